What follows belongs to an exercise in optimizing a design on an open flow for small area, a short achievable clock period and few clock cycles per item; a production flow would make more cautious choices.
RTL that was checked went through simulation tests only; none was proved equivalent to the original.
Runs are listed by start time; runs that overlapped did not see each other's results, and the first one shown may already differ from the original design.
Not every run is shown, and edits may drop behaviour that the tests do not exercise.
No functional check of the RTL was part of run 23.
Power figures rest on the tool's default switching activity, not on a simulated workload.

## config.mk

```make
export PLATFORM = sky130hd
export DESIGN_NAME = proof_emul
export DESIGN_NICKNAME = proof_emul
export VERILOG_FILES = /design/flow/design.v
export SDC_FILE = /design/flow/constraint.sdc
export NUM_CORES = 4
export LEC_CHECK = 0
export CAP_MARGIN = 20
export CORE_MARGIN = 2
export CORE_UTILIZATION = 40
export SLEW_MARGIN = 20
```

## constraint.sdc

```tcl
create_clock -name core_clock -period 17.5 [get_ports {clk_i}]
set_input_delay 3.5000 -clock core_clock [delete_from_list [all_inputs] [get_ports {clk_i}]]
set_output_delay 3.5000 -clock core_clock [all_outputs]
set_load 0.01 [all_outputs]
```

## design.v

```verilog
module proof_emul #(
  parameter int BMAX = 256
) (
  input  logic            clk_i,
  input  logic            arst_ni,
  input  logic            istr_i,
  input  logic [BMAX-1:0] modp_i,
  input  logic [BMAX-1:0] opa_i,
  input  logic [BMAX-1:0] opb_i,
  output logic            busy_o,
  output logic            vlid_o,
  output logic            ierr_o,
  output logic [BMAX-1:0] prod_o
);
  localparam int CW = $clog2(BMAX) + 1;
  typedef enum logic {IDLE, RUN} state_t;
  state_t          state, state_nxt;
  logic [BMAX-1:0] p_r, a_r, b_r;
  logic [BMAX:0]   acc;
  logic [CW-1:0]   cnt;
  logic [BMAX:0]   t1, t2;
  logic            last;
  function automatic logic [BMAX:0] mod_sub(input logic [BMAX:0] x, input logic [BMAX-1:0] p);
    mod_sub = (x >= {1'b0, p}) ? x - {1'b0, p} : x;
  endfunction
  always_comb begin
    t1 = mod_sub(acc << 1, p_r);
    t2 = mod_sub(t1 + (b_r[BMAX-1] ? {1'b0, a_r} : '0), p_r);
  end
  assign last   = (state == RUN) && (cnt == CW'(1));
  assign busy_o = (state == RUN);
  always_comb begin
    state_nxt = state;
    if (istr_i)    state_nxt = RUN;
    else if (last) state_nxt = IDLE;
  end
  always_ff @(posedge clk_i or negedge arst_ni) begin
    if (!arst_ni) state <= IDLE;
    else          state <= state_nxt;
  end
  always_ff @(posedge clk_i or negedge arst_ni) begin
    if (!arst_ni) begin
      p_r    <= '0;
      a_r    <= '0;
      b_r    <= '0;
      acc    <= '0;
      cnt    <= '0;
      prod_o <= '0;
      vlid_o <= 1'b0;
    end else begin
      vlid_o <= 1'b0;
      if (istr_i) begin
        p_r <= modp_i;
        a_r <= opa_i;
        b_r <= opb_i;
        acc <= '0;
        cnt <= CW'(BMAX);
      end else if (state == RUN) begin
        acc <= t2;
        b_r <= b_r << 1;
        cnt <= cnt - CW'(1);
        if (last) begin
          prod_o <= t2[BMAX-1:0];
          vlid_o <= 1'b1;
        end
      end
    end
  end
  logic err_r;
  always_ff @(posedge clk_i or negedge arst_ni) begin
    if (!arst_ni)    err_r <= 1'b0;
    else if (istr_i) err_r <= (opa_i >= modp_i) | (opb_i >= modp_i) | ~modp_i[0];
  end
  assign ierr_o = vlid_o & err_r;
endmodule
```

## run.sh

```bash
#!/bin/bash
# synth_recipe.tcl (not shown) runs the flow's synth.tcl, then flattens the netlist and writes it again
# the make line also repeats each setting of config.mk as NAME=value (left out here)
make -C /OpenROAD-flow-scripts/flow DESIGN_CONFIG=/design/flow/config.mk WORK_HOME=/design/flow/orfs CLKGATE_MAP_FILE= SYNTH_SCRIPT=/design/flow/synth_recipe.tcl finish
```

==> flow_summary.toml, run 1 <==
[cts]
clock_latency_ns = 0.92
clock_path_buffers = 4
cts_buffers = 169
cts.sinks = 1292
cts_tree = "built"
path_clk_slew_ns = 0.06
clock-root-buffer = "clkbuf_16"
cts_max_level = 4

[setup_path]
startpoint = "p_r[38]$_DFFE_PN0P_"
critPathKind = "flop to flop"
crit_end = "acc[254]$_DFFE_PN0P_"
r2r_end = "acc[254]$_DFFE_PN0P_"
arrival_ns = 17.69
worst_path_most_repeated_cell = "buf_4"
endpoint_kind = "flop"
reg2reg_depth = 68
cp.required_ns = 18.21
path_max_fanout = 13
cp_slowest_stage_delay_ns = 0.52
reg2reg_slack_ns = 0.52
startpoint_type = "flop"
crit_slowest_cell = "or3_1"
r2r_start = "p_r[38]$_DFFE_PN0P_"

[synthesis]
synth.net_count = 17400
yosysSeqAreaShare_pct = 27.1
synth_edf_count = 0
avgSynthCellArea_um2 = 7.79
ys.warnings.count = 1
synth_cell_type_count = 99
synth_top_area_share_pct = 27.1
synthArstFlopShare_pct = 100
synth_seq_cells = 1292
synth_area_um2 = 119000
syn_inst = 15300
synth_ff_type = "dfrtp_1"
yosysTopAreaCell = "dfrtp_1"
yosys-top-cells-area = "dfrtp_1 (27%), ha_1 (13%), a21oi_1 (7.1%)"

[outcome]
status = "complete, no violations"

[finish]
syn_to_final_growth_pct = 17.6
multiInputGateArea_um2 = 80700
fin_util_pct = 47.3
regArea_um2 = 32300
final_area_um2 = 140000
drive_gt1_share_pct = 6.95
fillerInstances = 29800
nNetsFinal = 18100

[die]
initial_core_util_pct = 40.2
fp.dieW_um = 550
core-area_um2 = 297000
num_rows = 200
die_y_um = 550
io_pins = 1030
dieArea_um2 = 302000

[global_routing]
grt_usage_pct = 35.1
antenna_found_initial = 31
overflow = 0
grt_max_degree = 210
grt_pass1_vias = 115000
grt_pass1_wl_um = 789000

[timing]
final-hold-violation-count = 0
hold_ws_ns = 0.473
skew_ns = 0.0873
max_slew.worst_pin.slew_ns = 1.21
slew_headroom_pct = 19.0
finalCritPeriodShare_pct = 97.0
setup_viol = 0
min_period_ns = 16.98
slew_viol_final = 0
fmax_mhz = 58.9

[detailed_routing]
wl_um = 550000
dr_total_vias = 119000
drcViolationCount = 0
ant_nets = 0
dr.pass1.iters = 6
wl_per_cell_um = 27.3
drt_iter0_drc = 11700
vias_per_cell = 5.90

[placed_design]
hpwl_um = 455000
place.gp.congestion = 1.07
dpl-instance-area_um2 = 134000
port-buffer-count = 1029

[hold_path]
hp-class = "flop to flop"

[flow_run]
maxCapViolCount = 0
-- cells in the mapped netlist, drive strengths merged (26+ instances only) --
master,count
a21oi,1695
nand2b,182
nor2,986
buf,74
nand3,95
or2,53
o21ai,1756
inv,851
nor4,70
and3,27
nor3,182
or3,42
dfrtp,1292
o21bai,280
a21boi,54
clkbuf,733
a211oi,50
and4,26
mux2i,382
nor2b,191
o31ai,64
o21a,97
o211ai,43
nand4,525
a221oi,30
a21o,345
mux2,367
ha,1283
xor2,273
nand2,2125
xnor2,492
a31oi,70
and2,277
-- layout make-up --
cell class / instances / area share, %
multi-input combinational: 12300 / 57.6
antenna: 19 / 0.0339
inverter: 851 / 2.28
clock buffer: 233 / 3.43
clock inverter: 74 / 0.679
tap: 3939 / 3.52
sequential: 1292 / 23.1
timing repair buffer: 1370 / 9.38
-- registers in the layout, indices dropped and copies added, names as in the netlist --
register	cells
b_r	256
err_r	1
acc	256
p_r	256
a_r	256
state	1
prod_o	256
vlid_o	1
cnt	9
-- timing repair --
item,in CTS,in global routing
pin swaps,0,3
endpoints found under the hold margin,0,0
setup buffers,0,6
hold buffers,0,0
resized for setup,2,31
setup endpoints to repair,5,512
-- worst min path at each step --
| stage | startpoint | to | slack, ns | cells after the start |
|---|---|---|---|---|
| after global placement | prod_o[163]$_DFFE_PN0P_ | prod_o[163]$_DFFE_PN0P_ | 0.46 | 2 |
| after detailed placement | prod_o[212]$_DFFE_PN0P_ | prod_o[212]$_DFFE_PN0P_ | 0.46 | 2 |
| after CTS | prod_o[212]$_DFFE_PN0P_ | prod_o[212]$_DFFE_PN0P_ | 0.48 | 2 |
| after floorplan | a_r[255]$_DFFE_PN0P_ | a_r[255]$_DFFE_PN0P_ | 0.47 | 1 |
| after global routing | a_r[155]$_DFFE_PN0P_ | a_r[155]$_DFFE_PN0P_ | 0.50 | 1 |
| final | prod_o[153]$_DFFE_PN0P_ | prod_o[153]$_DFFE_PN0P_ | 0.47 | 2 |
-- cell families (layout without fill, tap and decap cells) --
| kind of cell | after synthesis | after routing | share of synthesized area [%] |
|---|---|---|---|
| compound gates | 4721 | 4721 | 22.9 |
| xor+xnor | 765 | 765 | 5.62 |
| fa+ha+maj | 1286 | 1286 | 13.5 |
| buf+inv | 1658 | 2528 | 5.34 |
| flops | 1292 | 1292 | 27.1 |
| mux | 749 | 749 | 6.87 |
| other cells | 0 | 19 | 0 |
| simple gates | 4825 | 4825 | 18.6 |
-- per-stage QoR --
step | setup WS (ns) | TNS [ns] | instances
after detailed placement | -0.143 | -0.229 | 19800
after CTS | 0.0485 | 0 | 20100
after global routing | -0.0172 | -0.0319 | 20100
after floorplan | 4.61 | 0 | 15300
final | 0.520 | 0 | 20100
after global placement | -1.79 | -637.12 | 19800
-- layout by cell type (no fill, tap or decap), types with 382 or more instances in the layout --
cell	count
nand2_1	2124
a21oi_1	1692
o21ai_0	1473
dfrtp_1	1290
ha_1	1283
clkdlybuf4s50_1	1027
nor2_1	984
inv_1	850
nand4_1	525
xnor2_1	490
mux2i_1	382
-- routing by layer --
| metal | track usage, % | vias to the layer above | wire, um | share of wire, % |
|---|---|---|---|---|
| li1 | - | 55700 | - | - |
| met3 | 6.50 | 1139 | 43100 | 7.8 |
| met2 | 55.7 | 4758 | 244000 | 44 |
| met4 | 20.5 | 12 | 36900 | 6.7 |
| met1 | 44.6 | 57100 | 225000 | 41 |
| met5 | 0 | - | 86 | 0.016 |
-- worst max-delay path: cells and delay by family (launching register included) --
kind	cells	cell delay (ns)
xor+xnor	2	0.33
fa+ha+maj	3	1.00
buf+inv	9	1.53
flops	1	0.36
simple gates	22	4.92
mux	2	0.41
compound gates	30	8.15
Testbench counts, summed over its fixed seeds: cycles 49,344, items 192.
Power of run 1 is left out: the tool's default activity adds up to more than one toggle a clock period on the data nets, which glitch-free logic cannot reach.
==> inputs of run 2 (changes only) <==
==> design.v (replaced) <==
module proof_emul #(
  parameter int BMAX = 256
) (
  input  logic            clk_i,
  input  logic            arst_ni,
  input  logic            istr_i,
  input  logic [BMAX-1:0] modp_i,
  input  logic [BMAX-1:0] opa_i,
  input  logic [BMAX-1:0] opb_i,
  output logic            busy_o,
  output logic            vlid_o,
  output logic            ierr_o,
  output logic [BMAX-1:0] prod_o
);
  localparam int W  = 261;    
  localparam int WT = 263;    
  localparam int G  = 252;    
  logic [255:0] p_r, a_r;
  logic [257:0] b_r;
  logic [W-1:0] ss_r, sc_r;
  logic       busy_r, vlid_r;
  logic       m_norm, m_loop, m_res, m_rot;
  logic       first_r, c1_r, cor_r;
  logic [7:0] cnt_r;
  logic [6:0] sh_r;
  logic          mx4, mx1;
  logic [WT-1:0] xs, ys, yq, zd, mp, s1, c1, c1s, s2, c2;
  logic [2:0]    win;
  logic          dsel1, dsel2, dneg;
  logic          qsel1, qsel2, qneg;
  logic signed [12:0] te2, pe1, pe3;
  logic [WT-1:0] pw1, pw2;
  logic          sc_zero, s_neg;
  logic          est_p2, est_p1, est_m1, est_m2;
  assign mx4 = (m_loop & ~first_r) | m_rot;
  assign mx1 = ~(m_loop | m_rot);
  assign win   = m_loop ? b_r[257:255] : 3'b000;
  assign dsel1 = win[1] ^ win[0];
  assign dsel2 = (win[2] & ~win[1] & ~win[0]) | (~win[2] & win[1] & win[0]);
  assign dneg  = win[2] & ~(win[1] & win[0]);
  always_comb begin
    xs = '0;
    ys = '0;
    if (mx4) begin
      xs = {ss_r, 2'b00};
      ys = {sc_r, 2'b00};
    end else if (mx1) begin
      xs = {2'b00, ss_r};
      ys = {2'b00, sc_r};
    end
    xs[0] = xs[0] | dneg;
    zd = ({7'b0, a_r} & {WT{dsel1}}) | ({6'b0, a_r, 1'b0} & {WT{dsel2}});
    zd = zd ^ {WT{dneg}};
    if (m_rot) zd[5:4] = ss_r[259:258];
  end
  assign te2 = 13'(signed'(11'(xs[WT-1:G] + ys[WT-1:G] + zd[WT-1:G]))) <<< 1;
  assign pe1 = 13'({5'b0, p_r[255:248]});
  assign pe3 = pe1 + (pe1 <<< 1);
  assign est_p2 = (te2 >= pe3);
  assign est_p1 = (te2 >= pe1);
  assign est_m1 = (te2 >= -pe1);
  assign est_m2 = (te2 >= -pe3);
  assign sc_zero = (sc_r == '0);
  assign s_neg   = ss_r[W-1];
  always_comb begin
    qsel1 = 1'b0;
    qsel2 = 1'b0;
    qneg  = 1'b0;
    if (m_loop) begin
      qsel2 = est_p2 | ~est_m2;
      qsel1 = (est_p1 & ~est_p2) | (~est_m1 & est_m2);
      qneg  = est_p1;                  
    end else if (m_res) begin
      qsel1 = sc_zero & s_neg & ~cor_r;   
    end
  end
  assign pw1 = {3'b0, p_r, 4'b0};
  assign pw2 = {2'b0, p_r, 5'b0};
  always_comb begin
    mp = (pw1 & {WT{qsel1}}) | (pw2 & {WT{qsel2}});
    mp = mp ^ {WT{qneg}};
    yq = ys;
    yq[0] = yq[0] | qneg;
    s1  = xs ^ yq ^ zd;
    c1  = (xs & yq) | (xs & zd) | (yq & zd);
    c1s = {c1[WT-2:0], 1'b0};
    s2  = s1 ^ c1s ^ mp;
    c2  = (s1 & c1s) | (s1 & mp) | (c1s & mp);
  end
  always_ff @(posedge clk_i) begin
    ss_r <= s2[W-1:0];
    sc_r <= {c2[W-2:0], 1'b0};
  end
  always_ff @(posedge clk_i) begin
    if (istr_i) begin
      p_r <= modp_i;
      a_r <= opa_i;
    end else if (m_norm) begin
      p_r <= p_r << 2;
    end
    b_r <= istr_i ? {2'b00, opb_i} : (b_r << 2);
  end
  always_ff @(posedge clk_i or negedge arst_ni) begin
    if (!arst_ni) begin
      busy_r  <= 1'b0;
      vlid_r  <= 1'b0;
      m_norm  <= 1'b0;
      m_loop  <= 1'b0;
      m_res   <= 1'b0;
      m_rot   <= 1'b0;
      first_r <= 1'b0;
      c1_r    <= 1'b0;
      cor_r   <= 1'b0;
      cnt_r   <= '0;
      sh_r    <= '0;
    end else if (istr_i) begin
      busy_r  <= 1'b1;
      vlid_r  <= 1'b0;
      m_norm  <= ~(modp_i[255] | modp_i[254]);
      m_loop  <= modp_i[255] | modp_i[254];
      m_res   <= 1'b0;
      m_rot   <= 1'b0;
      first_r <= 1'b1;
      c1_r    <= 1'b1;
      cor_r   <= 1'b0;
      cnt_r   <= 8'd130;
      sh_r    <= '0;
    end else begin
      vlid_r <= 1'b0;
      c1_r   <= 1'b0;
      if (m_norm) begin
        sh_r <= sh_r + 7'd1;
        if ((p_r[253:252] != 2'b00) || (sh_r == 7'd126)) begin
          m_norm <= 1'b0;
          m_loop <= 1'b1;
        end
      end
      if (m_loop) begin
        first_r <= 1'b0;
        cnt_r   <= cnt_r - 8'd1;
        if (cnt_r == 8'd0) begin
          m_loop <= 1'b0;
          m_res  <= 1'b1;
        end
      end
      if (m_res && sc_zero) begin
        if (s_neg && !cor_r) begin
          cor_r <= 1'b1;
        end else begin
          m_res <= 1'b0;
          if (sh_r == 7'd0) begin
            busy_r <= 1'b0;
            vlid_r <= 1'b1;
          end else begin
            m_rot <= 1'b1;
            cnt_r <= 8'd127 - {1'b0, sh_r};
          end
        end
      end
      if (m_rot) begin
        cnt_r <= cnt_r - 8'd1;
        if (cnt_r == 8'd0) begin
          m_rot  <= 1'b0;
          busy_r <= 1'b0;
          vlid_r <= 1'b1;
        end
      end
    end
  end
  assign busy_o = busy_r;
  assign vlid_o = vlid_r;
  assign prod_o = ss_r[259:4];
  logic err_r;
  always_ff @(posedge clk_i) begin
    if (c1_r) err_r <= (a_r >= p_r) | (b_r[255:0] >= p_r) | ~p_r[0];
  end
  assign ierr_o = vlid_r & err_r;
endmodule
==> flow_summary.toml, run 2 <==
[detailed_routing]
vias_per_cell = 5.79
dr.pass1.iters = 6
dr_total_vias = 63600
ant_nets = 0
wl_um = 306000
wl_per_cell_um = 27.9
drcViolationCount = 0
drt_iter0_drc = 5839

[setup_path]
endpoint_kind = "flop"
crit_slowest_cell = "dfrtp_1"
cp.required_ns = 18.18
critPathKind = "flop to flop"
startpoint = "m_loop$_DFF_PN0_"
cp_slowest_stage_delay_ns = 0.87
startpoint_type = "flop"
r2r_start = "m_loop$_DFF_PN0_"
path_max_fanout = 79
path_cells = "clkinv_1 > o21ai_4 > buf_4 > a22oi_1 > fa_1 > inv_1 > ha_1 > a21oi_1 > nor2_1 > or2_1 > o311ai_2 > inv_2 > ha_1 > and4_1 > a311o_1 > o21ai_0 > and2_1 > a221o_4 > buf_16 > buf_4 > buf_4 > o221ai_2 > xnor2_1 > fa_1"
worst_path_most_repeated_cell = "buf_4"
arrival_ns = 10.57

[global_routing]
grt_usage_pct = 28.1
grt_pass1_wl_um = 446000
grt_pass1_vias = 64800
overflow = 0
antenna_found_initial = 22
grt_max_degree = 203

[synthesis]
yosysSeqAreaShare_pct = 37.7
syn_inst = 7483
synth_edf_count = 513
synth_common_cells = "dfxtp_1 (779), nand2_1 (614), o21ai_0 (608), ha_1 (580), xnor2_1 (542)"
synth_seq_cells = 1316
synth_most_common_cell = "dfxtp_1"
synthArstFlopShare_pct = 1.82
yosysTopAreaCell = "dfxtp_1"
ys.warnings.count = 1
avgSynthCellArea_um2 = 11.2
yosys-top-cells-area = "dfxtp_1 (19%), edfxtp_1 (18%), fa_1 (12%)"
synth_area_um2 = 83900
synth_top_area_share_pct = 18.6
synth.net_count = 9357
synth_cell_type_count = 77
synth_ff_type = "dfxtp_1"

[finish]
fin_util_pct = 47.9
syn_to_final_growth_pct = 19.2
multiInputGateArea_um2 = 47300
final_cell_mix = "clkdlybuf4s50_1 (1027), dfxtp_1 (779), nand2_1 (614)"
largest_register = "ss_r"
regArea_um2 = 31600
largest_reg_flops = 261
drive_gt1_share_pct = 10.7
final_cells = 11000
final_common_cell = "clkdlybuf4s50_1"
fillerInstances = 18800
nNetsFinal = 9902
reg_top3 = "ss_r (261), sc_r (260), b_r (258)"

[cts]
path_clk_slew_ns = 0.06
clock_path_buffers = 3
clock_latency_ns = 0.83
cts_hold_buffers = 0
cts_max_level = 4
cts.sinks = 1316
cts_resized = 0
clock-root-buffer = "clkbuf_16"
cts_tree = "built"
post_cts_buffers = 0
cts_buffers = 159

[hold_path]
worstHoldStart = "c1_r$_DFF_PN0_"
hp-class = "flop to flop"

[timing]
slew_headroom_pct = 15.5
layout_setup_ws_ns = 7.61
min_period_ns = 9.89
final-hold-violation-count = 0
slew_viol_final = 0
fin_setup_tns_ns = 0
max_slew.worst_pin.slew_ns = 1.27
fmax_mhz = 101
finalCritPeriodShare_pct = 56.5
rsz0062_at_grt = "false"
setup_viol = 0
skew_ns = 0.0443

[die]
fp.dieW_um = 462
dieArea_um2 = 213000
core-area_um2 = 209000
initial_core_util_pct = 40.1
io_pins = 1030
die_y_um = 462
num_rows = 168

[pwr]
power_mw = 20.2
leakagePower_nw = 38.9
cellPowerDensity_nw_per_um2 = 202
ir_drop_uv = 200

[placed_design]
dp.cells = 10700
dp_slack_ns = 7.66
port-buffer-count = 1029
hpwl_um = 237000
place.gp.congestion = 0.954

[flow_run]
maxCapViolCount = 0

[outcome]
status = "complete, no violations"
==> run 2: cell count changes after synthesis, moves of 513 or more <==
cell	delta
a21oi_1	-1542
dfrtp_1	-1268
dfxtp_1	+779
edfxtp_1	+513
fa_1	+520
ha_1	-703
inv_1	-533
nand2_1	-1511
nor2_1	-903
o21ai_0	-871
==> run 2: critical path, delay by kind of cell (launching register included) <==
family | cells | cell delay (ns)
xor gates and xnor gates | 1 | 0.23
and+or+nand+nor | 4 | 0.81
adders and majority gates | 4 | 1.68
AOI/OAI and AO/OA | 8 | 2.75
DFF | 1 | 0.87
buffers and inverters | 7 | 3.24
==> run 2: layout make-up <==
class | instances | area share [%]
diodes | 9 | 0.0225
clock buffers | 212 | 4.53
clock inverters | 86 | 0.906
inverters | 322 | 1.22
multi-input cells | 5125 | 47.3
flip-flops and latches | 1316 | 31.6
well taps | 2805 | 3.51
repair buffers | 1104 | 10.9
==> run 2: final timing paths <==
check	end	cells past startpoint	slack, ns
min in group asynchronous	c1_r$_DFF_PN0_	1	2.70
max in group asynchronous	sh_r[3]$_DFFE_PN0P_	1	14.41
worst max register to register	ss_r[104]$_DFF_P_	24	7.61
worst min-delay path	err_r$_DFFE_PP_	0	0.45
worst max-delay path	ss_r[104]$_DFF_P_	24	7.61
worst min register to register	err_r$_DFFE_PP_	0	0.45
==> run 2: report_power, final <==
part           internal (mW)  switching (mW)  leakage (nW)
clock network           2.02            1.45          2.64
logic                   4.94            6.50          24.3
registers               4.30           0.992          12.0
==> run 2: stage by stage <==
stage | hold WS, ns | cell area, um^2
floorplan | 0.429 | 83900
finish | 0.454 | 100000
global route | 0.475 | 100000
CTS | 0.461 | 100000
detailed placement | 0.433 | 94500
global placement | 0.432 | 94500
==> run 2: cells by family after synthesis <==
kind of cell | Yosys count | synth area share (%)
compound gates | 2109 | 19.7
xor+xnor | 555 | 5.79
mux | 255 | 3.42
buf+inv | 1042 | 6.14
flops | 1316 | 37.7
simple gates | 1101 | 6.09
fa+ha+maj | 1105 | 21.2
==> run 2: metal layers <==
layer	GRT usage, %	vias up	part of all wire [%]
met1	36.7	32100	41
li1	-	28300	-
met4	11.9	14	4.6
met5	0	-	0.033
met3	5.61	466	7.6
met2	45.3	2658	46
Testbench counts for the RTL of run 2, summed over its fixed seeds: cycles 26,724, items 192.
==> inputs of run 3 (changes only) <==
--- a/config.mk
+++ b/config.mk
@@ -7,2 +7,3 @@
 export LEC_CHECK = 0
+export ABC_CLOCK_PERIOD_IN_PS = 4000
 export CAP_MARGIN = 20
==> flow_summary.toml, run 3 <==
[synthesis]
yosysTopAreaCell = "dfxtp_1"
yosysSeqAreaShare_pct = 37.7
synth_cell_type_count = 77
synth_mux_area_share_pct = 3.42
synth_seq_cells = 1316
syn_inst = 7483
synthAdderAreaFrac_pct = 21.2
synth_xor_area_share_pct = 5.79
synth.net_count = 9357
yosys-top-cells-area = "dfxtp_1 (19%), edfxtp_1 (18%), fa_1 (12%)"
synth_common_cells = "dfxtp_1 (779), nand2_1 (614), o21ai_0 (608), ha_1 (580), xnor2_1 (542)"
synth_edf_count = 513
avgSynthCellArea_um2 = 11.2
synth_top_area_share_pct = 18.6
yosys.area_share.simple_pct = 6.09
synth_area_um2 = 83900
synth_ff_type = "dfxtp_1"
synthArstFlopShare_pct = 1.82
synth_compound_gate_area_share_pct = 19.7
synth_comb_area_leader = "adder cells"
synth_most_common_cell = "dfxtp_1"
ys.warnings.count = 1

[setup_path]
crit_slowest_cell = "dfrtp_1"
critPathTopFamily = "buffers and inverters"
endpoint_kind = "flop"
path_cells = "clkinv_1 > o21ai_4 > buf_4 > a22oi_1 > fa_1 > inv_1 > ha_1 > a21oi_1 > nor2_1 > or2_1 > o311ai_2 > inv_2 > ha_1 > and4_1 > a311o_1 > o21ai_0 > and2_1 > a221o_4 > buf_16 > buf_4 > buf_4 > o221ai_2 > xnor2_1 > fa_1"
crit_cells = 24
worst_path_most_repeated_cell = "buf_4"
reg2reg_depth = 24
critPathBufInv = 7
startpoint_type = "flop"
cp_slowest_stage_delay_ns = 0.87
critPathKind = "flop to flop"
arrival_ns = 10.57
path_max_fanout = 79
cp.required_ns = 18.18

[detailed_routing]
drcViolationCount = 0
drt_iter0_drc = 5839
dr_total_vias = 63600
vias_per_cell = 5.79
dr.pass1.iters = 6
wl_um = 306000
wl_per_cell_um = 27.9
ant_nets = 0

[timing]
slew_viol_final = 0
fin_setup_tns_ns = 0
final-hold-violation-count = 0
min_period_ns = 9.89
slew_headroom_pct = 15.5
skew_ns = 0.0443
fmax_mhz = 101
finalCritPeriodShare_pct = 56.5
setup_viol = 0
rsz0062_at_grt = "false"
max_slew.worst_pin.slew_ns = 1.27

[pwr]
ir_drop_uv = 200
cellPowerDensity_nw_per_um2 = 202
leakagePower_nw = 38.9

[cts]
path_clk_slew_ns = 0.06
cts.sinks = 1316
cts_resized = 0
cts_buffers = 159
clock_latency_ns = 0.83
cts_tree = "built"
clock_path_buffers = 3
post_cts_buffers = 0
cts_max_level = 4
cts_hold_buffers = 0
clock-root-buffer = "clkbuf_16"

[finish]
final_common_cell = "clkdlybuf4s50_1"
syn_to_final_growth_pct = 19.2
fillerInstances = 18800
final_cell_mix = "clkdlybuf4s50_1 (1027), dfxtp_1 (779), nand2_1 (614)"
largest_register = "ss_r"
largest_reg_flops = 261
nNetsFinal = 9902
final_cells = 11000
reg_top3 = "ss_r (261), sc_r (260), b_r (258)"
final_area_um2 = 100000
drive_gt1_share_pct = 10.7

[global_routing]
grt_max_degree = 203
grt_usage_pct = 28.1
grt_pass1_wl_um = 446000
overflow = 0
antenna_found_initial = 22
grt_pass1_vias = 64800

[placed_design]
place.gp.congestion = 0.954
dpl-instance-area_um2 = 94500
dp.cells = 10700
port-buffer-count = 1029
hpwl_um = 237000

[die]
core-area_um2 = 209000
fp.dieW_um = 462
num_rows = 168
io_pins = 1030
initial_core_util_pct = 40.1
dieArea_um2 = 213000
die_y_um = 462

[hold_path]
hold_depth = 0
hp-class = "flop to flop"

[flow_run]
maxCapViolCount = 0

[outcome]
status = "complete, no violations"
[run 3: cell counts in the layout (fill, tap and decap cells not counted)]
Identical to the previous run, type by type.
[run 3: kinds of logic after synthesis]
group / count (synthesis)
simple gates: 1101
flops: 1316
compound gates: 2109
fa+ha+maj: 1105
xor+xnor: 555
buf+inv: 1042
mux: 255
[run 3: where the power goes]
part / internal [mW] / switching [mW] / leakage [nW]
logic: 4.94 / 6.50 / 24.3
clock network: 2.02 / 1.45 / 2.64
registers: 4.30 / 0.992 / 12.0
[run 3: layer usage]
layer,GRT usage (%),part of all wire [%],vias to the layer above
met1,36.7,41,32100
met4,11.9,4.6,14
met2,45.3,46,2658
li1,-,-,28300
met3,5.61,7.6,466
met5,0,0.033,-
[run 3: path summary, 6_finish.rpt]
check	from	end	slack, ns
min in group asynchronous	arst_ni	c1_r$_DFF_PN0_	2.70
setup reg to reg	m_loop$_DFF_PN0_	ss_r[104]$_DFF_P_	7.61
hold / removal	c1_r$_DFF_PN0_	err_r$_DFFE_PP_	0.45
hold reg to reg	c1_r$_DFF_PN0_	err_r$_DFFE_PP_	0.45
setup / recovery	m_loop$_DFF_PN0_	ss_r[104]$_DFF_P_	7.61
max in group asynchronous	arst_ni	sh_r[3]$_DFFE_PN0P_	14.41
[run 3: area by class of cell]
type,instances,area [um^2],area share [%]
sequential,1316,31600,31.6
antenna,9,22.5,0.0225
multi-input combinational,5125,47300,47.3
clock buffer,212,4530,4.53
clock inverter,86,906,0.906
timing repair buffer,1104,10900,10.9
inverter,322,1220,1.22
tap,2805,3510,3.51
[run 3: worst register-to-register path, stage by stage (launching register included)]
cell and delay [ns]:
dfrtp_1 0.87, clkinv_1 0.62, o21ai_4 0.27, buf_4 0.69, a22oi_1 0.32, fa_1 0.59, inv_1 0.09, ha_1 0.31
a21oi_1 0.25, nor2_1 0.12, or2_1 0.27, o311ai_2 0.50, inv_2 0.14, ha_1 0.33, and4_1 0.21, a311o_1 0.39
o21ai_0 0.40, and2_1 0.21, a221o_4 0.51, buf_16 0.32, buf_4 0.60, buf_4 0.82, o221ai_2 0.29, xnor2_1 0.23
fa_1 0.45
[run 3: through the flow]
stage	worst slack [ns]	hold WS, ns	total power, mW	utilization, %
3_5_place_dp	7.66	0.433	16.7	45.2
3_3_place_gp	7.58	0.432	16.3	45.2
2_1_floorplan	9.27	0.429	13.2	-
6_report	7.61	0.454	20.2	47.9
5_1_grt	7.01	0.475	21.7	47.8
4_1_cts	7.64	0.461	20.3	47.8
==> inputs of run 4 (changes only) <==
==> design.v (replaced) <==
module proof_emul #(
  parameter int BMAX = 256
) (
  input  logic            clk_i,
  input  logic            arst_ni,
  input  logic            istr_i,
  input  logic [BMAX-1:0] modp_i,
  input  logic [BMAX-1:0] opa_i,
  input  logic [BMAX-1:0] opb_i,
  output logic            busy_o,
  output logic            vlid_o,
  output logic            ierr_o,
  output logic [BMAX-1:0] prod_o
);
  localparam int W  = 261;    
  localparam int WT = 263;    
  localparam int EW = 12;     
  logic [255:0] p_r, a_r;
  logic [257:0] b_r;
  logic [W-1:0] ss_r, sc_r;
  logic g4_r, g1_r;                
  logic ds1_r, ds2_r, dng_r;       
  logic qs1_r, qs2_r, qng_r;       
  logic rot_r;                     
  logic       busy_r, vlid_r;
  logic       m_norm, m_loop, m_res, m_rot;
  logic       first_r, cor_r;
  logic [7:0] j_r;                 
  logic [7:0] ka_r;                
  logic [6:0] sh_r;                
  logic [6:0] rc_r;                
  logic [WT-1:0] xs, ys, zd, mp, s1, c1, c1s, s2, c2;
  logic [WT-1:0] pw1, pw2;
  assign pw1 = {3'b0, p_r, 4'b0};
  assign pw2 = {2'b0, p_r, 5'b0};
  always_comb begin
    xs = '0;
    ys = '0;
    if (g4_r) begin
      xs = {ss_r, 2'b00};
      ys = {sc_r, 2'b00};
    end else if (g1_r) begin
      xs = {2'b00, ss_r};
      ys = {2'b00, sc_r};
    end
    xs[0] = xs[0] | dng_r;
    ys[0] = ys[0] | qng_r;
    zd = ({7'b0, a_r} & {WT{ds1_r}}) | ({6'b0, a_r, 1'b0} & {WT{ds2_r}});
    zd = zd ^ {WT{dng_r}};
    if (rot_r) zd[5:4] = ss_r[259:258];
    mp = (pw1 & {WT{qs1_r}}) | (pw2 & {WT{qs2_r}});
    mp = mp ^ {WT{qng_r}};
    s1  = xs ^ ys ^ zd;
    c1  = (xs & ys) | (xs & zd) | (ys & zd);
    c1s = {c1[WT-2:0], 1'b0};
    s2  = s1 ^ c1s ^ mp;
    c2  = (s1 & c1s) | (s1 & mp) | (c1s & mp);
  end
  always_ff @(posedge clk_i) begin
    ss_r <= s2[W-1:0];
    sc_r <= {c2[W-2:0], 1'b0};
  end
  logic [2:0] nwin;
  logic       nds1, nds2, ndng;
  assign nwin = b_r[255:253];
  assign nds1 = nwin[1] ^ nwin[0];
  assign nds2 = (nwin[2] & ~nwin[1] & ~nwin[0]) | (~nwin[2] & nwin[1] & nwin[0]);
  assign ndng = nwin[2] & ~(nwin[1] & nwin[0]);
  logic [EW-1:0] ea, eb, ec, ed, ee;
  logic [EW-1:0] ena;
  logic [EW-1:0] u1s, u1c, u2s, u2c, u3s, u3c;
  logic [12:0]   tx, ty;
  logic [12:0]   pe1, pe3;
  logic          ge3, ge1, gem1, gem3, ge3t, gem3t;
  logic          nqs1, nqs2, nqng;
  assign ea  = first_r ? '0 : ss_r[258:247];
  assign eb  = first_r ? '0 : sc_r[258:247];
  assign ec  = zd[260:249];
  assign ed  = mp[260:249];
  assign ena = (({7'b0, a_r[255:251]} & {EW{nds1}}) |
                ({6'b0, a_r[255:250]} & {EW{nds2}})) ^ {EW{ndng}};
  assign ee  = m_loop ? ena : '0;
  always_comb begin
    u1s = ea ^ eb ^ ec;
    u1c = ((ea & eb) | (ea & ec) | (eb & ec)) << 1;
    u2s = u1s ^ u1c ^ ed;
    u2c = ((u1s & u1c) | (u1s & ed) | (u1c & ed)) << 1;
    u3s = u2s ^ u2c ^ ee;
    u3c = ((u2s & u2c) | (u2s & ee) | (u2c & ee)) << 1;
  end
  assign tx = {u3s, 1'b0};
  assign ty = {u3c, 1'b0};
  assign pe1 = {4'b0, p_r[255:247]};
  assign pe3 = pe1 + {pe1[11:0], 1'b0};
  function automatic logic sgn3(input logic [12:0] x, input logic [12:0] y,
                                input logic [12:0] k);
    logic [12:0] s, c, g, p, gn, pn;
    s = x ^ y ^ k;
    c = ((x & y) | (x & k) | (y & k)) << 1;
    g = s & c;
    p = s ^ c;
    for (int d = 1; d < 13; d = d * 2) begin
      gn = g;
      pn = p;
      for (int i = d; i < 13; i++) begin
        gn[i] = g[i] | (p[i] & g[i-d]);
        pn[i] = p[i] & p[i-d];
      end
      g = gn;
      p = pn;
    end
    sgn3 = s[12] ^ c[12] ^ g[11];
  endfunction
  assign ge3  = ~sgn3(tx, ty, -pe3);
  assign ge1  = ~sgn3(tx, ty, -pe1);
  assign gem1 = ~sgn3(tx, ty, pe1);
  assign gem3 = ~sgn3(tx, ty, pe3);
  assign ge3t  = ge3 & ge1;
  assign gem3t = gem3 | gem1;
  assign nqs2 = ge3t | ~gem3t;
  assign nqs1 = (ge1 & ~ge3t) | (gem3t & ~gem1);
  assign nqng = ge1;
  always_ff @(posedge clk_i) begin
    if (istr_i) begin
      p_r <= modp_i;
      a_r <= opa_i;
    end else if (m_norm) begin
      p_r <= p_r << 2;
    end
    b_r <= istr_i ? {2'b00, opb_i} : (b_r << 2);
  end
  logic last_step, zero_next, neg_next, norm_done;
  assign last_step = (j_r == 8'd130);
  assign zero_next = (c2[W-2:0] == '0);
  assign neg_next  = s2[W-1];
  assign norm_done = (p_r[253:252] != 2'b00) || (sh_r == 7'd126);
  always_ff @(posedge clk_i or negedge arst_ni) begin
    if (!arst_ni) begin
      busy_r  <= 1'b0;
      vlid_r  <= 1'b0;
      m_norm  <= 1'b0;
      m_loop  <= 1'b0;
      m_res   <= 1'b0;
      m_rot   <= 1'b0;
      first_r <= 1'b0;
      cor_r   <= 1'b0;
      g4_r    <= 1'b0;
      g1_r    <= 1'b1;
      ds1_r   <= 1'b0;
      ds2_r   <= 1'b0;
      dng_r   <= 1'b0;
      qs1_r   <= 1'b0;
      qs2_r   <= 1'b0;
      qng_r   <= 1'b0;
      rot_r   <= 1'b0;
      j_r     <= '0;
      ka_r    <= '0;
      sh_r    <= '0;
      rc_r    <= '0;
    end else if (istr_i) begin
      busy_r  <= 1'b1;
      vlid_r  <= 1'b0;
      m_norm  <= ~(modp_i[255] | modp_i[254]);
      m_loop  <= modp_i[255] | modp_i[254];
      m_res   <= 1'b0;
      m_rot   <= 1'b0;
      first_r <= 1'b1;
      cor_r   <= 1'b0;
      g4_r    <= 1'b0;
      g1_r    <= 1'b0;
      ds1_r   <= (modp_i[255] | modp_i[254]) & opb_i[255];
      ds2_r   <= 1'b0;
      dng_r   <= 1'b0;
      qs1_r   <= 1'b0;
      qs2_r   <= 1'b0;
      qng_r   <= 1'b0;
      rot_r   <= 1'b0;
      j_r     <= '0;
      ka_r    <= '0;
      sh_r    <= '0;
      rc_r    <= '0;
    end else begin
      vlid_r <= 1'b0;
      if (m_norm) begin
        sh_r <= sh_r + 7'd1;
        ka_r <= ka_r + 8'd1;
        if (norm_done) begin
          m_norm <= 1'b0;
          m_loop <= 1'b1;
          ds1_r  <= nds1;
          ds2_r  <= nds2;
          dng_r  <= ndng;
        end
      end
      if (m_loop) begin
        first_r <= 1'b0;
        j_r     <= j_r + 8'd1;
        ka_r    <= ka_r + 8'd1;
        if (last_step) begin
          m_loop <= 1'b0;
          m_res  <= 1'b1;
          g4_r   <= 1'b0;
          g1_r   <= 1'b1;
          ds1_r  <= 1'b0;
          ds2_r  <= 1'b0;
          dng_r  <= 1'b0;
          qs1_r  <= ~gem1;
          qs2_r  <= 1'b0;
          qng_r  <= 1'b0;
          cor_r  <= ~gem1;
        end else begin
          g4_r   <= 1'b1;
          g1_r   <= 1'b0;
          ds1_r  <= nds1;
          ds2_r  <= nds2;
          dng_r  <= ndng;
          qs1_r  <= nqs1;
          qs2_r  <= nqs2;
          qng_r  <= nqng;
        end
      end
      if (m_res) begin
        if (qs1_r) begin
          qs1_r <= 1'b0;
        end else if (zero_next) begin
          if (neg_next && !cor_r) begin
            qs1_r <= 1'b1;
            cor_r <= 1'b1;
          end else begin
            m_res <= 1'b0;
            if (sh_r == 7'd0) begin
              busy_r <= 1'b0;
              vlid_r <= 1'b1;
            end else begin
              m_rot <= 1'b1;
              g4_r  <= 1'b1;
              g1_r  <= 1'b0;
              rot_r <= 1'b1;
              rc_r  <= 7'd127 - sh_r;
            end
          end
        end
      end
      if (m_rot) begin
        rc_r <= rc_r - 7'd1;
        if (rc_r == 7'd0) begin
          m_rot  <= 1'b0;
          busy_r <= 1'b0;
          vlid_r <= 1'b1;
          g4_r   <= 1'b0;
          g1_r   <= 1'b1;
          rot_r  <= 1'b0;
        end
      end
    end
  end
  assign busy_o = busy_r;
  assign vlid_o = vlid_r;
  assign prod_o = ss_r[259:4];
  logic       pev_r, aovf_r, bovf_r, adec_r, age_r, bdec_r, bge_r;
  logic [1:0] pp, ap, bp;
  logic       cmp_on;
  assign pp = p_r[8'd255 - {j_r[6:0], 1'b0} -: 2];
  assign ap = ka_r[7] ? 2'b00 : a_r[8'd255 - {ka_r[6:0], 1'b0} -: 2];
  assign bp = b_r[255:254];
  assign cmp_on = m_loop & ~j_r[7];
  always_ff @(posedge clk_i) begin
    if (istr_i) begin
      pev_r  <= ~modp_i[0];
      aovf_r <= 1'b0;
      bovf_r <= 1'b0;
      adec_r <= 1'b0;
      age_r  <= 1'b1;
      bdec_r <= 1'b0;
      bge_r  <= 1'b1;
    end else begin
      if (m_norm) begin
        aovf_r <= aovf_r | (ap != 2'b00);
        bovf_r <= bovf_r | (b_r[257:256] != 2'b00);
      end
      if (m_loop && first_r) bovf_r <= bovf_r | (b_r[257:256] != 2'b00);
      if (cmp_on) begin
        if (!adec_r && (ap != pp)) begin
          adec_r <= 1'b1;
          age_r  <= (ap > pp);
        end
        if (!bdec_r && (bp != pp)) begin
          bdec_r <= 1'b1;
          bge_r  <= (bp > pp);
        end
      end
    end
  end
  assign ierr_o = vlid_r & (pev_r | aovf_r | bovf_r | age_r | bge_r);
endmodule
--- a/config.mk
+++ b/config.mk
@@ -7,3 +7,2 @@
 export LEC_CHECK = 0
-export ABC_CLOCK_PERIOD_IN_PS = 4000
 export CAP_MARGIN = 20
==> flow_summary.toml, run 4 <==
[synthesis]
synthAdderAreaFrac_pct = 16.9
synthArstFlopShare_pct = 3.49
yosys.area_share.simple_pct = 2.40
synth_ff_type = "dfxtp_1"
synth_edf_count = 513
synth_area_um2 = 74400
synth_most_common_cell = "dfxtp_1"
synth_xor_area_share_pct = 6.99
synth.net_count = 6984
synth_seq_cells = 1345
yosys-top-cells-area = "dfxtp_1 (21%), edfxtp_1 (21%), fa_1 (16%)"
yosysSeqAreaShare_pct = 43.4
synth_cell_type_count = 61
ys.warnings.count = 1
syn_inst = 5561
yosysTopAreaCell = "dfxtp_1"
synth_common_cells = "dfxtp_1 (785), fa_1 (579), xnor2_1 (544), a22oi_1 (533), edfxtp_1 (513)"
synth_mux_area_share_pct = 12.6
synth_compound_gate_area_share_pct = 12.4
synth_comb_area_leader = "adder cells"
avgSynthCellArea_um2 = 13.4
synth_top_area_share_pct = 21.1

[setup_path]
critPathKind = "flop to flop"
critPathBufInv = 3
worst_path_most_repeated_cell = "buf_4"
cp_slowest_stage_delay_ns = 0.82
reg2reg_depth = 14
endpoint_kind = "flop"
crit_cells = 14
startpoint_type = "flop"
cp.required_ns = 18.19
arrival_ns = 8.00
path_cells = "buf_4 > buf_4 > buf_4 > a22oi_1 > xnor2_1 > fa_1 > nor4_1 > nand4_1 > nor4_4 > nand4_1 > nor4_1 > nand3_1 > and2_1 > o31a_1"
critPathTopFamily = "simple AND/OR/NAND/NOR gates"
path_max_fanout = 63
r2r_start = "qs1_r$_DFF_PN0_"
crit_slowest_cell = "nor4_1"
startpoint = "qs1_r$_DFF_PN0_"
r2r_end = "rc_r[5]$_DFFE_PN0P_"
reg2reg_slack_ns = 10.19
crit_end = "rc_r[5]$_DFFE_PN0P_"

[pwr]
power_mw = 15.3
ir_drop_uv = 144
leakagePower_nw = 33.3
cellPowerDensity_nw_per_um2 = 170

[finish]
nNetsFinal = 7575
largest_reg_flops = 261
drive_gt1_share_pct = 15.9
largest_register = "ss_r"
fin_util_pct = 48.8
final_common_cell = "clkdlybuf4s50_1"
fillerInstances = 16400
multiInputGateArea_um2 = 38200
reg_top3 = "ss_r (261), sc_r (260), b_r (258)"
syn_to_final_growth_pct = 21.4
regArea_um2 = 32300
final_cell_mix = "clkdlybuf4s50_1 (1027), dfxtp_1 (785), fa_1 (579)"

[die]
num_rows = 158
fp.dieW_um = 435
io_pins = 1030
initial_core_util_pct = 40.2
die_y_um = 435
core-area_um2 = 185000
dieArea_um2 = 189000

[timing]
rsz0062_at_grt = "false"
finalCritPeriodShare_pct = 41.8
setup_viol = 0
skew_ns = 0.0330
slew_headroom_pct = 25.4
fin_setup_tns_ns = 0
max_slew.worst_pin.slew_ns = 1.12
hold_ws_ns = 0.443
final-hold-violation-count = 0
fmax_mhz = 137
slew_viol_final = 0
min_period_ns = 7.31

[cts]
clock_path_buffers = 3
clock-root-buffer = "clkbuf_16"
cts_tree = "built"
cts_resized = 0
cts_max_level = 4
cts_buffers = 156
cts_hold_buffers = 0
path_clk_slew_ns = 0.06
cts.sinks = 1345
clock_latency_ns = 0.82
post_cts_buffers = 0

[detailed_routing]
ant_nets = 0
wl_met3_um = 19600
wl_per_cell_um = 30.0
drt_iter0_drc = 4483
met2_length_um = 128000
dr_total_vias = 50400
top_layer_used = "met5"
drcViolationCount = 0
wl_met1_um = 102000
wl_um = 264000
dr.pass1.iters = 6
vias_per_cell = 5.72

[hold_path]
hp-class = "flop to flop"

[placed_design]
hpwl_um = 207000
place.gp.congestion = 0.926
port-buffer-count = 1029

[flow_run]
maxCapViolCount = 0

[outcome]
status = "complete, no violations"

[global_routing]
grt_pass1_vias = 52300
overflow = 0
grt_usage_pct = 27.4
grt_max_degree = 150
grt_pass1_wl_um = 378000
antenna_found_initial = 92
==> run 4: cell count changes after synthesis, sizes merged, moves of 116 or more <==
cell	delta
mux2	+249
ha	-507
o21ai	-567
mux4	+164
a21o	-163
inv	-189
a22oi	+262
o221ai	-257
a21oi	-116
nand2	-539
==> run 4: layout make-up <==
cell class	count	share of cell area, %
antenna	36	0.0998
clock buffer	224	5.06
clock inverter	65	0.762
inverter	134	0.557
multi-input combinational	3422	42.3
sequential	1345	35.8
tap	2480	3.44
timing repair buffer	1093	12.0
==> run 4: stage by stage <==
step | area [um^2] | worst slack [ns] | instances
after floorplan | 74400 | 9.61 | 5561
after global placement | 84900 | 9.91 | 8473
after detailed placement | 84900 | 9.84 | 8473
after CTS | 90200 | 10.04 | 8762
after global routing | 90300 | 9.90 | 8793
final | 90300 | 10.19 | 8799
==> run 4: logic make-up after synthesis <==
logic type | Yosys count
AO/OA/AOI/OAI | 1166
XOR/XNOR | 589
adder cells (fa/ha/maj) | 655
buffers and inverters | 794
flip-flops | 1345
multiplexers | 669
AND/OR/NAND/NOR | 343
==> run 4: metal layers <==
layer	up-vias	GRT usage, %
li1	21500	-
met1	26100	33.3
met2	2229	45.4
met3	536	6.61
met4	36	13.7
met5	-	0
==> run 4: worst register-to-register path, delay by kind of cell, from the launching register on <==
kind	cells	cell delay, ns
fa+ha+maj	1	0.48
simple gates	7	3.30
xor+xnor	1	0.21
flops	1	0.75
compound gates	2	0.49
buf+inv	3	1.96
==> run 4: worst min-delay path by stage <==
stage / to / depth (start not counted) / slack, ns / from
2_1_floorplan: bovf_r$_SDFFE_PP0P_ / 2 / 0.43 / bovf_r$_SDFFE_PP0P_
3_3_place_gp: b_r[190]$_DFF_P_ / 1 / 0.44 / b_r[188]$_DFF_P_
3_5_place_dp: b_r[149]$_DFF_P_ / 1 / 0.44 / b_r[147]$_DFF_P_
4_1_cts: b_r[209]$_DFF_P_ / 1 / 0.44 / b_r[207]$_DFF_P_
5_1_grt: b_r[120]$_DFF_P_ / 1 / 0.46 / b_r[118]$_DFF_P_
6_report: b_r[209]$_DFF_P_ / 1 / 0.44 / b_r[207]$_DFF_P_
==> run 4: power breakdown <==
part,switching [mW],internal [mW]
Sequential,0.859,4.07
Combinational,3.79,3.25
Clock,1.43,1.93
Testbench counts for the RTL of run 4, summed over its fixed seeds: cycles 26,287, items 192.
==> inputs of run 5 (changes only) <==
==> flow/run.sh (new file) <==
#!/bin/bash
# Standard ORFS layout, with the port buffers made of buf_2 cells instead of the
# default cell that buffer_ports picks. Full make output goes to make_finish.log.
set -euo pipefail
export BUFFER_PORTS_ARGS="-buffer_cell sky130_fd_sc_hd__buf_2"
bash standard.sh finish > make_finish.log 2>&1
==> standard.sh (new file) <==
#!/bin/bash
# synth_recipe.tcl (not shown) runs the flow's synth.tcl, then flattens the netlist and writes it again
# the make line also repeats each setting of config.mk as NAME=value (left out here)
make -C /OpenROAD-flow-scripts/flow DESIGN_CONFIG=/design/flow/config.mk WORK_HOME=/design/flow/orfs CLKGATE_MAP_FILE= SYNTH_SCRIPT=/design/flow/synth_recipe.tcl "${@:-finish}"
--- a/config.mk
+++ b/config.mk
@@ -10,2 +10,3 @@
 export CORE_UTILIZATION = 40
+export GPL_TIMING_DRIVEN = 0
 export SLEW_MARGIN = 20
removed: run.sh
==> flow_summary.toml, run 5 <==
[outcome]
status = "complete, no violations"

[global_routing]
grt_pass1_wl_um = 450000
antenna_found_initial = 65
grt_max_degree = 77
overflow = 0
grt_pass1_vias = 56000
grt_usage_pct = 34.3

[die]
fp.dieW_um = 435
core-area_um2 = 185000
dieArea_um2 = 189000
num_rows = 158
die_y_um = 435
initial_core_util_pct = 40.2
io_pins = 1030

[setup_path]
critPathTopFamily = "simple AND/OR/NAND/NOR gates"
path_max_fanout = 10
critPathBufInv = 5
path_cells = "clkbuf_1 > nor2b_1 > clkbuf_1 > clkbuf_1 > clkbuf_1 > clkbuf_1 > a22o_1 > fa_1 > fa_1 > nor4_1 > nand4_1 > nor4_1 > nand4_1 > nor4_1 > nand2_1 > a21oi_1 > nor2_1"
endpoint_kind = "flop"
arrival_ns = 10.35
r2r_end = "busy_r$_DFF_PN0_"
worst_path_most_repeated_cell = "clkbuf_1"
reg2reg_slack_ns = 7.81
crit_slowest_cell = "nor4_1"
critPathKind = "flop to flop"
cp_slowest_stage_delay_ns = 1.02
startpoint_type = "flop"
cp.required_ns = 18.17
reg2reg_depth = 17
r2r_start = "g4_r$_DFF_PN0_"

[cts]
cts_max_level = 4
cts_hold_buffers = 0
path_clk_slew_ns = 0.06
clock-root-buffer = "clkbuf_16"
cts_tree = "built"
clock_latency_ns = 0.86
cts_resized = 0
cts.sinks = 1345
cts_buffers = 156
post_cts_buffers = 0
clock_path_buffers = 3

[pwr]
ir_drop_uv = 124
power_frac_comb_pct = 48.2
power_mw = 16.0
p_switching_mw = 6.70
power.clock.fraction_pct = 21.3
pwr-share-seq_pct = 30.5
cellPowerDensity_nw_per_um2 = 180
leakagePower_nw = 35.1
p_int_mw = 9.25
switching_share_pct = 42.0

[detailed_routing]
wl_um = 331000
dr_total_vias = 55500
wl_per_cell_um = 35.2
vias_per_cell = 5.90
drcViolationCount = 0
dr.pass1.iters = 6
drt_iter0_drc = 6529
ant_nets = 0

[synthesis]
ys.warnings.count = 1
avgSynthCellArea_um2 = 13.4
syn_inst = 5561
yosysSeqAreaShare_pct = 43.4
synth_most_common_cell = "dfxtp_1"
synth_seq_cells = 1345
synth_top_area_share_pct = 21.1
synth_area_um2 = 74400
yosysTopAreaCell = "dfxtp_1"
synth_edf_count = 513
synth_common_cells = "dfxtp_1 (785), fa_1 (579), xnor2_1 (544), a22oi_1 (533), edfxtp_1 (513)"
synth_cell_type_count = 61
synthArstFlopShare_pct = 3.49
synth_ff_type = "dfxtp_1"
synth.net_count = 6984
yosys-top-cells-area = "dfxtp_1 (21%), edfxtp_1 (21%), fa_1 (16%)"

[timing]
fin_setup_tns_ns = 0
fmax_mhz = 103
skew_ns = 0.0539
setup_viol = 0
final-hold-violation-count = 0
layout_setup_ws_ns = 7.81
rsz0062_at_grt = "false"
min_period_ns = 9.69
slew_headroom_pct = 16.0
finalCritPeriodShare_pct = 55.4
slew_viol_final = 0
max_slew.worst_pin.slew_ns = 1.26

[finish]
reg_top3 = "ss_r (261), sc_r (260), b_r (258)"
regArea_um2 = 32300
final_cell_mix = "buf_2 (1063), dfxtp_1 (785), fa_1 (579)"
nNetsFinal = 8192
drive_gt1_share_pct = 33.2
largest_reg_flops = 261
largest_register = "ss_r"
final_common_cell = "buf_2"
syn_to_final_growth_pct = 19.0
fillerInstances = 16900
multiInputGateArea_um2 = 38100

[hold_path]
hold_end = "b_r[61]$_DFF_P_"
hp-class = "flop to flop"
hold_depth = 1
worstHoldStart = "b_r[59]$_DFF_P_"

[placed_design]
dp_slack_ns = 8.69
place.gp.congestion = 1.01
hpwl_um = 269000
port-buffer-count = 1029

[flow_run]
maxCapViolCount = 0
## run 5: cell counts after synthesis
No cell type changed its count.
## run 5: stage by stage
| step | hold slack [ns] | instances | util [%] | instance area (um^2) |
|---|---|---|---|---|
| after detailed placement | 0.440 | 9089 | 44.9 | 83200 |
| after global routing | 0.462 | 9394 | 47.8 | 88500 |
| after CTS | 0.443 | 9382 | 47.8 | 88400 |
| after global placement | 0.436 | 9070 | 44.7 | 82600 |
| after floorplan | 0.432 | 5561 | - | 74400 |
| final | 0.449 | 9403 | 47.8 | 88500 |
## run 5: cell type report
cell class / instances / share of cell area, %
antenna: 19 / 0.0537
multi-input combinational: 3422 / 43.1
clock inverter: 68 / 0.829
timing repair buffer: 1050 / 6.38
clock buffer: 225 / 5.11
tap: 2480 / 3.51
buffer: 660 / 3.99
sequential: 1345 / 36.5
inverter: 134 / 0.568
## run 5: routing by layer
metal,vias up,routed length (um),global-route usage [%]
li1,22700,-,-
met2,3485,151000,53.8
met5,-,228,0
met3,793,30000,8.08
met4,36,27800,24.0
met1,28400,122000,41.7
## run 5: worst max path at each step
| stage | from | end | slack, ns | cells past startpoint |
|---|---|---|---|---|
| 6_report | g4_r$_DFF_PN0_ | busy_r$_DFF_PN0_ | 7.81 | 17 |
| 3_5_place_dp | g4_r$_DFF_PN0_ | busy_r$_DFF_PN0_ | 8.69 | 17 |
| 2_1_floorplan | istr_i | p_r[0]$_SDFFCE_PN0P_ | 9.61 | 4 |
| 5_1_grt | g4_r$_DFF_PN0_ | busy_r$_DFF_PN0_ | 7.98 | 17 |
| 4_1_cts | g4_r$_DFF_PN0_ | busy_r$_DFF_PN0_ | 8.61 | 17 |
| 3_3_place_gp | istr_i | p_r[90]$_DFFE_PP_ | 0.63 | 5 |
## run 5: power by group through the flow
stage	clock network (mW)	logic, mW	registers, mW
2_1_floorplan	0	4.90	4.47
3_3_place_gp	0	7.41	4.89
3_5_place_dp	0	7.54	4.87
4_1_cts	3.42	7.61	4.82
5_1_grt	3.54	8.34	4.89
6_report	3.39	7.70	4.86
## run 5: logic make-up after synthesis
group / synth area share (%)
AOI/OAI and AO/OA: 12.4
DFF: 43.4
buffers and inverters: 5.36
adders and majority gates: 16.9
and+or+nand+nor: 2.40
muxes: 12.6
xor gates and xnor gates: 6.99
==> inputs of run 6 (changes only) <==
==> run.sh (new file) <==
#!/bin/bash
# synth_recipe.tcl (not shown) runs the flow's synth.tcl, then flattens the netlist and writes it again
# the make line also repeats each setting of config.mk as NAME=value (left out here)
make -C /OpenROAD-flow-scripts/flow DESIGN_CONFIG=/design/flow/config.mk WORK_HOME=/design/flow/orfs CLKGATE_MAP_FILE= SYNTH_SCRIPT=/design/flow/synth_recipe.tcl finish
removed: flow/run.sh
removed: standard.sh
==> flow_summary.toml, run 6 <==
[synthesis]
yosys-top-cells-area = "dfxtp_1 (21%), edfxtp_1 (21%), fa_1 (16%)"
yosys.area_share.simple_pct = 2.40
ys.warnings.count = 1
synth.net_count = 6984
synthArstFlopShare_pct = 3.49
yosysTopAreaCell = "dfxtp_1"
synth_area_um2 = 74400
avgSynthCellArea_um2 = 13.4
syn_inst = 5561
synthAdderAreaFrac_pct = 16.9
synth_compound_gate_area_share_pct = 12.4
synth_top_area_share_pct = 21.1
yosysSeqAreaShare_pct = 43.4
synth_mux_area_share_pct = 12.6
synth_edf_count = 513
synth_comb_area_leader = "adder cells"
synth_most_common_cell = "dfxtp_1"
synth_ff_type = "dfxtp_1"
synth_xor_area_share_pct = 6.99
synth_cell_type_count = 61
synth_seq_cells = 1345
synth_common_cells = "dfxtp_1 (785), fa_1 (579), xnor2_1 (544), a22oi_1 (533), edfxtp_1 (513)"

[pwr]
cellPowerDensity_nw_per_um2 = 176
p_switching_mw = 6.72
pwr-share-seq_pct = 29.4
ir_drop_uv = 155
power_frac_comb_pct = 49.1
switching_share_pct = 40.7
p_int_mw = 9.79
power.clock.fraction_pct = 21.5
leakagePower_nw = 35.2

[setup_path]
worst_path_most_repeated_cell = "clkbuf_1"
endpoint_kind = "flop"
critPathBufInv = 5
r2r_start = "g4_r$_DFF_PN0_"
path_max_fanout = 10
cp_slowest_stage_delay_ns = 1.00
arrival_ns = 9.37
crit_slowest_cell = "nor4_1"
reg2reg_depth = 17
path_cells = "clkbuf_1 > nor2b_1 > clkbuf_1 > clkbuf_1 > clkbuf_1 > clkbuf_1 > a22o_1 > fa_1 > fa_1 > nor4_1 > nand4_1 > nor4_1 > nand4_1 > nor4_2 > nand2_1 > a21oi_1 > nor2_1"
critPathKind = "flop to flop"
startpoint_type = "flop"
critPathTopFamily = "simple AND/OR/NAND/NOR gates"
r2r_end = "busy_r$_DFF_PN0_"
cp.required_ns = 18.18
startpoint = "g4_r$_DFF_PN0_"
reg2reg_slack_ns = 8.81

[finish]
fillerInstances = 16400
final_cell_mix = "clkdlybuf4s50_1 (1027), dfxtp_1 (785), fa_1 (579)"
nNetsFinal = 8194
drive_gt1_share_pct = 18.4
final_area_um2 = 93900
final_common_cell = "clkdlybuf4s50_1"
final_cells = 9392
reg_top3 = "ss_r (261), sc_r (260), b_r (258)"
largest_register = "ss_r"
syn_to_final_growth_pct = 26.2
largest_reg_flops = 261

[global_routing]
grt_pass1_vias = 56000
grt_pass1_wl_um = 454000
grt_usage_pct = 34.5
antenna_found_initial = 45
overflow = 0
grt_max_degree = 81

[placed_design]
hpwl_um = 272000
port-buffer-count = 1029
place.gp.congestion = 0.993
dp.cells = 9090
dpl-instance-area_um2 = 88300
dp_slack_ns = 8.43

[die]
core-area_um2 = 185000
die_y_um = 435
num_rows = 158
initial_core_util_pct = 40.2
dieArea_um2 = 189000
io_pins = 1030
fp.dieW_um = 435

[flow_run]
maxCapViolCount = 0

[cts]
cts_resized = 0
post_cts_buffers = 0
clock_latency_ns = 0.85
cts_hold_buffers = 0
cts.sinks = 1345
cts_max_level = 4
clock-root-buffer = "clkbuf_16"
cts_buffers = 158
clock_path_buffers = 3
cts_tree = "built"
path_clk_slew_ns = 0.07

[detailed_routing]
dr_total_vias = 55000
ant_nets = 0
drt_iter0_drc = 6238
drcViolationCount = 0
vias_per_cell = 5.86
wl_um = 334000
wl_per_cell_um = 35.5
dr.pass1.iters = 8

[timing]
hold_ws_ns = 0.448
finalCritPeriodShare_pct = 49.7
final-hold-violation-count = 0
rsz0062_at_grt = "false"
setup_viol = 0
min_period_ns = 8.69
skew_ns = 0.0471
fin_setup_tns_ns = 0
max_slew.worst_pin.slew_ns = 1.35
fmax_mhz = 115
slew_headroom_pct = 10.1
layout_setup_ws_ns = 8.81
slew_viol_final = 0

[hold_path]
worstHoldStart = "b_r[43]$_DFF_P_"
hold_end = "b_r[45]$_DFF_P_"
hold_depth = 1
hp-class = "flop to flop"

[outcome]
status = "complete, no violations"
## run 6: cell counts after synthesis
Identical to the previous run, type by type.
## run 6: power groups by stage
stage / sequential [mW] / clock, mW / combinational [mW]
after detailed placement: 4.86 / 0 / 7.97
after global placement: 4.90 / 0 / 7.82
after CTS: 4.81 / 3.57 / 8.05
after floorplan: 4.47 / 0 / 4.90
after global routing: 4.88 / 3.69 / 8.76
final: 4.85 / 3.55 / 8.11
## run 6: logic make-up (layout without fill, tap and decap cells)
logic type | after synthesis | in the layout
simple gates | 343 | 343
mux | 669 | 669
flops | 1345 | 1345
xor+xnor | 589 | 589
compound gates | 1166 | 1166
other cells | 0 | 6
fa+ha+maj | 655 | 655
buf+inv | 794 | 2139
## run 6: metrics by stage
stage	utilization, %	total power [mW]
2_1_floorplan	-	9.37
3_3_place_gp	47.4	12.7
3_5_place_dp	47.7	12.8
4_1_cts	50.7	16.4
5_1_grt	50.7	17.3
6_report	50.7	16.5
## run 6: worst register-to-register path: stages, from the launching register on
cell	delay, ns
dfrtp_1	0.36
clkbuf_1	0.28
nor2b_1	0.18
clkbuf_1	0.75
clkbuf_1	0.50
clkbuf_1	0.71
clkbuf_1	0.57
a22o_1	0.26
fa_1	0.44
fa_1	0.44
nor4_1	0.82
nand4_1	0.33
nor4_1	1.00
nand4_1	0.37
nor4_2	0.67
nand2_1	0.11
a21oi_1	0.64
nor2_1	0.10
## run 6: final cells by class
type                    count  area, um^2  share of cell area, %
diodes                      6        15.0                 0.0160
clock buffers             214        4520                   4.81
clock inverters            81        1010                   1.07
well taps                2480        3100                   3.31
inverters                 134         503                  0.536
plain buffers             660        3530                   3.76
multi-input cells        3422       38100                   40.6
repair buffers           1050       10800                   11.5
flip-flops and latches   1345       32300                   34.4
## run 6: worst max-delay path by stage
stage	slack (ns)	to	cells after the start
2_1_floorplan	9.61	p_r[0]$_SDFFCE_PN0P_	4
3_5_place_dp	8.43	p_r[116]$_DFFE_PP_	11
4_1_cts	8.89	busy_r$_DFF_PN0_	17
3_3_place_gp	-4.54	p_r[117]$_DFFE_PP_	5
5_1_grt	8.93	busy_r$_DFF_PN0_	17
6_report	8.81	busy_r$_DFF_PN0_	17
## run 6: metal layers
layer,vias up,routed length (um),track usage [%]
met5,-,211,0
met4,34,27500,23.7
met3,801,30100,8.06
met2,3245,152000,54.3
met1,28200,124000,42.1
li1,22700,-,-
==> inputs of run 7 (changes only) <==
--- a/design.v
+++ b/design.v
@@ -20,6 +20,10 @@
   logic [W-1:0] ss_r, sc_r;
-  logic g4_r, g1_r;                
-  logic ds1_r, ds2_r, dng_r;       
-  logic qs1_r, qs2_r, qng_r;       
-  logic rot_r;                     
+  localparam int NS = 4;
+  localparam int SW = 9;
+  localparam int S_G4 = 0, S_G1 = 1, S_DS1 = 2, S_DS2 = 3, S_DNG = 4,
+                 S_QS1 = 5, S_QS2 = 6, S_QNG = 7, S_ROT = 8;
+  logic [SW-1:0] sel_n;           
+  logic [SW-1:0] sel_q [NS];      
+  logic [SW-1:0] sel_c [NS];      
+  logic [SW-1:0] sel0;            
   logic       busy_r, vlid_r;
@@ -35,19 +39,25 @@
   assign pw2 = {2'b0, p_r, 5'b0};
+  logic [WT-1:0] vg4, vg1, vds1, vds2, vdng, vqs1, vqs2, vqng;
   always_comb begin
-    xs = '0;
-    ys = '0;
-    if (g4_r) begin
-      xs = {ss_r, 2'b00};
-      ys = {sc_r, 2'b00};
-    end else if (g1_r) begin
-      xs = {2'b00, ss_r};
-      ys = {2'b00, sc_r};
+    for (int i = 0; i < WT; i++) begin
+      vg4[i]  = sel_c[i*NS/WT][S_G4];
+      vg1[i]  = sel_c[i*NS/WT][S_G1];
+      vds1[i] = sel_c[i*NS/WT][S_DS1];
+      vds2[i] = sel_c[i*NS/WT][S_DS2];
+      vdng[i] = sel_c[i*NS/WT][S_DNG];
+      vqs1[i] = sel_c[i*NS/WT][S_QS1];
+      vqs2[i] = sel_c[i*NS/WT][S_QS2];
+      vqng[i] = sel_c[i*NS/WT][S_QNG];
     end
-    xs[0] = xs[0] | dng_r;
-    ys[0] = ys[0] | qng_r;
-    zd = ({7'b0, a_r} & {WT{ds1_r}}) | ({6'b0, a_r, 1'b0} & {WT{ds2_r}});
-    zd = zd ^ {WT{dng_r}};
-    if (rot_r) zd[5:4] = ss_r[259:258];
-    mp = (pw1 & {WT{qs1_r}}) | (pw2 & {WT{qs2_r}});
-    mp = mp ^ {WT{qng_r}};
+  end
+  always_comb begin
+    xs = ({ss_r, 2'b00} & vg4) | ({2'b00, ss_r} & vg1);
+    ys = ({sc_r, 2'b00} & vg4) | ({2'b00, sc_r} & vg1);
+    xs[0] = xs[0] | vdng[0];
+    ys[0] = ys[0] | vqng[0];
+    zd = ({7'b0, a_r} & vds1) | ({6'b0, a_r, 1'b0} & vds2);
+    zd = zd ^ vdng;
+    if (sel_c[0][S_ROT]) zd[5:4] = ss_r[259:258];
+    mp = (pw1 & vqs1) | (pw2 & vqs2);
+    mp = mp ^ vqng;
     s1  = xs ^ ys ^ zd;
@@ -131,7 +141,70 @@
   end
-  logic last_step, zero_next, neg_next, norm_done;
+  logic last_step, zero_now, neg_now, norm_done;
   assign last_step = (j_r == 8'd130);
-  assign zero_next = (c2[W-2:0] == '0);
-  assign neg_next  = s2[W-1];
+  assign zero_now  = (c1[W-2:0] == '0);
+  assign neg_now   = s1[W-1];
   assign norm_done = (p_r[253:252] != 2'b00) || (sh_r == 7'd126);
+  assign sel0      = sel_c[0];
+  always_comb begin
+    sel_n = sel0;
+    if (istr_i) begin
+      sel_n = '0;
+      sel_n[S_DS1] = (modp_i[255] | modp_i[254]) & opb_i[255];
+    end else begin
+      if (m_norm && norm_done) begin
+        sel_n[S_DS1] = nds1;
+        sel_n[S_DS2] = nds2;
+        sel_n[S_DNG] = ndng;
+      end
+      if (m_loop) begin
+        if (last_step) begin
+          sel_n = '0;
+          sel_n[S_G1] = 1'b1;
+          sel_n[S_QS1] = ~gem1;
+        end else begin
+          sel_n[S_G4]  = 1'b1;
+          sel_n[S_G1]  = 1'b0;
+          sel_n[S_DS1] = nds1;
+          sel_n[S_DS2] = nds2;
+          sel_n[S_DNG] = ndng;
+          sel_n[S_QS1] = nqs1;
+          sel_n[S_QS2] = nqs2;
+          sel_n[S_QNG] = nqng;
+        end
+      end
+      if (m_res) begin
+        if (sel0[S_QS1]) begin
+          sel_n[S_QS1] = 1'b0;
+        end else if (zero_now) begin
+          if (neg_now && !cor_r) begin
+            sel_n[S_QS1] = 1'b1;
+          end else if (sh_r != 7'd0) begin
+            sel_n[S_G4]  = 1'b1;
+            sel_n[S_G1]  = 1'b0;
+            sel_n[S_ROT] = 1'b1;
+          end
+        end
+      end
+      if (m_rot && rc_r == 7'd0) begin
+        sel_n[S_G4]  = 1'b0;
+        sel_n[S_G1]  = 1'b1;
+        sel_n[S_ROT] = 1'b0;
+      end
+    end
+  end
+  for (genvar k = 0; k < NS; k++) begin : g_sel
+    localparam logic [SW-1:0] POL = (k % 2 == 1) ? '1 : '0;
+    if (k / 2 == 0) begin : g_r0
+      always_ff @(posedge clk_i or negedge arst_ni) begin
+        if (!arst_ni) sel_q[k] <= POL ^ (SW'(1) << S_G1);
+        else          sel_q[k] <= sel_n ^ POL;
+      end
+    end else begin : g_r1
+      always_ff @(posedge clk_i or negedge arst_ni) begin
+        if (!arst_ni) sel_q[k] <= ~(POL ^ (SW'(1) << S_G1));
+        else          sel_q[k] <= sel_n ^ POL;
+      end
+    end
+    assign sel_c[k] = sel_q[k] ^ POL;
+  end
   always_ff @(posedge clk_i or negedge arst_ni) begin
@@ -146,11 +219,2 @@
       cor_r   <= 1'b0;
-      g4_r    <= 1'b0;
-      g1_r    <= 1'b1;
-      ds1_r   <= 1'b0;
-      ds2_r   <= 1'b0;
-      dng_r   <= 1'b0;
-      qs1_r   <= 1'b0;
-      qs2_r   <= 1'b0;
-      qng_r   <= 1'b0;
-      rot_r   <= 1'b0;
       j_r     <= '0;
@@ -168,11 +232,2 @@
       cor_r   <= 1'b0;
-      g4_r    <= 1'b0;
-      g1_r    <= 1'b0;
-      ds1_r   <= (modp_i[255] | modp_i[254]) & opb_i[255];
-      ds2_r   <= 1'b0;
-      dng_r   <= 1'b0;
-      qs1_r   <= 1'b0;
-      qs2_r   <= 1'b0;
-      qng_r   <= 1'b0;
-      rot_r   <= 1'b0;
       j_r     <= '0;
@@ -189,5 +244,2 @@
           m_loop <= 1'b1;
-          ds1_r  <= nds1;
-          ds2_r  <= nds2;
-          dng_r  <= ndng;
         end
@@ -201,20 +253,3 @@
           m_res  <= 1'b1;
-          g4_r   <= 1'b0;
-          g1_r   <= 1'b1;
-          ds1_r  <= 1'b0;
-          ds2_r  <= 1'b0;
-          dng_r  <= 1'b0;
-          qs1_r  <= ~gem1;
-          qs2_r  <= 1'b0;
-          qng_r  <= 1'b0;
           cor_r  <= ~gem1;
-        end else begin
-          g4_r   <= 1'b1;
-          g1_r   <= 1'b0;
-          ds1_r  <= nds1;
-          ds2_r  <= nds2;
-          dng_r  <= ndng;
-          qs1_r  <= nqs1;
-          qs2_r  <= nqs2;
-          qng_r  <= nqng;
         end
@@ -222,7 +257,4 @@
       if (m_res) begin
-        if (qs1_r) begin
-          qs1_r <= 1'b0;
-        end else if (zero_next) begin
-          if (neg_next && !cor_r) begin
-            qs1_r <= 1'b1;
+        if (!sel0[S_QS1] && zero_now) begin
+          if (neg_now && !cor_r) begin
             cor_r <= 1'b1;
@@ -235,5 +267,2 @@
               m_rot <= 1'b1;
-              g4_r  <= 1'b1;
-              g1_r  <= 1'b0;
-              rot_r <= 1'b1;
               rc_r  <= 7'd127 - sh_r;
@@ -249,5 +278,2 @@
           vlid_r <= 1'b1;
-          g4_r   <= 1'b0;
-          g1_r   <= 1'b1;
-          rot_r  <= 1'b0;
         end
==> flow/run.sh (new file) <==
#!/bin/bash
# Standard ORFS layout (standard.sh), except that the port buffers are
# sky130_fd_sc_hd__buf_2 cells instead of the cell buffer_ports picks by default.
# The full make output goes to make_finish.log; ORFS keeps each step's log under orfs/logs.
set -euo pipefail
export BUFFER_PORTS_ARGS="-buffer_cell sky130_fd_sc_hd__buf_2"
bash standard.sh finish > make_finish.log 2>&1
==> standard.sh (new file) <==
#!/bin/bash
# synth_recipe.tcl (not shown) runs the flow's synth.tcl, then flattens the netlist and writes it again
# the make line also repeats each setting of config.mk as NAME=value (left out here)
make -C /OpenROAD-flow-scripts/flow DESIGN_CONFIG=/design/flow/config.mk WORK_HOME=/design/flow/orfs CLKGATE_MAP_FILE= SYNTH_SCRIPT=/design/flow/synth_recipe.tcl "${@:-finish}"
--- a/config.mk
+++ b/config.mk
@@ -10,3 +10,2 @@
 export CORE_UTILIZATION = 40
-export GPL_TIMING_DRIVEN = 0
 export SLEW_MARGIN = 20
removed: run.sh
==> flow_summary.toml, run 7 <==
[synthesis]
yosys.area_share.simple_pct = 2.87
yosys-top-cells-area = "dfxtp_1 (20%), edfxtp_1 (20%), fa_1 (15%)"
synth_common_cells = "inv_1 (881), dfxtp_1 (785), a22oi_1 (764), fa_1 (583), edfxtp_1 (513)"
synth_seq_cells = 1369
ys.warnings.count = 3
synth_cell_type_count = 75
avgSynthCellArea_um2 = 11.9
synth_compound_gate_area_share_pct = 11.6
synth_area_um2 = 76800
synth_edf_count = 513
synth_mux_area_share_pct = 10.6
yosysSeqAreaShare_pct = 42.9
synth_comb_area_leader = "adder cells"
synthArstFlopShare_pct = 5.19
synthAdderAreaFrac_pct = 16.4
synth_top_area_share_pct = 20.5
syn_inst = 6456
synth_most_common_cell = "inv_1"
yosysTopAreaCell = "dfxtp_1"
synth_xor_area_share_pct = 6.68
synth_ff_type = "dfxtp_1"
synth.net_count = 7884

[hold_path]
hold_depth = 1
worstHoldStart = "b_r[145]$_DFF_P_"
hp-class = "flop to flop"

[setup_path]
startpoint_type = "flop"
arrival_ns = 6.95
critPathKind = "flop to flop"
reg2reg_depth = 18
cp.required_ns = 18.17
path_max_fanout = 27
startpoint = "sel_q[3][4]$_DFF_PN0_"
endpoint_kind = "flop"
r2r_start = "sel_q[3][4]$_DFF_PN0_"

[cts]
cts_max_level = 4
cts_buffers = 159
cts_resized = 0
post_cts_buffers = 0
clock_latency_ns = 0.82
cts_hold_buffers = 0
clock-root-buffer = "clkbuf_16"
cts.sinks = 1369
clock_path_buffers = 3
path_clk_slew_ns = 0.06
cts_tree = "built"

[detailed_routing]
dr.pass1.iters = 6
vias_per_cell = 5.53
wl_um = 269000
drcViolationCount = 0
drt_iter0_drc = 4545
ant_nets = 0
wl_per_cell_um = 27.6
dr_total_vias = 53900

[timing]
layout_setup_ws_ns = 11.22
finalCritPeriodShare_pct = 35.9
setup_viol = 0
slew_headroom_pct = 28.7
final-hold-violation-count = 0
fmax_mhz = 159
fin_setup_tns_ns = 0
max_slew.worst_pin.slew_ns = 1.07
slew_viol_final = 0
skew_ns = 0.0328
min_period_ns = 6.28
hold_ws_ns = 0.432
rsz0062_at_grt = "false"

[finish]
final_cell_mix = "buf_2 (1027), inv_1 (878), dfxtp_1 (785)"
syn_to_final_growth_pct = 14.1
largest_register = "ss_r"
drive_gt1_share_pct = 27.2
reg_top3 = "ss_r (261), sc_r (260), b_r (258)"
nNetsFinal = 8472
final_common_cell = "buf_2"
largest_reg_flops = 261
fin_util_pct = 46.0

[global_routing]
grt_pass1_vias = 55700
grt_pass1_wl_um = 385000
grt_usage_pct = 26.9
antenna_found_initial = 100
overflow = 0
grt_max_degree = 187

[die]
io_pins = 1030
initial_core_util_pct = 40.3
num_rows = 160
core-area_um2 = 190000
dieArea_um2 = 195000
fp.dieW_um = 442
die_y_um = 442

[outcome]
status = "complete, no violations"

[placed_design]
port-buffer-count = 1029
place.gp.congestion = 0.941
hpwl_um = 212000
dp_slack_ns = 10.34

[flow_run]
maxCapViolCount = 0

[pwr]
cellPowerDensity_nw_per_um2 = 168
leakagePower_nw = 37.0
ir_drop_uv = 127
-- run 7: changes by cell type after synthesis, moves of 109 or more --
cell	before	now
a22o_1	499	10
inv_1	132	881
o22ai_1	6	261
a22oi_1	533	764
xor2_1	42	219
o21ai_0	42	151
xnor2_1	544	358
mux2_2	502	380
-- run 7: worst paths after layout --
check                                        end  slack [ns]
min in group asynchronous        cor_r$_DFF_PN0_        2.85
max reg2reg                sel_q[0][6]$_DFF_PN0_       11.22
min reg2reg                     b_r[147]$_DFF_P_        0.43
max                        sel_q[0][6]$_DFF_PN0_       11.22
max in group asynchronous  sel_q[0][0]$_DFF_PN0_       13.91
min                             b_r[147]$_DFF_P_        0.43
-- run 7: area by class of cell --
| class | count | area, um^2 |
|---|---|---|
| Fill cell | 17500 | 103000 |
| Multi-Input combinational cell | 3535 | 37000 |
| Sequential cell | 1369 | 33000 |
| Timing Repair Buffer | 1094 | 5700 |
| Clock buffer | 209 | 4490 |
| Inverter | 885 | 3330 |
| Tap cell | 2511 | 3140 |
| Clock inverter | 86 | 853 |
| Antenna cell | 45 | 113 |
-- run 7: worst max-delay path, cell delays in order (launching register included) --
cell and delay, ns:
dfrtp_1 0.76, inv_2 0.51, xnor2_1 0.44, fa_1 0.50, fa_1 0.43, fa_1 0.69, inv_1 0.08, ha_1 0.32
xnor2_1 0.21, ha_1 0.27, a21oi_1 0.12, o21ai_0 0.15, a21oi_1 0.23, nor2b_1 0.07, o21ai_0 0.33, a21oi_1 0.16
xor2_1 0.21, o31a_1 0.33, a211oi_1 0.32
-- run 7: cells by family (layout without fill, tap and decap cells) --
group                      count (synthesis)  after routing
AOI/OAI and AO/OA                       1290           1290
xor gates and xnor gates                 581            581
adders and majority gates                657            657
buffers and inverters                   1552           2274
DFF                                     1369           1369
muxes                                    559            559
other                                      0             45
and+or+nand+nor                          448            448
-- run 7: power breakdown --
part / switching [mW] / internal (mW)
sequential: 0.754 / 4.15
combinational: 3.78 / 2.63
clock: 1.46 / 1.95
total: 6.00 / 8.72
-- run 7: through the flow --
stage,area [um^2],total power [mW],std cells
after CTS,87500,14.8,9688
after detailed placement,82100,11.4,9393
final,87600,14.7,9734
after floorplan,76800,9.30,6456
after global routing,87600,15.8,9727
after global placement,82100,11.1,9393
-- run 7: per-layer routing --
layer  up-vias  part of all wire [%]  wire [um]  global-route usage [%]
li1      23400                     -          -                       -
met1     27400                    37     101000                    31.9
met2      2375                    49     131000                    44.8
met3       617                   7.3      19500                    6.03
met4        72                   6.5      17600                    16.1
met5         -                  0.18        487                       0
Testbench counts for the RTL of run 7, summed over its fixed seeds: cycles 26,406, items 192.
==> inputs of run 8 (changes only) <==
==> run.sh (new file) <==
#!/bin/bash
# synth_recipe.tcl (not shown) runs the flow's synth.tcl, then flattens the netlist and writes it again
# the make line also repeats each setting of config.mk as NAME=value (left out here)
make -C /OpenROAD-flow-scripts/flow DESIGN_CONFIG=/design/flow/config.mk WORK_HOME=/design/flow/orfs CLKGATE_MAP_FILE= SYNTH_SCRIPT=/design/flow/synth_recipe.tcl finish
removed: flow/run.sh
removed: standard.sh
==> flow_summary.toml, run 8 <==
[synthesis]
yosysSeqAreaShare_pct = 42.9
synth_most_common_cell = "inv_1"
ys.warnings.count = 3
synthArstFlopShare_pct = 5.19
synth_edf_count = 513
synth_cell_type_count = 75
yosys-top-cells-area = "dfxtp_1 (20%), edfxtp_1 (20%), fa_1 (15%)"
synth_top_area_share_pct = 20.5
yosysTopAreaCell = "dfxtp_1"
syn_inst = 6456
avgSynthCellArea_um2 = 11.9
synth_seq_cells = 1369
synth_common_cells = "inv_1 (881), dfxtp_1 (785), a22oi_1 (764), fa_1 (583), edfxtp_1 (513)"
synth.net_count = 7884
synth_ff_type = "dfxtp_1"
synth_area_um2 = 76800

[pwr]
cellPowerDensity_nw_per_um2 = 162
ir_drop_uv = 121
leakagePower_nw = 36.8
power_mw = 15.0

[finish]
multiInputGateArea_um2 = 37000
largest_reg_flops = 261
fillerInstances = 17200
syn_to_final_growth_pct = 20.5
reg_top3 = "ss_r (261), sc_r (260), b_r (258)"
final_cell_mix = "clkdlybuf4s50_1 (1027), inv_1 (878), dfxtp_1 (785)"
drive_gt1_share_pct = 12.8
final_common_cell = "clkdlybuf4s50_1"
final_cells = 9722
nNetsFinal = 8474
regArea_um2 = 33000
largest_register = "ss_r"

[timing]
skew_ns = 0.0335
slew_viol_final = 0
slew_headroom_pct = 23.8
final-hold-violation-count = 0
fin_setup_tns_ns = 0
fmax_mhz = 141
max_slew.worst_pin.slew_ns = 1.13
finalCritPeriodShare_pct = 40.5
min_period_ns = 7.09
rsz0062_at_grt = "false"
setup_viol = 0

[placed_design]
dp.cells = 9397
hpwl_um = 215000
port-buffer-count = 1029
place.gp.congestion = 0.941

[global_routing]
antenna_found_initial = 60
grt_pass1_wl_um = 391000
grt_pass1_vias = 56000
top_usage_layer = "met2"
grtUsageMet2_pct = 45.9
met1_usage_pct = 32.6
grtUsageMet3_pct = 5.68
overflow = 0
grt_usage_pct = 27.3
grt_max_degree = 91

[die]
dieArea_um2 = 195000
num_rows = 160
core-area_um2 = 190000
initial_core_util_pct = 40.3
io_pins = 1030
die_y_um = 442
fp.dieW_um = 442

[outcome]
status = "complete, no violations"

[setup_path]
path_max_fanout = 87
cp.required_ns = 18.06
reg2reg_depth = 20
arrival_ns = 7.65
endpoint_kind = "flop"
critPathKind = "primary input to flop"
startpoint_type = "primary input"

[cts]
cts_resized = 0
clock-root-buffer = "clkbuf_16"
cts_tree = "built"
clock_path_buffers = 3
path_clk_slew_ns = 0.06
cts.sinks = 1369
post_cts_buffers = 0
cts_buffers = 158
cts_hold_buffers = 0
clock_latency_ns = 0.82
cts_max_level = 4

[detailed_routing]
drt_iter0_drc = 4559
wl_per_cell_um = 27.9
drcViolationCount = 0
dr.pass1.iters = 6
wl_um = 271000
ant_nets = 0
vias_per_cell = 5.46
dr_total_vias = 53100

[hold_path]
hold_depth = 1
hp-class = "flop to flop"

[flow_run]
maxCapViolCount = 0
==> run 8: cell counts after synthesis <==
No cell type changed its count.
==> run 8: cells by family after synthesis <==
kind of cell | Yosys count | synth area share, %
simple gates | 448 | 2.87
buf+inv | 1552 | 8.93
xor+xnor | 581 | 6.68
fa+ha+maj | 657 | 16.4
flops | 1369 | 42.9
mux | 559 | 10.6
compound gates | 1290 | 11.6
==> run 8: cell type report <==
type	instances	share of cell area, %
Antenna cell	30	0.0811
Clock buffer	229	4.91
Clock inverter	66	0.661
Inverter	885	3.60
Multi-Input combinational cell	3535	40.0
Sequential cell	1369	35.7
Tap cell	2511	3.40
Timing Repair Buffer	1097	11.7
==> run 8: worst paths after layout <==
kind | start | end | slack, ns
max | istr_i | p_r[136]$_DFFE_PP_ | 10.41
min | b_r[62]$_DFF_P_ | b_r[64]$_DFF_P_ | 0.45
max reg2reg | sel_q[3][4]$_DFF_PN0_ | sel_q[3][5]$_DFF_PN0_ | 11.23
min reg2reg | b_r[62]$_DFF_P_ | b_r[64]$_DFF_P_ | 0.45
max in group asynchronous | arst_ni | sel_q[0][0]$_DFF_PN0_ | 13.83
min in group asynchronous | arst_ni | ka_r[1]$_DFFE_PN0P_ | 2.87
==> run 8: critical path, stage by stage <==
cell    delay [ns]
buf_8         0.44
buf_4         0.87
buf_4         0.71
buf_4         0.72
buf_4         0.83
mux2_2        0.42
==> run 8: layer usage <==
metal  wire length, um  part of all wire, %
met1            104000                   38
met2            134000                   49
met3             17500                  6.5
met4             15800                  5.8
met5               230                0.085
==> run 8: through the flow <==
stage                     hold WS [ns]  setup WS [ns]  cell area [um^2]  utilization [%]
after global routing             0.452          10.14             92500             48.6
after global placement           0.436           9.68             87300             45.8
after CTS                        0.445          10.46             92400             48.6
final                            0.448          10.41             92500             48.6
after floorplan                  0.429           9.31             76800                -
after detailed placement         0.440           9.59             87300             45.8
==> run 8: where the power goes <==
part / leakage (nW) / switching [mW] / internal, mW / total [mW]
clock: 2.53 / 1.43 / 1.89 / 3.32
combinational: 21.8 / 3.70 / 3.00 / 6.70
sequential: 12.5 / 0.835 / 4.15 / 4.98
==> inputs of run 9 (changes only) <==
==> flow/run.sh (new file) <==
#!/bin/bash
# The standard ORFS layout (standard.sh), with two changes to how it is made:
#  - the port buffers are sky130_fd_sc_hd__buf_2 cells (buffer_ports' -buffer_cell);
#  - the flow's own repair_timing steps (after CTS and after global routing) are
#    asked for a larger setup slack margin, so that they size and buffer the
#    design for a shorter period than the constraint's. The SDC is unchanged.
# The full make output goes to make_finish.log; ORFS keeps each step's log under orfs/logs.
set -euo pipefail
export BUFFER_PORTS_ARGS="-buffer_cell sky130_fd_sc_hd__buf_2"
export SETUP_SLACK_MARGIN=12.5
bash standard.sh finish > make_finish.log 2>&1
==> standard.sh (new file) <==
#!/bin/bash
# synth_recipe.tcl (not shown) runs the flow's synth.tcl, then flattens the netlist and writes it again
# the make line also repeats each setting of config.mk as NAME=value (left out here)
make -C /OpenROAD-flow-scripts/flow DESIGN_CONFIG=/design/flow/config.mk WORK_HOME=/design/flow/orfs CLKGATE_MAP_FILE= SYNTH_SCRIPT=/design/flow/synth_recipe.tcl "${@:-finish}"
removed: run.sh
==> flow_summary.toml, run 9 <==
[die]
die_y_um = 442
dieArea_um2 = 195000
fp.dieW_um = 442
num_rows = 160
io_pins = 1030
initial_core_util_pct = 40.3
core-area_um2 = 190000

[global_routing]
top_usage_layer = "met2"
grtUsageMet2_pct = 45.5
grt_pass1_vias = 56100
grt_pass1_wl_um = 390000
grt_usage_pct = 27.3
antenna_found_initial = 84
met1_usage_pct = 32.6
grtUsageMet3_pct = 5.72
grt_max_degree = 207
overflow = 0

[timing]
min_period_ns = 5.53
fin_setup_tns_ns = 0
slew_headroom_pct = 34.1
max_slew.worst_pin.slew_ns = 0.979
fmax_mhz = 181
slew_viol_final = 0
final-hold-violation-count = 0
setup_viol = 0
rsz0062_at_grt = "true"
skew_ns = 0.0426
finalCritPeriodShare_pct = 31.6

[detailed_routing]
drt_iter0_drc = 4722
wl_per_cell_um = 27.9
drcViolationCount = 0
dr.pass1.iters = 6
ant_nets = 0
wl_um = 273000
vias_per_cell = 5.53
dr_total_vias = 54100

[finish]
largest_register = "ss_r"
final_cell_mix = "buf_2 (1004), inv_1 (869), a22oi_1 (762)"
final_area_um2 = 89500
largest_reg_flops = 261
syn_to_final_growth_pct = 16.5
final_common_cell = "buf_2"
nNetsFinal = 8525
reg_top3 = "ss_r (261), sc_r (260), b_r (258)"
fillerInstances = 17300
drive_gt1_share_pct = 29.5

[pwr]
ir_drop_uv = 150
cellPowerDensity_nw_per_um2 = 171
leakagePower_nw = 37.8

[cts]
cts_buffers = 157
cts_hold_buffers = 0
clock_latency_ns = 0.85
clock-root-buffer = "clkbuf_16"
cts_tree = "built"
cts_max_level = 4
cts.sinks = 1369
path_clk_slew_ns = 0.06
clock_path_buffers = 3

[flow_run]
maxCapViolCount = 0

[setup_path]
crit_slowest_cell = "or4_4"
r2r_start = "sel_q[3][3]$_DFF_PN0_"
reg2reg_slack_ns = 12.42
cp_slowest_stage_delay_ns = 0.54
arrival_ns = 2.03
path_max_fanout = 2
r2r_end = "sel_q[3][5]$_DFF_PN0_"
reg2reg_depth = 21
path_cells = "or4_4 > o21a_1 > buf_6"
cp.required_ns = 14.00
critPathKind = "flop to output port"
endpoint_kind = "output port"
startpoint_type = "flop"

[hold_path]
hold_end = "b_r[242]$_DFF_P_"
worstHoldStart = "b_r[240]$_DFF_P_"
hp-class = "flop to flop"
hold_depth = 1

[placed_design]
port-buffer-count = 1029
place.gp.congestion = 0.952
dpl-instance-area_um2 = 82200
hpwl_um = 211000

[synthesis]
synth_seq_cells = 1369
ys.warnings.count = 3
synth_most_common_cell = "inv_1"
synth_area_um2 = 76800
avgSynthCellArea_um2 = 11.9
yosysSeqAreaShare_pct = 42.9
synth_top_area_share_pct = 20.5
synth_ff_type = "dfxtp_1"
yosysTopAreaCell = "dfxtp_1"
synthArstFlopShare_pct = 5.19
synth_common_cells = "inv_1 (881), dfxtp_1 (785), a22oi_1 (764), fa_1 (583), edfxtp_1 (513)"
syn_inst = 6456
synth_edf_count = 513
yosys-top-cells-area = "dfxtp_1 (20%), edfxtp_1 (20%), fa_1 (15%)"
synth_cell_type_count = 75
synth.net_count = 7884

[outcome]
status = "complete, no violations"
-- run 9: cell families (layout without fill, tap and decap cells) --
kind of cell             count (synthesis)  after routing  synth area share [%]
XOR/XNOR                               581            581                  6.68
multiplexers                           559            559                  10.6
AND/OR/NAND/NOR                        448            449                  2.87
adder cells (fa/ha/maj)                657            657                  16.4
flip-flops                            1369           1369                  42.9
other                                    0             46                     0
buffers and inverters                 1552           2325                  8.93
AO/OA/AOI/OAI                         1290           1290                  11.6
-- run 9: power by group --
| group | total [mW] | switching, mW | internal [mW] |
|---|---|---|---|
| registers | 4.92 | 0.760 | 4.16 |
| logic | 6.86 | 3.99 | 2.87 |
| clock network | 3.53 | 1.47 | 2.06 |
| total | 15.3 | 6.22 | 9.09 |
-- run 9: what timing repair did --
item | CTS | global route
setup buffers | 32 | 14
pin swaps | 22 | 25
endpoints found under the setup margin | 597 | 272
resized for setup | 184 | 62
cloned | 7 | 2
-- run 9: final cells by class --
type	count	area [um^2]	share of cell area, %
multi-input cells	3536	37600	42.0
flip-flops and latches	1369	33100	36.9
repair buffers	1147	6680	7.46
clock buffers	225	4680	5.23
inverters	885	3370	3.77
well taps	2511	3140	3.51
clock inverters	67	865	0.966
diodes	46	115	0.129
repair inverters	1	11.3	0.0126
-- run 9: per-layer routing --
metal,wire [um],part of all wire [%]
met5,375,0.14
met4,18000,6.6
met3,18400,6.7
met2,132000,48
met1,104000,38
-- run 9: worst max-delay path by stage --
| stage | from | endpoint | slack (ns) | cells past startpoint |
|---|---|---|---|---|
| floorplan | istr_i | p_r[0]$_SDFFCE_PN0P_ | 11.14 | 5 |
| global placement | istr_i | p_r[26]$_DFFE_PP_ | 10.03 | 6 |
| detailed placement | istr_i | p_r[26]$_DFFE_PP_ | 9.96 | 6 |
| CTS | aovf_r$_SDFFE_PP0P_ | ierr_o | 11.92 | 3 |
| global route | aovf_r$_SDFFE_PP0P_ | ierr_o | 11.91 | 3 |
| finish | aovf_r$_SDFFE_PP0P_ | ierr_o | 11.97 | 3 |
-- run 9: per-stage QoR --
stage	worst slack [ns]	hold slack (ns)	total power [mW]	cells	util [%]
finish	11.97	0.426	15.3	9787	47.0
floorplan	11.14	0.429	9.30	6456	-
global placement	10.03	0.434	11.1	9392	43.2
CTS	11.92	0.429	15.2	9724	46.7
global route	11.91	0.451	16.3	9773	47.0
detailed placement	9.96	0.441	11.3	9393	43.2
-- run 9: worst max-delay path: cells and delay by family, from the launching register on --
family,cells,cell delay (ns)
buffers and inverters,1,0.14
AO/OA/AOI/OAI,1,0.21
AND/OR/NAND/NOR,1,0.54
flip-flops,1,0.32
==> inputs of run 10 (changes only) <==
==> design.v (replaced) <==
module proof_emul #(
  parameter int BMAX = 256
) (
  input  logic            clk_i,
  input  logic            arst_ni,
  input  logic            istr_i,
  input  logic [BMAX-1:0] modp_i,
  input  logic [BMAX-1:0] opa_i,
  input  logic [BMAX-1:0] opb_i,
  output logic            busy_o,
  output logic            vlid_o,
  output logic            ierr_o,
  output logic [BMAX-1:0] prod_o
);
  localparam int W = 261;     
  logic [255:0] p_r, a_r;
  logic [259:0] b_r;          
  logic [W-1:0] ss_r, sc_r;
  localparam int NS = 4;
  localparam int SW = 15;
  localparam int S_G16 = 0, S_G1 = 1, S_ROT = 2,
                 S_DA1 = 3, S_DA2 = 4, S_DAN = 5, S_QA1 = 6, S_QA2 = 7, S_QAN = 8,
                 S_DB1 = 9, S_DB2 = 10, S_DBN = 11, S_QB1 = 12, S_QB2 = 13, S_QBN = 14;
  logic [SW-1:0] sel_n;           
  logic [SW-1:0] sel_q [NS];      
  logic [SW-1:0] sel_c [NS];      
  logic [SW-1:0] sel0;            
  logic       busy_r, vlid_r;
  logic       m_norm, m_loop, m_res, m_rot;
  logic       first_r, cor_r;
  logic [6:0] j_r;                 
  logic [6:0] ka_r;                
  logic [5:0] sh_r;                
  logic [5:0] rc_r;                
  logic [W-1:0] vg16, vg1, vda1, vda2, vdan, vqa1, vqa2, vqan, vdb1, vdb2, vdbn, vqb1, vqb2, vqbn;
  always_comb begin
    for (int i = 0; i < W; i++) begin
      vg16[i] = sel_c[i*NS/W][S_G16];
      vg1[i]  = sel_c[i*NS/W][S_G1];
      vda1[i] = sel_c[i*NS/W][S_DA1];
      vda2[i] = sel_c[i*NS/W][S_DA2];
      vdan[i] = sel_c[i*NS/W][S_DAN];
      vqa1[i] = sel_c[i*NS/W][S_QA1];
      vqa2[i] = sel_c[i*NS/W][S_QA2];
      vqan[i] = sel_c[i*NS/W][S_QAN];
      vdb1[i] = sel_c[i*NS/W][S_DB1];
      vdb2[i] = sel_c[i*NS/W][S_DB2];
      vdbn[i] = sel_c[i*NS/W][S_DBN];
      vqb1[i] = sel_c[i*NS/W][S_QB1];
      vqb2[i] = sel_c[i*NS/W][S_QB2];
      vqbn[i] = sel_c[i*NS/W][S_QBN];
    end
  end
  logic [W-1:0] a1, a2, pw1, pw2;    
  assign a1  = {5'b0, a_r};
  assign a2  = {4'b0, a_r, 1'b0};
  assign pw1 = {1'b0, p_r, 4'b0};
  assign pw2 = {p_r, 5'b0};
  logic [W-1:0] zda, zdb, mpa, mpb;    
  logic [W-1:0] o1, o2, o3, o4, o5, o6;
  logic [W-1:0] s1, c1, s2, c2, s3, c3, s4, c4;
  always_comb begin
    zda = ((a1 & vda1) | (a2 & vda2)) ^ vdan;
    zdb = ((a1 & vdb1) | (a2 & vdb2)) ^ vdbn;
    mpa = ((pw1 & vqa1) | (pw2 & vqa2)) ^ vqan;
    mpb = ((pw1 & vqb1) | (pw2 & vqb2)) ^ vqbn;
    o1 = ({ss_r[W-5:0], 4'b0} & vg16) | (ss_r & vg1);
    o2 = ({sc_r[W-5:0], 4'b0} & vg16) | (sc_r & vg1);
    o1[0] = o1[0] | vdbn[0];
    o2[0] = o2[0] | vqbn[0];
    o1[2] = o1[2] | vdan[0];
    o2[2] = o2[2] | vqan[0];
    o3 = {zda[W-3:0], 2'b0};
    o4 = zdb;
    if (sel_c[0][S_ROT]) o4[7:4] = ss_r[259:256];
    o5 = {mpa[W-3:0], 2'b0};
    o6 = mpb;
    s1 = o1 ^ o2 ^ o3;
    c1 = (o1 & o2) | (o1 & o3) | (o2 & o3);
    s2 = s1 ^ {c1[W-2:0], 1'b0} ^ o4;
    c2 = (s1 & {c1[W-2:0], 1'b0}) | (s1 & o4) | ({c1[W-2:0], 1'b0} & o4);
    s3 = s2 ^ {c2[W-2:0], 1'b0} ^ o5;
    c3 = (s2 & {c2[W-2:0], 1'b0}) | (s2 & o5) | ({c2[W-2:0], 1'b0} & o5);
    s4 = s3 ^ {c3[W-2:0], 1'b0} ^ o6;
    c4 = (s3 & {c3[W-2:0], 1'b0}) | (s3 & o6) | ({c3[W-2:0], 1'b0} & o6);
  end
  always_ff @(posedge clk_i) begin
    ss_r <= s4;
    sc_r <= {c4[W-2:0], 1'b0};
  end
  function automatic logic [2:0] booth(input logic [2:0] w);
    booth[0] = w[1] ^ w[0];
    booth[1] = (w[2] & ~w[1] & ~w[0]) | (~w[2] & w[1] & w[0]);
    booth[2] = w[2] & ~(w[1] & w[0]);
  endfunction
  logic [2:0] bdc, bdd;
  assign bdc = m_loop ? booth(b_r[255:253]) : 3'b000;
  assign bdd = m_loop ? booth(b_r[253:251]) : 3'b000;
  function automatic logic [17:0] wda(input logic [255:0] a, input logic [2:0] bd,
                                      input int lo);
    logic [17:0] w;
    for (int k = 0; k < 18; k++) begin
      int i;
      i = lo + k;
      w[k] = (((i <= 255) ? a[i] : 1'b0) & bd[0]) |
             (((i >= 1 && i <= 256) ? a[i-1] : 1'b0) & bd[1]);
      w[k] = w[k] ^ bd[2];
    end
    wda = w;
  endfunction
  function automatic logic [17:0] wmp(input logic [255:0] p, input logic s1q, input logic s2q,
                                      input logic nq, input int lo);
    logic [17:0] w;
    for (int k = 0; k < 18; k++) begin
      int i;
      i = lo + k;
      w[k] = (((i >= 4 && i <= 259) ? p[i-4] : 1'b0) & s1q) |
             (((i >= 5 && i <= 260) ? p[i-5] : 1'b0) & s2q);
      w[k] = w[k] ^ nq;
    end
    wmp = w;
  endfunction
  logic [17:0] e1, e2, e3, e4, e5, e6, e7;
  assign e1 = first_r ? '0 : ss_r[256:239];
  assign e2 = first_r ? '0 : sc_r[256:239];
  assign e3 = wda(a_r, {sel0[S_DAN], sel0[S_DA2], sel0[S_DA1]}, 241);
  assign e4 = wmp(p_r, sel0[S_QA1], sel0[S_QA2], sel0[S_QAN], 241);
  assign e5 = wda(a_r, {sel0[S_DBN], sel0[S_DB2], sel0[S_DB1]}, 243);
  assign e6 = wmp(p_r, sel0[S_QB1], sel0[S_QB2], sel0[S_QBN], 243);
  assign e7 = wda(a_r, bdc, 245);
  function automatic logic [17:0] csa_s(input logic [17:0] x, input logic [17:0] y,
                                        input logic [17:0] z);
    csa_s = x ^ y ^ z;
  endfunction
  function automatic logic [17:0] csa_c(input logic [17:0] x, input logic [17:0] y,
                                        input logic [17:0] z);
    csa_c = ((x & y) | (x & z) | (y & z)) << 1;
  endfunction
  logic [17:0] t1s, t1c, t2s, t2c, t3s, t3c, t4s, t4c, xc, yc;
  always_comb begin
    t1s = csa_s(e1, e2, e3);
    t1c = csa_c(e1, e2, e3);
    t2s = csa_s(e4, e5, e6);
    t2c = csa_c(e4, e5, e6);
    t3s = csa_s(t1s, t1c, t2s);
    t3c = csa_c(t1s, t1c, t2s);
    t4s = csa_s(t3s, t3c, t2c);
    t4c = csa_c(t3s, t3c, t2c);
    xc  = csa_s(t4s, t4c, e7);
    yc  = csa_c(t4s, t4c, e7);
  end
  function automatic logic sgn3_19(input logic [18:0] x, input logic [18:0] y,
                                   input logic [18:0] k);
    logic [18:0] s, c, g, p, gn, pn;
    s = x ^ y ^ k;
    c = ((x & y) | (x & k) | (y & k)) << 1;
    g = s & c;
    p = s ^ c;
    for (int d = 1; d < 19; d = d * 2) begin
      gn = g;
      pn = p;
      for (int i = d; i < 19; i++) begin
        gn[i] = g[i] | (p[i] & g[i-d]);
        pn[i] = p[i] & p[i-d];
      end
      g = gn;
      p = pn;
    end
    sgn3_19 = s[18] ^ c[18] ^ g[17];
  endfunction
  function automatic logic sgn3_17(input logic [16:0] x, input logic [16:0] y,
                                   input logic [16:0] k);
    logic [16:0] s, c, g, p, gn, pn;
    s = x ^ y ^ k;
    c = ((x & y) | (x & k) | (y & k)) << 1;
    g = s & c;
    p = s ^ c;
    for (int d = 1; d < 17; d = d * 2) begin
      gn = g;
      pn = p;
      for (int i = d; i < 17; i++) begin
        gn[i] = g[i] | (p[i] & g[i-d]);
        pn[i] = p[i] & p[i-d];
      end
      g = gn;
      p = pn;
    end
    sgn3_17 = s[16] ^ c[16] ^ g[15];
  endfunction
  logic [18:0] pc1, pc3;
  logic        c_ge3, c_ge1, c_gem1, c_gem3, c_ge3t, c_gem3t;
  logic        c_p2, c_p1, c_z, c_m1, c_m2;
  logic        nqa1, nqa2, nqan;
  assign pc1 = {4'b0, p_r[255:241]};
  assign pc3 = pc1 + {pc1[17:0], 1'b0};
  assign c_ge3  = ~sgn3_19({xc, 1'b0}, {yc, 1'b0}, -pc3);
  assign c_ge1  = ~sgn3_19({xc, 1'b0}, {yc, 1'b0}, -pc1);
  assign c_gem1 = ~sgn3_19({xc, 1'b0}, {yc, 1'b0}, pc1);
  assign c_gem3 = ~sgn3_19({xc, 1'b0}, {yc, 1'b0}, pc3);
  assign c_ge3t  = c_ge3 & c_ge1;
  assign c_gem3t = c_gem3 | c_gem1;
  assign c_p2 = c_ge3t;
  assign c_p1 = c_ge1 & ~c_ge3t;
  assign c_z  = c_gem1 & ~c_ge1;
  assign c_m1 = c_gem3t & ~c_gem1;
  assign c_m2 = ~c_gem3t;
  assign nqa2 = c_p2 | c_m2;
  assign nqa1 = c_p1 | c_m1;
  assign nqan = c_ge1;
  logic [15:0] zdd;
  logic [16:0] pd1, pd3;
  logic [16:0] w1s [4], w1c [4], w2s [4], w2c [4];
  logic [16:0] kq;                  
  logic [16:0] pk1, pk2;
  logic        d_ge3, d_ge1, d_gem1, d_gem3, d_ge3t, d_gem3t;
  logic        nqb1, nqb2, nqbn;
  logic [3:0]  d_sg;
  assign zdd = wda(a_r, bdd, 247);
  assign pd1 = {4'b0, p_r[255:243]};
  assign pd3 = pd1 + {pd1[15:0], 1'b0};
  assign pk1 = {1'b0, p_r[255:241], 1'b0};
  assign pk2 = {p_r[255:241], 2'b0};
  assign kq  = ((pk1 & {17{c_p1 | c_m1}}) | (pk2 & {17{c_p2 | c_m2}})) ^ {17{c_ge1}};
  always_comb begin
    for (int c = 0; c < 4; c++) begin
      logic [16:0] kc;
      case (c)
        0: kc = -pd3;
        1: kc = -pd1;
        2: kc = pd1;
        default: kc = pd3;
      endcase
      w1s[c] = {xc[15:0], 1'b0} ^ {yc[15:0], 1'b0} ^ {zdd, 1'b0};
      w1c[c] = (({xc[15:0], 1'b0} & {yc[15:0], 1'b0}) | ({xc[15:0], 1'b0} & {zdd, 1'b0}) |
                ({yc[15:0], 1'b0} & {zdd, 1'b0})) << 1;
      w2s[c] = w1s[c] ^ w1c[c] ^ kc;
      w2c[c] = ((w1s[c] & w1c[c]) | (w1s[c] & kc) | (w1c[c] & kc)) << 1;
      d_sg[c] = sgn3_17(w2s[c], w2c[c], kq);
    end
  end
  assign d_ge3  = ~d_sg[0];
  assign d_ge1  = ~d_sg[1];
  assign d_gem1 = ~d_sg[2];
  assign d_gem3 = ~d_sg[3];
  assign d_ge3t  = d_ge3 & d_ge1;
  assign d_gem3t = d_gem3 | d_gem1;
  assign nqb2 = d_ge3t | ~d_gem3t;
  assign nqb1 = (d_ge1 & ~d_ge3t) | (d_gem3t & ~d_gem1);
  assign nqbn = d_ge1;
  always_ff @(posedge clk_i) begin
    if (istr_i) begin
      p_r <= modp_i;
      a_r <= opa_i;
    end else if (m_norm) begin
      p_r <= p_r << 4;
    end
    b_r <= istr_i ? {4'b0000, opb_i} : (b_r << 4);
  end
  logic last_clk, zero_now, neg_now, norm_done, p_top;
  assign last_clk  = (j_r == 7'd65);
  assign zero_now  = (c2[W-2:0] == '0);
  assign neg_now   = s2[W-1];
  assign norm_done = (p_r[251:248] != 4'b0000) || (sh_r == 6'd62);
  assign p_top     = (modp_i[255:252] != 4'b0000);
  assign sel0      = sel_c[0];
  always_comb begin
    sel_n = sel0;
    if (istr_i) begin
      sel_n = '0;
      sel_n[S_DB1] = p_top & opb_i[255];
    end else begin
      if (m_norm && norm_done) begin
        {sel_n[S_DAN], sel_n[S_DA2], sel_n[S_DA1]} = booth(b_r[255:253]);
        {sel_n[S_DBN], sel_n[S_DB2], sel_n[S_DB1]} = booth(b_r[253:251]);
      end
      if (m_loop) begin
        if (last_clk) begin
          sel_n = '0;
          sel_n[S_G1] = 1'b1;
          sel_n[S_QB1] = ~c_gem1;
        end else begin
          sel_n[S_G16] = 1'b1;
          sel_n[S_G1]  = 1'b0;
          {sel_n[S_DAN], sel_n[S_DA2], sel_n[S_DA1]} = bdc;
          {sel_n[S_DBN], sel_n[S_DB2], sel_n[S_DB1]} = bdd;
          sel_n[S_QA1] = nqa1;
          sel_n[S_QA2] = nqa2;
          sel_n[S_QAN] = nqan;
          sel_n[S_QB1] = nqb1;
          sel_n[S_QB2] = nqb2;
          sel_n[S_QBN] = nqbn;
        end
      end
      if (m_res) begin
        if (sel0[S_QB1]) begin
          sel_n[S_QB1] = 1'b0;
        end else if (zero_now) begin
          if (neg_now && !cor_r) begin
            sel_n[S_QB1] = 1'b1;
          end else if (sh_r != 6'd0) begin
            sel_n[S_G16] = 1'b1;
            sel_n[S_G1]  = 1'b0;
            sel_n[S_ROT] = 1'b1;
          end
        end
      end
      if (m_rot && rc_r == 6'd0) begin
        sel_n[S_G16] = 1'b0;
        sel_n[S_G1]  = 1'b1;
        sel_n[S_ROT] = 1'b0;
      end
    end
  end
  for (genvar k = 0; k < NS; k++) begin : g_sel
    localparam logic [SW-1:0] POL = (k % 2 == 1) ? '1 : '0;
    if (k / 2 == 0) begin : g_r0
      always_ff @(posedge clk_i or negedge arst_ni) begin
        if (!arst_ni) sel_q[k] <= POL ^ (SW'(1) << S_G1);
        else          sel_q[k] <= sel_n ^ POL;
      end
    end else begin : g_r1
      always_ff @(posedge clk_i or negedge arst_ni) begin
        if (!arst_ni) sel_q[k] <= ~(POL ^ (SW'(1) << S_G1));
        else          sel_q[k] <= sel_n ^ POL;
      end
    end
    assign sel_c[k] = sel_q[k] ^ POL;
  end
  always_ff @(posedge clk_i or negedge arst_ni) begin
    if (!arst_ni) begin
      busy_r  <= 1'b0;
      vlid_r  <= 1'b0;
      m_norm  <= 1'b0;
      m_loop  <= 1'b0;
      m_res   <= 1'b0;
      m_rot   <= 1'b0;
      first_r <= 1'b0;
      cor_r   <= 1'b0;
      j_r     <= '0;
      ka_r    <= '0;
      sh_r    <= '0;
      rc_r    <= '0;
    end else if (istr_i) begin
      busy_r  <= 1'b1;
      vlid_r  <= 1'b0;
      m_norm  <= ~p_top;
      m_loop  <= p_top;
      m_res   <= 1'b0;
      m_rot   <= 1'b0;
      first_r <= 1'b1;
      cor_r   <= 1'b0;
      j_r     <= '0;
      ka_r    <= '0;
      sh_r    <= '0;
      rc_r    <= '0;
    end else begin
      vlid_r <= 1'b0;
      if (m_norm) begin
        sh_r <= sh_r + 6'd1;
        ka_r <= ka_r + 7'd1;
        if (norm_done) begin
          m_norm <= 1'b0;
          m_loop <= 1'b1;
        end
      end
      if (m_loop) begin
        first_r <= 1'b0;
        j_r     <= j_r + 7'd1;
        ka_r    <= ka_r + 7'd1;
        if (last_clk) begin
          m_loop <= 1'b0;
          m_res  <= 1'b1;
          cor_r  <= ~c_gem1;
        end
      end
      if (m_res) begin
        if (!sel0[S_QB1] && zero_now) begin
          if (neg_now && !cor_r) begin
            cor_r <= 1'b1;
          end else begin
            m_res <= 1'b0;
            if (sh_r == 6'd0) begin
              busy_r <= 1'b0;
              vlid_r <= 1'b1;
            end else begin
              m_rot <= 1'b1;
              rc_r  <= 6'd63 - sh_r;
            end
          end
        end
      end
      if (m_rot) begin
        rc_r <= rc_r - 6'd1;
        if (rc_r == 6'd0) begin
          m_rot  <= 1'b0;
          busy_r <= 1'b0;
          vlid_r <= 1'b1;
        end
      end
    end
  end
  assign busy_o = busy_r;
  assign vlid_o = vlid_r;
  assign prod_o = ss_r[259:4];
  logic       pev_r, aovf_r, bovf_r, adec_r, age_r, bdec_r, bge_r;
  logic [3:0] pn, an, bn;
  logic       cmp_on;
  assign pn = p_r[8'd255 - {j_r[5:0], 2'b00} -: 4];
  assign an = ka_r[6] ? 4'b0000 : a_r[8'd255 - {ka_r[5:0], 2'b00} -: 4];
  assign bn = b_r[255:252];
  assign cmp_on = m_loop & ~j_r[6];
  always_ff @(posedge clk_i) begin
    if (istr_i) begin
      pev_r  <= ~modp_i[0];
      aovf_r <= 1'b0;
      bovf_r <= 1'b0;
      adec_r <= 1'b0;
      age_r  <= 1'b1;
      bdec_r <= 1'b0;
      bge_r  <= 1'b1;
    end else begin
      if (m_norm) begin
        aovf_r <= aovf_r | (an != 4'b0000);
        bovf_r <= bovf_r | (b_r[259:256] != 4'b0000);
      end
      if (m_loop && first_r) bovf_r <= bovf_r | (b_r[259:256] != 4'b0000);
      if (cmp_on) begin
        if (!adec_r && (an != pn)) begin
          adec_r <= 1'b1;
          age_r  <= (an > pn);
        end
        if (!bdec_r && (bn != pn)) begin
          bdec_r <= 1'b1;
          bge_r  <= (bn > pn);
        end
      end
    end
  end
  assign ierr_o = vlid_r & (pev_r | aovf_r | bovf_r | age_r | bge_r);
endmodule
==> flow_summary.toml, run 10 <==
[timing]
fmax_mhz = 104
slew_headroom_pct = 22.1
fin_setup_tns_ns = 0
min_period_ns = 9.59
final-hold-violation-count = 0
rsz0062_at_grt = "true"
slew_viol_final = 0
finalCritPeriodShare_pct = 54.8
skew_ns = 0.0915
max_slew.worst_pin.slew_ns = 1.17
setup_viol = 0

[finish]
largest_register = "ss_r"
largest_reg_flops = 261
syn_to_final_growth_pct = 16.2
reg_top3 = "ss_r (261), b_r (260), sc_r (260)"
nNetsFinal = 12200
drive_gt1_share_pct = 26.9
final_cell_mix = "fa_1 (1218), a22oi_1 (1077), inv_1 (1027)"
final_common_cell = "fa_1"
fillerInstances = 24300

[setup_path]
startpoint_type = "flop"
endpoint_kind = "flop"
critPathBufInv = 4
critPathKind = "flop to flop"
crit_slowest_cell = "dfrtp_4"
worst_path_most_repeated_cell = "fa_1"
path_max_fanout = 6
critPathTopFamily = "compound AO/OA/AOI/OAI gates"
cp.required_ns = 18.19
arrival_ns = 10.29
cp_slowest_stage_delay_ns = 0.56

[synthesis]
yosys-top-cells-area = "fa_1 (24%), dfxtp_1 (15%), edfxtp_1 (14%)"
synthArstFlopShare_pct = 6.54
synth_most_common_cell = "fa_1"
synth_ff_type = "dfxtp_1"
synth.net_count = 11600
yosysSeqAreaShare_pct = 31.4
synth_top_area_share_pct = 23.8
ys.warnings.count = 7
synth_edf_count = 513
avgSynthCellArea_um2 = 11.4
synth_cell_type_count = 86
yosysTopAreaCell = "fa_1"
synth_seq_cells = 1391
synth_area_um2 = 107000
synth_common_cells = "fa_1 (1265), a22oi_1 (1122), inv_1 (1049), dfxtp_1 (787), xor2_1 (640)"
syn_inst = 9354

[die]
core-area_um2 = 265000
fp.dieW_um = 520
io_pins = 1030
dieArea_um2 = 271000
die_y_um = 520
num_rows = 189
initial_core_util_pct = 40.2

[cts]
cts.sinks = 1391
cts_hold_buffers = 0
path_clk_slew_ns = 0.06
cts_max_level = 4
clock_path_buffers = 3
clock-root-buffer = "clkbuf_16"
cts_tree = "built"
cts_buffers = 167
clock_latency_ns = 0.91

[flow_run]
maxCapViolCount = 0

[hold_path]
hp-class = "flop to flop"

[detailed_routing]
dr_total_vias = 81800
dr.pass1.iters = 6
wl_um = 448000
drt_iter0_drc = 9865
wl_per_cell_um = 32.7
vias_per_cell = 5.97
drcViolationCount = 0
ant_nets = 0

[global_routing]
grt_usage_pct = 32.5
antenna_found_initial = 81
overflow = 0
grt_pass1_wl_um = 627000
grt_max_degree = 147
grt_pass1_vias = 84000

[outcome]
status = "complete, no violations"

[placed_design]
hpwl_um = 344000
place.gp.congestion = 0.985
port-buffer-count = 1029
[run 10: cell types whose count changed after synthesis, moves of 188 or more]
cell / delta
clkbuf_1: +188
o22ai_1: +247
xnor2_1: +273
a22oi_1: +358
fa_1: +682
xor2_1: +421
[run 10: metrics by stage]
stage / util, % / std cells / setup slack (ns) / area, um^2 / hold slack [ns]
after global routing: 46.7 / 13700 / 7.61 / 124000 / 0.439
after floorplan: - / 9354 / 8.44 / 107000 / 0.428
after CTS: 46.4 / 13600 / 7.98 / 123000 / 0.413
after detailed placement: 42.6 / 13100 / 6.41 / 113000 / 0.441
after global placement: 42.6 / 13100 / 6.51 / 113000 / 0.436
final: 46.7 / 13700 / 7.91 / 124000 / 0.414
[run 10: routing by layer]
metal	GRT usage, %	vias to the layer above	routed length, um
li1	-	33500	-
met1	41.2	41900	168000
met2	47.9	5181	193000
met3	9.35	1124	49400
met4	22.4	48	36600
met5	0	-	313
[run 10: what timing repair did]
item	4_1_cts	5_1_grt
pin swaps	158	65
endpoints found under the setup margin	952	183
setup buffers	167	20
resized for setup	701	73
cloned	18	4
[run 10: final timing paths]
check | from | to | slack (ns) | depth (start not counted)
worst min register to register | b_r[55]$_DFF_P_ | b_r[59]$_DFF_P_ | 0.41 | 1
max in group asynchronous | arst_ni | ka_r[0]$_DFFE_PN0P_ | 13.60 | 2
min in group asynchronous | arst_ni | m_res$_DFF_PN0_ | 2.63 | 1
worst max register to register | sel_q[0][12]$_DFF_PN0_ | sel_q[3][12]$_DFF_PN0_ | 7.91 | 36
worst min-delay path | b_r[55]$_DFF_P_ | b_r[59]$_DFF_P_ | 0.41 | 1
worst max-delay path | sel_q[0][12]$_DFF_PN0_ | sel_q[3][12]$_DFF_PN0_ | 7.91 | 36
[run 10: final cells by class]
cell class	instances	area, um^2	share of cell area, %
clock buffers	215	4600	3.72
diodes	45	113	0.0910
well taps	3533	4420	3.57
clock inverters	100	1510	1.22
flip-flops and latches	1391	34000	27.5
repair buffers	1341	9060	7.32
multi-input cells	6001	66000	53.3
inverters	1062	4090	3.30
[run 10: logic make-up after synthesis]
logic type,share of synthesized area (%)
buf+inv,7.84
flops,31.4
compound gates,13.3
simple gates,2.97
xor+xnor,10.6
mux,7.56
fa+ha+maj,26.3
Testbench counts for the RTL of run 10, summed over its fixed seeds: cycles 13,550, items 192.
Power of run 10 is left out: the tool's default activity adds up to more than one toggle a clock period on the data nets, which glitch-free logic cannot reach.
==> inputs of run 11 (changes only) <==
==> design.v (replaced) <==
module proof_emul #(
  parameter int BMAX = 256
) (
  input  logic            clk_i,
  input  logic            arst_ni,
  input  logic            istr_i,
  input  logic [BMAX-1:0] modp_i,
  input  logic [BMAX-1:0] opa_i,
  input  logic [BMAX-1:0] opb_i,
  output logic            busy_o,
  output logic            vlid_o,
  output logic            ierr_o,
  output logic [BMAX-1:0] prod_o
);
  localparam int W  = 261;    
  localparam int WT = 263;    
  localparam int EW = 12;     
  logic [255:0] p_r, a_r;
  logic [257:0] b_r;
  logic [W-1:0] ss_r, sc_r;
  localparam int NS = 4;
  localparam int SW = 9;
  localparam int S_G4 = 0, S_G1 = 1, S_DS1 = 2, S_DS2 = 3, S_DNG = 4,
                 S_QS1 = 5, S_QS2 = 6, S_QNG = 7, S_ROT = 8;
  logic [SW-1:0] sel_n;           
  logic [SW-1:0] sel_q [NS];      
  logic [SW-1:0] sel_c [NS];      
  logic [SW-1:0] sel0;            
  logic       busy_r, vlid_r;
  logic       m_norm, m_loop, m_res, m_rot;
  logic       first_r, cor_r;
  logic [7:0] j_r;                 
  logic [7:0] ka_r;                
  logic [6:0] sh_r;                
  logic [6:0] rc_r;                
  logic [WT-1:0] xs, ys, zd, mp, s1, c1, c1s, s2, c2;
  logic [WT-1:0] pw1, pw2;
  assign pw1 = {3'b0, p_r, 4'b0};
  assign pw2 = {2'b0, p_r, 5'b0};
  logic [WT-1:0] vg4, vg1, vds1, vds2, vdng, vqs1, vqs2, vqng;
  always_comb begin
    for (int i = 0; i < WT; i++) begin
      vg4[i]  = sel_c[i*NS/WT][S_G4];
      vg1[i]  = sel_c[i*NS/WT][S_G1];
      vds1[i] = sel_c[i*NS/WT][S_DS1];
      vds2[i] = sel_c[i*NS/WT][S_DS2];
      vdng[i] = sel_c[i*NS/WT][S_DNG];
      vqs1[i] = sel_c[i*NS/WT][S_QS1];
      vqs2[i] = sel_c[i*NS/WT][S_QS2];
      vqng[i] = sel_c[i*NS/WT][S_QNG];
    end
  end
  always_comb begin
    xs = ({ss_r, 2'b00} & vg4) | ({2'b00, ss_r} & vg1);
    ys = ({sc_r, 2'b00} & vg4) | ({2'b00, sc_r} & vg1);
    xs[0] = xs[0] | vdng[0];
    ys[0] = ys[0] | vqng[0];
    zd = ({7'b0, a_r} & vds1) | ({6'b0, a_r, 1'b0} & vds2);
    zd = zd ^ vdng;
    if (sel_c[0][S_ROT]) zd[5:4] = ss_r[259:258];
    mp = (pw1 & vqs1) | (pw2 & vqs2);
    mp = mp ^ vqng;
    s1  = xs ^ ys ^ zd;
    c1  = (xs & ys) | (xs & zd) | (ys & zd);
    c1s = {c1[WT-2:0], 1'b0};
    s2  = s1 ^ c1s ^ mp;
    c2  = (s1 & c1s) | (s1 & mp) | (c1s & mp);
  end
  always_ff @(posedge clk_i) begin
    ss_r <= s2[W-1:0];
    sc_r <= {c2[W-2:0], 1'b0};
  end
  logic [2:0] nwin;
  logic       nds1, nds2, ndng;
  assign nwin = b_r[255:253];
  assign nds1 = nwin[1] ^ nwin[0];
  assign nds2 = (nwin[2] & ~nwin[1] & ~nwin[0]) | (~nwin[2] & nwin[1] & nwin[0]);
  assign ndng = nwin[2] & ~(nwin[1] & nwin[0]);
  logic [EW-1:0] ea, eb, ec, ed, ee;
  logic [EW-1:0] ena;
  logic [EW-1:0] u1s, u1c, u2s, u2c, u3s, u3c;
  logic [12:0]   tx, ty;
  logic [12:0]   pe1, pe3;
  logic          ge3, ge1, gem1, gem3, ge3t, gem3t;
  logic          nqs1, nqs2, nqng;
  assign ea  = first_r ? '0 : ss_r[258:247];
  assign eb  = first_r ? '0 : sc_r[258:247];
  assign ec  = zd[260:249];
  assign ed  = mp[260:249];
  assign ena = (({7'b0, a_r[255:251]} & {EW{nds1}}) |
                ({6'b0, a_r[255:250]} & {EW{nds2}})) ^ {EW{ndng}};
  assign ee  = m_loop ? ena : '0;
  always_comb begin
    u1s = ea ^ eb ^ ec;
    u1c = ((ea & eb) | (ea & ec) | (eb & ec)) << 1;
    u2s = u1s ^ u1c ^ ed;
    u2c = ((u1s & u1c) | (u1s & ed) | (u1c & ed)) << 1;
    u3s = u2s ^ u2c ^ ee;
    u3c = ((u2s & u2c) | (u2s & ee) | (u2c & ee)) << 1;
  end
  assign tx = {u3s, 1'b0};
  assign ty = {u3c, 1'b0};
  assign pe1 = {4'b0, p_r[255:247]};
  assign pe3 = pe1 + {pe1[11:0], 1'b0};
  function automatic logic sgn3(input logic [12:0] x, input logic [12:0] y,
                                input logic [12:0] k);
    logic [12:0] s, c, g, p, gn, pn;
    s = x ^ y ^ k;
    c = ((x & y) | (x & k) | (y & k)) << 1;
    g = s & c;
    p = s ^ c;
    for (int d = 1; d < 13; d = d * 2) begin
      gn = g;
      pn = p;
      for (int i = d; i < 13; i++) begin
        gn[i] = g[i] | (p[i] & g[i-d]);
        pn[i] = p[i] & p[i-d];
      end
      g = gn;
      p = pn;
    end
    sgn3 = s[12] ^ c[12] ^ g[11];
  endfunction
  assign ge3  = ~sgn3(tx, ty, -pe3);
  assign ge1  = ~sgn3(tx, ty, -pe1);
  assign gem1 = ~sgn3(tx, ty, pe1);
  assign gem3 = ~sgn3(tx, ty, pe3);
  assign ge3t  = ge3 & ge1;
  assign gem3t = gem3 | gem1;
  assign nqs2 = ge3t | ~gem3t;
  assign nqs1 = (ge1 & ~ge3t) | (gem3t & ~gem1);
  assign nqng = ge1;
  always_ff @(posedge clk_i) begin
    if (istr_i) begin
      p_r <= modp_i;
      a_r <= opa_i;
    end else if (m_norm) begin
      p_r <= p_r << 2;
    end
    b_r <= istr_i ? {2'b00, opb_i} : (b_r << 2);
  end
  logic last_step, zero_now, neg_now, norm_done;
  assign last_step = (j_r == 8'd130);
  assign zero_now  = (c1[W-2:0] == '0);
  assign neg_now   = s1[W-1];
  assign norm_done = (p_r[253:252] != 2'b00) || (sh_r == 7'd126);
  assign sel0      = sel_c[0];
  always_comb begin
    sel_n = sel0;
    if (istr_i) begin
      sel_n = '0;
      sel_n[S_DS1] = (modp_i[255] | modp_i[254]) & opb_i[255];
    end else begin
      if (m_norm && norm_done) begin
        sel_n[S_DS1] = nds1;
        sel_n[S_DS2] = nds2;
        sel_n[S_DNG] = ndng;
      end
      if (m_loop) begin
        if (last_step) begin
          sel_n = '0;
          sel_n[S_G1] = 1'b1;
          sel_n[S_QS1] = ~gem1;
        end else begin
          sel_n[S_G4]  = 1'b1;
          sel_n[S_G1]  = 1'b0;
          sel_n[S_DS1] = nds1;
          sel_n[S_DS2] = nds2;
          sel_n[S_DNG] = ndng;
          sel_n[S_QS1] = nqs1;
          sel_n[S_QS2] = nqs2;
          sel_n[S_QNG] = nqng;
        end
      end
      if (m_res) begin
        if (sel0[S_QS1]) begin
          sel_n[S_QS1] = 1'b0;
        end else if (zero_now) begin
          if (neg_now && !cor_r) begin
            sel_n[S_QS1] = 1'b1;
          end else if (sh_r != 7'd0) begin
            sel_n[S_G4]  = 1'b1;
            sel_n[S_G1]  = 1'b0;
            sel_n[S_ROT] = 1'b1;
          end
        end
      end
      if (m_rot && rc_r == 7'd0) begin
        sel_n[S_G4]  = 1'b0;
        sel_n[S_G1]  = 1'b1;
        sel_n[S_ROT] = 1'b0;
      end
    end
  end
  for (genvar k = 0; k < NS; k++) begin : g_sel
    localparam logic [SW-1:0] POL = (k % 2 == 1) ? '1 : '0;
    if (k / 2 == 0) begin : g_r0
      always_ff @(posedge clk_i or negedge arst_ni) begin
        if (!arst_ni) sel_q[k] <= POL ^ (SW'(1) << S_G1);
        else          sel_q[k] <= sel_n ^ POL;
      end
    end else begin : g_r1
      always_ff @(posedge clk_i or negedge arst_ni) begin
        if (!arst_ni) sel_q[k] <= ~(POL ^ (SW'(1) << S_G1));
        else          sel_q[k] <= sel_n ^ POL;
      end
    end
    assign sel_c[k] = sel_q[k] ^ POL;
  end
  always_ff @(posedge clk_i or negedge arst_ni) begin
    if (!arst_ni) begin
      busy_r  <= 1'b0;
      vlid_r  <= 1'b0;
      m_norm  <= 1'b0;
      m_loop  <= 1'b0;
      m_res   <= 1'b0;
      m_rot   <= 1'b0;
      first_r <= 1'b0;
      cor_r   <= 1'b0;
      j_r     <= '0;
      ka_r    <= '0;
      sh_r    <= '0;
      rc_r    <= '0;
    end else if (istr_i) begin
      busy_r  <= 1'b1;
      vlid_r  <= 1'b0;
      m_norm  <= ~(modp_i[255] | modp_i[254]);
      m_loop  <= modp_i[255] | modp_i[254];
      m_res   <= 1'b0;
      m_rot   <= 1'b0;
      first_r <= 1'b1;
      cor_r   <= 1'b0;
      j_r     <= '0;
      ka_r    <= '0;
      sh_r    <= '0;
      rc_r    <= '0;
    end else begin
      vlid_r <= 1'b0;
      if (m_norm) begin
        sh_r <= sh_r + 7'd1;
        ka_r <= ka_r + 8'd1;
        if (norm_done) begin
          m_norm <= 1'b0;
          m_loop <= 1'b1;
        end
      end
      if (m_loop) begin
        first_r <= 1'b0;
        j_r     <= j_r + 8'd1;
        ka_r    <= ka_r + 8'd1;
        if (last_step) begin
          m_loop <= 1'b0;
          m_res  <= 1'b1;
          cor_r  <= ~gem1;
        end
      end
      if (m_res) begin
        if (!sel0[S_QS1] && zero_now) begin
          if (neg_now && !cor_r) begin
            cor_r <= 1'b1;
          end else begin
            m_res <= 1'b0;
            if (sh_r == 7'd0) begin
              busy_r <= 1'b0;
              vlid_r <= 1'b1;
            end else begin
              m_rot <= 1'b1;
              rc_r  <= 7'd127 - sh_r;
            end
          end
        end
      end
      if (m_rot) begin
        rc_r <= rc_r - 7'd1;
        if (rc_r == 7'd0) begin
          m_rot  <= 1'b0;
          busy_r <= 1'b0;
          vlid_r <= 1'b1;
        end
      end
    end
  end
  assign busy_o = busy_r;
  assign vlid_o = vlid_r;
  assign prod_o = ss_r[259:4];
  logic       pev_r, aovf_r, bovf_r, adec_r, age_r, bdec_r, bge_r;
  logic [1:0] pp, ap, bp;
  logic       cmp_on;
  assign pp = p_r[8'd255 - {j_r[6:0], 1'b0} -: 2];
  assign ap = ka_r[7] ? 2'b00 : a_r[8'd255 - {ka_r[6:0], 1'b0} -: 2];
  assign bp = b_r[255:254];
  assign cmp_on = m_loop & ~j_r[7];
  always_ff @(posedge clk_i) begin
    if (istr_i) begin
      pev_r  <= ~modp_i[0];
      aovf_r <= 1'b0;
      bovf_r <= 1'b0;
      adec_r <= 1'b0;
      age_r  <= 1'b1;
      bdec_r <= 1'b0;
      bge_r  <= 1'b1;
    end else begin
      if (m_norm) begin
        aovf_r <= aovf_r | (ap != 2'b00);
        bovf_r <= bovf_r | (b_r[257:256] != 2'b00);
      end
      if (m_loop && first_r) bovf_r <= bovf_r | (b_r[257:256] != 2'b00);
      if (cmp_on) begin
        if (!adec_r && (ap != pp)) begin
          adec_r <= 1'b1;
          age_r  <= (ap > pp);
        end
        if (!bdec_r && (bp != pp)) begin
          bdec_r <= 1'b1;
          bge_r  <= (bp > pp);
        end
      end
    end
  end
  logic ierr_r, vlid_n;
  assign vlid_n = ~istr_i & ((m_res & ~sel0[S_QS1] & zero_now & ~(neg_now & ~cor_r) &
                             (sh_r == 7'd0)) | (m_rot & (rc_r == 7'd0)));
  always_ff @(posedge clk_i) begin
    ierr_r <= vlid_n & (pev_r | aovf_r | bovf_r | age_r | bge_r);
  end
  assign ierr_o = ierr_r;
endmodule
==> flow_summary.toml, run 11 <==
[hold_path]
hold_end = "b_r[114]$_DFF_P_"
hold_depth = 1
worstHoldStart = "b_r[112]$_DFF_P_"
hp-class = "flop to flop"

[pwr]
ir_drop_uv = 174
cellPowerDensity_nw_per_um2 = 175
power_mw = 15.7
leakagePower_nw = 37.9

[finish]
syn_to_final_growth_pct = 16.3
nNetsFinal = 8613
largest_register = "ss_r"
final_common_cell = "buf_2"
largest_reg_flops = 261
drive_gt1_share_pct = 29.2
final_cell_mix = "buf_2 (1019), inv_1 (869), a22oi_1 (769)"
reg_top3 = "ss_r (261), sc_r (260), b_r (258)"

[cts]
cts_max_level = 4
clock-root-buffer = "clkbuf_16"
cts_buffers = 159
cts.sinks = 1370
path_clk_slew_ns = 0.07
clock_latency_ns = 0.85
cts_tree = "built"
cts_hold_buffers = 0
clock_path_buffers = 3

[global_routing]
grt_pass1_wl_um = 395000
overflow = 0
grt_pass1_vias = 56600
grt_max_degree = 174
grt_usage_pct = 27.6
antenna_found_initial = 67

[synthesis]
synth_area_um2 = 77100
synth_ff_type = "dfxtp_1"
yosysTopAreaCell = "dfxtp_1"
yosys-top-cells-area = "dfxtp_1 (20%), edfxtp_1 (20%), fa_1 (15%)"
syn_inst = 6517
synth_edf_count = 513
synth.net_count = 7945
yosysSeqAreaShare_pct = 42.7
synth_common_cells = "inv_1 (881), dfxtp_1 (786), a22oi_1 (769), fa_1 (583), edfxtp_1 (513)"
synth_seq_cells = 1370
synth_cell_type_count = 73
synth_top_area_share_pct = 20.4
ys.warnings.count = 3
avgSynthCellArea_um2 = 11.8
synth_most_common_cell = "inv_1"
synthArstFlopShare_pct = 5.18

[setup_path]
arrival_ns = 5.83
path_max_fanout = 3
endpoint_kind = "flop"
reg2reg_depth = 17
startpoint_type = "flop"
r2r_start = "a_r[251]$_DFFE_PP_"
startpoint = "a_r[251]$_DFFE_PP_"
cp.required_ns = 18.19
critPathKind = "flop to flop"
r2r_end = "sel_q[3][6]$_DFF_PN0_"
reg2reg_slack_ns = 12.36

[placed_design]
place.gp.congestion = 0.964
port-buffer-count = 1029
dp_slack_ns = 9.39
hpwl_um = 213000

[die]
fp.dieW_um = 443
core-area_um2 = 192000
num_rows = 161
initial_core_util_pct = 40.2
die_y_um = 443
io_pins = 1030
dieArea_um2 = 196000

[detailed_routing]
vias_per_cell = 5.61
wl_per_cell_um = 28.1
drt_iter0_drc = 5331
dr_total_vias = 55400
ant_nets = 0
dr.pass1.iters = 8
wl_um = 277000
drcViolationCount = 0

[timing]
slew_headroom_pct = 26.0
max_slew.worst_pin.slew_ns = 1.11
rsz0062_at_grt = "true"
skew_ns = 0.0482
finalCritPeriodShare_pct = 29.4
min_period_ns = 5.14
fin_setup_tns_ns = 0
final-hold-violation-count = 0
slew_viol_final = 0
setup_viol = 0
fmax_mhz = 194
layout_setup_ws_ns = 12.36

[flow_run]
maxCapViolCount = 0

[outcome]
status = "complete, no violations"
## run 11: cells by family after synthesis
logic type               synth area share [%]
adder cells (fa/ha/maj)                  16.3
flip-flops                               42.7
multiplexers                             10.5
XOR/XNOR                                 6.65
AO/OA/AOI/OAI                            11.6
AND/OR/NAND/NOR                          3.27
buffers and inverters                    8.92
## run 11: through the flow
step                      std cells  hold slack, ns  utilization [%]  cell area, um^2
after floorplan                6517           0.429                -            77200
after CTS                      9808           0.450             46.4            89000
after global routing           9871           0.460             46.7            89700
final                          9879           0.449             46.7            89700
after detailed placement       9467           0.441             43.0            82500
after global placement         9467           0.435             43.0            82500
## run 11: how the worst max path moves through the flow
| stage | to | depth (start not counted) |
|---|---|---|
| 5_1_grt | sel_q[3][6]$_DFF_PN0_ | 17 |
| 3_5_place_dp | p_r[99]$_DFFE_PP_ | 6 |
| 6_report | sel_q[3][6]$_DFF_PN0_ | 17 |
| 4_1_cts | sel_q[3][6]$_DFF_PN0_ | 17 |
| 2_1_floorplan | p_r[0]$_SDFFCE_PN0P_ | 4 |
| 3_3_place_gp | b_r[251]$_DFF_P_ | 6 |
## run 11: report_power, final
group | switching, mW | internal (mW) | total (mW)
logic | 4.20 | 3.08 | 7.27
clock network | 1.46 | 1.99 | 3.45
registers | 0.764 | 4.17 | 4.94
total | 6.42 | 9.24 | 15.7
## run 11: layout make-up
| class | instances | area [um^2] |
|---|---|---|
| Clock buffer | 220 | 4630 |
| Sequential cell | 1370 | 33100 |
| Inverter | 888 | 3380 |
| Antenna cell | 34 | 85.1 |
| Multi-Input combinational cell | 3590 | 37800 |
| Clock inverter | 75 | 781 |
| Tap cell | 2526 | 3160 |
| Timing Repair Buffer | 1175 | 6780 |
| Timing Repair inverter | 1 | 11.3 |
| Fill cell | 17500 | 102000 |
## run 11: worst max-delay path, cell delays in order (launching register included)
cell and delay, ns:
edfxtp_1 0.51, inv_2 0.14, o22ai_4 0.09, xnor2_2 0.17
fa_1 0.47, fa_1 0.48, fa_2 0.57, inv_2 0.05
fa_1 0.43, ha_1 0.27, and4b_1 0.18, o211ai_1 0.22
a21oi_1 0.11, a211o_1 0.36, a211oi_4 0.29, xor2_2 0.13
nand2b_4 0.17, a311o_1 0.36
## run 11: repair_timing
item	4_1_cts	5_1_grt
endpoints found under the setup margin	822	229
endpoints found under the hold margin	0	0
gates resized for setup	161	53
gates cloned	7	2
pin swaps	26	28
setup buffers	39	34
## run 11: per-layer routing
layer | up-vias | track usage (%) | wire length (um)
li1 | 23900 | - | -
met1 | 28000 | 33.0 | 102000
met2 | 2797 | 44.8 | 132000
met3 | 676 | 6.10 | 21600
met4 | 32 | 18.1 | 20600
met5 | - | 0 | 198
Testbench counts for the RTL of run 11, summed over its fixed seeds: cycles 26,406, items 192.
==> inputs of run 12 (changes only) <==
==> design.v (replaced) <==
module proof_emul #(
  parameter int BMAX = 256
) (
  input  logic            clk_i,
  input  logic            arst_ni,
  input  logic            istr_i,
  input  logic [BMAX-1:0] modp_i,
  input  logic [BMAX-1:0] opa_i,
  input  logic [BMAX-1:0] opb_i,
  output logic            busy_o,
  output logic            vlid_o,
  output logic            ierr_o,
  output logic [BMAX-1:0] prod_o
);
  localparam int W = 261;     
  logic [255:0] p_r, a_r;
  logic [263:0] b_r;          
  localparam int TB = 239;
  logic [W-1:0] ss_r, sc_r;
  localparam int NS = 4;
  localparam int SW = 15;
  localparam int S_G16 = 0, S_G1 = 1, S_ROT = 2,
                 S_DA1 = 3, S_DA2 = 4, S_DAN = 5, S_QA1 = 6, S_QA2 = 7, S_QAN = 8,
                 S_DB1 = 9, S_DB2 = 10, S_DBN = 11, S_QB1 = 12, S_QB2 = 13, S_QBN = 14;
  logic [SW-1:0] sel_n;           
  logic [SW-1:0] sel_q [NS];      
  logic [SW-1:0] sel_c [NS];      
  logic [SW-1:0] sel0;            
  logic       busy_r, vlid_r;
  logic       m_norm, m_loop, m_res, m_rot;
  logic       first_r, cor_r;
  logic [6:0] j_r;                 
  logic [6:0] ka_r;                
  logic [5:0] sh_r;                
  logic [5:0] rc_r;                
  function automatic logic [21:0] ksadd(input logic [21:0] x, input logic [21:0] y);
    logic [21:0] g, p, gn, pn, p0;
    g  = x & y;
    p  = x ^ y;
    p0 = p;
    for (int d = 1; d < 22; d = d * 2) begin
      gn = g;
      pn = p;
      for (int i = d; i < 22; i++) begin
        gn[i] = g[i] | (p[i] & g[i-d]);
        pn[i] = p[i] & p[i-d];
      end
      g = gn;
      p = pn;
    end
    ksadd = p0 ^ {g[20:0], 1'b0};
  endfunction
  logic [W-1:0] vg16, vg1, vda1, vda2, vdan, vqa1, vqa2, vqan, vdb1, vdb2, vdbn, vqb1, vqb2, vqbn;
  always_comb begin
    for (int i = 0; i < W; i++) begin
      vg16[i] = sel_c[i*NS/W][S_G16];
      vg1[i]  = sel_c[i*NS/W][S_G1];
      vda1[i] = sel_c[i*NS/W][S_DA1];
      vda2[i] = sel_c[i*NS/W][S_DA2];
      vdan[i] = sel_c[i*NS/W][S_DAN];
      vqa1[i] = sel_c[i*NS/W][S_QA1];
      vqa2[i] = sel_c[i*NS/W][S_QA2];
      vqan[i] = sel_c[i*NS/W][S_QAN];
      vdb1[i] = sel_c[i*NS/W][S_DB1];
      vdb2[i] = sel_c[i*NS/W][S_DB2];
      vdbn[i] = sel_c[i*NS/W][S_DBN];
      vqb1[i] = sel_c[i*NS/W][S_QB1];
      vqb2[i] = sel_c[i*NS/W][S_QB2];
      vqbn[i] = sel_c[i*NS/W][S_QBN];
    end
  end
  logic [W-1:0] a1, a2, pw1, pw2;    
  assign a1  = {5'b0, a_r};
  assign a2  = {4'b0, a_r, 1'b0};
  assign pw1 = {1'b0, p_r, 4'b0};
  assign pw2 = {p_r, 5'b0};
  logic [W-1:0] zda, zdb, mpa, mpb;    
  logic [W-1:0] o1, o2, o3, o4, o5, o6;
  logic [W-1:0] s1, c1, s2, c2, s3, c3, s4, c4;
  always_comb begin
    zda = ((a1 & vda1) | (a2 & vda2)) ^ vdan;
    zdb = ((a1 & vdb1) | (a2 & vdb2)) ^ vdbn;
    mpa = ((pw1 & vqa1) | (pw2 & vqa2)) ^ vqan;
    mpb = ((pw1 & vqb1) | (pw2 & vqb2)) ^ vqbn;
    o1 = ({ss_r[W-5:0], 4'b0} & vg16) | (ss_r & vg1);
    o2 = ({sc_r[W-5:0], 4'b0} & vg16) | (sc_r & vg1);
    o1[0] = o1[0] | vdbn[0];
    o2[0] = o2[0] | vqbn[0];
    o1[2] = o1[2] | vdan[0];
    o2[2] = o2[2] | vqan[0];
    o3 = {zda[W-3:0], 2'b0};
    o4 = zdb;
    if (sel_c[0][S_ROT]) o4[7:4] = ss_r[259:256];
    o5 = {mpa[W-3:0], 2'b0};
    o6 = mpb;
    s1 = o1 ^ o2 ^ o3;
    c1 = (o1 & o2) | (o1 & o3) | (o2 & o3);
    s2 = s1 ^ {c1[W-2:0], 1'b0} ^ o4;
    c2 = (s1 & {c1[W-2:0], 1'b0}) | (s1 & o4) | ({c1[W-2:0], 1'b0} & o4);
    s3 = s2 ^ {c2[W-2:0], 1'b0} ^ o5;
    c3 = (s2 & {c2[W-2:0], 1'b0}) | (s2 & o5) | ({c2[W-2:0], 1'b0} & o5);
    s4 = s3 ^ {c3[W-2:0], 1'b0} ^ o6;
    c4 = (s3 & {c3[W-2:0], 1'b0}) | (s3 & o6) | ({c3[W-2:0], 1'b0} & o6);
  end
  logic [W-1:0] c4s;
  logic [W-1:TB] top_n;
  assign c4s   = {c4[W-2:0], 1'b0};
  assign top_n = ksadd(s4[W-1:TB], c4s[W-1:TB]);
  always_ff @(posedge clk_i) begin
    ss_r <= {top_n, s4[TB-1:0]};
    sc_r <= {{(W-TB){1'b0}}, c4s[TB-1:0]};
  end
  function automatic logic [2:0] booth(input logic [2:0] w);
    booth[0] = w[1] ^ w[0];
    booth[1] = (w[2] & ~w[1] & ~w[0]) | (~w[2] & w[1] & w[0]);
    booth[2] = w[2] & ~(w[1] & w[0]);
  endfunction
  logic [2:0] bdc, bdd, bde, bdf;
  assign bdc = booth(b_r[259:257]);
  assign bdd = booth(b_r[257:255]);
  assign bde = booth(b_r[255:253]);
  assign bdf = booth(b_r[253:251]);
  function automatic logic [17:0] wda(input logic [255:0] a, input logic [2:0] bd,
                                      input int lo);
    logic [17:0] w;
    for (int k = 0; k < 18; k++) begin
      int i;
      i = lo + k;
      w[k] = (((i <= 255) ? a[i] : 1'b0) & bd[0]) |
             (((i >= 1 && i <= 256) ? a[i-1] : 1'b0) & bd[1]);
      w[k] = w[k] ^ bd[2];
    end
    wda = w;
  endfunction
  function automatic logic [17:0] wmp(input logic [255:0] p, input logic s1q, input logic s2q,
                                      input logic nq, input int lo);
    logic [17:0] w;
    for (int k = 0; k < 18; k++) begin
      int i;
      i = lo + k;
      w[k] = (((i >= 4 && i <= 259) ? p[i-4] : 1'b0) & s1q) |
             (((i >= 5 && i <= 260) ? p[i-5] : 1'b0) & s2q);
      w[k] = w[k] ^ nq;
    end
    wmp = w;
  endfunction
  logic [17:0] wdc_n, wdc_r;
  logic [15:0] wdd_n, wdd_r;
  logic [17:0] f3, f5, f7;
  assign f3 = wda(a_r, bdc, 241);
  assign f5 = wda(a_r, bdd, 243);
  assign f7 = wda(a_r, bde, 245);
  logic [17:0] fs, fc;
  assign fs = f3 ^ f5 ^ f7;
  assign fc = ((f3 & f5) | (f3 & f7) | (f5 & f7)) << 1;
  assign wdc_n = 18'(ksadd({4'b0, fs}, {4'b0, fc}));
  assign wdd_n = 16'(wda(a_r, bdf, 247));
  always_ff @(posedge clk_i) begin
    if (istr_i) begin
      wdc_r <= '0;
      wdd_r <= opb_i[255] ? {7'b0, opa_i[255:247]} : '0;
    end else begin
      wdc_r <= wdc_n;
      wdd_r <= wdd_n;
    end
  end
  logic [17:0] e1, e4, e6;
  assign e1 = first_r ? '0 : ss_r[256:239];
  assign e4 = wmp(p_r, sel0[S_QA1], sel0[S_QA2], sel0[S_QAN], 241);
  assign e6 = wmp(p_r, sel0[S_QB1], sel0[S_QB2], sel0[S_QBN], 243);
  function automatic logic [17:0] csa_s(input logic [17:0] x, input logic [17:0] y,
                                        input logic [17:0] z);
    csa_s = x ^ y ^ z;
  endfunction
  function automatic logic [17:0] csa_c(input logic [17:0] x, input logic [17:0] y,
                                        input logic [17:0] z);
    csa_c = ((x & y) | (x & z) | (y & z)) << 1;
  endfunction
  logic [17:0] t1s, t1c, xc, yc;
  always_comb begin
    t1s = csa_s(e1, e4, e6);
    t1c = csa_c(e1, e4, e6);
    xc  = csa_s(t1s, t1c, wdc_r);
    yc  = csa_c(t1s, t1c, wdc_r);
  end
  function automatic logic sgn3_19(input logic [18:0] x, input logic [18:0] y,
                                   input logic [18:0] k);
    logic [18:0] s, c, g, p, gn, pn;
    s = x ^ y ^ k;
    c = ((x & y) | (x & k) | (y & k)) << 1;
    g = s & c;
    p = s ^ c;
    for (int d = 1; d < 19; d = d * 2) begin
      gn = g;
      pn = p;
      for (int i = d; i < 19; i++) begin
        gn[i] = g[i] | (p[i] & g[i-d]);
        pn[i] = p[i] & p[i-d];
      end
      g = gn;
      p = pn;
    end
    sgn3_19 = s[18] ^ c[18] ^ g[17];
  endfunction
  function automatic logic sgn3_17(input logic [16:0] x, input logic [16:0] y,
                                   input logic [16:0] k);
    logic [16:0] s, c, g, p, gn, pn;
    s = x ^ y ^ k;
    c = ((x & y) | (x & k) | (y & k)) << 1;
    g = s & c;
    p = s ^ c;
    for (int d = 1; d < 17; d = d * 2) begin
      gn = g;
      pn = p;
      for (int i = d; i < 17; i++) begin
        gn[i] = g[i] | (p[i] & g[i-d]);
        pn[i] = p[i] & p[i-d];
      end
      g = gn;
      p = pn;
    end
    sgn3_17 = s[16] ^ c[16] ^ g[15];
  endfunction
  logic [18:0] pc1, pc3;
  logic        c_ge3, c_ge1, c_gem1, c_gem3, c_ge3t, c_gem3t;
  logic        c_p2, c_p1, c_z, c_m1, c_m2;
  logic        nqa1, nqa2, nqan;
  assign pc1 = {4'b0, p_r[255:241]};
  assign pc3 = 19'(ksadd({3'b0, pc1}, {2'b0, pc1, 1'b0}));
  logic [18:0] npc1, npc3;          
  assign npc1 = 19'(ksadd({3'b0, ~pc1}, 22'd1));
  assign npc3 = 19'(ksadd({3'b0, ~pc3}, 22'd1));
  assign c_ge3  = ~sgn3_19({xc, 1'b0}, {yc, 1'b0}, npc3);
  assign c_ge1  = ~sgn3_19({xc, 1'b0}, {yc, 1'b0}, npc1);
  assign c_gem1 = ~sgn3_19({xc, 1'b0}, {yc, 1'b0}, pc1);
  assign c_gem3 = ~sgn3_19({xc, 1'b0}, {yc, 1'b0}, pc3);
  assign c_ge3t  = c_ge3 & c_ge1;
  assign c_gem3t = c_gem3 | c_gem1;
  assign c_p2 = c_ge3t;
  assign c_p1 = c_ge1 & ~c_ge3t;
  assign c_z  = c_gem1 & ~c_ge1;
  assign c_m1 = c_gem3t & ~c_gem1;
  assign c_m2 = ~c_gem3t;
  assign nqa2 = c_p2 | c_m2;
  assign nqa1 = c_p1 | c_m1;
  assign nqan = c_ge1;
  logic [15:0] zdd;
  logic [16:0] pd1, pd3;
  logic [16:0] w1s [4], w1c [4], w2s [4], w2c [4];
  logic [16:0] kq;                  
  logic [16:0] pk1, pk2;
  logic        d_ge3, d_ge1, d_gem1, d_gem3, d_ge3t, d_gem3t;
  logic        nqb1, nqb2, nqbn;
  logic [3:0]  d_sg;
  assign zdd = wdd_r;
  assign pd1 = {4'b0, p_r[255:243]};
  assign pd3 = 17'(ksadd({5'b0, pd1}, {4'b0, pd1, 1'b0}));
  logic [16:0] npd1, npd3;          
  assign npd1 = 17'(ksadd({5'b0, ~pd1}, 22'd1));
  assign npd3 = 17'(ksadd({5'b0, ~pd3}, 22'd1));
  assign pk1 = {1'b0, p_r[255:241], 1'b0};
  assign pk2 = {p_r[255:241], 2'b0};
  assign kq  = ((pk1 & {17{c_p1 | c_m1}}) | (pk2 & {17{c_p2 | c_m2}})) ^ {17{c_ge1}};
  always_comb begin
    for (int c = 0; c < 4; c++) begin
      logic [16:0] kc;
      case (c)
        0: kc = npd3;
        1: kc = npd1;
        2: kc = pd1;
        default: kc = pd3;
      endcase
      w1s[c] = {xc[15:0], 1'b0} ^ {yc[15:0], 1'b0} ^ {zdd, 1'b0};
      w1c[c] = (({xc[15:0], 1'b0} & {yc[15:0], 1'b0}) | ({xc[15:0], 1'b0} & {zdd, 1'b0}) |
                ({yc[15:0], 1'b0} & {zdd, 1'b0})) << 1;
      w2s[c] = w1s[c] ^ w1c[c] ^ kc;
      w2c[c] = ((w1s[c] & w1c[c]) | (w1s[c] & kc) | (w1c[c] & kc)) << 1;
      d_sg[c] = sgn3_17(w2s[c], w2c[c], kq);
    end
  end
  assign d_ge3  = ~d_sg[0];
  assign d_ge1  = ~d_sg[1];
  assign d_gem1 = ~d_sg[2];
  assign d_gem3 = ~d_sg[3];
  assign d_ge3t  = d_ge3 & d_ge1;
  assign d_gem3t = d_gem3 | d_gem1;
  assign nqb2 = d_ge3t | ~d_gem3t;
  assign nqb1 = (d_ge1 & ~d_ge3t) | (d_gem3t & ~d_gem1);
  assign nqbn = d_ge1;
  always_ff @(posedge clk_i) begin
    if (istr_i) begin
      p_r <= modp_i;
      a_r <= opa_i;
    end else if (m_norm) begin
      p_r <= p_r << 4;
    end
    b_r <= istr_i ? {8'b0, opb_i} : (b_r << 4);
  end
  logic last_clk, zero_now, neg_now, norm_done, p_top;
  assign last_clk  = (j_r == 7'd66);
  assign zero_now  = (c2[W-2:0] == '0);
  assign neg_now   = s2[W-1];
  assign norm_done = (p_r[251:248] != 4'b0000) || (sh_r == 6'd62);
  assign p_top     = (modp_i[255:252] != 4'b0000);
  assign sel0      = sel_c[0];
  always_comb begin
    sel_n = sel0;
    if (istr_i) begin
      sel_n = '0;
    end else begin
      if (m_norm && norm_done) begin
        {sel_n[S_DAN], sel_n[S_DA2], sel_n[S_DA1]} = bdc;
        {sel_n[S_DBN], sel_n[S_DB2], sel_n[S_DB1]} = bdd;
      end
      if (m_loop) begin
        if (last_clk) begin
          sel_n = '0;
          sel_n[S_G1] = 1'b1;
          sel_n[S_QB1] = ~c_gem1;
        end else begin
          sel_n[S_G16] = 1'b1;
          sel_n[S_G1]  = 1'b0;
          {sel_n[S_DAN], sel_n[S_DA2], sel_n[S_DA1]} = bdc;
          {sel_n[S_DBN], sel_n[S_DB2], sel_n[S_DB1]} = bdd;
          sel_n[S_QA1] = nqa1;
          sel_n[S_QA2] = nqa2;
          sel_n[S_QAN] = nqan;
          sel_n[S_QB1] = nqb1;
          sel_n[S_QB2] = nqb2;
          sel_n[S_QBN] = nqbn;
        end
      end
      if (m_res) begin
        if (sel0[S_QB1]) begin
          sel_n[S_QB1] = 1'b0;
        end else if (zero_now) begin
          if (neg_now && !cor_r) begin
            sel_n[S_QB1] = 1'b1;
          end else if (sh_r != 6'd0) begin
            sel_n[S_G16] = 1'b1;
            sel_n[S_G1]  = 1'b0;
            sel_n[S_ROT] = 1'b1;
          end
        end
      end
      if (m_rot && rc_r == 6'd0) begin
        sel_n[S_G16] = 1'b0;
        sel_n[S_G1]  = 1'b1;
        sel_n[S_ROT] = 1'b0;
      end
    end
  end
  for (genvar k = 0; k < NS; k++) begin : g_sel
    localparam logic [SW-1:0] POL = (k % 2 == 1) ? '1 : '0;
    if (k / 2 == 0) begin : g_r0
      always_ff @(posedge clk_i or negedge arst_ni) begin
        if (!arst_ni) sel_q[k] <= POL ^ (SW'(1) << S_G1);
        else          sel_q[k] <= sel_n ^ POL;
      end
    end else begin : g_r1
      always_ff @(posedge clk_i or negedge arst_ni) begin
        if (!arst_ni) sel_q[k] <= ~(POL ^ (SW'(1) << S_G1));
        else          sel_q[k] <= sel_n ^ POL;
      end
    end
    assign sel_c[k] = sel_q[k] ^ POL;
  end
  always_ff @(posedge clk_i or negedge arst_ni) begin
    if (!arst_ni) begin
      busy_r  <= 1'b0;
      vlid_r  <= 1'b0;
      m_norm  <= 1'b0;
      m_loop  <= 1'b0;
      m_res   <= 1'b0;
      m_rot   <= 1'b0;
      first_r <= 1'b0;
      cor_r   <= 1'b0;
      j_r     <= '0;
      ka_r    <= '0;
      sh_r    <= '0;
      rc_r    <= '0;
    end else if (istr_i) begin
      busy_r  <= 1'b1;
      vlid_r  <= 1'b0;
      m_norm  <= ~p_top;
      m_loop  <= p_top;
      m_res   <= 1'b0;
      m_rot   <= 1'b0;
      first_r <= 1'b1;
      cor_r   <= 1'b0;
      j_r     <= '0;
      ka_r    <= '0;
      sh_r    <= '0;
      rc_r    <= '0;
    end else begin
      vlid_r <= 1'b0;
      if (m_norm) begin
        sh_r <= sh_r + 6'd1;
        ka_r <= ka_r + 7'd1;
        if (norm_done) begin
          m_norm <= 1'b0;
          m_loop <= 1'b1;
        end
      end
      if (m_loop) begin
        first_r <= 1'b0;
        j_r     <= j_r + 7'd1;
        ka_r    <= ka_r + 7'd1;
        if (last_clk) begin
          m_loop <= 1'b0;
          m_res  <= 1'b1;
          cor_r  <= ~c_gem1;
        end
      end
      if (m_res) begin
        if (!sel0[S_QB1] && zero_now) begin
          if (neg_now && !cor_r) begin
            cor_r <= 1'b1;
          end else begin
            m_res <= 1'b0;
            if (sh_r == 6'd0) begin
              busy_r <= 1'b0;
              vlid_r <= 1'b1;
            end else begin
              m_rot <= 1'b1;
              rc_r  <= 6'd63 - sh_r;
            end
          end
        end
      end
      if (m_rot) begin
        rc_r <= rc_r - 6'd1;
        if (rc_r == 6'd0) begin
          m_rot  <= 1'b0;
          busy_r <= 1'b0;
          vlid_r <= 1'b1;
        end
      end
    end
  end
  assign busy_o = busy_r;
  assign vlid_o = vlid_r;
  assign prod_o = ss_r[259:4];
  logic       pev_r, aovf_r, bovf_r, adec_r, age_r, bdec_r, bge_r;
  logic [3:0] pn, an, bn;
  logic       cmp_on;
  assign pn = p_r[8'd255 - {j_r[5:0], 2'b00} -: 4];
  assign an = ka_r[6] ? 4'b0000 : a_r[8'd255 - {ka_r[5:0], 2'b00} -: 4];
  assign bn = b_r[255:252];
  assign cmp_on = m_loop & ~j_r[6];
  always_ff @(posedge clk_i) begin
    if (istr_i) begin
      pev_r  <= ~modp_i[0];
      aovf_r <= 1'b0;
      bovf_r <= 1'b0;
      adec_r <= 1'b0;
      age_r  <= 1'b1;
      bdec_r <= 1'b0;
      bge_r  <= 1'b1;
    end else begin
      if (m_norm) begin
        aovf_r <= aovf_r | (an != 4'b0000);
        bovf_r <= bovf_r | (b_r[259:256] != 4'b0000);
      end
      if (m_loop && first_r) bovf_r <= bovf_r | (b_r[259:256] != 4'b0000);
      if (cmp_on) begin
        if (!adec_r && (an != pn)) begin
          adec_r <= 1'b1;
          age_r  <= (an > pn);
        end
        if (!bdec_r && (bn != pn)) begin
          bdec_r <= 1'b1;
          bge_r  <= (bn > pn);
        end
      end
    end
  end
  logic ierr_r, vlid_n;
  assign vlid_n = ~istr_i & ((m_res & ~sel0[S_QB1] & zero_now & ~(neg_now & ~cor_r) &
                             (sh_r == 6'd0)) | (m_rot & (rc_r == 6'd0)));
  always_ff @(posedge clk_i) begin
    ierr_r <= vlid_n & (pev_r | aovf_r | bovf_r | age_r | bge_r);
  end
  assign ierr_o = ierr_r;
endmodule
==> flow_summary.toml, run 12 <==
[setup_path]
reg2reg_depth = 38
endpoint_kind = "flop"
cp_slowest_stage_delay_ns = 0.52
critPathKind = "flop to flop"
reg2reg_slack_ns = 8.33
crit_slowest_cell = "fa_1"
r2r_start = "p_r[243]$_DFFE_PP_"
cp.required_ns = 18.25
worst_path_most_repeated_cell = "a21o_1"
critPathBufInv = 5
critPathTopFamily = "compound AO/OA/AOI/OAI gates"
startpoint_type = "flop"
path_max_fanout = 7
r2r_end = "sel_q[1][13]$_DFF_PN1_"
arrival_ns = 9.91

[die]
fp.dieW_um = 524
dieArea_um2 = 275000
io_pins = 1030
initial_core_util_pct = 40.3
core-area_um2 = 268000
die_y_um = 524
num_rows = 190

[finish]
fillerInstances = 24500
regArea_um2 = 34200
syn_to_final_growth_pct = 17.2
nNetsFinal = 12600
largest_register = "ss_r"
final_cell_mix = "fa_1 (1184), inv_1 (1165), a22oi_1 (1055)"
drive_gt1_share_pct = 27.1
final_common_cell = "fa_1"
reg_top3 = "ss_r (261), b_r (260)"
multiInputGateArea_um2 = 67600
largest_reg_flops = 261

[synthesis]
synth_cell_type_count = 90
synth_most_common_cell = "fa_1"
ys.warnings.count = 7
synth_edf_count = 513
synthArstFlopShare_pct = 6.50
syn_inst = 9676
avgSynthCellArea_um2 = 11.2
synth_area_um2 = 108000
synth.net_count = 11900
synth_seq_cells = 1399
yosys-top-cells-area = "fa_1 (23%), dfxtp_1 (15%), edfxtp_1 (14%)"
synth_top_area_share_pct = 22.7
yosysTopAreaCell = "fa_1"
synth_common_cells = "fa_1 (1228), inv_1 (1190), a22oi_1 (1077), dfxtp_1 (795), xnor2_1 (642)"
yosysSeqAreaShare_pct = 31.1
synth_ff_type = "dfxtp_1"

[global_routing]
top_usage_layer = "met2"
grt_pass1_wl_um = 638000
grt_usage_pct = 32.7
grt_max_degree = 158
grtUsageMet3_pct = 8.36
met1_usage_pct = 42.5
grtUsageMet2_pct = 50.3
grt_pass1_vias = 84000
overflow = 0
antenna_found_initial = 104

[timing]
rsz0062_at_grt = "true"
fin_setup_tns_ns = 0
final-hold-violation-count = 0
min_period_ns = 9.17
slew_viol_final = 0
slew_headroom_pct = 20.4
max_slew.worst_pin.slew_ns = 1.19
skew_ns = 0.0871
setup_viol = 0
finalCritPeriodShare_pct = 52.4
fmax_mhz = 109

[detailed_routing]
dr.pass1.iters = 6
ant_nets = 0
drcViolationCount = 0
wl_per_cell_um = 32.5
vias_per_cell = 5.91
drt_iter0_drc = 9219
dr_total_vias = 83300
wl_um = 458000

[cts]
cts.sinks = 1399
clock_latency_ns = 0.89
cts_hold_buffers = 0
clock-root-buffer = "clkbuf_16"
cts_max_level = 4
clock_path_buffers = 4
cts_tree = "built"
path_clk_slew_ns = 0.06
cts_buffers = 175

[placed_design]
hpwl_um = 352000
place.gp.congestion = 0.966
port-buffer-count = 1029

[hold_path]
hold_depth = 1
hold_end = "b_r[14]$_DFF_P_"
worstHoldStart = "b_r[10]$_DFF_P_"
hp-class = "flop to flop"

[outcome]
status = "complete, no violations"

[flow_run]
maxCapViolCount = 0
[run 12: changes by cell type after synthesis, sizes merged, moves of 61 or more]
cell	previous run	this run
a21oi	32	93
inv	885	1194
a22oi	769	1083
clkbuf	311	472
xor2	224	640
xnor2	352	648
buf	359	427
fa	583	1228
ha	74	263
nor2	78	151
o22ai	261	511
[run 12: stage by stage]
| stage | hold WS (ns) | std cells | setup slack, ns | utilization, % | area [um^2] |
|---|---|---|---|---|---|
| final | 0.450 | 14100 | 8.33 | 47.2 | 127000 |
| after global routing | 0.460 | 14100 | 8.10 | 47.2 | 127000 |
| after CTS | 0.454 | 14000 | 8.53 | 46.7 | 125000 |
| after detailed placement | 0.441 | 13500 | 5.94 | 42.7 | 115000 |
| after global placement | 0.437 | 13500 | 6.06 | 42.7 | 115000 |
| after floorplan | 0.428 | 9676 | 8.88 | - | 109000 |
[run 12: worst max-delay path by stage]
stage / from / depth (start not counted) / end
after floorplan: p_r[245]$_DFFE_PP_ / 39 / sel_q[0][12]$_DFF_PN0_
after global placement: p_r[249]$_DFFE_PP_ / 32 / sel_q[0][13]$_DFF_PN0_
after CTS: p_r[243]$_DFFE_PP_ / 41 / sel_q[0][12]$_DFF_PN0_
final: p_r[243]$_DFFE_PP_ / 38 / sel_q[1][13]$_DFF_PN1_
after detailed placement: p_r[249]$_DFFE_PP_ / 32 / sel_q[0][13]$_DFF_PN0_
after global routing: p_r[242]$_DFFE_PP_ / 39 / sel_q[3][13]$_DFF_PN0_
[run 12: repair_timing]
action,in CTS,in global routing
gates cloned,20,5
gates resized for setup,805,151
setup buffers,182,59
pin swaps,123,94
endpoints found under the setup margin,934,220
hold endpoints to repair,0,0
[run 12: layout make-up]
class / instances / area share [%]
multi-input cells: 6178 / 53.3
flip-flops and latches: 1399 / 27.0
repair buffers: 1400 / 7.72
clock buffers: 250 / 4.06
inverters: 1201 / 3.64
well taps: 3552 / 3.51
clock inverters: 70 / 0.697
diodes: 42 / 0.0829
repair inverters: 2 / 0.0138
[run 12: routing by layer]
layer / share of wire (%) / vias to the layer above
li1: - / 34700
met1: 39 / 42600
met2: 45 / 4972
met3: 10 / 917
met4: 6.2 / 84
met5: 0.11 / -
[run 12: kinds of logic after synthesis]
logic type | count (synthesis) | synth area share, %
XOR/XNOR | 1290 | 10.6
AND/OR/NAND/NOR | 755 | 3.45
flip-flops | 1399 | 31.1
AO/OA/AOI/OAI | 2092 | 13.4
multiplexers | 549 | 7.46
adder cells (fa/ha/maj) | 1491 | 25.8
buffers and inverters | 2100 | 8.20
Testbench counts for the RTL of run 12, summed over its fixed seeds: cycles 13,735, items 192.
Power of run 12 is left out: the tool's default activity adds up to more than one toggle a clock period on the data nets, which glitch-free logic cannot reach.
==> inputs of run 13 (changes only) <==
==> design.v (replaced) <==
module proof_emul #(
  parameter int BMAX = 256
) (
  input  logic            clk_i,
  input  logic            arst_ni,
  input  logic            istr_i,
  input  logic [BMAX-1:0] modp_i,
  input  logic [BMAX-1:0] opa_i,
  input  logic [BMAX-1:0] opb_i,
  output logic            busy_o,
  output logic            vlid_o,
  output logic            ierr_o,
  output logic [BMAX-1:0] prod_o
);
  localparam int W  = 261;    
  localparam int WT = 263;    
  localparam int EW = 12;     
  logic [255:0] p_r, a_r;
  logic [257:0] b_r;
  logic [W-1:0] ss_r, sc_r;
  localparam int NS = 4;
  localparam int SW = 9;
  localparam int S_G4 = 0, S_G1 = 1, S_DS1 = 2, S_DS2 = 3, S_DNG = 4,
                 S_QS1 = 5, S_QS2 = 6, S_QNG = 7, S_ROT = 8;
  logic [SW-1:0] sel_n;           
  logic [SW-1:0] sel_q [NS];      
  logic [SW-1:0] sel_c [NS];      
  logic [SW-1:0] sel0;            
  logic       busy_r, vlid_r;
  logic       m_norm, m_loop, m_res, m_rot;
  logic       first_r, cor_r;
  logic [7:0] j_r;                 
  logic [7:0] ka_r;                
  logic [6:0] sh_r;                
  logic [6:0] rc_r;                
  logic [WT-1:0] xs, ys, zd, mp, s1, c1, c1s, s2, c2;
  logic [WT-1:0] pw1, pw2;
  assign pw1 = {3'b0, p_r, 4'b0};
  assign pw2 = {2'b0, p_r, 5'b0};
  logic [WT-1:0] vg4, vg1, vds1, vds2, vdng, vqs1, vqs2, vqng;
  always_comb begin
    for (int i = 0; i < WT; i++) begin
      vg4[i]  = sel_c[i*NS/WT][S_G4];
      vg1[i]  = sel_c[i*NS/WT][S_G1];
      vds1[i] = sel_c[i*NS/WT][S_DS1];
      vds2[i] = sel_c[i*NS/WT][S_DS2];
      vdng[i] = sel_c[i*NS/WT][S_DNG];
      vqs1[i] = sel_c[i*NS/WT][S_QS1];
      vqs2[i] = sel_c[i*NS/WT][S_QS2];
      vqng[i] = sel_c[i*NS/WT][S_QNG];
    end
  end
  always_comb begin
    xs = ({ss_r, 2'b00} & vg4) | ({2'b00, ss_r} & vg1);
    ys = ({sc_r, 2'b00} & vg4) | ({2'b00, sc_r} & vg1);
    xs[0] = xs[0] | vdng[0];
    ys[0] = ys[0] | vqng[0];
    zd = ({7'b0, a_r} & vds1) | ({6'b0, a_r, 1'b0} & vds2);
    zd = zd ^ vdng;
    if (sel_c[0][S_ROT]) zd[5:4] = ss_r[259:258];
    mp = (pw1 & vqs1) | (pw2 & vqs2);
    mp = mp ^ vqng;
    s1  = xs ^ ys ^ zd;
    c1  = (xs & ys) | (xs & zd) | (ys & zd);
    c1s = {c1[WT-2:0], 1'b0};
    s2  = ~(~s1 ^ c1s ^ mp);
    c2  = ~((~s1 & ~c1s) | (~s1 & ~mp) | (~c1s & ~mp));
  end
  always_ff @(posedge clk_i) begin
    ss_r <= s2[W-1:0];
    sc_r <= {c2[W-2:0], 1'b0};
  end
  logic [2:0] nwin;
  logic       nds1, nds2, ndng;
  assign nwin = b_r[255:253];
  assign nds1 = nwin[1] ^ nwin[0];
  assign nds2 = (nwin[2] & ~nwin[1] & ~nwin[0]) | (~nwin[2] & nwin[1] & nwin[0]);
  assign ndng = nwin[2] & ~(nwin[1] & nwin[0]);
  function automatic logic [12:0] ksadd(input logic [12:0] x, input logic [12:0] y);
    logic [12:0] g, p, gn, pn, p0;
    g  = x & y;
    p  = x ^ y;
    p0 = p;
    for (int d = 1; d < 13; d = d * 2) begin
      gn = g;
      pn = p;
      for (int i = d; i < 13; i++) begin
        gn[i] = g[i] | (p[i] & g[i-d]);
        pn[i] = p[i] & p[i-d];
      end
      g = gn;
      p = pn;
    end
    ksadd = p0 ^ {g[11:0], 1'b0};
  endfunction
  logic [EW-1:0] ea, eb, ed;
  logic [EW-1:0] wc_n, we_n, wd_n, wd_r;
  logic [EW-1:0] u1s, u1c, u2s, u2c;
  logic [12:0]   tx, ty;
  logic [12:0]   pe1, pe3, pe3_r, npe1_r, npe3_r;
  logic          ge3, ge1, gem1, gem3, ge3t, gem3t;
  logic          nqs1, nqs2, nqng;
  logic [2:0] w2win;
  logic       w2s1, w2s2, w2ng;
  assign w2win = b_r[253:251];
  assign w2s1  = w2win[1] ^ w2win[0];
  assign w2s2  = (w2win[2] & ~w2win[1] & ~w2win[0]) | (~w2win[2] & w2win[1] & w2win[0]);
  assign w2ng  = w2win[2] & ~(w2win[1] & w2win[0]);
  function automatic logic [EW-1:0] wda(input logic [255:0] a, input logic s1,
                                        input logic s2, input logic n, input int lo);
    logic [EW-1:0] w;
    for (int k = 0; k < EW; k++) begin
      int i;
      i = lo + k;
      w[k] = ((((i <= 255) ? a[i] : 1'b0) & s1) |
              (((i >= 1 && i <= 256) ? a[i-1] : 1'b0) & s2)) ^ n;
    end
    wda = w;
  endfunction
  assign wc_n = wda(a_r, nds1, nds2, ndng, 249);
  assign we_n = wda(a_r, w2s1, w2s2, w2ng, 251);
  assign wd_n = EW'(ksadd(13'(wc_n), 13'(we_n)));
  assign pe1 = {4'b0, p_r[255:247]};
  assign pe3 = ksadd(pe1, {pe1[11:0], 1'b0});
  always_ff @(posedge clk_i) begin
    wd_r   <= wd_n;
    pe3_r  <= pe3;
    npe1_r <= ksadd(~pe1, 13'd1);
    npe3_r <= ksadd(~pe3, 13'd1);
  end
  assign ea  = first_r ? '0 : ss_r[258:247];
  assign eb  = first_r ? '0 : sc_r[258:247];
  assign ed  = mp[260:249];
  always_comb begin
    u1s = ea ^ eb ^ ed;
    u1c = ((ea & eb) | (ea & ed) | (eb & ed)) << 1;
    u2s = u1s ^ u1c ^ wd_r;
    u2c = ((u1s & u1c) | (u1s & wd_r) | (u1c & wd_r)) << 1;
  end
  assign tx = {u2s, 1'b0};
  assign ty = {u2c, 1'b0};
  function automatic logic sgn3(input logic [12:0] x, input logic [12:0] y,
                                input logic [12:0] k);
    logic [12:0] s, c, g, p, gn, pn;
    s = x ^ y ^ k;
    c = ((x & y) | (x & k) | (y & k)) << 1;
    g = s & c;
    p = s ^ c;
    for (int d = 1; d < 13; d = d * 2) begin
      gn = g;
      pn = p;
      for (int i = d; i < 13; i++) begin
        gn[i] = g[i] | (p[i] & g[i-d]);
        pn[i] = p[i] & p[i-d];
      end
      g = gn;
      p = pn;
    end
    sgn3 = s[12] ^ c[12] ^ g[11];
  endfunction
  assign ge3  = ~sgn3(tx, ty, npe3_r);
  assign ge1  = ~sgn3(tx, ty, npe1_r);
  assign gem1 = ~sgn3(tx, ty, pe1);
  assign gem3 = ~sgn3(tx, ty, pe3_r);
  assign ge3t  = ge3 & ge1;
  assign gem3t = gem3 | gem1;
  assign nqs2 = ge3t | ~gem3t;
  assign nqs1 = (ge1 & ~ge3t) | (gem3t & ~gem1);
  assign nqng = ge1;
  always_ff @(posedge clk_i) begin
    if (istr_i) begin
      p_r <= modp_i;
      a_r <= opa_i;
    end else if (m_norm) begin
      p_r <= p_r << 2;
    end
    b_r <= istr_i ? {2'b00, opb_i} : (b_r << 2);
  end
  logic last_step, zero_now, neg_now, norm_done;
  assign last_step = (j_r == 8'd130);
  assign zero_now  = (c1[W-2:0] == '0);
  assign neg_now   = s1[W-1];
  assign norm_done = (p_r[253:252] != 2'b00) || (sh_r == 7'd126);
  assign sel0      = sel_c[0];
  always_comb begin
    sel_n = sel0;
    if (istr_i) begin
      sel_n = '0;
      sel_n[S_DS1] = (modp_i[255] | modp_i[254]) & opb_i[255];
    end else begin
      if (m_norm && norm_done) begin
        sel_n[S_DS1] = nds1;
        sel_n[S_DS2] = nds2;
        sel_n[S_DNG] = ndng;
      end
      if (m_loop) begin
        if (last_step) begin
          sel_n = '0;
          sel_n[S_G1] = 1'b1;
          sel_n[S_QS1] = ~gem1;
        end else begin
          sel_n[S_G4]  = 1'b1;
          sel_n[S_G1]  = 1'b0;
          sel_n[S_DS1] = nds1;
          sel_n[S_DS2] = nds2;
          sel_n[S_DNG] = ndng;
          sel_n[S_QS1] = nqs1 & ~first_r;
          sel_n[S_QS2] = nqs2 & ~first_r;
          sel_n[S_QNG] = nqng & ~first_r;
        end
      end
      if (m_res) begin
        if (sel0[S_QS1]) begin
          sel_n[S_QS1] = 1'b0;
        end else if (zero_now) begin
          if (neg_now && !cor_r) begin
            sel_n[S_QS1] = 1'b1;
          end else if (sh_r != 7'd0) begin
            sel_n[S_G4]  = 1'b1;
            sel_n[S_G1]  = 1'b0;
            sel_n[S_ROT] = 1'b1;
          end
        end
      end
      if (m_rot && rc_r == 7'd0) begin
        sel_n[S_G4]  = 1'b0;
        sel_n[S_G1]  = 1'b1;
        sel_n[S_ROT] = 1'b0;
      end
    end
  end
  for (genvar k = 0; k < NS; k++) begin : g_sel
    localparam logic [SW-1:0] POL = (k % 2 == 1) ? '1 : '0;
    if (k / 2 == 0) begin : g_r0
      always_ff @(posedge clk_i or negedge arst_ni) begin
        if (!arst_ni) sel_q[k] <= POL ^ (SW'(1) << S_G1);
        else          sel_q[k] <= sel_n ^ POL;
      end
    end else begin : g_r1
      always_ff @(posedge clk_i or negedge arst_ni) begin
        if (!arst_ni) sel_q[k] <= ~(POL ^ (SW'(1) << S_G1));
        else          sel_q[k] <= sel_n ^ POL;
      end
    end
    assign sel_c[k] = sel_q[k] ^ POL;
  end
  always_ff @(posedge clk_i or negedge arst_ni) begin
    if (!arst_ni) begin
      busy_r  <= 1'b0;
      vlid_r  <= 1'b0;
      m_norm  <= 1'b0;
      m_loop  <= 1'b0;
      m_res   <= 1'b0;
      m_rot   <= 1'b0;
      first_r <= 1'b0;
      cor_r   <= 1'b0;
      j_r     <= '0;
      ka_r    <= '0;
      sh_r    <= '0;
      rc_r    <= '0;
    end else if (istr_i) begin
      busy_r  <= 1'b1;
      vlid_r  <= 1'b0;
      m_norm  <= ~(modp_i[255] | modp_i[254]);
      m_loop  <= modp_i[255] | modp_i[254];
      m_res   <= 1'b0;
      m_rot   <= 1'b0;
      first_r <= 1'b1;
      cor_r   <= 1'b0;
      j_r     <= '0;
      ka_r    <= '0;
      sh_r    <= '0;
      rc_r    <= '0;
    end else begin
      vlid_r <= 1'b0;
      if (m_norm) begin
        sh_r <= sh_r + 7'd1;
        ka_r <= ka_r + 8'd1;
        if (norm_done) begin
          m_norm <= 1'b0;
          m_loop <= 1'b1;
        end
      end
      if (m_loop) begin
        first_r <= 1'b0;
        j_r     <= j_r + 8'd1;
        ka_r    <= ka_r + 8'd1;
        if (last_step) begin
          m_loop <= 1'b0;
          m_res  <= 1'b1;
          cor_r  <= ~gem1;
        end
      end
      if (m_res) begin
        if (!sel0[S_QS1] && zero_now) begin
          if (neg_now && !cor_r) begin
            cor_r <= 1'b1;
          end else begin
            m_res <= 1'b0;
            if (sh_r == 7'd0) begin
              busy_r <= 1'b0;
              vlid_r <= 1'b1;
            end else begin
              m_rot <= 1'b1;
              rc_r  <= 7'd127 - sh_r;
            end
          end
        end
      end
      if (m_rot) begin
        rc_r <= rc_r - 7'd1;
        if (rc_r == 7'd0) begin
          m_rot  <= 1'b0;
          busy_r <= 1'b0;
          vlid_r <= 1'b1;
        end
      end
    end
  end
  assign busy_o = busy_r;
  assign vlid_o = vlid_r;
  assign prod_o = ss_r[259:4];
  logic       pev_r, aovf_r, bovf_r, adec_r, age_r, bdec_r, bge_r;
  logic [1:0] pp, ap, bp;
  logic       cmp_on;
  assign pp = p_r[8'd255 - {j_r[6:0], 1'b0} -: 2];
  assign ap = ka_r[7] ? 2'b00 : a_r[8'd255 - {ka_r[6:0], 1'b0} -: 2];
  assign bp = b_r[255:254];
  assign cmp_on = m_loop & ~j_r[7];
  always_ff @(posedge clk_i) begin
    if (istr_i) begin
      pev_r  <= ~modp_i[0];
      aovf_r <= 1'b0;
      bovf_r <= 1'b0;
      adec_r <= 1'b0;
      age_r  <= 1'b1;
      bdec_r <= 1'b0;
      bge_r  <= 1'b1;
    end else begin
      if (m_norm) begin
        aovf_r <= aovf_r | (ap != 2'b00);
        bovf_r <= bovf_r | (b_r[257:256] != 2'b00);
      end
      if (m_loop && first_r) bovf_r <= bovf_r | (b_r[257:256] != 2'b00);
      if (cmp_on) begin
        if (!adec_r && (ap != pp)) begin
          adec_r <= 1'b1;
          age_r  <= (ap > pp);
        end
        if (!bdec_r && (bp != pp)) begin
          bdec_r <= 1'b1;
          bge_r  <= (bp > pp);
        end
      end
    end
  end
  logic ierr_r, vlid_n;
  assign vlid_n = ~istr_i & ((m_res & ~sel0[S_QS1] & zero_now & ~(neg_now & ~cor_r) &
                             (sh_r == 7'd0)) | (m_rot & (rc_r == 7'd0)));
  always_ff @(posedge clk_i) begin
    ierr_r <= vlid_n & (pev_r | aovf_r | bovf_r | age_r | bge_r);
  end
  assign ierr_o = ierr_r;
endmodule
--- a/flow/run.sh
+++ b/flow/run.sh
@@ -9,3 +9,3 @@
 export BUFFER_PORTS_ARGS="-buffer_cell sky130_fd_sc_hd__buf_2"
-export SETUP_SLACK_MARGIN=12.5
+export SETUP_SLACK_MARGIN=12.8
 bash standard.sh finish > make_finish.log 2>&1
==> flow_summary.toml, run 13 <==
[outcome]
status = "complete, no violations"

[die]
die_y_um = 443
num_rows = 161
core-area_um2 = 192000
fp.dieW_um = 443
io_pins = 1030
initial_core_util_pct = 40.2
dieArea_um2 = 196000

[cts]
cts.sinks = 1415
cts_buffers = 161
clock_latency_ns = 0.83
cts_tree = "built"
clock_path_buffers = 3
cts_max_level = 4
clock-root-buffer = "clkbuf_16"
path_clk_slew_ns = 0.06

[finish]
drive_gt1_share_pct = 34.6
largest_reg_flops = 261
regArea_um2 = 34500
reg_top3 = "ss_r (261), sc_r (260), b_r (258)"
fin_util_pct = 48.6
final_cell_mix = "buf_2 (768), inv_1 (619), dfxtp_1 (574)"
nNetsFinal = 8561
final_common_cell = "buf_2"
largest_register = "ss_r"
fillerInstances = 17200
syn_to_final_growth_pct = 21.0
multiInputGateArea_um2 = 38000

[global_routing]
grt_usage_pct = 29.8
grt_pass1_wl_um = 419000
antenna_found_initial = 49
grt_max_degree = 97
overflow = 0
grt_pass1_vias = 57200

[synthesis]
synth.net_count = 7753
synth_area_um2 = 77100
synth_edf_count = 513
synth_cell_type_count = 68
synthArstFlopShare_pct = 5.02
syn_inst = 6323
synth_seq_cells = 1415
yosysSeqAreaShare_pct = 43.9
avgSynthCellArea_um2 = 12.2
yosys-top-cells-area = "dfxtp_1 (22%), edfxtp_1 (20%), fa_1 (15%)"
synth_most_common_cell = "dfxtp_1"
synth_common_cells = "dfxtp_1 (831), inv_1 (631), fa_1 (578), xnor2_1 (563), edfxtp_1 (513)"
synth_ff_type = "dfxtp_1"
synth_top_area_share_pct = 21.6
yosysTopAreaCell = "dfxtp_1"
ys.warnings.count = 3

[timing]
rsz0062_at_grt = "true"
slew_headroom_pct = 18.4
finalCritPeriodShare_pct = 28.4
fin_setup_tns_ns = 0
setup_viol = 0
skew_ns = 0.0433
final-hold-violation-count = 0
max_slew.worst_pin.slew_ns = 1.22
min_period_ns = 4.96
hold_ws_ns = 0.453
fmax_mhz = 201
slew_viol_final = 0

[flow_run]
maxCapViolCount = 0

[setup_path]
endpoint_kind = "output port"
cp.required_ns = 14.00
path_cells = "buf_6"
critPathKind = "flop to output port"
path_max_fanout = 1
cp_slowest_stage_delay_ns = 0.48
critPathTopFamily = "flip-flops"
arrival_ns = 1.46
startpoint_type = "flop"
crit_slowest_cell = "dfrtp_2"
critPathBufInv = 1
reg2reg_slack_ns = 12.80

[placed_design]
hpwl_um = 228000
place.gp.congestion = 0.968
port-buffer-count = 1029

[detailed_routing]
wl_um = 300000
dr.pass1.iters = 6
vias_per_cell = 5.68
drt_iter0_drc = 5715
ant_nets = 0
wl_per_cell_um = 30.6
dr_total_vias = 55800
drcViolationCount = 0

[pwr]
power.clock.fraction_pct = 21.8
ir_drop_uv = 105
pwr-share-seq_pct = 32.7
leakagePower_nw = 38.2
p_switching_mw = 6.25
power_frac_comb_pct = 45.4
cellPowerDensity_nw_per_um2 = 171
switching_share_pct = 39.2
p_int_mw = 9.69

[hold_path]
hp-class = "flop to flop"
==> run 13: changes by cell type in the layout (fill, tap and decap cells not counted), sizes merged, moves of 73 or more <==
cell | previous run | this run
inv | 1197 | 651
a22oi | 1083 | 277
ha | 263 | 81
fa | 1228 | 578
xor2 | 640 | 27
xnor2 | 648 | 563
buf | 1377 | 1304
a22o | 17 | 296
==> run 13: final cells by class <==
cell class | count | share of cell area (%)
sequential | 1415 | 37.0
multi-input combinational | 3602 | 40.7
timing repair buffer | 1314 | 10.5
tap | 2526 | 3.39
antenna | 26 | 0.0698
clock buffer | 224 | 4.86
clock inverter | 77 | 0.884
inverter | 637 | 2.57
==> run 13: logic make-up after synthesis <==
kind of cell	Yosys count	share of synthesized area [%]
flops	1415	43.9
compound gates	1301	11.7
buf+inv	1307	7.70
fa+ha+maj	659	16.3
simple gates	489	3.12
xor+xnor	592	6.76
mux	560	10.5
==> run 13: path summary, 6_finish.rpt <==
| path | from | to | cells after the start |
|---|---|---|---|
| setup / recovery | vlid_r$_DFF_PN0_ | vlid_o | 1 |
| hold / removal | b_r[95]$_DFF_P_ | b_r[97]$_DFF_P_ | 1 |
| setup reg to reg | p_r[253]$_DFFE_PP_ | sel_q[3][6]$_DFF_PN0_ | 16 |
| hold reg to reg | b_r[95]$_DFF_P_ | b_r[97]$_DFF_P_ | 1 |
| max in group asynchronous | arst_ni | sel_q[3][4]$_DFF_PN0_ | 1 |
| min in group asynchronous | arst_ni | sel_q[3][7]$_DFF_PN0_ | 1 |
==> run 13: power groups by stage <==
stage               logic [mW]  clock network, mW  registers (mW)
detailed placement        5.93                  0            5.15
global route              7.91               3.65            5.26
CTS                       7.05               3.53            5.19
floorplan                 4.29                  0            4.71
global placement          5.76                  0            5.14
finish                    7.24               3.48            5.21
==> run 13: layer usage <==
layer  track usage, %  wire length (um)  vias up
li1                 -                 -    23800
met1             35.9            111000    28300
met3             6.27             23300      699
met5                0               125        -
met2             48.0            140000     2925
met4             20.7             25000       20
==> run 13: metrics by stage <==
step	cell area (um^2)	total power, mW	std cells	setup slack [ns]
3_3_place_gp	82500	10.9	9275	9.94
6_report	93200	15.9	9821	12.54
5_1_grt	93200	16.8	9808	12.51
4_1_cts	92500	15.8	9765	12.47
3_5_place_dp	82500	11.1	9275	9.84
2_1_floorplan	77200	9.00	6323	11.29
==> run 13: repair_timing <==
action,4_1_cts,5_1_grt
pin swaps,15,29
gates cloned,11,1
setup endpoints to repair,1100,416
setup buffers,178,29
resized for setup,911,86
hold buffers,0,0
Testbench counts for the RTL of run 13, summed over its fixed seeds: cycles 26,406, items 192.
==> inputs of run 14 (changes only) <==
==> design.v (replaced) <==
module proof_emul #(
  parameter int BMAX = 256
) (
  input  logic            clk_i,
  input  logic            arst_ni,
  input  logic            istr_i,
  input  logic [BMAX-1:0] modp_i,
  input  logic [BMAX-1:0] opa_i,
  input  logic [BMAX-1:0] opb_i,
  output logic            busy_o,
  output logic            vlid_o,
  output logic            ierr_o,
  output logic [BMAX-1:0] prod_o
);
  localparam int W = 261;     
  logic [255:0] p_r, a_r;
  logic [263:0] b_r;          
  localparam int TB = 239;
  logic [W-1:0] ss_r, sc_r;
  localparam int NS = 4;
  localparam int SW = 15;
  localparam int S_G16 = 0, S_G1 = 1, S_ROT = 2,
                 S_DA1 = 3, S_DA2 = 4, S_DAN = 5, S_QA1 = 6, S_QA2 = 7, S_QAN = 8,
                 S_DB1 = 9, S_DB2 = 10, S_DBN = 11, S_QB1 = 12, S_QB2 = 13, S_QBN = 14;
  logic [SW-1:0] sel_n;           
  logic [SW-1:0] sel_q [NS];      
  logic [SW-1:0] sel_c [NS];      
  logic [SW-1:0] sel0;            
  logic       busy_r, vlid_r;
  logic       m_norm, m_loop, m_res, m_rot;
  logic       first_r, cor_r;
  logic [6:0] j_r;                 
  logic [6:0] ka_r;                
  logic [5:0] sh_r;                
  logic [5:0] rc_r;                
  function automatic logic [21:0] ksadd(input logic [21:0] x, input logic [21:0] y);
    logic [21:0] g, p, gn, pn, p0;
    g  = x & y;
    p  = x ^ y;
    p0 = p;
    for (int d = 1; d < 22; d = d * 2) begin
      gn = g;
      pn = p;
      for (int i = d; i < 22; i++) begin
        gn[i] = g[i] | (p[i] & g[i-d]);
        pn[i] = p[i] & p[i-d];
      end
      g = gn;
      p = pn;
    end
    ksadd = p0 ^ {g[20:0], 1'b0};
  endfunction
  logic [W-1:0] vg16, vg1, vda1, vda2, vdan, vqa1, vqa2, vqan, vdb1, vdb2, vdbn, vqb1, vqb2, vqbn;
  always_comb begin
    for (int i = 0; i < W; i++) begin
      vg16[i] = sel_c[i*NS/W][S_G16];
      vg1[i]  = sel_c[i*NS/W][S_G1];
      vda1[i] = sel_c[i*NS/W][S_DA1];
      vda2[i] = sel_c[i*NS/W][S_DA2];
      vdan[i] = sel_c[i*NS/W][S_DAN];
      vqa1[i] = sel_c[i*NS/W][S_QA1];
      vqa2[i] = sel_c[i*NS/W][S_QA2];
      vqan[i] = sel_c[i*NS/W][S_QAN];
      vdb1[i] = sel_c[i*NS/W][S_DB1];
      vdb2[i] = sel_c[i*NS/W][S_DB2];
      vdbn[i] = sel_c[i*NS/W][S_DBN];
      vqb1[i] = sel_c[i*NS/W][S_QB1];
      vqb2[i] = sel_c[i*NS/W][S_QB2];
      vqbn[i] = sel_c[i*NS/W][S_QBN];
    end
  end
  logic [W-1:0] a1, a2, pw1, pw2;    
  assign a1  = {5'b0, a_r};
  assign a2  = {4'b0, a_r, 1'b0};
  assign pw1 = {1'b0, p_r, 4'b0};
  assign pw2 = {p_r, 5'b0};
  logic [W-1:0] zda, zdb, mpa, mpb;    
  logic [W-1:0] o1, o2, o3, o4, o5, o6;
  logic [W-1:0] s1, c1, s2, c2, s3, c3, s4, c4;
  always_comb begin
    zda = ((a1 & vda1) | (a2 & vda2)) ^ vdan;
    zdb = ((a1 & vdb1) | (a2 & vdb2)) ^ vdbn;
    mpa = ((pw1 & vqa1) | (pw2 & vqa2)) ^ vqan;
    mpb = ((pw1 & vqb1) | (pw2 & vqb2)) ^ vqbn;
    o1 = ({ss_r[W-5:0], 4'b0} & vg16) | (ss_r & vg1);
    o2 = ({sc_r[W-5:0], 4'b0} & vg16) | (sc_r & vg1);
    o1[0] = o1[0] | vdbn[0];
    o2[0] = o2[0] | vqbn[0];
    o1[2] = o1[2] | vdan[0];
    o2[2] = o2[2] | vqan[0];
    o3 = {zda[W-3:0], 2'b0};
    o4 = zdb;
    if (sel_c[0][S_ROT]) o4[7:4] = ss_r[259:256];
    o5 = {mpa[W-3:0], 2'b0};
    o6 = mpb;
    s1 = o1 ^ o2 ^ o3;
    c1 = (o1 & o2) | (o1 & o3) | (o2 & o3);
    s2 = s1 ^ {c1[W-2:0], 1'b0} ^ o4;
    c2 = (s1 & {c1[W-2:0], 1'b0}) | (s1 & o4) | ({c1[W-2:0], 1'b0} & o4);
    s3 = s2 ^ {c2[W-2:0], 1'b0} ^ o5;
    c3 = (s2 & {c2[W-2:0], 1'b0}) | (s2 & o5) | ({c2[W-2:0], 1'b0} & o5);
    s4 = s3 ^ {c3[W-2:0], 1'b0} ^ o6;
    c4 = (s3 & {c3[W-2:0], 1'b0}) | (s3 & o6) | ({c3[W-2:0], 1'b0} & o6);
  end
  logic [W-1:0] c4s;
  logic [W-1:TB] top_n;
  assign c4s   = {c4[W-2:0], 1'b0};
  assign top_n = ksadd(s4[W-1:TB], c4s[W-1:TB]);
  always_ff @(posedge clk_i) begin
    ss_r <= {top_n, s4[TB-1:0]};
    sc_r <= {{(W-TB){1'b0}}, c4s[TB-1:0]};
  end
  function automatic logic [2:0] booth(input logic [2:0] w);
    booth[0] = w[1] ^ w[0];
    booth[1] = (w[2] & ~w[1] & ~w[0]) | (~w[2] & w[1] & w[0]);
    booth[2] = w[2] & ~(w[1] & w[0]);
  endfunction
  logic [2:0] bdc, bdd, bde, bdf;
  assign bdc = booth(b_r[259:257]);
  assign bdd = booth(b_r[257:255]);
  assign bde = booth(b_r[255:253]);
  assign bdf = booth(b_r[253:251]);
  function automatic logic [17:0] wda(input logic [255:0] a, input logic [2:0] bd,
                                      input int lo);
    logic [17:0] w;
    for (int k = 0; k < 18; k++) begin
      int i;
      i = lo + k;
      w[k] = (((i <= 255) ? a[i] : 1'b0) & bd[0]) |
             (((i >= 1 && i <= 256) ? a[i-1] : 1'b0) & bd[1]);
      w[k] = w[k] ^ bd[2];
    end
    wda = w;
  endfunction
  function automatic logic [17:0] wmp(input logic [255:0] p, input logic s1q, input logic s2q,
                                      input logic nq, input int lo);
    logic [17:0] w;
    for (int k = 0; k < 18; k++) begin
      int i;
      i = lo + k;
      w[k] = (((i >= 4 && i <= 259) ? p[i-4] : 1'b0) & s1q) |
             (((i >= 5 && i <= 260) ? p[i-5] : 1'b0) & s2q);
      w[k] = w[k] ^ nq;
    end
    wmp = w;
  endfunction
  logic [17:0] wdc_n, wdc_r;
  logic [15:0] wdd_n, wdd_r;
  logic [17:0] f3, f5, f7;
  assign f3 = wda(a_r, bdc, 241);
  assign f5 = wda(a_r, bdd, 243);
  assign f7 = wda(a_r, bde, 245);
  logic [17:0] fs, fc;
  assign fs = f3 ^ f5 ^ f7;
  assign fc = ((f3 & f5) | (f3 & f7) | (f5 & f7)) << 1;
  assign wdc_n = 18'(ksadd({4'b0, fs}, {4'b0, fc}));
  assign wdd_n = 16'(wda(a_r, bdf, 247));
  always_ff @(posedge clk_i) begin
    if (istr_i) begin
      wdc_r <= '0;
      wdd_r <= opb_i[255] ? {7'b0, opa_i[255:247]} : '0;
    end else begin
      wdc_r <= wdc_n;
      wdd_r <= wdd_n;
    end
  end
  logic [17:0] e1, e4, e6;
  assign e1 = first_r ? '0 : ss_r[256:239];
  assign e4 = wmp(p_r, sel0[S_QA1], sel0[S_QA2], sel0[S_QAN], 241);
  assign e6 = wmp(p_r, sel0[S_QB1], sel0[S_QB2], sel0[S_QBN], 243);
  function automatic logic [17:0] csa_s(input logic [17:0] x, input logic [17:0] y,
                                        input logic [17:0] z);
    csa_s = x ^ y ^ z;
  endfunction
  function automatic logic [17:0] csa_c(input logic [17:0] x, input logic [17:0] y,
                                        input logic [17:0] z);
    csa_c = ((x & y) | (x & z) | (y & z)) << 1;
  endfunction
  logic [17:0] t1s, t1c, xc, yc;
  always_comb begin
    t1s = csa_s(e1, e4, e6);
    t1c = csa_c(e1, e4, e6);
    xc  = csa_s(t1s, t1c, wdc_r);
    yc  = csa_c(t1s, t1c, wdc_r);
  end
  function automatic logic sgn3_19(input logic [18:0] x, input logic [18:0] y,
                                   input logic [18:0] k);
    logic [18:0] s, c, g, p, gn, pn;
    s = x ^ y ^ k;
    c = ((x & y) | (x & k) | (y & k)) << 1;
    g = s & c;
    p = s ^ c;
    for (int d = 1; d < 19; d = d * 2) begin
      gn = g;
      pn = p;
      for (int i = d; i < 19; i++) begin
        gn[i] = g[i] | (p[i] & g[i-d]);
        pn[i] = p[i] & p[i-d];
      end
      g = gn;
      p = pn;
    end
    sgn3_19 = s[18] ^ c[18] ^ g[17];
  endfunction
  function automatic logic sgn3_17(input logic [16:0] x, input logic [16:0] y,
                                   input logic [16:0] k);
    logic [16:0] s, c, g, p, gn, pn;
    s = x ^ y ^ k;
    c = ((x & y) | (x & k) | (y & k)) << 1;
    g = s & c;
    p = s ^ c;
    for (int d = 1; d < 17; d = d * 2) begin
      gn = g;
      pn = p;
      for (int i = d; i < 17; i++) begin
        gn[i] = g[i] | (p[i] & g[i-d]);
        pn[i] = p[i] & p[i-d];
      end
      g = gn;
      p = pn;
    end
    sgn3_17 = s[16] ^ c[16] ^ g[15];
  endfunction
  logic [18:0] pc1, pc3;
  logic        c_ge3, c_ge1, c_gem1, c_gem3, c_ge3t, c_gem3t;
  logic        c_p2, c_p1, c_z, c_m1, c_m2;
  logic        nqa1, nqa2, nqan;
  logic [18:0] npc1, npc3, pc3_r, npc1_r, npc3_r;   
  assign pc1 = {4'b0, p_r[255:241]};
  assign pc3 = 19'(ksadd({3'b0, pc1}, {2'b0, pc1, 1'b0}));
  assign npc1 = 19'(ksadd({3'b0, ~pc1}, 22'd1));
  assign npc3 = 19'(ksadd({3'b0, ~pc3}, 22'd1));
  always_ff @(posedge clk_i) begin
    pc3_r  <= pc3;
    npc1_r <= npc1;
    npc3_r <= npc3;
  end
  assign c_ge3  = ~sgn3_19({xc, 1'b0}, {yc, 1'b0}, npc3_r);
  assign c_ge1  = ~sgn3_19({xc, 1'b0}, {yc, 1'b0}, npc1_r);
  assign c_gem1 = ~sgn3_19({xc, 1'b0}, {yc, 1'b0}, pc1);
  assign c_gem3 = ~sgn3_19({xc, 1'b0}, {yc, 1'b0}, pc3_r);
  assign c_ge3t  = c_ge3 & c_ge1;
  assign c_gem3t = c_gem3 | c_gem1;
  assign c_p2 = c_ge3t;
  assign c_p1 = c_ge1 & ~c_ge3t;
  assign c_z  = c_gem1 & ~c_ge1;
  assign c_m1 = c_gem3t & ~c_gem1;
  assign c_m2 = ~c_gem3t;
  assign nqa2 = c_p2 | c_m2;
  assign nqa1 = c_p1 | c_m1;
  assign nqan = c_ge1;
  logic [15:0] zdd;
  logic [16:0] pd1;
  logic [16:0] w1s [4], w1c [4], w2s [4], w2c [4];
  logic [16:0] kq;                  
  logic [16:0] pk1, pk2;
  logic        d_ge3, d_ge1, d_gem1, d_gem3, d_ge3t, d_gem3t;
  logic        nqb1, nqb2, nqbn;
  logic [3:0]  d_sg;
  assign zdd = wdd_r;
  assign pd1 = {4'b0, p_r[255:243]};
  logic [16:0] pd2;
  assign pd2 = {pd1[15:0], 1'b0};
  assign pk1 = {1'b0, p_r[255:241], 1'b0};
  assign pk2 = {p_r[255:241], 2'b0};
  assign kq  = ((pk1 & {17{c_p1 | c_m1}}) | (pk2 & {17{c_p2 | c_m2}})) ^ {17{c_ge1}};
  logic [16:0] w3s [4], w3c [4];
  always_comb begin
    for (int c = 0; c < 4; c++) begin
      logic [16:0] k1, k2;
      case (c)
        0: begin k1 = ~pd1; k2 = ~pd2; end
        1: begin k1 = ~pd1; k2 = '0;   end
        2: begin k1 = pd1;  k2 = '0;   end
        default: begin k1 = pd1; k2 = pd2; end
      endcase
      w1s[c] = {xc[15:0], 1'b0} ^ {yc[15:0], 1'b0} ^ {zdd, 1'b0};
      w1c[c] = (({xc[15:0], 1'b0} & {yc[15:0], 1'b0}) | ({xc[15:0], 1'b0} & {zdd, 1'b0}) |
                ({yc[15:0], 1'b0} & {zdd, 1'b0})) << 1;
      w2s[c] = w1s[c] ^ w1c[c] ^ k1;
      w2c[c] = ((w1s[c] & w1c[c]) | (w1s[c] & k1) | (w1c[c] & k1)) << 1;
      w3s[c] = w2s[c] ^ w2c[c] ^ k2;
      w3c[c] = ((w2s[c] & w2c[c]) | (w2s[c] & k2) | (w2c[c] & k2)) << 1;
      d_sg[c] = sgn3_17(w3s[c], w3c[c], kq);
    end
  end
  assign d_ge3  = ~d_sg[0];
  assign d_ge1  = ~d_sg[1];
  assign d_gem1 = ~d_sg[2];
  assign d_gem3 = ~d_sg[3];
  assign d_ge3t  = d_ge3 & d_ge1;
  assign d_gem3t = d_gem3 | d_gem1;
  assign nqb2 = d_ge3t | ~d_gem3t;
  assign nqb1 = (d_ge1 & ~d_ge3t) | (d_gem3t & ~d_gem1);
  assign nqbn = d_ge1;
  always_ff @(posedge clk_i) begin
    if (istr_i) begin
      p_r <= modp_i;
      a_r <= opa_i;
    end else if (m_norm) begin
      p_r <= p_r << 4;
    end
    b_r <= istr_i ? {8'b0, opb_i} : (b_r << 4);
  end
  logic last_clk, zero_now, neg_now, norm_done, p_top;
  assign last_clk  = (j_r == 7'd66);
  assign zero_now  = (c2[W-2:0] == '0);
  assign neg_now   = s2[W-1];
  assign norm_done = (p_r[251:248] != 4'b0000) || (sh_r == 6'd62);
  assign p_top     = (modp_i[255:252] != 4'b0000);
  assign sel0      = sel_c[0];
  always_comb begin
    sel_n = sel0;
    if (istr_i) begin
      sel_n = '0;
    end else begin
      if (m_norm && norm_done) begin
        {sel_n[S_DAN], sel_n[S_DA2], sel_n[S_DA1]} = bdc;
        {sel_n[S_DBN], sel_n[S_DB2], sel_n[S_DB1]} = bdd;
      end
      if (m_loop) begin
        if (last_clk) begin
          sel_n = '0;
          sel_n[S_G1] = 1'b1;
          sel_n[S_QB1] = ~c_gem1;
        end else begin
          sel_n[S_G16] = 1'b1;
          sel_n[S_G1]  = 1'b0;
          {sel_n[S_DAN], sel_n[S_DA2], sel_n[S_DA1]} = bdc;
          {sel_n[S_DBN], sel_n[S_DB2], sel_n[S_DB1]} = bdd;
          sel_n[S_QA1] = nqa1 & ~first_r;
          sel_n[S_QA2] = nqa2 & ~first_r;
          sel_n[S_QAN] = nqan & ~first_r;
          sel_n[S_QB1] = nqb1 & ~first_r;
          sel_n[S_QB2] = nqb2 & ~first_r;
          sel_n[S_QBN] = nqbn & ~first_r;
        end
      end
      if (m_res) begin
        if (sel0[S_QB1]) begin
          sel_n[S_QB1] = 1'b0;
        end else if (zero_now) begin
          if (neg_now && !cor_r) begin
            sel_n[S_QB1] = 1'b1;
          end else if (sh_r != 6'd0) begin
            sel_n[S_G16] = 1'b1;
            sel_n[S_G1]  = 1'b0;
            sel_n[S_ROT] = 1'b1;
          end
        end
      end
      if (m_rot && rc_r == 6'd0) begin
        sel_n[S_G16] = 1'b0;
        sel_n[S_G1]  = 1'b1;
        sel_n[S_ROT] = 1'b0;
      end
    end
  end
  for (genvar k = 0; k < NS; k++) begin : g_sel
    localparam logic [SW-1:0] POL = (k % 2 == 1) ? '1 : '0;
    if (k / 2 == 0) begin : g_r0
      always_ff @(posedge clk_i or negedge arst_ni) begin
        if (!arst_ni) sel_q[k] <= POL ^ (SW'(1) << S_G1);
        else          sel_q[k] <= sel_n ^ POL;
      end
    end else begin : g_r1
      always_ff @(posedge clk_i or negedge arst_ni) begin
        if (!arst_ni) sel_q[k] <= ~(POL ^ (SW'(1) << S_G1));
        else          sel_q[k] <= sel_n ^ POL;
      end
    end
    assign sel_c[k] = sel_q[k] ^ POL;
  end
  always_ff @(posedge clk_i or negedge arst_ni) begin
    if (!arst_ni) begin
      busy_r  <= 1'b0;
      vlid_r  <= 1'b0;
      m_norm  <= 1'b0;
      m_loop  <= 1'b0;
      m_res   <= 1'b0;
      m_rot   <= 1'b0;
      first_r <= 1'b0;
      cor_r   <= 1'b0;
      j_r     <= '0;
      ka_r    <= '0;
      sh_r    <= '0;
      rc_r    <= '0;
    end else if (istr_i) begin
      busy_r  <= 1'b1;
      vlid_r  <= 1'b0;
      m_norm  <= ~p_top;
      m_loop  <= p_top;
      m_res   <= 1'b0;
      m_rot   <= 1'b0;
      first_r <= 1'b1;
      cor_r   <= 1'b0;
      j_r     <= '0;
      ka_r    <= '0;
      sh_r    <= '0;
      rc_r    <= '0;
    end else begin
      vlid_r <= 1'b0;
      if (m_norm) begin
        sh_r <= sh_r + 6'd1;
        ka_r <= ka_r + 7'd1;
        if (norm_done) begin
          m_norm <= 1'b0;
          m_loop <= 1'b1;
        end
      end
      if (m_loop) begin
        first_r <= 1'b0;
        j_r     <= j_r + 7'd1;
        ka_r    <= ka_r + 7'd1;
        if (last_clk) begin
          m_loop <= 1'b0;
          m_res  <= 1'b1;
          cor_r  <= ~c_gem1;
        end
      end
      if (m_res) begin
        if (!sel0[S_QB1] && zero_now) begin
          if (neg_now && !cor_r) begin
            cor_r <= 1'b1;
          end else begin
            m_res <= 1'b0;
            if (sh_r == 6'd0) begin
              busy_r <= 1'b0;
              vlid_r <= 1'b1;
            end else begin
              m_rot <= 1'b1;
              rc_r  <= 6'd63 - sh_r;
            end
          end
        end
      end
      if (m_rot) begin
        rc_r <= rc_r - 6'd1;
        if (rc_r == 6'd0) begin
          m_rot  <= 1'b0;
          busy_r <= 1'b0;
          vlid_r <= 1'b1;
        end
      end
    end
  end
  assign busy_o = busy_r;
  assign vlid_o = vlid_r;
  assign prod_o = ss_r[259:4];
  logic       pev_r, aovf_r, bovf_r, adec_r, age_r, bdec_r, bge_r;
  logic [3:0] pn, an, bn;
  logic       cmp_on;
  assign pn = p_r[8'd255 - {j_r[5:0], 2'b00} -: 4];
  assign an = ka_r[6] ? 4'b0000 : a_r[8'd255 - {ka_r[5:0], 2'b00} -: 4];
  assign bn = b_r[255:252];
  assign cmp_on = m_loop & ~j_r[6];
  always_ff @(posedge clk_i) begin
    if (istr_i) begin
      pev_r  <= ~modp_i[0];
      aovf_r <= 1'b0;
      bovf_r <= 1'b0;
      adec_r <= 1'b0;
      age_r  <= 1'b1;
      bdec_r <= 1'b0;
      bge_r  <= 1'b1;
    end else begin
      if (m_norm) begin
        aovf_r <= aovf_r | (an != 4'b0000);
        bovf_r <= bovf_r | (b_r[259:256] != 4'b0000);
      end
      if (m_loop && first_r) bovf_r <= bovf_r | (b_r[259:256] != 4'b0000);
      if (cmp_on) begin
        if (!adec_r && (an != pn)) begin
          adec_r <= 1'b1;
          age_r  <= (an > pn);
        end
        if (!bdec_r && (bn != pn)) begin
          bdec_r <= 1'b1;
          bge_r  <= (bn > pn);
        end
      end
    end
  end
  logic ierr_r, vlid_n;
  assign vlid_n = ~istr_i & ((m_res & ~sel0[S_QB1] & zero_now & ~(neg_now & ~cor_r) &
                             (sh_r == 6'd0)) | (m_rot & (rc_r == 6'd0)));
  always_ff @(posedge clk_i) begin
    ierr_r <= vlid_n & (pev_r | aovf_r | bovf_r | age_r | bge_r);
  end
  assign ierr_o = ierr_r;
endmodule
--- a/flow/run.sh
+++ b/flow/run.sh
@@ -9,3 +9,3 @@
 export BUFFER_PORTS_ARGS="-buffer_cell sky130_fd_sc_hd__buf_2"
-export SETUP_SLACK_MARGIN=12.8
+export SETUP_SLACK_MARGIN=12.5
 bash standard.sh finish > make_finish.log 2>&1
==> flow_summary.toml, run 14 <==
[synthesis]
yosys-top-cells-area = "fa_1 (22%), dfxtp_1 (16%), edfxtp_1 (14%)"
synth_ff_type = "dfxtp_1"
synth_common_cells = "inv_1 (1231), fa_1 (1208), a22oi_1 (1084), dfxtp_1 (846), xor2_1 (663)"
avgSynthCellArea_um2 = 11.2
synth_cell_type_count = 78
synth.net_count = 11900
synth_most_common_cell = "inv_1"
ys.warnings.count = 9
yosysTopAreaCell = "fa_1"
synth_area_um2 = 109000
synth_seq_cells = 1450
syn_inst = 9654
synth_top_area_share_pct = 22.3
yosysSeqAreaShare_pct = 31.9
synth_edf_count = 513
synthArstFlopShare_pct = 6.28

[setup_path]
reg2reg_slack_ns = 9.42
cp.required_ns = 18.27
worst_path_most_repeated_cell = "a21o_1"
path_max_fanout = 14
critPathKind = "flop to flop"
crit_slowest_cell = "dfrtp_4"
endpoint_kind = "flop"
cp_slowest_stage_delay_ns = 0.57
startpoint_type = "flop"
arrival_ns = 8.85

[timing]
slew_viol_final = 0
rsz0062_at_grt = "true"
finalCritPeriodShare_pct = 46.2
max_slew.worst_pin.slew_ns = 1.19
final-hold-violation-count = 0
fmax_mhz = 124
skew_ns = 0.0581
fin_setup_tns_ns = 0
slew_headroom_pct = 20.6
setup_viol = 0
min_period_ns = 8.08

[global_routing]
grt_usage_pct = 31.6
grt_max_degree = 83
grt_pass1_wl_um = 629000
met1_usage_pct = 38.7
grt_pass1_vias = 85400
antenna_found_initial = 131
top_usage_layer = "met2"
grtUsageMet3_pct = 9.29
overflow = 0
grtUsageMet2_pct = 48.8

[die]
dieArea_um2 = 275000
fp.dieW_um = 525
die_y_um = 525
io_pins = 1030
core-area_um2 = 270000
num_rows = 191
initial_core_util_pct = 40.2

[detailed_routing]
ant_nets = 0
wl_um = 445000
drt_iter0_drc = 9478
wl_per_cell_um = 31.6
dr_total_vias = 82900
dr.pass1.iters = 8
vias_per_cell = 5.90
drcViolationCount = 0

[placed_design]
port-buffer-count = 1029
dpl-instance-area_um2 = 115000
place.gp.congestion = 0.976
hpwl_um = 336000

[cts]
cts_max_level = 4
clock_latency_ns = 0.90
clock-root-buffer = "clkbuf_16"
path_clk_slew_ns = 0.06
cts_hold_buffers = 0
cts_buffers = 178
cts_tree = "built"
cts.sinks = 1450
clock_path_buffers = 4

[finish]
final_cell_mix = "inv_1 (1198), fa_1 (1146), a22oi_1 (1055)"
fillerInstances = 24700
nNetsFinal = 12600
syn_to_final_growth_pct = 16.5
fin_util_pct = 46.8
drive_gt1_share_pct = 26.1
final_common_cell = "inv_1"
largest_reg_flops = 261
final_area_um2 = 126000
largest_register = "ss_r"
reg_top3 = "ss_r (261), b_r (260)"

[outcome]
status = "complete, no violations"

[hold_path]
hp-class = "flop to flop"

[flow_run]
maxCapViolCount = 0
run 14: area by class of cell:
type                            count  area (um^2)  share of cell area, %
Multi-Input combinational cell   6076        66500                   52.6
Sequential cell                  1450        35100                   27.8
Timing Repair Buffer             1336         9380                   7.42
Clock buffer                      230         4910                   3.88
Inverter                         1245         4770                   3.78
Tap cell                         3570         4470                   3.53
Clock inverter                     99         1070                  0.849
Antenna cell                       61          153                  0.121
Timing Repair inverter              1         8.76                0.00693
run 14: worst paths after layout:
path | startpoint | cells after the start | end
worst max-delay path | sel_q[0][8]$_DFF_PN0_ | 34 | sel_q[3][13]$_DFF_PN0_
worst min-delay path | b_r[228]$_DFF_P_ | 1 | b_r[232]$_DFF_P_
worst max register to register | sel_q[0][8]$_DFF_PN0_ | 34 | sel_q[3][13]$_DFF_PN0_
worst min register to register | b_r[228]$_DFF_P_ | 1 | b_r[232]$_DFF_P_
max in group asynchronous | arst_ni | 2 | sel_q[0][14]$_DFF_PN0_
min in group asynchronous | arst_ni | 1 | busy_r$_DFF_PN0_
run 14: layer usage:
layer / wire (um) / share of wire (%) / vias to the layer above
met3: 48600 / 11 / 1241
met4: 34400 / 7.7 / 86
met5: 551 / 0.12 / -
li1: - / - / 34400
met1: 164000 / 37 / 42100
met2: 198000 / 44 / 5131
run 14: worst max-delay path, delay by kind of cell (launching register included):
kind                     cells  cell delay [ns]
flip-flops                   1             0.57
adder cells (fa/ha/maj)      5             2.15
AND/OR/NAND/NOR              5             0.67
buffers and inverters        7             0.82
AO/OA/AOI/OAI               13             3.23
XOR/XNOR                     4             0.51
run 14: cells by family after synthesis:
logic type,Yosys count,synth area share [%]
buffers and inverters,2132,8.28
flip-flops,1450,31.9
multiplexers,550,7.44
XOR/XNOR,1273,10.3
AND/OR/NAND/NOR,690,3.19
AO/OA/AOI/OAI,2042,13.0
adder cells (fa/ha/maj),1517,25.8
run 14: stage by stage:
stage / hold WS [ns] / setup WS, ns / instances
2_1_floorplan: 0.428 / 9.91 / 9654
3_3_place_gp: 0.438 / 7.54 / 13500
3_5_place_dp: 0.440 / 7.34 / 13500
4_1_cts: 0.456 / 9.44 / 14000
5_1_grt: 0.464 / 9.16 / 14000
6_report: 0.450 / 9.42 / 14100
run 14: timing repair:
action,in CTS,in global routing
setup buffers,133,34
resized for setup,702,124
gates cloned,30,5
endpoints found under the hold margin,0,0
pin swaps,129,88
setup endpoints to repair,970,259
Testbench counts for the RTL of run 14, summed over its fixed seeds: cycles 13,735, items 192.
Power of run 14 is not shown: default switching activity piles up to over one toggle a cycle in this logic, so the estimate is an artifact.
==> inputs of run 15 (changes only) <==
==> design.v: back to that of run 13 <==
--- a/flow/run.sh
+++ b/flow/run.sh
@@ -9,3 +9,3 @@
 export BUFFER_PORTS_ARGS="-buffer_cell sky130_fd_sc_hd__buf_2"
-export SETUP_SLACK_MARGIN=12.5
+export SETUP_SLACK_MARGIN=12.8
 bash standard.sh finish > make_finish.log 2>&1
--- a/config.mk
+++ b/config.mk
@@ -9,3 +9,3 @@
 export CORE_MARGIN = 2
-export CORE_UTILIZATION = 40
+export CORE_UTILIZATION = 60
 export SLEW_MARGIN = 20
==> flow_summary.toml, run 15 <==
[detailed_routing]
drcViolationCount = 0
vias_per_cell = 6.34
drt_iter0_drc = 6909
wl_per_cell_um = 31.0
wl_met3_um = 31900
met2_length_um = 126000
top_layer_used = "met5"
dr.pass1.iters = 8
ant_nets = 0
wl_met1_um = 100000
dr_total_vias = 56600
wl_um = 277000

[cts]
clock_latency_ns = 0.80
cts.sinks = 1415
cts_tree = "built"
cts_max_level = 4
clock-root-buffer = "clkbuf_16"
cts_buffers = 154
path_clk_slew_ns = 0.06
clock_path_buffers = 3

[synthesis]
synth_area_um2 = 77100
synth.net_count = 7753
synth_most_common_cell = "dfxtp_1"
syn_inst = 6323
synth_common_cells = "dfxtp_1 (831), inv_1 (631), fa_1 (578), xnor2_1 (563), edfxtp_1 (513)"
synth_cell_type_count = 68
synth_comb_area_leader = "adder cells"
yosysTopAreaCell = "dfxtp_1"
synthArstFlopShare_pct = 5.02
synth_ff_type = "dfxtp_1"
synth_compound_gate_area_share_pct = 11.7
yosys-top-cells-area = "dfxtp_1 (22%), edfxtp_1 (20%), fa_1 (15%)"
synth_mux_area_share_pct = 10.5
synth_xor_area_share_pct = 6.76
synth_top_area_share_pct = 21.6
avgSynthCellArea_um2 = 12.2
ys.warnings.count = 3
yosys.area_share.simple_pct = 3.12
synth_edf_count = 513
synthAdderAreaFrac_pct = 16.3
yosysSeqAreaShare_pct = 43.9
synth_seq_cells = 1415

[placed_design]
dpl-instance-area_um2 = 81400
hpwl_um = 205000
port-buffer-count = 1029
place.gp.congestion = 0.985

[global_routing]
overflow = 0
grt_pass1_vias = 56500
grt_pass1_wl_um = 390000
antenna_found_initial = 49
grt_max_degree = 106
grt_usage_pct = 41.4

[setup_path]
reg2reg_slack_ns = 12.82
crit_cells = 1
startpoint_type = "flop"
critPathTopFamily = "flip-flops"
cp_slowest_stage_delay_ns = 0.44
startpoint = "busy_r$_DFF_PN0_"
path_max_fanout = 2
r2r_end = "sel_q[3][6]$_DFF_PN0_"
arrival_ns = 1.37
r2r_start = "sel_q[3][7]$_DFF_PN0_"
endpoint_kind = "output port"
crit_end = "busy_o"
reg2reg_depth = 14
path_cells = "buf_6"
critPathKind = "flop to output port"
crit_slowest_cell = "dfrtp_2"
critPathBufInv = 1
cp.required_ns = 14.00

[die]
core-area_um2 = 128000
num_rows = 131
io_pins = 1030
fp.dieW_um = 362
initial_core_util_pct = 60.5
die_y_um = 362
dieArea_um2 = 131000

[timing]
skew_ns = 0.0180
min_period_ns = 4.87
hold_ws_ns = 0.449
final-hold-violation-count = 0
rsz0062_at_grt = "true"
setup_viol = 0
slew_headroom_pct = 25.4
fmax_mhz = 205
finalCritPeriodShare_pct = 27.8
max_slew.worst_pin.slew_ns = 1.12
slew_viol_final = 0
fin_setup_tns_ns = 0

[hold_path]
hold_depth = 1
hp-class = "flop to flop"

[pwr]
power_mw = 15.8
ir_drop_uv = 114
leakagePower_nw = 38.1
cellPowerDensity_nw_per_um2 = 172

[finish]
final_area_um2 = 91900
largest_reg_flops = 261
drive_gt1_share_pct = 34.1
syn_to_final_growth_pct = 19.2
fillerInstances = 9164
final_common_cell = "buf_2"
final_cell_mix = "buf_2 (770), inv_1 (618), dfxtp_1 (574)"
reg_top3 = "ss_r (261), sc_r (260), b_r (258)"
largest_register = "ss_r"
nNetsFinal = 8541

[outcome]
status = "complete, no violations"

[flow_run]
maxCapViolCount = 0
-- run 15: cell type report --
type | count | area, um^2 | share of cell area [%]
clock inverter | 70 | 902 | 0.982
multi-input combinational | 3603 | 37800 | 41.2
inverter | 637 | 2400 | 2.61
sequential | 1415 | 34600 | 37.6
tap | 1662 | 2080 | 2.26
clock buffer | 220 | 4450 | 4.84
antenna | 21 | 52.6 | 0.0572
timing repair buffer | 1300 | 9630 | 10.5
-- run 15: power by group --
group	switching, mW	internal, mW	total (mW)
clock network	1.44	2.03	3.47
registers	0.808	4.46	5.27
logic	3.83	3.23	7.06
total	6.08	9.73	15.8
-- run 15: stage by stage --
stage               util [%]  setup slack [ns]  instances
floorplan                  -             11.29       6323
global placement        63.8             10.62       8399
detailed placement      63.8             10.58       8400
CTS                     71.6             12.59       8883
global route            72.0             12.60       8920
finish                  72.1             12.63       8928
-- run 15: how the worst min path moves through the flow --
stage / slack [ns] / start / to
after floorplan: 0.43 / aovf_r$_SDFFE_PP0P_ / aovf_r$_SDFFE_PP0P_
after global routing: 0.46 / b_r[20]$_DFF_P_ / b_r[22]$_DFF_P_
after global placement: 0.44 / b_r[211]$_DFF_P_ / b_r[213]$_DFF_P_
after detailed placement: 0.44 / b_r[53]$_DFF_P_ / b_r[55]$_DFF_P_
after CTS: 0.46 / b_r[97]$_DFF_P_ / b_r[99]$_DFF_P_
final: 0.45 / b_r[214]$_DFF_P_ / b_r[216]$_DFF_P_
-- run 15: logic make-up (layout without fill, tap and decap cells) --
| logic type | after synthesis | in the layout |
|---|---|---|
| flip-flops | 1415 | 1415 |
| buffers and inverters | 1307 | 2227 |
| AO/OA/AOI/OAI | 1301 | 1301 |
| other | 0 | 21 |
| XOR/XNOR | 592 | 592 |
| AND/OR/NAND/NOR | 489 | 491 |
| adder cells (fa/ha/maj) | 659 | 659 |
| multiplexers | 560 | 560 |
-- run 15: routing by layer --
metal	global-route usage [%]	vias to the layer above
met2	63.8	3478
met4	23.2	38
met3	12.2	715
li1	-	23800
met1	52.7	28600
met5	0	-
-- run 15: timing repair --
| action | in CTS | in global routing |
|---|---|---|
| hold buffers | 0 | 0 |
| setup endpoints to repair | 958 | 531 |
| resized for setup | 865 | 68 |
| setup buffers | 179 | 21 |
| cloned | 14 | 3 |
| pin swaps | 13 | 16 |
Testbench counts for the RTL of run 15, summed over its fixed seeds: cycles 26,406, items 192.
==> inputs of run 16 (changes only) <==
--- a/flow/run.sh
+++ b/flow/run.sh
@@ -9,3 +9,3 @@
 export BUFFER_PORTS_ARGS="-buffer_cell sky130_fd_sc_hd__buf_2"
-export SETUP_SLACK_MARGIN=12.8
+export SETUP_SLACK_MARGIN=12.5
 bash standard.sh finish > make_finish.log 2>&1
--- a/config.mk
+++ b/config.mk
@@ -9,3 +9,3 @@
 export CORE_MARGIN = 2
-export CORE_UTILIZATION = 60
+export CORE_UTILIZATION = 40
 export SLEW_MARGIN = 20
==> flow_summary.toml, run 16 <==
[timing]
fin_setup_tns_ns = 0
max_slew.worst_pin.slew_ns = 1.18
fmax_mhz = 201
skew_ns = 0.0419
final-hold-violation-count = 0
setup_viol = 0
hold_ws_ns = 0.445
min_period_ns = 4.98
slew_viol_final = 0
layout_setup_ws_ns = 12.52
finalCritPeriodShare_pct = 28.5
slew_headroom_pct = 20.8
rsz0062_at_grt = "true"

[global_routing]
grt_pass1_wl_um = 406000
overflow = 0
grt_max_degree = 92
grt_usage_pct = 28.8
antenna_found_initial = 72
grt_pass1_vias = 55600

[synthesis]
synth_mux_area_share_pct = 10.5
synth_most_common_cell = "dfxtp_1"
synth_common_cells = "dfxtp_1 (831), inv_1 (631), fa_1 (578), xnor2_1 (563), edfxtp_1 (513)"
synth_compound_gate_area_share_pct = 11.7
synth_area_um2 = 77100
yosys-top-cells-area = "dfxtp_1 (22%), edfxtp_1 (20%), fa_1 (15%)"
yosysTopAreaCell = "dfxtp_1"
synth_comb_area_leader = "adder cells"
synth_cell_type_count = 68
synth_seq_cells = 1415
synth.net_count = 7753
synthAdderAreaFrac_pct = 16.3
synth_edf_count = 513
synth_ff_type = "dfxtp_1"
avgSynthCellArea_um2 = 12.2
synth_top_area_share_pct = 21.6
synth_xor_area_share_pct = 6.76
yosys.area_share.simple_pct = 3.12
ys.warnings.count = 3
syn_inst = 6323
yosysSeqAreaShare_pct = 43.9
synthArstFlopShare_pct = 5.02

[finish]
fin_util_pct = 46.6
drive_gt1_share_pct = 29.0
final_cells = 9635
final_cell_mix = "buf_2 (1012), dfxtp_1 (811), inv_1 (624)"
final_common_cell = "buf_2"
final_area_um2 = 89500
largest_reg_flops = 261
reg_top3 = "ss_r (261), sc_r (260), b_r (258)"
largest_register = "ss_r"
nNetsFinal = 8369
syn_to_final_growth_pct = 16.1

[cts]
cts_hold_buffers = 0
cts_tree = "built"
cts.sinks = 1415
clock_path_buffers = 3
path_clk_slew_ns = 0.07
cts_buffers = 159
clock-root-buffer = "clkbuf_16"
clock_latency_ns = 0.83
cts_max_level = 4

[flow_run]
maxCapViolCount = 0

[setup_path]
cp.required_ns = 14.00
reg2reg_slack_ns = 12.63
path_cells = "buf_2"
path_max_fanout = 3
endpoint_kind = "output port"
critPathKind = "flop to output port"
arrival_ns = 1.48
critPathBufInv = 1
crit_slowest_cell = "dfxtp_1"
critPathTopFamily = "flip-flops"
cp_slowest_stage_delay_ns = 0.43
startpoint_type = "flop"

[die]
io_pins = 1030
fp.dieW_um = 443
dieArea_um2 = 196000
core-area_um2 = 192000
num_rows = 161
initial_core_util_pct = 40.2
die_y_um = 443

[detailed_routing]
wl_um = 289000
ant_nets = 0
dr_total_vias = 54600
drt_iter0_drc = 5062
vias_per_cell = 5.66
wl_per_cell_um = 30.0
dr.pass1.iters = 6
drcViolationCount = 0

[placed_design]
dp.cells = 9274
dp_slack_ns = 9.85
dpl-instance-area_um2 = 82500
place.gp.congestion = 0.956
port-buffer-count = 1029
hpwl_um = 227000

[pwr]
power_mw = 15.1
ir_drop_uv = 110
leakagePower_nw = 36.7
cellPowerDensity_nw_per_um2 = 168

[hold_path]
hp-class = "flop to flop"

[outcome]
status = "complete, no violations"
-- run 16: cell types whose count changed in the layout (fill, tap and decap cells not counted), sizes merged, moves of 3 or more --
cell and delta:
buf -170, bufbuf -7, bufinv +5, clkbuf -5, clkinvlp -3, diode +11
inv +14
-- run 16: cells by family (layout without fill, tap and decap cells) --
kind of cell	count (synthesis)	count (layout)
AO/OA/AOI/OAI	1301	1301
XOR/XNOR	592	592
adder cells (fa/ha/maj)	659	659
buffers and inverters	1307	2061
flip-flops	1415	1415
multiplexers	560	560
other	0	32
AND/OR/NAND/NOR	489	489
-- run 16: worst paths after layout --
kind,startpoint,endpoint,depth (start not counted)
setup / recovery,ss_r[184]$_DFF_P_,prod_o[180],1
hold / removal,b_r[38]$_DFF_P_,b_r[40]$_DFF_P_,1
setup reg to reg,sel_c[2][1]$_DFF_PN0_,sel_q[0][5]$_DFF_PN0_,12
hold reg to reg,b_r[38]$_DFF_P_,b_r[40]$_DFF_P_,1
max in group asynchronous,arst_ni,ka_r[0]$_DFFE_PN0P_,1
min in group asynchronous,arst_ni,sel_q[0][2]$_DFF_PN0_,1
-- run 16: cell type report --
class,instances,area (um^2)
fillers,17400,102000
multi-input cells,3601,37800
flip-flops and latches,1415,34000
repair buffers,1125,6470
clock buffers,213,4490
well taps,2526,3160
inverters,637,2400
clock inverters,86,1180
diodes,32,80.1
-- run 16: timing repair --
action,in CTS,in global routing
endpoints found under the setup margin,743,426
setup buffers,13,9
gates resized for setup,143,46
gates cloned,5,3
pin swaps,5,5
endpoints found under the hold margin,0,0
-- run 16: where the power goes --
group / switching (mW) / internal, mW
Combinational: 3.74 / 2.60
Clock: 1.49 / 2.15
Sequential: 0.761 / 4.34
-- run 16: layer usage --
metal  track usage [%]  vias up  part of all wire, %
met3              6.19      681                  7.6
met2              46.7     2756                   47
met1              34.6    27600                   37
met4              19.2       40                  7.6
met5                 0        -                0.088
li1                  -    23400                    -
==> inputs of run 17 (changes only) <==
--- a/design.v
+++ b/design.v
@@ -180,4 +180,4 @@
   assign last_step = (j_r == 8'd130);
-  assign zero_now  = (c1[W-2:0] == '0);
-  assign neg_now   = s1[W-1];
+  assign zero_now  = (c2[W-2:0] == '0);
+  assign neg_now   = s2[W-1];
   assign norm_done = (p_r[253:252] != 2'b00) || (sh_r == 7'd126);
--- a/config.mk
+++ b/config.mk
@@ -9,3 +9,3 @@
 export CORE_MARGIN = 2
-export CORE_UTILIZATION = 40
+export CORE_UTILIZATION = 60
 export SLEW_MARGIN = 20
==> flow_summary.toml, run 17 <==
[setup_path]
cp.required_ns = 18.16
endpoint_kind = "flop"
critPathKind = "flop to flop"
arrival_ns = 5.67
r2r_start = "j_r[1]$_DFFE_PN0P_"
path_max_fanout = 45
startpoint = "j_r[1]$_DFFE_PN0P_"
startpoint_type = "flop"
reg2reg_slack_ns = 12.48

[finish]
final_cells = 8786
final_cell_mix = "buf_2 (1028), dfxtp_1 (825), inv_1 (601)"
largest_reg_flops = 261
drive_gt1_share_pct = 29.0
nNetsFinal = 8398
final_common_cell = "buf_2"
largest_register = "ss_r"
reg_top3 = "ss_r (261), sc_r (260), b_r (258)"
syn_to_final_growth_pct = 15.0

[detailed_routing]
vias_per_cell = 6.32
wl_per_cell_um = 30.5
dr.pass1.iters = 7
drcViolationCount = 0
dr_total_vias = 55500
wl_um = 268000
ant_nets = 0
drt_iter0_drc = 6802

[placed_design]
dp_slack_ns = 10.07
port-buffer-count = 1029
place.gp.congestion = 0.948
hpwl_um = 200000
dp.cells = 8410

[synthesis]
synth_ff_type = "dfxtp_1"
avgSynthCellArea_um2 = 12.2
yosys-top-cells-area = "dfxtp_1 (22%), edfxtp_1 (20%), fa_1 (15%)"
synth_top_area_share_pct = 21.6
synth_common_cells = "dfxtp_1 (831), inv_1 (610), fa_1 (578), xnor2_1 (564), edfxtp_1 (513)"
synth_area_um2 = 76900
synth_cell_type_count = 72
ys.warnings.count = 3
yosysTopAreaCell = "dfxtp_1"
synth_edf_count = 513
synth_most_common_cell = "dfxtp_1"
synth.net_count = 7754
synthArstFlopShare_pct = 5.02
syn_inst = 6324
synth_seq_cells = 1415
yosysSeqAreaShare_pct = 44.0

[pwr]
power_mw = 14.9
ir_drop_uv = 115
leakagePower_nw = 36.7
cellPowerDensity_nw_per_um2 = 168

[timing]
fmax_mhz = 199
min_period_ns = 5.02
rsz0062_at_grt = "true"
layout_setup_ws_ns = 12.48
max_slew.worst_pin.slew_ns = 1.13
final-hold-violation-count = 0
fin_setup_tns_ns = 0
setup_viol = 0
hold_ws_ns = 0.444
finalCritPeriodShare_pct = 28.7
slew_headroom_pct = 23.7
slew_viol_final = 0
skew_ns = 0.0226

[flow_run]
maxCapViolCount = 0

[global_routing]
grt_max_degree = 99
grt_pass1_vias = 54900
grt_pass1_wl_um = 379000
grt_usage_pct = 40.2
overflow = 0
antenna_found_initial = 62

[die]
io_pins = 1030
core-area_um2 = 127000
die_y_um = 362
num_rows = 131
initial_core_util_pct = 60.4
dieArea_um2 = 131000
fp.dieW_um = 362

[cts]
cts.sinks = 1415
path_clk_slew_ns = 0.06
cts_max_level = 4
clock_latency_ns = 0.79
clock_path_buffers = 3
clock-root-buffer = "clkbuf_16"
cts_tree = "built"
cts_buffers = 152

[outcome]
status = "complete, no violations"

[hold_path]
worstHoldStart = "b_r[128]$_DFF_P_"
hp-class = "flop to flop"
run 17: cell count changes after synthesis, moves of 17 or more:
cell and change:
o22ai_1 +27, mux4_2 -22, inv_1 -21, a22o_1 -18, mux2i_1 +17, nor4_1 -17
run 17: kinds of logic (layout without fill, tap and decap cells):
family / Yosys count / in the layout / synth area share [%]
compound gates: 1329 / 1329 / 12.0
mux: 552 / 552 / 10.0
buf+inv: 1286 / 2061 / 7.65
xor+xnor: 591 / 591 / 6.80
other cells: 0 / 24 / 0
simple gates: 492 / 493 / 3.11
fa+ha+maj: 659 / 659 / 16.4
flops: 1415 / 1415 / 44.0
run 17: power by group:
group	switching [mW]	internal, mW	leakage, nW
combinational	3.75	2.69	21.2
clock	1.42	1.97	2.59
sequential	0.700	4.33	12.9
total	5.87	9.00	36.7
run 17: per-stage QoR:
step / utilization (%) / instance area [um^2]
finish: 69.4 / 88400
detailed placement: 63.7 / 81200
global placement: 63.7 / 81200
CTS: 68.9 / 87800
global route: 69.4 / 88400
floorplan: - / 76900
run 17: final timing paths:
path                                               to  depth (start not counted)
worst max-delay path            sel_q[1][1]$_DFF_PN0_                          9
worst min-delay path                 b_r[130]$_DFF_P_                          1
worst max register to register  sel_q[1][1]$_DFF_PN0_                          9
worst min register to register       b_r[130]$_DFF_P_                          1
max in group asynchronous         ka_r[1]$_DFFE_PN0P_                          2
min in group asynchronous       sel_q[3][2]$_DFF_PN0_                          2
run 17: final cells by class:
| type | count | area, um^2 |
|---|---|---|
| well taps | 1662 | 2080 |
| clock buffers | 214 | 4430 |
| multi-input cells | 3624 | 37700 |
| fillers | 9688 | 38900 |
| diodes | 24 | 60.1 |
| clock inverters | 72 | 818 |
| repair buffers | 1161 | 7080 |
| inverters | 614 | 2320 |
| flip-flops and latches | 1415 | 33900 |
run 17: layer usage:
metal  share of wire [%]  global-route usage, %  wire, um  vias up
met4                 6.0                   20.6     16100       42
li1                    -                      -         -    23500
met5               0.094                      0       251        -
met2                  46                   62.5    123000     3439
met1                  37                   51.9     98700    27900
met3                  11                   11.1     30100      643
run 17: repair_timing:
action	CTS	global route
endpoints found under the setup margin	681	16
hold endpoints to repair	0	0
pin swaps	6	15
resized for setup	153	55
setup buffers	29	26
gates cloned	7	4
hold buffers	0	0
run 17: critical path, stage by stage (launching register included):
cell and delay (ns):
dfrtp_4 0.79, buf_4 0.86, ha_1 0.28, or4b_2 0.58
nor4b_1 0.93, inv_1 0.23, nor2_1 0.59, a21o_1 0.15
a21oi_1 0.09, or2_2 0.34
Testbench counts for the RTL of run 17, summed over its fixed seeds: cycles 26,287, items 192.
==> inputs of run 18 (changes only) <==
--- a/config.mk
+++ b/config.mk
@@ -9,3 +9,3 @@
 export CORE_MARGIN = 2
-export CORE_UTILIZATION = 60
+export CORE_UTILIZATION = 75
 export SLEW_MARGIN = 20
==> flow_summary.toml, run 18 <==
[timing]
setup_viol = 0
rsz0062_at_grt = "false"
finalCritPeriodShare_pct = 29.5
hold_ws_ns = 0.448
fin_setup_tns_ns = 0
slew_headroom_pct = 30.8
final-hold-violation-count = 0
skew_ns = 0.0244
slew_viol_final = 0
fmax_mhz = 194
min_period_ns = 5.16
max_slew.worst_pin.slew_ns = 1.04

[setup_path]
crit_slowest_cell = "dfstp_2"
critPathBufInv = 3
path_max_fanout = 41
path_cells = "buf_12 > buf_12 > o22ai_1 > fa_1 > fa_1 > nor4_1 > nand4_1 > nor4_1 > nand2_1 > a2111oi_4 > buf_4 > and2_1 > a211oi_1 > a311oi_1"
reg2reg_slack_ns = 12.34
endpoint_kind = "flop"
cp.required_ns = 18.19
critPathKind = "flop to flop"
critPathTopFamily = "simple AND/OR/NAND/NOR gates"
arrival_ns = 5.85
r2r_start = "sel_q[3][1]$_DFF_PN1_"
startpoint_type = "flop"
reg2reg_depth = 14
r2r_end = "rc_r[6]$_DFFE_PN0P_"
cp_slowest_stage_delay_ns = 0.65

[detailed_routing]
dr.pass1.iters = 9
drt_iter0_drc = 9625
dr_total_vias = 59600
vias_per_cell = 7.01
wl_per_cell_um = 32.7
ant_nets = 0
drcViolationCount = 0
wl_um = 278000

[global_routing]
grt_max_degree = 159
antenna_found_initial = 60
overflow = 0
grt_pass1_wl_um = 384000
grt_usage_pct = 51.0
grt_pass1_vias = 58600

[cts]
clock-root-buffer = "clkbuf_16"
cts.sinks = 1415
cts_buffers = 148
cts_max_level = 4
cts_tree = "built"
clock_latency_ns = 0.80
path_clk_slew_ns = 0.06
clock_path_buffers = 3

[finish]
drive_gt1_share_pct = 28.6
largest_register = "ss_r"
final_common_cell = "buf_2"
syn_to_final_growth_pct = 14.3
final_cells = 8503
largest_reg_flops = 261
reg_top3 = "ss_r (261), sc_r (260), b_r (258)"
final_cell_mix = "buf_2 (1026), dfxtp_1 (826), inv_1 (599)"
fillerInstances = 5059
nNetsFinal = 8387

[synthesis]
syn_inst = 6324
synth_compound_gate_area_share_pct = 12.0
synth_xor_area_share_pct = 6.80
synth_edf_count = 513
yosys.area_share.simple_pct = 3.11
synth_most_common_cell = "dfxtp_1"
synth_common_cells = "dfxtp_1 (831), inv_1 (610), fa_1 (578), xnor2_1 (564), edfxtp_1 (513)"
synth_comb_area_leader = "adder cells"
yosysSeqAreaShare_pct = 44.0
yosys-top-cells-area = "dfxtp_1 (22%), edfxtp_1 (20%), fa_1 (15%)"
avgSynthCellArea_um2 = 12.2
synth_mux_area_share_pct = 10.0
ys.warnings.count = 3
synth.net_count = 7754
synthArstFlopShare_pct = 5.02
synth_top_area_share_pct = 21.6
synth_area_um2 = 76900
synthAdderAreaFrac_pct = 16.4
synth_seq_cells = 1415
synth_cell_type_count = 72
yosysTopAreaCell = "dfxtp_1"
synth_ff_type = "dfxtp_1"

[die]
num_rows = 117
fp.dieW_um = 324
die_y_um = 324
io_pins = 1030
dieArea_um2 = 105000
initial_core_util_pct = 75.6
core-area_um2 = 102000

[placed_design]
place.gp.congestion = 1.01
hpwl_um = 196000
dp.cells = 8109
port-buffer-count = 1029

[pwr]
ir_drop_uv = 139
cellPowerDensity_nw_per_um2 = 172
leakagePower_nw = 36.5

[hold_path]
worstHoldStart = "b_r[151]$_DFF_P_"
hold_end = "b_r[153]$_DFF_P_"
hp-class = "flop to flop"
hold_depth = 1

[flow_run]
maxCapViolCount = 0

[outcome]
status = "complete, no violations"
-- run 18: cell count changes in the layout (fill, tap and decap cells not counted), moves of 6 or more --
cell        delta
clkbuf_1      +10
diode_2       +28
clkinv_8       -7
buf_6          +6
buf_4         -14
clkinvlp_4     +7
clkbuf_8      -14
-- run 18: kinds of logic after synthesis --
logic type,count (synthesis)
compound gates,1329
xor+xnor,591
fa+ha+maj,659
buf+inv,1286
flops,1415
mux,552
simple gates,492
-- run 18: through the flow --
step                cell area, um^2  power, mW  util [%]  setup WS (ns)
finish                        87900       15.1      86.4          12.34
CTS                           86800       14.5      85.3          12.44
floorplan                     76900       9.03         -          11.44
global placement              80700       10.8      79.4          10.69
global route                  87900       15.6      86.4          12.38
detailed placement            80800       11.1      79.4          10.62
-- run 18: repair_timing --
item / 4_1_cts / 5_1_grt
setup buffers: 19 / 32
gates resized for setup: 127 / 88
cloned: 5 / 10
endpoints found under the setup margin: 603 / 361
hold endpoints to repair: 0 / 0
hold buffers: 0 / 0
pin swaps: 2 / 12
-- run 18: area by class of cell --
cell class	instances	area, um^2	area share (%)
Clock inverter	70	885	1.01
Timing Repair inverter	2	15.0	0.0171
Tap cell	1368	1710	1.95
Timing Repair Buffer	1153	7060	8.03
Clock buffer	206	4190	4.77
Inverter	614	2330	2.65
Sequential cell	1415	33900	38.6
Antenna cell	52	130	0.148
Multi-Input combinational cell	3623	37600	42.8
-- run 18: power breakdown --
part	leakage, nW	total (mW)	switching (mW)	internal (mW)
clock	2.47	3.31	1.44	1.87
sequential	12.9	5.07	0.739	4.33
combinational	21.2	6.71	4.00	2.70
-- run 18: worst max path at each step --
| stage | from | to | cells past startpoint |
|---|---|---|---|
| 2_1_floorplan | istr_i | p_r[0]$_SDFFCE_PN0P_ | 3 |
| 3_5_place_dp | istr_i | p_r[156]$_DFFE_PP_ | 5 |
| 6_report | sel_q[3][1]$_DFF_PN1_ | rc_r[6]$_DFFE_PN0P_ | 14 |
| 3_3_place_gp | istr_i | p_r[157]$_DFFE_PP_ | 5 |
| 4_1_cts | istr_i | p_r[140]$_DFFE_PP_ | 5 |
| 5_1_grt | sel_q[3][1]$_DFF_PN1_ | rc_r[6]$_DFFE_PN0P_ | 14 |
-- run 18: worst reg2reg max path: stages (launching register included) --
cell	delay, ns
dfstp_2	0.65
buf_12	0.25
buf_12	0.27
o22ai_1	0.15
fa_1	0.52
fa_1	0.49
nor4_1	0.60
nand4_1	0.46
nor4_1	0.31
nand2_1	0.20
a2111oi_4	0.41
buf_4	0.19
and2_1	0.19
a211oi_1	0.09
a311oi_1	0.29
-- run 18: layer usage --
| layer | up-vias | routed length (um) | track usage, % |
|---|---|---|---|
| met5 | - | 215 | 1.34 |
| met4 | 18 | 29900 | 43.0 |
| met3 | 1546 | 44400 | 19.3 |
| met2 | 5767 | 119000 | 74.6 |
| met1 | 28800 | 84600 | 59.6 |
| li1 | 23500 | - | - |
==> inputs of run 19 (changes only) <==
--- a/config.mk
+++ b/config.mk
@@ -9,3 +9,4 @@
 export CORE_MARGIN = 2
-export CORE_UTILIZATION = 75
+export CORE_UTILIZATION = 40
+export CTS_BUF_LIST = sky130_fd_sc_hd__clkbuf_4 sky130_fd_sc_hd__clkbuf_8 sky130_fd_sc_hd__clkbuf_16
 export SLEW_MARGIN = 20
==> flow_summary.toml, run 19 <==
[setup_path]
path_cells = "buf_8 > clkbuf_8 > buf_12 > buf_8 > o21ai_0"
endpoint_kind = "flop"
arrival_ns = 5.49
startpoint_type = "primary input"
crit_slowest_cell = "clkbuf_8"
r2r_start = "sel_c[2][3]$_DFF_PN1_"
cp_slowest_stage_delay_ns = 0.46
startpoint = "istr_i"
critPathTopFamily = "buffers and inverters"
critPathBufInv = 4
critPathKind = "primary input to flop"
worst_path_most_repeated_cell = "buf_8"
cp.required_ns = 18.02
path_max_fanout = 84

[cts]
cts_tree = "built"
cts_max_level = 4
clock_latency_ns = 0.83
cts_hold_buffers = 0
clock_path_buffers = 3
cts_buffers = 165
cts.sinks = 1415
path_clk_slew_ns = 0.06
clock-root-buffer = "clkbuf_16"

[synthesis]
synth_top_area_share_pct = 21.6
synth_ff_type = "dfxtp_1"
yosysSeqAreaShare_pct = 44.0
synthArstFlopShare_pct = 5.02
yosysTopAreaCell = "dfxtp_1"
synth_seq_cells = 1415
synth.net_count = 7754
synth_cell_type_count = 72
ys.warnings.count = 3
synth_edf_count = 513
synth_area_um2 = 76900
yosys-top-cells-area = "dfxtp_1 (22%), edfxtp_1 (20%), fa_1 (15%)"
synth_most_common_cell = "dfxtp_1"
avgSynthCellArea_um2 = 12.2
synth_common_cells = "dfxtp_1 (831), inv_1 (610), fa_1 (578), xnor2_1 (564), edfxtp_1 (513)"
syn_inst = 6324

[global_routing]
grt_max_degree = 130
overflow = 0
grt_pass1_vias = 56600
antenna_found_initial = 91
grt_usage_pct = 29.1
grt_pass1_wl_um = 409000

[detailed_routing]
dr.pass1.iters = 5
dr_total_vias = 55200
vias_per_cell = 5.70
drcViolationCount = 0
drt_iter0_drc = 5695
wl_per_cell_um = 30.5
ant_nets = 0
wl_um = 295000

[finish]
fillerInstances = 17300
drive_gt1_share_pct = 30.1
reg_top3 = "ss_r (261), sc_r (260), b_r (258)"
largest_register = "ss_r"
syn_to_final_growth_pct = 17.6
final_common_cell = "buf_2"
final_area_um2 = 90400
largest_reg_flops = 261
final_cell_mix = "buf_2 (1008), dfxtp_1 (810), inv_1 (601)"
nNetsFinal = 8423

[timing]
finalCritPeriodShare_pct = 28.4
max_slew.worst_pin.slew_ns = 1.19
rsz0062_at_grt = "true"
slew_headroom_pct = 20.4
final-hold-violation-count = 0
min_period_ns = 4.97
fin_setup_tns_ns = 0
skew_ns = 0.0395
setup_viol = 0
slew_viol_final = 0
fmax_mhz = 201

[placed_design]
port-buffer-count = 1029
hpwl_um = 225000
dpl-instance-area_um2 = 82200
place.gp.congestion = 0.943

[pwr]
power_mw = 15.3
ir_drop_uv = 95.5
cellPowerDensity_nw_per_um2 = 170
leakagePower_nw = 37.1

[hold_path]
worstHoldStart = "b_r[176]$_DFF_P_"
hp-class = "flop to flop"

[flow_run]
maxCapViolCount = 0

[die]
core-area_um2 = 191000
num_rows = 160
dieArea_um2 = 196000
die_y_um = 442
io_pins = 1030
fp.dieW_um = 442
initial_core_util_pct = 40.3

[outcome]
status = "complete, no violations"
==> run 19: cell counts after synthesis <==
Identical to the previous run, type by type.
==> run 19: layout make-up <==
cell class                 count  area (um^2)  area share (%)
clock inverter                78         1070            1.18
antenna                       34         85.1          0.0941
inverter                     614         2320            2.56
multi-input combinational   3625        37700            41.7
timing repair inverter         1         7.51         0.00830
sequential                  1415        34000            37.6
clock buffer                 230         4860            5.37
timing repair buffer        1171         7300            8.08
tap                         2511         3140            3.47
==> run 19: metrics by stage <==
step | hold WS [ns] | util [%] | worst slack (ns) | cells
after floorplan | 0.434 | - | 11.44 | 6324
after CTS | 0.453 | 46.9 | 12.50 | 9604
final | 0.448 | 47.4 | 12.53 | 9679
after global routing | 0.459 | 47.4 | 12.45 | 9669
after detailed placement | 0.440 | 43.2 | 9.76 | 9259
after global placement | 0.435 | 43.1 | 9.90 | 9259
==> run 19: where the power goes <==
part | switching, mW | internal, mW
sequential | 0.735 | 4.34
clock | 1.52 | 2.24
combinational | 3.82 | 2.69
total | 6.07 | 9.27
==> run 19: path summary, 6_finish.rpt <==
path	to	depth (start not counted)	slack, ns
max	p_r[225]$_DFFE_PP_	5	12.53
min	b_r[178]$_DFF_P_	1	0.45
max reg2reg	rc_r[6]$_DFFE_PN0P_	14	12.58
min reg2reg	b_r[178]$_DFF_P_	1	0.45
max in group asynchronous	ka_r[1]$_DFFE_PN0P_	1	13.87
min in group asynchronous	sh_r[6]$_DFFE_PN0P_	1	2.88
==> run 19: kinds of logic after synthesis <==
group           count (synthesis)  synth area share, %
compound gates               1329                 12.0
xor+xnor                      591                 6.80
fa+ha+maj                     659                 16.4
buf+inv                      1286                 7.65
flops                        1415                 44.0
mux                           552                 10.0
simple gates                  492                 3.11
==> run 19: layer usage <==
| layer | part of all wire (%) | track usage, % |
|---|---|---|
| met3 | 8.5 | 6.67 |
| met1 | 36 | 34.1 |
| met2 | 49 | 49.1 |
| met4 | 6.4 | 16.3 |
| met5 | 0.10 | 0 |
==> run 19: repair_timing <==
item                       in CTS  in global routing
setup endpoints to repair     652                278
cloned                          4                 12
resized for setup             178                 78
pin swaps                       5                 14
setup buffers                  33                 29
hold endpoints to repair        0                  0
==> inputs of run 20 (changes only) <==
--- a/flow/run.sh
+++ b/flow/run.sh
@@ -2,3 +2,3 @@
 # The standard ORFS layout (standard.sh), with two changes to how it is made:
-#  - the port buffers are sky130_fd_sc_hd__buf_2 cells (buffer_ports' -buffer_cell);
+#  - the port buffers are sky130_fd_sc_hd__buf_1 cells (buffer_ports' -buffer_cell);
 #  - the flow's own repair_timing steps (after CTS and after global routing) are
@@ -8,3 +8,3 @@
 set -euo pipefail
-export BUFFER_PORTS_ARGS="-buffer_cell sky130_fd_sc_hd__buf_2"
+export BUFFER_PORTS_ARGS="-buffer_cell sky130_fd_sc_hd__buf_1"
 export SETUP_SLACK_MARGIN=12.5
==> flow_summary.toml, run 20 <==
[outcome]
status = "complete, no violations"

[cts]
clock_latency_ns = 0.84
clock_path_buffers = 3
cts_max_level = 4
cts.sinks = 1415
path_clk_slew_ns = 0.06
clock-root-buffer = "clkbuf_16"
cts_tree = "built"
cts_buffers = 161

[setup_path]
path_max_fanout = 3
endpoint_kind = "output port"
crit_slowest_cell = "dfxtp_1"
reg2reg_slack_ns = 12.52
critPathKind = "flop to output port"
cp.required_ns = 14.00
critPathTopFamily = "flip-flops"
reg2reg_depth = 13
arrival_ns = 1.49
startpoint_type = "flop"
cp_slowest_stage_delay_ns = 0.44
r2r_start = "sel_q[0][1]$_DFF_PN1_"
r2r_end = "rc_r[6]$_DFFE_PN0P_"
path_cells = "buf_2"
critPathBufInv = 1

[timing]
max_slew.worst_pin.slew_ns = 1.19
finalCritPeriodShare_pct = 28.5
setup_viol = 0
fin_setup_tns_ns = 0
slew_viol_final = 0
slew_headroom_pct = 20.6
skew_ns = 0.0399
rsz0062_at_grt = "true"
final-hold-violation-count = 0
min_period_ns = 4.99
fmax_mhz = 201

[hold_path]
hp-class = "flop to flop"
hold_depth = 1
hold_end = "b_r[248]$_DFF_P_"
worstHoldStart = "b_r[246]$_DFF_P_"

[synthesis]
synthArstFlopShare_pct = 5.02
synth_edf_count = 513
synth.net_count = 7754
syn_inst = 6324
yosysTopAreaCell = "dfxtp_1"
yosys-top-cells-area = "dfxtp_1 (22%), edfxtp_1 (20%), fa_1 (15%)"
ys.warnings.count = 3
yosysSeqAreaShare_pct = 44.0
synth_common_cells = "dfxtp_1 (831), inv_1 (610), fa_1 (578), xnor2_1 (564), edfxtp_1 (513)"
synth_ff_type = "dfxtp_1"
synth_most_common_cell = "dfxtp_1"
synth_cell_type_count = 72
synth_top_area_share_pct = 21.6
synth_seq_cells = 1415
avgSynthCellArea_um2 = 12.2
synth_area_um2 = 76900

[detailed_routing]
dr_total_vias = 55400
wl_um = 297000
wl_per_cell_um = 30.5
ant_nets = 0
drcViolationCount = 0
dr.pass1.iters = 6
vias_per_cell = 5.70
drt_iter0_drc = 5427

[global_routing]
grt_pass1_vias = 56400
antenna_found_initial = 84
overflow = 0
grt_pass1_wl_um = 409000
grt_usage_pct = 29.0
grt_max_degree = 93

[die]
fp.dieW_um = 442
num_rows = 160
die_y_um = 442
core-area_um2 = 191000
initial_core_util_pct = 40.3
dieArea_um2 = 196000
io_pins = 1030

[finish]
syn_to_final_growth_pct = 16.6
final_area_um2 = 89700
largest_register = "ss_r"
nNetsFinal = 8461
final_cell_mix = "buf_1 (917), dfxtp_1 (809), inv_1 (598)"
largest_reg_flops = 261
drive_gt1_share_pct = 17.8
reg_top3 = "ss_r (261), sc_r (260), b_r (258)"
fillerInstances = 17500
final_common_cell = "buf_1"

[placed_design]
place.gp.congestion = 0.944
hpwl_um = 222000
port-buffer-count = 1029
dpl-instance-area_um2 = 80900

[flow_run]
maxCapViolCount = 0

[pwr]
ir_drop_uv = 105
cellPowerDensity_nw_per_um2 = 169
leakagePower_nw = 34.8
[run 20: cell counts after synthesis]
No cell type changed its count.
[run 20: repair_timing]
action	4_1_cts	5_1_grt
cloned	11	14
resized for setup	315	69
setup endpoints to repair	846	174
hold buffers	0	0
pin swaps	6	25
setup buffers	43	57
[run 20: layout make-up]
| cell class | instances | area [um^2] | area share [%] |
|---|---|---|---|
| Multi-Input combinational cell | 3624 | 37800 | 42.1 |
| Clock buffer | 232 | 4910 | 5.48 |
| Sequential cell | 1415 | 34000 | 37.9 |
| Tap cell | 2511 | 3140 | 3.50 |
| Clock inverter | 71 | 732 | 0.816 |
| Antenna cell | 44 | 110 | 0.123 |
| Inverter | 614 | 2330 | 2.59 |
| Timing Repair inverter | 2 | 15.0 | 0.0167 |
| Timing Repair Buffer | 1213 | 6700 | 7.47 |
[run 20: how the worst max path moves through the flow]
stage	start	to	slack, ns	cells after the start
finish	ss_r[26]$_DFF_P_	prod_o[22]	12.51	1
CTS	ss_r[10]$_DFF_P_	prod_o[6]	12.50	1
global placement	istr_i	b_r[195]$_DFF_P_	9.63	6
detailed placement	istr_i	b_r[235]$_DFF_P_	9.52	6
global route	sel_q[1][2]$_DFF_PN1_	rc_r[6]$_DFFE_PN0P_	12.44	14
floorplan	istr_i	p_r[0]$_SDFFCE_PN0P_	11.44	3
[run 20: metal layers]
metal	vias to the layer above	share of wire (%)	track usage (%)
met5	-	0.042	0
met4	18	6.7	16.4
met3	651	8.8	6.50
met2	2971	49	49.4
met1	28100	36	33.8
li1	23600	-	-
[run 20: through the flow]
stage                     utilization, %  hold WS, ns  power [mW]  worst slack [ns]  cells
after floorplan                        -        0.434        9.03             11.44   6324
after global placement              42.5        0.436        11.0              9.63   9254
after detailed placement            42.5        0.441        11.1              9.52   9254
after CTS                           46.4        0.456        15.0             12.50   9611
after global routing                47.0        0.458        16.0             12.44   9713
final                               47.1        0.453        15.2             12.51   9726
[run 20: cells by family (layout without fill, tap and decap cells)]
group           Yosys count  count (layout)  share of synthesized area (%)
simple gates            492             493                           3.11
xor+xnor                591             591                           6.80
fa+ha+maj               659             659                           16.4
compound gates         1329            1329                           12.0
other cells               0              44                              0
buf+inv                1286            2132                           7.65
flops                  1415            1415                           44.0
mux                     552             552                           10.0
[run 20: power breakdown]
part	leakage [nW]	total (mW)	internal (mW)	switching (mW)
Combinational	19.1	6.52	2.65	3.87
Clock	2.83	3.59	2.12	1.47
Sequential	12.9	5.04	4.34	0.702
Total	34.8	15.2	9.11	6.04
==> inputs of run 21 (changes only) <==
--- a/flow/run.sh
+++ b/flow/run.sh
@@ -2,3 +2,3 @@
 # The standard ORFS layout (standard.sh), with two changes to how it is made:
-#  - the port buffers are sky130_fd_sc_hd__buf_1 cells (buffer_ports' -buffer_cell);
+#  - the port buffers are sky130_fd_sc_hd__buf_2 cells (buffer_ports' -buffer_cell);
 #  - the flow's own repair_timing steps (after CTS and after global routing) are
@@ -8,3 +8,3 @@
 set -euo pipefail
-export BUFFER_PORTS_ARGS="-buffer_cell sky130_fd_sc_hd__buf_1"
+export BUFFER_PORTS_ARGS="-buffer_cell sky130_fd_sc_hd__buf_2"
 export SETUP_SLACK_MARGIN=12.5
--- a/config.mk
+++ b/config.mk
@@ -10,3 +10,2 @@
 export CORE_UTILIZATION = 40
-export CTS_BUF_LIST = sky130_fd_sc_hd__clkbuf_4 sky130_fd_sc_hd__clkbuf_8 sky130_fd_sc_hd__clkbuf_16
 export SLEW_MARGIN = 20
==> flow_summary.toml, run 21 <==
[outcome]
status = "complete, no violations"

[synthesis]
synth_top_area_share_pct = 21.6
synth_ff_type = "dfxtp_1"
yosysTopAreaCell = "dfxtp_1"
synth_cell_type_count = 72
synth.net_count = 7754
synth_seq_cells = 1415
synth_edf_count = 513
synth_common_cells = "dfxtp_1 (831), inv_1 (610), fa_1 (578), xnor2_1 (564), edfxtp_1 (513)"
synth_area_um2 = 76900
avgSynthCellArea_um2 = 12.2
syn_inst = 6324
ys.warnings.count = 3
yosys-top-cells-area = "dfxtp_1 (22%), edfxtp_1 (20%), fa_1 (15%)"
yosysSeqAreaShare_pct = 44.0
synth_most_common_cell = "dfxtp_1"
synthArstFlopShare_pct = 5.02

[finish]
reg_top3 = "ss_r (261), sc_r (260), b_r (258)"
final_common_cell = "buf_2"
nNetsFinal = 8422
largest_reg_flops = 261
drive_gt1_share_pct = 29.5
fin_util_pct = 47.4
final_cell_mix = "buf_2 (1008), dfxtp_1 (810), inv_1 (601)"
largest_register = "ss_r"
syn_to_final_growth_pct = 17.5

[detailed_routing]
dr.pass1.iters = 6
wl_per_cell_um = 30.6
wl_um = 296000
dr_total_vias = 55200
drt_iter0_drc = 5635
ant_nets = 0
drcViolationCount = 0
vias_per_cell = 5.71

[die]
io_pins = 1030
core-area_um2 = 191000
initial_core_util_pct = 40.3
dieArea_um2 = 196000
fp.dieW_um = 442
die_y_um = 442
num_rows = 160

[placed_design]
dp_slack_ns = 9.76
place.gp.congestion = 0.943
port-buffer-count = 1029
hpwl_um = 225000

[hold_path]
hold_depth = 1
hp-class = "flop to flop"

[timing]
final-hold-violation-count = 0
min_period_ns = 4.98
setup_viol = 0
fmax_mhz = 201
rsz0062_at_grt = "true"
skew_ns = 0.0387
layout_setup_ws_ns = 12.52
slew_viol_final = 0
slew_headroom_pct = 20.7
fin_setup_tns_ns = 0
max_slew.worst_pin.slew_ns = 1.19
finalCritPeriodShare_pct = 28.4

[setup_path]
critPathBufInv = 1
arrival_ns = 1.48
crit_cells = 1
startpoint_type = "flop"
path_max_fanout = 3
cp.required_ns = 14.00
cp_slowest_stage_delay_ns = 0.46
critPathTopFamily = "flip-flops"
critPathKind = "flop to output port"
reg2reg_depth = 13
crit_slowest_cell = "dfxtp_1"
endpoint_kind = "output port"
path_cells = "buf_4"

[global_routing]
grt_pass1_vias = 56700
grt_pass1_wl_um = 409000
antenna_found_initial = 90
grtUsageMet3_pct = 6.84
top_usage_layer = "met2"
grt_max_degree = 130
met1_usage_pct = 34.1
overflow = 0
grt_usage_pct = 29.1
grtUsageMet2_pct = 48.8

[pwr]
leakagePower_nw = 37.0
cellPowerDensity_nw_per_um2 = 169
ir_drop_uv = 92.9

[flow_run]
maxCapViolCount = 0

[cts]
cts_tree = "built"
cts_hold_buffers = 0
clock-root-buffer = "clkbuf_16"
cts.sinks = 1415
clock_path_buffers = 3
cts_buffers = 165
path_clk_slew_ns = 0.06
cts_max_level = 4
clock_latency_ns = 0.83
==> run 21: worst register-to-register path, stage by stage (launching register included) <==
cell and delay [ns]:
dfrtp_4 0.70, buf_12 0.34, a22o_1 0.27, fa_1 0.44, fa_1 0.45, nor4_4 0.51
nand4_1 0.34, nor4_4 0.28, buf_4 0.21, nand3b_1 0.13, a2111oi_4 0.38, nand2_2 0.20
and2_0 0.21, o311a_1 0.32
==> run 21: final cells by class <==
class | instances | area, um^2
multi-input combinational | 3624 | 37700
clock inverter | 78 | 1070
clock buffer | 230 | 4720
antenna | 38 | 95.1
inverter | 614 | 2320
timing repair inverter | 1 | 7.51
sequential | 1415 | 34000
timing repair buffer | 1171 | 7340
tap | 2511 | 3140
fill | 17300 | 100000
==> run 21: per-stage QoR <==
| step | std cells | power (mW) | hold WS (ns) | area [um^2] |
|---|---|---|---|---|
| final | 9682 | 15.3 | 0.448 | 90300 |
| after global routing | 9671 | 16.1 | 0.459 | 90300 |
| after CTS | 9604 | 15.2 | 0.453 | 89300 |
| after detailed placement | 9259 | 11.3 | 0.440 | 82200 |
| after global placement | 9259 | 11.1 | 0.435 | 82200 |
| after floorplan | 6324 | 9.03 | 0.434 | 76900 |
==> run 21: cell families after synthesis <==
group                    Yosys count  synth area share, %
XOR/XNOR                         591                 6.80
multiplexers                     552                 10.0
flip-flops                      1415                 44.0
AND/OR/NAND/NOR                  492                 3.11
buffers and inverters           1286                 7.65
adder cells (fa/ha/maj)          659                 16.4
AO/OA/AOI/OAI                   1329                 12.0
==> run 21: where the power goes <==
| group | switching (mW) | total (mW) | internal (mW) | leakage (nW) |
|---|---|---|---|---|
| combinational | 3.83 | 6.52 | 2.69 | 21.3 |
| sequential | 0.737 | 5.08 | 4.34 | 12.9 |
| clock | 1.52 | 3.70 | 2.18 | 2.82 |
==> run 21: metal layers <==
metal  part of all wire (%)  vias up
li1                       -    23500
met1                     36    28000
met2                     49     2992
met3                    8.7      680
met4                    6.4       48
met5                   0.10        -
==> run 21: path summary, 6_finish.rpt <==
| kind | slack (ns) | endpoint | from |
|---|---|---|---|
| max | 12.52 | prod_o[17] | ss_r[21]$_DFF_P_ |
| min | 0.45 | b_r[178]$_DFF_P_ | b_r[176]$_DFF_P_ |
| max reg2reg | 12.60 | rc_r[4]$_DFFE_PN0P_ | sel_c[2][1]$_DFF_PN0_ |
| min reg2reg | 0.45 | b_r[178]$_DFF_P_ | b_r[176]$_DFF_P_ |
| max in group asynchronous | 13.87 | sel_q[3][0]$_DFF_PN0_ | arst_ni |
| min in group asynchronous | 2.88 | sh_r[6]$_DFFE_PN0P_ | arst_ni |
==> run 21: repair_timing <==
action                     in CTS  in global routing
pin swaps                       5                 13
cloned                          4                 13
setup endpoints to repair     652                271
resized for setup             178                 74
setup buffers                  33                 27
==> inputs of run 22 (changes only) <==
--- a/flow/run.sh
+++ b/flow/run.sh
@@ -9,3 +9,3 @@
 export BUFFER_PORTS_ARGS="-buffer_cell sky130_fd_sc_hd__buf_2"
-export SETUP_SLACK_MARGIN=12.5
+export SETUP_SLACK_MARGIN=12.2
 bash standard.sh finish > make_finish.log 2>&1
==> flow_summary.toml, run 22 <==
[cts]
cts_max_level = 4
cts_hold_buffers = 0
clock-root-buffer = "clkbuf_16"
cts_buffers = 165
cts.sinks = 1415
clock_latency_ns = 0.83
path_clk_slew_ns = 0.06
cts_tree = "built"
clock_path_buffers = 3

[synthesis]
synth_area_um2 = 76900
synth_most_common_cell = "dfxtp_1"
ys.warnings.count = 3
synth_comb_area_leader = "adder cells"
synth_compound_gate_area_share_pct = 12.0
synth_top_area_share_pct = 21.6
synthArstFlopShare_pct = 5.02
synth_common_cells = "dfxtp_1 (831), inv_1 (610), fa_1 (578), xnor2_1 (564), edfxtp_1 (513)"
synth.net_count = 7754
synth_seq_cells = 1415
synth_mux_area_share_pct = 10.0
yosys-top-cells-area = "dfxtp_1 (22%), edfxtp_1 (20%), fa_1 (15%)"
synth_xor_area_share_pct = 6.80
synth_cell_type_count = 72
avgSynthCellArea_um2 = 12.2
yosysTopAreaCell = "dfxtp_1"
syn_inst = 6324
synthAdderAreaFrac_pct = 16.4
synth_ff_type = "dfxtp_1"
yosysSeqAreaShare_pct = 44.0
yosys.area_share.simple_pct = 3.11
synth_edf_count = 513

[setup_path]
endpoint_kind = "flop"
cp.required_ns = 17.93
crit_slowest_cell = "or2_4"
cp_slowest_stage_delay_ns = 0.58
path_cells = "buf_8 > or2_4 > buf_6 > buf_8"
path_max_fanout = 68
worst_path_most_repeated_cell = "buf_8"
critPathKind = "primary input to flop"
arrival_ns = 5.63
startpoint_type = "primary input"

[finish]
final_area_um2 = 89100
syn_to_final_growth_pct = 15.9
fin_util_pct = 46.8
final_cell_mix = "buf_2 (1027), dfxtp_1 (831), inv_1 (606)"
reg_top3 = "ss_r (261), sc_r (260), b_r (258)"
nNetsFinal = 8374
largest_register = "ss_r"
largest_reg_flops = 261
final_common_cell = "buf_2"
drive_gt1_share_pct = 28.2

[timing]
hold_ws_ns = 0.446
finalCritPeriodShare_pct = 29.7
fin_setup_tns_ns = 0
setup_viol = 0
rsz0062_at_grt = "true"
max_slew.worst_pin.slew_ns = 1.19
layout_setup_ws_ns = 12.30
slew_viol_final = 0
final-hold-violation-count = 0
min_period_ns = 5.20
slew_headroom_pct = 20.9
skew_ns = 0.0443
fmax_mhz = 192

[global_routing]
antenna_found_initial = 88
grt_usage_pct = 28.8
grt_pass1_vias = 56400
grt_max_degree = 130
grt_pass1_wl_um = 406000
overflow = 0

[pwr]
leakagePower_nw = 36.5
cellPowerDensity_nw_per_um2 = 169
ir_drop_uv = 93.6

[die]
core-area_um2 = 191000
dieArea_um2 = 196000
io_pins = 1030
initial_core_util_pct = 40.3
die_y_um = 442
fp.dieW_um = 442
num_rows = 160

[detailed_routing]
dr.pass1.iters = 6
ant_nets = 0
wl_per_cell_um = 29.9
drt_iter0_drc = 5502
wl_um = 288000
dr_total_vias = 54700
vias_per_cell = 5.68
drcViolationCount = 0

[placed_design]
place.gp.congestion = 0.943
port-buffer-count = 1029
dpl-instance-area_um2 = 82200
dp_slack_ns = 9.76
hpwl_um = 225000

[outcome]
status = "complete, no violations"

[hold_path]
hp-class = "flop to flop"

[flow_run]
maxCapViolCount = 0
-- run 22: cell counts after synthesis --
Identical to the previous run, type by type.
-- run 22: logic make-up after synthesis --
| logic type | count (synthesis) |
|---|---|
| buffers and inverters | 1286 |
| xor gates and xnor gates | 591 |
| AOI/OAI and AO/OA | 1329 |
| and+or+nand+nor | 492 |
| muxes | 552 |
| adders and majority gates | 659 |
| DFF | 1415 |
-- run 22: final timing paths --
kind / slack, ns / end / depth (start not counted) / start
worst max-delay path: 12.30 / p_r[187]$_DFFE_PP_ / 4 / istr_i
worst min-delay path: 0.45 / b_r[201]$_DFF_P_ / 1 / b_r[199]$_DFF_P_
worst max register to register: 12.35 / rc_r[4]$_DFFE_PN0P_ / 14 / sel_q[1][2]$_DFF_PN1_
worst min register to register: 0.45 / b_r[201]$_DFF_P_ / 1 / b_r[199]$_DFF_P_
max in group asynchronous: 13.86 / sel_q[0][0]$_DFF_PN0_ / 1 / arst_ni
min in group asynchronous: 2.89 / j_r[0]$_DFFE_PN0P_ / 1 / arst_ni
-- run 22: final cells by class --
type	instances	area (um^2)
well taps	2511	3140
clock buffers	230	4720
fillers	17400	101000
clock inverters	78	1070
repair buffers	1124	6430
repair inverters	1	7.51
flip-flops and latches	1415	33900
multi-input cells	3623	37400
diodes	34	85.1
inverters	614	2310
-- run 22: what timing repair did --
item | in CTS | in global routing
endpoints found under the setup margin | 545 | 346
gates cloned | 1 | 1
gates resized for setup | 86 | 49
pin swaps | 3 | 4
setup buffers | 15 | 12
endpoints found under the hold margin | 0 | 0
-- run 22: through the flow --
stage / power (mW) / std cells
2_1_floorplan: 9.03 / 6324
4_1_cts: 15.1 / 9583
3_5_place_dp: 11.3 / 9259
6_report: 15.1 / 9630
5_1_grt: 15.9 / 9622
3_3_place_gp: 11.1 / 9259
-- run 22: report_power, final --
| part | switching [mW] | internal, mW | total, mW | leakage [nW] |
|---|---|---|---|---|
| registers | 0.741 | 4.33 | 5.07 | 12.9 |
| clock network | 1.51 | 2.18 | 3.69 | 2.82 |
| logic | 3.72 | 2.58 | 6.30 | 20.8 |
| total | 5.98 | 9.09 | 15.1 | 36.5 |
-- run 22: critical path, delay by kind of cell --
kind	cells	cell delay, ns
buffers and inverters	3	1.29
and+or+nand+nor	1	0.58
-- run 22: metal layers --
layer | routed length, um | global-route usage [%]
met5 | 290 | 0
met4 | 17900 | 16.0
met1 | 104000 | 33.6
met3 | 24600 | 6.85
met2 | 141000 | 48.6
==> inputs of run 23 (changes only) <==
--- a/design.v
+++ b/design.v
@@ -20,3 +20,3 @@
   logic [W-1:0] ss_r, sc_r;
-  localparam int NS = 4;
+  localparam int NS = 2;
   localparam int SW = 9;
--- a/flow/run.sh
+++ b/flow/run.sh
@@ -9,3 +9,3 @@
 export BUFFER_PORTS_ARGS="-buffer_cell sky130_fd_sc_hd__buf_2"
-export SETUP_SLACK_MARGIN=12.2
+export SETUP_SLACK_MARGIN=12.5
 bash standard.sh finish > make_finish.log 2>&1
==> flow_summary.toml, run 23 <==
[placed_design]
hpwl_um = 235000
dp_slack_ns = 10.24
dp.cells = 9225
place.gp.congestion = 0.990
dpl-instance-area_um2 = 81900
port-buffer-count = 1029

[pwr]
leakagePower_nw = 36.8
ir_drop_uv = 95.1
cellPowerDensity_nw_per_um2 = 165
power_mw = 14.9

[finish]
nNetsFinal = 8411
largest_reg_flops = 261
final_cell_mix = "buf_2 (996), dfxtp_1 (795), inv_1 (585)"
largest_register = "ss_r"
fin_util_pct = 47.5
final_area_um2 = 90300
reg_top3 = "ss_r (261), sc_r (260), b_r (258)"
syn_to_final_growth_pct = 17.9
drive_gt1_share_pct = 30.1
final_cells = 9673
final_common_cell = "buf_2"

[cts]
clock_path_buffers = 3
cts_tree = "built"
clock-root-buffer = "clkbuf_16"
cts_max_level = 4
cts.sinks = 1399
clock_latency_ns = 0.84
cts_hold_buffers = 0
path_clk_slew_ns = 0.06
cts_buffers = 163

[synthesis]
avgSynthCellArea_um2 = 12.1
synth_common_cells = "dfxtp_1 (831), inv_1 (593), fa_1 (578), xnor2_1 (563), edfxtp_1 (513)"
synth_area_um2 = 76500
yosysTopAreaCell = "dfxtp_1"
syn_inst = 6304
synth_most_common_cell = "dfxtp_1"
synth_cell_type_count = 69
synth_top_area_share_pct = 21.7
yosysSeqAreaShare_pct = 43.7
synth.net_count = 7734
synth_edf_count = 513
synthArstFlopShare_pct = 3.93
ys.warnings.count = 3
synth_ff_type = "dfxtp_1"
yosys-top-cells-area = "dfxtp_1 (22%), edfxtp_1 (20%), fa_1 (15%)"
synth_seq_cells = 1399

[detailed_routing]
drcViolationCount = 0
drt_iter0_drc = 6086
ant_nets = 0
wl_um = 313000
dr_total_vias = 56300
dr.pass1.iters = 6
vias_per_cell = 5.82
wl_per_cell_um = 32.4

[die]
core-area_um2 = 190000
num_rows = 160
fp.dieW_um = 441
initial_core_util_pct = 40.2
dieArea_um2 = 195000
io_pins = 1030
die_y_um = 441

[global_routing]
grt_pass1_wl_um = 428000
grt_usage_pct = 31.2
grt_pass1_vias = 56800
grt_max_degree = 98
antenna_found_initial = 84
overflow = 0

[flow_run]
maxCapViolCount = 0

[timing]
setup_viol = 0
fmax_mhz = 198
max_slew.worst_pin.slew_ns = 1.13
hold_ws_ns = 0.446
finalCritPeriodShare_pct = 28.8
slew_headroom_pct = 23.4
fin_setup_tns_ns = 0
skew_ns = 0.0445
layout_setup_ws_ns = 12.46
rsz0062_at_grt = "true"
final-hold-violation-count = 0
slew_viol_final = 0
min_period_ns = 5.04

[setup_path]
critPathKind = "primary input to flop"
path_max_fanout = 86
endpoint_kind = "flop"
startpoint_type = "primary input"
cp.required_ns = 17.93
arrival_ns = 5.48

[outcome]
status = "complete, no violations"

[hold_path]
hp-class = "flop to flop"
run 23: cell count changes in the layout (fill, tap and decap cells not counted), moves of 20 or more:
cell	change
buf_4	+56
dfxtp_2	+31
buf_16	+21
inv_1	-21
buf_2	-31
a22oi_1	-20
dfxtp_1	-36
run 23: layout make-up:
class,count,area [um^2]
timing repair buffer,1186,7690
tap,2511,3140
clock buffer,231,4770
inverter,595,2250
fill,17500,99900
multi-input combinational,3636,37900
antenna,39,97.6
clock inverter,76,828
sequential,1399,33600
run 23: logic make-up after synthesis:
kind of cell	share of synthesized area (%)
compound gates	12.0
xor+xnor	6.79
fa+ha+maj	16.4
buf+inv	7.57
flops	43.7
mux	10.1
simple gates	3.37
run 23: repair_timing:
item,in CTS,in global routing
setup buffers,44,37
gates cloned,16,5
endpoints found under the setup margin,625,190
pin swaps,8,15
gates resized for setup,221,69
run 23: routing by layer:
| layer | vias up | GRT usage (%) | share of wire [%] |
|---|---|---|---|
| li1 | 23500 | - | - |
| met1 | 28700 | 38.9 | 37 |
| met2 | 3298 | 48.9 | 45 |
| met3 | 644 | 8.45 | 10 |
| met4 | 48 | 17.8 | 7.1 |
| met5 | - | 0.660 | 0.21 |
run 23: worst max-delay path: stages:
cell and delay (ns):
buf_12 0.28, or2_4 0.54, buf_4 0.77
run 23: final timing paths:
path / slack [ns] / depth (start not counted) / end / start
min in group asynchronous: 2.89 / 2 / sel_q[0][7]$_DFF_PN0_ / arst_ni
min reg2reg: 0.45 / 1 / b_r[3]$_DFF_P_ / b_r[1]$_SDFF_PN0_
max in group asynchronous: 13.95 / 2 / sel_q[0][4]$_DFF_PN0_ / arst_ni
max reg2reg: 12.57 / 14 / rc_r[2]$_DFFE_PN0P_ / sel_q[0][6]$_DFF_PN0_
max: 12.46 / 3 / p_r[255]$_DFFE_PP_ / istr_i
min: 0.45 / 1 / b_r[3]$_DFF_P_ / b_r[1]$_SDFF_PN0_
run 23: power by group:
| group | total [mW] | switching [mW] | internal [mW] |
|---|---|---|---|
| clock network | 3.57 | 1.50 | 2.07 |
| logic | 6.31 | 3.73 | 2.58 |
| registers | 5.04 | 0.788 | 4.25 |
==> inputs of run 24 (changes only) <==
--- a/design.v
+++ b/design.v
@@ -20,3 +20,3 @@
   logic [W-1:0] ss_r, sc_r;
-  localparam int NS = 2;
+  localparam int NS = 4;
   localparam int SW = 9;
--- a/flow/run.sh
+++ b/flow/run.sh
@@ -2,3 +2,3 @@
 # The standard ORFS layout (standard.sh), with two changes to how it is made:
-#  - the port buffers are sky130_fd_sc_hd__buf_2 cells (buffer_ports' -buffer_cell);
+#  - the port buffers are sky130_fd_sc_hd__buf_1 cells (buffer_ports' -buffer_cell);
 #  - the flow's own repair_timing steps (after CTS and after global routing) are
@@ -8,3 +8,3 @@
 set -euo pipefail
-export BUFFER_PORTS_ARGS="-buffer_cell sky130_fd_sc_hd__buf_2"
+export BUFFER_PORTS_ARGS="-buffer_cell sky130_fd_sc_hd__buf_1"
 export SETUP_SLACK_MARGIN=12.5
==> flow_summary.toml, run 24 <==
[detailed_routing]
ant_nets = 0
dr_total_vias = 55500
wl_per_cell_um = 30.5
drcViolationCount = 0
dr.pass1.iters = 6
vias_per_cell = 5.70
drt_iter0_drc = 5447
wl_um = 297000

[setup_path]
critPathTopFamily = "flip-flops"
path_cells = "buf_2"
path_max_fanout = 3
cp.required_ns = 14.00
reg2reg_depth = 13
startpoint_type = "flop"
endpoint_kind = "output port"
cp_slowest_stage_delay_ns = 0.43
arrival_ns = 1.48
critPathBufInv = 1
crit_slowest_cell = "dfxtp_1"
critPathKind = "flop to output port"
crit_cells = 1

[pwr]
leakagePower_nw = 34.7
power_mw = 15.1
ir_drop_uv = 106
cellPowerDensity_nw_per_um2 = 169

[cts]
clock-root-buffer = "clkbuf_16"
clock_path_buffers = 3
cts_hold_buffers = 0
cts.sinks = 1415
cts_tree = "built"
cts_max_level = 4
clock_latency_ns = 0.84
cts_buffers = 161
path_clk_slew_ns = 0.06

[finish]
reg_top3 = "ss_r (261), sc_r (260), b_r (258)"
regArea_um2 = 34000
largest_reg_flops = 261
multiInputGateArea_um2 = 37700
syn_to_final_growth_pct = 16.4
largest_register = "ss_r"
final_area_um2 = 89500
fillerInstances = 17600
final_common_cell = "buf_1"
final_cell_mix = "buf_1 (917), dfxtp_1 (809), inv_1 (598)"
final_cells = 9733
drive_gt1_share_pct = 17.3
nNetsFinal = 8462
fin_util_pct = 47.0

[placed_design]
dpl-instance-area_um2 = 80900
dp_slack_ns = 9.52
dp.cells = 9254
hpwl_um = 222000
port-buffer-count = 1029
place.gp.congestion = 0.944

[global_routing]
antenna_found_initial = 87
grt_pass1_wl_um = 409000
grt_usage_pct = 29.0
overflow = 0
grt_pass1_vias = 56400
grt_max_degree = 93

[die]
num_rows = 160
die_y_um = 442
initial_core_util_pct = 40.3
dieArea_um2 = 196000
fp.dieW_um = 442
core-area_um2 = 191000
io_pins = 1030

[outcome]
status = "complete, no violations"

[synthesis]
yosysSeqAreaShare_pct = 44.0
yosysTopAreaCell = "dfxtp_1"
ys.warnings.count = 3
synthArstFlopShare_pct = 5.02
synth_compound_gate_area_share_pct = 12.0
syn_inst = 6324
synth_comb_area_leader = "adder cells"
synth_most_common_cell = "dfxtp_1"
synth_top_area_share_pct = 21.6
synth_common_cells = "dfxtp_1 (831), inv_1 (610), fa_1 (578), xnor2_1 (564), edfxtp_1 (513)"
synth_xor_area_share_pct = 6.80
synth_seq_cells = 1415
synth_cell_type_count = 72
yosys.area_share.simple_pct = 3.11
synth_ff_type = "dfxtp_1"
synth.net_count = 7754
yosys-top-cells-area = "dfxtp_1 (22%), edfxtp_1 (20%), fa_1 (15%)"
synth_edf_count = 513
synth_mux_area_share_pct = 10.0
avgSynthCellArea_um2 = 12.2
synth_area_um2 = 76900
synthAdderAreaFrac_pct = 16.4

[flow_run]
maxCapViolCount = 0

[timing]
max_slew.worst_pin.slew_ns = 1.20
min_period_ns = 4.98
fmax_mhz = 201
layout_setup_ws_ns = 12.52
fin_setup_tns_ns = 0
final-hold-violation-count = 0
hold_ws_ns = 0.453
slew_headroom_pct = 20.0
slew_viol_final = 0
finalCritPeriodShare_pct = 28.4
setup_viol = 0
skew_ns = 0.0374
rsz0062_at_grt = "true"

[hold_path]
hp-class = "flop to flop"
hold_depth = 1
==> run 24: cell type report <==
class / instances / share of cell area, %
antenna: 50 / 0.140
clock buffer: 232 / 5.35
clock inverter: 71 / 0.817
inverter: 614 / 2.60
multi-input combinational: 3624 / 42.1
sequential: 1415 / 37.9
tap: 2511 / 3.51
timing repair buffer: 1214 / 7.50
timing repair inverter: 2 / 0.0168
==> run 24: where the power goes <==
group	switching (mW)	internal [mW]
clock network	1.47	2.07
registers	0.699	4.34
logic	3.88	2.64
==> run 24: kinds of logic (layout without fill, tap and decap cells) <==
group / count (synthesis) / in the layout
flops: 1415 / 1415
compound gates: 1329 / 1329
buf+inv: 1286 / 2133
fa+ha+maj: 659 / 659
xor+xnor: 591 / 591
mux: 552 / 552
simple gates: 492 / 493
other cells: 0 / 50
==> run 24: repair_timing <==
action / in CTS / in global routing
endpoints found under the hold margin: 0 / 0
endpoints found under the setup margin: 845 / 179
pin swaps: 6 / 24
setup buffers: 43 / 58
gates cloned: 11 / 14
resized for setup: 315 / 62
==> run 24: path summary, 6_finish.rpt <==
check                                       from               endpoint  slack, ns
max                             ss_r[26]$_DFF_P_             prod_o[22]      12.52
min                              b_r[92]$_DFF_P_        b_r[94]$_DFF_P_       0.45
max reg2reg                sel_q[0][1]$_DFF_PN1_    rc_r[6]$_DFFE_PN0P_      12.58
min reg2reg                      b_r[92]$_DFF_P_        b_r[94]$_DFF_P_       0.45
max in group asynchronous                arst_ni  sel_q[0][0]$_DFF_PN0_      13.71
min in group asynchronous                arst_ni    sh_r[5]$_DFFE_PN0P_       2.66
==> run 24: layer usage <==
layer | vias up | wire length [um] | GRT usage, %
met1 | 28100 | 107000 | 33.8
met4 | 16 | 19600 | 16.3
li1 | 23600 | - | -
met5 | - | 119 | 0
met2 | 3037 | 145000 | 49.4
met3 | 674 | 25700 | 6.48
Testbench counts for the RTL of run 24, summed over its fixed seeds: cycles 26,287, items 192.
==> inputs of run 25 (changes only) <==
--- a/config.mk
+++ b/config.mk
@@ -10,2 +10,4 @@
 export CORE_UTILIZATION = 40
+export CTS_CLUSTER_DIAMETER = 80
+export CTS_CLUSTER_SIZE = 30
 export SLEW_MARGIN = 20
==> flow_summary.toml, run 25 <==
[setup_path]
cp_slowest_stage_delay_ns = 0.46
startpoint_type = "flop"
cp.required_ns = 14.00
reg2reg_slack_ns = 12.58
path_cells = "buf_2"
critPathTopFamily = "flip-flops"
critPathKind = "flop to output port"
r2r_end = "sel_q[3][5]$_DFF_PN0_"
critPathBufInv = 1
endpoint_kind = "output port"
path_max_fanout = 3
reg2reg_depth = 15
arrival_ns = 1.48
crit_slowest_cell = "dfxtp_1"
r2r_start = "p_r[253]$_DFFE_PP_"

[timing]
fmax_mhz = 201
finalCritPeriodShare_pct = 28.5
setup_viol = 0
hold_ws_ns = 0.457
final-hold-violation-count = 0
skew_ns = 0.0490
rsz0062_at_grt = "false"
slew_viol_final = 0
min_period_ns = 4.98
fin_setup_tns_ns = 0
max_slew.worst_pin.slew_ns = 1.17
layout_setup_ws_ns = 12.52
slew_headroom_pct = 22.0

[flow_run]
maxCapViolCount = 0

[pwr]
pwr-share-seq_pct = 35.4
p_switching_mw = 6.06
switching_share_pct = 42.6
power.clock.fraction_pct = 19.2
power_frac_comb_pct = 45.4
ir_drop_uv = 108
leakagePower_nw = 33.6
p_int_mw = 8.15
cellPowerDensity_nw_per_um2 = 163

[hold_path]
worstHoldStart = "b_r[246]$_DFF_P_"
hp-class = "flop to flop"
hold_end = "b_r[248]$_DFF_P_"
hold_depth = 1

[global_routing]
antenna_found_initial = 77
grt_pass1_wl_um = 405000
grt_pass1_vias = 55500
grt_max_degree = 93
grt_usage_pct = 28.7
overflow = 0

[synthesis]
synth_ff_type = "dfxtp_1"
synth_common_cells = "dfxtp_1 (831), inv_1 (610), fa_1 (578), xnor2_1 (564), edfxtp_1 (513)"
synth_most_common_cell = "dfxtp_1"
synth_top_area_share_pct = 21.6
yosysTopAreaCell = "dfxtp_1"
yosysSeqAreaShare_pct = 44.0
yosys-top-cells-area = "dfxtp_1 (22%), edfxtp_1 (20%), fa_1 (15%)"
synth_cell_type_count = 72
synth_edf_count = 513
avgSynthCellArea_um2 = 12.2
synth_seq_cells = 1415
ys.warnings.count = 3
synth_area_um2 = 76900
synthArstFlopShare_pct = 5.02
synth.net_count = 7754
syn_inst = 6324

[finish]
final_area_um2 = 87400
largest_register = "ss_r"
nNetsFinal = 8384
final_cell_mix = "buf_1 (936), dfxtp_1 (814), inv_1 (598)"
syn_to_final_growth_pct = 13.7
largest_reg_flops = 261
final_common_cell = "buf_1"
drive_gt1_share_pct = 16.0
reg_top3 = "ss_r (261), sc_r (260), b_r (258)"

[cts]
clock_latency_ns = 0.81
path_clk_slew_ns = 0.09
cts_buffers = 101
cts_max_level = 3
cts.sinks = 1415
cts_tree = "built"
clock_path_buffers = 3
cts_hold_buffers = 0
clock-root-buffer = "clkbuf_16"

[detailed_routing]
ant_nets = 0
drcViolationCount = 0
drt_iter0_drc = 5230
vias_per_cell = 5.71
wl_per_cell_um = 30.5
dr.pass1.iters = 6
wl_um = 293000
dr_total_vias = 54800

[outcome]
status = "complete, no violations"

[die]
die_y_um = 442
initial_core_util_pct = 40.3
dieArea_um2 = 196000
fp.dieW_um = 442
io_pins = 1030
core-area_um2 = 191000
num_rows = 160

[placed_design]
place.gp.congestion = 0.944
port-buffer-count = 1029
hpwl_um = 222000
dpl-instance-area_um2 = 80900
dp_slack_ns = 9.52
## run 25: cell count changes in the layout (fill, tap and decap cells not counted), sizes merged
cell,change
bufinv,-11
or2,-1
buf,-14
clkinv,-20
inv,+45
clkbuf,-125
diode,-6
bufbuf,-3
## run 25: cell families (layout without fill, tap and decap cells)
kind of cell    Yosys count  count (layout)  synth area share, %
simple gates            492             492                 3.11
fa+ha+maj               659             659                 16.4
buf+inv                1286            2005                 7.65
other cells               0              44                    0
mux                     552             552                 10.0
compound gates         1329            1329                 12.0
xor+xnor                591             591                 6.80
flops                  1415            1415                 44.0
## run 25: through the flow
step	total power [mW]	cells	util, %
after global placement	11.0	9254	42.5
after global routing	15.0	9587	45.9
after floorplan	9.03	6324	-
final	14.2	9598	45.9
after CTS	14.1	9496	45.3
after detailed placement	11.1	9254	42.5
## run 25: power by group through the flow
stage / clock network, mW / registers, mW / logic, mW
floorplan: 0 / 4.71 / 4.33
global placement: 0 / 5.08 / 5.90
detailed placement: 0 / 5.08 / 6.06
CTS: 2.76 / 5.01 / 6.32
global route: 2.87 / 5.09 / 7.05
finish: 2.72 / 5.03 / 6.46
## run 25: area by class of cell
class / count / area, um^2
repair inverters: 2 / 15.0
fillers: 17800 / 103000
clock inverters: 85 / 1140
flip-flops and latches: 1415 / 34000
clock buffers: 107 / 2610
well taps: 2511 / 3140
diodes: 44 / 110
multi-input cells: 3623 / 37700
inverters: 614 / 2320
repair buffers: 1197 / 6430
## run 25: per-layer routing
layer	vias up	global-route usage (%)	part of all wire, %
met5	-	0	0.012
met4	4	14.4	6.0
met3	568	5.61	7.7
met2	2837	49.6	50
met1	27900	33.9	37
li1	23400	-	-
## run 25: repair_timing
action	in CTS	in global routing
cloned	8	10
setup buffers	42	48
gates resized for setup	268	65
pin swaps	4	24
setup endpoints to repair	833	192
## run 25: how the worst max path moves through the flow
| stage | from | to | slack (ns) | cells past startpoint |
|---|---|---|---|---|
| after floorplan | istr_i | p_r[0]$_SDFFCE_PN0P_ | 11.44 | 3 |
| after global placement | istr_i | b_r[195]$_DFF_P_ | 9.63 | 6 |
| after detailed placement | istr_i | b_r[235]$_DFF_P_ | 9.52 | 6 |
| after CTS | ss_r[21]$_DFF_P_ | prod_o[17] | 12.50 | 1 |
| after global routing | sel_q[3][5]$_DFF_PN0_ | sel_q[3][5]$_DFF_PN0_ | 12.48 | 17 |
| final | ss_r[26]$_DFF_P_ | prod_o[22] | 12.52 | 1 |
==> inputs of run 26 (changes only) <==
--- a/config.mk
+++ b/config.mk
@@ -10,4 +10,4 @@
 export CORE_UTILIZATION = 40
-export CTS_CLUSTER_DIAMETER = 80
-export CTS_CLUSTER_SIZE = 30
+export CTS_CLUSTER_DIAMETER = 100
+export CTS_CLUSTER_SIZE = 24
 export SLEW_MARGIN = 20
==> flow_summary.toml, run 26 <==
[cts]
cts_max_level = 3
path_clk_slew_ns = 0.10
cts_tree = "built"
cts.sinks = 1415
cts_hold_buffers = 0
clock_latency_ns = 0.76
clock-root-buffer = "clkbuf_16"
clock_path_buffers = 3
cts_buffers = 77

[synthesis]
synth_top_area_share_pct = 21.6
synthArstFlopShare_pct = 5.02
ys.warnings.count = 3
synth_comb_area_leader = "adder cells"
synthAdderAreaFrac_pct = 16.4
synth_common_cells = "dfxtp_1 (831), inv_1 (610), fa_1 (578), xnor2_1 (564), edfxtp_1 (513)"
yosysTopAreaCell = "dfxtp_1"
synth_cell_type_count = 72
synth.net_count = 7754
synth_most_common_cell = "dfxtp_1"
synth_seq_cells = 1415
yosys-top-cells-area = "dfxtp_1 (22%), edfxtp_1 (20%), fa_1 (15%)"
synth_xor_area_share_pct = 6.80
synth_edf_count = 513
synth_mux_area_share_pct = 10.0
syn_inst = 6324
avgSynthCellArea_um2 = 12.2
yosysSeqAreaShare_pct = 44.0
synth_compound_gate_area_share_pct = 12.0
yosys.area_share.simple_pct = 3.11
synth_area_um2 = 76900
synth_ff_type = "dfxtp_1"

[timing]
setup_viol = 0
slew_viol_final = 0
min_period_ns = 4.99
finalCritPeriodShare_pct = 28.5
fmax_mhz = 200
slew_headroom_pct = 21.9
max_slew.worst_pin.slew_ns = 1.17
final-hold-violation-count = 0
rsz0062_at_grt = "false"
fin_setup_tns_ns = 0
skew_ns = 0.0359
layout_setup_ws_ns = 12.51

[die]
initial_core_util_pct = 40.3
core-area_um2 = 191000
num_rows = 160
dieArea_um2 = 196000
fp.dieW_um = 442
die_y_um = 442
io_pins = 1030

[detailed_routing]
wl_um = 291000
wl_per_cell_um = 30.5
ant_nets = 0
drt_iter0_drc = 5451
dr_total_vias = 54700
dr.pass1.iters = 6
vias_per_cell = 5.73
drcViolationCount = 0

[finish]
regArea_um2 = 33900
reg_top3 = "ss_r (261), sc_r (260), b_r (258)"
syn_to_final_growth_pct = 12.0
drive_gt1_share_pct = 14.4
final_cell_mix = "buf_1 (970), dfxtp_1 (823), inv_1 (597)"
largest_reg_flops = 261
nNetsFinal = 8356
largest_register = "ss_r"
final_cells = 9548
multiInputGateArea_um2 = 37700
fillerInstances = 17900
final_common_cell = "buf_1"

[setup_path]
path_cells = "buf_1"
cp.required_ns = 14.00
arrival_ns = 1.49
startpoint = "ss_r[22]$_DFF_P_"
critPathKind = "flop to output port"
startpoint_type = "flop"
cp_slowest_stage_delay_ns = 0.42
critPathTopFamily = "flip-flops"
crit_slowest_cell = "dfxtp_1"
critPathBufInv = 1
endpoint_kind = "output port"
r2r_start = "sel_q[0][1]$_DFF_PN1_"
path_max_fanout = 3

[hold_path]
worstHoldStart = "b_r[182]$_DFF_P_"
hp-class = "flop to flop"

[pwr]
power_mw = 13.6
cellPowerDensity_nw_per_um2 = 158
ir_drop_uv = 115
leakagePower_nw = 32.8

[placed_design]
dp_slack_ns = 9.52
hpwl_um = 222000
place.gp.congestion = 0.944
dp.cells = 9254
port-buffer-count = 1029

[global_routing]
grt_max_degree = 93
antenna_found_initial = 82
grt_usage_pct = 28.7
grt_pass1_wl_um = 405000
grt_pass1_vias = 55200
overflow = 0

[outcome]
status = "complete, no violations"

[flow_run]
maxCapViolCount = 0
## run 26: cell count changes in the layout (fill, tap and decap cells not counted), sizes merged
cell,before,now
clkbuf,129,135
clkinv,32,7
or2,6,7
inv,661,627
clkinvlp,8,5
bufbuf,6,7
diode,44,46
bufinv,0,1
buf,1169,1170
## run 26: kinds of logic (layout without fill, tap and decap cells)
family | after synthesis | in the layout
xor+xnor | 591 | 591
compound gates | 1329 | 1329
mux | 552 | 552
flops | 1415 | 1415
buf+inv | 1286 | 1952
other cells | 0 | 46
fa+ha+maj | 659 | 659
simple gates | 492 | 493
## run 26: path summary, 6_finish.rpt
| path | to | slack [ns] | cells past startpoint |
|---|---|---|---|
| hold reg to reg | b_r[184]$_DFF_P_ | 0.45 | 1 |
| setup reg to reg | rc_r[6]$_DFFE_PN0P_ | 12.57 | 14 |
| max in group asynchronous | sel_c[2][1]$_DFF_PN0_ | 13.62 | 2 |
| hold / removal | b_r[184]$_DFF_P_ | 0.45 | 1 |
| min in group asynchronous | j_r[1]$_DFFE_PN0P_ | 2.71 | 1 |
| setup / recovery | prod_o[18] | 12.51 | 1 |
## run 26: power breakdown
part | switching (mW) | leakage, nW | internal (mW)
Sequential | 0.692 | 12.9 | 4.32
Combinational | 3.84 | 18.8 | 2.60
Clock | 1.24 | 1.21 | 0.927
## run 26: timing repair
item	4_1_cts	5_1_grt
pin swaps	7	20
gates resized for setup	227	62
cloned	9	8
setup buffers	46	41
setup endpoints to repair	830	197
hold endpoints to repair	0	0
## run 26: metrics by stage
step	instance area, um^2	utilization, %	hold slack [ns]
after global routing	86100	45.2	0.469
after detailed placement	80900	42.5	0.441
after global placement	80900	42.5	0.436
after floorplan	76900	-	0.434
after CTS	85200	44.7	0.460
final	86100	45.2	0.453
## run 26: routing by layer
layer / share of wire [%] / vias to the layer above / wire length, um / GRT usage (%)
met1: 36 / 27800 / 106000 / 34.1
met4: 6.2 / 22 / 18100 / 15.1
met2: 49 / 2927 / 144000 / 49.2
li1: - / 23300 / - / -
met3: 7.9 / 620 / 23100 / 5.50
met5: 0.050 / - / 145 / 0
## run 26: area by class of cell
class,count,area share [%]
Antenna cell,46,0.134
Clock buffer,120,2.56
Clock inverter,24,0.362
Inverter,614,2.70
Multi-Input combinational cell,3624,43.8
Sequential cell,1415,39.4
Tap cell,2511,3.65
Timing Repair Buffer,1192,7.38
Timing Repair inverter,2,0.0174
==> inputs of run 27 (changes only) <==
--- a/config.mk
+++ b/config.mk
@@ -12,2 +12,3 @@
 export CTS_CLUSTER_SIZE = 24
+export PLACE_DENSITY = 0.75
 export SLEW_MARGIN = 20
==> flow_summary.toml, run 27 <==
[flow_run]
maxCapViolCount = 0

[pwr]
p_int_mw = 7.85
cellPowerDensity_nw_per_um2 = 160
power_mw = 13.7
pwr-share-seq_pct = 36.7
p_switching_mw = 5.88
leakagePower_nw = 32.7
power.clock.fraction_pct = 15.5
ir_drop_uv = 102
switching_share_pct = 42.9
power_frac_comb_pct = 47.8

[setup_path]
endpoint_kind = "output port"
critPathTopFamily = "flip-flops"
critPathBufInv = 1
startpoint_type = "flop"
cp_slowest_stage_delay_ns = 0.44
crit_slowest_cell = "dfxtp_1"
critPathKind = "flop to output port"
path_max_fanout = 3
path_cells = "buf_2"
arrival_ns = 1.48
cp.required_ns = 14.00

[timing]
final-hold-violation-count = 0
fmax_mhz = 201
min_period_ns = 4.98
fin_setup_tns_ns = 0
hold_ws_ns = 0.448
rsz0062_at_grt = "false"
slew_headroom_pct = 27.4
slew_viol_final = 0
setup_viol = 0
skew_ns = 0.0431
finalCritPeriodShare_pct = 28.5
max_slew.worst_pin.slew_ns = 1.09

[synthesis]
synth_common_cells = "dfxtp_1 (831), inv_1 (610), fa_1 (578), xnor2_1 (564), edfxtp_1 (513)"
ys.warnings.count = 3
syn_inst = 6324
yosysSeqAreaShare_pct = 44.0
synth_edf_count = 513
synth_seq_cells = 1415
yosysTopAreaCell = "dfxtp_1"
synth_area_um2 = 76900
synthArstFlopShare_pct = 5.02
synth_top_area_share_pct = 21.6
synth_most_common_cell = "dfxtp_1"
synth_cell_type_count = 72
yosys-top-cells-area = "dfxtp_1 (22%), edfxtp_1 (20%), fa_1 (15%)"
synth_ff_type = "dfxtp_1"
avgSynthCellArea_um2 = 12.2
synth.net_count = 7754

[cts]
path_clk_slew_ns = 0.11
clock_latency_ns = 0.78
cts.sinks = 1415
cts_buffers = 76
cts_max_level = 3
clock_path_buffers = 3
cts_tree = "built"
cts_hold_buffers = 0
clock-root-buffer = "clkbuf_16"

[finish]
largest_register = "ss_r"
largest_reg_flops = 261
nNetsFinal = 8337
final_common_cell = "buf_1"
final_cell_mix = "buf_1 (951), dfxtp_1 (826), inv_1 (600)"
reg_top3 = "ss_r (261), sc_r (260), b_r (258)"
syn_to_final_growth_pct = 11.6
drive_gt1_share_pct = 14.2

[die]
dieArea_um2 = 196000
initial_core_util_pct = 40.3
io_pins = 1030
fp.dieW_um = 442
core-area_um2 = 191000
die_y_um = 442
num_rows = 160

[detailed_routing]
drcViolationCount = 0
drt_iter0_drc = 6370
ant_nets = 0
wl_um = 301000
dr.pass1.iters = 7
wl_per_cell_um = 31.6
dr_total_vias = 55700
vias_per_cell = 5.85

[global_routing]
grt_pass1_wl_um = 413000
grt_max_degree = 155
grt_pass1_vias = 56400
grt_usage_pct = 29.4
overflow = 0
antenna_found_initial = 91

[hold_path]
hp-class = "flop to flop"

[placed_design]
hpwl_um = 231000
place.gp.congestion = 0.973
port-buffer-count = 1029

[outcome]
status = "complete, no violations"
-- run 27: final timing paths --
kind	startpoint	endpoint	slack (ns)	cells past startpoint
min reg2reg	b_r[4]$_DFF_P_	b_r[6]$_DFF_P_	0.45	1
min	b_r[4]$_DFF_P_	b_r[6]$_DFF_P_	0.45	1
min in group asynchronous	arst_ni	rc_r[0]$_DFFE_PN0P_	2.89	1
max	ss_r[26]$_DFF_P_	prod_o[22]	12.52	1
max reg2reg	sel_c[2][2]$_DFF_PN1_	rc_r[4]$_DFFE_PN0P_	12.60	14
max in group asynchronous	arst_ni	first_r$_DFFE_PN0P_	13.89	1
-- run 27: power groups by stage --
stage / Combinational (mW) / Clock [mW] / Sequential (mW)
2_1_floorplan: 4.33 / 0 / 4.71
3_3_place_gp: 5.93 / 0 / 5.09
3_5_place_dp: 6.10 / 0 / 5.10
4_1_cts: 6.37 / 2.15 / 5.02
5_1_grt: 7.13 / 2.25 / 5.10
6_report: 6.56 / 2.12 / 5.05
-- run 27: timing repair --
action	4_1_cts	5_1_grt
setup endpoints to repair	717	325
pin swaps	8	13
gates resized for setup	242	70
setup buffers	37	38
gates cloned	2	9
hold endpoints to repair	0	0
-- run 27: metrics by stage --
step	setup slack [ns]	cell area (um^2)	util [%]	std cells
floorplan	11.44	76900	-	6324
global placement	10.65	80900	42.5	9254
detailed placement	10.56	80900	42.5	9254
CTS	12.50	84800	44.5	9429
global route	12.46	85800	45.0	9513
finish	12.52	85900	45.0	9520
-- run 27: layout make-up --
type                    instances  area [um^2]
well taps                    2511         3140
fillers                     17600       105000
clock buffers                 108         2070
clock inverters                28          347
diodes                         44          110
flip-flops and latches       1415        34000
repair inverters                2         15.0
multi-input cells            3623        37700
repair buffers               1175         6180
inverters                     614         2320
-- run 27: routing by layer --
metal	vias to the layer above	track usage, %	part of all wire [%]
met5	-	0	0.046
met4	22	22.5	9.1
met3	841	7.33	9.6
met2	3464	48.9	48
met1	28100	32.5	34
li1	23300	-	-
-- run 27: cells by family after synthesis --
family	Yosys count	share of synthesized area (%)
simple gates	492	3.11
xor+xnor	591	6.80
flops	1415	44.0
fa+ha+maj	659	16.4
mux	552	10.0
compound gates	1329	12.0
buf+inv	1286	7.65

==> separate check: timing with driven ports <==
The results above use ideal ports. As a check the final layouts listed here were re-extracted and re-timed, cells and wires unchanged. Step 1 (the two cells are an assumption about what drives the block):
set clk [get_ports {clk_i}]
set_driving_cell -lib_cell sky130_fd_sc_hd__clkbuf_16 $clk
set_driving_cell -lib_cell sky130_fd_sc_hd__buf_2 [delete_from_list [all_inputs] $clk]
Step 2 also shifts input and output timing later by t, the mid clock arrival at the registers, as if the neighbouring blocks saw the same clock. a / b / c = ideal ports / drivers / drivers and shift; a / b = the first two.
| run | t, ns | setup slack, ns | worst setup path at the end | slew at the worst register clock pin (ns) | worst data-port slew with drivers (ns) |
|---|---|---|---|---|---|
| run 1 | 0.996 | 0.520 / 0.520 / 0.520 | register to register | 0.07 / 0.07 | 0.22 |
| run 2 | 0.899 | 7.614 / 7.614 / 7.614 | register to register | 0.06 / 0.06 | 0.21 |
| run 3 | 0.899 | 7.614 / 7.614 / 7.614 | register to register | 0.06 / 0.06 | 0.21 |
| run 4 | 0.893 | 10.189 / 10.189 / 9.838 | input to register | 0.07 / 0.07 | 0.24 |
| run 5 | 0.923 | 7.813 / 7.813 / 7.813 | register to register | 0.07 / 0.07 | 0.14 |
| run 6 | 0.924 | 8.811 / 8.811 / 8.417 | input to register | 0.07 / 0.07 | 0.15 |
| run 7 | 0.897 | 11.223 / 11.223 / 10.583 | input to register | 0.07 / 0.07 | 0.26 |
| run 8 | 0.896 | 10.408 / 10.452 / 9.556 | input to register | 0.07 / 0.07 | 0.29 |
| run 9 | 0.922 | 11.974 / 11.876 / 11.614 | input to register | 0.07 / 0.07 | 0.28 |
| run 10 | 0.962 | 7.908 / 7.908 / 7.908 | register to register | 0.07 / 0.07 | 0.37 |
| run 11 | 0.915 | 12.356 / 12.356 / 11.653 | input to register | 0.07 / 0.07 | 0.23 |
| run 12 | 0.945 | 8.334 / 8.334 / 8.334 | register to register | 0.08 / 0.08 | 0.20 |
| run 13 | 0.901 | 12.537 / 12.449 / 11.854 | input to register | 0.07 / 0.07 | 0.23 |
| run 14 | 0.971 | 9.416 / 9.416 / 9.416 | register to register | 0.07 / 0.07 | 0.31 |
| run 15 | 0.881 | 12.629 / 12.539 / 11.939 | input to register | 0.07 / 0.07 | 0.21 |
| run 16 | 0.909 | 12.520 / 12.425 / 11.663 | input to register | 0.07 / 0.07 | 0.20 |
| run 17 | 0.871 | 12.484 / 12.423 / 11.662 | input to register | 0.07 / 0.07 | 0.23 |
| run 18 | 0.875 | 12.338 / 12.338 / 11.617 | input to register | 0.07 / 0.07 | 0.29 |
| run 19 | 0.907 | 12.532 / 12.442 / 11.670 | input to register | 0.07 / 0.07 | 0.25 |
| run 20 | 0.923 | 12.514 / 12.414 / 11.681 | input to register | 0.07 / 0.07 | 0.25 |
| run 21 | 0.905 | 12.524 / 12.427 / 11.693 | input to register | 0.07 / 0.07 | 0.25 |
| run 22 | 0.903 | 12.303 / 12.293 / 11.441 | input to register | 0.07 / 0.07 | 0.24 |
| run 23 | 0.909 | 12.458 / 12.423 / 11.576 | input to register | 0.07 / 0.07 | 0.25 |
| run 24 | 0.915 | 12.525 / 12.428 / 11.696 | input to register | 0.07 / 0.07 | 0.25 |
| run 25 | 0.876 | 12.517 / 12.426 / 11.733 | input to register | 0.11 / 0.11 | 0.27 |
| run 26 | 0.839 | 12.512 / 12.415 / 11.768 | input to register | 0.11 / 0.11 | 0.25 |
| run 27 | 0.850 | 12.517 / 12.426 / 11.738 | input to register | 0.11 / 0.11 | 0.36 |
After both steps setup and hold are still met in every run listed. For run 23, which loses most, drivers alone change the setup slack by -0.035 ns; drivers and shift together by -0.882 ns.
